From an optimization exercise on the open Yosys and OpenROAD flow, aimed at small area, a short achievable clock period and few clock cycles per item; shortcuts taken in it are not production practice. At most, simulation tests tie the RTL to the original design; equivalence was not proved. The runs stand in the order in which they began. Some may have run side by side, so a run need not build on the results above it, and the first need not be the original design. Not every run is shown, and edits may drop behaviour that the tests do not exercise. Function not checked in runs 3, 5 and 8: the RTL went through the layout flow alone. No activity file was given, so power comes from the tool's default toggle rates.

`flow/design.v`:
```
package cbp_pkg;
    localparam int PIX_W     = 11;
    localparam int RES_W     = 12;
    localparam int GRID_W    = 8;
    localparam int COLOR_W   = 32;
    localparam int STEP_W    = 8;
    localparam int BPP_W     = 6;
    localparam int LAYOUT_W  = 30;
    localparam int ADDR_W    = 24;
    localparam int CFG_IDX_W = 4;
    localparam int CFG_DATA_W = 32;
    localparam int S_TDATA_W = 24;
    localparam int M_TDATA_W = 56;
    localparam int M_TUSER_W = 1;
    localparam int FIFO_DEPTH = 16;
    localparam logic [RES_W-1:0]    X_RES_RST  = 12'd1024;
    localparam logic [RES_W-1:0]    Y_RES_RST  = 12'd768;
    localparam logic [GRID_W-1:0]   GRID_RST   = 8'd1;
    localparam logic [COLOR_W-1:0]  FIRST_RST  = 32'd0;
    localparam logic [STEP_W-1:0]   STEP_RST   = 8'd0;
    localparam logic                INDEX_RST  = 1'b1;
    localparam logic [BPP_W-1:0]    BPP_RST    = 6'd8;
    localparam logic [LAYOUT_W-1:0] LAYOUT_RST = 30'd167974059;
    typedef enum logic [CFG_IDX_W-1:0] {
        REG_X_RES  = 4'd0,
        REG_Y_RES  = 4'd1,
        REG_GRID   = 4'd2,
        REG_FIRST  = 4'd3,
        REG_STEP   = 4'd4,
        REG_INDEX  = 4'd5,
        REG_BPP    = 4'd6,
        REG_LAYOUT = 4'd7
    } cbp_reg_t;
    typedef struct packed {
        logic [RES_W-1:0]    x_lim;
        logic [RES_W-1:0]    y_lim;
        logic [GRID_W-1:0]   grid;
        logic [COLOR_W-1:0]  first;
        logic [STEP_W-1:0]   step;
        logic                indexed;
        logic [BPP_W-1:0]    bpp;
        logic [LAYOUT_W-1:0] layout;
        logic [RES_W-1:0]    rect_w;
        logic [RES_W-1:0]    rect_h;
        logic                ready;
    } cbp_cfg_t;
    typedef struct packed {
        logic              drawn;
        logic [GRID_W-1:0] row;
        logic [GRID_W-1:0] col;
        logic [PIX_W-1:0]  x;
        logic [PIX_W-1:0]  y;
    } cbp_item_t;
endpackage
import cbp_pkg::*;
module cbp_cfg
#(
    parameter int MAX_RESOLUTION = 2048
) (
    input  logic                  aclk,
    input  logic                  aresetn,
    input  logic                  cfg_valid,
    output logic                  cfg_ready,
    input  logic [CFG_IDX_W-1:0]  cfg_index,
    input  logic [CFG_DATA_W-1:0] cfg_data,
    output cbp_pkg::cbp_cfg_t cfg_bus
);
    localparam int CNT_W = $clog2(RES_W + 1);
    logic [RES_W-1:0]    x_res_reg;
    logic [RES_W-1:0]    y_res_reg;
    logic [GRID_W-1:0]   grid_reg;
    logic [COLOR_W-1:0]  first_reg;
    logic [STEP_W-1:0]   step_reg;
    logic                index_reg;
    logic [BPP_W-1:0]    bpp_reg;
    logic [LAYOUT_W-1:0] layout_reg;
    logic                pend_reg, pend_next;
    logic                busy_reg, busy_next;
    logic [CNT_W-1:0]    cnt_reg, cnt_next;
    logic [RES_W-1:0]    dvdw_reg, dvdw_next;
    logic [RES_W-1:0]    dvdh_reg, dvdh_next;
    logic [GRID_W-1:0]   remw_reg, remw_next;
    logic [GRID_W-1:0]   remh_reg, remh_next;
    logic                cfg_wr;
    logic [RES_W-1:0]    x_lim;
    logic [RES_W-1:0]    y_lim;
    logic [GRID_W:0]     trial_w;
    logic [GRID_W:0]     trial_h;
    logic                ge_w;
    logic                ge_h;
    assign cfg_ready = 1'b1;
    assign cfg_wr    = cfg_valid && cfg_ready;
    assign x_lim = ({1'b0, x_res_reg} > (RES_W + 1)'(MAX_RESOLUTION)) ?
                   RES_W'(MAX_RESOLUTION) : x_res_reg;
    assign y_lim = ({1'b0, y_res_reg} > (RES_W + 1)'(MAX_RESOLUTION)) ?
                   RES_W'(MAX_RESOLUTION) : y_res_reg;
    assign trial_w = {remw_reg, dvdw_reg[RES_W-1]};
    assign trial_h = {remh_reg, dvdh_reg[RES_W-1]};
    assign ge_w    = trial_w >= {1'b0, grid_reg};
    assign ge_h    = trial_h >= {1'b0, grid_reg};
    always_comb begin
        pend_next = pend_reg;
        busy_next = busy_reg;
        cnt_next  = cnt_reg;
        dvdw_next = dvdw_reg;
        dvdh_next = dvdh_reg;
        remw_next = remw_reg;
        remh_next = remh_reg;
        if (pend_reg) begin
            pend_next = 1'b0;
            busy_next = 1'b1;
            cnt_next  = CNT_W'(RES_W);
            dvdw_next = x_lim;
            dvdh_next = y_lim;
            remw_next = '0;
            remh_next = '0;
        end else if (busy_reg) begin
            cnt_next  = cnt_reg - CNT_W'(1);
            busy_next = cnt_reg != CNT_W'(1);
            dvdw_next = {dvdw_reg[RES_W-2:0], ge_w};
            dvdh_next = {dvdh_reg[RES_W-2:0], ge_h};
            remw_next = ge_w ? GRID_W'(trial_w - {1'b0, grid_reg}) : trial_w[GRID_W-1:0];
            remh_next = ge_h ? GRID_W'(trial_h - {1'b0, grid_reg}) : trial_h[GRID_W-1:0];
        end
        if (cfg_wr) begin
            pend_next = 1'b1;
        end
    end
    always_ff @(posedge aclk) begin
        if (!aresetn) begin
            x_res_reg  <= X_RES_RST;
            y_res_reg  <= Y_RES_RST;
            grid_reg   <= GRID_RST;
            first_reg  <= FIRST_RST;
            step_reg   <= STEP_RST;
            index_reg  <= INDEX_RST;
            bpp_reg    <= BPP_RST;
            layout_reg <= LAYOUT_RST;
            pend_reg   <= 1'b1;
            busy_reg   <= 1'b0;
            cnt_reg    <= '0;
        end else begin
            pend_reg <= pend_next;
            busy_reg <= busy_next;
            cnt_reg  <= cnt_next;
            if (cfg_wr) begin
                case (cfg_index)
                    REG_X_RES:  x_res_reg  <= cfg_data[RES_W-1:0];
                    REG_Y_RES:  y_res_reg  <= cfg_data[RES_W-1:0];
                    REG_GRID:   grid_reg   <= cfg_data[GRID_W-1:0];
                    REG_FIRST:  first_reg  <= cfg_data[COLOR_W-1:0];
                    REG_STEP:   step_reg   <= cfg_data[STEP_W-1:0];
                    REG_INDEX:  index_reg  <= cfg_data[0];
                    REG_BPP:    bpp_reg    <= cfg_data[BPP_W-1:0];
                    REG_LAYOUT: layout_reg <= cfg_data[LAYOUT_W-1:0];
                    default: ;
                endcase
            end
        end
    end
    always_ff @(posedge aclk) begin
        dvdw_reg <= dvdw_next;
        dvdh_reg <= dvdh_next;
        remw_reg <= remw_next;
        remh_reg <= remh_next;
    end
    always_comb begin
        cfg_bus.x_lim   = x_lim;
        cfg_bus.y_lim   = y_lim;
        cfg_bus.grid    = grid_reg;
        cfg_bus.first   = first_reg;
        cfg_bus.step    = step_reg;
        cfg_bus.indexed = index_reg;
        cfg_bus.bpp     = bpp_reg;
        cfg_bus.layout  = layout_reg;
        cfg_bus.rect_w  = dvdw_reg;
        cfg_bus.rect_h  = dvdh_reg;
        cfg_bus.ready   = !pend_reg && !busy_reg;
    end
endmodule
import cbp_pkg::*;
module cbp_front
(
    input  logic                 aclk,
    input  logic                 aresetn,
    input  cbp_pkg::cbp_cfg_t cfg_bus,
    input  logic                 s_axis_tvalid,
    output logic                 s_axis_tready,
    input  logic [S_TDATA_W-1:0] s_axis_tdata,
    input  logic                 pop,
    output logic                 push,
    output cbp_pkg::cbp_item_t push_item
);
    localparam int NSTG   = PIX_W;
    localparam int RESV_W = $clog2(FIFO_DEPTH + 1);
    function automatic logic [RES_W:0] div_step(
        input logic [RES_W-1:0] rem,
        input logic             nb,
        input logic [RES_W-1:0] dv
    );
        logic [RES_W:0] trial;
        trial = {rem, nb};
        if (trial >= {1'b0, dv}) begin
            div_step = {1'b1, RES_W'(trial - {1'b0, dv})};
        end else begin
            div_step = {1'b0, trial[RES_W-1:0]};
        end
    endfunction
    logic [NSTG-1:0]             inr_reg, inr_next;
    logic [NSTG-1:0][PIX_W-1:0]  x_reg,   x_next;
    logic [NSTG-1:0][PIX_W-1:0]  y_reg,   y_next;
    logic [NSTG-1:0][RES_W-1:0]  rx_reg,  rx_next;
    logic [NSTG-1:0][RES_W-1:0]  ry_reg,  ry_next;
    logic [NSTG-1:0][PIX_W-1:0]  qx_reg,  qx_next;
    logic [NSTG-1:0][PIX_W-1:0]  qy_reg,  qy_next;
    logic [NSTG-1:0]             vld_reg;
    logic [RESV_W-1:0]           resv_reg;
    logic [PIX_W-1:0]   in_x;
    logic [PIX_W-1:0]   in_y;
    logic               accept;
    logic [RES_W:0]     sx0;
    logic [RES_W:0]     sy0;
    assign in_x = s_axis_tdata[PIX_W-1:0];
    assign in_y = s_axis_tdata[2*PIX_W-1:PIX_W];
    assign s_axis_tready = cfg_bus.ready && (resv_reg < RESV_W'(FIFO_DEPTH));
    assign accept        = s_axis_tvalid && s_axis_tready;
    assign sx0 = div_step('0, in_x[PIX_W-1], cfg_bus.rect_w);
    assign sy0 = div_step('0, in_y[PIX_W-1], cfg_bus.rect_h);
    always_comb begin
        inr_next[0] = ({1'b0, in_x} < cfg_bus.x_lim) && ({1'b0, in_y} < cfg_bus.y_lim);
        x_next[0]   = in_x;
        y_next[0]   = in_y;
        rx_next[0]  = sx0[RES_W-1:0];
        ry_next[0]  = sy0[RES_W-1:0];
        qx_next[0]  = PIX_W'(sx0[RES_W]);
        qy_next[0]  = PIX_W'(sy0[RES_W]);
    end
    for (genvar k = 1; k < NSTG; k++) begin : g_stage
        logic [RES_W:0] sx;
        logic [RES_W:0] sy;
        assign sx = div_step(rx_reg[k-1], x_reg[k-1][PIX_W-1-k], cfg_bus.rect_w);
        assign sy = div_step(ry_reg[k-1], y_reg[k-1][PIX_W-1-k], cfg_bus.rect_h);
        always_comb begin
            inr_next[k] = inr_reg[k-1];
            x_next[k]   = x_reg[k-1];
            y_next[k]   = y_reg[k-1];
            rx_next[k]  = sx[RES_W-1:0];
            ry_next[k]  = sy[RES_W-1:0];
            qx_next[k]  = {qx_reg[k-1][PIX_W-2:0], sx[RES_W]};
            qy_next[k]  = {qy_reg[k-1][PIX_W-2:0], sy[RES_W]};
        end
    end
    always_ff @(posedge aclk) begin
        if (!aresetn) begin
            vld_reg  <= '0;
            resv_reg <= '0;
        end else begin
            vld_reg  <= {vld_reg[NSTG-2:0], accept};
            resv_reg <= resv_reg + RESV_W'(accept) - RESV_W'(pop);
        end
    end
    always_ff @(posedge aclk) begin
        inr_reg <= inr_next;
        x_reg   <= x_next;
        y_reg   <= y_next;
        rx_reg  <= rx_next;
        ry_reg  <= ry_next;
        qx_reg  <= qx_next;
        qy_reg  <= qy_next;
    end
    assign push = vld_reg[NSTG-1];
    always_comb begin
        push_item.drawn = inr_reg[NSTG-1] && (cfg_bus.grid != '0) &&
                          (cfg_bus.rect_w != '0) && (cfg_bus.rect_h != '0) &&
                          (qx_reg[NSTG-1] < PIX_W'(cfg_bus.grid)) && (qy_reg[NSTG-1] < PIX_W'(cfg_bus.grid));
        push_item.row   = qy_reg[NSTG-1][GRID_W-1:0];
        push_item.col   = qx_reg[NSTG-1][GRID_W-1:0];
        push_item.x     = x_reg[NSTG-1];
        push_item.y     = y_reg[NSTG-1];
    end
endmodule
import cbp_pkg::*;
module cbp_fifo
(
    input  logic      aclk,
    input  logic      aresetn,
    input  logic      push,
    input  cbp_pkg::cbp_item_t push_item,
    input  logic      pop,
    output logic      not_empty,
    output cbp_pkg::cbp_item_t pop_item
);
    localparam int PTR_W = $clog2(FIFO_DEPTH);
    localparam int CNT_W = $clog2(FIFO_DEPTH + 1);
    localparam int ITEM_W = 1 + 2 * GRID_W + 2 * PIX_W;   
    logic [ITEM_W-1:0] mem_reg [FIFO_DEPTH];
    logic [PTR_W-1:0] wr_ptr_reg;
    logic [PTR_W-1:0] rd_ptr_reg;
    logic [CNT_W-1:0] count_reg;
    assign not_empty = count_reg != '0;
    assign pop_item  = mem_reg[rd_ptr_reg];
    always_ff @(posedge aclk) begin
        if (!aresetn) begin
            wr_ptr_reg <= '0;
            rd_ptr_reg <= '0;
            count_reg  <= '0;
        end else begin
            if (push) begin
                wr_ptr_reg <= wr_ptr_reg + PTR_W'(1);
            end
            if (pop) begin
                rd_ptr_reg <= rd_ptr_reg + PTR_W'(1);
            end
            count_reg <= count_reg + CNT_W'(push) - CNT_W'(pop);
        end
    end
    always_ff @(posedge aclk) begin
        if (push) begin
            mem_reg[wr_ptr_reg] <= push_item;
        end
    end
endmodule
import cbp_pkg::*;
module cbp_back
(
    input  logic                 aclk,
    input  logic                 aresetn,
    input  cbp_pkg::cbp_cfg_t cfg_bus,
    input  logic                 item_valid,
    input  cbp_pkg::cbp_item_t item,
    output logic                 pop,
    output logic                 m_axis_tvalid,
    input  logic                 m_axis_tready,
    output logic [M_TDATA_W-1:0] m_axis_tdata,
    output logic [M_TUSER_W-1:0] m_axis_tuser
);
    localparam int PROD_W = GRID_W + STEP_W;
    localparam int LIN_W  = PIX_W + RES_W;
    typedef struct packed {
        logic              drawn;
        logic [PROD_W-1:0] row_n;
        logic [GRID_W-1:0] col;
        logic [PROD_W-1:0] prod_r;
        logic [PROD_W-1:0] prod_g;
        logic [LIN_W-1:0]  ylin;
        logic [PIX_W-1:0]  x;
    } b1_t;
    typedef struct packed {
        logic              drawn;
        logic [PROD_W-1:0] idx;
        logic [ADDR_W-1:0] lin;
        logic [PROD_W-1:0] prod_r;
        logic [PROD_W-1:0] prod_g;
        logic [PROD_W:0]   prod_b;
    } b2_t;
    typedef struct packed {
        logic               drawn;
        logic [ADDR_W-1:0]  idxs;
        logic [ADDR_W-1:0]  addr;
        logic [COLOR_W-1:0] rgb;
    } b3_t;
    function automatic logic [COLOR_W-1:0] ones(input logic [BPP_W-1:0] n);
        logic [COLOR_W:0] t;
        t = (COLOR_W + 1)'(1) << n;
        t = t - (COLOR_W + 1)'(1);
        if (n >= BPP_W'(COLOR_W)) begin
            ones = '1;
        end else begin
            ones = t[COLOR_W-1:0];
        end
    endfunction
    function automatic logic [COLOR_W-1:0] chan(
        input logic [COLOR_W-1:0] first,
        input logic [4:0]         pos,
        input logic [4:0]         size,
        input logic [PROD_W:0]    prod
    );
        logic [COLOR_W-1:0] m;
        logic [COLOR_W-1:0] base;
        m    = ones(BPP_W'(size));
        base = (first >> pos) & m;
        chan = ((base + COLOR_W'(prod)) & m) << pos;
    endfunction
    logic [3:0]         vld_reg;
    b1_t                b1_reg, b1_next;
    b2_t                b2_reg, b2_next;
    b3_t                b3_reg, b3_next;
    logic               drawn_reg;
    logic [COLOR_W-1:0] color_reg, color_next;
    logic [ADDR_W-1:0]  addr_reg, addr_next;
    logic               adv;
    logic [3:0]         bytes;
    assign adv = !vld_reg[3] || m_axis_tready;
    assign pop = item_valid && adv;
    assign bytes = 4'(({1'b0, cfg_bus.bpp} + 7'd7) >> 3);
    always_comb begin
        b1_next.drawn  = item.drawn;
        b1_next.row_n  = PROD_W'(item.row) * PROD_W'(cfg_bus.grid);
        b1_next.col    = item.col;
        b1_next.prod_r = PROD_W'(item.col) * PROD_W'(cfg_bus.step);
        b1_next.prod_g = PROD_W'(item.row) * PROD_W'(cfg_bus.step);
        b1_next.ylin   = LIN_W'(item.y) * LIN_W'(cfg_bus.x_lim);
        b1_next.x      = item.x;
        b2_next.drawn  = b1_reg.drawn;
        b2_next.idx    = b1_reg.row_n + PROD_W'(b1_reg.col);
        b2_next.lin    = ADDR_W'(b1_reg.ylin) + ADDR_W'(b1_reg.x);
        b2_next.prod_r = b1_reg.prod_r;
        b2_next.prod_g = b1_reg.prod_g;
        b2_next.prod_b = (PROD_W + 1)'(b1_reg.prod_r) + (PROD_W + 1)'(b1_reg.prod_g);
        b3_next.drawn = b2_reg.drawn;
        b3_next.idxs  = ADDR_W'(b2_reg.idx) * ADDR_W'(cfg_bus.step);
        b3_next.addr  = ADDR_W'(ADDR_W'(bytes) * b2_reg.lin);
        b3_next.rgb   = chan(cfg_bus.first, cfg_bus.layout[4:0], cfg_bus.layout[9:5],
                             (PROD_W + 1)'(b2_reg.prod_r))
                      | chan(cfg_bus.first, cfg_bus.layout[14:10], cfg_bus.layout[19:15],
                             (PROD_W + 1)'(b2_reg.prod_g))
                      | chan(cfg_bus.first, cfg_bus.layout[24:20], cfg_bus.layout[29:25],
                             b2_reg.prod_b);
        color_next = '0;
        addr_next  = '0;
        if (b3_reg.drawn) begin
            color_next = cfg_bus.indexed ? cfg_bus.first + COLOR_W'(b3_reg.idxs) : b3_reg.rgb;
            color_next = color_next & ones(cfg_bus.bpp);
            addr_next  = b3_reg.addr;
        end
    end
    always_ff @(posedge aclk) begin
        if (!aresetn) begin
            vld_reg <= '0;
        end else if (adv) begin
            vld_reg <= {vld_reg[2:0], pop};
        end
    end
    always_ff @(posedge aclk) begin
        if (adv) begin
            b1_reg    <= b1_next;
            b2_reg    <= b2_next;
            b3_reg    <= b3_next;
            drawn_reg <= b3_reg.drawn;
            color_reg <= color_next;
            addr_reg  <= addr_next;
        end
    end
    assign m_axis_tvalid = vld_reg[3];
    assign m_axis_tdata  = {addr_reg, color_reg};
    assign m_axis_tuser  = drawn_reg;
endmodule
import cbp_pkg::*;
module color_bar_pattern_pixel_generator_unit
#(
    parameter int MAX_RESOLUTION = 2048
) (
    input  logic                  aclk,
    input  logic                  aresetn,
    input  logic                  cfg_valid,
    output logic                  cfg_ready,
    input  logic [CFG_IDX_W-1:0]  cfg_index,
    input  logic [CFG_DATA_W-1:0] cfg_data,
    input  logic                  s_axis_tvalid,
    output logic                  s_axis_tready,
    input  logic [S_TDATA_W-1:0]  s_axis_tdata,   
    output logic                  m_axis_tvalid,
    input  logic                  m_axis_tready,
    output logic [M_TDATA_W-1:0]  m_axis_tdata,   
    output logic [M_TUSER_W-1:0]  m_axis_tuser    
);
    cbp_pkg::cbp_cfg_t cfg_bus;
    logic      push;
    logic      pop;
    logic      fifo_valid;
    cbp_pkg::cbp_item_t push_item;
    cbp_pkg::cbp_item_t pop_item;
    cbp_cfg #(
        .MAX_RESOLUTION(MAX_RESOLUTION)
    ) u_cfg (
        .aclk      (aclk),
        .aresetn   (aresetn),
        .cfg_valid (cfg_valid),
        .cfg_ready (cfg_ready),
        .cfg_index (cfg_index),
        .cfg_data  (cfg_data),
        .cfg_bus   (cfg_bus)
    );
    cbp_front u_front (
        .aclk          (aclk),
        .aresetn       (aresetn),
        .cfg_bus       (cfg_bus),
        .s_axis_tvalid (s_axis_tvalid),
        .s_axis_tready (s_axis_tready),
        .s_axis_tdata  (s_axis_tdata),
        .pop           (pop),
        .push          (push),
        .push_item     (push_item)
    );
    cbp_fifo u_fifo (
        .aclk      (aclk),
        .aresetn   (aresetn),
        .push      (push),
        .push_item (push_item),
        .pop       (pop),
        .not_empty (fifo_valid),
        .pop_item  (pop_item)
    );
    cbp_back u_back (
        .aclk          (aclk),
        .aresetn       (aresetn),
        .cfg_bus       (cfg_bus),
        .item_valid    (fifo_valid),
        .item          (pop_item),
        .pop           (pop),
        .m_axis_tvalid (m_axis_tvalid),
        .m_axis_tready (m_axis_tready),
        .m_axis_tdata  (m_axis_tdata),
        .m_axis_tuser  (m_axis_tuser)
    );
endmodule
```
`flow/config.mk`:
```
export PLATFORM = sky130hd
export DESIGN_NAME = color_bar_pattern_pixel_generator_unit
export DESIGN_NICKNAME = color_bar_pattern_pixel_generator_unit
export VERILOG_FILES = /design/flow/design.v
export SDC_FILE = /design/flow/constraint.sdc
export NUM_CORES = 4
export LEC_CHECK = 0
export CAP_MARGIN = 20
export CORE_MARGIN = 2
export CORE_UTILIZATION = 40
export PLACE_DENSITY = 0.6
export SLEW_MARGIN = 20
```
`flow/run.sh`:
```
#!/bin/bash
# synth_recipe.tcl (not shown) runs the flow's synth.tcl, then flattens the netlist and writes it again
# the make line also repeats each setting of config.mk as NAME=value (left out here)
make -C /OpenROAD-flow-scripts/flow DESIGN_CONFIG=/design/flow/config.mk WORK_HOME=/design/flow/orfs CLKGATE_MAP_FILE= SYNTH_SCRIPT=/design/flow/synth_recipe.tcl finish
```
`flow/constraint.sdc`:
```
create_clock -name core_clock -period 8.0 [get_ports {aclk}]
set_input_delay 1.6000 -clock core_clock [delete_from_list [all_inputs] [get_ports {aclk}]]
set_output_delay 1.6000 -clock core_clock [all_outputs]
set_load 0.01 [all_outputs]
```
==> results of run 1 <==
cells in the final DEF, fill, tap and decap left out, drive strengths merged, types with 49 or more instances in the layout:
cell	Yosys	routed
clkdlybuf4s50	0	114
and2	310	310
a211oi	118	118
a21boi	152	152
nor4	52	52
mux2	219	219
xor2	93	93
a21o	102	102
dfxtp	793	793
mux4	251	251
buf	125	214
o211ai	49	49
o21ai	387	387
nand3	146	146
nand4	102	102
nor2b	159	159
ha	661	661
a21oi	405	405
nor2	665	665
o31ai	49	49
nand2b	92	92
nor3	136	136
o21a	92	92
xnor2	240	240
clkbuf	326	255
nand2	931	931
inv	695	705
mux2i	272	272
fa	351	351
edfxtp	967	967
clkinv	11	58
final timing paths:
path                                          from                           to  slack [ps]
hold reg to reg          u_front.y_reg[55]$_DFF_P_    u_front.y_reg[66]$_DFF_P_         300
hold / removal           u_front.y_reg[55]$_DFF_P_    u_front.y_reg[66]$_DFF_P_         300
setup reg to reg  u_cfg.first_reg[11]$_SDFFE_PN0P_  u_back.b3_reg[31]$_DFFE_PN_         520
setup / recovery  u_cfg.first_reg[11]$_SDFFE_PN0P_  u_back.b3_reg[31]$_DFFE_PN_         520
metal layers:
metal	GRT usage (%)	vias to the layer above	share of wire, %
met5	0	-	0.022
met4	10.9	10	5.3
met3	4.14	732	6.5
met2	39.0	2543	47
met1	29.4	37200	41
li1	-	34600	-
worst max-delay path: stages, from the launching register on:
cell,delay [ps]
dfxtp_1,870
nor2b_1,280
a211oi_1,70
a21oi_1,220
nand2_1,90
a311oi_1,830
nor2_1,220
a21oi_1,240
ha_1,330
o21a_1,210
a2111oi_0,670
o211a_1,330
a211o_1,210
a21o_1,360
nor3_1,180
xor2_1,220
nand4_1,400
o2111a_1,280
o2111ai_1,370
nor4_1,370
buf_4,190
o2111ai_1,160
kinds of logic (layout without fill, tap and decap cells):
family,count (synthesis),in the layout,share of synthesized area [%]
other cells,1,4,0.00360
compound gates,1773,1773,11.4
fa+ha+maj,1012,1012,14.7
buf+inv,1157,1388,4.36
flops,1760,1760,43.2
mux,742,742,10.4
simple gates,2831,2831,13.2
xor+xnor,333,333,2.80
through the flow:
step	power (mW)	setup WS, ps	util [%]	cell area [sq um]
after floorplan	18.4	51.1	-	104000
after global placement	20.8	451	42.2	109000
after detailed placement	21.1	462	42.2	109000
after CTS	30.5	400	44.7	116000
after global routing	32.0	96.1	44.8	116000
final	30.3	516	44.8	116000
cell usage after synthesis (all sizes together) (31+ instances only):
| cell type | number | area [sq um] |
|---|---|---|
| xnor2 | 240 | 2100 |
| dfxtp | 793 | 15900 |
| mux2 | 219 | 2470 |
| inv | 695 | 2610 |
| nor2b | 159 | 995 |
| nand4 | 102 | 644 |
| nor2 | 665 | 2500 |
| a21oi | 405 | 2030 |
| ha | 661 | 8270 |
| o21bai | 39 | 293 |
| clkbuf | 326 | 1230 |
| and2 | 310 | 1940 |
| nand2b | 92 | 576 |
| nor4 | 52 | 353 |
| mux2i | 272 | 2720 |
| a31oi | 46 | 303 |
| a21boi | 152 | 1140 |
| xor2 | 93 | 815 |
| fa | 351 | 7030 |
| o21a | 92 | 691 |
| or2 | 42 | 263 |
| o21ai | 387 | 1940 |
| o31ai | 49 | 382 |
| a21o | 102 | 766 |
| buf | 125 | 656 |
| o22ai | 31 | 208 |
| nand3 | 146 | 746 |
| mux4 | 251 | 5680 |
| and3 | 47 | 299 |
| nand2 | 931 | 3500 |
| nor3 | 136 | 696 |
| or3 | 48 | 300 |
| edfxtp | 967 | 29000 |
| a211oi | 118 | 903 |
| o211ai | 49 | 368 |
cell type report:
| class | instances | area, sq um |
|---|---|---|
| clock buffers | 255 | 5360 |
| inverters | 706 | 2650 |
| repair buffers | 328 | 2790 |
| flip-flops and latches | 1760 | 44900 |
| diodes | 3 | 7.51 |
| multi-input cells | 6692 | 54800 |
| clock inverters | 99 | 1250 |
| well taps | 3402 | 4260 |
| fillers | 23900 | 143000 |
power by group through the flow:
stage          Clock (mW)  Combinational, mW  Sequential, mW
2_1_floorplan           0               6.61            11.8
3_3_place_gp            0               8.62            12.2
3_5_place_dp            0               8.84            12.3
4_1_cts              9.51               8.92            12.1
5_1_grt              9.86               9.90            12.2
6_report             9.31               8.90            12.1
==> notes.md, run 1 <==
- Top Ports: ~130
- Register area share after synthesis: between 40 and 50%
- Root buffer cell: clkbuf_16
- Mean Syn Cell Area: about 11 sq um
- Yosys cell types: ~130
- Startpoint Class: flip-flop
- Crit path time final: about 7500 ps
- Comb power frac: 29.4%
- Hpwl dp: between 200,000 and 250,000 um
- Synth Flop Type: edfxtp_1
- Crit path DAT: 8000 ps
- Postcts setup bufs: 0
- Syn-to-layout area delta: 11.5%
- Ys Warns: 4
- Clock Skews: ~80 ps
- Initial antenna violation count: 17
- Peak VDD IR: between 150 and 200 uV
- Post-Syn Area: 104,000 sq um
- Final setup fails: 0
- Post-route setup TNS: 0 ps
- R2R cell count: 21
- Slew @ Worst Pin: 1180 ps
- Status: complete, no violations
- Nets: around 11,000
- Post-CTS sizing: 0
- # DRC: 0
- Vias/cell: roughly 5.7
- FF+latch count, synth: approximately 1,800
- Gp weighted congestion: around 1.0
- Final Hold Viols: 0
- Cell Pwr Density: about 260 nW/um^2
- Clock Latency Late Sink: just under 900 ps
- Die Span Y: 514 um
- Vias in the first global route: between 70,000 and 80,000
- GRT overflow: 0
- Clk slew on worst S/H paths: roughly 70 ps
- Clock Tree Buf Depth: 4
- HP Class: reg -> reg
- Share of post-route cells with drive strength above 1: a little under an eighth
- Antenna-violating nets left: 0
- Pins over their slew limit: 0
- CTS tree: done
- Maxcap violations: 0
- Post-Route WL: 314,000 um
- Drt pass-1 iters: 9
- H-tree levels: 4
- Die span in x: around 510 um
- Post-synth ARST share: 0%
- Worst setup path category: reg -> reg
- Starting density of the core: between 40% and 50%
- CORE AREA: approximately 260,000 sq um
- Die area: ~260,000 sq um
- Critical Path RT: roughly 8500 ps
- IO buf count: ~120
- Internal: around 21 mW
- CTS buffer count: about 200
- CTS Hold Bufs: 0
- Max reg flops: roughly 620
- Sequential Power Share: between 30% and 40%
- First-pass GRT wire length: about 470,000 um
- Gr usage total: about a quarter
- Wire length per cell: around 24 um
- Mapped Nets: 10,700
- Slew Limit Headroom: about a fifth
- Tcrit/Tclk final: approximately 94%
- Post-placement cell count: about 13,000
- Sw Share: a little under a third
- FMAX: 134 MHz
- Static leakage: approximately 46 nW
- Unrepaired setup endpoints after global routing: no
- Row Count: 187
- Syn Inst Count: 9,609
- Pin count of the biggest net entering global routing: about 150
- Worst setup EP type: flip-flop
- Post-synth EDFFs: ~970
- Clock Sinks: about 1,800
- Cells on Worst Hold Path: 0
- Hold WS: approximately 300 ps
- Crit-path max FO: 9
- Non-Filler Instances: 13,200
- DRT iter0 DRCs: 6,691
- Psw: 9.56 mW
- Vias: between 70,000 and 80,000
- Clock share of power: 30.7%
Testbench counts, summed over its fixed seeds: cycles 33,184, items 32,000.
==> run 2, diff against run 1 <==
==> flow/design.v (replaced) <==
package cbp_pkg;
    localparam int PIX_W     = 11;
    localparam int RES_W     = 12;
    localparam int GRID_W    = 8;
    localparam int COLOR_W   = 32;
    localparam int STEP_W    = 8;
    localparam int BPP_W     = 6;
    localparam int LAYOUT_W  = 30;
    localparam int ADDR_W    = 24;
    localparam int CFG_IDX_W = 4;
    localparam int CFG_DATA_W = 32;
    localparam int S_TDATA_W = 24;
    localparam int M_TDATA_W = 56;
    localparam int M_TUSER_W = 1;
    localparam logic [RES_W-1:0]    X_RES_RST  = 12'd1024;
    localparam logic [RES_W-1:0]    Y_RES_RST  = 12'd768;
    localparam logic [GRID_W-1:0]   GRID_RST   = 8'd1;
    localparam logic [COLOR_W-1:0]  FIRST_RST  = 32'd0;
    localparam logic [STEP_W-1:0]   STEP_RST   = 8'd0;
    localparam logic                INDEX_RST  = 1'b1;
    localparam logic [BPP_W-1:0]    BPP_RST    = 6'd8;
    localparam logic [LAYOUT_W-1:0] LAYOUT_RST = 30'd167974059;
endpackage
import cbp_pkg::*;
module cbp_cfg
#(
    parameter int MAX_RESOLUTION = 2048
) (
    input  logic                  aclk,
    input  logic                  aresetn,
    input  logic                  cfg_valid,
    output logic                  cfg_ready,
    input  logic [CFG_IDX_W-1:0]  cfg_index,
    input  logic [CFG_DATA_W-1:0] cfg_data,
    output logic                  ready,      
    output logic [RES_W-1:0]      rw,         
    output logic [RES_W-1:0]      rh,         
    output logic [RES_W+1:0]      rw3,        
    output logic [RES_W+1:0]      rh3,        
    output logic [14:0]           xlb,        
    output logic [16:0]           xlb3,       
    output logic [9:0]            step3,      
    output logic [3:0]            bytes,      
    output logic [GRID_W-1:0]     grid,
    output logic [COLOR_W-1:0]    first,
    output logic [STEP_W-1:0]     step,
    output logic                  indexed,
    output logic [BPP_W-1:0]      bpp,
    output logic [LAYOUT_W-1:0]   layout
);
    localparam int CNT_W = $clog2(RES_W + 1);
    logic [RES_W-1:0]    xl_reg;       
    logic [RES_W-1:0]    yl_reg;
    logic [GRID_W-1:0]   grid_reg;
    logic [COLOR_W-1:0]  first_reg;
    logic [STEP_W-1:0]   step_reg;
    logic                index_reg;
    logic [BPP_W-1:0]    bpp_reg;
    logic [LAYOUT_W-1:0] layout_reg;
    logic                pend_reg;
    logic                busy_reg;
    logic                idle_reg;
    logic [CNT_W-1:0]    cnt_reg;
    logic [RES_W-1:0]    dvdw_reg;
    logic [RES_W-1:0]    dvdh_reg;
    logic [GRID_W-1:0]   remw_reg;
    logic [GRID_W-1:0]   remh_reg;
    logic [RES_W+1:0]    rw3_reg;
    logic [RES_W+1:0]    rh3_reg;
    logic [3:0]          bytes_reg;
    logic [14:0]         xlb_reg;
    logic [16:0]         xlb3_reg;
    logic [9:0]          step3_reg;
    logic                wr_reg;
    logic                cfg_wr;
    logic [RES_W-1:0]    res_lim;
    logic [GRID_W:0]     trial_w;
    logic [GRID_W:0]     trial_h;
    logic                ge_w;
    logic                ge_h;
    assign cfg_ready = 1'b1;
    assign cfg_wr    = cfg_valid;
    assign res_lim = (cfg_data[RES_W-1:0] > RES_W'(MAX_RESOLUTION)) ?
                     RES_W'(MAX_RESOLUTION) : cfg_data[RES_W-1:0];
    assign trial_w = {remw_reg, dvdw_reg[RES_W-1]};
    assign trial_h = {remh_reg, dvdh_reg[RES_W-1]};
    assign ge_w    = trial_w >= {1'b0, grid_reg};
    assign ge_h    = trial_h >= {1'b0, grid_reg};
    always_ff @(posedge aclk) begin
        if (!aresetn) begin
            xl_reg     <= X_RES_RST;
            yl_reg     <= Y_RES_RST;
            grid_reg   <= GRID_RST;
            first_reg  <= FIRST_RST;
            step_reg   <= STEP_RST;
            index_reg  <= INDEX_RST;
            bpp_reg    <= BPP_RST;
            layout_reg <= LAYOUT_RST;
            pend_reg   <= 1'b1;
            busy_reg   <= 1'b0;
            idle_reg   <= 1'b0;
            wr_reg     <= 1'b0;
        end else begin
            wr_reg   <= cfg_wr;
            idle_reg <= !pend_reg && !busy_reg;
            if (pend_reg) begin
                pend_reg <= 1'b0;
                busy_reg <= 1'b1;
            end else if (busy_reg) begin
                busy_reg <= cnt_reg != CNT_W'(1);
            end
            if (cfg_wr) begin
                case (cfg_index)
                    4'd0: xl_reg     <= res_lim;
                    4'd1: yl_reg     <= res_lim;
                    4'd2: grid_reg   <= cfg_data[GRID_W-1:0];
                    4'd3: first_reg  <= cfg_data[COLOR_W-1:0];
                    4'd4: step_reg   <= cfg_data[STEP_W-1:0];
                    4'd5: index_reg  <= cfg_data[0];
                    4'd6: bpp_reg    <= cfg_data[BPP_W-1:0];
                    4'd7: layout_reg <= cfg_data[LAYOUT_W-1:0];
                    default: ;
                endcase
                if (cfg_index[3:2] == 2'b00 && cfg_index[1:0] != 2'b11) begin
                    pend_reg <= 1'b1;
                    busy_reg <= 1'b0;
                    idle_reg <= 1'b0;
                end
            end
        end
    end
    always_ff @(posedge aclk) begin
        if (pend_reg) begin
            cnt_reg  <= CNT_W'(RES_W);
            dvdw_reg <= xl_reg;
            dvdh_reg <= yl_reg;
            remw_reg <= '0;
            remh_reg <= '0;
        end else if (busy_reg) begin
            cnt_reg  <= cnt_reg - CNT_W'(1);
            dvdw_reg <= {dvdw_reg[RES_W-2:0], ge_w};
            dvdh_reg <= {dvdh_reg[RES_W-2:0], ge_h};
            remw_reg <= ge_w ? GRID_W'(trial_w - {1'b0, grid_reg}) : trial_w[GRID_W-1:0];
            remh_reg <= ge_h ? GRID_W'(trial_h - {1'b0, grid_reg}) : trial_h[GRID_W-1:0];
        end
    end
    always_ff @(posedge aclk) begin
        rw3_reg   <= {2'b0, dvdw_reg} + {1'b0, dvdw_reg, 1'b0};
        rh3_reg   <= {2'b0, dvdh_reg} + {1'b0, dvdh_reg, 1'b0};
        bytes_reg <= 4'(({1'b0, bpp_reg} + 7'd7) >> 3);
        xlb_reg   <= 15'(bytes_reg) * 15'(xl_reg);
        xlb3_reg  <= {2'b0, xlb_reg} + {1'b0, xlb_reg, 1'b0};
        step3_reg <= {2'b0, step_reg} + {1'b0, step_reg, 1'b0};
    end
    assign ready   = !pend_reg && !busy_reg && idle_reg && !wr_reg;
    assign rw      = dvdw_reg;
    assign rh      = dvdh_reg;
    assign rw3     = rw3_reg;
    assign rh3     = rh3_reg;
    assign xlb     = xlb_reg;
    assign xlb3    = xlb3_reg;
    assign step3   = step3_reg;
    assign bytes   = bytes_reg;
    assign grid    = grid_reg;
    assign first   = first_reg;
    assign step    = step_reg;
    assign indexed = index_reg;
    assign bpp     = bpp_reg;
    assign layout  = layout_reg;
endmodule
module cbp_mul (
    input logic [7:0] col,
    input logic [7:0] row,
    input logic [7:0] step,
    input logic [9:0] step3,
    input logic [15:0] g,
    input logic [17:0] g3,
    output logic [15:0] pr,
    output logic [15:0] pg,
    output logic [23:0] sum
);
    wire d1 = col[0] & ~col[1];
    wire d2 = ~col[0] & col[1];
    wire d3 = col[0] & col[1];
    wire q4 = (d1 & step[0]) | (d3 & step3[0]);
    wire q5 = (d1 & step[1]) | (d2 & step[0]) | (d3 & step3[1]);
    wire q6 = (d1 & step[2]) | (d2 & step[1]) | (d3 & step3[2]);
    wire q7 = (d1 & step[3]) | (d2 & step[2]) | (d3 & step3[3]);
    wire q8 = (d1 & step[4]) | (d2 & step[3]) | (d3 & step3[4]);
    wire q9 = (d1 & step[5]) | (d2 & step[4]) | (d3 & step3[5]);
    wire q10 = (d1 & step[6]) | (d2 & step[5]) | (d3 & step3[6]);
    wire q11 = (d1 & step[7]) | (d2 & step[6]) | (d3 & step3[7]);
    wire q12 = (d2 & step[7]) | (d3 & step3[8]);
    wire q13 = (d3 & step3[9]);
    wire d14 = col[2] & ~col[3];
    wire d15 = ~col[2] & col[3];
    wire d16 = col[2] & col[3];
    wire q17 = (d14 & step[0]) | (d16 & step3[0]);
    wire q18 = (d14 & step[1]) | (d15 & step[0]) | (d16 & step3[1]);
    wire q19 = (d14 & step[2]) | (d15 & step[1]) | (d16 & step3[2]);
    wire q20 = (d14 & step[3]) | (d15 & step[2]) | (d16 & step3[3]);
    wire q21 = (d14 & step[4]) | (d15 & step[3]) | (d16 & step3[4]);
    wire q22 = (d14 & step[5]) | (d15 & step[4]) | (d16 & step3[5]);
    wire q23 = (d14 & step[6]) | (d15 & step[5]) | (d16 & step3[6]);
    wire q24 = (d14 & step[7]) | (d15 & step[6]) | (d16 & step3[7]);
    wire q25 = (d15 & step[7]) | (d16 & step3[8]);
    wire q26 = (d16 & step3[9]);
    wire d27 = col[4] & ~col[5];
    wire d28 = ~col[4] & col[5];
    wire d29 = col[4] & col[5];
    wire q30 = (d27 & step[0]) | (d29 & step3[0]);
    wire q31 = (d27 & step[1]) | (d28 & step[0]) | (d29 & step3[1]);
    wire q32 = (d27 & step[2]) | (d28 & step[1]) | (d29 & step3[2]);
    wire q33 = (d27 & step[3]) | (d28 & step[2]) | (d29 & step3[3]);
    wire q34 = (d27 & step[4]) | (d28 & step[3]) | (d29 & step3[4]);
    wire q35 = (d27 & step[5]) | (d28 & step[4]) | (d29 & step3[5]);
    wire q36 = (d27 & step[6]) | (d28 & step[5]) | (d29 & step3[6]);
    wire q37 = (d27 & step[7]) | (d28 & step[6]) | (d29 & step3[7]);
    wire q38 = (d28 & step[7]) | (d29 & step3[8]);
    wire q39 = (d29 & step3[9]);
    wire d40 = col[6] & ~col[7];
    wire d41 = ~col[6] & col[7];
    wire d42 = col[6] & col[7];
    wire q43 = (d40 & step[0]) | (d42 & step3[0]);
    wire q44 = (d40 & step[1]) | (d41 & step[0]) | (d42 & step3[1]);
    wire q45 = (d40 & step[2]) | (d41 & step[1]) | (d42 & step3[2]);
    wire q46 = (d40 & step[3]) | (d41 & step[2]) | (d42 & step3[3]);
    wire q47 = (d40 & step[4]) | (d41 & step[3]) | (d42 & step3[4]);
    wire q48 = (d40 & step[5]) | (d41 & step[4]) | (d42 & step3[5]);
    wire q49 = (d40 & step[6]) | (d41 & step[5]) | (d42 & step3[6]);
    wire q50 = (d40 & step[7]) | (d41 & step[6]) | (d42 & step3[7]);
    wire q51 = (d41 & step[7]) | (d42 & step3[8]);
    wire q52 = (d42 & step3[9]);
    wire s53 = q8 ^ q19 ^ q30;
    wire c54 = (q8 & q19) | (q8 & q30) | (q19 & q30);
    wire s55 = q9 ^ q20 ^ q31;
    wire c56 = (q9 & q20) | (q9 & q31) | (q20 & q31);
    wire s57 = q10 ^ q21 ^ q32;
    wire c58 = (q10 & q21) | (q10 & q32) | (q21 & q32);
    wire s59 = q11 ^ q22 ^ q33;
    wire c60 = (q11 & q22) | (q11 & q33) | (q22 & q33);
    wire s61 = q12 ^ q23 ^ q34;
    wire c62 = (q12 & q23) | (q12 & q34) | (q23 & q34);
    wire s63 = q13 ^ q24 ^ q35;
    wire c64 = (q13 & q24) | (q13 & q35) | (q24 & q35);
    wire s65 = q25 ^ q36 ^ q47;
    wire c66 = (q25 & q36) | (q25 & q47) | (q36 & q47);
    wire s67 = q26 ^ q37 ^ q48;
    wire c68 = (q26 & q37) | (q26 & q48) | (q37 & q48);
    wire s69 = q38 ^ q49;
    wire c70 = q38 & q49;
    wire s71 = q39 ^ q50;
    wire c72 = q39 & q50;
    wire s73 = q43 ^ c56 ^ s57;
    wire c74 = (q43 & c56) | (q43 & s57) | (c56 & s57);
    wire s75 = q44 ^ c58 ^ s59;
    wire c76 = (q44 & c58) | (q44 & s59) | (c58 & s59);
    wire s77 = q45 ^ c60 ^ s61;
    wire c78 = (q45 & c60) | (q45 & s61) | (c60 & s61);
    wire s79 = q46 ^ c62 ^ s63;
    wire c80 = (q46 & c62) | (q46 & s63) | (c62 & s63);
    wire s81 = c64 ^ s65;
    wire c82 = c64 & s65;
    wire s83 = c66 ^ s67;
    wire c84 = c66 & s67;
    wire s85 = s69 ^ c68;
    wire c86 = s69 & c68;
    wire s87 = c70 ^ s71;
    wire c88 = c70 & s71;
    wire s89 = q51 ^ c72;
    wire c90 = q51 & c72;
    wire d91 = row[0] & ~row[1];
    wire d92 = ~row[0] & row[1];
    wire d93 = row[0] & row[1];
    wire q94 = (d91 & g[0]) | (d93 & g3[0]);
    wire q95 = (d91 & g[1]) | (d92 & g[0]) | (d93 & g3[1]);
    wire q96 = (d91 & g[2]) | (d92 & g[1]) | (d93 & g3[2]);
    wire q97 = (d91 & g[3]) | (d92 & g[2]) | (d93 & g3[3]);
    wire q98 = (d91 & g[4]) | (d92 & g[3]) | (d93 & g3[4]);
    wire q99 = (d91 & g[5]) | (d92 & g[4]) | (d93 & g3[5]);
    wire q100 = (d91 & g[6]) | (d92 & g[5]) | (d93 & g3[6]);
    wire q101 = (d91 & g[7]) | (d92 & g[6]) | (d93 & g3[7]);
    wire q102 = (d91 & g[8]) | (d92 & g[7]) | (d93 & g3[8]);
    wire q103 = (d91 & g[9]) | (d92 & g[8]) | (d93 & g3[9]);
    wire q104 = (d91 & g[10]) | (d92 & g[9]) | (d93 & g3[10]);
    wire q105 = (d91 & g[11]) | (d92 & g[10]) | (d93 & g3[11]);
    wire q106 = (d91 & g[12]) | (d92 & g[11]) | (d93 & g3[12]);
    wire q107 = (d91 & g[13]) | (d92 & g[12]) | (d93 & g3[13]);
    wire q108 = (d91 & g[14]) | (d92 & g[13]) | (d93 & g3[14]);
    wire q109 = (d91 & g[15]) | (d92 & g[14]) | (d93 & g3[15]);
    wire q110 = (d92 & g[15]) | (d93 & g3[16]);
    wire q111 = (d93 & g3[17]);
    wire d112 = row[2] & ~row[3];
    wire d113 = ~row[2] & row[3];
    wire d114 = row[2] & row[3];
    wire q115 = (d112 & g[0]) | (d114 & g3[0]);
    wire q116 = (d112 & g[1]) | (d113 & g[0]) | (d114 & g3[1]);
    wire q117 = (d112 & g[2]) | (d113 & g[1]) | (d114 & g3[2]);
    wire q118 = (d112 & g[3]) | (d113 & g[2]) | (d114 & g3[3]);
    wire q119 = (d112 & g[4]) | (d113 & g[3]) | (d114 & g3[4]);
    wire q120 = (d112 & g[5]) | (d113 & g[4]) | (d114 & g3[5]);
    wire q121 = (d112 & g[6]) | (d113 & g[5]) | (d114 & g3[6]);
    wire q122 = (d112 & g[7]) | (d113 & g[6]) | (d114 & g3[7]);
    wire q123 = (d112 & g[8]) | (d113 & g[7]) | (d114 & g3[8]);
    wire q124 = (d112 & g[9]) | (d113 & g[8]) | (d114 & g3[9]);
    wire q125 = (d112 & g[10]) | (d113 & g[9]) | (d114 & g3[10]);
    wire q126 = (d112 & g[11]) | (d113 & g[10]) | (d114 & g3[11]);
    wire q127 = (d112 & g[12]) | (d113 & g[11]) | (d114 & g3[12]);
    wire q128 = (d112 & g[13]) | (d113 & g[12]) | (d114 & g3[13]);
    wire q129 = (d112 & g[14]) | (d113 & g[13]) | (d114 & g3[14]);
    wire q130 = (d112 & g[15]) | (d113 & g[14]) | (d114 & g3[15]);
    wire q131 = (d113 & g[15]) | (d114 & g3[16]);
    wire q132 = (d114 & g3[17]);
    wire d133 = row[4] & ~row[5];
    wire d134 = ~row[4] & row[5];
    wire d135 = row[4] & row[5];
    wire q136 = (d133 & g[0]) | (d135 & g3[0]);
    wire q137 = (d133 & g[1]) | (d134 & g[0]) | (d135 & g3[1]);
    wire q138 = (d133 & g[2]) | (d134 & g[1]) | (d135 & g3[2]);
    wire q139 = (d133 & g[3]) | (d134 & g[2]) | (d135 & g3[3]);
    wire q140 = (d133 & g[4]) | (d134 & g[3]) | (d135 & g3[4]);
    wire q141 = (d133 & g[5]) | (d134 & g[4]) | (d135 & g3[5]);
    wire q142 = (d133 & g[6]) | (d134 & g[5]) | (d135 & g3[6]);
    wire q143 = (d133 & g[7]) | (d134 & g[6]) | (d135 & g3[7]);
    wire q144 = (d133 & g[8]) | (d134 & g[7]) | (d135 & g3[8]);
    wire q145 = (d133 & g[9]) | (d134 & g[8]) | (d135 & g3[9]);
    wire q146 = (d133 & g[10]) | (d134 & g[9]) | (d135 & g3[10]);
    wire q147 = (d133 & g[11]) | (d134 & g[10]) | (d135 & g3[11]);
    wire q148 = (d133 & g[12]) | (d134 & g[11]) | (d135 & g3[12]);
    wire q149 = (d133 & g[13]) | (d134 & g[12]) | (d135 & g3[13]);
    wire q150 = (d133 & g[14]) | (d134 & g[13]) | (d135 & g3[14]);
    wire q151 = (d133 & g[15]) | (d134 & g[14]) | (d135 & g3[15]);
    wire q152 = (d134 & g[15]) | (d135 & g3[16]);
    wire q153 = (d135 & g3[17]);
    wire d154 = row[6] & ~row[7];
    wire d155 = ~row[6] & row[7];
    wire d156 = row[6] & row[7];
    wire q157 = (d154 & g[0]) | (d156 & g3[0]);
    wire q158 = (d154 & g[1]) | (d155 & g[0]) | (d156 & g3[1]);
    wire q159 = (d154 & g[2]) | (d155 & g[1]) | (d156 & g3[2]);
    wire q160 = (d154 & g[3]) | (d155 & g[2]) | (d156 & g3[3]);
    wire q161 = (d154 & g[4]) | (d155 & g[3]) | (d156 & g3[4]);
    wire q162 = (d154 & g[5]) | (d155 & g[4]) | (d156 & g3[5]);
    wire q163 = (d154 & g[6]) | (d155 & g[5]) | (d156 & g3[6]);
    wire q164 = (d154 & g[7]) | (d155 & g[6]) | (d156 & g3[7]);
    wire q165 = (d154 & g[8]) | (d155 & g[7]) | (d156 & g3[8]);
    wire q166 = (d154 & g[9]) | (d155 & g[8]) | (d156 & g3[9]);
    wire q167 = (d154 & g[10]) | (d155 & g[9]) | (d156 & g3[10]);
    wire q168 = (d154 & g[11]) | (d155 & g[10]) | (d156 & g3[11]);
    wire q169 = (d154 & g[12]) | (d155 & g[11]) | (d156 & g3[12]);
    wire q170 = (d154 & g[13]) | (d155 & g[12]) | (d156 & g3[13]);
    wire q171 = (d154 & g[14]) | (d155 & g[13]) | (d156 & g3[14]);
    wire q172 = (d154 & g[15]) | (d155 & g[14]) | (d156 & g3[15]);
    wire q173 = (d155 & g[15]) | (d156 & g3[16]);
    wire q174 = (d156 & g3[17]);
    wire s175 = q98 ^ q117 ^ q136;
    wire c176 = (q98 & q117) | (q98 & q136) | (q117 & q136);
    wire s177 = q99 ^ q118 ^ q137;
    wire c178 = (q99 & q118) | (q99 & q137) | (q118 & q137);
    wire s179 = q100 ^ q119 ^ q138;
    wire c180 = (q100 & q119) | (q100 & q138) | (q119 & q138);
    wire s181 = q101 ^ q120 ^ q139;
    wire c182 = (q101 & q120) | (q101 & q139) | (q120 & q139);
    wire s183 = q102 ^ q121 ^ q140;
    wire c184 = (q102 & q121) | (q102 & q140) | (q121 & q140);
    wire s185 = q103 ^ q122 ^ q141;
    wire c186 = (q103 & q122) | (q103 & q141) | (q122 & q141);
    wire s187 = q104 ^ q123 ^ q142;
    wire c188 = (q104 & q123) | (q104 & q142) | (q123 & q142);
    wire s189 = q105 ^ q124 ^ q143;
    wire c190 = (q105 & q124) | (q105 & q143) | (q124 & q143);
    wire s191 = q106 ^ q125 ^ q144;
    wire c192 = (q106 & q125) | (q106 & q144) | (q125 & q144);
    wire s193 = q107 ^ q126 ^ q145;
    wire c194 = (q107 & q126) | (q107 & q145) | (q126 & q145);
    wire s195 = q108 ^ q127 ^ q146;
    wire c196 = (q108 & q127) | (q108 & q146) | (q127 & q146);
    wire s197 = q109 ^ q128 ^ q147;
    wire c198 = (q109 & q128) | (q109 & q147) | (q128 & q147);
    wire s199 = q110 ^ q129 ^ q148;
    wire c200 = (q110 & q129) | (q110 & q148) | (q129 & q148);
    wire s201 = q111 ^ q130 ^ q149;
    wire c202 = (q111 & q130) | (q111 & q149) | (q130 & q149);
    wire s203 = q131 ^ q150 ^ q169;
    wire c204 = (q131 & q150) | (q131 & q169) | (q150 & q169);
    wire s205 = q132 ^ q151 ^ q170;
    wire c206 = (q132 & q151) | (q132 & q170) | (q151 & q170);
    wire s207 = q152 ^ q171;
    wire c208 = q152 & q171;
    wire s209 = q153 ^ q172;
    wire c210 = q153 & q172;
    wire s211 = q157 ^ c178 ^ s179;
    wire c212 = (q157 & c178) | (q157 & s179) | (c178 & s179);
    wire s213 = q158 ^ c180 ^ s181;
    wire c214 = (q158 & c180) | (q158 & s181) | (c180 & s181);
    wire s215 = q159 ^ c182 ^ s183;
    wire c216 = (q159 & c182) | (q159 & s183) | (c182 & s183);
    wire s217 = q160 ^ c184 ^ s185;
    wire c218 = (q160 & c184) | (q160 & s185) | (c184 & s185);
    wire s219 = q161 ^ c186 ^ s187;
    wire c220 = (q161 & c186) | (q161 & s187) | (c186 & s187);
    wire s221 = q162 ^ c188 ^ s189;
    wire c222 = (q162 & c188) | (q162 & s189) | (c188 & s189);
    wire s223 = q163 ^ c190 ^ s191;
    wire c224 = (q163 & c190) | (q163 & s191) | (c190 & s191);
    wire s225 = q164 ^ c192 ^ s193;
    wire c226 = (q164 & c192) | (q164 & s193) | (c192 & s193);
    wire s227 = q165 ^ c194 ^ s195;
    wire c228 = (q165 & c194) | (q165 & s195) | (c194 & s195);
    wire s229 = q166 ^ c196 ^ s197;
    wire c230 = (q166 & c196) | (q166 & s197) | (c196 & s197);
    wire s231 = q167 ^ c198 ^ s199;
    wire c232 = (q167 & c198) | (q167 & s199) | (c198 & s199);
    wire s233 = q168 ^ c200 ^ s201;
    wire c234 = (q168 & c200) | (q168 & s201) | (c200 & s201);
    wire s235 = c202 ^ s203;
    wire c236 = c202 & s203;
    wire s237 = c204 ^ s205;
    wire c238 = c204 & s205;
    wire s239 = s207 ^ c206;
    wire c240 = s207 & c206;
    wire s241 = c208 ^ s209;
    wire c242 = c208 & s209;
    wire s243 = q173 ^ c210;
    wire c244 = q173 & c210;
    wire g245 = q6 & q17;
    wire p246 = q6 ^ q17;
    wire g247 = q7 & q18;
    wire p248 = q7 ^ q18;
    wire g249 = c54 & s55;
    wire p250 = c54 ^ s55;
    wire g251 = c74 & s75;
    wire p252 = c74 ^ s75;
    wire g253 = c76 & s77;
    wire p254 = c76 ^ s77;
    wire g255 = c78 & s79;
    wire p256 = c78 ^ s79;
    wire g257 = c80 & s81;
    wire p258 = c80 ^ s81;
    wire g259 = c82 & s83;
    wire p260 = c82 ^ s83;
    wire g261 = c84 & s85;
    wire p262 = c84 ^ s85;
    wire g263 = c86 & s87;
    wire p264 = c86 ^ s87;
    wire g265 = c88 & s89;
    wire p266 = c88 ^ s89;
    wire g267 = c90 & q52;
    wire p268 = c90 ^ q52;
    wire pp269 = q5 & q4;
    wire gg270 = g247 | (p248 & g245);
    wire pp271 = p248 & p246;
    wire pp272 = p250 & s53;
    wire pp273 = p252 & s73;
    wire gg274 = g255 | (p256 & g253);
    wire pp275 = p256 & p254;
    wire gg276 = g259 | (p260 & g257);
    wire pp277 = p260 & p258;
    wire gg278 = g263 | (p264 & g261);
    wire pp279 = p264 & p262;
    wire gg280 = g267 | (p268 & g265);
    wire pp281 = p268 & p266;
    wire pp282 = p246 & pp269;
    wire pp283 = pp271 & pp269;
    wire gg284 = 1'b0 | (s73 & g249);
    wire pp285 = s73 & pp272;
    wire gg286 = g251 | (pp273 & g249);
    wire pp287 = pp273 & pp272;
    wire gg288 = g257 | (p258 & gg274);
    wire pp289 = p258 & pp275;
    wire gg290 = gg276 | (pp277 & gg274);
    wire pp291 = pp277 & pp275;
    wire gg292 = g265 | (p266 & gg278);
    wire pp293 = p266 & pp279;
    wire gg294 = gg280 | (pp281 & gg278);
    wire pp295 = pp281 & pp279;
    wire gg296 = 1'b0 | (s53 & gg270);
    wire pp297 = s53 & pp283;
    wire gg298 = g249 | (pp272 & gg270);
    wire pp299 = pp272 & pp283;
    wire gg300 = gg284 | (pp285 & gg270);
    wire pp301 = pp285 & pp283;
    wire gg302 = gg286 | (pp287 & gg270);
    wire pp303 = pp287 & pp283;
    wire gg304 = g261 | (p262 & gg290);
    wire pp305 = p262 & pp291;
    wire gg306 = gg278 | (pp279 & gg290);
    wire pp307 = pp279 & pp291;
    wire gg308 = gg292 | (pp293 & gg290);
    wire pp309 = pp293 & pp291;
    wire gg310 = gg294 | (pp295 & gg290);
    wire pp311 = pp295 & pp291;
    wire gg312 = g253 | (p254 & gg302);
    wire pp313 = p254 & pp303;
    wire gg314 = gg274 | (pp275 & gg302);
    wire pp315 = pp275 & pp303;
    wire gg316 = gg288 | (pp289 & gg302);
    wire pp317 = pp289 & pp303;
    wire gg318 = gg290 | (pp291 & gg302);
    wire pp319 = pp291 & pp303;
    wire gg320 = gg304 | (pp305 & gg302);
    wire pp321 = pp305 & pp303;
    wire gg322 = gg306 | (pp307 & gg302);
    wire pp323 = pp307 & pp303;
    wire gg324 = gg308 | (pp309 & gg302);
    wire pp325 = pp309 & pp303;
    wire gg326 = gg310 | (pp311 & gg302);
    wire pp327 = pp311 & pp303;
    wire s328 = p248 ^ g245;
    wire s329 = s53 ^ gg270;
    wire s330 = p250 ^ gg296;
    wire s331 = s73 ^ gg298;
    wire s332 = p252 ^ gg300;
    wire s333 = p254 ^ gg302;
    wire s334 = p256 ^ gg312;
    wire s335 = p258 ^ gg314;
    wire s336 = p260 ^ gg316;
    wire s337 = p262 ^ gg318;
    wire s338 = p264 ^ gg320;
    wire s339 = p266 ^ gg322;
    wire s340 = p268 ^ gg324;
    wire g341 = q96 & q115;
    wire p342 = q96 ^ q115;
    wire g343 = q97 & q116;
    wire p344 = q97 ^ q116;
    wire g345 = c176 & s177;
    wire p346 = c176 ^ s177;
    wire g347 = c212 & s213;
    wire p348 = c212 ^ s213;
    wire g349 = c214 & s215;
    wire p350 = c214 ^ s215;
    wire g351 = c216 & s217;
    wire p352 = c216 ^ s217;
    wire g353 = c218 & s219;
    wire p354 = c218 ^ s219;
    wire g355 = c220 & s221;
    wire p356 = c220 ^ s221;
    wire g357 = c222 & s223;
    wire p358 = c222 ^ s223;
    wire g359 = c224 & s225;
    wire p360 = c224 ^ s225;
    wire g361 = c226 & s227;
    wire p362 = c226 ^ s227;
    wire g363 = c228 & s229;
    wire p364 = c228 ^ s229;
    wire pp365 = q95 & q94;
    wire gg366 = g343 | (p344 & g341);
    wire pp367 = p344 & p342;
    wire pp368 = p346 & s175;
    wire pp369 = p348 & s211;
    wire gg370 = g351 | (p352 & g349);
    wire pp371 = p352 & p350;
    wire gg372 = g355 | (p356 & g353);
    wire pp373 = p356 & p354;
    wire gg374 = g359 | (p360 & g357);
    wire pp375 = p360 & p358;
    wire gg376 = g363 | (p364 & g361);
    wire pp377 = p364 & p362;
    wire pp378 = p342 & pp365;
    wire pp379 = pp367 & pp365;
    wire gg380 = 1'b0 | (s211 & g345);
    wire pp381 = s211 & pp368;
    wire gg382 = g347 | (pp369 & g345);
    wire pp383 = pp369 & pp368;
    wire gg384 = g353 | (p354 & gg370);
    wire pp385 = p354 & pp371;
    wire gg386 = gg372 | (pp373 & gg370);
    wire pp387 = pp373 & pp371;
    wire gg388 = g361 | (p362 & gg374);
    wire pp389 = p362 & pp375;
    wire gg390 = gg376 | (pp377 & gg374);
    wire pp391 = pp377 & pp375;
    wire gg392 = 1'b0 | (s175 & gg366);
    wire pp393 = s175 & pp379;
    wire gg394 = g345 | (pp368 & gg366);
    wire pp395 = pp368 & pp379;
    wire gg396 = gg380 | (pp381 & gg366);
    wire pp397 = pp381 & pp379;
    wire gg398 = gg382 | (pp383 & gg366);
    wire pp399 = pp383 & pp379;
    wire gg400 = g357 | (p358 & gg386);
    wire pp401 = p358 & pp387;
    wire gg402 = gg374 | (pp375 & gg386);
    wire pp403 = pp375 & pp387;
    wire gg404 = gg388 | (pp389 & gg386);
    wire pp405 = pp389 & pp387;
    wire gg406 = gg390 | (pp391 & gg386);
    wire pp407 = pp391 & pp387;
    wire gg408 = g349 | (p350 & gg398);
    wire pp409 = p350 & pp399;
    wire gg410 = gg370 | (pp371 & gg398);
    wire pp411 = pp371 & pp399;
    wire gg412 = gg384 | (pp385 & gg398);
    wire pp413 = pp385 & pp399;
    wire gg414 = gg386 | (pp387 & gg398);
    wire pp415 = pp387 & pp399;
    wire gg416 = gg400 | (pp401 & gg398);
    wire pp417 = pp401 & pp399;
    wire gg418 = gg402 | (pp403 & gg398);
    wire pp419 = pp403 & pp399;
    wire gg420 = gg404 | (pp405 & gg398);
    wire pp421 = pp405 & pp399;
    wire gg422 = gg406 | (pp407 & gg398);
    wire pp423 = pp407 & pp399;
    wire s424 = p344 ^ g341;
    wire s425 = s175 ^ gg366;
    wire s426 = p346 ^ gg392;
    wire s427 = s211 ^ gg394;
    wire s428 = p348 ^ gg396;
    wire s429 = p350 ^ gg398;
    wire s430 = p352 ^ gg408;
    wire s431 = p354 ^ gg410;
    wire s432 = p356 ^ gg412;
    wire s433 = p358 ^ gg414;
    wire s434 = p360 ^ gg416;
    wire s435 = p362 ^ gg418;
    wire s436 = p364 ^ gg420;
    wire s437 = q6 ^ q17 ^ q96;
    wire c438 = (q6 & q17) | (q6 & q96) | (q17 & q96);
    wire s439 = q7 ^ q18 ^ q97;
    wire c440 = (q7 & q18) | (q7 & q97) | (q18 & q97);
    wire s441 = s53 ^ s175;
    wire c442 = s53 & s175;
    wire s443 = c54 ^ c176 ^ s55;
    wire c444 = (c54 & c176) | (c54 & s55) | (c176 & s55);
    wire s445 = s73 ^ s211;
    wire c446 = s73 & s211;
    wire s447 = c74 ^ c212 ^ s75;
    wire c448 = (c74 & c212) | (c74 & s75) | (c212 & s75);
    wire s449 = c76 ^ c214 ^ s77;
    wire c450 = (c76 & c214) | (c76 & s77) | (c214 & s77);
    wire s451 = c78 ^ c216 ^ s79;
    wire c452 = (c78 & c216) | (c78 & s79) | (c216 & s79);
    wire s453 = s81 ^ c80 ^ c218;
    wire c454 = (s81 & c80) | (s81 & c218) | (c80 & c218);
    wire s455 = c82 ^ s83 ^ c220;
    wire c456 = (c82 & s83) | (c82 & c220) | (s83 & c220);
    wire s457 = s85 ^ c84 ^ c222;
    wire c458 = (s85 & c84) | (s85 & c222) | (c84 & c222);
    wire s459 = c86 ^ s87 ^ c224;
    wire c460 = (c86 & s87) | (c86 & c224) | (s87 & c224);
    wire s461 = c88 ^ s89 ^ c226;
    wire c462 = (c88 & s89) | (c88 & c226) | (s89 & c226);
    wire s463 = q52 ^ c90 ^ c228;
    wire c464 = (q52 & c90) | (q52 & c228) | (c90 & c228);
    wire s465 = c230 ^ s231;
    wire c466 = c230 & s231;
    wire s467 = c232 ^ s233;
    wire c468 = c232 & s233;
    wire s469 = s235 ^ c234;
    wire c470 = s235 & c234;
    wire s471 = c236 ^ s237;
    wire c472 = c236 & s237;
    wire s473 = s239 ^ c238;
    wire c474 = s239 & c238;
    wire s475 = c240 ^ s241;
    wire c476 = c240 & s241;
    wire s477 = c242 ^ s243;
    wire c478 = c242 & s243;
    wire s479 = q174 ^ c244;
    wire s480 = q116 ^ c438 ^ s439;
    wire c481 = (q116 & c438) | (q116 & s439) | (c438 & s439);
    wire s482 = c440 ^ s441;
    wire c483 = c440 & s441;
    wire s484 = s177 ^ c442 ^ s443;
    wire c485 = (s177 & c442) | (s177 & s443) | (c442 & s443);
    wire s486 = c444 ^ s445;
    wire c487 = c444 & s445;
    wire s488 = s213 ^ c446 ^ s447;
    wire c489 = (s213 & c446) | (s213 & s447) | (c446 & s447);
    wire s490 = s215 ^ c448 ^ s449;
    wire c491 = (s215 & c448) | (s215 & s449) | (c448 & s449);
    wire s492 = s217 ^ c450 ^ s451;
    wire c493 = (s217 & c450) | (s217 & s451) | (c450 & s451);
    wire s494 = s219 ^ c452 ^ s453;
    wire c495 = (s219 & c452) | (s219 & s453) | (c452 & s453);
    wire s496 = s221 ^ c454 ^ s455;
    wire c497 = (s221 & c454) | (s221 & s455) | (c454 & s455);
    wire s498 = s223 ^ c456 ^ s457;
    wire c499 = (s223 & c456) | (s223 & s457) | (c456 & s457);
    wire s500 = s225 ^ c458 ^ s459;
    wire c501 = (s225 & c458) | (s225 & s459) | (c458 & s459);
    wire s502 = s227 ^ c460 ^ s461;
    wire c503 = (s227 & c460) | (s227 & s461) | (c460 & s461);
    wire s504 = s229 ^ c462 ^ s463;
    wire c505 = (s229 & c462) | (s229 & s463) | (c462 & s463);
    wire s506 = c464 ^ s465;
    wire c507 = c464 & s465;
    wire s508 = c466 ^ s467;
    wire c509 = c466 & s467;
    wire s510 = s469 ^ c468;
    wire c511 = s469 & c468;
    wire s512 = c470 ^ s471;
    wire c513 = c470 & s471;
    wire s514 = c472 ^ s473;
    wire c515 = c472 & s473;
    wire s516 = s475 ^ c474;
    wire c517 = s475 & c474;
    wire s518 = c476 ^ s477;
    wire c519 = c476 & s477;
    wire s520 = c478 ^ s479;
    wire g521 = q4 & q94;
    wire p522 = q4 ^ q94;
    wire g523 = q5 & q95;
    wire p524 = q5 ^ q95;
    wire g525 = q115 & s437;
    wire p526 = q115 ^ s437;
    wire g527 = c481 & s482;
    wire p528 = c481 ^ s482;
    wire g529 = c483 & s484;
    wire p530 = c483 ^ s484;
    wire g531 = c485 & s486;
    wire p532 = c485 ^ s486;
    wire g533 = c487 & s488;
    wire p534 = c487 ^ s488;
    wire g535 = c489 & s490;
    wire p536 = c489 ^ s490;
    wire g537 = c491 & s492;
    wire p538 = c491 ^ s492;
    wire g539 = c493 & s494;
    wire p540 = c493 ^ s494;
    wire g541 = c495 & s496;
    wire p542 = c495 ^ s496;
    wire g543 = c497 & s498;
    wire p544 = c497 ^ s498;
    wire g545 = c499 & s500;
    wire p546 = c499 ^ s500;
    wire g547 = c501 & s502;
    wire p548 = c501 ^ s502;
    wire g549 = c503 & s504;
    wire p550 = c503 ^ s504;
    wire g551 = c505 & s506;
    wire p552 = c505 ^ s506;
    wire g553 = c507 & s508;
    wire p554 = c507 ^ s508;
    wire g555 = c509 & s510;
    wire p556 = c509 ^ s510;
    wire g557 = c511 & s512;
    wire p558 = c511 ^ s512;
    wire g559 = c513 & s514;
    wire p560 = c513 ^ s514;
    wire g561 = c515 & s516;
    wire p562 = c515 ^ s516;
    wire g563 = c517 & s518;
    wire p564 = c517 ^ s518;
    wire g565 = c519 & s520;
    wire p566 = c519 ^ s520;
    wire gg567 = g523 | (p524 & g521);
    wire pp568 = p524 & p522;
    wire gg569 = 1'b0 | (s480 & g525);
    wire pp570 = s480 & p526;
    wire gg571 = g529 | (p530 & g527);
    wire pp572 = p530 & p528;
    wire gg573 = g533 | (p534 & g531);
    wire pp574 = p534 & p532;
    wire gg575 = g537 | (p538 & g535);
    wire pp576 = p538 & p536;
    wire gg577 = g541 | (p542 & g539);
    wire pp578 = p542 & p540;
    wire gg579 = g545 | (p546 & g543);
    wire pp580 = p546 & p544;
    wire gg581 = g549 | (p550 & g547);
    wire pp582 = p550 & p548;
    wire gg583 = g553 | (p554 & g551);
    wire pp584 = p554 & p552;
    wire gg585 = g557 | (p558 & g555);
    wire pp586 = p558 & p556;
    wire gg587 = g561 | (p562 & g559);
    wire pp588 = p562 & p560;
    wire gg589 = g565 | (p566 & g563);
    wire pp590 = p566 & p564;
    wire gg591 = g525 | (p526 & gg567);
    wire pp592 = p526 & pp568;
    wire gg593 = gg569 | (pp570 & gg567);
    wire pp594 = pp570 & pp568;
    wire gg595 = g531 | (p532 & gg571);
    wire pp596 = p532 & pp572;
    wire gg597 = gg573 | (pp574 & gg571);
    wire pp598 = pp574 & pp572;
    wire gg599 = g539 | (p540 & gg575);
    wire pp600 = p540 & pp576;
    wire gg601 = gg577 | (pp578 & gg575);
    wire pp602 = pp578 & pp576;
    wire gg603 = g547 | (p548 & gg579);
    wire pp604 = p548 & pp580;
    wire gg605 = gg581 | (pp582 & gg579);
    wire pp606 = pp582 & pp580;
    wire gg607 = g555 | (p556 & gg583);
    wire pp608 = p556 & pp584;
    wire gg609 = gg585 | (pp586 & gg583);
    wire pp610 = pp586 & pp584;
    wire gg611 = g563 | (p564 & gg587);
    wire pp612 = p564 & pp588;
    wire gg613 = gg589 | (pp590 & gg587);
    wire pp614 = pp590 & pp588;
    wire gg615 = g527 | (p528 & gg593);
    wire pp616 = p528 & pp594;
    wire gg617 = gg571 | (pp572 & gg593);
    wire pp618 = pp572 & pp594;
    wire gg619 = gg595 | (pp596 & gg593);
    wire pp620 = pp596 & pp594;
    wire gg621 = gg597 | (pp598 & gg593);
    wire pp622 = pp598 & pp594;
    wire gg623 = g543 | (p544 & gg601);
    wire pp624 = p544 & pp602;
    wire gg625 = gg579 | (pp580 & gg601);
    wire pp626 = pp580 & pp602;
    wire gg627 = gg603 | (pp604 & gg601);
    wire pp628 = pp604 & pp602;
    wire gg629 = gg605 | (pp606 & gg601);
    wire pp630 = pp606 & pp602;
    wire gg631 = g559 | (p560 & gg609);
    wire pp632 = p560 & pp610;
    wire gg633 = gg587 | (pp588 & gg609);
    wire pp634 = pp588 & pp610;
    wire gg635 = gg611 | (pp612 & gg609);
    wire pp636 = pp612 & pp610;
    wire gg637 = gg613 | (pp614 & gg609);
    wire pp638 = pp614 & pp610;
    wire gg639 = g535 | (p536 & gg621);
    wire pp640 = p536 & pp622;
    wire gg641 = gg575 | (pp576 & gg621);
    wire pp642 = pp576 & pp622;
    wire gg643 = gg599 | (pp600 & gg621);
    wire pp644 = pp600 & pp622;
    wire gg645 = gg601 | (pp602 & gg621);
    wire pp646 = pp602 & pp622;
    wire gg647 = gg623 | (pp624 & gg621);
    wire pp648 = pp624 & pp622;
    wire gg649 = gg625 | (pp626 & gg621);
    wire pp650 = pp626 & pp622;
    wire gg651 = gg627 | (pp628 & gg621);
    wire pp652 = pp628 & pp622;
    wire gg653 = gg629 | (pp630 & gg621);
    wire pp654 = pp630 & pp622;
    wire gg655 = g551 | (p552 & gg653);
    wire pp656 = p552 & pp654;
    wire gg657 = gg583 | (pp584 & gg653);
    wire pp658 = pp584 & pp654;
    wire gg659 = gg607 | (pp608 & gg653);
    wire pp660 = pp608 & pp654;
    wire gg661 = gg609 | (pp610 & gg653);
    wire pp662 = pp610 & pp654;
    wire gg663 = gg631 | (pp632 & gg653);
    wire pp664 = pp632 & pp654;
    wire gg665 = gg633 | (pp634 & gg653);
    wire pp666 = pp634 & pp654;
    wire gg667 = gg635 | (pp636 & gg653);
    wire pp668 = pp636 & pp654;
    wire gg669 = gg637 | (pp638 & gg653);
    wire pp670 = pp638 & pp654;
    wire s671 = p524 ^ g521;
    wire s672 = p526 ^ gg567;
    wire s673 = s480 ^ gg591;
    wire s674 = p528 ^ gg593;
    wire s675 = p530 ^ gg615;
    wire s676 = p532 ^ gg617;
    wire s677 = p534 ^ gg619;
    wire s678 = p536 ^ gg621;
    wire s679 = p538 ^ gg639;
    wire s680 = p540 ^ gg641;
    wire s681 = p542 ^ gg643;
    wire s682 = p544 ^ gg645;
    wire s683 = p546 ^ gg647;
    wire s684 = p548 ^ gg649;
    wire s685 = p550 ^ gg651;
    wire s686 = p552 ^ gg653;
    wire s687 = p554 ^ gg655;
    wire s688 = p556 ^ gg657;
    wire s689 = p558 ^ gg659;
    wire s690 = p560 ^ gg661;
    wire s691 = p562 ^ gg663;
    wire s692 = p564 ^ gg665;
    wire s693 = p566 ^ gg667;
    assign pr = {s340, s339, s338, s337, s336, s335, s334, s333, s332, s331, s330, s329, s328, p246, q5, q4};
    assign pg = {s436, s435, s434, s433, s432, s431, s430, s429, s428, s427, s426, s425, s424, p342, q95, q94};
    assign sum = {s693, s692, s691, s690, s689, s688, s687, s686, s685, s684, s683, s682, s681, s680, s679, s678, s677, s676, s675, s674, s673, s672, s671, p522};
endmodule
module cbp_addr (
    input logic [10:0] x,
    input logic [10:0] y,
    input logic [14:0] xlb,
    input logic [16:0] xlb3,
    input logic [3:0] bytes,
    output logic [23:0] addr
);
    wire d1 = y[0] & ~y[1];
    wire d2 = ~y[0] & y[1];
    wire d3 = y[0] & y[1];
    wire q4 = (d1 & xlb[0]) | (d3 & xlb3[0]);
    wire q5 = (d1 & xlb[1]) | (d2 & xlb[0]) | (d3 & xlb3[1]);
    wire q6 = (d1 & xlb[2]) | (d2 & xlb[1]) | (d3 & xlb3[2]);
    wire q7 = (d1 & xlb[3]) | (d2 & xlb[2]) | (d3 & xlb3[3]);
    wire q8 = (d1 & xlb[4]) | (d2 & xlb[3]) | (d3 & xlb3[4]);
    wire q9 = (d1 & xlb[5]) | (d2 & xlb[4]) | (d3 & xlb3[5]);
    wire q10 = (d1 & xlb[6]) | (d2 & xlb[5]) | (d3 & xlb3[6]);
    wire q11 = (d1 & xlb[7]) | (d2 & xlb[6]) | (d3 & xlb3[7]);
    wire q12 = (d1 & xlb[8]) | (d2 & xlb[7]) | (d3 & xlb3[8]);
    wire q13 = (d1 & xlb[9]) | (d2 & xlb[8]) | (d3 & xlb3[9]);
    wire q14 = (d1 & xlb[10]) | (d2 & xlb[9]) | (d3 & xlb3[10]);
    wire q15 = (d1 & xlb[11]) | (d2 & xlb[10]) | (d3 & xlb3[11]);
    wire q16 = (d1 & xlb[12]) | (d2 & xlb[11]) | (d3 & xlb3[12]);
    wire q17 = (d1 & xlb[13]) | (d2 & xlb[12]) | (d3 & xlb3[13]);
    wire q18 = (d1 & xlb[14]) | (d2 & xlb[13]) | (d3 & xlb3[14]);
    wire q19 = (d2 & xlb[14]) | (d3 & xlb3[15]);
    wire q20 = (d3 & xlb3[16]);
    wire d21 = y[2] & ~y[3];
    wire d22 = ~y[2] & y[3];
    wire d23 = y[2] & y[3];
    wire q24 = (d21 & xlb[0]) | (d23 & xlb3[0]);
    wire q25 = (d21 & xlb[1]) | (d22 & xlb[0]) | (d23 & xlb3[1]);
    wire q26 = (d21 & xlb[2]) | (d22 & xlb[1]) | (d23 & xlb3[2]);
    wire q27 = (d21 & xlb[3]) | (d22 & xlb[2]) | (d23 & xlb3[3]);
    wire q28 = (d21 & xlb[4]) | (d22 & xlb[3]) | (d23 & xlb3[4]);
    wire q29 = (d21 & xlb[5]) | (d22 & xlb[4]) | (d23 & xlb3[5]);
    wire q30 = (d21 & xlb[6]) | (d22 & xlb[5]) | (d23 & xlb3[6]);
    wire q31 = (d21 & xlb[7]) | (d22 & xlb[6]) | (d23 & xlb3[7]);
    wire q32 = (d21 & xlb[8]) | (d22 & xlb[7]) | (d23 & xlb3[8]);
    wire q33 = (d21 & xlb[9]) | (d22 & xlb[8]) | (d23 & xlb3[9]);
    wire q34 = (d21 & xlb[10]) | (d22 & xlb[9]) | (d23 & xlb3[10]);
    wire q35 = (d21 & xlb[11]) | (d22 & xlb[10]) | (d23 & xlb3[11]);
    wire q36 = (d21 & xlb[12]) | (d22 & xlb[11]) | (d23 & xlb3[12]);
    wire q37 = (d21 & xlb[13]) | (d22 & xlb[12]) | (d23 & xlb3[13]);
    wire q38 = (d21 & xlb[14]) | (d22 & xlb[13]) | (d23 & xlb3[14]);
    wire q39 = (d22 & xlb[14]) | (d23 & xlb3[15]);
    wire q40 = (d23 & xlb3[16]);
    wire d41 = y[4] & ~y[5];
    wire d42 = ~y[4] & y[5];
    wire d43 = y[4] & y[5];
    wire q44 = (d41 & xlb[0]) | (d43 & xlb3[0]);
    wire q45 = (d41 & xlb[1]) | (d42 & xlb[0]) | (d43 & xlb3[1]);
    wire q46 = (d41 & xlb[2]) | (d42 & xlb[1]) | (d43 & xlb3[2]);
    wire q47 = (d41 & xlb[3]) | (d42 & xlb[2]) | (d43 & xlb3[3]);
    wire q48 = (d41 & xlb[4]) | (d42 & xlb[3]) | (d43 & xlb3[4]);
    wire q49 = (d41 & xlb[5]) | (d42 & xlb[4]) | (d43 & xlb3[5]);
    wire q50 = (d41 & xlb[6]) | (d42 & xlb[5]) | (d43 & xlb3[6]);
    wire q51 = (d41 & xlb[7]) | (d42 & xlb[6]) | (d43 & xlb3[7]);
    wire q52 = (d41 & xlb[8]) | (d42 & xlb[7]) | (d43 & xlb3[8]);
    wire q53 = (d41 & xlb[9]) | (d42 & xlb[8]) | (d43 & xlb3[9]);
    wire q54 = (d41 & xlb[10]) | (d42 & xlb[9]) | (d43 & xlb3[10]);
    wire q55 = (d41 & xlb[11]) | (d42 & xlb[10]) | (d43 & xlb3[11]);
    wire q56 = (d41 & xlb[12]) | (d42 & xlb[11]) | (d43 & xlb3[12]);
    wire q57 = (d41 & xlb[13]) | (d42 & xlb[12]) | (d43 & xlb3[13]);
    wire q58 = (d41 & xlb[14]) | (d42 & xlb[13]) | (d43 & xlb3[14]);
    wire q59 = (d42 & xlb[14]) | (d43 & xlb3[15]);
    wire q60 = (d43 & xlb3[16]);
    wire d61 = y[6] & ~y[7];
    wire d62 = ~y[6] & y[7];
    wire d63 = y[6] & y[7];
    wire q64 = (d61 & xlb[0]) | (d63 & xlb3[0]);
    wire q65 = (d61 & xlb[1]) | (d62 & xlb[0]) | (d63 & xlb3[1]);
    wire q66 = (d61 & xlb[2]) | (d62 & xlb[1]) | (d63 & xlb3[2]);
    wire q67 = (d61 & xlb[3]) | (d62 & xlb[2]) | (d63 & xlb3[3]);
    wire q68 = (d61 & xlb[4]) | (d62 & xlb[3]) | (d63 & xlb3[4]);
    wire q69 = (d61 & xlb[5]) | (d62 & xlb[4]) | (d63 & xlb3[5]);
    wire q70 = (d61 & xlb[6]) | (d62 & xlb[5]) | (d63 & xlb3[6]);
    wire q71 = (d61 & xlb[7]) | (d62 & xlb[6]) | (d63 & xlb3[7]);
    wire q72 = (d61 & xlb[8]) | (d62 & xlb[7]) | (d63 & xlb3[8]);
    wire q73 = (d61 & xlb[9]) | (d62 & xlb[8]) | (d63 & xlb3[9]);
    wire q74 = (d61 & xlb[10]) | (d62 & xlb[9]) | (d63 & xlb3[10]);
    wire q75 = (d61 & xlb[11]) | (d62 & xlb[10]) | (d63 & xlb3[11]);
    wire q76 = (d61 & xlb[12]) | (d62 & xlb[11]) | (d63 & xlb3[12]);
    wire q77 = (d61 & xlb[13]) | (d62 & xlb[12]) | (d63 & xlb3[13]);
    wire q78 = (d61 & xlb[14]) | (d62 & xlb[13]) | (d63 & xlb3[14]);
    wire q79 = (d62 & xlb[14]) | (d63 & xlb3[15]);
    wire q80 = (d63 & xlb3[16]);
    wire d81 = y[8] & ~y[9];
    wire d82 = ~y[8] & y[9];
    wire d83 = y[8] & y[9];
    wire q84 = (d81 & xlb[0]) | (d83 & xlb3[0]);
    wire q85 = (d81 & xlb[1]) | (d82 & xlb[0]) | (d83 & xlb3[1]);
    wire q86 = (d81 & xlb[2]) | (d82 & xlb[1]) | (d83 & xlb3[2]);
    wire q87 = (d81 & xlb[3]) | (d82 & xlb[2]) | (d83 & xlb3[3]);
    wire q88 = (d81 & xlb[4]) | (d82 & xlb[3]) | (d83 & xlb3[4]);
    wire q89 = (d81 & xlb[5]) | (d82 & xlb[4]) | (d83 & xlb3[5]);
    wire q90 = (d81 & xlb[6]) | (d82 & xlb[5]) | (d83 & xlb3[6]);
    wire q91 = (d81 & xlb[7]) | (d82 & xlb[6]) | (d83 & xlb3[7]);
    wire q92 = (d81 & xlb[8]) | (d82 & xlb[7]) | (d83 & xlb3[8]);
    wire q93 = (d81 & xlb[9]) | (d82 & xlb[8]) | (d83 & xlb3[9]);
    wire q94 = (d81 & xlb[10]) | (d82 & xlb[9]) | (d83 & xlb3[10]);
    wire q95 = (d81 & xlb[11]) | (d82 & xlb[10]) | (d83 & xlb3[11]);
    wire q96 = (d81 & xlb[12]) | (d82 & xlb[11]) | (d83 & xlb3[12]);
    wire q97 = (d81 & xlb[13]) | (d82 & xlb[12]) | (d83 & xlb3[13]);
    wire q98 = (d81 & xlb[14]) | (d82 & xlb[13]) | (d83 & xlb3[14]);
    wire q99 = (d82 & xlb[14]) | (d83 & xlb3[15]);
    wire q100 = y[10] & xlb[0];
    wire q101 = y[10] & xlb[1];
    wire q102 = y[10] & xlb[2];
    wire q103 = y[10] & xlb[3];
    wire q104 = y[10] & xlb[4];
    wire q105 = y[10] & xlb[5];
    wire q106 = y[10] & xlb[6];
    wire q107 = y[10] & xlb[7];
    wire q108 = y[10] & xlb[8];
    wire q109 = y[10] & xlb[9];
    wire q110 = y[10] & xlb[10];
    wire q111 = y[10] & xlb[11];
    wire q112 = y[10] & xlb[12];
    wire q113 = y[10] & xlb[13];
    wire q114 = (bytes[0] & x[0]);
    wire q115 = (bytes[0] & x[1]);
    wire q116 = (bytes[0] & x[2]);
    wire q117 = (bytes[0] & x[3]) | (bytes[3] & x[0]);
    wire q118 = (bytes[0] & x[4]) | (bytes[3] & x[1]);
    wire q119 = (bytes[0] & x[5]) | (bytes[3] & x[2]);
    wire q120 = (bytes[0] & x[6]) | (bytes[3] & x[3]);
    wire q121 = (bytes[0] & x[7]) | (bytes[3] & x[4]);
    wire q122 = (bytes[0] & x[8]) | (bytes[3] & x[5]);
    wire q123 = (bytes[0] & x[9]) | (bytes[3] & x[6]);
    wire q124 = (bytes[0] & x[10]) | (bytes[3] & x[7]);
    wire q125 = (bytes[3] & x[8]);
    wire q126 = (bytes[3] & x[9]);
    wire q127 = (bytes[3] & x[10]);
    wire q128 = bytes[1] & x[0];
    wire q129 = bytes[1] & x[1];
    wire q130 = bytes[1] & x[2];
    wire q131 = bytes[1] & x[3];
    wire q132 = bytes[1] & x[4];
    wire q133 = bytes[1] & x[5];
    wire q134 = bytes[1] & x[6];
    wire q135 = bytes[1] & x[7];
    wire q136 = bytes[1] & x[8];
    wire q137 = bytes[1] & x[9];
    wire q138 = bytes[1] & x[10];
    wire q139 = bytes[2] & x[0];
    wire q140 = bytes[2] & x[1];
    wire q141 = bytes[2] & x[2];
    wire q142 = bytes[2] & x[3];
    wire q143 = bytes[2] & x[4];
    wire q144 = bytes[2] & x[5];
    wire q145 = bytes[2] & x[6];
    wire q146 = bytes[2] & x[7];
    wire q147 = bytes[2] & x[8];
    wire q148 = bytes[2] & x[9];
    wire q149 = bytes[2] & x[10];
    wire s150 = q128 ^ q5 ^ q115;
    wire c151 = (q128 & q5) | (q128 & q115) | (q5 & q115);
    wire s152 = q129 ^ q139 ^ q6;
    wire c153 = (q129 & q139) | (q129 & q6) | (q139 & q6);
    wire s154 = q24 ^ q116;
    wire c155 = q24 & q116;
    wire s156 = q130 ^ q140 ^ q7;
    wire c157 = (q130 & q140) | (q130 & q7) | (q140 & q7);
    wire s158 = q25 ^ q117;
    wire c159 = q25 & q117;
    wire s160 = q131 ^ q141 ^ q8;
    wire c161 = (q131 & q141) | (q131 & q8) | (q141 & q8);
    wire s162 = q26 ^ q44 ^ q118;
    wire c163 = (q26 & q44) | (q26 & q118) | (q44 & q118);
    wire s164 = q132 ^ q142 ^ q9;
    wire c165 = (q132 & q142) | (q132 & q9) | (q142 & q9);
    wire s166 = q27 ^ q45 ^ q119;
    wire c167 = (q27 & q45) | (q27 & q119) | (q45 & q119);
    wire s168 = q133 ^ q143 ^ q10;
    wire c169 = (q133 & q143) | (q133 & q10) | (q143 & q10);
    wire s170 = q28 ^ q46 ^ q64;
    wire c171 = (q28 & q46) | (q28 & q64) | (q46 & q64);
    wire s172 = q134 ^ q144 ^ q11;
    wire c173 = (q134 & q144) | (q134 & q11) | (q144 & q11);
    wire s174 = q29 ^ q47 ^ q65;
    wire c175 = (q29 & q47) | (q29 & q65) | (q47 & q65);
    wire s176 = q135 ^ q145 ^ q12;
    wire c177 = (q135 & q145) | (q135 & q12) | (q145 & q12);
    wire s178 = q30 ^ q48 ^ q66;
    wire c179 = (q30 & q48) | (q30 & q66) | (q48 & q66);
    wire s180 = q84 ^ q122;
    wire c181 = q84 & q122;
    wire s182 = q136 ^ q146 ^ q13;
    wire c183 = (q136 & q146) | (q136 & q13) | (q146 & q13);
    wire s184 = q31 ^ q49 ^ q67;
    wire c185 = (q31 & q49) | (q31 & q67) | (q49 & q67);
    wire s186 = q85 ^ q123;
    wire c187 = q85 & q123;
    wire s188 = q100 ^ q137 ^ q147;
    wire c189 = (q100 & q137) | (q100 & q147) | (q137 & q147);
    wire s190 = q14 ^ q32 ^ q50;
    wire c191 = (q14 & q32) | (q14 & q50) | (q32 & q50);
    wire s192 = q68 ^ q86 ^ q124;
    wire c193 = (q68 & q86) | (q68 & q124) | (q86 & q124);
    wire s194 = q101 ^ q138 ^ q148;
    wire c195 = (q101 & q138) | (q101 & q148) | (q138 & q148);
    wire s196 = q15 ^ q33 ^ q51;
    wire c197 = (q15 & q33) | (q15 & q51) | (q33 & q51);
    wire s198 = q69 ^ q87 ^ q125;
    wire c199 = (q69 & q87) | (q69 & q125) | (q87 & q125);
    wire s200 = q102 ^ q149 ^ q16;
    wire c201 = (q102 & q149) | (q102 & q16) | (q149 & q16);
    wire s202 = q34 ^ q52 ^ q70;
    wire c203 = (q34 & q52) | (q34 & q70) | (q52 & q70);
    wire s204 = q88 ^ q126;
    wire c205 = q88 & q126;
    wire s206 = q103 ^ q17 ^ q35;
    wire c207 = (q103 & q17) | (q103 & q35) | (q17 & q35);
    wire s208 = q53 ^ q71 ^ q89;
    wire c209 = (q53 & q71) | (q53 & q89) | (q71 & q89);
    wire s210 = q104 ^ q18 ^ q36;
    wire c211 = (q104 & q18) | (q104 & q36) | (q18 & q36);
    wire s212 = q54 ^ q72 ^ q90;
    wire c213 = (q54 & q72) | (q54 & q90) | (q72 & q90);
    wire s214 = q105 ^ q19 ^ q37;
    wire c215 = (q105 & q19) | (q105 & q37) | (q19 & q37);
    wire s216 = q55 ^ q73 ^ q91;
    wire c217 = (q55 & q73) | (q55 & q91) | (q73 & q91);
    wire s218 = q106 ^ q20 ^ q38;
    wire c219 = (q106 & q20) | (q106 & q38) | (q20 & q38);
    wire s220 = q56 ^ q74 ^ q92;
    wire c221 = (q56 & q74) | (q56 & q92) | (q74 & q92);
    wire s222 = q107 ^ q39 ^ q57;
    wire c223 = (q107 & q39) | (q107 & q57) | (q39 & q57);
    wire s224 = q75 ^ q93;
    wire c225 = q75 & q93;
    wire s226 = q108 ^ q40 ^ q58;
    wire c227 = (q108 & q40) | (q108 & q58) | (q40 & q58);
    wire s228 = q76 ^ q94;
    wire c229 = q76 & q94;
    wire s230 = q109 ^ q59 ^ q77;
    wire c231 = (q109 & q59) | (q109 & q77) | (q59 & q77);
    wire s232 = q110 ^ q60 ^ q78;
    wire c233 = (q110 & q60) | (q110 & q78) | (q60 & q78);
    wire s234 = q111 ^ q79 ^ q97;
    wire c235 = (q111 & q79) | (q111 & q97) | (q79 & q97);
    wire s236 = q112 ^ q80 ^ q98;
    wire c237 = (q112 & q80) | (q112 & q98) | (q80 & q98);
    wire s238 = q113 ^ q99;
    wire s239 = s154 ^ c151 ^ s152;
    wire c240 = (s154 & c151) | (s154 & s152) | (c151 & s152);
    wire s241 = c155 ^ s158 ^ c153;
    wire c242 = (c155 & s158) | (c155 & c153) | (s158 & c153);
    wire s243 = c159 ^ c157 ^ s160;
    wire c244 = (c159 & c157) | (c159 & s160) | (c157 & s160);
    wire s245 = c161 ^ c163 ^ s164;
    wire c246 = (c161 & c163) | (c161 & s164) | (c163 & s164);
    wire s247 = q120 ^ c165 ^ c167;
    wire c248 = (q120 & c165) | (q120 & c167) | (c165 & c167);
    wire s249 = s168 ^ s170;
    wire c250 = s168 & s170;
    wire s251 = q121 ^ c169 ^ c171;
    wire c252 = (q121 & c169) | (q121 & c171) | (c169 & c171);
    wire s253 = s172 ^ s174;
    wire c254 = s172 & s174;
    wire s255 = s180 ^ c173 ^ c175;
    wire c256 = (s180 & c173) | (s180 & c175) | (c173 & c175);
    wire s257 = s176 ^ s178;
    wire c258 = s176 & s178;
    wire s259 = c181 ^ s186 ^ c177;
    wire c260 = (c181 & s186) | (c181 & c177) | (s186 & c177);
    wire s261 = c179 ^ s182 ^ s184;
    wire c262 = (c179 & s182) | (c179 & s184) | (s182 & s184);
    wire s263 = c187 ^ s188 ^ c183;
    wire c264 = (c187 & s188) | (c187 & c183) | (s188 & c183);
    wire s265 = c185 ^ s190 ^ s192;
    wire c266 = (c185 & s190) | (c185 & s192) | (s190 & s192);
    wire s267 = c189 ^ s194 ^ c191;
    wire c268 = (c189 & s194) | (c189 & c191) | (s194 & c191);
    wire s269 = c193 ^ s196 ^ s198;
    wire c270 = (c193 & s196) | (c193 & s198) | (s196 & s198);
    wire s271 = c195 ^ s204 ^ c197;
    wire c272 = (c195 & s204) | (c195 & c197) | (s204 & c197);
    wire s273 = c199 ^ s200 ^ s202;
    wire c274 = (c199 & s200) | (c199 & s202) | (s200 & s202);
    wire s275 = q127 ^ c205 ^ c201;
    wire c276 = (q127 & c205) | (q127 & c201) | (c205 & c201);
    wire s277 = c203 ^ s206 ^ s208;
    wire c278 = (c203 & s206) | (c203 & s208) | (s206 & s208);
    wire s279 = c207 ^ c209 ^ s210;
    wire c280 = (c207 & c209) | (c207 & s210) | (c209 & s210);
    wire s281 = c211 ^ c213 ^ s214;
    wire c282 = (c211 & c213) | (c211 & s214) | (c213 & s214);
    wire s283 = c215 ^ c217 ^ s218;
    wire c284 = (c215 & c217) | (c215 & s218) | (c217 & s218);
    wire s285 = s224 ^ c219 ^ c221;
    wire c286 = (s224 & c219) | (s224 & c221) | (c219 & c221);
    wire s287 = c225 ^ s228 ^ c223;
    wire c288 = (c225 & s228) | (c225 & c223) | (s228 & c223);
    wire s289 = q95 ^ c229 ^ c227;
    wire c290 = (q95 & c229) | (q95 & c227) | (c229 & c227);
    wire s291 = q96 ^ c231 ^ s232;
    wire c292 = (q96 & c231) | (q96 & s232) | (c231 & s232);
    wire s293 = c233 ^ s234;
    wire c294 = c233 & s234;
    wire s295 = c235 ^ s236;
    wire c296 = c235 & s236;
    wire s297 = s238 ^ c237;
    wire s298 = s156 ^ s241 ^ c240;
    wire c299 = (s156 & s241) | (s156 & c240) | (s241 & c240);
    wire s300 = s162 ^ c242 ^ s243;
    wire c301 = (s162 & c242) | (s162 & s243) | (c242 & s243);
    wire s302 = s166 ^ c244 ^ s245;
    wire c303 = (s166 & c244) | (s166 & s245) | (c244 & s245);
    wire s304 = s249 ^ s247 ^ c246;
    wire c305 = (s249 & s247) | (s249 & c246) | (s247 & c246);
    wire s306 = c248 ^ c250 ^ s253;
    wire c307 = (c248 & c250) | (c248 & s253) | (c250 & s253);
    wire s308 = c252 ^ c254 ^ s257;
    wire c309 = (c252 & c254) | (c252 & s257) | (c254 & s257);
    wire s310 = c256 ^ c258 ^ s259;
    wire c311 = (c256 & c258) | (c256 & s259) | (c258 & s259);
    wire s312 = c260 ^ s263 ^ c262;
    wire c313 = (c260 & s263) | (c260 & c262) | (s263 & c262);
    wire s314 = c264 ^ s267 ^ c266;
    wire c315 = (c264 & s267) | (c264 & c266) | (s267 & c266);
    wire s316 = c268 ^ s271 ^ c270;
    wire c317 = (c268 & s271) | (c268 & c270) | (s271 & c270);
    wire s318 = c272 ^ s275 ^ c274;
    wire c319 = (c272 & s275) | (c272 & c274) | (s275 & c274);
    wire s320 = s212 ^ c276 ^ c278;
    wire c321 = (s212 & c276) | (s212 & c278) | (c276 & c278);
    wire s322 = s216 ^ c280 ^ s281;
    wire c323 = (s216 & c280) | (s216 & s281) | (c280 & s281);
    wire s324 = s220 ^ c282 ^ s283;
    wire c325 = (s220 & c282) | (s220 & s283) | (c282 & s283);
    wire s326 = s222 ^ s285 ^ c284;
    wire c327 = (s222 & s285) | (s222 & c284) | (s285 & c284);
    wire s328 = s226 ^ c286 ^ s287;
    wire c329 = (s226 & c286) | (s226 & s287) | (c286 & s287);
    wire s330 = s230 ^ c288 ^ s289;
    wire c331 = (s230 & c288) | (s230 & s289) | (c288 & s289);
    wire s332 = c290 ^ s291;
    wire c333 = c290 & s291;
    wire s334 = s293 ^ c292;
    wire c335 = s293 & c292;
    wire s336 = c294 ^ s295;
    wire c337 = c294 & s295;
    wire s338 = s297 ^ c296;
    wire s339 = s251 ^ c305 ^ s306;
    wire c340 = (s251 & c305) | (s251 & s306) | (c305 & s306);
    wire s341 = s255 ^ c307 ^ s308;
    wire c342 = (s255 & c307) | (s255 & s308) | (c307 & s308);
    wire s343 = s261 ^ c309 ^ s310;
    wire c344 = (s261 & c309) | (s261 & s310) | (c309 & s310);
    wire s345 = s265 ^ c311 ^ s312;
    wire c346 = (s265 & c311) | (s265 & s312) | (c311 & s312);
    wire s347 = s269 ^ c313 ^ s314;
    wire c348 = (s269 & c313) | (s269 & s314) | (c313 & s314);
    wire s349 = s273 ^ c315 ^ s316;
    wire c350 = (s273 & c315) | (s273 & s316) | (c315 & s316);
    wire s351 = s277 ^ c317 ^ s318;
    wire c352 = (s277 & c317) | (s277 & s318) | (c317 & s318);
    wire s353 = s279 ^ c319 ^ s320;
    wire c354 = (s279 & c319) | (s279 & s320) | (c319 & s320);
    wire s355 = c321 ^ s322;
    wire c356 = c321 & s322;
    wire s357 = c323 ^ s324;
    wire c358 = c323 & s324;
    wire s359 = c325 ^ s326;
    wire c360 = c325 & s326;
    wire s361 = c327 ^ s328;
    wire c362 = c327 & s328;
    wire s363 = c329 ^ s330;
    wire c364 = c329 & s330;
    wire s365 = c331 ^ s332;
    wire c366 = c331 & s332;
    wire s367 = s334 ^ c333;
    wire c368 = s334 & c333;
    wire s369 = c335 ^ s336;
    wire c370 = c335 & s336;
    wire s371 = c337 ^ s338;
    wire g372 = q4 & q114;
    wire p373 = q4 ^ q114;
    wire g374 = c299 & s300;
    wire p375 = c299 ^ s300;
    wire g376 = c301 & s302;
    wire p377 = c301 ^ s302;
    wire g378 = c303 & s304;
    wire p379 = c303 ^ s304;
    wire g380 = c340 & s341;
    wire p381 = c340 ^ s341;
    wire g382 = c342 & s343;
    wire p383 = c342 ^ s343;
    wire g384 = c344 & s345;
    wire p385 = c344 ^ s345;
    wire g386 = c346 & s347;
    wire p387 = c346 ^ s347;
    wire g388 = c348 & s349;
    wire p389 = c348 ^ s349;
    wire g390 = c350 & s351;
    wire p391 = c350 ^ s351;
    wire g392 = c352 & s353;
    wire p393 = c352 ^ s353;
    wire g394 = c354 & s355;
    wire p395 = c354 ^ s355;
    wire g396 = c356 & s357;
    wire p397 = c356 ^ s357;
    wire g398 = c358 & s359;
    wire p399 = c358 ^ s359;
    wire g400 = c360 & s361;
    wire p401 = c360 ^ s361;
    wire g402 = c362 & s363;
    wire p403 = c362 ^ s363;
    wire g404 = c364 & s365;
    wire p405 = c364 ^ s365;
    wire g406 = c366 & s367;
    wire p407 = c366 ^ s367;
    wire g408 = c368 & s369;
    wire p409 = c368 ^ s369;
    wire g410 = c370 & s371;
    wire p411 = c370 ^ s371;
    wire gg412 = 1'b0 | (s150 & g372);
    wire pp413 = s150 & p373;
    wire pp414 = s298 & s239;
    wire gg415 = g376 | (p377 & g374);
    wire pp416 = p377 & p375;
    wire gg417 = 1'b0 | (s339 & g378);
    wire pp418 = s339 & p379;
    wire gg419 = g382 | (p383 & g380);
    wire pp420 = p383 & p381;
    wire gg421 = g386 | (p387 & g384);
    wire pp422 = p387 & p385;
    wire gg423 = g390 | (p391 & g388);
    wire pp424 = p391 & p389;
    wire gg425 = g394 | (p395 & g392);
    wire pp426 = p395 & p393;
    wire gg427 = g398 | (p399 & g396);
    wire pp428 = p399 & p397;
    wire gg429 = g402 | (p403 & g400);
    wire pp430 = p403 & p401;
    wire gg431 = g406 | (p407 & g404);
    wire pp432 = p407 & p405;
    wire gg433 = g410 | (p411 & g408);
    wire pp434 = p411 & p409;
    wire gg435 = 1'b0 | (s239 & gg412);
    wire pp436 = s239 & pp413;
    wire gg437 = 1'b0 | (pp414 & gg412);
    wire pp438 = pp414 & pp413;
    wire gg439 = g378 | (p379 & gg415);
    wire pp440 = p379 & pp416;
    wire gg441 = gg417 | (pp418 & gg415);
    wire pp442 = pp418 & pp416;
    wire gg443 = g384 | (p385 & gg419);
    wire pp444 = p385 & pp420;
    wire gg445 = gg421 | (pp422 & gg419);
    wire pp446 = pp422 & pp420;
    wire gg447 = g392 | (p393 & gg423);
    wire pp448 = p393 & pp424;
    wire gg449 = gg425 | (pp426 & gg423);
    wire pp450 = pp426 & pp424;
    wire gg451 = g400 | (p401 & gg427);
    wire pp452 = p401 & pp428;
    wire gg453 = gg429 | (pp430 & gg427);
    wire pp454 = pp430 & pp428;
    wire gg455 = g408 | (p409 & gg431);
    wire pp456 = p409 & pp432;
    wire gg457 = gg433 | (pp434 & gg431);
    wire pp458 = pp434 & pp432;
    wire gg459 = g374 | (p375 & gg437);
    wire pp460 = p375 & pp438;
    wire gg461 = gg415 | (pp416 & gg437);
    wire pp462 = pp416 & pp438;
    wire gg463 = gg439 | (pp440 & gg437);
    wire pp464 = pp440 & pp438;
    wire gg465 = gg441 | (pp442 & gg437);
    wire pp466 = pp442 & pp438;
    wire gg467 = g388 | (p389 & gg445);
    wire pp468 = p389 & pp446;
    wire gg469 = gg423 | (pp424 & gg445);
    wire pp470 = pp424 & pp446;
    wire gg471 = gg447 | (pp448 & gg445);
    wire pp472 = pp448 & pp446;
    wire gg473 = gg449 | (pp450 & gg445);
    wire pp474 = pp450 & pp446;
    wire gg475 = g404 | (p405 & gg453);
    wire pp476 = p405 & pp454;
    wire gg477 = gg431 | (pp432 & gg453);
    wire pp478 = pp432 & pp454;
    wire gg479 = gg455 | (pp456 & gg453);
    wire pp480 = pp456 & pp454;
    wire gg481 = gg457 | (pp458 & gg453);
    wire pp482 = pp458 & pp454;
    wire gg483 = g380 | (p381 & gg465);
    wire pp484 = p381 & pp466;
    wire gg485 = gg419 | (pp420 & gg465);
    wire pp486 = pp420 & pp466;
    wire gg487 = gg443 | (pp444 & gg465);
    wire pp488 = pp444 & pp466;
    wire gg489 = gg445 | (pp446 & gg465);
    wire pp490 = pp446 & pp466;
    wire gg491 = gg467 | (pp468 & gg465);
    wire pp492 = pp468 & pp466;
    wire gg493 = gg469 | (pp470 & gg465);
    wire pp494 = pp470 & pp466;
    wire gg495 = gg471 | (pp472 & gg465);
    wire pp496 = pp472 & pp466;
    wire gg497 = gg473 | (pp474 & gg465);
    wire pp498 = pp474 & pp466;
    wire gg499 = g396 | (p397 & gg497);
    wire pp500 = p397 & pp498;
    wire gg501 = gg427 | (pp428 & gg497);
    wire pp502 = pp428 & pp498;
    wire gg503 = gg451 | (pp452 & gg497);
    wire pp504 = pp452 & pp498;
    wire gg505 = gg453 | (pp454 & gg497);
    wire pp506 = pp454 & pp498;
    wire gg507 = gg475 | (pp476 & gg497);
    wire pp508 = pp476 & pp498;
    wire gg509 = gg477 | (pp478 & gg497);
    wire pp510 = pp478 & pp498;
    wire gg511 = gg479 | (pp480 & gg497);
    wire pp512 = pp480 & pp498;
    wire gg513 = gg481 | (pp482 & gg497);
    wire pp514 = pp482 & pp498;
    wire s515 = s150 ^ g372;
    wire s516 = s239 ^ gg412;
    wire s517 = s298 ^ gg435;
    wire s518 = p375 ^ gg437;
    wire s519 = p377 ^ gg459;
    wire s520 = p379 ^ gg461;
    wire s521 = s339 ^ gg463;
    wire s522 = p381 ^ gg465;
    wire s523 = p383 ^ gg483;
    wire s524 = p385 ^ gg485;
    wire s525 = p387 ^ gg487;
    wire s526 = p389 ^ gg489;
    wire s527 = p391 ^ gg491;
    wire s528 = p393 ^ gg493;
    wire s529 = p395 ^ gg495;
    wire s530 = p397 ^ gg497;
    wire s531 = p399 ^ gg499;
    wire s532 = p401 ^ gg501;
    wire s533 = p403 ^ gg503;
    wire s534 = p405 ^ gg505;
    wire s535 = p407 ^ gg507;
    wire s536 = p409 ^ gg509;
    wire s537 = p411 ^ gg511;
    assign addr = {s537, s536, s535, s534, s533, s532, s531, s530, s529, s528, s527, s526, s525, s524, s523, s522, s521, s520, s519, s518, s517, s516, s515, p373};
endmodule
import cbp_pkg::*;
module color_bar_pattern_pixel_generator_unit
#(
    parameter int MAX_RESOLUTION = 2048
) (
    input  logic                  aclk,
    input  logic                  aresetn,
    input  logic                  cfg_valid,
    output logic                  cfg_ready,
    input  logic [CFG_IDX_W-1:0]  cfg_index,
    input  logic [CFG_DATA_W-1:0] cfg_data,
    input  logic                  s_axis_tvalid,
    output logic                  s_axis_tready,
    input  logic [S_TDATA_W-1:0]  s_axis_tdata,   
    output logic                  m_axis_tvalid,
    input  logic                  m_axis_tready,
    output logic [M_TDATA_W-1:0]  m_axis_tdata,   
    output logic [M_TUSER_W-1:0]  m_axis_tuser    
);
    logic              cfg_ok;
    logic [RES_W-1:0]  rw, rh;
    logic [RES_W+1:0]  rw3, rh3;
    logic [14:0]       xlb;
    logic [16:0]       xlb3;
    logic [9:0]        step3;
    logic [3:0]        bytes;
    logic [7:0]        grid;
    logic [31:0]       first;
    logic [7:0]        step;
    logic              indexed;
    logic [5:0]        bpp;
    logic [29:0]       layout;
    cbp_cfg #(
        .MAX_RESOLUTION(MAX_RESOLUTION)
    ) u_cfg (
        .aclk      (aclk),
        .aresetn   (aresetn),
        .cfg_valid (cfg_valid),
        .cfg_ready (cfg_ready),
        .cfg_index (cfg_index),
        .cfg_data  (cfg_data),
        .ready     (cfg_ok),
        .rw        (rw),
        .rh        (rh),
        .rw3       (rw3),
        .rh3       (rh3),
        .xlb       (xlb),
        .xlb3      (xlb3),
        .step3     (step3),
        .bytes     (bytes),
        .grid      (grid),
        .first     (first),
        .step      (step),
        .indexed   (indexed),
        .bpp       (bpp),
        .layout    (layout)
    );
    logic en;
    logic accept;
    logic out_v_reg;
    assign en            = !out_v_reg || m_axis_tready;
    assign s_axis_tready = cfg_ok && en;
    assign accept        = s_axis_tvalid && s_axis_tready;
    function automatic logic [12:0] div4(input logic [10:0] r, input logic [11:0] d,
                                         input logic [13:0] d3, input int s);
        logic [24:0] m1, m2, m3;
        logic        g1, g2, g3;
        logic [10:0] t1, t2, t3;
        m1 = 25'(d) << s;
        m2 = 25'(d) << (s + 1);
        m3 = 25'(d3) << s;
        g1 = 25'(r) >= m1;
        g2 = 25'(r) >= m2;
        g3 = 25'(r) >= m3;
        t1 = r - m1[10:0];
        t2 = r - m2[10:0];
        t3 = r - m3[10:0];
        if (g3)      div4 = {2'd3, t3};
        else if (g2) div4 = {2'd2, t2};
        else if (g1) div4 = {2'd1, t1};
        else         div4 = {2'd0, r};
    endfunction
    logic [PIX_W-1:0] in_x, in_y;
    logic             in_drawn;
    logic [12:0]      sx7, sy7, sx5, sy5;
    assign in_x     = s_axis_tdata[PIX_W-1:0];
    assign in_y     = s_axis_tdata[2*PIX_W-1:PIX_W];
    function automatic logic over(input logic [10:0] v, input logic [11:0] d);
        over = (d[11:3] == '0) && ({1'b0, v[10:8]} >= d[3:0]);
    endfunction
    assign in_drawn = !over(in_x, rw) && !over(in_y, rh);
    assign sx7      = div4(in_x, rw, rw3, 6);
    assign sy7      = div4(in_y, rh, rh3, 6);
    assign sx5      = div4(sx7[10:0], rw, rw3, 4);
    assign sy5      = div4(sy7[10:0], rh, rh3, 4);
    logic             s1_v_reg, s1_dr_reg;
    logic [PIX_W-1:0] s1_x_reg, s1_y_reg, s1_rx_reg, s1_ry_reg;
    logic [3:0]       s1_qx_reg, s1_qy_reg;
    always_ff @(posedge aclk) begin
        if (!aresetn) s1_v_reg <= 1'b0;
        else if (en)  s1_v_reg <= accept;
    end
    always_ff @(posedge aclk) begin
        if (en) begin
            s1_dr_reg <= in_drawn;
            s1_x_reg  <= in_x;
            s1_y_reg  <= in_y;
            s1_rx_reg <= sx5[10:0];
            s1_ry_reg <= sy5[10:0];
            s1_qx_reg <= {sx7[12:11], sx5[12:11]};
            s1_qy_reg <= {sy7[12:11], sy5[12:11]};
        end
    end
    logic [12:0] sx3, sy3, sx1, sy1;
    assign sx3 = div4(s1_rx_reg, rw, rw3, 2);
    assign sy3 = div4(s1_ry_reg, rh, rh3, 2);
    assign sx1 = div4(sx3[10:0], rw, rw3, 0);
    assign sy1 = div4(sy3[10:0], rh, rh3, 0);
    logic             s2_v_reg, s2_dr_reg;
    logic [PIX_W-1:0] s2_x_reg, s2_y_reg;
    logic [7:0]       s2_col_reg, s2_row_reg;
    always_ff @(posedge aclk) begin
        if (!aresetn) s2_v_reg <= 1'b0;
        else if (en)  s2_v_reg <= s1_v_reg;
    end
    always_ff @(posedge aclk) begin
        if (en) begin
            s2_dr_reg  <= s1_dr_reg && ({s1_qx_reg, sx3[12:11], sx1[12:11]} < grid) &&
                          ({s1_qy_reg, sy3[12:11], sy1[12:11]} < grid);
            s2_x_reg   <= s1_x_reg;
            s2_y_reg   <= s1_y_reg;
            s2_col_reg <= s1_v_reg ? {s1_qx_reg, sx3[12:11], sx1[12:11]} : grid;
            s2_row_reg <= {s1_qy_reg, sy3[12:11], sy1[12:11]};
        end
    end
    logic [15:0] gmul_reg;    
    logic [17:0] gmul3_reg;   
    logic [15:0] pr, pg;
    logic [23:0] sum, addr;
    cbp_mul u_mul (
        .col  (s2_col_reg),
        .row  (s2_row_reg),
        .step (step),
        .step3(step3),
        .g    (gmul_reg),
        .g3   (gmul3_reg),
        .pr   (pr),
        .pg   (pg),
        .sum  (sum)
    );
    cbp_addr u_addr (
        .x     (s2_x_reg),
        .y     (s2_y_reg),
        .xlb   (xlb),
        .xlb3  (xlb3),
        .bytes (bytes),
        .addr  (addr)
    );
    always_ff @(posedge aclk) begin
        if (en && !s2_v_reg) gmul_reg <= indexed ? pr : 16'(step);
        gmul3_reg <= {2'b0, gmul_reg} + {1'b0, gmul_reg, 1'b0};
    end
    logic        s3_v_reg, s3_dr_reg;
    logic [15:0] s3_pr_reg, s3_pg_reg;
    logic [23:0] s3_sum_reg, s3_addr_reg;
    always_ff @(posedge aclk) begin
        if (!aresetn) s3_v_reg <= 1'b0;
        else if (en)  s3_v_reg <= s2_v_reg;
    end
    always_ff @(posedge aclk) begin
        if (en) begin
            s3_dr_reg   <= s2_dr_reg;
            s3_pr_reg   <= pr;
            s3_pg_reg   <= pg;
            s3_sum_reg  <= sum;
            s3_addr_reg <= addr;
        end
    end
    function automatic logic [31:0] fmask(input logic [4:0] pos, input logic [4:0] size,
                                          input logic [5:0] lim);
        logic [5:0] top;
        top = {1'b0, pos} + {1'b0, size};
        for (int i = 0; i < 32; i++) begin
            fmask[i] = (5'(i) >= pos) && (6'(i) < top) && (6'(i) < lim);
        end
    endfunction
    logic [31:0] mbpp, mr, mg, mb;
    logic [4:0]  posb;
    always_comb begin
        for (int i = 0; i < 32; i++) begin
            mbpp[i] = 6'(i) < bpp;
        end
    end
    assign mr   = indexed ? 32'b0 : fmask(layout[4:0], layout[9:5], bpp);
    assign mg   = indexed ? 32'b0 : fmask(layout[14:10], layout[19:15], bpp);
    assign mb   = indexed ? mbpp : fmask(layout[24:20], layout[29:25], bpp);
    assign posb = indexed ? 5'd0 : layout[24:20];
    logic [31:0] cr, cg, cb, color;
    assign cr    = (first + (32'(s3_pr_reg) << layout[4:0])) & mr;
    assign cg    = (first + (32'(s3_pg_reg) << layout[14:10])) & mg;
    assign cb    = (first + (32'(s3_sum_reg) << posb)) & mb;
    assign color = (cr | cg | cb) & {32{s3_dr_reg}};
    logic              o_dr_reg;
    logic [31:0]       o_color_reg;
    logic [ADDR_W-1:0] o_addr_reg;
    always_ff @(posedge aclk) begin
        if (!aresetn) out_v_reg <= 1'b0;
        else if (en)  out_v_reg <= s3_v_reg;
    end
    always_ff @(posedge aclk) begin
        if (en) begin
            o_dr_reg    <= s3_dr_reg;
            o_color_reg <= color;
            o_addr_reg  <= s3_addr_reg & {ADDR_W{s3_dr_reg}};
        end
    end
    assign m_axis_tvalid = out_v_reg;
    assign m_axis_tdata  = {o_addr_reg, o_color_reg};
    assign m_axis_tuser  = o_dr_reg;
endmodule
--- a/flow/config.mk
+++ b/flow/config.mk
@@ -11,2 +11,3 @@
 export PLACE_DENSITY = 0.6
+export SETUP_SLACK_MARGIN = 2.0
 export SLEW_MARGIN = 20
==> notes.md, run 2 <==
- Pre-CTS setup slack: 695 ps
- Area leader, netlist: edfxtp_1
- # DRC: 0
- Nets: ~6,500
- Clock Latency Late Sink: roughly 700 ps
- Slew Limit Headroom: between 10% and 20%
- Gr usage total: about a quarter
- Top Ports: ~130
- HP Class: reg -> reg
- CP max stage cell: or4b_4
- First-pass GRT wire length: between 200,000 and 250,000 um
- CTS buffer count: between 50 and 60
- Wire length per cell: approximately 22 um
- Pin count of the biggest net entering global routing: around 170
- Vias in the first global route: 40,600
- Die area: 127,000 sq um
- Maxcap violations: 0
- Clock Skews: between 40 and 50 ps
- Commonest non-fill, non-tap cell in the layout: nand2_1
- Unrepaired setup endpoints after global routing: no
- Die span in x: approximately 360 um
- Largest cells by area after synthesis: edfxtp_1 16%, ha_1 14%, dfxtp_1 9.3%
- Post-synth EDFFs: ~260
- Peak VDD IR: 204 uV
- Gp weighted congestion: roughly 1.0
- Post-Syn Area: between 40,000 and 50,000 sq um
- Syn Inst Count: between 5,000 and 6,000
- Post-synth ARST share: 0%
- Slew @ Worst Pin: ~1200 ps
- Final setup fails: 0
- Static leakage: roughly 24 nW
- FF+latch count, synth: between 400 and 500
- Hpwl dp: about 120,000 um
- Post-synth top cells: 560 x nand2_1, 552 x ha_1, 395 x inv_1
- Non-Filler Instances: about 7,300
- CTS Hold Bufs: 0
- Worst path top cell family by delay: simple AND/OR/NAND/NOR gates
- Post-route setup TNS: 0 ps
- Worst setup path category: in -> reg
- FMAX: 170 MHz
- Row Count: roughly 130
- Most frequent cells in the layout: 559 x nand2_1, 550 x ha_1, 392 x inv_1
- Post-placement cell count: about 7,100
- Worst setup EP type: flip-flop
- Crit path DAT: roughly 6300 ps
- Clock Tree Buf Depth: 3
- Root buffer cell: clkbuf_16
- Fillers: between 10,000 and 15,000
- Share of post-route cells with drive strength above 1: 9.54%
- Status: complete, no violations
- CORE AREA: 123,000 sq um
- Post-Route WL: around 160,000 um
- Mean Syn Cell Area: 8.93 sq um
- Final Core Density: ~45%
- Clk slew on worst S/H paths: about 60 ps
- Critical Path RT: ~8400 ps
- CTS tree: done
- Tcrit/Tclk final: 73.6%
- Cell Pwr Density: 157 nW/um^2
- Most numerous cell in the Yosys netlist: nand2_1
- IO buf count: about 120
- Syn-to-layout area delta: 11.8%
- Initial antenna violation count: 5
- Pins over their slew limit: 0
- Overall Power: between 8 and 9 mW
- Crit path time final: around 5900 ps
- Clock Sinks: 491
- Starting density of the core: 40.2%
- GRT overflow: 0
- Drt pass-1 iters: 7
- Register area share after synthesis: between 20% and 30%
- Startpoint Class: input port
- Share of the synthesized area in the top cell type: approximately 16%
- Final Hold Viols: 0
- CP peak stage delay: about 500 ps
- Synth Flop Type: edfxtp_1
- Fin worst setup slack: approximately 2100 ps
- Vias/cell: approximately 5.8
- Crit-path max FO: 7
- Die Span Y: approximately 360 um
- Ys Warns: 2
- Vias: between 40,000 and 50,000
- DRT iter0 DRCs: about 3,800
- Yosys cell types: between 90 and 100
- H-tree levels: 2
- Buf/Inv on CP: 6
- Antenna-violating nets left: 0
- Mapped Nets: approximately 6,400
-- run 2: per-stage QoR --
| step | cell area [sq um] | hold WS, ps |
|---|---|---|
| after floorplan | 49500 | 354 |
| after global placement | 52500 | 404 |
| after detailed placement | 52500 | 405 |
| after CTS | 54800 | 419 |
| after global routing | 55300 | 430 |
| final | 55300 | 418 |
-- run 2: area by class of cell --
type                            count  area [sq um]  area share, %
Multi-Input combinational cell   4404         35000           63.2
Tap cell                         1637          2050           3.70
Clock inverter                     28           256          0.464
Clock buffer                       83          1670           3.02
Antenna cell                        3          7.51         0.0136
Inverter                          400          1510           2.72
Sequential cell                   491         12500           22.5
Timing Repair Buffer              266          2380           4.31
-- run 2: logic make-up (layout without fill, tap and decap cells) --
| family | count (synthesis) | after routing | share of synthesized area, % |
|---|---|---|---|
| AND/OR/NAND/NOR | 1561 | 1561 | 15.4 |
| AO/OA/AOI/OAI | 1451 | 1451 | 19.3 |
| adder cells (fa/ha/maj) | 764 | 764 | 22.5 |
| buffers and inverters | 648 | 777 | 4.94 |
| flip-flops | 491 | 491 | 25.2 |
| multiplexers | 334 | 334 | 7.52 |
| XOR/XNOR | 293 | 293 | 5.19 |
| other | 1 | 4 | 0.00758 |
-- run 2: final timing paths --
path | start | end | slack (ps) | cells past startpoint
worst max-delay path | s_axis_tdata[18] | s1_qy_reg[0]$_SDFFCE_PN1N_ | 2110 | 26
worst min register to register | s1_y_reg[10]$_DFFE_PN_ | s2_y_reg[10]$_DFFE_PN_ | 420 | 0
worst min-delay path | s1_y_reg[10]$_DFFE_PN_ | s2_y_reg[10]$_DFFE_PN_ | 420 | 0
worst max register to register | u_cfg.index_reg$_SDFFE_PN1P_ | o_color_reg[30]$_DFFE_PN_ | 2180 | 19
-- run 2: layer usage --
metal | wire [um] | track usage [%] | share of wire, %
met5 | 66 | 0 | 0.041
met4 | 6040 | 8.45 | 3.8
met3 | 10900 | 3.20 | 6.8
met2 | 71800 | 39.5 | 45
met1 | 72000 | 34.5 | 45
-- run 2: power by group --
group | total [mW] | switching, mW | internal, mW | leakage [nW]
logic | 2.94 | 1.68 | 1.26 | 18.4
registers | 3.06 | 0.179 | 2.88 | 4.89
clock network | 2.70 | 1.17 | 1.53 | 0.950
-- run 2: timing repair --
item,in CTS,in global routing
endpoints found under the setup margin,23,31
setup buffers,28,30
resized for setup,40,80
pin swaps,4,21
Testbench counts for the RTL of run 2, summed over its fixed seeds: cycles 32,672, items 32,000.
==> run 3, diff against run 2 <==
--- a/flow/design.v
+++ b/flow/design.v
@@ -1509,3 +1509,3 @@
     logic             in_drawn;
-    logic [12:0]      sx7, sy7, sx5, sy5;
+    logic [12:0]      sx7, sy7;
     assign in_x     = s_axis_tdata[PIX_W-1:0];
@@ -1518,7 +1518,5 @@
     assign sy7      = div4(in_y, rh, rh3, 6);
-    assign sx5      = div4(sx7[10:0], rw, rw3, 4);
-    assign sy5      = div4(sy7[10:0], rh, rh3, 4);
     logic             s1_v_reg, s1_dr_reg;
     logic [PIX_W-1:0] s1_x_reg, s1_y_reg, s1_rx_reg, s1_ry_reg;
-    logic [3:0]       s1_qx_reg, s1_qy_reg;
+    logic [1:0]       s1_qx_reg, s1_qy_reg;
     always_ff @(posedge aclk) begin
@@ -1532,16 +1530,16 @@
             s1_y_reg  <= in_y;
-            s1_rx_reg <= sx5[10:0];
-            s1_ry_reg <= sy5[10:0];
-            s1_qx_reg <= {sx7[12:11], sx5[12:11]};
-            s1_qy_reg <= {sy7[12:11], sy5[12:11]};
+            s1_rx_reg <= sx7[10:0];
+            s1_ry_reg <= sy7[10:0];
+            s1_qx_reg <= sx7[12:11];
+            s1_qy_reg <= sy7[12:11];
         end
     end
-    logic [12:0] sx3, sy3, sx1, sy1;
-    assign sx3 = div4(s1_rx_reg, rw, rw3, 2);
-    assign sy3 = div4(s1_ry_reg, rh, rh3, 2);
-    assign sx1 = div4(sx3[10:0], rw, rw3, 0);
-    assign sy1 = div4(sy3[10:0], rh, rh3, 0);
+    logic [12:0] sx5, sy5, sx3, sy3;
+    assign sx5 = div4(s1_rx_reg, rw, rw3, 4);
+    assign sy5 = div4(s1_ry_reg, rh, rh3, 4);
+    assign sx3 = div4(sx5[10:0], rw, rw3, 2);
+    assign sy3 = div4(sy5[10:0], rh, rh3, 2);
     logic             s2_v_reg, s2_dr_reg;
-    logic [PIX_W-1:0] s2_x_reg, s2_y_reg;
-    logic [7:0]       s2_col_reg, s2_row_reg;
+    logic [PIX_W-1:0] s2_x_reg, s2_y_reg, s2_rx_reg, s2_ry_reg;
+    logic [5:0]       s2_qx_reg, s2_qy_reg;
     always_ff @(posedge aclk) begin
@@ -1552,8 +1550,39 @@
         if (en) begin
-            s2_dr_reg  <= s1_dr_reg && ({s1_qx_reg, sx3[12:11], sx1[12:11]} < grid) &&
-                          ({s1_qy_reg, sy3[12:11], sy1[12:11]} < grid);
-            s2_x_reg   <= s1_x_reg;
-            s2_y_reg   <= s1_y_reg;
-            s2_col_reg <= s1_v_reg ? {s1_qx_reg, sx3[12:11], sx1[12:11]} : grid;
-            s2_row_reg <= {s1_qy_reg, sy3[12:11], sy1[12:11]};
+            s2_dr_reg <= s1_dr_reg;
+            s2_x_reg  <= s1_x_reg;
+            s2_y_reg  <= s1_y_reg;
+            s2_rx_reg <= sx3[10:0];
+            s2_ry_reg <= sy3[10:0];
+            s2_qx_reg <= {s1_qx_reg, sx5[12:11], sx3[12:11]};
+            s2_qy_reg <= {s1_qy_reg, sy5[12:11], sy3[12:11]};
+        end
+    end
+    logic [12:0] sx1, sy1;
+    logic [7:0]  col, row;
+    logic [23:0] addr;
+    assign sx1 = div4(s2_rx_reg, rw, rw3, 0);
+    assign sy1 = div4(s2_ry_reg, rh, rh3, 0);
+    assign col = {s2_qx_reg, sx1[12:11]};
+    assign row = {s2_qy_reg, sy1[12:11]};
+    cbp_addr u_addr (
+        .x     (s2_x_reg),
+        .y     (s2_y_reg),
+        .xlb   (xlb),
+        .xlb3  (xlb3),
+        .bytes (bytes),
+        .addr  (addr)
+    );
+    logic        s3_v_reg, s3_dr_reg;
+    logic [7:0]  s3_col_reg, s3_row_reg;
+    logic [23:0] s3_addr_reg;
+    always_ff @(posedge aclk) begin
+        if (!aresetn) s3_v_reg <= 1'b0;
+        else if (en)  s3_v_reg <= s2_v_reg;
+    end
+    always_ff @(posedge aclk) begin
+        if (en) begin
+            s3_dr_reg   <= s2_dr_reg && (col < grid) && (row < grid);
+            s3_col_reg  <= s2_v_reg ? col : grid;
+            s3_row_reg  <= row;
+            s3_addr_reg <= addr;
         end
@@ -1563,6 +1592,6 @@
     logic [15:0] pr, pg;
-    logic [23:0] sum, addr;
+    logic [23:0] sum;
     cbp_mul u_mul (
-        .col  (s2_col_reg),
-        .row  (s2_row_reg),
+        .col  (s3_col_reg),
+        .row  (s3_row_reg),
         .step (step),
@@ -1575,20 +1604,12 @@
     );
-    cbp_addr u_addr (
-        .x     (s2_x_reg),
-        .y     (s2_y_reg),
-        .xlb   (xlb),
-        .xlb3  (xlb3),
-        .bytes (bytes),
-        .addr  (addr)
-    );
     always_ff @(posedge aclk) begin
-        if (en && !s2_v_reg) gmul_reg <= indexed ? pr : 16'(step);
+        if (en && !s3_v_reg) gmul_reg <= indexed ? pr : 16'(step);
         gmul3_reg <= {2'b0, gmul_reg} + {1'b0, gmul_reg, 1'b0};
     end
-    logic        s3_v_reg, s3_dr_reg;
-    logic [15:0] s3_pr_reg, s3_pg_reg;
-    logic [23:0] s3_sum_reg, s3_addr_reg;
+    logic        s4_v_reg, s4_dr_reg;
+    logic [15:0] s4_pr_reg, s4_pg_reg;
+    logic [23:0] s4_sum_reg, s4_addr_reg;
     always_ff @(posedge aclk) begin
-        if (!aresetn) s3_v_reg <= 1'b0;
-        else if (en)  s3_v_reg <= s2_v_reg;
+        if (!aresetn) s4_v_reg <= 1'b0;
+        else if (en)  s4_v_reg <= s3_v_reg;
     end
@@ -1596,11 +1617,10 @@
         if (en) begin
-            s3_dr_reg   <= s2_dr_reg;
-            s3_pr_reg   <= pr;
-            s3_pg_reg   <= pg;
-            s3_sum_reg  <= sum;
-            s3_addr_reg <= addr;
+            s4_dr_reg   <= s3_dr_reg;
+            s4_pr_reg   <= pr;
+            s4_pg_reg   <= pg;
+            s4_sum_reg  <= sum;
+            s4_addr_reg <= s3_addr_reg;
         end
     end
-    function automatic logic [31:0] fmask(input logic [4:0] pos, input logic [4:0] size,
-                                          input logic [5:0] lim);
+    function automatic logic [31:0] fmask(input logic [4:0] pos, input logic [4:0] size);
         logic [5:0] top;
@@ -1608,6 +1628,6 @@
         for (int i = 0; i < 32; i++) begin
-            fmask[i] = (5'(i) >= pos) && (6'(i) < top) && (6'(i) < lim);
+            fmask[i] = (5'(i) >= pos) && (6'(i) < top);
         end
     endfunction
-    logic [31:0] mbpp, mr, mg, mb;
+    logic [31:0] mout, mr, mg, mb;
     logic [4:0]  posb;
@@ -1615,14 +1635,14 @@
         for (int i = 0; i < 32; i++) begin
-            mbpp[i] = 6'(i) < bpp;
+            mout[i] = (6'(i) < bpp) && s4_dr_reg;
         end
     end
-    assign mr   = indexed ? 32'b0 : fmask(layout[4:0], layout[9:5], bpp);
-    assign mg   = indexed ? 32'b0 : fmask(layout[14:10], layout[19:15], bpp);
-    assign mb   = indexed ? mbpp : fmask(layout[24:20], layout[29:25], bpp);
+    assign mr   = indexed ? 32'b0 : fmask(layout[4:0], layout[9:5]);
+    assign mg   = indexed ? 32'b0 : fmask(layout[14:10], layout[19:15]);
+    assign mb   = indexed ? 32'hFFFF_FFFF : fmask(layout[24:20], layout[29:25]);
     assign posb = indexed ? 5'd0 : layout[24:20];
     logic [31:0] cr, cg, cb, color;
-    assign cr    = (first + (32'(s3_pr_reg) << layout[4:0])) & mr;
-    assign cg    = (first + (32'(s3_pg_reg) << layout[14:10])) & mg;
-    assign cb    = (first + (32'(s3_sum_reg) << posb)) & mb;
-    assign color = (cr | cg | cb) & {32{s3_dr_reg}};
+    assign cr    = (first + (32'(s4_pr_reg) << layout[4:0])) & mr;
+    assign cg    = (first + (32'(s4_pg_reg) << layout[14:10])) & mg;
+    assign cb    = (first + (32'(s4_sum_reg) << posb)) & mb;
+    assign color = (cr | cg | cb) & mout;
     logic              o_dr_reg;
@@ -1632,3 +1652,3 @@
         if (!aresetn) out_v_reg <= 1'b0;
-        else if (en)  out_v_reg <= s3_v_reg;
+        else if (en)  out_v_reg <= s4_v_reg;
     end
@@ -1636,5 +1656,5 @@
         if (en) begin
-            o_dr_reg    <= s3_dr_reg;
+            o_dr_reg    <= s4_dr_reg;
             o_color_reg <= color;
-            o_addr_reg  <= s3_addr_reg & {ADDR_W{s3_dr_reg}};
+            o_addr_reg  <= s4_addr_reg & {ADDR_W{s4_dr_reg}};
         end
--- a/flow/config.mk
+++ b/flow/config.mk
@@ -11,3 +11,3 @@
 export PLACE_DENSITY = 0.6
-export SETUP_SLACK_MARGIN = 2.0
+export SETUP_SLACK_MARGIN = 2.5
 export SLEW_MARGIN = 20
==> notes.md, run 3 <==
- IO buf count: 121
- CP peak stage delay: around 600 ps
- Placed standard-cell area: approximately 54,000 sq um
- R2R cell count: 20
- Clk slew on worst S/H paths: around 60 ps
- Top Ports: 125
- Final Hold Viols: 0
- Clock Latency Late Sink: 670 ps
- Static leakage: roughly 26 nW
- Crit path time final: approximately 5700 ps
- Syn-to-layout area delta: 12.9%
- Wire length per cell: 23.0 um
- Critical Path Most Common Cell: fa_1
- Clock Sinks: roughly 540
- CTS Hold Bufs: 0
- Share of the synthesized area in the top cell type: 18.1%
- Crit path cell chain: mux2_4 -> a22oi_2 -> fa_1 -> fa_2 -> inv_2 -> fa_1 -> inv_1 -> fa_1 -> inv_1 -> ha_2 -> a21o_1 -> a21o_1 -> a211oi_4 -> a21oi_4 -> a221oi_4 -> nor2b_2 -> a311o_1 -> a31o_4 -> a21oi_2 -> xnor2_1
- Maxcap violations: 0
- Pins over their slew limit: 0
- Yosys cell types: 92
- First-pass GRT wire length: approximately 260,000 um
- Commonest non-fill, non-tap cell in the layout: nand2_1
- Slew @ Worst Pin: approximately 1200 ps
- CTS tree: done
- Post-synth ARST share: 0%
- Largest cells by area after synthesis: edfxtp_1 18%, ha_1 13%, dfxtp_1 9.0%
- Unrepaired setup endpoints after global routing: yes
- Nets: ~6,700
- Cell area after layout: between 50,000 and 60,000 sq um
- Die span in x: roughly 360 um
- FF+latch count, synth: approximately 540
- FF-to-FF setup slack: between 2000 and 2500 ps
- Starting density of the core: roughly two fifths
- Status: complete, no violations
- Post-synth EDFFs: a little over 300
- Post-Syn Area: ~51,000 sq um
- Most frequent cells in the layout: 568 x nand2_1, 547 x ha_1, 426 x inv_1
- Post-Route WL: roughly 170,000 um
- CTS buffer count: 68
- Worst path top cell family by delay: adder cells
- Cell Pwr Density: about 170 nW/um^2
- H-tree levels: 3
- Synth Flop Type: edfxtp_1
- Initial antenna violation count: 8
- Metal3 WL: 11,300 um
- Startpoint Class: flip-flop
- Hpwl dp: roughly 130,000 um
- GRT overflow: 0
- Critical Path RT: 8400 ps
- Max layer used: met5
- Worst setup EP type: flip-flop
- Crit path DAT: about 6000 ps
- Crit-path max FO: 5
- Ys Warns: 2
- Tcrit/Tclk final: a little under three quarters
- Gr usage total: 25.8%
- Row Count: roughly 130
- Final setup fails: 0
- Post-route setup TNS: 0 ps
- Antenna-violating nets left: 0
- Gp weighted congestion: about 1.0
- Die Span Y: around 360 um
- Die area: between 100,000 and 150,000 sq um
- M1 WL: 77,200 um
- Critical Path Stages: 20
- Worst setup path category: reg -> reg
- Mapped Nets: 6,546
- Pin count of the biggest net entering global routing: 72
- Post-synth top cells: 570 x nand2_1, 552 x ha_1, 444 x inv_1
- FMAX: approximately 170 MHz
- Area leader, netlist: edfxtp_1
- Routed wl met2: 75,900 um
- Register area share after synthesis: 27.0%
- Most numerous cell in the Yosys netlist: nand2_1
- Slew Limit Headroom: between 15 and 20%
- Vias: about 44,000
- Buf/Inv on CP: 3
- Vias in the first global route: around 42,000
- CORE AREA: about 130,000 sq um
- Clock Tree Buf Depth: 3
- Mean Syn Cell Area: 8.98 sq um
- Clock Skews: roughly 27 ps
- Share of post-route cells with drive strength above 1: between 10% and 20%
- Vias/cell: between 5 and 6
- CP max stage cell: fa_2
- Root buffer cell: clkbuf_16
- Fillers: between 10,000 and 15,000
- Syn Inst Count: between 5,000 and 6,000
- DRT iter0 DRCs: 3,951
- HP Class: reg -> reg
- # DRC: 0
- Drt pass-1 iters: 7
- Cells on Worst Hold Path: 0
- Peak VDD IR: ~170 uV
## run 3: per-layer routing
metal	vias to the layer above	global-route usage, %
met5	-	0
met4	6	12.8
met3	334	3.65
met2	1507	40.3
met1	21100	35.1
li1	20700	-
## run 3: worst paths after layout
check                                           endpoint               startpoint
worst min register to register     s2_y_reg[7]$_DFFE_PN_    s1_y_reg[7]$_DFFE_PN_
worst max register to register  s4_sum_reg[23]$_DFFE_PN_  s3_col_reg[4]$_DFFE_PN_
worst min-delay path               s2_y_reg[7]$_DFFE_PN_    s1_y_reg[7]$_DFFE_PN_
worst max-delay path            s4_sum_reg[23]$_DFFE_PN_  s3_col_reg[4]$_DFFE_PN_
## run 3: final cells by class
type / instances / area [sq um] / share of cell area (%)
Antenna cell: 2 / 5.00 / 0.00863
Clock buffer: 84 / 1820 / 3.14
Clock inverter: 37 / 419 / 0.723
Inverter: 447 / 1730 / 2.98
Multi-Input combinational cell: 4480 / 35300 / 60.8
Sequential cell: 539 / 13900 / 24.0
Tap cell: 1662 / 2080 / 3.59
Timing Repair Buffer: 315 / 2750 / 4.74
## run 3: kinds of logic (layout without fill, tap and decap cells)
kind of cell	Yosys count	after routing	share of synthesized area [%]
mux	347	347	7.37
fa+ha+maj	764	764	21.7
simple gates	1613	1613	15.2
other cells	1	3	0.00731
xor+xnor	282	282	4.81
buf+inv	698	883	5.17
compound gates	1473	1473	18.7
flops	539	539	27.0
## run 3: timing repair
item                       in CTS  in global routing
cloned                          0                  2
pin swaps                       8                 16
setup buffers                  59                 64
hold endpoints to repair        0                  0
gates resized for setup        65                 91
setup endpoints to repair      49                 51
## run 3: per-stage QoR
stage	utilization (%)	hold WS [ps]	power, mW	cells	setup WS (ps)
floorplan	-	354	5.66	5717	1750
global placement	42.5	401	6.56	7318	1430
detailed placement	42.5	405	6.62	7318	1330
CTS	44.8	418	9.92	7498	2300
global route	45.5	424	10.5	7564	2130
finish	45.5	416	9.97	7566	2260
## run 3: power by group
part           switching (mW)  internal [mW]  leakage, nW
sequential              0.244           3.25         5.42
combinational            1.88           1.45         19.0
clock                    1.30           1.86         1.08
total                    3.42           6.55         25.5
==> run 4, diff against run 3 <==
==> flow/design.v: back to that of run 2 <==
==> notes.md, run 4 <==
- Status: complete, no violations
- Post-synth ARST share: 0%
- Tcrit/Tclk final: 68.9%
- Most numerous cell in the Yosys netlist: nand2_1
- CTS tree: done
- HP Class: reg -> reg
- Slew Limit Headroom: between 20 and 30%
- Pin count of the biggest net entering global routing: between 150 and 200
- Synth Flop Type: edfxtp_1
- Vias in the first global route: ~41,000
- Vias: ~43,000
- FF+latch count, synth: 491
- Maxcap violations: 0
- DRT iter0 DRCs: 3,563
- Post-synth EDFFs: about 260
- Clk slew on worst S/H paths: 60 ps
- Hpwl dp: between 100,000 and 150,000 um
- Mapped Nets: 6,372
- Drt pass-1 iters: 6
- Post-Syn Area: 49,500 sq um
- Final Core Density: 46.4%
- Fin worst setup slack: ~2500 ps
- Sequential Power Share: approximately a third
- Post-route setup TNS: 0 ps
- H-tree levels: 2
- Worst setup EP type: flip-flop
- Area leader, netlist: edfxtp_1
- Crit path time final: roughly 5500 ps
- Yosys cell types: just over 90
- First-pass GRT wire length: 251,000 um
- Mean Syn Cell Area: between 8 and 9 sq um
- Gr usage total: roughly 25%
- IO buf count: 121
- Starting density of the core: 40.2%
- Non-Filler Instances: roughly 7,400
- Pre-CTS setup slack: approximately 900 ps
- Unrepaired setup endpoints after global routing: yes
- CTS Hold Bufs: 0
- Wire length per cell: roughly 22 um
- Startpoint Class: flip-flop
- Psw: between 3 and 4 mW
- Crit-path max FO: 4
- Final Hold Viols: 0
- Worst setup path category: reg -> reg
- Initial antenna violation count: 7
- Syn-to-layout area delta: 15.5%
- Pins over their slew limit: 0
- Die Span Y: about 360 um
- Post-placement cell count: slightly above 7,000
- Top Ports: between 100 and 150
- Slew @ Worst Pin: around 1100 ps
- FMAX: roughly 180 MHz
- Clock Tree Buf Depth: 3
- Critical Path RT: about 8400 ps
- Vias/cell: between 5 and 6
- Post-Route WL: roughly 160,000 um
- Die area: 127,000 sq um
- Largest cells by area after synthesis: edfxtp_1 16%, ha_1 14%, dfxtp_1 9.3%
- CTS buffer count: 60
- Nets: 6,564
- Commonest non-fill, non-tap cell in the layout: nand2_1
- Die span in x: ~360 um
- Cell Pwr Density: 159 nW/um^2
- Static leakage: 25.0 nW
- Clock Latency Late Sink: ~700 ps
- Root buffer cell: clkbuf_16
- GRT overflow: 0
- Clock Sinks: 491
- Post-synth top cells: 560 x nand2_1, 552 x ha_1, 395 x inv_1
- Most frequent cells in the layout: 555 x nand2_1, 532 x ha_1, 377 x inv_1
- Peak VDD IR: ~190 uV
- Register area share after synthesis: roughly a quarter
- Clock share of power: a little under a third
- Antenna-violating nets left: 0
- Ys Warns: 2
- Final setup fails: 0
- Clock Skews: ~54 ps
- Gp weighted congestion: approximately 1.0
- Comb power frac: 36.0%
- Crit path DAT: roughly 5900 ps
- Row Count: ~130
- Internal: between 5 and 6 mW
- Sw Share: between 30% and 40%
- Share of the synthesized area in the top cell type: between 10% and 20%
- # DRC: 0
- CORE AREA: roughly 120,000 sq um
- Syn Inst Count: between 5,000 and 6,000
- Share of post-route cells with drive strength above 1: 13.6%
run 4: power by group through the flow:
stage	Sequential (mW)	Clock, mW	Combinational [mW]
2_1_floorplan	3.05	0	2.01
3_3_place_gp	3.12	0	2.74
3_5_place_dp	3.12	0	2.78
4_1_cts	3.06	2.81	3.03
5_1_grt	3.08	2.91	3.59
6_report	3.06	2.74	3.27
run 4: per-layer routing:
metal,wire length [um],global-route usage (%),vias up
met2,73500,40.3,1553
met3,10800,3.60,280
met5,20,0,-
met1,74500,35.7,20900
met4,5960,8.32,2
li1,-,-,20300
run 4: critical path, cell delays in order (launching register included):
cell,delay (ps)
edfxtp_1,380
buf_6,130
mux2_2,330
a22oi_2,170
fa_1,440
fa_1,570
inv_2,60
fa_1,490
inv_1,50
fa_1,510
inv_1,50
ha_2,170
a21o_1,170
a21o_1,180
a21oi_2,140
o21ai_2,90
a221oi_2,290
o21ai_2,100
or4_4,430
a31o_4,240
a21oi_2,140
xnor2_1,90
run 4: path summary, 6_finish.rpt:
kind / startpoint / end / depth (start not counted) / slack [ps]
worst min register to register: s1_y_reg[5]$_DFFE_PN_ / s2_y_reg[5]$_DFFE_PN_ / 0 / 420
worst max-delay path: s2_col_reg[4]$_DFFE_PN_ / s3_sum_reg[23]$_DFFE_PN_ / 21 / 2480
worst min-delay path: s1_y_reg[5]$_DFFE_PN_ / s2_y_reg[5]$_DFFE_PN_ / 0 / 420
worst max register to register: s2_col_reg[4]$_DFFE_PN_ / s3_sum_reg[23]$_DFFE_PN_ / 21 / 2480
run 4: cells by family (layout without fill, tap and decap cells):
group	after synthesis	count (layout)	share of synthesized area, %
other	1	2	0.00758
AO/OA/AOI/OAI	1451	1451	19.3
flip-flops	491	491	25.2
multiplexers	334	334	7.52
AND/OR/NAND/NOR	1561	1562	15.4
buffers and inverters	648	891	4.94
adder cells (fa/ha/maj)	764	764	22.5
XOR/XNOR	293	293	5.19
run 4: area by class of cell:
class / count / area (sq um)
antenna: 1 / 2.50
clock buffer: 80 / 1640
clock inverter: 34 / 312
fill: 11900 / 66000
inverter: 400 / 1560
multi-input combinational: 4405 / 35700
sequential: 491 / 12500
tap: 1637 / 2050
timing repair buffer: 376 / 3380
timing repair inverter: 1 / 5.00
run 4: metrics by stage:
| step | hold WS [ps] | instance area [sq um] | power [mW] |
|---|---|---|---|
| after floorplan | 354 | 49700 | 5.06 |
| after global placement | 404 | 52600 | 5.86 |
| after detailed placement | 405 | 52600 | 5.89 |
| after CTS | 421 | 55900 | 8.89 |
| after global routing | 423 | 57100 | 9.57 |
| final | 419 | 57100 | 9.07 |
run 4: what timing repair did:
action	4_1_cts	5_1_grt
setup endpoints to repair	55	40
setup buffers	105	69
hold endpoints to repair	0	0
cloned	2	3
pin swaps	54	69
gates resized for setup	152	160
Testbench counts for the RTL of run 4, summed over its fixed seeds: cycles 32,672, items 32,000.
==> run 5, diff against run 4 <==
==> flow/design.v: back to that of run 3 <==
--- a/flow/config.mk
+++ b/flow/config.mk
@@ -11,3 +11,3 @@
 export PLACE_DENSITY = 0.6
-export SETUP_SLACK_MARGIN = 2.5
+export SETUP_SLACK_MARGIN = 3.2
 export SLEW_MARGIN = 20
==> notes.md, run 5 <==
- Clock Sinks: around 540
- Starting density of the core: 40.3%
- Clk slew on worst S/H paths: 60 ps
- Gp weighted congestion: around 1.0
- Sw Share: 34.9%
- Mean Syn Cell Area: ~9.0 sq um
- Commonest non-fill, non-tap cell in the layout: nand2_1
- Crit-path max FO: 4
- CTS tree: done
- Initial antenna violation count: 5
- Clock Tree Buf Depth: 3
- HP Class: reg -> reg
- Startpoint Class: flip-flop
- Psw: roughly 3.8 mW
- Ys Warns: 2
- Clock Skews: ~50 ps
- Crit path time final: around 5500 ps
- Drt pass-1 iters: 6
- Static leakage: about 27 nW
- Root buffer cell: clkbuf_16
- Most frequent cells in the layout: 553 x nand2_1, 509 x ha_1, 406 x inv_1
- FMAX: 181 MHz
- Post-Route WL: approximately 180,000 um
- Vias in the first global route: about 43,000
- Syn Inst Count: 5,717
- Post-Syn Area: just over 50,000 sq um
- Mapped Nets: 6,546
- Slew Limit Headroom: between 20 and 30%
- FF+latch count, synth: 539
- Register area share after synthesis: a little over a quarter
- Compound-Gate Fraction of Synth Area: 18.7%
- Hpwl dp: approximately 130,000 um
- Share of the synthesized area in the top cell type: ~18%
- DRT iter0 DRCs: a little over 4,000
- Internal: roughly 7 mW
- Most numerous cell in the Yosys netlist: nand2_1
- Slew @ Worst Pin: about 1100 ps
- Final Hold Viols: 0
- Tcrit/Tclk final: between 60 and 70%
- Pin count of the biggest net entering global routing: 135
- Largest cells by area after synthesis: edfxtp_1 18%, ha_1 13%, dfxtp_1 9.0%
- Share of post-route cells with drive strength above 1: about 17%
- GRT overflow: 0
- Syn-to-layout area delta: 19.9%
- Yosys cell types: just over 90
- IO buf count: 121
- Largest family of logic cells by synthesized area: adder cells
- Area leader, netlist: edfxtp_1
- First-pass GRT wire length: ~270,000 um
- Post-synth ARST share: 0%
- Clock Latency Late Sink: a little under 700 ps
- Top Ports: between 100 and 150
- Vias: 45,300
- Simple-Gate Fraction of Synth Area: approximately 15%
- Nets: slightly below 7,000
- # DRC: 0
- CORE AREA: around 130,000 sq um
- Maxcap violations: 0
- Die area: ~130,000 sq um
- Post-synth top cells: 570 x nand2_1, 552 x ha_1, 444 x inv_1
- Critical Path RT: 8440 ps
- CTS Hold Bufs: 0
- Die Span Y: 362 um
- CTS buffer count: 69
- Adder-Cell Fraction of Synth Area: a little over a fifth
- Pins over their slew limit: 0
- Wire length per cell: 23.5 um
- H-tree levels: 3
- Peak VDD IR: about 150 uV
- Gr usage total: 26.7%
- Synth Flop Type: edfxtp_1
- Overall Power: between 10 and 15 mW
- Final setup fails: 0
- Clock share of power: a little under a third
- Mux cell area share after synthesis: under 10%
- Antenna-violating nets left: 0
- Sequential Power Share: 32.4%
- Post-route setup TNS: 0 ps
- Row Count: ~130
- Die span in x: approximately 360 um
- Vias/cell: 5.85
- Unrepaired setup endpoints after global routing: yes
- Post-synth EDFFs: 309
- Comb power frac: 36.4%
- Cell Pwr Density: roughly 170 nW/um^2
- Worst setup EP type: flip-flop
- Worst setup path category: reg -> reg
- Xor/xnor share of the synthesized area: roughly 4.8%
- Status: complete, no violations
- Crit path DAT: approximately 6000 ps
-- run 5: cell types whose count changed after synthesis, moves of 13 or more --
cell,before,now
a22oi_1,109,87
edfxtp_1,262,309
a22o_1,72,85
mux2i_1,159,190
a21boi_0,85,99
nor3_1,87,71
nor2_1,308,337
inv_1,395,444
-- run 5: final timing paths --
kind	startpoint	to	slack, ps	cells past startpoint
hold / removal	s1_y_reg[8]$_DFFE_PN_	s2_y_reg[8]$_DFFE_PN_	420	0
hold reg to reg	s1_y_reg[8]$_DFFE_PN_	s2_y_reg[8]$_DFFE_PN_	420	0
setup / recovery	s3_col_reg[2]$_DFFE_PN_	s4_sum_reg[23]$_DFFE_PN_	2480	23
setup reg to reg	s3_col_reg[2]$_DFFE_PN_	s4_sum_reg[23]$_DFFE_PN_	2480	23
-- run 5: layout make-up --
class	instances	area (sq um)
timing repair buffer	476	4320
fill	12000	66000
antenna	2	5.00
multi-input combinational	4484	37000
clock buffer	96	1920
tap	1662	2080
inverter	447	1740
sequential	539	13900
clock inverter	30	523
-- run 5: per-stage QoR --
stage / hold slack, ps / std cells / util (%) / cell area (sq um) / setup slack (ps)
detailed placement: 405 / 7304 / 42.6 / 54400 / 1540
floorplan: 354 / 5717 / - / 51700 / 1750
finish: 417 / 7736 / 48.3 / 61600 / 2480
CTS: 418 / 7642 / 46.8 / 59600 / 2470
global placement: 401 / 7304 / 42.6 / 54400 / 1580
global route: 422 / 7734 / 48.3 / 61600 / 2320
-- run 5: critical path, cell delays in order (launching register included) --
cell      delay [ps]
edfxtp_1         520
buf_6            190
nand2_2           40
o21ai_1           50
a22o_1           200
fa_1             520
inv_1             50
fa_1             490
inv_2             60
fa_1             500
inv_1             50
fa_1             500
inv_2             50
ha_4             230
a21o_1           150
a21o_1           180
a211oi_4         290
a21oi_4          110
a221oi_4         290
nor2b_2           90
a311o_1          290
a31o_2           230
a21oi_2          130
xnor2_1           70
-- run 5: routing by layer --
metal / vias up / track usage, % / share of wire, %
met2: 1664 / 41.9 / 45
met5: - / 0 / 0.022
met1: 22100 / 36.2 / 44
met3: 404 / 3.91 / 6.5
met4: 6 / 12.3 / 5.3
li1: 21100 / - / -
-- run 5: cell families (layout without fill, tap and decap cells) --
family / Yosys count / in the layout
simple gates: 1613 / 1615
compound gates: 1473 / 1475
fa+ha+maj: 764 / 764
buf+inv: 698 / 1049
flops: 539 / 539
mux: 347 / 347
xor+xnor: 282 / 282
other cells: 1 / 3
-- run 5: what timing repair did --
item,CTS,global route
gates resized for setup,280,262
setup endpoints to repair,86,69
gates cloned,3,3
setup buffers,209,89
pin swaps,97,112
-- run 5: power by group through the flow --
| stage | combinational [mW] | clock [mW] | sequential (mW) |
|---|---|---|---|
| 2_1_floorplan | 2.26 | 0 | 3.46 |
| 3_3_place_gp | 3.01 | 0 | 3.59 |
| 3_5_place_dp | 3.06 | 0 | 3.60 |
| 4_1_cts | 3.53 | 3.44 | 3.48 |
| 5_1_grt | 4.26 | 3.54 | 3.51 |
| 6_report | 3.92 | 3.36 | 3.49 |
==> run 6, diff against run 5 <==
==> flow/design.v: back to that of run 2 <==
--- a/flow/config.mk
+++ b/flow/config.mk
@@ -9,5 +9,5 @@
 export CORE_MARGIN = 2
-export CORE_UTILIZATION = 40
-export PLACE_DENSITY = 0.6
-export SETUP_SLACK_MARGIN = 3.2
+export CORE_UTILIZATION = 65
+export PLACE_DENSITY = 0.75
+export SETUP_SLACK_MARGIN = 2.5
 export SLEW_MARGIN = 20
==> notes.md, run 6 <==
- Fin worst setup slack: ~2300 ps
- Crit path DAT: between 6000 and 7000 ps
- Hold Crit Endpoint: s2_y_reg[8]$_DFFE_PN_
- Most numerous cell in the Yosys netlist: nand2_1
- Die Span Y: between 200 and 300 um
- M1 WL: approximately 67,000 um
- Gr usage total: a little over 40%
- Gp weighted congestion: between 1 and 1.5
- Unrepaired setup endpoints after global routing: yes
- Crit-path max FO: 11
- Die area: between 70,000 and 80,000 sq um
- Nets: about 6,500
- Post-synth ARST share: 0%
- Share of post-route cells with drive strength above 1: between 10% and 20%
- Cell Pwr Density: around 160 nW/um^2
- Final Core Density: between 70 and 80%
- Tcrit/Tclk final: 71.2%
- Vias: between 40,000 and 50,000
- Metal3 WL: 16,400 um
- Syn Inst Count: between 5,000 and 6,000
- Die span in x: between 200 and 300 um
- Placed standard-cell area: 51,700 sq um
- FF+latch count, synth: between 400 and 500
- CTS tree: done
- Slew Limit Headroom: a little under a quarter
- Post-route setup TNS: 0 ps
- Worst reg2reg path startpoint: u_cfg.dvdh_reg[4]$_DFFE_PN_
- Starting density of the core: 65.4%
- Final setup fails: 0
- CORE AREA: 75,700 sq um
- HP Class: reg -> reg
- GRT overflow: 0
- Wire length per cell: 24.3 um
- Pin count of the biggest net entering global routing: between 150 and 200
- CTS buffer count: between 50 and 60
- DRT iter0 DRCs: 5,341
- Status: complete, no violations
- CP max stage cell: edfxtp_1
- Crit path cell chain: clkinvlp_4 -> ha_1 -> and4_1 -> a221o_1 -> a21o_1 -> a21o_1 -> a221oi_2 -> nor2_4 -> mux2_2 -> o21ai_0 -> o21ai_0 -> ha_1 -> o21ai_0 -> a21oi_1 -> o31a_1 -> o21ai_2 -> a21oi_2 -> inv_1 -> nand2_1 -> ha_1 -> and3b_1 -> a2111oi_4 -> nor4_2
- Slew @ Worst Pin: approximately 1100 ps
- Antenna-violating nets left: 0
- Row Count: around 100
- Initial antenna violation count: 4
- Share of the synthesized area in the top cell type: roughly 16%
- Peak VDD IR: around 200 uV
- Post-Route WL: about 160,000 um
- Register area share after synthesis: about a quarter
- Routed wl met2: around 70,000 um
- FMAX: between 150 and 200 MHz
- Clock Skews: 51.6 ps
- Drt pass-1 iters: 8
- Post-Syn Area: about 49,000 sq um
- H-tree levels: 2
- Vias in the first global route: between 40,000 and 50,000
- Largest cells by area after synthesis: edfxtp_1 16%, ha_1 14%, dfxtp_1 9.3%
- R2R cell count: 23
- Post-synth top cells: 560 x nand2_1, 552 x ha_1, 395 x inv_1
- Vias/cell: approximately 6.6
- FF-to-FF setup slack: around 2300 ps
- # DRC: 0
- Fillers: ~5,500
- Synth Flop Type: edfxtp_1
- Crit path time final: between 5000 and 6000 ps
- Clk slew on worst S/H paths: about 60 ps
- Hpwl dp: 122,000 um
- Maxcap violations: 0
- Yosys cell types: between 90 and 100
- Root buffer cell: clkbuf_16
- Clock Latency Late Sink: around 660 ps
- Clock Sinks: 491
- Startpoint Class: flip-flop
- Pre-CTS setup slack: between 700 and 800 ps
- Pins over their slew limit: 0
- First-pass GRT wire length: approximately 250,000 um
- Commonest non-fill, non-tap cell in the layout: nand2_1
- Post-synth EDFFs: around 260
- Cell area after layout: 55,400 sq um
- Worst setup EP type: flip-flop
- Most frequent cells in the layout: 558 x nand2_1, 539 x ha_1, 378 x inv_1
- Max layer used: met5
- Area leader, netlist: edfxtp_1
- Mean Syn Cell Area: between 8 and 9 sq um
- Syn-to-layout area delta: 12.0%
- Hold Path Origin: s1_y_reg[8]$_DFFE_PN_
- Clock Tree Buf Depth: 3
- IO buf count: 121
- Critical Path RT: ~8400 ps
- Final Hold Viols: 0
- Worst setup path category: reg -> reg
- Reg2reg end: s2_dr_reg$_DFFE_PN_
- Mapped Nets: around 6,400
- Top Ports: 125
- CP peak stage delay: between 400 and 500 ps
- Cells on Worst Hold Path: 0
- Ys Warns: 2
- Static leakage: around 25 nW
run 6: logic make-up after synthesis:
family	after synthesis	synth area share, %
compound gates	1451	19.3
xor+xnor	293	5.19
fa+ha+maj	764	22.5
buf+inv	648	4.94
flops	491	25.2
mux	334	7.52
other cells	1	0.00758
simple gates	1561	15.4
run 6: area by class of cell:
| cell class | count | area (sq um) | area share [%] |
|---|---|---|---|
| well taps | 978 | 1220 | 2.21 |
| clock inverters | 33 | 287 | 0.517 |
| multi-input cells | 4406 | 35600 | 64.2 |
| flip-flops and latches | 491 | 12500 | 22.5 |
| clock buffers | 68 | 1480 | 2.67 |
| diodes | 3 | 7.51 | 0.0135 |
| inverters | 400 | 1550 | 2.80 |
| repair buffers | 319 | 2800 | 5.05 |
run 6: power by group:
group          internal [mW]  leakage (nW)  switching [mW]
Sequential              2.88          4.89           0.190
Combinational           1.38          18.8            1.83
Clock                   1.41         0.884            1.12
Total                   5.67          24.6            3.13
run 6: per-layer routing:
metal	track usage, %	vias to the layer above
li1	-	20200
met1	55.4	21300
met2	62.0	2433
met3	7.74	559
met4	18.5	4
met5	0	-
run 6: stage by stage:
step	instances	power (mW)	hold slack, ps
6_report	6698	8.81	417
5_1_grt	6695	9.20	429
4_1_cts	6650	8.57	420
3_5_place_dp	6461	5.88	407
3_3_place_gp	6461	5.79	401
2_1_floorplan	5543	5.06	354
run 6: worst max-delay path by stage:
stage | start | to | slack (ps)
3_5_place_dp | s_axis_tdata[18] | s1_ry_reg[4]$_DFFE_PN_ | 790
6_report | u_cfg.dvdh_reg[4]$_DFFE_PN_ | s2_dr_reg$_DFFE_PN_ | 2300
3_3_place_gp | s_axis_tdata[18] | s1_ry_reg[4]$_DFFE_PN_ | 860
4_1_cts | s1_ry_reg[2]$_DFFE_PN_ | s2_dr_reg$_DFFE_PN_ | 2290
2_1_floorplan | s_axis_tdata[7] | s1_rx_reg[6]$_DFFE_PN_ | 2350
5_1_grt | s1_ry_reg[2]$_DFFE_PN_ | s2_dr_reg$_DFFE_PN_ | 2110
run 6: repair_timing:
item,4_1_cts,5_1_grt
hold buffers,0,0
cloned,1,1
setup endpoints to repair,50,42
pin swaps,45,54
setup buffers,87,44
gates resized for setup,155,106
run 6: critical path: cells and delay by family (launching register included):
family	cells	cell delay, ps
AOI/OAI and AO/OA	12	2670
adders and majority gates	3	910
and+or+nand+nor	5	870
DFF	1	430
muxes	1	300
buffers and inverters	2	250
Testbench counts for the RTL of run 6, summed over its fixed seeds: cycles 32,672, items 32,000.
==> run 7, diff against run 6 <==
--- a/flow/design.v
+++ b/flow/design.v
@@ -1425,2 +1425,264 @@
 endmodule
+module cbp_add32 (
+    input logic [31:0] a,
+    input logic [31:0] b,
+    output logic [31:0] s
+);
+    wire g1 = a[0] & b[0];
+    wire p2 = a[0] ^ b[0];
+    wire g3 = a[1] & b[1];
+    wire p4 = a[1] ^ b[1];
+    wire g5 = a[2] & b[2];
+    wire p6 = a[2] ^ b[2];
+    wire g7 = a[3] & b[3];
+    wire p8 = a[3] ^ b[3];
+    wire g9 = a[4] & b[4];
+    wire p10 = a[4] ^ b[4];
+    wire g11 = a[5] & b[5];
+    wire p12 = a[5] ^ b[5];
+    wire g13 = a[6] & b[6];
+    wire p14 = a[6] ^ b[6];
+    wire g15 = a[7] & b[7];
+    wire p16 = a[7] ^ b[7];
+    wire g17 = a[8] & b[8];
+    wire p18 = a[8] ^ b[8];
+    wire g19 = a[9] & b[9];
+    wire p20 = a[9] ^ b[9];
+    wire g21 = a[10] & b[10];
+    wire p22 = a[10] ^ b[10];
+    wire g23 = a[11] & b[11];
+    wire p24 = a[11] ^ b[11];
+    wire g25 = a[12] & b[12];
+    wire p26 = a[12] ^ b[12];
+    wire g27 = a[13] & b[13];
+    wire p28 = a[13] ^ b[13];
+    wire g29 = a[14] & b[14];
+    wire p30 = a[14] ^ b[14];
+    wire g31 = a[15] & b[15];
+    wire p32 = a[15] ^ b[15];
+    wire g33 = a[16] & b[16];
+    wire p34 = a[16] ^ b[16];
+    wire g35 = a[17] & b[17];
+    wire p36 = a[17] ^ b[17];
+    wire g37 = a[18] & b[18];
+    wire p38 = a[18] ^ b[18];
+    wire g39 = a[19] & b[19];
+    wire p40 = a[19] ^ b[19];
+    wire g41 = a[20] & b[20];
+    wire p42 = a[20] ^ b[20];
+    wire g43 = a[21] & b[21];
+    wire p44 = a[21] ^ b[21];
+    wire g45 = a[22] & b[22];
+    wire p46 = a[22] ^ b[22];
+    wire g47 = a[23] & b[23];
+    wire p48 = a[23] ^ b[23];
+    wire g49 = a[24] & b[24];
+    wire p50 = a[24] ^ b[24];
+    wire g51 = a[25] & b[25];
+    wire p52 = a[25] ^ b[25];
+    wire g53 = a[26] & b[26];
+    wire p54 = a[26] ^ b[26];
+    wire g55 = a[27] & b[27];
+    wire p56 = a[27] ^ b[27];
+    wire g57 = a[28] & b[28];
+    wire p58 = a[28] ^ b[28];
+    wire g59 = a[29] & b[29];
+    wire p60 = a[29] ^ b[29];
+    wire g61 = a[30] & b[30];
+    wire p62 = a[30] ^ b[30];
+    wire g63 = a[31] & b[31];
+    wire p64 = a[31] ^ b[31];
+    wire gg65 = g3 | (p4 & g1);
+    wire pp66 = p4 & p2;
+    wire gg67 = g7 | (p8 & g5);
+    wire pp68 = p8 & p6;
+    wire gg69 = g11 | (p12 & g9);
+    wire pp70 = p12 & p10;
+    wire gg71 = g15 | (p16 & g13);
+    wire pp72 = p16 & p14;
+    wire gg73 = g19 | (p20 & g17);
+    wire pp74 = p20 & p18;
+    wire gg75 = g23 | (p24 & g21);
+    wire pp76 = p24 & p22;
+    wire gg77 = g27 | (p28 & g25);
+    wire pp78 = p28 & p26;
+    wire gg79 = g31 | (p32 & g29);
+    wire pp80 = p32 & p30;
+    wire gg81 = g35 | (p36 & g33);
+    wire pp82 = p36 & p34;
+    wire gg83 = g39 | (p40 & g37);
+    wire pp84 = p40 & p38;
+    wire gg85 = g43 | (p44 & g41);
+    wire pp86 = p44 & p42;
+    wire gg87 = g47 | (p48 & g45);
+    wire pp88 = p48 & p46;
+    wire gg89 = g51 | (p52 & g49);
+    wire pp90 = p52 & p50;
+    wire gg91 = g55 | (p56 & g53);
+    wire pp92 = p56 & p54;
+    wire gg93 = g59 | (p60 & g57);
+    wire pp94 = p60 & p58;
+    wire gg95 = g63 | (p64 & g61);
+    wire pp96 = p64 & p62;
+    wire gg97 = g5 | (p6 & gg65);
+    wire pp98 = p6 & pp66;
+    wire gg99 = gg67 | (pp68 & gg65);
+    wire pp100 = pp68 & pp66;
+    wire gg101 = g13 | (p14 & gg69);
+    wire pp102 = p14 & pp70;
+    wire gg103 = gg71 | (pp72 & gg69);
+    wire pp104 = pp72 & pp70;
+    wire gg105 = g21 | (p22 & gg73);
+    wire pp106 = p22 & pp74;
+    wire gg107 = gg75 | (pp76 & gg73);
+    wire pp108 = pp76 & pp74;
+    wire gg109 = g29 | (p30 & gg77);
+    wire pp110 = p30 & pp78;
+    wire gg111 = gg79 | (pp80 & gg77);
+    wire pp112 = pp80 & pp78;
+    wire gg113 = g37 | (p38 & gg81);
+    wire pp114 = p38 & pp82;
+    wire gg115 = gg83 | (pp84 & gg81);
+    wire pp116 = pp84 & pp82;
+    wire gg117 = g45 | (p46 & gg85);
+    wire pp118 = p46 & pp86;
+    wire gg119 = gg87 | (pp88 & gg85);
+    wire pp120 = pp88 & pp86;
+    wire gg121 = g53 | (p54 & gg89);
+    wire pp122 = p54 & pp90;
+    wire gg123 = gg91 | (pp92 & gg89);
+    wire pp124 = pp92 & pp90;
+    wire gg125 = g61 | (p62 & gg93);
+    wire pp126 = p62 & pp94;
+    wire gg127 = gg95 | (pp96 & gg93);
+    wire pp128 = pp96 & pp94;
+    wire gg129 = g9 | (p10 & gg99);
+    wire pp130 = p10 & pp100;
+    wire gg131 = gg69 | (pp70 & gg99);
+    wire pp132 = pp70 & pp100;
+    wire gg133 = gg101 | (pp102 & gg99);
+    wire pp134 = pp102 & pp100;
+    wire gg135 = gg103 | (pp104 & gg99);
+    wire pp136 = pp104 & pp100;
+    wire gg137 = g25 | (p26 & gg107);
+    wire pp138 = p26 & pp108;
+    wire gg139 = gg77 | (pp78 & gg107);
+    wire pp140 = pp78 & pp108;
+    wire gg141 = gg109 | (pp110 & gg107);
+    wire pp142 = pp110 & pp108;
+    wire gg143 = gg111 | (pp112 & gg107);
+    wire pp144 = pp112 & pp108;
+    wire gg145 = g41 | (p42 & gg115);
+    wire pp146 = p42 & pp116;
+    wire gg147 = gg85 | (pp86 & gg115);
+    wire pp148 = pp86 & pp116;
+    wire gg149 = gg117 | (pp118 & gg115);
+    wire pp150 = pp118 & pp116;
+    wire gg151 = gg119 | (pp120 & gg115);
+    wire pp152 = pp120 & pp116;
+    wire gg153 = g57 | (p58 & gg123);
+    wire pp154 = p58 & pp124;
+    wire gg155 = gg93 | (pp94 & gg123);
+    wire pp156 = pp94 & pp124;
+    wire gg157 = gg125 | (pp126 & gg123);
+    wire pp158 = pp126 & pp124;
+    wire gg159 = gg127 | (pp128 & gg123);
+    wire pp160 = pp128 & pp124;
+    wire gg161 = g17 | (p18 & gg135);
+    wire pp162 = p18 & pp136;
+    wire gg163 = gg73 | (pp74 & gg135);
+    wire pp164 = pp74 & pp136;
+    wire gg165 = gg105 | (pp106 & gg135);
+    wire pp166 = pp106 & pp136;
+    wire gg167 = gg107 | (pp108 & gg135);
+    wire pp168 = pp108 & pp136;
+    wire gg169 = gg137 | (pp138 & gg135);
+    wire pp170 = pp138 & pp136;
+    wire gg171 = gg139 | (pp140 & gg135);
+    wire pp172 = pp140 & pp136;
+    wire gg173 = gg141 | (pp142 & gg135);
+    wire pp174 = pp142 & pp136;
+    wire gg175 = gg143 | (pp144 & gg135);
+    wire pp176 = pp144 & pp136;
+    wire gg177 = g49 | (p50 & gg151);
+    wire pp178 = p50 & pp152;
+    wire gg179 = gg89 | (pp90 & gg151);
+    wire pp180 = pp90 & pp152;
+    wire gg181 = gg121 | (pp122 & gg151);
+    wire pp182 = pp122 & pp152;
+    wire gg183 = gg123 | (pp124 & gg151);
+    wire pp184 = pp124 & pp152;
+    wire gg185 = gg153 | (pp154 & gg151);
+    wire pp186 = pp154 & pp152;
+    wire gg187 = gg155 | (pp156 & gg151);
+    wire pp188 = pp156 & pp152;
+    wire gg189 = gg157 | (pp158 & gg151);
+    wire pp190 = pp158 & pp152;
+    wire gg191 = gg159 | (pp160 & gg151);
+    wire pp192 = pp160 & pp152;
+    wire gg193 = g33 | (p34 & gg175);
+    wire pp194 = p34 & pp176;
+    wire gg195 = gg81 | (pp82 & gg175);
+    wire pp196 = pp82 & pp176;
+    wire gg197 = gg113 | (pp114 & gg175);
+    wire pp198 = pp114 & pp176;
+    wire gg199 = gg115 | (pp116 & gg175);
+    wire pp200 = pp116 & pp176;
+    wire gg201 = gg145 | (pp146 & gg175);
+    wire pp202 = pp146 & pp176;
+    wire gg203 = gg147 | (pp148 & gg175);
+    wire pp204 = pp148 & pp176;
+    wire gg205 = gg149 | (pp150 & gg175);
+    wire pp206 = pp150 & pp176;
+    wire gg207 = gg151 | (pp152 & gg175);
+    wire pp208 = pp152 & pp176;
+    wire gg209 = gg177 | (pp178 & gg175);
+    wire pp210 = pp178 & pp176;
+    wire gg211 = gg179 | (pp180 & gg175);
+    wire pp212 = pp180 & pp176;
+    wire gg213 = gg181 | (pp182 & gg175);
+    wire pp214 = pp182 & pp176;
+    wire gg215 = gg183 | (pp184 & gg175);
+    wire pp216 = pp184 & pp176;
+    wire gg217 = gg185 | (pp186 & gg175);
+    wire pp218 = pp186 & pp176;
+    wire gg219 = gg187 | (pp188 & gg175);
+    wire pp220 = pp188 & pp176;
+    wire gg221 = gg189 | (pp190 & gg175);
+    wire pp222 = pp190 & pp176;
+    wire gg223 = gg191 | (pp192 & gg175);
+    wire pp224 = pp192 & pp176;
+    wire s225 = p4 ^ g1;
+    wire s226 = p6 ^ gg65;
+    wire s227 = p8 ^ gg97;
+    wire s228 = p10 ^ gg99;
+    wire s229 = p12 ^ gg129;
+    wire s230 = p14 ^ gg131;
+    wire s231 = p16 ^ gg133;
+    wire s232 = p18 ^ gg135;
+    wire s233 = p20 ^ gg161;
+    wire s234 = p22 ^ gg163;
+    wire s235 = p24 ^ gg165;
+    wire s236 = p26 ^ gg167;
+    wire s237 = p28 ^ gg169;
+    wire s238 = p30 ^ gg171;
+    wire s239 = p32 ^ gg173;
+    wire s240 = p34 ^ gg175;
+    wire s241 = p36 ^ gg193;
+    wire s242 = p38 ^ gg195;
+    wire s243 = p40 ^ gg197;
+    wire s244 = p42 ^ gg199;
+    wire s245 = p44 ^ gg201;
+    wire s246 = p46 ^ gg203;
+    wire s247 = p48 ^ gg205;
+    wire s248 = p50 ^ gg207;
+    wire s249 = p52 ^ gg209;
+    wire s250 = p54 ^ gg211;
+    wire s251 = p56 ^ gg213;
+    wire s252 = p58 ^ gg215;
+    wire s253 = p60 ^ gg217;
+    wire s254 = p62 ^ gg219;
+    wire s255 = p64 ^ gg221;
+    assign s = {s255, s254, s253, s252, s251, s250, s249, s248, s247, s246, s245, s244, s243, s242, s241, s240, s239, s238, s237, s236, s235, s234, s233, s232, s231, s230, s229, s228, s227, s226, s225, p2};
+endmodule
 import cbp_pkg::*;
@@ -1491,4 +1753,4 @@
         logic [24:0] m1, m2, m3;
+        logic [11:0] u1, u2, u3;
         logic        g1, g2, g3;
-        logic [10:0] t1, t2, t3;
         m1 = 25'(d) << s;
@@ -1496,11 +1758,11 @@
         m3 = 25'(d3) << s;
-        g1 = 25'(r) >= m1;
-        g2 = 25'(r) >= m2;
-        g3 = 25'(r) >= m3;
-        t1 = r - m1[10:0];
-        t2 = r - m2[10:0];
-        t3 = r - m3[10:0];
-        if (g3)      div4 = {2'd3, t3};
-        else if (g2) div4 = {2'd2, t2};
-        else if (g1) div4 = {2'd1, t1};
+        u1 = {1'b0, r} - {1'b0, m1[10:0]};
+        u2 = {1'b0, r} - {1'b0, m2[10:0]};
+        u3 = {1'b0, r} - {1'b0, m3[10:0]};
+        g1 = !u1[11] && (m1[24:11] == '0);
+        g2 = !u2[11] && (m2[24:11] == '0);
+        g3 = !u3[11] && (m3[24:11] == '0);
+        if (g3)      div4 = {2'd3, u3[10:0]};
+        else if (g2) div4 = {2'd2, u2[10:0]};
+        else if (g1) div4 = {2'd1, u1[10:0]};
         else         div4 = {2'd0, r};
@@ -1521,3 +1783,4 @@
     logic             s1_v_reg, s1_dr_reg;
-    logic [PIX_W-1:0] s1_x_reg, s1_y_reg, s1_rx_reg, s1_ry_reg;
+    logic [PIX_W-1:0] s1_x_reg, s1_y_reg;
+    logic [PIX_W-1:4] s1_rx_reg, s1_ry_reg;    
     logic [3:0]       s1_qx_reg, s1_qy_reg;
@@ -1532,4 +1795,4 @@
             s1_y_reg  <= in_y;
-            s1_rx_reg <= sx5[10:0];
-            s1_ry_reg <= sy5[10:0];
+            s1_rx_reg <= sx5[10:4];
+            s1_ry_reg <= sy5[10:4];
             s1_qx_reg <= {sx7[12:11], sx5[12:11]};
@@ -1539,4 +1802,4 @@
     logic [12:0] sx3, sy3, sx1, sy1;
-    assign sx3 = div4(s1_rx_reg, rw, rw3, 2);
-    assign sy3 = div4(s1_ry_reg, rh, rh3, 2);
+    assign sx3 = div4({s1_rx_reg, s1_x_reg[3:0]}, rw, rw3, 2);
+    assign sy3 = div4({s1_ry_reg, s1_y_reg[3:0]}, rh, rh3, 2);
     assign sx1 = div4(sx3[10:0], rw, rw3, 0);
@@ -1622,6 +1885,9 @@
     assign posb = indexed ? 5'd0 : layout[24:20];
-    logic [31:0] cr, cg, cb, color;
-    assign cr    = (first + (32'(s3_pr_reg) << layout[4:0])) & mr;
-    assign cg    = (first + (32'(s3_pg_reg) << layout[14:10])) & mg;
-    assign cb    = (first + (32'(s3_sum_reg) << posb)) & mb;
+    logic [31:0] cr, cg, cb, color, ar, ag, ab;
+    cbp_add32 u_ar (.a(first), .b(32'(s3_pr_reg) << layout[4:0]),   .s(ar));
+    cbp_add32 u_ag (.a(first), .b(32'(s3_pg_reg) << layout[14:10]), .s(ag));
+    cbp_add32 u_ab (.a(first), .b(32'(s3_sum_reg) << posb),         .s(ab));
+    assign cr    = ar & mr;
+    assign cg    = ag & mg;
+    assign cb    = ab & mb;
     assign color = (cr | cg | cb) & {32{s3_dr_reg}};
--- a/flow/config.mk
+++ b/flow/config.mk
@@ -9,4 +9,4 @@
 export CORE_MARGIN = 2
-export CORE_UTILIZATION = 65
-export PLACE_DENSITY = 0.75
+export CORE_UTILIZATION = 40
+export PLACE_DENSITY = 0.6
 export SETUP_SLACK_MARGIN = 2.5
==> notes.md, run 7 <==
- Status: complete, no violations
- Comb power frac: between 30% and 40%
- Yosys cell types: 92
- Slew Limit Headroom: ~26%
- Psw: ~3.1 mW
- Mean Syn Cell Area: 9.03 sq um
- Crit path DAT: ~5900 ps
- Antenna-violating nets left: 0
- Clock Latency Late Sink: 700 ps
- Static leakage: about 24 nW
- FMAX: around 180 MHz
- Gr usage total: 24.9%
- Register area share after synthesis: between 20 and 30%
- Initial antenna violation count: 4
- Mapped Nets: roughly 6,300
- Maxcap violations: 0
- Commonest non-fill, non-tap cell in the layout: ha_1
- Clk slew on worst S/H paths: 60 ps
- Pins over their slew limit: 0
- Largest family of logic cells by synthesized area: adder cells
- Clock Sinks: a little under 500
- GRT overflow: 0
- FF-to-FF setup slack: 2490 ps
- Hpwl dp: about 120,000 um
- Post-synth ARST share: 0%
- H-tree levels: 2
- Crit path time final: 5510 ps
- DRT iter0 DRCs: about 3,800
- IO buf count: around 120
- Startpoint Class: flip-flop
- FF+latch count, synth: 491
- Xor/xnor share of the synthesized area: 4.49%
- Most frequent cells in the layout: 536 x ha_1, 535 x nand2_1, 445 x inv_1
- Die span in x: 354 um
- Wire length per cell: 22.1 um
- Post-Route WL: 160,000 um
- Synth Flop Type: edfxtp_1
- Peak VDD IR: between 150 and 200 uV
- Root buffer cell: clkbuf_16
- Post-synth EDFFs: 262
- Pin count of the biggest net entering global routing: around 140
- Post-route setup TNS: 0 ps
- Hold WS: 421 ps
- Post-synth top cells: 543 x ha_1, 538 x nand2_1, 460 x inv_1
- CTS tree: done
- Sequential Power Share: around 35%
- Fillers: roughly 12,000
- Area leader, netlist: edfxtp_1
- Mux cell area share after synthesis: 8.67%
- Gp weighted congestion: about 1
- Sw Share: between 30% and 40%
- Adder-Cell Fraction of Synth Area: a little under a quarter
- Die area: 126,000 sq um
- Vias in the first global route: between 30,000 and 40,000
- Nets: around 6,400
- Share of post-route cells with drive strength above 1: 12.3%
- Antenna diodes: 0
- Final setup fails: 0
- Worst setup EP type: flip-flop
- Clock share of power: about a third
- Tcrit/Tclk final: 68.9%
- Cell Pwr Density: 159 nW/um^2
- Vias: about 42,000
- Internal: 5.78 mW
- Largest cells by area after synthesis: edfxtp_1 16%, ha_1 14%, dfxtp_1 9.3%
- Share of the synthesized area in the top cell type: ~16%
- Ys Warns: 2
- CTS buffer count: 58
- Clock Tree Buf Depth: 3
- CORE AREA: between 100,000 and 150,000 sq um
- Syn-to-layout area delta: 13.4%
- Row Count: 128
- Worst setup path category: reg -> reg
- # DRC: 0
- Clock Skews: between 60 and 70 ps
- Vias/cell: ~5.8
- Most numerous cell in the Yosys netlist: ha_1
- HP Class: reg -> reg
- Simple-Gate Fraction of Synth Area: between 10 and 15%
- Starting density of the core: between 40% and 50%
- Final Hold Viols: 0
- First-pass GRT wire length: between 200,000 and 250,000 um
- Crit-path max FO: 6
- Die Span Y: between 300 and 400 um
- Unrepaired setup endpoints after global routing: yes
- Post-Syn Area: just under 50,000 sq um
- Syn Inst Count: about 5,400
- Compound-Gate Fraction of Synth Area: a little under a fifth
- Slew @ Worst Pin: 1110 ps
- Top Ports: 125
- Drt pass-1 iters: 6
- Critical Path RT: 8420 ps
-- run 7: cell count changes after synthesis, sizes merged, moves of 20 or more --
| cell | previous run | this run |
|---|---|---|
| a21oi | 333 | 288 |
| nand2 | 560 | 538 |
| nand3 | 77 | 105 |
| a21o | 138 | 86 |
| xnor2 | 194 | 172 |
| clkbuf | 225 | 205 |
| inv | 395 | 460 |
-- run 7: worst max-delay path, stage by stage (launching register included) --
cell       delay [ps]
edfxtp_1          460
buf_4             160
nor2b_4           250
a22oi_2           130
fa_1              510
fa_1              560
inv_2              70
fa_1              510
inv_1              50
fa_1              520
inv_2              50
ha_4              210
a41o_1            230
a221oi_2          300
o32ai_1           110
a41o_1            260
o41ai_4           270
o2111ai_2         190
a21oi_2           170
o21bai_1          100
xnor2_1           140
-- run 7: final cells by class --
type                            count  area, sq um  area share (%)
Clock buffer                       73         1600            2.87
Clock inverter                     36          428           0.768
Inverter                          460         1750            3.14
Multi-Input combinational cell   4245        34700            62.2
Sequential cell                   491        12500            22.4
Tap cell                         1625         2030            3.65
Timing Repair Buffer              314         2750            4.94
-- run 7: worst paths after layout --
kind,start,to,cells past startpoint
hold / removal,s1_x_reg[4]$_DFFE_PN_,s2_x_reg[4]$_DFFE_PN_,0
setup / recovery,s2_col_reg[4]$_DFFE_PN_,s3_sum_reg[23]$_DFFE_PN_,20
setup reg to reg,s2_col_reg[4]$_DFFE_PN_,s3_sum_reg[23]$_DFFE_PN_,20
hold reg to reg,s1_x_reg[4]$_DFFE_PN_,s2_x_reg[4]$_DFFE_PN_,0
-- run 7: metrics by stage --
step | cells | cell area [sq um] | util, % | total power, mW | setup WS (ps)
finish | 7244 | 55700 | 45.7 | 8.84 | 2490
global route | 7244 | 55700 | 45.7 | 9.32 | 2320
CTS | 7185 | 54800 | 45.0 | 8.74 | 2340
detailed placement | 7008 | 52000 | 42.6 | 5.77 | 961
global placement | 7008 | 52000 | 42.6 | 5.72 | 1040
floorplan | 5440 | 49200 | - | 4.97 | 2430
-- run 7: timing repair --
| item | CTS | global route |
|---|---|---|
| hold buffers | 0 | 0 |
| setup buffers | 68 | 59 |
| endpoints found under the setup margin | 48 | 40 |
| endpoints found under the hold margin | 0 | 0 |
| pin swaps | 18 | 51 |
| resized for setup | 76 | 134 |
-- run 7: cells by family (layout without fill, tap and decap cells) --
family,after synthesis,count (layout)
AO/OA/AOI/OAI,1349,1349
buffers and inverters,704,883
other,1,1
XOR/XNOR,252,252
multiplexers,367,367
AND/OR/NAND/NOR,1509,1509
adder cells (fa/ha/maj),767,767
flip-flops,491,491
-- run 7: routing by layer --
| layer | up-vias | global-route usage [%] | share of wire (%) |
|---|---|---|---|
| met3 | 254 | 3.23 | 6.3 |
| met5 | - | 0 | 0.0044 |
| met4 | 2 | 7.60 | 3.4 |
| met1 | 20300 | 36.3 | 47 |
| li1 | 19700 | - | - |
| met2 | 1448 | 38.3 | 43 |
-- run 7: power by group through the flow --
stage               clock network [mW]  registers (mW)  logic (mW)
floorplan                            0            3.05        1.92
global placement                     0            3.12        2.60
detailed placement                   0            3.12        2.65
CTS                               2.91            3.05        2.77
global route                      3.00            3.07        3.25
finish                            2.84            3.06        2.94
Testbench counts for the RTL of run 7, summed over its fixed seeds: cycles 32,672, items 32,000.
==> run 8, diff against run 7 <==
--- a/flow/design.v
+++ b/flow/design.v
@@ -37,4 +37,2 @@
     output logic [RES_W-1:0]      rh,         
-    output logic [RES_W+1:0]      rw3,        
-    output logic [RES_W+1:0]      rh3,        
     output logic [14:0]           xlb,        
@@ -61,3 +59,2 @@
     logic                busy_reg;
-    logic                idle_reg;
     logic [CNT_W-1:0]    cnt_reg;
@@ -67,4 +64,2 @@
     logic [GRID_W-1:0]   remh_reg;
-    logic [RES_W+1:0]    rw3_reg;
-    logic [RES_W+1:0]    rh3_reg;
     logic [3:0]          bytes_reg;
@@ -100,3 +95,2 @@
             busy_reg   <= 1'b0;
-            idle_reg   <= 1'b0;
             wr_reg     <= 1'b0;
@@ -104,3 +98,2 @@
             wr_reg   <= cfg_wr;
-            idle_reg <= !pend_reg && !busy_reg;
             if (pend_reg) begin
@@ -126,3 +119,2 @@
                     busy_reg <= 1'b0;
-                    idle_reg <= 1'b0;
                 end
@@ -147,4 +139,2 @@
     always_ff @(posedge aclk) begin
-        rw3_reg   <= {2'b0, dvdw_reg} + {1'b0, dvdw_reg, 1'b0};
-        rh3_reg   <= {2'b0, dvdh_reg} + {1'b0, dvdh_reg, 1'b0};
         bytes_reg <= 4'(({1'b0, bpp_reg} + 7'd7) >> 3);
@@ -154,7 +144,5 @@
     end
-    assign ready   = !pend_reg && !busy_reg && idle_reg && !wr_reg;
+    assign ready   = !pend_reg && !busy_reg && !wr_reg;
     assign rw      = dvdw_reg;
     assign rh      = dvdh_reg;
-    assign rw3     = rw3_reg;
-    assign rh3     = rh3_reg;
     assign xlb     = xlb_reg;
@@ -1708,3 +1696,2 @@
     logic [RES_W-1:0]  rw, rh;
-    logic [RES_W+1:0]  rw3, rh3;
     logic [14:0]       xlb;
@@ -1731,4 +1718,2 @@
         .rh        (rh),
-        .rw3       (rw3),
-        .rh3       (rh3),
         .xlb       (xlb),
@@ -1750,20 +1735,10 @@
     assign accept        = s_axis_tvalid && s_axis_tready;
-    function automatic logic [12:0] div4(input logic [10:0] r, input logic [11:0] d,
-                                         input logic [13:0] d3, input int s);
-        logic [24:0] m1, m2, m3;
-        logic [11:0] u1, u2, u3;
-        logic        g1, g2, g3;
-        m1 = 25'(d) << s;
-        m2 = 25'(d) << (s + 1);
-        m3 = 25'(d3) << s;
-        u1 = {1'b0, r} - {1'b0, m1[10:0]};
-        u2 = {1'b0, r} - {1'b0, m2[10:0]};
-        u3 = {1'b0, r} - {1'b0, m3[10:0]};
-        g1 = !u1[11] && (m1[24:11] == '0);
-        g2 = !u2[11] && (m2[24:11] == '0);
-        g3 = !u3[11] && (m3[24:11] == '0);
-        if (g3)      div4 = {2'd3, u3[10:0]};
-        else if (g2) div4 = {2'd2, u2[10:0]};
-        else if (g1) div4 = {2'd1, u1[10:0]};
-        else         div4 = {2'd0, r};
+    function automatic logic [11:0] div2(input logic [10:0] r, input logic [11:0] d,
+                                         input int s);
+        logic [23:0] m;
+        logic [11:0] u;
+        m = 24'(d) << s;
+        u = {1'b0, r} - {1'b0, m[10:0]};
+        if (!u[11] && (m[23:11] == '0)) div2 = {1'b1, u[10:0]};
+        else                            div2 = {1'b0, r};
     endfunction
@@ -1771,3 +1746,3 @@
     logic             in_drawn;
-    logic [12:0]      sx7, sy7, sx5, sy5;
+    logic [11:0]      sx7, sy7, sx6, sy6;
     assign in_x     = s_axis_tdata[PIX_W-1:0];
@@ -1778,10 +1753,9 @@
     assign in_drawn = !over(in_x, rw) && !over(in_y, rh);
-    assign sx7      = div4(in_x, rw, rw3, 6);
-    assign sy7      = div4(in_y, rh, rh3, 6);
-    assign sx5      = div4(sx7[10:0], rw, rw3, 4);
-    assign sy5      = div4(sy7[10:0], rh, rh3, 4);
+    assign sx7      = div2(in_x, rw, 7);
+    assign sy7      = div2(in_y, rh, 7);
+    assign sx6      = div2(sx7[10:0], rw, 6);
+    assign sy6      = div2(sy7[10:0], rh, 6);
     logic             s1_v_reg, s1_dr_reg;
-    logic [PIX_W-1:0] s1_x_reg, s1_y_reg;
-    logic [PIX_W-1:4] s1_rx_reg, s1_ry_reg;    
-    logic [3:0]       s1_qx_reg, s1_qy_reg;
+    logic [PIX_W-1:0] s1_x_reg, s1_y_reg, s1_rx_reg, s1_ry_reg;
+    logic [1:0]       s1_qx_reg, s1_qy_reg;
     always_ff @(posedge aclk) begin
@@ -1795,16 +1769,18 @@
             s1_y_reg  <= in_y;
-            s1_rx_reg <= sx5[10:4];
-            s1_ry_reg <= sy5[10:4];
-            s1_qx_reg <= {sx7[12:11], sx5[12:11]};
-            s1_qy_reg <= {sy7[12:11], sy5[12:11]};
+            s1_rx_reg <= sx6[10:0];
+            s1_ry_reg <= sy6[10:0];
+            s1_qx_reg <= {sx7[11], sx6[11]};
+            s1_qy_reg <= {sy7[11], sy6[11]};
         end
     end
-    logic [12:0] sx3, sy3, sx1, sy1;
-    assign sx3 = div4({s1_rx_reg, s1_x_reg[3:0]}, rw, rw3, 2);
-    assign sy3 = div4({s1_ry_reg, s1_y_reg[3:0]}, rh, rh3, 2);
-    assign sx1 = div4(sx3[10:0], rw, rw3, 0);
-    assign sy1 = div4(sy3[10:0], rh, rh3, 0);
+    logic [11:0] sx5, sy5, sx4, sy4, sx3, sy3;
+    assign sx5 = div2(s1_rx_reg, rw, 5);
+    assign sy5 = div2(s1_ry_reg, rh, 5);
+    assign sx4 = div2(sx5[10:0], rw, 4);
+    assign sy4 = div2(sy5[10:0], rh, 4);
+    assign sx3 = div2(sx4[10:0], rw, 3);
+    assign sy3 = div2(sy4[10:0], rh, 3);
     logic             s2_v_reg, s2_dr_reg;
-    logic [PIX_W-1:0] s2_x_reg, s2_y_reg;
-    logic [7:0]       s2_col_reg, s2_row_reg;
+    logic [PIX_W-1:0] s2_x_reg, s2_y_reg, s2_rx_reg, s2_ry_reg;
+    logic [4:0]       s2_qx_reg, s2_qy_reg;
     always_ff @(posedge aclk) begin
@@ -1815,8 +1791,35 @@
         if (en) begin
-            s2_dr_reg  <= s1_dr_reg && ({s1_qx_reg, sx3[12:11], sx1[12:11]} < grid) &&
-                          ({s1_qy_reg, sy3[12:11], sy1[12:11]} < grid);
-            s2_x_reg   <= s1_x_reg;
-            s2_y_reg   <= s1_y_reg;
-            s2_col_reg <= s1_v_reg ? {s1_qx_reg, sx3[12:11], sx1[12:11]} : grid;
-            s2_row_reg <= {s1_qy_reg, sy3[12:11], sy1[12:11]};
+            s2_dr_reg <= s1_dr_reg;
+            s2_x_reg  <= s1_x_reg;
+            s2_y_reg  <= s1_y_reg;
+            s2_rx_reg <= sx3[10:0];
+            s2_ry_reg <= sy3[10:0];
+            s2_qx_reg <= {s1_qx_reg, sx5[11], sx4[11], sx3[11]};
+            s2_qy_reg <= {s1_qy_reg, sy5[11], sy4[11], sy3[11]};
+        end
+    end
+    logic [11:0] sx2, sy2, sx1, sy1, sx0, sy0;
+    logic [7:0]  col, row;
+    assign sx2 = div2(s2_rx_reg, rw, 2);
+    assign sy2 = div2(s2_ry_reg, rh, 2);
+    assign sx1 = div2(sx2[10:0], rw, 1);
+    assign sy1 = div2(sy2[10:0], rh, 1);
+    assign sx0 = div2(sx1[10:0], rw, 0);
+    assign sy0 = div2(sy1[10:0], rh, 0);
+    assign col = {s2_qx_reg, sx2[11], sx1[11], sx0[11]};
+    assign row = {s2_qy_reg, sy2[11], sy1[11], sy0[11]};
+    logic             s3_v_reg, s3_dr_reg;
+    logic [PIX_W-1:0] s3_x_reg, s3_y_reg;
+    logic [7:0]       s3_col_reg, s3_row_reg;
+    always_ff @(posedge aclk) begin
+        if (!aresetn) s3_v_reg <= 1'b0;
+        else if (en)  s3_v_reg <= s2_v_reg;
+    end
+    always_ff @(posedge aclk) begin
+        if (en) begin
+            s3_dr_reg  <= s2_dr_reg && (col < grid) && (row < grid);
+            s3_x_reg   <= s2_x_reg;
+            s3_y_reg   <= s2_y_reg;
+            s3_col_reg <= s2_v_reg ? col : grid;
+            s3_row_reg <= row;
         end
@@ -1828,4 +1831,4 @@
     cbp_mul u_mul (
-        .col  (s2_col_reg),
-        .row  (s2_row_reg),
+        .col  (s3_col_reg),
+        .row  (s3_row_reg),
         .step (step),
@@ -1839,4 +1842,4 @@
     cbp_addr u_addr (
-        .x     (s2_x_reg),
-        .y     (s2_y_reg),
+        .x     (s3_x_reg),
+        .y     (s3_y_reg),
         .xlb   (xlb),
@@ -1847,11 +1850,11 @@
     always_ff @(posedge aclk) begin
-        if (en && !s2_v_reg) gmul_reg <= indexed ? pr : 16'(step);
+        if (en && !s3_v_reg) gmul_reg <= indexed ? pr : 16'(step);
         gmul3_reg <= {2'b0, gmul_reg} + {1'b0, gmul_reg, 1'b0};
     end
-    logic        s3_v_reg, s3_dr_reg;
-    logic [15:0] s3_pr_reg, s3_pg_reg;
-    logic [23:0] s3_sum_reg, s3_addr_reg;
+    logic        s4_v_reg, s4_dr_reg;
+    logic [15:0] s4_pr_reg, s4_pg_reg;
+    logic [23:0] s4_sum_reg, s4_addr_reg;
     always_ff @(posedge aclk) begin
-        if (!aresetn) s3_v_reg <= 1'b0;
-        else if (en)  s3_v_reg <= s2_v_reg;
+        if (!aresetn) s4_v_reg <= 1'b0;
+        else if (en)  s4_v_reg <= s3_v_reg;
     end
@@ -1859,7 +1862,7 @@
         if (en) begin
-            s3_dr_reg   <= s2_dr_reg;
-            s3_pr_reg   <= pr;
-            s3_pg_reg   <= pg;
-            s3_sum_reg  <= sum;
-            s3_addr_reg <= addr;
+            s4_dr_reg   <= s3_dr_reg;
+            s4_pr_reg   <= pr;
+            s4_pg_reg   <= pg;
+            s4_sum_reg  <= sum;
+            s4_addr_reg <= addr;
         end
@@ -1886,5 +1889,5 @@
     logic [31:0] cr, cg, cb, color, ar, ag, ab;
-    cbp_add32 u_ar (.a(first), .b(32'(s3_pr_reg) << layout[4:0]),   .s(ar));
-    cbp_add32 u_ag (.a(first), .b(32'(s3_pg_reg) << layout[14:10]), .s(ag));
-    cbp_add32 u_ab (.a(first), .b(32'(s3_sum_reg) << posb),         .s(ab));
+    cbp_add32 u_ar (.a(first), .b(32'(s4_pr_reg) << layout[4:0]),   .s(ar));
+    cbp_add32 u_ag (.a(first), .b(32'(s4_pg_reg) << layout[14:10]), .s(ag));
+    cbp_add32 u_ab (.a(first), .b(32'(s4_sum_reg) << posb),         .s(ab));
     assign cr    = ar & mr;
@@ -1892,3 +1895,3 @@
     assign cb    = ab & mb;
-    assign color = (cr | cg | cb) & {32{s3_dr_reg}};
+    assign color = (cr | cg | cb) & {32{s4_dr_reg}};
     logic              o_dr_reg;
@@ -1898,3 +1901,3 @@
         if (!aresetn) out_v_reg <= 1'b0;
-        else if (en)  out_v_reg <= s3_v_reg;
+        else if (en)  out_v_reg <= s4_v_reg;
     end
@@ -1902,5 +1905,5 @@
         if (en) begin
-            o_dr_reg    <= s3_dr_reg;
+            o_dr_reg    <= s4_dr_reg;
             o_color_reg <= color;
-            o_addr_reg  <= s3_addr_reg & {ADDR_W{s3_dr_reg}};
+            o_addr_reg  <= s4_addr_reg & {ADDR_W{s4_dr_reg}};
         end
==> notes.md, run 8 <==
- Tcrit/Tclk final: approximately 80%
- FMAX: 157 MHz
- CTS tree: done
- Status: complete, no violations
- R2R cell count: 32
- H-tree levels: 2
- Clock Skews: around 79 ps
- Post-synth top cells: 549 x nand2_1, 441 x ha_1, 382 x inv_1
- Nets: between 5,000 and 6,000
- CP peak stage delay: between 400 and 500 ps
- Mean Syn Cell Area: 9.15 sq um
- Most numerous cell in the Yosys netlist: nand2_1
- Post-Syn Area: about 46,000 sq um
- Post-route setup TNS: 0 ps
- Crit-path max FO: 5
- Worst reg2reg path startpoint: u_cfg.dvdh_reg[1]$_DFFE_PP_
- Post-synth ARST share: 0%
- Final Hold Viols: 0
- Yosys cell types: 89
- CP max stage cell: edfxtp_1
- Pins over their slew limit: 0
- Critical Path Stages: 32
- Slew Limit Headroom: between 10% and 20%
- GRT overflow: 0
- Clock Tree Buf Depth: 3
- Unrepaired setup endpoints after global routing: yes
- IO buf count: approximately 120
- Syn Inst Count: just over 5,000
- Worst setup EP type: flip-flop
- Post-Route WL: 148,000 um
- Maxcap violations: 0
- Pin count of the biggest net entering global routing: 83
- Cell area after layout: ~54,000 sq um
- Antenna-violating nets left: 0
- First-pass GRT wire length: around 220,000 um
- Syn-to-layout area delta: 16.3%
- Mapped Nets: a little under 6,000
- CTS buffer count: 60
- Pre-CTS setup slack: 1050 ps
- Startpoint Class: flip-flop
- Top Ports: between 100 and 150
- Crit path DAT: 6940 ps
- Hpwl dp: about 110,000 um
- Critical Path Most Common Cell: o21ai_1
- Share of the synthesized area in the top cell type: ~20%
- Ys Warns: 2
- Vias/cell: ~5.7
- CORE AREA: 114,000 sq um
- FF-to-FF setup slack: between 1500 and 2000 ps
- Clk slew on worst S/H paths: roughly 70 ps
- Fin worst setup slack: between 1500 and 2000 ps
- Worst path top cell family by delay: compound AO/OA/AOI/OAI gates
- Static leakage: roughly 24 nW
- Root buffer cell: clkbuf_16
- Reg2reg end: s3_dr_reg$_DFFE_PN_
- Crit path time final: between 6000 and 7000 ps
- Largest cells by area after synthesis: edfxtp_1 20%, ha_1 12%, fa_1 9.5%
- Buf/Inv on CP: 2
- Die span in x: 344 um
- Gr usage total: between 20% and 30%
- Post-placement cell count: around 6,500
- Clock Latency Late Sink: ~720 ps
- Commonest non-fill, non-tap cell in the layout: nand2_1
- Peak VDD IR: between 150 and 200 uV
- Hold WS: roughly 420 ps
- Die Span Y: about 340 um
- Final Core Density: 47.0%
- Fillers: 10,800
- Non-Filler Instances: 6,801
- Overall Power: about 8.6 mW
- Hold Crit Endpoint: s3_y_reg[9]$_DFFE_PN_
- Die area: about 120,000 sq um
- Row Count: approximately 120
- DRT iter0 DRCs: approximately 3,300
- Slew @ Worst Pin: 1170 ps
- Synth Flop Type: edfxtp_1
- Share of post-route cells with drive strength above 1: about 15%
- Register area share after synthesis: between 20% and 30%
- Placed standard-cell area: 49,100 sq um
- Area leader, netlist: edfxtp_1
- # DRC: 0
- Cells on Worst Hold Path: 0
- Hold Path Origin: s2_y_reg[9]$_DFFE_PN_
- Gp weighted congestion: roughly 1.0
- Vias: 38,700
- Final setup fails: 0
- HP Class: reg -> reg
- Cell Pwr Density: around 160 nW/um^2
- Clock Sinks: between 500 and 600
- Post-synth EDFFs: 303
- FF+latch count, synth: between 500 and 600
- Worst setup path category: reg -> reg
- Drt pass-1 iters: 5
- Starting density of the core: between 40% and 50%
- Wire length per cell: 21.7 um
- Vias in the first global route: between 30,000 and 40,000
- Most frequent cells in the layout: 547 x nand2_1, 425 x ha_1, 373 x inv_1
- Critical Path RT: around 8600 ps
- Initial antenna violation count: 8
## run 8: changes by cell type after synthesis, moves of 32 or more
| cell | delta |
|---|---|
| a21oi_1 | -34 |
| mux2_2 | +36 |
| edfxtp_1 | +41 |
| inv_1 | -78 |
| o21ai_0 | -32 |
| ha_1 | -102 |
| nand3_1 | -35 |
## run 8: cell families (layout without fill, tap and decap cells)
group	Yosys count	count (layout)	share of synthesized area, %
buffers and inverters	636	880	5.20
adders and majority gates	659	659	21.4
muxes	350	350	8.32
other	1	2	0.00812
DFF	504	504	28.4
and+or+nand+nor	1418	1418	14.3
xor gates and xnor gates	244	244	4.63
AOI/OAI and AO/OA	1232	1232	17.7
## run 8: how the worst max path moves through the flow
stage                                 from                  end  slack (ps)
2_1_floorplan  u_cfg.dvdw_reg[1]$_DFFE_PP_  s3_dr_reg$_DFFE_PN_        1650
3_3_place_gp   u_cfg.dvdw_reg[1]$_DFFE_PP_  s3_dr_reg$_DFFE_PN_        1060
3_5_place_dp   u_cfg.dvdw_reg[1]$_DFFE_PP_  s3_dr_reg$_DFFE_PN_        1050
4_1_cts        u_cfg.dvdw_reg[1]$_DFFE_PP_  s3_dr_reg$_DFFE_PN_        1770
5_1_grt        u_cfg.dvdh_reg[1]$_DFFE_PP_  s3_dr_reg$_DFFE_PN_        1290
6_report       u_cfg.dvdh_reg[1]$_DFFE_PP_  s3_dr_reg$_DFFE_PN_        1620
## run 8: layout make-up
type | instances | area, sq um | share of cell area, %
multi-input cells | 3904 | 31700 | 59.0
flip-flops and latches | 504 | 13100 | 24.5
repair buffers | 381 | 3390 | 6.32
well taps | 1512 | 1890 | 3.52
clock buffers | 73 | 1640 | 3.06
inverters | 386 | 1460 | 2.72
clock inverters | 40 | 463 | 0.862
diodes | 1 | 2.50 | 0.00466
## run 8: per-layer routing
| layer | GRT usage (%) | vias to the layer above | part of all wire (%) |
|---|---|---|---|
| li1 | - | 18300 | - |
| met1 | 34.7 | 18900 | 46 |
| met2 | 38.2 | 1194 | 44 |
| met4 | 8.10 | 6 | 3.7 |
| met5 | 0 | - | 0.026 |
| met3 | 3.54 | 278 | 6.0 |
## run 8: where the power goes
part           switching, mW  internal (mW)
Clock                   1.22           1.70
Sequential             0.140           2.96
Combinational           1.35           1.22
Total                   2.71           5.88
## run 8: what timing repair did
| item | in CTS | in global routing |
|---|---|---|
| resized for setup | 113 | 119 |
| pin swaps | 45 | 65 |
| setup endpoints to repair | 56 | 40 |
| setup buffers | 136 | 52 |
| gates cloned | 3 | 2 |
| hold buffers | 0 | 0 |
| hold endpoints to repair | 0 | 0 |
==> run 9, diff against run 8 <==
==> flow/design.v: back to that of run 7 <==
--- a/flow/config.mk
+++ b/flow/config.mk
@@ -11,3 +11,3 @@
 export PLACE_DENSITY = 0.6
-export SETUP_SLACK_MARGIN = 2.5
+export SETUP_SLACK_MARGIN = 3.0
 export SLEW_MARGIN = 20
==> notes.md, run 9 <==
- Crit path time final: 5550 ps
- Gp weighted congestion: just over 1
- Area leader, netlist: edfxtp_1
- CTS buffer count: 61
- Vias in the first global route: 40,600
- Crit path capture: s3_sum_reg[14]$_DFFE_PN_
- Mean Syn Cell Area: roughly 9 sq um
- Clock Skews: around 75 ps
- Crit-path max FO: 3
- Share of the synthesized area in the top cell type: between 15 and 20%
- Fin worst setup slack: 2450 ps
- Die Span Y: ~350 um
- Row Count: roughly 130
- Hpwl dp: approximately 120,000 um
- Vias: ~42,000
- Final Core Density: approximately 47%
- Cell Pwr Density: about 160 nW/um^2
- Non-Filler Instances: 7,320
- FMAX: ~180 MHz
- Clock Sinks: roughly 490
- Fillers: 11,500
- Post-route setup TNS: 0 ps
- Syn Inst Count: ~5,400
- Post-Route WL: approximately 160,000 um
- FF-to-FF setup slack: ~2500 ps
- Initial antenna violation count: 3
- Overall Power: approximately 9.2 mW
- Pin count of the biggest net entering global routing: 113
- CTS tree: done
- DRT iter0 DRCs: between 4,000 and 5,000
- Reg2reg end: s3_sum_reg[14]$_DFFE_PN_
- Sequential cell area: about 12,000 sq um
- Yosys cell types: 92
- Multi-input gate area: ~35,000 sq um
- Unrepaired setup endpoints after global routing: yes
- Pre-CTS setup slack: ~1400 ps
- Startpoint Class: flip-flop
- Cells on Worst Hold Path: 0
- Ys Warns: 2
- IO buf count: between 100 and 150
- Post-synth ARST share: 0%
- Largest cells by area after synthesis: edfxtp_1 16%, ha_1 14%, dfxtp_1 9.3%
- Share of post-route cells with drive strength above 1: between 15 and 20%
- FF+latch count, synth: approximately 500
- Pins over their slew limit: 0
- Maxcap violations: 0
- Drt pass-1 iters: 6
- Worst reg2reg path startpoint: s2_col_reg[4]$_DFFE_PN_
- Peak VDD IR: ~200 uV
- Nets: about 6,500
- Clock Tree Buf Depth: 3
- # DRC: 0
- Status: complete, no violations
- Post-Syn Area: approximately 50,000 sq um
- Tcrit/Tclk final: 69.3%
- Most numerous cell in the Yosys netlist: ha_1
- Post-placement cell count: 7,004
- Worst setup EP type: flip-flop
- Syn-to-layout area delta: 16.6%
- Register area share after synthesis: about a quarter
- Slew Limit Headroom: a little over a quarter
- Slew @ Worst Pin: approximately 1100 ps
- Die span in x: 354 um
- Cell area after layout: 57,300 sq um
- Root buffer cell: clkbuf_16
- Final setup fails: 0
- H-tree levels: 2
- Vias/cell: just under 6
- Static leakage: approximately 25 nW
- Most frequent cells in the layout: 530 x nand2_1, 525 x ha_1, 442 x inv_1
- Top Ports: roughly 130
- Post-synth EDFFs: between 200 and 300
- Starting density of the core: about 40%
- Final Hold Viols: 0
- R2R cell count: 26
- Placed standard-cell area: about 52,000 sq um
- Worst setup path category: reg -> reg
- Crit path DAT: 5980 ps
- Worst setup startpoint: s2_col_reg[4]$_DFFE_PN_
- CORE AREA: 122,000 sq um
- Commonest non-fill, non-tap cell in the layout: nand2_1
- Wire length per cell: roughly 22 um
- Clock Latency Late Sink: between 700 and 800 ps
- GRT overflow: 0
- Hold WS: 422 ps
- First-pass GRT wire length: approximately 240,000 um
- Clk slew on worst S/H paths: 60 ps
- Mapped Nets: between 6,000 and 7,000
- Post-synth top cells: 543 x ha_1, 538 x nand2_1, 460 x inv_1
- Antenna-violating nets left: 0
- HP Class: reg -> reg
- Die area: 126,000 sq um
- Gr usage total: 24.6%
- Critical Path RT: about 8400 ps
- Synth Flop Type: edfxtp_1
run 9: cell types whose count changed in the layout (fill, tap and decap cells not counted), moves of 17 or more:
cell,change
nand2_1,-17
o211ai_1,+22
inv_1,+69
nand3_1,+37
ha_1,+100
or2_2,+17
o21ai_0,+21
dfxtp_1,+25
mux4_2,+23
xnor2_1,+19
mux2_2,-29
edfxtp_1,-41
a21oi_1,+23
run 9: kinds of logic after synthesis:
kind of cell | after synthesis | synth area share, %
simple gates | 1509 | 14.7
other cells | 1 | 0.00764
flops | 491 | 25.4
buf+inv | 704 | 5.44
xor+xnor | 252 | 4.49
fa+ha+maj | 767 | 23.0
compound gates | 1349 | 18.4
mux | 367 | 8.67
run 9: what timing repair did:
item                                    in CTS  in global routing
resized for setup                          198                175
endpoints found under the setup margin      69                 56
gates cloned                                 5                  3
pin swaps                                   82                 48
hold buffers                                 0                  0
setup buffers                              146                 44
run 9: cell type report:
type | count | share of cell area (%)
Inverter | 460 | 3.07
Clock buffer | 75 | 2.79
Clock inverter | 41 | 1.06
Timing Repair Buffer | 377 | 5.92
Sequential cell | 491 | 21.8
Antenna cell | 2 | 0.00874
Tap cell | 1625 | 3.55
Multi-Input combinational cell | 4248 | 61.8
Timing Repair inverter | 1 | 0.0131
run 9: worst min-delay path by stage:
stage / startpoint / end / slack (ps)
final: s1_x_reg[4]$_DFFE_PN_ / s2_x_reg[4]$_DFFE_PN_ / 420
after global routing: s1_x_reg[4]$_DFFE_PN_ / s2_x_reg[4]$_DFFE_PN_ / 430
after CTS: s1_x_reg[4]$_DFFE_PN_ / s2_x_reg[4]$_DFFE_PN_ / 420
after detailed placement: s1_x_reg[4]$_DFFE_PN_ / s2_x_reg[4]$_DFFE_PN_ / 410
after global placement: s1_x_reg[10]$_DFFE_PN_ / s2_x_reg[10]$_DFFE_PN_ / 410
after floorplan: u_cfg.step_reg[0]$_SDFFE_PN0P_ / u_cfg.step3_reg[0]$_DFF_P_ / 350
run 9: routing by layer:
metal  part of all wire, %  routed length [um]  global-route usage, %  vias to the layer above
met1                    46               72700                   35.3                    20400
met4                   4.1                6530                   8.61                        2
met3                   6.9               11000                   3.39                      320
met5                0.0044                   7                      0                        -
li1                      -                   -                      -                    19900
met2                    43               68600                   37.9                     1573
run 9: critical path, stage by stage, from the launching register on:
cell	delay, ps
edfxtp_1	470
buf_6	170
mux2_4	290
a22oi_2	160
fa_1	450
fa_1	550
inv_2	70
fa_1	520
inv_2	40
fa_1	540
inv_2	50
ha_4	210
a41o_1	180
a221oi_2	280
buf_4	160
buf_6	90
buf_6	80
buf_6	80
buf_6	80
buf_6	80
buf_6	90
buf_6	90
nand2_4	50
and2_4	180
o21ai_2	120
nand2b_1	70
xor2_1	140
run 9: power breakdown:
group | switching [mW] | leakage [nW] | internal, mW | total (mW)
sequential | 0.173 | 4.90 | 2.88 | 3.05
clock | 1.23 | 1.07 | 1.83 | 3.05
combinational | 1.74 | 19.0 | 1.38 | 3.12
Testbench counts for the RTL of run 9, summed over its fixed seeds: cycles 32,672, items 32,000.
==> run 10, diff against run 9 <==
--- a/flow/design.v
+++ b/flow/design.v
@@ -178,4 +178,3 @@
     output logic [15:0] pr,
-    output logic [15:0] pg,
-    output logic [23:0] sum
+    output logic [23:0] rg
 );
@@ -545,334 +544,140 @@
     wire p364 = c228 ^ s229;
-    wire pp365 = q95 & q94;
-    wire gg366 = g343 | (p344 & g341);
-    wire pp367 = p344 & p342;
-    wire pp368 = p346 & s175;
-    wire pp369 = p348 & s211;
-    wire gg370 = g351 | (p352 & g349);
-    wire pp371 = p352 & p350;
-    wire gg372 = g355 | (p356 & g353);
-    wire pp373 = p356 & p354;
-    wire gg374 = g359 | (p360 & g357);
-    wire pp375 = p360 & p358;
-    wire gg376 = g363 | (p364 & g361);
-    wire pp377 = p364 & p362;
-    wire pp378 = p342 & pp365;
-    wire pp379 = pp367 & pp365;
-    wire gg380 = 1'b0 | (s211 & g345);
-    wire pp381 = s211 & pp368;
-    wire gg382 = g347 | (pp369 & g345);
-    wire pp383 = pp369 & pp368;
-    wire gg384 = g353 | (p354 & gg370);
-    wire pp385 = p354 & pp371;
-    wire gg386 = gg372 | (pp373 & gg370);
-    wire pp387 = pp373 & pp371;
-    wire gg388 = g361 | (p362 & gg374);
-    wire pp389 = p362 & pp375;
-    wire gg390 = gg376 | (pp377 & gg374);
-    wire pp391 = pp377 & pp375;
-    wire gg392 = 1'b0 | (s175 & gg366);
-    wire pp393 = s175 & pp379;
-    wire gg394 = g345 | (pp368 & gg366);
-    wire pp395 = pp368 & pp379;
-    wire gg396 = gg380 | (pp381 & gg366);
-    wire pp397 = pp381 & pp379;
-    wire gg398 = gg382 | (pp383 & gg366);
-    wire pp399 = pp383 & pp379;
-    wire gg400 = g357 | (p358 & gg386);
-    wire pp401 = p358 & pp387;
-    wire gg402 = gg374 | (pp375 & gg386);
-    wire pp403 = pp375 & pp387;
-    wire gg404 = gg388 | (pp389 & gg386);
-    wire pp405 = pp389 & pp387;
-    wire gg406 = gg390 | (pp391 & gg386);
-    wire pp407 = pp391 & pp387;
-    wire gg408 = g349 | (p350 & gg398);
-    wire pp409 = p350 & pp399;
-    wire gg410 = gg370 | (pp371 & gg398);
-    wire pp411 = pp371 & pp399;
-    wire gg412 = gg384 | (pp385 & gg398);
-    wire pp413 = pp385 & pp399;
-    wire gg414 = gg386 | (pp387 & gg398);
-    wire pp415 = pp387 & pp399;
-    wire gg416 = gg400 | (pp401 & gg398);
-    wire pp417 = pp401 & pp399;
-    wire gg418 = gg402 | (pp403 & gg398);
-    wire pp419 = pp403 & pp399;
-    wire gg420 = gg404 | (pp405 & gg398);
-    wire pp421 = pp405 & pp399;
-    wire gg422 = gg406 | (pp407 & gg398);
-    wire pp423 = pp407 & pp399;
-    wire s424 = p344 ^ g341;
-    wire s425 = s175 ^ gg366;
-    wire s426 = p346 ^ gg392;
-    wire s427 = s211 ^ gg394;
-    wire s428 = p348 ^ gg396;
-    wire s429 = p350 ^ gg398;
-    wire s430 = p352 ^ gg408;
-    wire s431 = p354 ^ gg410;
-    wire s432 = p356 ^ gg412;
-    wire s433 = p358 ^ gg414;
-    wire s434 = p360 ^ gg416;
-    wire s435 = p362 ^ gg418;
-    wire s436 = p364 ^ gg420;
-    wire s437 = q6 ^ q17 ^ q96;
-    wire c438 = (q6 & q17) | (q6 & q96) | (q17 & q96);
-    wire s439 = q7 ^ q18 ^ q97;
-    wire c440 = (q7 & q18) | (q7 & q97) | (q18 & q97);
-    wire s441 = s53 ^ s175;
-    wire c442 = s53 & s175;
-    wire s443 = c54 ^ c176 ^ s55;
-    wire c444 = (c54 & c176) | (c54 & s55) | (c176 & s55);
-    wire s445 = s73 ^ s211;
-    wire c446 = s73 & s211;
-    wire s447 = c74 ^ c212 ^ s75;
-    wire c448 = (c74 & c212) | (c74 & s75) | (c212 & s75);
-    wire s449 = c76 ^ c214 ^ s77;
-    wire c450 = (c76 & c214) | (c76 & s77) | (c214 & s77);
-    wire s451 = c78 ^ c216 ^ s79;
-    wire c452 = (c78 & c216) | (c78 & s79) | (c216 & s79);
-    wire s453 = s81 ^ c80 ^ c218;
-    wire c454 = (s81 & c80) | (s81 & c218) | (c80 & c218);
-    wire s455 = c82 ^ s83 ^ c220;
-    wire c456 = (c82 & s83) | (c82 & c220) | (s83 & c220);
-    wire s457 = s85 ^ c84 ^ c222;
-    wire c458 = (s85 & c84) | (s85 & c222) | (c84 & c222);
-    wire s459 = c86 ^ s87 ^ c224;
-    wire c460 = (c86 & s87) | (c86 & c224) | (s87 & c224);
-    wire s461 = c88 ^ s89 ^ c226;
-    wire c462 = (c88 & s89) | (c88 & c226) | (s89 & c226);
-    wire s463 = q52 ^ c90 ^ c228;
-    wire c464 = (q52 & c90) | (q52 & c228) | (c90 & c228);
-    wire s465 = c230 ^ s231;
-    wire c466 = c230 & s231;
-    wire s467 = c232 ^ s233;
-    wire c468 = c232 & s233;
-    wire s469 = s235 ^ c234;
-    wire c470 = s235 & c234;
-    wire s471 = c236 ^ s237;
-    wire c472 = c236 & s237;
-    wire s473 = s239 ^ c238;
-    wire c474 = s239 & c238;
-    wire s475 = c240 ^ s241;
-    wire c476 = c240 & s241;
-    wire s477 = c242 ^ s243;
-    wire c478 = c242 & s243;
-    wire s479 = q174 ^ c244;
-    wire s480 = q116 ^ c438 ^ s439;
-    wire c481 = (q116 & c438) | (q116 & s439) | (c438 & s439);
-    wire s482 = c440 ^ s441;
-    wire c483 = c440 & s441;
-    wire s484 = s177 ^ c442 ^ s443;
-    wire c485 = (s177 & c442) | (s177 & s443) | (c442 & s443);
-    wire s486 = c444 ^ s445;
-    wire c487 = c444 & s445;
-    wire s488 = s213 ^ c446 ^ s447;
-    wire c489 = (s213 & c446) | (s213 & s447) | (c446 & s447);
-    wire s490 = s215 ^ c448 ^ s449;
-    wire c491 = (s215 & c448) | (s215 & s449) | (c448 & s449);
-    wire s492 = s217 ^ c450 ^ s451;
-    wire c493 = (s217 & c450) | (s217 & s451) | (c450 & s451);
-    wire s494 = s219 ^ c452 ^ s453;
-    wire c495 = (s219 & c452) | (s219 & s453) | (c452 & s453);
-    wire s496 = s221 ^ c454 ^ s455;
-    wire c497 = (s221 & c454) | (s221 & s455) | (c454 & s455);
-    wire s498 = s223 ^ c456 ^ s457;
-    wire c499 = (s223 & c456) | (s223 & s457) | (c456 & s457);
-    wire s500 = s225 ^ c458 ^ s459;
-    wire c501 = (s225 & c458) | (s225 & s459) | (c458 & s459);
-    wire s502 = s227 ^ c460 ^ s461;
-    wire c503 = (s227 & c460) | (s227 & s461) | (c460 & s461);
-    wire s504 = s229 ^ c462 ^ s463;
-    wire c505 = (s229 & c462) | (s229 & s463) | (c462 & s463);
-    wire s506 = c464 ^ s465;
-    wire c507 = c464 & s465;
-    wire s508 = c466 ^ s467;
-    wire c509 = c466 & s467;
-    wire s510 = s469 ^ c468;
-    wire c511 = s469 & c468;
-    wire s512 = c470 ^ s471;
-    wire c513 = c470 & s471;
-    wire s514 = c472 ^ s473;
-    wire c515 = c472 & s473;
-    wire s516 = s475 ^ c474;
-    wire c517 = s475 & c474;
-    wire s518 = c476 ^ s477;
-    wire c519 = c476 & s477;
-    wire s520 = c478 ^ s479;
-    wire g521 = q4 & q94;
-    wire p522 = q4 ^ q94;
-    wire g523 = q5 & q95;
-    wire p524 = q5 ^ q95;
-    wire g525 = q115 & s437;
-    wire p526 = q115 ^ s437;
-    wire g527 = c481 & s482;
-    wire p528 = c481 ^ s482;
-    wire g529 = c483 & s484;
-    wire p530 = c483 ^ s484;
-    wire g531 = c485 & s486;
-    wire p532 = c485 ^ s486;
-    wire g533 = c487 & s488;
-    wire p534 = c487 ^ s488;
-    wire g535 = c489 & s490;
-    wire p536 = c489 ^ s490;
-    wire g537 = c491 & s492;
-    wire p538 = c491 ^ s492;
-    wire g539 = c493 & s494;
-    wire p540 = c493 ^ s494;
-    wire g541 = c495 & s496;
-    wire p542 = c495 ^ s496;
-    wire g543 = c497 & s498;
-    wire p544 = c497 ^ s498;
-    wire g545 = c499 & s500;
-    wire p546 = c499 ^ s500;
-    wire g547 = c501 & s502;
-    wire p548 = c501 ^ s502;
-    wire g549 = c503 & s504;
-    wire p550 = c503 ^ s504;
-    wire g551 = c505 & s506;
-    wire p552 = c505 ^ s506;
-    wire g553 = c507 & s508;
-    wire p554 = c507 ^ s508;
-    wire g555 = c509 & s510;
-    wire p556 = c509 ^ s510;
-    wire g557 = c511 & s512;
-    wire p558 = c511 ^ s512;
-    wire g559 = c513 & s514;
-    wire p560 = c513 ^ s514;
-    wire g561 = c515 & s516;
-    wire p562 = c515 ^ s516;
-    wire g563 = c517 & s518;
-    wire p564 = c517 ^ s518;
-    wire g565 = c519 & s520;
-    wire p566 = c519 ^ s520;
-    wire gg567 = g523 | (p524 & g521);
-    wire pp568 = p524 & p522;
-    wire gg569 = 1'b0 | (s480 & g525);
-    wire pp570 = s480 & p526;
-    wire gg571 = g529 | (p530 & g527);
-    wire pp572 = p530 & p528;
-    wire gg573 = g533 | (p534 & g531);
-    wire pp574 = p534 & p532;
-    wire gg575 = g537 | (p538 & g535);
-    wire pp576 = p538 & p536;
-    wire gg577 = g541 | (p542 & g539);
-    wire pp578 = p542 & p540;
-    wire gg579 = g545 | (p546 & g543);
-    wire pp580 = p546 & p544;
-    wire gg581 = g549 | (p550 & g547);
-    wire pp582 = p550 & p548;
-    wire gg583 = g553 | (p554 & g551);
-    wire pp584 = p554 & p552;
-    wire gg585 = g557 | (p558 & g555);
-    wire pp586 = p558 & p556;
-    wire gg587 = g561 | (p562 & g559);
-    wire pp588 = p562 & p560;
-    wire gg589 = g565 | (p566 & g563);
-    wire pp590 = p566 & p564;
-    wire gg591 = g525 | (p526 & gg567);
-    wire pp592 = p526 & pp568;
-    wire gg593 = gg569 | (pp570 & gg567);
-    wire pp594 = pp570 & pp568;
-    wire gg595 = g531 | (p532 & gg571);
-    wire pp596 = p532 & pp572;
-    wire gg597 = gg573 | (pp574 & gg571);
-    wire pp598 = pp574 & pp572;
-    wire gg599 = g539 | (p540 & gg575);
-    wire pp600 = p540 & pp576;
-    wire gg601 = gg577 | (pp578 & gg575);
-    wire pp602 = pp578 & pp576;
-    wire gg603 = g547 | (p548 & gg579);
-    wire pp604 = p548 & pp580;
-    wire gg605 = gg581 | (pp582 & gg579);
-    wire pp606 = pp582 & pp580;
-    wire gg607 = g555 | (p556 & gg583);
-    wire pp608 = p556 & pp584;
-    wire gg609 = gg585 | (pp586 & gg583);
-    wire pp610 = pp586 & pp584;
-    wire gg611 = g563 | (p564 & gg587);
-    wire pp612 = p564 & pp588;
-    wire gg613 = gg589 | (pp590 & gg587);
-    wire pp614 = pp590 & pp588;
-    wire gg615 = g527 | (p528 & gg593);
-    wire pp616 = p528 & pp594;
-    wire gg617 = gg571 | (pp572 & gg593);
-    wire pp618 = pp572 & pp594;
-    wire gg619 = gg595 | (pp596 & gg593);
-    wire pp620 = pp596 & pp594;
-    wire gg621 = gg597 | (pp598 & gg593);
-    wire pp622 = pp598 & pp594;
-    wire gg623 = g543 | (p544 & gg601);
-    wire pp624 = p544 & pp602;
-    wire gg625 = gg579 | (pp580 & gg601);
-    wire pp626 = pp580 & pp602;
-    wire gg627 = gg603 | (pp604 & gg601);
-    wire pp628 = pp604 & pp602;
-    wire gg629 = gg605 | (pp606 & gg601);
-    wire pp630 = pp606 & pp602;
-    wire gg631 = g559 | (p560 & gg609);
-    wire pp632 = p560 & pp610;
-    wire gg633 = gg587 | (pp588 & gg609);
-    wire pp634 = pp588 & pp610;
-    wire gg635 = gg611 | (pp612 & gg609);
-    wire pp636 = pp612 & pp610;
-    wire gg637 = gg613 | (pp614 & gg609);
-    wire pp638 = pp614 & pp610;
-    wire gg639 = g535 | (p536 & gg621);
-    wire pp640 = p536 & pp622;
-    wire gg641 = gg575 | (pp576 & gg621);
-    wire pp642 = pp576 & pp622;
-    wire gg643 = gg599 | (pp600 & gg621);
-    wire pp644 = pp600 & pp622;
-    wire gg645 = gg601 | (pp602 & gg621);
-    wire pp646 = pp602 & pp622;
-    wire gg647 = gg623 | (pp624 & gg621);
-    wire pp648 = pp624 & pp622;
-    wire gg649 = gg625 | (pp626 & gg621);
-    wire pp650 = pp626 & pp622;
-    wire gg651 = gg627 | (pp628 & gg621);
-    wire pp652 = pp628 & pp622;
-    wire gg653 = gg629 | (pp630 & gg621);
-    wire pp654 = pp630 & pp622;
-    wire gg655 = g551 | (p552 & gg653);
-    wire pp656 = p552 & pp654;
-    wire gg657 = gg583 | (pp584 & gg653);
-    wire pp658 = pp584 & pp654;
-    wire gg659 = gg607 | (pp608 & gg653);
-    wire pp660 = pp608 & pp654;
-    wire gg661 = gg609 | (pp610 & gg653);
-    wire pp662 = pp610 & pp654;
-    wire gg663 = gg631 | (pp632 & gg653);
-    wire pp664 = pp632 & pp654;
-    wire gg665 = gg633 | (pp634 & gg653);
-    wire pp666 = pp634 & pp654;
-    wire gg667 = gg635 | (pp636 & gg653);
-    wire pp668 = pp636 & pp654;
-    wire gg669 = gg637 | (pp638 & gg653);
-    wire pp670 = pp638 & pp654;
-    wire s671 = p524 ^ g521;
-    wire s672 = p526 ^ gg567;
-    wire s673 = s480 ^ gg591;
-    wire s674 = p528 ^ gg593;
-    wire s675 = p530 ^ gg615;
-    wire s676 = p532 ^ gg617;
-    wire s677 = p534 ^ gg619;
-    wire s678 = p536 ^ gg621;
-    wire s679 = p538 ^ gg639;
-    wire s680 = p540 ^ gg641;
-    wire s681 = p542 ^ gg643;
-    wire s682 = p544 ^ gg645;
-    wire s683 = p546 ^ gg647;
-    wire s684 = p548 ^ gg649;
-    wire s685 = p550 ^ gg651;
-    wire s686 = p552 ^ gg653;
-    wire s687 = p554 ^ gg655;
-    wire s688 = p556 ^ gg657;
-    wire s689 = p558 ^ gg659;
-    wire s690 = p560 ^ gg661;
-    wire s691 = p562 ^ gg663;
-    wire s692 = p564 ^ gg665;
-    wire s693 = p566 ^ gg667;
+    wire g365 = c230 & s231;
+    wire p366 = c230 ^ s231;
+    wire g367 = c232 & s233;
+    wire p368 = c232 ^ s233;
+    wire g369 = c234 & s235;
+    wire p370 = c234 ^ s235;
+    wire g371 = c236 & s237;
+    wire p372 = c236 ^ s237;
+    wire g373 = c238 & s239;
+    wire p374 = c238 ^ s239;
+    wire g375 = c240 & s241;
+    wire p376 = c240 ^ s241;
+    wire g377 = c242 & s243;
+    wire p378 = c242 ^ s243;
+    wire g379 = c244 & q174;
+    wire p380 = c244 ^ q174;
+    wire pp381 = q95 & q94;
+    wire gg382 = g343 | (p344 & g341);
+    wire pp383 = p344 & p342;
+    wire pp384 = p346 & s175;
+    wire pp385 = p348 & s211;
+    wire gg386 = g351 | (p352 & g349);
+    wire pp387 = p352 & p350;
+    wire gg388 = g355 | (p356 & g353);
+    wire pp389 = p356 & p354;
+    wire gg390 = g359 | (p360 & g357);
+    wire pp391 = p360 & p358;
+    wire gg392 = g363 | (p364 & g361);
+    wire pp393 = p364 & p362;
+    wire gg394 = g367 | (p368 & g365);
+    wire pp395 = p368 & p366;
+    wire gg396 = g371 | (p372 & g369);
+    wire pp397 = p372 & p370;
+    wire gg398 = g375 | (p376 & g373);
+    wire pp399 = p376 & p374;
+    wire gg400 = g379 | (p380 & g377);
+    wire pp401 = p380 & p378;
+    wire pp402 = p342 & pp381;
+    wire pp403 = pp383 & pp381;
+    wire gg404 = 1'b0 | (s211 & g345);
+    wire pp405 = s211 & pp384;
+    wire gg406 = g347 | (pp385 & g345);
+    wire pp407 = pp385 & pp384;
+    wire gg408 = g353 | (p354 & gg386);
+    wire pp409 = p354 & pp387;
+    wire gg410 = gg388 | (pp389 & gg386);
+    wire pp411 = pp389 & pp387;
+    wire gg412 = g361 | (p362 & gg390);
+    wire pp413 = p362 & pp391;
+    wire gg414 = gg392 | (pp393 & gg390);
+    wire pp415 = pp393 & pp391;
+    wire gg416 = g369 | (p370 & gg394);
+    wire pp417 = p370 & pp395;
+    wire gg418 = gg396 | (pp397 & gg394);
+    wire pp419 = pp397 & pp395;
+    wire gg420 = g377 | (p378 & gg398);
+    wire pp421 = p378 & pp399;
+    wire gg422 = gg400 | (pp401 & gg398);
+    wire pp423 = pp401 & pp399;
+    wire gg424 = 1'b0 | (s175 & gg382);
+    wire pp425 = s175 & pp403;
+    wire gg426 = g345 | (pp384 & gg382);
+    wire pp427 = pp384 & pp403;
+    wire gg428 = gg404 | (pp405 & gg382);
+    wire pp429 = pp405 & pp403;
+    wire gg430 = gg406 | (pp407 & gg382);
+    wire pp431 = pp407 & pp403;
+    wire gg432 = g357 | (p358 & gg410);
+    wire pp433 = p358 & pp411;
+    wire gg434 = gg390 | (pp391 & gg410);
+    wire pp435 = pp391 & pp411;
+    wire gg436 = gg412 | (pp413 & gg410);
+    wire pp437 = pp413 & pp411;
+    wire gg438 = gg414 | (pp415 & gg410);
+    wire pp439 = pp415 & pp411;
+    wire gg440 = g373 | (p374 & gg418);
+    wire pp441 = p374 & pp419;
+    wire gg442 = gg398 | (pp399 & gg418);
+    wire pp443 = pp399 & pp419;
+    wire gg444 = gg420 | (pp421 & gg418);
+    wire pp445 = pp421 & pp419;
+    wire gg446 = gg422 | (pp423 & gg418);
+    wire pp447 = pp423 & pp419;
+    wire gg448 = g349 | (p350 & gg430);
+    wire pp449 = p350 & pp431;
+    wire gg450 = gg386 | (pp387 & gg430);
+    wire pp451 = pp387 & pp431;
+    wire gg452 = gg408 | (pp409 & gg430);
+    wire pp453 = pp409 & pp431;
+    wire gg454 = gg410 | (pp411 & gg430);
+    wire pp455 = pp411 & pp431;
+    wire gg456 = gg432 | (pp433 & gg430);
+    wire pp457 = pp433 & pp431;
+    wire gg458 = gg434 | (pp435 & gg430);
+    wire pp459 = pp435 & pp431;
+    wire gg460 = gg436 | (pp437 & gg430);
+    wire pp461 = pp437 & pp431;
+    wire gg462 = gg438 | (pp439 & gg430);
+    wire pp463 = pp439 & pp431;
+    wire gg464 = g365 | (p366 & gg462);
+    wire pp465 = p366 & pp463;
+    wire gg466 = gg394 | (pp395 & gg462);
+    wire pp467 = pp395 & pp463;
+    wire gg468 = gg416 | (pp417 & gg462);
+    wire pp469 = pp417 & pp463;
+    wire gg470 = gg418 | (pp419 & gg462);
+    wire pp471 = pp419 & pp463;
+    wire gg472 = gg440 | (pp441 & gg462);
+    wire pp473 = pp441 & pp463;
+    wire gg474 = gg442 | (pp443 & gg462);
+    wire pp475 = pp443 & pp463;
+    wire gg476 = gg444 | (pp445 & gg462);
+    wire pp477 = pp445 & pp463;
+    wire gg478 = gg446 | (pp447 & gg462);
+    wire pp479 = pp447 & pp463;
+    wire s480 = p344 ^ g341;
+    wire s481 = s175 ^ gg382;
+    wire s482 = p346 ^ gg424;
+    wire s483 = s211 ^ gg426;
+    wire s484 = p348 ^ gg428;
+    wire s485 = p350 ^ gg430;
+    wire s486 = p352 ^ gg448;
+    wire s487 = p354 ^ gg450;
+    wire s488 = p356 ^ gg452;
+    wire s489 = p358 ^ gg454;
+    wire s490 = p360 ^ gg456;
+    wire s491 = p362 ^ gg458;
+    wire s492 = p364 ^ gg460;
+    wire s493 = p366 ^ gg462;
+    wire s494 = p368 ^ gg464;
+    wire s495 = p370 ^ gg466;
+    wire s496 = p372 ^ gg468;
+    wire s497 = p374 ^ gg470;
+    wire s498 = p376 ^ gg472;
+    wire s499 = p378 ^ gg474;
+    wire s500 = p380 ^ gg476;
     assign pr = {s340, s339, s338, s337, s336, s335, s334, s333, s332, s331, s330, s329, s328, p246, q5, q4};
-    assign pg = {s436, s435, s434, s433, s432, s431, s430, s429, s428, s427, s426, s425, s424, p342, q95, q94};
-    assign sum = {s693, s692, s691, s690, s689, s688, s687, s686, s685, s684, s683, s682, s681, s680, s679, s678, s677, s676, s675, s674, s673, s672, s671, p522};
+    assign rg = {s500, s499, s498, s497, s496, s495, s494, s493, s492, s491, s490, s489, s488, s487, s486, s485, s484, s483, s482, s481, s480, p342, q95, q94};
 endmodule
@@ -1687,2 +1492,324 @@
 endmodule
+module cbp_add3 (
+    input logic [31:0] a,
+    input logic [31:0] b,
+    input logic [31:0] c,
+    output logic [31:0] s
+);
+    wire s1 = a[0] ^ b[0] ^ c[0];
+    wire c2 = (a[0] & b[0]) | (a[0] & c[0]) | (b[0] & c[0]);
+    wire s3 = a[1] ^ b[1] ^ c[1];
+    wire c4 = (a[1] & b[1]) | (a[1] & c[1]) | (b[1] & c[1]);
+    wire s5 = a[2] ^ b[2] ^ c[2];
+    wire c6 = (a[2] & b[2]) | (a[2] & c[2]) | (b[2] & c[2]);
+    wire s7 = a[3] ^ b[3] ^ c[3];
+    wire c8 = (a[3] & b[3]) | (a[3] & c[3]) | (b[3] & c[3]);
+    wire s9 = a[4] ^ b[4] ^ c[4];
+    wire c10 = (a[4] & b[4]) | (a[4] & c[4]) | (b[4] & c[4]);
+    wire s11 = a[5] ^ b[5] ^ c[5];
+    wire c12 = (a[5] & b[5]) | (a[5] & c[5]) | (b[5] & c[5]);
+    wire s13 = a[6] ^ b[6] ^ c[6];
+    wire c14 = (a[6] & b[6]) | (a[6] & c[6]) | (b[6] & c[6]);
+    wire s15 = a[7] ^ b[7] ^ c[7];
+    wire c16 = (a[7] & b[7]) | (a[7] & c[7]) | (b[7] & c[7]);
+    wire s17 = a[8] ^ b[8] ^ c[8];
+    wire c18 = (a[8] & b[8]) | (a[8] & c[8]) | (b[8] & c[8]);
+    wire s19 = a[9] ^ b[9] ^ c[9];
+    wire c20 = (a[9] & b[9]) | (a[9] & c[9]) | (b[9] & c[9]);
+    wire s21 = a[10] ^ b[10] ^ c[10];
+    wire c22 = (a[10] & b[10]) | (a[10] & c[10]) | (b[10] & c[10]);
+    wire s23 = a[11] ^ b[11] ^ c[11];
+    wire c24 = (a[11] & b[11]) | (a[11] & c[11]) | (b[11] & c[11]);
+    wire s25 = a[12] ^ b[12] ^ c[12];
+    wire c26 = (a[12] & b[12]) | (a[12] & c[12]) | (b[12] & c[12]);
+    wire s27 = a[13] ^ b[13] ^ c[13];
+    wire c28 = (a[13] & b[13]) | (a[13] & c[13]) | (b[13] & c[13]);
+    wire s29 = a[14] ^ b[14] ^ c[14];
+    wire c30 = (a[14] & b[14]) | (a[14] & c[14]) | (b[14] & c[14]);
+    wire s31 = a[15] ^ b[15] ^ c[15];
+    wire c32 = (a[15] & b[15]) | (a[15] & c[15]) | (b[15] & c[15]);
+    wire s33 = a[16] ^ b[16] ^ c[16];
+    wire c34 = (a[16] & b[16]) | (a[16] & c[16]) | (b[16] & c[16]);
+    wire s35 = a[17] ^ b[17] ^ c[17];
+    wire c36 = (a[17] & b[17]) | (a[17] & c[17]) | (b[17] & c[17]);
+    wire s37 = a[18] ^ b[18] ^ c[18];
+    wire c38 = (a[18] & b[18]) | (a[18] & c[18]) | (b[18] & c[18]);
+    wire s39 = a[19] ^ b[19] ^ c[19];
+    wire c40 = (a[19] & b[19]) | (a[19] & c[19]) | (b[19] & c[19]);
+    wire s41 = a[20] ^ b[20] ^ c[20];
+    wire c42 = (a[20] & b[20]) | (a[20] & c[20]) | (b[20] & c[20]);
+    wire s43 = a[21] ^ b[21] ^ c[21];
+    wire c44 = (a[21] & b[21]) | (a[21] & c[21]) | (b[21] & c[21]);
+    wire s45 = a[22] ^ b[22] ^ c[22];
+    wire c46 = (a[22] & b[22]) | (a[22] & c[22]) | (b[22] & c[22]);
+    wire s47 = a[23] ^ b[23] ^ c[23];
+    wire c48 = (a[23] & b[23]) | (a[23] & c[23]) | (b[23] & c[23]);
+    wire s49 = a[24] ^ b[24] ^ c[24];
+    wire c50 = (a[24] & b[24]) | (a[24] & c[24]) | (b[24] & c[24]);
+    wire s51 = a[25] ^ b[25] ^ c[25];
+    wire c52 = (a[25] & b[25]) | (a[25] & c[25]) | (b[25] & c[25]);
+    wire s53 = a[26] ^ b[26] ^ c[26];
+    wire c54 = (a[26] & b[26]) | (a[26] & c[26]) | (b[26] & c[26]);
+    wire s55 = a[27] ^ b[27] ^ c[27];
+    wire c56 = (a[27] & b[27]) | (a[27] & c[27]) | (b[27] & c[27]);
+    wire s57 = a[28] ^ b[28] ^ c[28];
+    wire c58 = (a[28] & b[28]) | (a[28] & c[28]) | (b[28] & c[28]);
+    wire s59 = a[29] ^ b[29] ^ c[29];
+    wire c60 = (a[29] & b[29]) | (a[29] & c[29]) | (b[29] & c[29]);
+    wire s61 = a[30] ^ b[30] ^ c[30];
+    wire c62 = (a[30] & b[30]) | (a[30] & c[30]) | (b[30] & c[30]);
+    wire s63 = a[31] ^ b[31] ^ c[31];
+    wire g64 = c2 & s3;
+    wire p65 = c2 ^ s3;
+    wire g66 = c4 & s5;
+    wire p67 = c4 ^ s5;
+    wire g68 = c6 & s7;
+    wire p69 = c6 ^ s7;
+    wire g70 = c8 & s9;
+    wire p71 = c8 ^ s9;
+    wire g72 = c10 & s11;
+    wire p73 = c10 ^ s11;
+    wire g74 = c12 & s13;
+    wire p75 = c12 ^ s13;
+    wire g76 = c14 & s15;
+    wire p77 = c14 ^ s15;
+    wire g78 = c16 & s17;
+    wire p79 = c16 ^ s17;
+    wire g80 = c18 & s19;
+    wire p81 = c18 ^ s19;
+    wire g82 = c20 & s21;
+    wire p83 = c20 ^ s21;
+    wire g84 = c22 & s23;
+    wire p85 = c22 ^ s23;
+    wire g86 = c24 & s25;
+    wire p87 = c24 ^ s25;
+    wire g88 = c26 & s27;
+    wire p89 = c26 ^ s27;
+    wire g90 = c28 & s29;
+    wire p91 = c28 ^ s29;
+    wire g92 = c30 & s31;
+    wire p93 = c30 ^ s31;
+    wire g94 = c32 & s33;
+    wire p95 = c32 ^ s33;
+    wire g96 = c34 & s35;
+    wire p97 = c34 ^ s35;
+    wire g98 = c36 & s37;
+    wire p99 = c36 ^ s37;
+    wire g100 = c38 & s39;
+    wire p101 = c38 ^ s39;
+    wire g102 = c40 & s41;
+    wire p103 = c40 ^ s41;
+    wire g104 = c42 & s43;
+    wire p105 = c42 ^ s43;
+    wire g106 = c44 & s45;
+    wire p107 = c44 ^ s45;
+    wire g108 = c46 & s47;
+    wire p109 = c46 ^ s47;
+    wire g110 = c48 & s49;
+    wire p111 = c48 ^ s49;
+    wire g112 = c50 & s51;
+    wire p113 = c50 ^ s51;
+    wire g114 = c52 & s53;
+    wire p115 = c52 ^ s53;
+    wire g116 = c54 & s55;
+    wire p117 = c54 ^ s55;
+    wire g118 = c56 & s57;
+    wire p119 = c56 ^ s57;
+    wire g120 = c58 & s59;
+    wire p121 = c58 ^ s59;
+    wire g122 = c60 & s61;
+    wire p123 = c60 ^ s61;
+    wire g124 = c62 & s63;
+    wire p125 = c62 ^ s63;
+    wire pp126 = p65 & s1;
+    wire gg127 = g68 | (p69 & g66);
+    wire pp128 = p69 & p67;
+    wire gg129 = g72 | (p73 & g70);
+    wire pp130 = p73 & p71;
+    wire gg131 = g76 | (p77 & g74);
+    wire pp132 = p77 & p75;
+    wire gg133 = g80 | (p81 & g78);
+    wire pp134 = p81 & p79;
+    wire gg135 = g84 | (p85 & g82);
+    wire pp136 = p85 & p83;
+    wire gg137 = g88 | (p89 & g86);
+    wire pp138 = p89 & p87;
+    wire gg139 = g92 | (p93 & g90);
+    wire pp140 = p93 & p91;
+    wire gg141 = g96 | (p97 & g94);
+    wire pp142 = p97 & p95;
+    wire gg143 = g100 | (p101 & g98);
+    wire pp144 = p101 & p99;
+    wire gg145 = g104 | (p105 & g102);
+    wire pp146 = p105 & p103;
+    wire gg147 = g108 | (p109 & g106);
+    wire pp148 = p109 & p107;
+    wire gg149 = g112 | (p113 & g110);
+    wire pp150 = p113 & p111;
+    wire gg151 = g116 | (p117 & g114);
+    wire pp152 = p117 & p115;
+    wire gg153 = g120 | (p121 & g118);
+    wire pp154 = p121 & p119;
+    wire gg155 = g124 | (p125 & g122);
+    wire pp156 = p125 & p123;
+    wire gg157 = g66 | (p67 & g64);
+    wire pp158 = p67 & pp126;
+    wire gg159 = gg127 | (pp128 & g64);
+    wire pp160 = pp128 & pp126;
+    wire gg161 = g74 | (p75 & gg129);
+    wire pp162 = p75 & pp130;
+    wire gg163 = gg131 | (pp132 & gg129);
+    wire pp164 = pp132 & pp130;
+    wire gg165 = g82 | (p83 & gg133);
+    wire pp166 = p83 & pp134;
+    wire gg167 = gg135 | (pp136 & gg133);
+    wire pp168 = pp136 & pp134;
+    wire gg169 = g90 | (p91 & gg137);
+    wire pp170 = p91 & pp138;
+    wire gg171 = gg139 | (pp140 & gg137);
+    wire pp172 = pp140 & pp138;
+    wire gg173 = g98 | (p99 & gg141);
+    wire pp174 = p99 & pp142;
+    wire gg175 = gg143 | (pp144 & gg141);
+    wire pp176 = pp144 & pp142;
+    wire gg177 = g106 | (p107 & gg145);
+    wire pp178 = p107 & pp146;
+    wire gg179 = gg147 | (pp148 & gg145);
+    wire pp180 = pp148 & pp146;
+    wire gg181 = g114 | (p115 & gg149);
+    wire pp182 = p115 & pp150;
+    wire gg183 = gg151 | (pp152 & gg149);
+    wire pp184 = pp152 & pp150;
+    wire gg185 = g122 | (p123 & gg153);
+    wire pp186 = p123 & pp154;
+    wire gg187 = gg155 | (pp156 & gg153);
+    wire pp188 = pp156 & pp154;
+    wire gg189 = g70 | (p71 & gg159);
+    wire pp190 = p71 & pp160;
+    wire gg191 = gg129 | (pp130 & gg159);
+    wire pp192 = pp130 & pp160;
+    wire gg193 = gg161 | (pp162 & gg159);
+    wire pp194 = pp162 & pp160;
+    wire gg195 = gg163 | (pp164 & gg159);
+    wire pp196 = pp164 & pp160;
+    wire gg197 = g86 | (p87 & gg167);
+    wire pp198 = p87 & pp168;
+    wire gg199 = gg137 | (pp138 & gg167);
+    wire pp200 = pp138 & pp168;
+    wire gg201 = gg169 | (pp170 & gg167);
+    wire pp202 = pp170 & pp168;
+    wire gg203 = gg171 | (pp172 & gg167);
+    wire pp204 = pp172 & pp168;
+    wire gg205 = g102 | (p103 & gg175);
+    wire pp206 = p103 & pp176;
+    wire gg207 = gg145 | (pp146 & gg175);
+    wire pp208 = pp146 & pp176;
+    wire gg209 = gg177 | (pp178 & gg175);
+    wire pp210 = pp178 & pp176;
+    wire gg211 = gg179 | (pp180 & gg175);
+    wire pp212 = pp180 & pp176;
+    wire gg213 = g118 | (p119 & gg183);
+    wire pp214 = p119 & pp184;
+    wire gg215 = gg153 | (pp154 & gg183);
+    wire pp216 = pp154 & pp184;
+    wire gg217 = gg185 | (pp186 & gg183);
+    wire pp218 = pp186 & pp184;
+    wire gg219 = gg187 | (pp188 & gg183);
+    wire pp220 = pp188 & pp184;
+    wire gg221 = g78 | (p79 & gg195);
+    wire pp222 = p79 & pp196;
+    wire gg223 = gg133 | (pp134 & gg195);
+    wire pp224 = pp134 & pp196;
+    wire gg225 = gg165 | (pp166 & gg195);
+    wire pp226 = pp166 & pp196;
+    wire gg227 = gg167 | (pp168 & gg195);
+    wire pp228 = pp168 & pp196;
+    wire gg229 = gg197 | (pp198 & gg195);
+    wire pp230 = pp198 & pp196;
+    wire gg231 = gg199 | (pp200 & gg195);
+    wire pp232 = pp200 & pp196;
+    wire gg233 = gg201 | (pp202 & gg195);
+    wire pp234 = pp202 & pp196;
+    wire gg235 = gg203 | (pp204 & gg195);
+    wire pp236 = pp204 & pp196;
+    wire gg237 = g110 | (p111 & gg211);
+    wire pp238 = p111 & pp212;
+    wire gg239 = gg149 | (pp150 & gg211);
+    wire pp240 = pp150 & pp212;
+    wire gg241 = gg181 | (pp182 & gg211);
+    wire pp242 = pp182 & pp212;
+    wire gg243 = gg183 | (pp184 & gg211);
+    wire pp244 = pp184 & pp212;
+    wire gg245 = gg213 | (pp214 & gg211);
+    wire pp246 = pp214 & pp212;
+    wire gg247 = gg215 | (pp216 & gg211);
+    wire pp248 = pp216 & pp212;
+    wire gg249 = gg217 | (pp218 & gg211);
+    wire pp250 = pp218 & pp212;
+    wire gg251 = gg219 | (pp220 & gg211);
+    wire pp252 = pp220 & pp212;
+    wire gg253 = g94 | (p95 & gg235);
+    wire pp254 = p95 & pp236;
+    wire gg255 = gg141 | (pp142 & gg235);
+    wire pp256 = pp142 & pp236;
+    wire gg257 = gg173 | (pp174 & gg235);
+    wire pp258 = pp174 & pp236;
+    wire gg259 = gg175 | (pp176 & gg235);
+    wire pp260 = pp176 & pp236;
+    wire gg261 = gg205 | (pp206 & gg235);
+    wire pp262 = pp206 & pp236;
+    wire gg263 = gg207 | (pp208 & gg235);
+    wire pp264 = pp208 & pp236;
+    wire gg265 = gg209 | (pp210 & gg235);
+    wire pp266 = pp210 & pp236;
+    wire gg267 = gg211 | (pp212 & gg235);
+    wire pp268 = pp212 & pp236;
+    wire gg269 = gg237 | (pp238 & gg235);
+    wire pp270 = pp238 & pp236;
+    wire gg271 = gg239 | (pp240 & gg235);
+    wire pp272 = pp240 & pp236;
+    wire gg273 = gg241 | (pp242 & gg235);
+    wire pp274 = pp242 & pp236;
+    wire gg275 = gg243 | (pp244 & gg235);
+    wire pp276 = pp244 & pp236;
+    wire gg277 = gg245 | (pp246 & gg235);
+    wire pp278 = pp246 & pp236;
+    wire gg279 = gg247 | (pp248 & gg235);
+    wire pp280 = pp248 & pp236;
+    wire gg281 = gg249 | (pp250 & gg235);
+    wire pp282 = pp250 & pp236;
+    wire gg283 = gg251 | (pp252 & gg235);
+    wire pp284 = pp252 & pp236;
+    wire s285 = p67 ^ g64;
+    wire s286 = p69 ^ gg157;
+    wire s287 = p71 ^ gg159;
+    wire s288 = p73 ^ gg189;
+    wire s289 = p75 ^ gg191;
+    wire s290 = p77 ^ gg193;
+    wire s291 = p79 ^ gg195;
+    wire s292 = p81 ^ gg221;
+    wire s293 = p83 ^ gg223;
+    wire s294 = p85 ^ gg225;
+    wire s295 = p87 ^ gg227;
+    wire s296 = p89 ^ gg229;
+    wire s297 = p91 ^ gg231;
+    wire s298 = p93 ^ gg233;
+    wire s299 = p95 ^ gg235;
+    wire s300 = p97 ^ gg253;
+    wire s301 = p99 ^ gg255;
+    wire s302 = p101 ^ gg257;
+    wire s303 = p103 ^ gg259;
+    wire s304 = p105 ^ gg261;
+    wire s305 = p107 ^ gg263;
+    wire s306 = p109 ^ gg265;
+    wire s307 = p111 ^ gg267;
+    wire s308 = p113 ^ gg269;
+    wire s309 = p115 ^ gg271;
+    wire s310 = p117 ^ gg273;
+    wire s311 = p119 ^ gg275;
+    wire s312 = p121 ^ gg277;
+    wire s313 = p123 ^ gg279;
+    wire s314 = p125 ^ gg281;
+    assign s = {s314, s313, s312, s311, s310, s309, s308, s307, s306, s305, s304, s303, s302, s301, s300, s299, s298, s297, s296, s295, s294, s293, s292, s291, s290, s289, s288, s287, s286, s285, p65, s1};
+endmodule
 import cbp_pkg::*;
@@ -1825,4 +1952,4 @@
     logic [17:0] gmul3_reg;   
-    logic [15:0] pr, pg;
-    logic [23:0] sum, addr;
+    logic [15:0] pr;
+    logic [23:0] rg, addr;
     cbp_mul u_mul (
@@ -1835,4 +1962,3 @@
         .pr   (pr),
-        .pg   (pg),
-        .sum  (sum)
+        .rg   (rg)
     );
@@ -1851,4 +1977,4 @@
     logic        s3_v_reg, s3_dr_reg;
-    logic [15:0] s3_pr_reg, s3_pg_reg;
-    logic [23:0] s3_sum_reg, s3_addr_reg;
+    logic [15:0] s3_pr_reg;
+    logic [23:0] s3_rg_reg, s3_addr_reg;
     always_ff @(posedge aclk) begin
@@ -1861,4 +1987,3 @@
             s3_pr_reg   <= pr;
-            s3_pg_reg   <= pg;
-            s3_sum_reg  <= sum;
+            s3_rg_reg   <= rg;
             s3_addr_reg <= addr;
@@ -1866,20 +1991,25 @@
     end
-    function automatic logic [31:0] fmask(input logic [4:0] pos, input logic [4:0] size,
-                                          input logic [5:0] lim);
-        logic [5:0] top;
-        top = {1'b0, pos} + {1'b0, size};
-        for (int i = 0; i < 32; i++) begin
-            fmask[i] = (5'(i) >= pos) && (6'(i) < top) && (6'(i) < lim);
+    function automatic logic [63:0] th6(input logic [5:0] v);
+        logic [63:0] t;
+        t    = '0;
+        t[0] = v[0];
+        for (int k = 1; k < 6; k++) begin
+            for (int i = (1 << (k + 1)) - 1; i >= 0; i--) begin
+                if (i >= (1 << k)) t[i] = v[k] & t[i - (1 << k)];
+                else               t[i] = v[k] | t[i];
+            end
         end
+        th6 = t;
     endfunction
-    logic [31:0] mbpp, mr, mg, mb;
+    function automatic logic [31:0] fmask(input logic [4:0] pos, input logic [4:0] size);
+        logic [63:0] lo, hi;
+        lo    = th6({1'b0, pos});
+        hi    = th6({1'b0, pos} + {1'b0, size});
+        fmask = ~lo[31:0] & hi[31:0];
+    endfunction
+    logic [31:0] mr, mg, mb;
     logic [4:0]  posb;
-    always_comb begin
-        for (int i = 0; i < 32; i++) begin
-            mbpp[i] = 6'(i) < bpp;
-        end
-    end
-    assign mr   = indexed ? 32'b0 : fmask(layout[4:0], layout[9:5], bpp);
-    assign mg   = indexed ? 32'b0 : fmask(layout[14:10], layout[19:15], bpp);
-    assign mb   = indexed ? mbpp : fmask(layout[24:20], layout[29:25], bpp);
+    assign mr   = indexed ? 32'b0 : fmask(layout[4:0], layout[9:5]);
+    assign mg   = indexed ? 32'b0 : fmask(layout[14:10], layout[19:15]);
+    assign mb   = indexed ? 32'hFFFF_FFFF : fmask(layout[24:20], layout[29:25]);
     assign posb = indexed ? 5'd0 : layout[24:20];
@@ -1887,4 +2017,4 @@
     cbp_add32 u_ar (.a(first), .b(32'(s3_pr_reg) << layout[4:0]),   .s(ar));
-    cbp_add32 u_ag (.a(first), .b(32'(s3_pg_reg) << layout[14:10]), .s(ag));
-    cbp_add32 u_ab (.a(first), .b(32'(s3_sum_reg) << posb),         .s(ab));
+    cbp_add32 u_ag (.a(first), .b(32'(s3_rg_reg[15:0]) << layout[14:10]), .s(ag));
+    cbp_add3  u_ab (.a(first), .b(32'(s3_pr_reg) << posb), .c(32'(s3_rg_reg) << posb), .s(ab));
     assign cr    = ar & mr;
@@ -1892,3 +2022,3 @@
     assign cb    = ab & mb;
-    assign color = (cr | cg | cb) & {32{s3_dr_reg}};
+    assign color = cr | cg | cb;
     logic              o_dr_reg;
@@ -1904,7 +2034,9 @@
             o_color_reg <= color;
-            o_addr_reg  <= s3_addr_reg & {ADDR_W{s3_dr_reg}};
+            o_addr_reg  <= s3_addr_reg;
         end
     end
+    logic [63:0] tbpp;
+    assign tbpp          = th6(bpp);
     assign m_axis_tvalid = out_v_reg;
-    assign m_axis_tdata  = {o_addr_reg, o_color_reg};
+    assign m_axis_tdata  = {o_addr_reg & {ADDR_W{o_dr_reg}}, o_color_reg & tbpp[31:0] & {32{o_dr_reg}}};
     assign m_axis_tuser  = o_dr_reg;
--- a/flow/config.mk
+++ b/flow/config.mk
@@ -7,2 +7,3 @@
 export LEC_CHECK = 0
+export ABC_AREA = 1
 export CAP_MARGIN = 20
@@ -11,3 +12,3 @@
 export PLACE_DENSITY = 0.6
-export SETUP_SLACK_MARGIN = 3.0
+export SETUP_SLACK_MARGIN = 2.5
 export SLEW_MARGIN = 20
==> notes.md, run 10 <==
- M1 WL: around 76,000 um
- Routed wl met2: approximately 75,000 um
- Post-synth EDFFs: 246
- FMAX: about 190 MHz
- IO buf count: ~120
- Post-Route WL: around 170,000 um
- Post-synth top cells: 1,422 x nand2_1, 934 x inv_1, 575 x a21oi_1
- Nets: ~7,400
- Worst setup path category: reg -> reg
- HP Class: reg -> reg
- First-pass GRT wire length: ~260,000 um
- DRT iter0 DRCs: between 4,000 and 5,000
- Register area share after synthesis: 24.9%
- Most numerous cell in the Yosys netlist: nand2_1
- Final Hold Viols: 0
- Clock Sinks: between 400 and 500
- Status: complete, no violations
- Tcrit/Tclk final: 67.2%
- Clock Tree Buf Depth: 3
- Post-synth ARST share: 0%
- Slew Limit Headroom: between 20% and 30%
- Pin count of the biggest net entering global routing: between 70 and 80
- Die area: approximately 120,000 sq um
- Pins over their slew limit: 0
- Wire length per cell: a little over 20 um
- Slew @ Worst Pin: around 1100 ps
- Post-placement cell count: ~8,100
- Static leakage: between 20 and 30 nW
- Area leader, netlist: edfxtp_1
- Xor/xnor share of the synthesized area: between 4 and 5%
- Yosys cell types: 75
- Maxcap violations: 0
- Worst setup EP type: flip-flop
- Metal3 WL: approximately 12,000 um
- Syn Inst Count: approximately 6,500
- Share of the synthesized area in the top cell type: roughly 15%
- Die Span Y: approximately 350 um
- Non-Filler Instances: ~8,200
- Gp weighted congestion: between 1 and 1.5
- Post-route setup TNS: 0 ps
- Cell area after layout: approximately 53,000 sq um
- H-tree levels: 2
- Clock Skews: 27.5 ps
- Unrepaired setup endpoints after global routing: yes
- Adder-Cell Fraction of Synth Area: between 20% and 30%
- Cell Pwr Density: around 180 nW/um^2
- Clock Latency Late Sink: 680 ps
- Crit path DAT: 5750 ps
- Critical Path RT: between 8000 and 9000 ps
- Overall Power: 9.57 mW
- Die span in x: roughly 350 um
- CTS tree: done
- Mapped Nets: roughly 7,300
- Initial antenna violation count: 0
- Peak VDD IR: about 170 uV
- Vias: 45,700
- Syn-to-layout area delta: 10.2%
- Max layer used: met4
- Clk slew on worst S/H paths: 70 ps
- Commonest non-fill, non-tap cell in the layout: nand2_1
- # DRC: 0
- Final setup fails: 0
- Startpoint Class: flip-flop
- Simple-Gate Fraction of Synth Area: around a fifth
- Most frequent cells in the layout: 1,417 x nand2_1, 928 x inv_1, 573 x a21oi_1
- Placed standard-cell area: 50,800 sq um
- Mux cell area share after synthesis: less than 1%
- Gr usage total: between 20% and 30%
- Hpwl dp: roughly 140,000 um
- Antenna-violating nets left: 0
- CTS buffer count: 56
- Mean Syn Cell Area: roughly 7.4 sq um
- FF+latch count, synth: 475
- Crit path time final: about 5400 ps
- Post-Syn Area: 48,000 sq um
- Compound-Gate Fraction of Synth Area: roughly 18%
- Share of post-route cells with drive strength above 1: a little over 4%
- Starting density of the core: 40.2%
- GRT overflow: 0
- Drt pass-1 iters: 9
- Largest cells by area after synthesis: edfxtp_1 15%, ha_1 13%, nand2_1 11%
- Root buffer cell: clkbuf_16
- Top Ports: 125
- CORE AREA: around 120,000 sq um
- Largest family of logic cells by synthesized area: adder cells
- Synth Flop Type: edfxtp_1
- CTS Hold Bufs: 0
- Crit-path max FO: 66
- Vias in the first global route: approximately 43,000
- Vias/cell: between 5 and 6
- Ys Warns: 2
- Row Count: 127
==> run 10: changes by cell type after synthesis, moves of 90 or more <==
cell	previous run	this run
nor2b_1	122	0
a22oi_1	109	4
o22ai_1	26	165
o21ai_0	305	395
nand2_1	538	1422
nand3_1	105	343
inv_1	460	934
and2_1	101	9
mux2_2	166	0
a21oi_1	288	575
xnor2_1	172	70
mux2i_1	171	13
nor2_1	314	484
==> run 10: area by class of cell <==
type                            count  area, sq um
Antenna cell                        2         5.00
Clock buffer                       79         1630
Clock inverter                     27          239
Fill cell                       12400        66600
Inverter                          956         3610
Multi-Input combinational cell   4899        31700
Sequential cell                   475        12000
Tap cell                         1612         2020
Timing Repair Buffer              181         1680
Timing Repair inverter              1         5.00
==> run 10: where the power goes <==
part	internal [mW]	total (mW)	switching, mW	leakage, nW
clock	1.47	2.60	1.13	0.918
combinational	1.41	3.82	2.41	19.8
sequential	2.90	3.15	0.247	4.67
total	5.78	9.57	3.79	25.4
==> run 10: worst max-delay path, stage by stage (launching register included) <==
cell and delay [ps]:
dfxtp_2 500, nand2_8 290, o21ai_1 590, mux2i_1 280, o21ai_1 240, o21ai_1 150, nor2_1 160, fa_1 440
ha_1 330, nand2_1 80, o21ai_1 370, a21oi_1 140, nand2_2 280, inv_1 110, fa_1 560, a21oi_1 40
nand2_1 220, o221ai_1 230
==> run 10: logic make-up (layout without fill, tap and decap cells) <==
| group | Yosys count | count (layout) |
|---|---|---|
| adders and majority gates | 738 | 738 |
| AOI/OAI and AO/OA | 1503 | 1503 |
| xor gates and xnor gates | 228 | 228 |
| muxes | 14 | 14 |
| buffers and inverters | 1136 | 1244 |
| other | 1 | 3 |
| and+or+nand+nor | 2415 | 2415 |
| DFF | 475 | 475 |
==> run 10: path summary, 6_finish.rpt <==
path                                startpoint                        end  slack [ps]  cells past startpoint
min reg2reg              s1_x_reg[5]$_DFFE_PN_      s2_x_reg[5]$_DFFE_PN_         410                      0
max reg2reg  u_cfg.layout_reg[20]$_SDFFE_PN0P_  o_color_reg[16]$_DFFE_PN_        2620                     17
min                      s1_x_reg[5]$_DFFE_PN_      s2_x_reg[5]$_DFFE_PN_         410                      0
max          u_cfg.layout_reg[20]$_SDFFE_PN0P_  o_color_reg[16]$_DFFE_PN_        2620                     17
==> run 10: stage by stage <==
step / hold WS (ps) / setup slack (ps) / util (%)
final: 413 / 2620 / 44.3
after global routing: 424 / 2370 / 44.3
after CTS: 415 / 2260 / 44.1
after detailed placement: 405 / 1680 / 42.5
after global placement: 403 / 1720 / 42.5
after floorplan: 400 / 2650 / -
==> run 10: repair_timing <==
| item | 4_1_cts | 5_1_grt |
|---|---|---|
| hold endpoints to repair | 0 | 0 |
| pin swaps | 0 | 1 |
| endpoints found under the setup margin | 11 | 39 |
| gates cloned | 0 | 1 |
| gates resized for setup | 9 | 34 |
| setup buffers | 0 | 9 |
==> run 10: per-layer routing <==
layer	track usage, %	up-vias
met2	43.3	1814
li1	-	21900
met5	0	-
met1	37.5	21600
met4	10.2	0
met3	3.58	310
Testbench counts for the RTL of run 10, summed over its fixed seeds: cycles 32,672, items 32,000.
==> run 11, diff against run 10 <==
==> flow/design.v: back to that of run 7 <==
==> notes.md, run 11 <==
- Clock Latency Late Sink: about 690 ps
- Final Hold Viols: 0
- HP Class: reg -> reg
- H-tree levels: 2
- Vias: between 40,000 and 50,000
- Vias/cell: between 5 and 6
- Slew Limit Headroom: between 20% and 30%
- Gr usage total: a little over a quarter
- Die span in x: between 300 and 400 um
- Nets: about 7,600
- Slew @ Worst Pin: 1120 ps
- Fin worst setup slack: approximately 2800 ps
- Crit path time final: between 5000 and 6000 ps
- Cell area after layout: 54,400 sq um
- Simple-Gate Fraction of Synth Area: 22.5%
- Non-Filler Instances: between 8,000 and 9,000
- Static leakage: between 20 and 30 nW
- Area leader, netlist: edfxtp_1
- Clock Tree Buf Depth: 3
- Pre-CTS setup slack: around 1800 ps
- Initial antenna violation count: 6
- Placed standard-cell area: 52,200 sq um
- Register area share after synthesis: between 20% and 30%
- Worst setup startpoint: s2_col_reg[5]$_DFFE_PN_
- Wire length per cell: 20.5 um
- Commonest non-fill, non-tap cell in the layout: nand2_1
- Share of the synthesized area in the top cell type: between 10% and 20%
- Row Count: around 130
- Top Ports: 125
- CP max stage cell: fa_1
- Clock Sinks: 491
- Xor/xnor share of the synthesized area: between 4 and 5%
- Worst reg2reg path startpoint: s2_col_reg[5]$_DFFE_PN_
- Vias in the first global route: roughly 43,000
- Share of post-route cells with drive strength above 1: under 10%
- CTS buffer count: 60
- FF+latch count, synth: about 490
- Crit-path max FO: 8
- Adder-Cell Fraction of Synth Area: approximately 23%
- Hpwl dp: about 140,000 um
- CP peak stage delay: between 500 and 600 ps
- Pin count of the biggest net entering global routing: 93
- FMAX: 190 MHz
- Maxcap violations: 0
- Reg2reg end: s3_sum_reg[16]$_DFFE_PN_
- Most frequent cells in the layout: 1,525 x nand2_1, 1,034 x inv_1, 551 x a21oi_1
- Post-Route WL: about 170,000 um
- Largest family of logic cells by synthesized area: adder cells
- Startpoint Class: flip-flop
- FF-to-FF setup slack: 2750 ps
- Post-placement cell count: 8,364
- Worst setup path category: reg -> reg
- Critical Path Most Common Cell: inv_1
- Post-route setup TNS: 0 ps
- Final setup fails: 0
- Crit path capture: s3_sum_reg[16]$_DFFE_PN_
- Antenna-violating nets left: 0
- Hold WS: 418 ps
- Cell Pwr Density: approximately 190 nW/um^2
- # DRC: 0
- Die area: about 130,000 sq um
- Mux cell area share after synthesis: less than 1%
- Tcrit/Tclk final: about two thirds
- Critical Path RT: about 8600 ps
- CORE AREA: around 120,000 sq um
- CTS tree: done
- Yosys cell types: 64
- DRT iter0 DRCs: approximately 4,200
- Final Core Density: 44.6%
- Drt pass-1 iters: 9
- Clock Skews: about 22 ps
- Post-synth top cells: 1,534 x nand2_1, 1,035 x inv_1, 552 x a21oi_1
- Die Span Y: 355 um
- Mapped Nets: 7,583
- Syn Inst Count: 6,751
- Ys Warns: 2
- Compound-Gate Fraction of Synth Area: between 10% and 20%
- Peak VDD IR: ~180 uV
- Root buffer cell: clkbuf_16
- R2R cell count: 20
- Post-Syn Area: 49,400 sq um
- Synth Flop Type: edfxtp_1
- IO buf count: 121
- Clk slew on worst S/H paths: ~60 ps
- Fillers: about 13,000
- Post-synth EDFFs: ~260
- Mean Syn Cell Area: roughly 7.3 sq um
- Post-synth ARST share: 0%
- Most numerous cell in the Yosys netlist: nand2_1
- Syn-to-layout area delta: 10.2%
- Crit path DAT: a little under 6000 ps
- Gp weighted congestion: about 1
- Status: complete, no violations
- GRT overflow: 0
- Pins over their slew limit: 0
- Worst setup EP type: flip-flop
- Unrepaired setup endpoints after global routing: yes
- First-pass GRT wire length: between 200,000 and 300,000 um
- Largest cells by area after synthesis: edfxtp_1 16%, ha_1 14%, nand2_1 12%
- Overall Power: about 10 mW
- Crit path cell chain: nand2_1 -> inv_1 -> a21oi_1 -> fa_1 -> fa_1 -> inv_1 -> fa_1 -> inv_1 -> fa_1 -> inv_1 -> ha_1 -> a21oi_1 -> nor2_1 -> a211oi_1 -> o21ai_2 -> nand2_1 -> nand2_2 -> inv_1 -> fa_1 -> inv_1
- Starting density of the core: 40.4%
## run 11: cell count changes after synthesis, moves of 23 or more
cell and change:
o21ai_1 -54, inv_1 +101, ha_1 +32, nand2_1 +112
a21oi_1 -23, o22ai_1 -29, nand3_1 +83
## run 11: power by group
group | internal, mW | switching (mW) | total [mW] | leakage [nW]
sequential | 2.99 | 0.240 | 3.23 | 4.90
clock | 1.72 | 1.20 | 2.92 | 1.04
combinational | 1.50 | 2.59 | 4.09 | 20.8
total | 6.21 | 4.04 | 10.2 | 26.7
## run 11: kinds of logic (layout without fill, tap and decap cells)
logic type / count (synthesis) / count (layout)
compound gates: 1358 / 1358
xor+xnor: 224 / 224
fa+ha+maj: 767 / 767
buf+inv: 1238 / 1343
flops: 491 / 491
mux: 6 / 6
other cells: 1 / 2
simple gates: 2666 / 2666
## run 11: critical path, delay by kind of cell (launching register included)
kind | cells | cell delay, ps
fa+ha+maj | 6 | 2740
compound gates | 4 | 880
simple gates | 4 | 590
buf+inv | 6 | 500
flops | 1 | 420
## run 11: what timing repair did
item / in CTS / in global routing
hold buffers: 0 / 0
resized for setup: 1 / 32
setup endpoints to repair: 2 / 31
setup buffers: 0 / 4
cloned: 0 / 1
hold endpoints to repair: 0 / 0
## run 11: metal layers
metal / vias to the layer above / part of all wire, % / wire (um) / GRT usage [%]
met4: 6 / 3.6 / 6270 / 9.08
met2: 1682 / 45 / 77600 / 43.3
met3: 268 / 6.7 / 11700 / 2.91
li1: 22500 / - / - / -
met1: 22100 / 45 / 78400 / 37.8
met5: - / 0.024 / 41 / 0
## run 11: worst min path at each step
stage | cells past startpoint | start | to | slack [ps]
detailed placement | 0 | s1_y_reg[4]$_DFFE_PN_ | s2_y_reg[4]$_DFFE_PN_ | 410
CTS | 0 | s1_y_reg[4]$_DFFE_PN_ | s2_y_reg[4]$_DFFE_PN_ | 420
finish | 0 | s1_y_reg[4]$_DFFE_PN_ | s2_y_reg[4]$_DFFE_PN_ | 420
global route | 0 | s1_x_reg[7]$_DFFE_PN_ | s2_x_reg[7]$_DFFE_PN_ | 430
floorplan | 0 | u_cfg.xlb_reg[0]$_DFF_P_ | u_cfg.xlb3_reg[0]$_DFF_P_ | 370
global placement | 0 | s1_y_reg[10]$_DFFE_PN_ | s2_y_reg[10]$_DFFE_PN_ | 400
## run 11: layout make-up
cell class | instances | area [sq um] | share of cell area [%]
Multi-Input combinational cell | 5022 | 32300 | 59.3
Sequential cell | 491 | 12500 | 22.9
Inverter | 1070 | 4040 | 7.42
Tap cell | 1625 | 2030 | 3.73
Clock buffer | 79 | 1730 | 3.18
Timing Repair Buffer | 160 | 1530 | 2.81
Clock inverter | 33 | 383 | 0.703
Timing Repair inverter | 1 | 5.00 | 0.00919
Antenna cell | 1 | 2.50 | 0.00460
Testbench counts for the RTL of run 11, summed over its fixed seeds: cycles 32,672, items 32,000.
==> run 12, diff against run 11 <==
==> flow/design.v: back to that of run 10 <==
--- a/flow/config.mk
+++ b/flow/config.mk
@@ -14 +14,2 @@
 export SLEW_MARGIN = 20
+export TNS_END_PERCENT = 20
==> notes.md, run 12 <==
- Peak VDD IR: 173 uV
- Clock Tree Buf Depth: 3
- Vias: between 40,000 and 50,000
- FMAX: 188 MHz
- Crit-path max FO: 66
- Post-synth ARST share: 0%
- Worst setup path category: reg -> reg
- GRT overflow: 0
- Critical Path RT: around 8400 ps
- Pin count of the biggest net entering global routing: 75
- Die span in x: roughly 350 um
- Crit path DAT: around 5700 ps
- Crit path time final: roughly 5300 ps
- HP Class: reg -> reg
- Final Hold Viols: 0
- First-pass GRT wire length: around 260,000 um
- Worst setup EP type: flip-flop
- # DRC: 0
- Antenna-violating nets left: 0
- Gr usage total: between 20 and 30%
- Slew @ Worst Pin: around 1100 ps
- Clk slew on worst S/H paths: ~70 ps
- Vias in the first global route: around 43,000
- Status: complete, no violations
- Startpoint Class: flip-flop
- Slew Limit Headroom: between 20% and 30%
- Clock Sinks: ~480
- Maxcap violations: 0
- Post-synth top cells: 1,422 x nand2_1, 934 x inv_1, 575 x a21oi_1
- Pins over their slew limit: 0
- CTS tree: done
- Row Count: ~130
- Drt pass-1 iters: 8
- Area leader, netlist: edfxtp_1
- Root buffer cell: clkbuf_16
- Pre-CTS setup slack: between 1500 and 2000 ps
- Gp weighted congestion: 1.00
- Mapped Nets: around 7,300
- Cell Pwr Density: ~180 nW/um^2
- Initial antenna violation count: 0
- Post-route setup TNS: 0 ps
- Die area: 123,000 sq um
- Share of the synthesized area in the top cell type: between 15 and 20%
- CTS buffer count: 56
- Register area share after synthesis: approximately 25%
- Clock Skews: ~26 ps
- Hpwl dp: between 100,000 and 150,000 um
- Fin worst setup slack: roughly 2700 ps
- Clock Latency Late Sink: approximately 670 ps
- Largest cells by area after synthesis: edfxtp_1 15%, ha_1 13%, nand2_1 11%
- Commonest non-fill, non-tap cell in the layout: nand2_1
- Final setup fails: 0
- Post-Route WL: around 170,000 um
- Starting density of the core: around 40%
- DRT iter0 DRCs: between 4,000 and 5,000
- H-tree levels: 2
- Unrepaired setup endpoints after global routing: yes
- Post-synth EDFFs: approximately 250
- IO buf count: between 100 and 150
- Most numerous cell in the Yosys netlist: nand2_1
- Top Ports: roughly 130
- Share of post-route cells with drive strength above 1: roughly 4%
- Static leakage: about 25 nW
- Ys Warns: 2
- FF+latch count, synth: around 480
- Die Span Y: around 350 um
- Wire length per cell: 20.7 um
- Vias/cell: roughly 5.5
- Tcrit/Tclk final: between 60% and 70%
- Syn-to-layout area delta: 10.1%
- Antenna diodes: 0
- Post-Syn Area: a little under 50,000 sq um
- Synth Flop Type: edfxtp_1
- Nets: between 7,000 and 8,000
- Syn Inst Count: ~6,500
- Most frequent cells in the layout: 1,419 x nand2_1, 928 x inv_1, 573 x a21oi_1
- Mean Syn Cell Area: approximately 7.4 sq um
- CORE AREA: 119,000 sq um
- Yosys cell types: between 70 and 80
-- run 12: changes by cell type in the layout (fill, tap and decap cells not counted), sizes merged, moves of 29 or more --
cell / delta
o21ai: +73
inv: -113
nand3: -80
nand2: -120
o22ai: +29
ha: -32
-- run 12: timing repair --
| action | 4_1_cts | 5_1_grt |
|---|---|---|
| resized for setup | 4 | 38 |
| setup buffers | 0 | 4 |
| pin swaps | 0 | 1 |
| hold buffers | 0 | 0 |
| cloned | 0 | 1 |
| endpoints found under the setup margin | 11 | 40 |
-- run 12: final cells by class --
type / count / area [sq um]
repair inverters: 1 / 5.00
clock inverters: 27 / 239
flip-flops and latches: 475 / 12000
well taps: 1612 / 2020
inverters: 956 / 3610
multi-input cells: 4899 / 31700
repair buffers: 176 / 1660
fillers: 12400 / 66600
clock buffers: 79 / 1630
-- run 12: report_power, final --
group / switching [mW] / total, mW / internal [mW]
logic: 2.39 / 3.79 / 1.40
clock network: 1.13 / 2.60 / 1.47
registers: 0.259 / 3.16 / 2.90
-- run 12: cells by family after synthesis --
| family | share of synthesized area (%) |
|---|---|
| other | 0.00781 |
| flip-flops | 24.9 |
| XOR/XNOR | 4.19 |
| buffers and inverters | 9.17 |
| AND/OR/NAND/NOR | 20.7 |
| adder cells (fa/ha/maj) | 22.8 |
| AO/OA/AOI/OAI | 17.9 |
| multiplexers | 0.318 |
-- run 12: final timing paths --
| path | start | end | slack, ps | cells after the start |
|---|---|---|---|---|
| max reg2reg | u_cfg.layout_reg[20]$_SDFFE_PN0P_ | o_color_reg[16]$_DFFE_PN_ | 2670 | 17 |
| min | s1_x_reg[5]$_DFFE_PN_ | s2_x_reg[5]$_DFFE_PN_ | 410 | 0 |
| max | u_cfg.layout_reg[20]$_SDFFE_PN0P_ | o_color_reg[16]$_DFFE_PN_ | 2670 | 17 |
| min reg2reg | s1_x_reg[5]$_DFFE_PN_ | s2_x_reg[5]$_DFFE_PN_ | 410 | 0 |
-- run 12: metrics by stage --
step | power, mW | hold WS (ps) | instances | instance area, sq um | util, %
after floorplan | 5.82 | 400 | 6510 | 48000 | -
after global placement | 6.89 | 403 | 8114 | 50800 | 42.5
after detailed placement | 6.94 | 405 | 8114 | 50800 | 42.5
after CTS | 9.58 | 415 | 8220 | 52700 | 44.1
after global routing | 10.2 | 424 | 8225 | 52900 | 44.2
final | 9.55 | 412 | 8225 | 52900 | 44.2
-- run 12: routing by layer --
metal  vias to the layer above  global-route usage [%]  part of all wire (%)
li1                      22000                       -                     -
met1                     21600                    37.5                    44
met2                      1768                    43.3                    44
met3                       310                    3.59                   7.1
met4                         0                    10.2                   4.2
met5                         -                       0                     0
-- run 12: worst max-delay path, stage by stage (launching register included) --
cell and delay, ps:
dfxtp_2 500, nand2_8 290, o21ai_1 580, mux2i_1 290
o21ai_1 250, o21ai_1 150, nor2_1 150, fa_1 440
ha_1 330, nand2_1 80, o21ai_1 370, a21oi_1 140
nand2_2 270, inv_1 110, fa_1 550, a21oi_1 40
nand2_1 200, o221ai_1 210
Testbench counts for the RTL of run 12, summed over its fixed seeds: cycles 32,672, items 32,000.
==> run 13, diff against run 12 <==
--- a/flow/config.mk
+++ b/flow/config.mk
@@ -12,4 +12,3 @@
 export PLACE_DENSITY = 0.6
-export SETUP_SLACK_MARGIN = 2.5
+export SETUP_SLACK_MARGIN = 2.9
 export SLEW_MARGIN = 20
-export TNS_END_PERCENT = 20
==> notes.md, run 13 <==
- Status: complete, no violations
- Clock Sinks: approximately 480
- Critical Path Most Common Cell: o21ai_1
- Hold WS: between 400 and 500 ps
- Sw Share: about two fifths
- Drt pass-1 iters: 7
- Crit-path max FO: 33
- Peak VDD IR: about 150 uV
- HP Class: reg -> reg
- FMAX: between 200 and 250 MHz
- Worst setup EP type: flip-flop
- Starting density of the core: about two fifths
- Sequential cell area: ~12,000 sq um
- Pin count of the biggest net entering global routing: 69
- Yosys cell types: 75
- GRT overflow: 0
- Hpwl dp: 134,000 um
- Antenna-violating nets left: 0
- Buf/Inv on CP: 2
- Gr usage total: about a quarter
- Ys Warns: 2
- Post-synth top cells: 1,422 x nand2_1, 934 x inv_1, 575 x a21oi_1
- Sequential Power Share: between 30% and 40%
- Psw: about 3.8 mW
- Root buffer cell: clkbuf_16
- Die Span Y: around 350 um
- Most numerous cell in the Yosys netlist: nand2_1
- Multi-input gate area: 32,000 sq um
- Mean Syn Cell Area: 7.37 sq um
- Pins over their slew limit: 0
- Die span in x: 350 um
- Final Core Density: about 45%
- FF+latch count, synth: 475
- Maxcap violations: 0
- Register area share after synthesis: between 20% and 30%
- Clock Tree Buf Depth: 3
- Comb power frac: 40.0%
- Largest cells by area after synthesis: edfxtp_1 15%, ha_1 13%, nand2_1 11%
- Crit path DAT: 5370 ps
- Cell Pwr Density: about 180 nW/um^2
- Clk slew on worst S/H paths: around 60 ps
- CTS buffer count: 56
- IO buf count: about 120
- Clock Latency Late Sink: 680 ps
- Worst setup path category: reg -> reg
- Crit path time final: 4990 ps
- Share of the synthesized area in the top cell type: 15.4%
- H-tree levels: 2
- Tcrit/Tclk final: around 62%
- # DRC: 0
- Critical Path RT: 8370 ps
- Post-synth EDFFs: about 250
- Clock Skews: about 43 ps
- Final Hold Viols: 0
- Static leakage: ~26 nW
- Nets: 7,419
- Die area: around 120,000 sq um
- Internal: 5.91 mW
- Startpoint Class: flip-flop
- Post-route setup TNS: 0 ps
- Fillers: between 10,000 and 15,000
- Most frequent cells in the layout: 1,394 x nand2_1, 916 x inv_1, 568 x a21oi_1
- Syn-to-layout area delta: 11.6%
- Wire length per cell: roughly 20 um
- Antenna diodes: 0
- Area leader, netlist: edfxtp_1
- Initial antenna violation count: 6
- Crit path cell chain: inv_6 -> nand2_8 -> o21ai_1 -> mux2i_1 -> o21ai_1 -> o21ai_1 -> nor2_1 -> fa_1 -> ha_1 -> nand2_1 -> nor2_1 -> nand3_1 -> nand2_4 -> inv_1 -> fa_1 -> a21oi_1 -> nand2_2 -> o221ai_1
- Clock share of power: 27.9%
- Post-synth ARST share: 0%
- Post-Route WL: 168,000 um
- Mapped Nets: 7,313
- Vias/cell: 5.53
- First-pass GRT wire length: about 250,000 um
- DRT iter0 DRCs: 4,886
- Share of post-route cells with drive strength above 1: about 5.9%
- Gp weighted congestion: 1.04
- Syn Inst Count: ~6,500
- Vias in the first global route: between 40,000 and 50,000
- CTS tree: done
- Slew Limit Headroom: between 20 and 30%
- Vias: 45,800
- Synth Flop Type: edfxtp_1
- Row Count: about 130
- Final setup fails: 0
- Post-Syn Area: about 48,000 sq um
- Worst path top cell family by delay: simple AND/OR/NAND/NOR gates
- CORE AREA: 119,000 sq um
- CP max stage cell: fa_1
- CP peak stage delay: between 500 and 600 ps
- Unrepaired setup endpoints after global routing: no
- Commonest non-fill, non-tap cell in the layout: nand2_1
- Top Ports: between 100 and 150
- Slew @ Worst Pin: between 1000 and 1500 ps
- CTS Hold Bufs: 0
run 13: cell types whose count changed in the layout (fill, tap and decap cells not counted), sizes merged:
| cell | change |
|---|---|
| buf | +49 |
| bufinv | +7 |
| clkbuf | -12 |
| clkdlybuf4s50 | -1 |
| clkinv | +3 |
| clkinvlp | +11 |
| dlymetal6s2s | -3 |
| inv | -5 |
| nand2 | +1 |
run 13: final cells by class:
type	count	share of cell area, %
repair inverters	3	0.0374
clock inverters	41	0.882
repair buffers	224	3.72
multi-input cells	4900	59.7
inverters	956	6.80
well taps	1612	3.76
clock buffers	64	2.69
flip-flops and latches	475	22.4
run 13: final timing paths:
kind	start	endpoint	slack [ps]	cells after the start
setup reg to reg	u_cfg.index_reg$_SDFFE_PN1P_	o_color_reg[16]$_DFFE_PN_	3010	18
setup / recovery	u_cfg.index_reg$_SDFFE_PN1P_	o_color_reg[16]$_DFFE_PN_	3010	18
hold reg to reg	s1_y_reg[4]$_DFFE_PN_	s2_y_reg[4]$_DFFE_PN_	410	0
hold / removal	s1_y_reg[4]$_DFFE_PN_	s2_y_reg[4]$_DFFE_PN_	410	0
run 13: cell families (layout without fill, tap and decap cells):
| kind of cell | Yosys count | count (layout) | synth area share, % |
|---|---|---|---|
| adders and majority gates | 738 | 738 | 22.8 |
| muxes | 14 | 14 | 0.318 |
| and+or+nand+nor | 2415 | 2416 | 20.7 |
| DFF | 475 | 475 | 24.9 |
| AOI/OAI and AO/OA | 1503 | 1503 | 17.9 |
| xor gates and xnor gates | 228 | 228 | 4.19 |
| other | 1 | 1 | 0.00781 |
| buffers and inverters | 1136 | 1288 | 9.17 |
run 13: what timing repair did:
action,CTS,global route
pin swaps,0,13
setup buffers,8,43
gates cloned,1,3
gates resized for setup,35,122
setup endpoints to repair,44,42
run 13: power groups by stage:
stage               registers, mW  logic [mW]  clock network (mW)
finish                       3.12        3.89                2.72
global route                 3.16        4.40                2.86
CTS                          3.12        3.79                2.77
detailed placement           3.17        3.76                   0
global placement             3.17        3.70                   0
floorplan                    3.08        2.74                   0
run 13: routing by layer:
metal	track usage (%)	routed length, um	vias to the layer above
met4	9.21	6210	4
met3	4.01	13600	309
met2	42.8	74800	1859
met1	36.5	73000	21500
li1	-	-	22100
met5	0	60	-
run 13: stage by stage:
step                area (sq um)  setup WS (ps)  instances  total power, mW
global placement           50800           1730       8115             6.87
global route               53600           2850       8275             10.4
finish                     53600           3010       8275             9.73
detailed placement         50800           1740       8115             6.93
CTS                        52900           2770       8229             9.68
floorplan                  48000           2770       6510             5.82
==> run 14, diff against run 13 <==
--- a/flow/config.mk
+++ b/flow/config.mk
@@ -12,3 +12,3 @@
 export PLACE_DENSITY = 0.6
-export SETUP_SLACK_MARGIN = 2.9
+export SETUP_SLACK_MARGIN = 3.7
 export SLEW_MARGIN = 20
==> notes.md, run 14 <==
- Clock Latency Late Sink: a little under 700 ps
- Die span in x: between 300 and 400 um
- Die Span Y: between 300 and 400 um
- DRT iter0 DRCs: approximately 5,000
- FF+latch count, synth: around 480
- Post-synth ARST share: 0%
- Critical Path RT: 8430 ps
- Most frequent cells in the layout: 1,321 x nand2_1, 842 x inv_1, 503 x a21oi_1
- Slew Limit Headroom: between 30 and 40%
- GRT overflow: 0
- Worst setup startpoint: s2_y_reg[5]$_DFFE_PN_
- Root buffer cell: clkbuf_16
- CORE AREA: roughly 120,000 sq um
- Clock Skews: about 42 ps
- Top Ports: ~130
- Cell area after layout: around 59,000 sq um
- HP Class: reg -> reg
- Mapped Nets: 7,313
- Area leader, netlist: edfxtp_1
- Unrepaired setup endpoints after global routing: yes
- Yosys cell types: 75
- CTS tree: done
- CTS Hold Bufs: 0
- H-tree levels: 2
- Row Count: around 130
- # DRC: 0
- Synth Flop Type: edfxtp_1
- Post-Syn Area: 48,000 sq um
- Crit path DAT: between 4000 and 5000 ps
- Cell Pwr Density: around 180 nW/um^2
- Post-route setup TNS: 0 ps
- Placed standard-cell area: roughly 51,000 sq um
- Static leakage: 27.5 nW
- Maxcap violations: 0
- Most numerous cell in the Yosys netlist: nand2_1
- IO buf count: between 100 and 150
- Post-synth EDFFs: ~250
- Crit-path max FO: 4
- Startpoint Class: flip-flop
- Non-Filler Instances: around 8,500
- Syn-to-layout area delta: 22.6%
- Peak VDD IR: roughly 180 uV
- FMAX: 221 MHz
- CTS buffer count: 57
- Antenna-violating nets left: 0
- Gp weighted congestion: roughly 1
- CP max stage cell: fa_2
- Worst path top cell family by delay: adder cells
- Share of post-route cells with drive strength above 1: roughly 17%
- Crit path time final: between 4000 and 5000 ps
- Pins over their slew limit: 0
- Vias in the first global route: ~45,000
- Status: complete, no violations
- Ys Warns: 2
- Worst setup path category: reg -> reg
- Clk slew on worst S/H paths: approximately 60 ps
- Vias: 47,600
- Slew @ Worst Pin: between 900 and 1000 ps
- Die area: 123,000 sq um
- Mean Syn Cell Area: 7.37 sq um
- CP peak stage delay: 560 ps
- Largest cells by area after synthesis: edfxtp_1 15%, ha_1 13%, nand2_1 11%
- Share of the synthesized area in the top cell type: between 10% and 20%
- Starting density of the core: approximately two fifths
- Syn Inst Count: 6,510
- Hold Path Origin: s3_addr_reg[20]$_DFFE_PN_
- Overall Power: approximately 11 mW
- Hpwl dp: about 140,000 um
- Pin count of the biggest net entering global routing: 150
- Post-Route WL: between 150,000 and 200,000 um
- Clock Tree Buf Depth: 3
- Tcrit/Tclk final: approximately 57%
- Wire length per cell: roughly 22 um
- Drt pass-1 iters: 6
- Nets: between 7,000 and 8,000
- Clock Sinks: 475
- Post-synth top cells: 1,422 x nand2_1, 934 x inv_1, 575 x a21oi_1
- Final setup fails: 0
- Worst setup EP type: flip-flop
- Crit path cell chain: nor2_4 -> buf_6 -> buf_4 -> buf_4 -> a21oi_1 -> fa_2 -> fa_2 -> fa_2 -> inv_1 -> fa_2 -> ha_4 -> a21o_1 -> nand3_2 -> nand2_2 -> a21oi_4 -> o21ai_4 -> fa_2 -> xor2_1
- Vias/cell: ~5.6
- Final Hold Viols: 0
- Buf/Inv on CP: 4
- Register area share after synthesis: between 20% and 30%
- Initial antenna violation count: 12
- Critical Path Most Common Cell: fa_2
- Gr usage total: 29.1%
- Worst reg2reg path startpoint: s2_y_reg[5]$_DFFE_PN_
- Post-placement cell count: around 8,100
- First-pass GRT wire length: roughly 270,000 um
- Commonest non-fill, non-tap cell in the layout: nand2_1
run 14: cell count changes in the layout (fill, tap and decap cells not counted), moves of 50 or more:
cell | before | now
a21oi_2 | 10 | 67
inv_2 | 17 | 73
a21oi_1 | 568 | 503
ha_1 | 510 | 453
o21ai_0 | 385 | 324
inv_1 | 916 | 842
buf_4 | 98 | 291
nand3_1 | 340 | 287
nor2_1 | 475 | 425
ha_4 | 1 | 57
nand2_1 | 1394 | 1321
run 14: cells by family (layout without fill, tap and decap cells):
kind of cell	after synthesis	after routing	synth area share (%)
AOI/OAI and AO/OA	1503	1503	17.9
xor gates and xnor gates	228	228	4.19
buffers and inverters	1136	1542	9.17
other	1	4	0.00781
muxes	14	14	0.318
and+or+nand+nor	2415	2419	20.7
DFF	475	475	24.9
adders and majority gates	738	738	22.8
run 14: final timing paths:
check                                                 end  slack, ps  depth (start not counted)
worst max-delay path            s3_addr_reg[17]$_DFFE_PN_       3470                         18
worst min-delay path             o_addr_reg[20]$_DFFE_PN_        420                          0
worst min register to register   o_addr_reg[20]$_DFFE_PN_        420                          0
worst max register to register  s3_addr_reg[17]$_DFFE_PN_       3470                         18
run 14: cell type report:
type                       count  area, sq um
fill                       11800        60600
multi-input combinational   4903        34700
sequential                   475        12000
timing repair buffer         475         4310
inverter                     956         3740
tap                         1612         2020
clock buffer                  68         1580
clock inverter                40          480
timing repair inverter         3         20.0
antenna                        3         7.51
run 14: stage by stage:
stage          hold WS [ps]  setup slack (ps)  util, %
3_5_place_dp            405              1680     42.8
6_report                417              3470     49.3
2_1_floorplan           400              2770        -
3_3_place_gp            402              1620     42.8
4_1_cts                 419              3530     46.7
5_1_grt                 424              3300     49.3
run 14: repair_timing:
item	4_1_cts	5_1_grt
cloned	6	5
setup endpoints to repair	96	81
resized for setup	396	480
pin swaps	79	222
setup buffers	163	138
run 14: power by group:
part           total, mW  switching (mW)  internal [mW]
Clock               2.88            1.19           1.69
Combinational       4.55            2.75           1.80
Sequential          3.14           0.244           2.90
Total               10.6            4.18           6.39
run 14: metal layers:
metal / global-route usage [%] / wire, um
met1: 39.5 / 80500
met2: 46.4 / 82900
met3: 4.44 / 14300
met4: 11.1 / 7770
met5: 0 / 47
==> run 15, diff against run 14 <==
--- a/flow/config.mk
+++ b/flow/config.mk
@@ -12,3 +12,3 @@
 export PLACE_DENSITY = 0.6
-export SETUP_SLACK_MARGIN = 3.7
+export SETUP_SLACK_MARGIN = 3.3
 export SLEW_MARGIN = 20
==> notes.md, run 15 <==
- Initial antenna violation count: 5
- Top Ports: ~130
- Die span in x: roughly 350 um
- Mapped Nets: ~7,300
- Share of post-route cells with drive strength above 1: 9.56%
- Peak VDD IR: approximately 160 uV
- Vias in the first global route: approximately 43,000
- Clock Skews: 29.8 ps
- Maxcap violations: 0
- Clk slew on worst S/H paths: 60 ps
- Wire length per cell: between 20 and 25 um
- Static leakage: ~26 nW
- Clock Latency Late Sink: about 670 ps
- Die Span Y: approximately 350 um
- GRT overflow: 0
- Commonest non-fill, non-tap cell in the layout: nand2_1
- Final Hold Viols: 0
- Hpwl dp: about 140,000 um
- Clock Sinks: 475
- Root buffer cell: clkbuf_16
- Startpoint Class: input port
- Tcrit/Tclk final: between 50% and 60%
- Final setup fails: 0
- Overall Power: about 10 mW
- Syn-to-layout area delta: 15.1%
- Post-route setup TNS: 0 ps
- Placed standard-cell area: between 50,000 and 60,000 sq um
- Post-Syn Area: a little under 50,000 sq um
- Slew Limit Headroom: 26.0%
- Syn Inst Count: about 6,500
- Area leader, netlist: edfxtp_1
- Worst setup path category: in -> out
- Status: complete, no violations
- CP peak stage delay: approximately 600 ps
- Worst path top cell family by delay: buffers and inverters
- Antenna-violating nets left: 0
- Share of the synthesized area in the top cell type: roughly 15%
- Row Count: around 130
- IO buf count: 121
- Synth Flop Type: edfxtp_1
- Clock Tree Buf Depth: 3
- Worst setup EP type: output pin
- HP Class: reg -> reg
- Antenna diodes: 0
- Pin count of the biggest net entering global routing: 150
- DRT iter0 DRCs: roughly 4,700
- Cell Pwr Density: 181 nW/um^2
- Slew @ Worst Pin: ~1100 ps
- Nets: 7,487
- Starting density of the core: between 40% and 50%
- Unrepaired setup endpoints after global routing: yes
- First-pass GRT wire length: between 200,000 and 300,000 um
- Vias: around 46,000
- Post-synth EDFFs: ~250
- Post-synth ARST share: 0%
- Mean Syn Cell Area: ~7.4 sq um
- CORE AREA: roughly 120,000 sq um
- Crit path cell chain: clkdlybuf4s50_1 -> nor2_4 -> nor3_1 -> clkdlybuf4s50_1
- Largest cells by area after synthesis: edfxtp_1 15%, ha_1 13%, nand2_1 11%
- FMAX: ~210 MHz
- Pins over their slew limit: 0
- Vias/cell: around 5.6
- H-tree levels: 2
- CTS tree: done
- Post-synth top cells: 1,422 x nand2_1, 934 x inv_1, 575 x a21oi_1
- FF+latch count, synth: between 400 and 500
- Most frequent cells in the layout: 1,382 x nand2_1, 891 x inv_1, 542 x a21oi_1
- Die area: between 100,000 and 150,000 sq um
- Critical Path Most Common Cell: clkdlybuf4s50_1
- Crit path DAT: a little over 3000 ps
- Register area share after synthesis: 24.9%
- Crit path time final: approximately 4700 ps
- Gr usage total: between 20% and 30%
- Post-Route WL: 177,000 um
- # DRC: 0
- Cell area after layout: around 55,000 sq um
- Buf/Inv on CP: 2
- Ys Warns: 2
- CTS Hold Bufs: 0
- Critical Path RT: 6400 ps
- Most numerous cell in the Yosys netlist: nand2_1
- CP max stage cell: clkdlybuf4s50_1
- Yosys cell types: 75
- Gp weighted congestion: 1.04
- Drt pass-1 iters: 6
- CTS buffer count: 57
- Crit-path max FO: 6
## run 15: cell counts after synthesis
No cell type changed its count.
## run 15: cell type report
type / instances / area [sq um]
Timing Repair Buffer: 284 / 2590
Timing Repair inverter: 5 / 37.5
Sequential cell: 475 / 12000
Tap cell: 1612 / 2020
Clock buffer: 64 / 1480
Clock inverter: 44 / 537
Multi-Input combinational cell: 4905 / 32900
Inverter: 956 / 3690
Fill cell: 12200 / 64300
## run 15: worst register-to-register path: stages, from the launching register on
cell	delay, ps
dfxtp_4	470
inv_8	130
nand2_8	140
clkinvlp_4	190
buf_4	180
o21ai_1	280
o21ai_1	170
o21ai_1	270
nor2_1	90
fa_1	470
ha_1	350
nand2_1	90
nor2_2	140
inv_1	50
nor2_1	120
nand3_1	140
nand2_4	90
inv_1	50
fa_1	540
a21oi_1	50
nand2_2	140
o221ai_1	190
## run 15: kinds of logic after synthesis
logic type | Yosys count | share of synthesized area (%)
adder cells (fa/ha/maj) | 738 | 22.8
buffers and inverters | 1136 | 9.17
AO/OA/AOI/OAI | 1503 | 17.9
other | 1 | 0.00781
XOR/XNOR | 228 | 4.19
flip-flops | 475 | 24.9
AND/OR/NAND/NOR | 2415 | 20.7
multiplexers | 14 | 0.318
## run 15: final timing paths
path / startpoint / to / slack (ps) / cells past startpoint
worst max-delay path: m_axis_tready / s_axis_tready / 3350 / 4
worst min-delay path: s3_addr_reg[18]$_DFFE_PN_ / o_addr_reg[18]$_DFFE_PN_ / 420 / 0
worst max register to register: u_cfg.index_reg$_SDFFE_PN1P_ / o_color_reg[16]$_DFFE_PN_ / 3350 / 21
worst min register to register: s3_addr_reg[18]$_DFFE_PN_ / o_addr_reg[18]$_DFFE_PN_ / 420 / 0
## run 15: per-stage QoR
step	utilization (%)	instances	hold WS, ps	setup WS, ps
floorplan	-	6510	400	2770
global placement	42.5	8109	402	1790
detailed placement	42.5	8109	405	1790
CTS	44.9	8265	416	3160
global route	46.2	8345	419	3170
finish	46.2	8345	416	3350
## run 15: repair_timing
action,CTS,global route
gates cloned,5,6
endpoints found under the setup margin,71,57
gates resized for setup,156,267
pin swaps,10,51
setup buffers,43,74
## run 15: layer usage
metal  vias up  part of all wire (%)  track usage, %
met5         -                0.0074               0
met3       328                   7.3            4.09
met4         2                   4.2            10.1
met1     22000                    44            38.5
li1      22200                     -               -
met2      1817                    44            44.2
## run 15: power by group
group | switching (mW) | internal, mW | total [mW]
clock | 1.16 | 1.65 | 2.81
combinational | 2.54 | 1.52 | 4.06
sequential | 0.248 | 2.90 | 3.15
==> run 16, diff against run 15 <==
--- a/flow/config.mk
+++ b/flow/config.mk
@@ -12,3 +12,4 @@
 export PLACE_DENSITY = 0.6
-export SETUP_SLACK_MARGIN = 3.3
+export SETUP_SLACK_MARGIN = 3.4
 export SLEW_MARGIN = 20
+export TNS_END_PERCENT = 20
==> notes.md, run 16 <==
- Status: complete, no violations
- First-pass GRT wire length: between 200,000 and 300,000 um
- Most numerous cell in the Yosys netlist: nand2_1
- Gr usage total: 27.0%
- Buf/Inv on CP: 4
- Share of the synthesized area in the top cell type: 15.4%
- Pins over their slew limit: 0
- Top Ports: ~130
- Antenna-violating nets left: 0
- Drt pass-1 iters: 6
- Startpoint Class: flip-flop
- Cells on Worst Hold Path: 0
- Fillers: approximately 12,000
- Mapped Nets: ~7,300
- Starting density of the core: approximately two fifths
- Clock Skews: roughly 23 ps
- CTS tree: done
- # DRC: 0
- Mean Syn Cell Area: between 7 and 8 sq um
- Pin count of the biggest net entering global routing: about 180
- Vias/cell: approximately 5.5
- Die Span Y: 350 um
- CORE AREA: approximately 120,000 sq um
- M1 WL: about 75,000 um
- R2R cell count: 20
- Yosys cell types: 75
- Area leader, netlist: edfxtp_1
- IO buf count: roughly 120
- DRT iter0 DRCs: around 4,600
- Worst setup EP type: flip-flop
- Synth Flop Type: edfxtp_1
- Max layer used: met5
- Nets: roughly 7,500
- Syn-to-layout area delta: 15.8%
- Tcrit/Tclk final: between 50% and 60%
- Final Hold Viols: 0
- Root buffer cell: clkbuf_16
- Post-Route WL: 170,000 um
- HP Class: reg -> reg
- Slew @ Worst Pin: about 1100 ps
- Unrepaired setup endpoints after global routing: yes
- Clk slew on worst S/H paths: approximately 60 ps
- Crit path time final: between 4000 and 5000 ps
- Clock Latency Late Sink: roughly 660 ps
- Vias in the first global route: 43,000
- Post-route setup TNS: 0 ps
- Static leakage: roughly 26 nW
- Crit-path max FO: 4
- Commonest non-fill, non-tap cell in the layout: nand2_1
- Most frequent cells in the layout: 1,371 x nand2_1, 892 x inv_1, 537 x a21oi_1
- Routed wl met2: approximately 76,000 um
- Critical Path Stages: 20
- Critical Path RT: 8380 ps
- Vias: approximately 46,000
- Cell area after layout: about 56,000 sq um
- Slew Limit Headroom: a little over a quarter
- Die area: between 100,000 and 150,000 sq um
- Post-synth EDFFs: about 250
- Clock Tree Buf Depth: 3
- H-tree levels: 2
- Wire length per cell: 20.3 um
- Crit path DAT: 5020 ps
- Register area share after synthesis: 24.9%
- Maxcap violations: 0
- Initial antenna violation count: 8
- GRT overflow: 0
- Crit path cell chain: inv_2 -> nor2_4 -> buf_6 -> clkinvlp_4 -> o22ai_4 -> a21oi_2 -> fa_2 -> fa_1 -> fa_1 -> fa_1 -> inv_1 -> ha_4 -> a21oi_2 -> nor2_1 -> nor2_1 -> nor2_1 -> nor2_2 -> o21ai_4 -> fa_2 -> xor2_1
- Antenna diodes: 0
- Hpwl dp: 133,000 um
- Post-synth ARST share: 0%
- Syn Inst Count: ~6,500
- Final setup fails: 0
- Post-synth top cells: 1,422 x nand2_1, 934 x inv_1, 575 x a21oi_1
- Largest cells by area after synthesis: edfxtp_1 15%, ha_1 13%, nand2_1 11%
- Post-Syn Area: a little under 50,000 sq um
- Share of post-route cells with drive strength above 1: around a tenth
- Gp weighted congestion: 1.02
- Cell Pwr Density: around 180 nW/um^2
- Placed standard-cell area: roughly 50,000 sq um
- Metal3 WL: 12,300 um
- Ys Warns: 2
- CP peak stage delay: approximately 540 ps
- Peak VDD IR: 127 uV
- Worst setup path category: reg -> reg
- Worst path top cell family by delay: adder cells
- FMAX: approximately 220 MHz
- Die span in x: 350 um
- CP max stage cell: fa_1
- Clock Sinks: 475
- Row Count: about 130
- FF+latch count, synth: 475
- CTS buffer count: 55
==> run 16: cell counts after synthesis <==
No cell type changed its count.
==> run 16: report_power, final <==
part / internal (mW) / switching, mW / total [mW]
Clock: 1.66 / 1.13 / 2.79
Combinational: 1.60 / 2.56 / 4.17
Sequential: 2.90 / 0.233 / 3.13
Total: 6.17 / 3.93 / 10.1
==> run 16: layer usage <==
layer / global-route usage, % / vias up
li1: - / 22300
met1: 37.1 / 21900
met2: 43.3 / 1809
met3: 3.40 / 338
met4: 10.3 / 8
met5: 0 / -
==> run 16: worst paths after layout <==
path / from / endpoint / slack (ps)
hold reg to reg: s3_addr_reg[18]$_DFFE_PN_ / o_addr_reg[18]$_DFFE_PN_ / 410
setup reg to reg: s2_y_reg[0]$_DFFE_PN_ / s3_addr_reg[17]$_DFFE_PN_ / 3360
hold / removal: s3_addr_reg[18]$_DFFE_PN_ / o_addr_reg[18]$_DFFE_PN_ / 410
setup / recovery: s2_y_reg[0]$_DFFE_PN_ / s3_addr_reg[17]$_DFFE_PN_ / 3360
==> run 16: cell type report <==
| class | instances | area, sq um | area share [%] |
|---|---|---|---|
| multi-input combinational | 4902 | 33000 | 59.3 |
| sequential | 475 | 12000 | 21.6 |
| inverter | 956 | 3690 | 6.64 |
| timing repair buffer | 325 | 2890 | 5.19 |
| tap | 1612 | 2020 | 3.63 |
| clock buffer | 73 | 1580 | 2.84 |
| clock inverter | 31 | 414 | 0.745 |
| timing repair inverter | 2 | 15.0 | 0.0270 |
==> run 16: per-stage QoR <==
step	util (%)	hold WS (ps)	std cells	setup slack [ps]	power [mW]
2_1_floorplan	-	400	6510	2770	5.82
3_3_place_gp	42.5	402	8107	1750	6.86
3_5_place_dp	42.5	405	8107	1750	6.92
4_1_cts	44.9	413	8257	3260	9.82
5_1_grt	46.5	416	8376	3170	10.8
6_report	46.5	414	8376	3360	10.1
==> run 16: cell families (layout without fill, tap and decap cells) <==
family | Yosys count | in the layout | synth area share [%]
buffers and inverters | 1136 | 1387 | 9.17
xor gates and xnor gates | 228 | 228 | 4.19
other | 1 | 1 | 0.00781
and+or+nand+nor | 2415 | 2418 | 20.7
adders and majority gates | 738 | 738 | 22.8
muxes | 14 | 14 | 0.318
DFF | 475 | 475 | 24.9
AOI/OAI and AO/OA | 1503 | 1503 | 17.9
==> run 16: timing repair <==
item | in CTS | in global routing
setup buffers | 43 | 116
resized for setup | 172 | 265
gates cloned | 3 | 3
endpoints found under the setup margin | 81 | 70
pin swaps | 13 | 80
hold buffers | 0 | 0
==> run 17, diff against run 16 <==
--- a/flow/config.mk
+++ b/flow/config.mk
@@ -10,6 +10,5 @@
 export CORE_MARGIN = 2
-export CORE_UTILIZATION = 40
-export PLACE_DENSITY = 0.6
-export SETUP_SLACK_MARGIN = 3.4
+export CORE_UTILIZATION = 50
+export PLACE_DENSITY = 0.65
+export SETUP_SLACK_MARGIN = 3.3
 export SLEW_MARGIN = 20
-export TNS_END_PERCENT = 20
==> notes.md, run 17 <==
- Slew Limit Headroom: 26.8%
- IO buf count: between 100 and 150
- Worst setup EP type: flip-flop
- DRT iter0 DRCs: between 5,000 and 6,000
- Gp weighted congestion: between 1 and 1.5
- # DRC: 0
- Post-synth ARST share: 0%
- Wire length per cell: around 22 um
- Worst reg2reg path startpoint: s2_y_reg[2]$_DFFE_PN_
- Hpwl dp: roughly 140,000 um
- HP Class: reg -> reg
- Critical Path Most Common Cell: fa_1
- Post-Syn Area: 48,000 sq um
- Worst path top cell family by delay: adder cells
- First-pass GRT wire length: 263,000 um
- Yosys cell types: 75
- CP peak stage delay: ~580 ps
- Peak VDD IR: 227 uV
- Sw Share: between 30% and 40%
- Unrepaired setup endpoints after global routing: yes
- Maxcap violations: 0
- Crit path time final: between 4000 and 5000 ps
- H-tree levels: 2
- Crit path capture: s3_addr_reg[17]$_DFFE_PN_
- Slew @ Worst Pin: around 1100 ps
- Vias: about 47,000
- FF+latch count, synth: around 480
- Clock Latency Late Sink: 700 ps
- Cell area after layout: around 55,000 sq um
- Share of the synthesized area in the top cell type: between 15 and 20%
- Tcrit/Tclk final: between 50% and 60%
- Most numerous cell in the Yosys netlist: nand2_1
- Vias in the first global route: about 44,000
- Clock share of power: between 20% and 30%
- Crit-path max FO: 6
- Static leakage: about 26 nW
- Pin count of the biggest net entering global routing: 75
- CTS tree: done
- Internal: about 6.0 mW
- Crit path cell chain: nor2_4 -> inv_4 -> o22ai_2 -> a21oi_2 -> fa_1 -> inv_1 -> ha_1 -> inv_2 -> fa_1 -> fa_1 -> inv_1 -> ha_1 -> a21o_1 -> nand3_2 -> nand2_2 -> a21oi_4 -> o21ai_4 -> fa_2 -> xor2_1
- Buf/Inv on CP: 4
- Sequential Power Share: a little under a third
- Post-synth top cells: 1,422 x nand2_1, 934 x inv_1, 575 x a21oi_1
- Top Ports: between 100 and 150
- Pre-CTS setup slack: slightly below 2000 ps
- Worst setup startpoint: s2_y_reg[2]$_DFFE_PN_
- FMAX: 217 MHz
- Status: complete, no violations
- CORE AREA: between 90,000 and 100,000 sq um
- Post-Route WL: 176,000 um
- Nets: 7,502
- Non-Filler Instances: about 8,000
- Hold WS: roughly 420 ps
- Root buffer cell: clkbuf_16
- Most frequent cells in the layout: 1,379 x nand2_1, 885 x inv_1, 538 x a21oi_1
- Register area share after synthesis: 24.9%
- Area leader, netlist: edfxtp_1
- Fin worst setup slack: 3400 ps
- Synth Flop Type: edfxtp_1
- Drt pass-1 iters: 8
- Pins over their slew limit: 0
- Placed standard-cell area: ~50,000 sq um
- Reg2reg end: s3_addr_reg[17]$_DFFE_PN_
- Overall Power: around 10 mW
- Syn Inst Count: around 6,500
- Die area: ~99,000 sq um
- Ys Warns: 2
- Final Core Density: around 58%
- CTS buffer count: 55
- Mapped Nets: around 7,300
- Cell Pwr Density: 181 nW/um^2
- Post-route setup TNS: 0 ps
- Syn-to-layout area delta: 14.4%
- Gr usage total: approximately a third
- Initial antenna violation count: 4
- Largest cells by area after synthesis: edfxtp_1 15%, ha_1 13%, nand2_1 11%
- Post-synth EDFFs: approximately 250
- Die Span Y: 314 um
- R2R cell count: 19
- Critical Path Stages: 19
- Vias/cell: approximately 6
- CP max stage cell: fa_1
- Clock Skews: slightly below 50 ps
- Commonest non-fill, non-tap cell in the layout: nand2_1
- Startpoint Class: flip-flop
- Clock Sinks: between 400 and 500
- Crit path DAT: between 5000 and 6000 ps
- Share of post-route cells with drive strength above 1: 9.86%
- Clock Tree Buf Depth: 3
- Row Count: around 110
- Clk slew on worst S/H paths: 60 ps
- Starting density of the core: between 50% and 60%
- Psw: 3.92 mW
- Worst setup path category: reg -> reg
- Antenna-violating nets left: 0
- Die span in x: 314 um
- Mean Syn Cell Area: ~7.4 sq um
- Final Hold Viols: 0
- Final setup fails: 0
- Critical Path RT: approximately 8400 ps
- Comb power frac: 41.0%
- FF-to-FF setup slack: 3400 ps
- Post-placement cell count: just under 8,000
- GRT overflow: 0
==> run 17: cell counts after synthesis <==
No cell type changed its count.
==> run 17: how the worst min path moves through the flow <==
stage,startpoint,to,cells after the start,slack [ps]
2_1_floorplan,s3_addr_reg[0]$_DFFE_PN_,o_addr_reg[0]$_DFFE_PN_,0,400
3_3_place_gp,s3_dr_reg$_DFFE_PN_,o_dr_reg$_DFFE_PN_,0,400
3_5_place_dp,s3_addr_reg[17]$_DFFE_PN_,o_addr_reg[17]$_DFFE_PN_,0,400
4_1_cts,s3_addr_reg[3]$_DFFE_PN_,o_addr_reg[3]$_DFFE_PN_,0,420
5_1_grt,s3_addr_reg[21]$_DFFE_PN_,o_addr_reg[21]$_DFFE_PN_,0,420
6_report,s1_y_reg[4]$_DFFE_PN_,s2_y_reg[4]$_DFFE_PN_,0,420
==> run 17: final cells by class <==
class	count	area (sq um)
Antenna cell	1	2.50
Timing Repair Buffer	302	2740
Clock buffer	71	1530
Timing Repair inverter	4	27.5
Sequential cell	475	12000
Tap cell	1265	1580
Fill cell	9052	40100
Inverter	956	3700
Clock inverter	33	415
Multi-Input combinational cell	4905	32900
==> run 17: power groups by stage <==
| stage | sequential [mW] | clock, mW | combinational [mW] |
|---|---|---|---|
| CTS | 3.14 | 2.78 | 3.84 |
| global placement | 3.19 | 0 | 3.66 |
| finish | 3.15 | 2.73 | 4.08 |
| detailed placement | 3.20 | 0 | 3.73 |
| global route | 3.17 | 2.86 | 4.58 |
| floorplan | 3.08 | 0 | 2.74 |
==> run 17: what timing repair did <==
| action | 4_1_cts | 5_1_grt |
|---|---|---|
| resized for setup | 168 | 253 |
| setup buffers | 48 | 89 |
| cloned | 3 | 8 |
| hold buffers | 0 | 0 |
| hold endpoints to repair | 0 | 0 |
| pin swaps | 20 | 67 |
| endpoints found under the setup margin | 79 | 55 |
==> run 17: logic make-up after synthesis <==
kind of cell | share of synthesized area, %
AND/OR/NAND/NOR | 20.7
AO/OA/AOI/OAI | 17.9
buffers and inverters | 9.17
adder cells (fa/ha/maj) | 22.8
flip-flops | 24.9
XOR/XNOR | 4.19
multiplexers | 0.318
other | 0.00781
==> run 17: routing by layer <==
layer	wire length, um	track usage [%]	vias to the layer above
met1	75400	48.0	22000
met4	8380	13.9	4
li1	-	-	22200
met2	76600	54.7	2095
met3	15600	5.22	402
met5	26	0	-

## afterwards: timing with drivers on the ports
The results above use ideal ports. As a check the final layouts listed here were re-extracted and re-timed, cells and wires unchanged.
Step 1 (the two cells are an assumption about what drives the block):
set clk [get_ports {aclk}]
set_driving_cell -lib_cell sky130_fd_sc_hd__clkbuf_16 $clk
set_driving_cell -lib_cell sky130_fd_sc_hd__buf_2 [delete_from_list [all_inputs] $clk]
Step 2 times the ports against the registers' clock, not the clock port: input delays grow and output delays shrink by t, the midpoint of the rising clock arrivals with the driver on.
Three values: no drivers, after step 1, after step 2; two values: the first two.
run | t (ns) | slack for setup (ns) | worst setup path after step 2 | worst data-port slew with drivers (ns)
run 1 | 0.933 | 0.516 / 0.516 / 0.516 | register to register | 0.13
run 2 | 0.736 | 2.108 / 2.157 / 1.421 | input to register | 0.15
run 3 | 0.728 | 2.263 / 2.263 / 2.263 | register to register | 0.19
run 4 | 0.768 | 2.485 / 2.485 / 1.881 | input to register | 0.18
run 5 | 0.744 | 2.484 / 2.484 / 2.484 | register to register | 0.21
run 6 | 0.706 | 2.304 / 2.304 / 1.859 | input to register | 0.09
run 7 | 0.754 | 2.486 / 2.486 / 1.991 | input to register | 0.14
run 8 | 0.750 | 1.623 / 1.623 / 1.623 | register to register | 0.18
run 9 | 0.741 | 2.454 / 2.454 / 2.423 | input to register | 0.13
run 10 | 0.734 | 2.624 / 2.624 / 2.124 | input to register | 0.11
run 11 | 0.746 | 2.751 / 2.751 / 2.155 | input to register | 0.10
run 12 | 0.732 | 2.674 / 2.674 / 2.190 | input to register | 0.11
run 13 | 0.728 | 3.005 / 2.986 / 2.499 | input to register | 0.11
run 14 | 0.744 | 3.469 / 3.469 / 2.850 | input to register | 0.12
run 15 | 0.737 | 3.346 / 3.323 / 2.810 | input to register | 0.10
run 16 | 0.725 | 3.361 / 3.286 / 2.848 | input to register | 0.10
run 17 | 0.752 | 3.402 / 3.379 / 2.757 | input to register | 0.12
After both steps every run listed still meets setup and hold. The setup slack of run 2, which loses most, moves by +0.049 ns with the drivers and by -0.687 ns with both steps.
